What follows belongs to an exercise in optimizing a design on an open flow for small area; a production flow would make more cautious choices.
Only simulation tests tie the RTL to the original design; equivalence was not proved.
The runs stand in the order in which they began. Some may have run side by side, so a run need not build on the results above it, and the first need not be the original design.
Not every run is shown, and edits may drop behaviour that the tests do not exercise.
Power and IR drop assume default switching activity. The clock port is modelled as an ideal driver; clocking choices that lean on that would not hold on a real chip.

<file path="config.mk">
export PLATFORM = sky130hd
export DESIGN_NAME = core_top
export DESIGN_NICKNAME = core_top
export VERILOG_FILES = /design/flow/design.v
export SDC_FILE = /design/flow/constraint.sdc
export NUM_CORES = 4
export LEC_CHECK = 0
export CAP_MARGIN = 20
export CELL_PAD_IN_SITES_DETAIL_PLACEMENT = 1
export CELL_PAD_IN_SITES_GLOBAL_PLACEMENT = 2
export CORE_MARGIN = 2
export CORE_UTILIZATION = 35
export SLEW_MARGIN = 20
</file>
<file path="constraint.sdc">
create_clock -name core_clock -period 10.0 [get_ports {clk_i}]
set_input_delay 2.0000 -clock core_clock [delete_from_list [all_inputs] [get_ports {clk_i}]]
set_output_delay 2.0000 -clock core_clock [all_outputs]
set_load 0.01 [all_outputs]
</file>
<file path="run.sh">
#!/bin/bash
# synth_recipe.tcl (not shown) runs the flow's synth.tcl, then flattens the netlist and writes it again
# the make line also repeats each setting of config.mk as NAME=value (left out here)
make -C /OpenROAD-flow-scripts/flow DESIGN_CONFIG=/design/flow/config.mk WORK_HOME=/design/flow/orfs CLKGATE_MAP_FILE= SYNTH_SCRIPT=/design/flow/synth_recipe.tcl finish
</file>
<file path="design.v">
`default_nettype none
package core_pkg;
	localparam int XLEN       = 32;
	localparam int REG_ADDR_W = 5;
	localparam logic [XLEN-1:0] RESET_PC = 32'h0000_0000;
	localparam logic [2:0] F3_ADD_SUB = 3'b000;
	localparam logic [2:0] F3_XOR     = 3'b100;
	localparam logic [2:0] F3_OR      = 3'b110;
	localparam logic [2:0] F3_AND     = 3'b111;
	localparam logic [2:0] F3_WORD    = 3'b010;
	localparam logic [2:0] F3_BEQ     = 3'b000;
	localparam logic [2:0] F3_BNE     = 3'b001;
	localparam logic [6:0] F7_BASE    = 7'b000_0000;
	localparam logic [6:0] F7_SUB     = 7'b010_0000;
	typedef enum logic [6:0] {
		OPC_LUI    = 7'b011_0111,
		OPC_OP_IMM = 7'b001_0011,
		OPC_OP     = 7'b011_0011,
		OPC_LOAD   = 7'b000_0011,
		OPC_STORE  = 7'b010_0011,
		OPC_BRANCH = 7'b110_0011,
		OPC_JAL    = 7'b110_1111
	} opcode_e;
	typedef enum logic [2:0] {
		ALU_ADD,
		ALU_SUB,
		ALU_AND,
		ALU_OR,
		ALU_XOR,
		ALU_PASS_B
	} alu_op_e;
	typedef enum logic [1:0] {
		WAIT_INSTR,
		EXECUTE,
		WAIT_DATA
	} ctrl_state_e;
	typedef struct packed {
		alu_op_e               alu_op;
		logic [REG_ADDR_W-1:0] rs1;
		logic [REG_ADDR_W-1:0] rs2;
		logic [REG_ADDR_W-1:0] rd;
		logic [XLEN-1:0]       imm;
		logic                  reg_write;
		logic                  use_imm;
		logic                  is_load;
		logic                  is_store;
		logic                  is_branch;
		logic                  branch_on_ne;
		logic                  is_jal;
		logic                  illegal;
	} decoded_instr_t;
	typedef struct packed {
		logic            we;
		logic [XLEN-1:0] addr;
		logic [XLEN-1:0] wdata;
	} lsu_req_t;
	typedef struct packed {
		logic            req;
		logic            we;
		logic [XLEN-1:0] addr;
		logic [XLEN-1:0] wdata;
	} data_bus_req_t;
endpackage
`default_nettype wire
`default_nettype none
module alu (
	input  core_pkg::alu_op_e         op_i,
	input  logic [core_pkg::XLEN-1:0] a_i,
	input  logic [core_pkg::XLEN-1:0] b_i,
	output logic [core_pkg::XLEN-1:0] result_o,
	output logic            equal_o
);
	logic [core_pkg::XLEN-1:0] sum;
	logic [core_pkg::XLEN-1:0] diff;
	assign sum  = a_i + b_i;
	assign diff = a_i - b_i;
	always_comb begin
		case (op_i)
			core_pkg::ALU_ADD:    result_o = sum;
			core_pkg::ALU_SUB:    result_o = diff;
			core_pkg::ALU_AND:    result_o = a_i & b_i;
			core_pkg::ALU_OR:     result_o = a_i | b_i;
			core_pkg::ALU_XOR:    result_o = a_i ^ b_i;
			core_pkg::ALU_PASS_B: result_o = b_i;
			default:    result_o = '0;
		endcase
	end
	assign equal_o = (diff == '0);
endmodule
`default_nettype wire
`default_nettype none
module register_file (
	input  logic                  clk_i,
	input  logic                  rst_n_i,
	input  logic [core_pkg::REG_ADDR_W-1:0] raddr_a_i,
	input  logic [core_pkg::REG_ADDR_W-1:0] raddr_b_i,
	output logic [core_pkg::XLEN-1:0]       rdata_a_o,
	output logic [core_pkg::XLEN-1:0]       rdata_b_o,
	input  logic                  we_i,
	input  logic [core_pkg::REG_ADDR_W-1:0] waddr_i,
	input  logic [core_pkg::XLEN-1:0]       wdata_i
);
	logic [core_pkg::XLEN-1:0] regs_q [1:31];
	always_ff @(posedge clk_i or negedge rst_n_i) begin
		if (!rst_n_i) begin
			for (int i = 1; i < 32; i++) begin
				regs_q[i] <= '0;
			end
		end else if (we_i && waddr_i != '0) begin
			regs_q[waddr_i] <= wdata_i;
		end
	end
	assign rdata_a_o = (raddr_a_i == '0) ? '0 : regs_q[raddr_a_i];
	assign rdata_b_o = (raddr_b_i == '0) ? '0 : regs_q[raddr_b_i];
endmodule
`default_nettype wire
`default_nettype none
module decoder (
	input  logic [core_pkg::XLEN-1:0] instr_i,
	output core_pkg::decoded_instr_t  dec_o
);
	logic [6:0]      opcode;
	logic [2:0]      funct3;
	logic [6:0]      funct7;
	logic [core_pkg::XLEN-1:0] imm_i;
	logic [core_pkg::XLEN-1:0] imm_s;
	logic [core_pkg::XLEN-1:0] imm_b;
	logic [core_pkg::XLEN-1:0] imm_u;
	logic [core_pkg::XLEN-1:0] imm_j;
	assign opcode = instr_i[6:0];
	assign funct3 = instr_i[14:12];
	assign funct7 = instr_i[31:25];
	assign imm_i = {{20{instr_i[31]}}, instr_i[31:20]};
	assign imm_s = {{20{instr_i[31]}}, instr_i[31:25], instr_i[11:7]};
	assign imm_b = {{19{instr_i[31]}}, instr_i[31], instr_i[7], instr_i[30:25],
		instr_i[11:8], 1'b0};
	assign imm_u = {instr_i[31:12], 12'b0};
	assign imm_j = {{11{instr_i[31]}}, instr_i[31], instr_i[19:12], instr_i[20],
		instr_i[30:21], 1'b0};
	always_comb begin
		dec_o        = '0;
		dec_o.alu_op = core_pkg::ALU_ADD;
		dec_o.rs1    = instr_i[19:15];
		dec_o.rs2    = instr_i[24:20];
		dec_o.rd     = instr_i[11:7];
		case (opcode)
			core_pkg::OPC_LUI: begin
				dec_o.alu_op    = core_pkg::ALU_PASS_B;
				dec_o.imm       = imm_u;
				dec_o.use_imm   = 1'b1;
				dec_o.reg_write = 1'b1;
			end
			core_pkg::OPC_OP_IMM, core_pkg::OPC_OP: begin
				dec_o.imm       = imm_i;
				dec_o.use_imm   = (opcode == core_pkg::OPC_OP_IMM);
				dec_o.reg_write = 1'b1;
				case (funct3)
					core_pkg::F3_ADD_SUB: dec_o.alu_op = core_pkg::ALU_ADD;
					core_pkg::F3_XOR:     dec_o.alu_op = core_pkg::ALU_XOR;
					core_pkg::F3_OR:      dec_o.alu_op = core_pkg::ALU_OR;
					core_pkg::F3_AND:     dec_o.alu_op = core_pkg::ALU_AND;
					default:    dec_o.illegal = 1'b1;
				endcase
				if (opcode == core_pkg::OPC_OP) begin
					if (funct7 == core_pkg::F7_SUB && funct3 == core_pkg::F3_ADD_SUB) begin
						dec_o.alu_op = core_pkg::ALU_SUB;
					end else if (funct7 != core_pkg::F7_BASE) begin
						dec_o.illegal = 1'b1;
					end
				end
			end
			core_pkg::OPC_LOAD: begin
				dec_o.imm       = imm_i;
				dec_o.use_imm   = 1'b1;
				dec_o.is_load   = 1'b1;
				dec_o.reg_write = 1'b1;
				dec_o.illegal   = (funct3 != core_pkg::F3_WORD);
			end
			core_pkg::OPC_STORE: begin
				dec_o.imm      = imm_s;
				dec_o.use_imm  = 1'b1;
				dec_o.is_store = 1'b1;
				dec_o.illegal  = (funct3 != core_pkg::F3_WORD);
			end
			core_pkg::OPC_BRANCH: begin
				dec_o.alu_op       = core_pkg::ALU_SUB;
				dec_o.imm          = imm_b;
				dec_o.is_branch    = 1'b1;
				dec_o.branch_on_ne = (funct3 == core_pkg::F3_BNE);
				dec_o.illegal      = (funct3 != core_pkg::F3_BEQ) && (funct3 != core_pkg::F3_BNE);
			end
			core_pkg::OPC_JAL: begin
				dec_o.imm       = imm_j;
				dec_o.is_jal    = 1'b1;
				dec_o.reg_write = 1'b1;
			end
			default: dec_o.illegal = 1'b1;
		endcase
	end
endmodule
`default_nettype wire
`default_nettype none
module fetch_stage (
	input  logic            clk_i,
	input  logic            rst_n_i,
	input  logic            fetch_enable_i,
	input  logic            next_pc_valid_i,
	input  logic [core_pkg::XLEN-1:0] next_pc_i,
	output logic            instr_req_o,
	output logic [core_pkg::XLEN-1:0] instr_addr_o,
	input  logic            instr_gnt_i,
	input  logic            instr_rvalid_i,
	input  logic [core_pkg::XLEN-1:0] instr_rdata_i,
	output logic            instr_valid_o,
	output logic [core_pkg::XLEN-1:0] instr_o,
	output logic [core_pkg::XLEN-1:0] pc_o,
	output logic            fetch_busy_o
);
	logic [core_pkg::XLEN-1:0] pc_q;
	logic [core_pkg::XLEN-1:0] instr_q;
	logic            boot_q;
	logic            req_q;
	logic            wait_q;
	logic            exec_q;
	logic            valid_q;
	logic            idle;
	logic            launch;
	assign idle   = ~req_q & ~wait_q & ~exec_q;
	assign launch = fetch_enable_i & (idle | next_pc_valid_i);
	always_ff @(posedge clk_i or negedge rst_n_i) begin
		if (!rst_n_i) begin
			pc_q    <= core_pkg::RESET_PC;
			boot_q  <= 1'b1;
			req_q   <= 1'b0;
			wait_q  <= 1'b0;
			exec_q  <= 1'b0;
			valid_q <= 1'b0;
		end else begin
			valid_q <= 1'b0;
			if (next_pc_valid_i) begin
				pc_q   <= next_pc_i;
				exec_q <= 1'b0;
			end
			if (launch) begin
				req_q  <= 1'b1;
				boot_q <= 1'b0;
			end else if (req_q && instr_gnt_i) begin
				req_q  <= 1'b0;
				wait_q <= 1'b1;
			end
			if (wait_q && instr_rvalid_i) begin
				wait_q  <= 1'b0;
				exec_q  <= 1'b1;
				valid_q <= 1'b1;
			end
		end
	end
	always_ff @(posedge clk_i) begin
		if (wait_q && instr_rvalid_i) begin
			instr_q <= instr_rdata_i;
		end
	end
	assign instr_req_o   = req_q;
	assign instr_addr_o  = pc_q;
	assign instr_valid_o = valid_q;
	assign instr_o       = instr_q;
	assign pc_o          = pc_q;
	assign fetch_busy_o  = boot_q | ~idle;
endmodule
`default_nettype wire
`default_nettype none
module controller (
	input  logic                  clk_i,
	input  logic                  rst_n_i,
	input  logic                  instr_valid_i,
	input  logic [core_pkg::XLEN-1:0]       pc_i,
	input  core_pkg::decoded_instr_t        dec_i,
	output logic [core_pkg::REG_ADDR_W-1:0] rf_raddr_a_o,
	output logic [core_pkg::REG_ADDR_W-1:0] rf_raddr_b_o,
	input  logic [core_pkg::XLEN-1:0]       rs1_rdata_i,
	input  logic [core_pkg::XLEN-1:0]       rs2_rdata_i,
	input  logic [core_pkg::XLEN-1:0]       alu_result_i,
	input  logic                  alu_equal_i,
	output core_pkg::alu_op_e               alu_op_o,
	output logic [core_pkg::XLEN-1:0]       alu_a_o,
	output logic [core_pkg::XLEN-1:0]       alu_b_o,
	output logic                  lsu_start_o,
	output core_pkg::lsu_req_t              lsu_req_o,
	input  logic                  lsu_done_i,
	input  logic [core_pkg::XLEN-1:0]       lsu_rdata_i,
	output logic                  rf_we_o,
	output logic [core_pkg::REG_ADDR_W-1:0] rf_waddr_o,
	output logic [core_pkg::XLEN-1:0]       rf_wdata_o,
	output logic                  next_pc_valid_o,
	output logic [core_pkg::XLEN-1:0]       next_pc_o
);
	core_pkg::ctrl_state_e     state_q;
	core_pkg::ctrl_state_e     state_d;
	core_pkg::decoded_instr_t  dec_q;
	logic            legal;
	logic            is_mem;
	logic            taken;
	logic [core_pkg::XLEN-1:0] pc_plus4;
	logic [core_pkg::XLEN-1:0] target;
	assign legal    = ~dec_q.illegal;
	assign is_mem   = legal & (dec_q.is_load | dec_q.is_store);
	assign pc_plus4 = pc_i + 32'd4;
	assign target   = pc_i + dec_q.imm;
	assign taken    = legal & (dec_q.is_jal |
		(dec_q.is_branch & (alu_equal_i ^ dec_q.branch_on_ne)));
	assign rf_raddr_a_o = dec_q.rs1;
	assign rf_raddr_b_o = dec_q.rs2;
	assign alu_op_o = dec_q.alu_op;
	assign alu_a_o  = rs1_rdata_i;
	assign alu_b_o  = dec_q.use_imm ? dec_q.imm : rs2_rdata_i;
	assign lsu_start_o     = (state_q == core_pkg::EXECUTE) & is_mem;
	assign lsu_req_o.we    = dec_q.is_store;
	assign lsu_req_o.addr  = alu_result_i;
	assign lsu_req_o.wdata = rs2_rdata_i;
	always_comb begin
		state_d         = state_q;
		next_pc_valid_o = 1'b0;
		case (state_q)
			core_pkg::WAIT_INSTR: begin
				if (instr_valid_i) begin
					state_d = core_pkg::EXECUTE;
				end
			end
			core_pkg::EXECUTE: begin
				if (is_mem) begin
					state_d = core_pkg::WAIT_DATA;
				end else begin
					next_pc_valid_o = 1'b1;
					state_d         = core_pkg::WAIT_INSTR;
				end
			end
			core_pkg::WAIT_DATA: begin
				if (lsu_done_i) begin
					next_pc_valid_o = 1'b1;
					state_d         = core_pkg::WAIT_INSTR;
				end
			end
			default: state_d = core_pkg::WAIT_INSTR;
		endcase
	end
	assign next_pc_o = taken ? target : pc_plus4;
	assign rf_we_o    = next_pc_valid_o & legal & dec_q.reg_write;
	assign rf_waddr_o = dec_q.rd;
	assign rf_wdata_o = dec_q.is_load ? lsu_rdata_i :
		dec_q.is_jal ? pc_plus4 : alu_result_i;
	always_ff @(posedge clk_i or negedge rst_n_i) begin
		if (!rst_n_i) begin
			state_q <= core_pkg::WAIT_INSTR;
		end else begin
			state_q <= state_d;
		end
	end
	always_ff @(posedge clk_i) begin
		if (state_q == core_pkg::WAIT_INSTR && instr_valid_i) begin
			dec_q <= dec_i;
		end
	end
endmodule
`default_nettype wire
`default_nettype none
module load_store_unit (
	input  logic            clk_i,
	input  logic            rst_n_i,
	input  logic            lsu_start_i,
	input  core_pkg::lsu_req_t        lsu_req_i,
	output logic            lsu_done_o,
	output logic [core_pkg::XLEN-1:0] lsu_rdata_o,
	output core_pkg::data_bus_req_t   bus_o,
	input  logic            data_gnt_i,
	input  logic            data_rvalid_i,
	input  logic [core_pkg::XLEN-1:0] data_rdata_i,
	output logic            lsu_busy_o
);
	core_pkg::lsu_req_t        req_data_q;
	logic [core_pkg::XLEN-1:0] rdata_q;
	logic            req_q;
	logic            wait_q;
	logic            done_q;
	always_ff @(posedge clk_i or negedge rst_n_i) begin
		if (!rst_n_i) begin
			req_q  <= 1'b0;
			wait_q <= 1'b0;
			done_q <= 1'b0;
		end else begin
			done_q <= 1'b0;
			if (lsu_start_i) begin
				req_q <= 1'b1;
			end else if (req_q && data_gnt_i) begin
				req_q  <= 1'b0;
				wait_q <= 1'b1;
			end
			if (wait_q && data_rvalid_i) begin
				wait_q <= 1'b0;
				done_q <= 1'b1;
			end
		end
	end
	always_ff @(posedge clk_i) begin
		if (lsu_start_i) begin
			req_data_q <= lsu_req_i;
		end
		if (wait_q && data_rvalid_i) begin
			rdata_q <= data_rdata_i;
		end
	end
	assign bus_o.req   = req_q;
	assign bus_o.we    = req_data_q.we;
	assign bus_o.addr  = req_data_q.addr;
	assign bus_o.wdata = req_data_q.wdata;
	assign lsu_done_o  = done_q;
	assign lsu_rdata_o = rdata_q;
	assign lsu_busy_o  = req_q | wait_q;
endmodule
`default_nettype wire
`default_nettype none
module core_top (
	input  logic            clk_i,
	input  logic            rst_n_i,
	input  logic            fetch_enable_i,
	output logic            instr_req_o,
	output logic [core_pkg::XLEN-1:0] instr_addr_o,
	input  logic            instr_gnt_i,
	input  logic            instr_rvalid_i,
	input  logic [core_pkg::XLEN-1:0] instr_rdata_i,
	output logic            data_req_o,
	output logic            data_we_o,
	output logic [core_pkg::XLEN-1:0] data_addr_o,
	output logic [core_pkg::XLEN-1:0] data_wdata_o,
	input  logic            data_gnt_i,
	input  logic            data_rvalid_i,
	input  logic [core_pkg::XLEN-1:0] data_rdata_i,
	output logic            core_busy_o
);
	logic                  instr_valid;
	logic [core_pkg::XLEN-1:0]       instr;
	logic [core_pkg::XLEN-1:0]       pc;
	logic                  fetch_busy;
	logic                  next_pc_valid;
	logic [core_pkg::XLEN-1:0]       next_pc;
	core_pkg::decoded_instr_t        dec;
	logic [core_pkg::REG_ADDR_W-1:0] rf_raddr_a;
	logic [core_pkg::REG_ADDR_W-1:0] rf_raddr_b;
	logic [core_pkg::XLEN-1:0]       rf_rdata_a;
	logic [core_pkg::XLEN-1:0]       rf_rdata_b;
	logic                  rf_we;
	logic [core_pkg::REG_ADDR_W-1:0] rf_waddr;
	logic [core_pkg::XLEN-1:0]       rf_wdata;
	core_pkg::alu_op_e               alu_op;
	logic [core_pkg::XLEN-1:0]       alu_a;
	logic [core_pkg::XLEN-1:0]       alu_b;
	logic [core_pkg::XLEN-1:0]       alu_result;
	logic                  alu_equal;
	logic                  lsu_start;
	core_pkg::lsu_req_t              lsu_req;
	logic                  lsu_done;
	logic [core_pkg::XLEN-1:0]       lsu_rdata;
	logic                  lsu_busy;
	core_pkg::data_bus_req_t         data_bus;
	fetch_stage u_fetch_stage (
		.clk_i           (clk_i),
		.rst_n_i         (rst_n_i),
		.fetch_enable_i  (fetch_enable_i),
		.next_pc_valid_i (next_pc_valid),
		.next_pc_i       (next_pc),
		.instr_req_o     (instr_req_o),
		.instr_addr_o    (instr_addr_o),
		.instr_gnt_i     (instr_gnt_i),
		.instr_rvalid_i  (instr_rvalid_i),
		.instr_rdata_i   (instr_rdata_i),
		.instr_valid_o   (instr_valid),
		.instr_o         (instr),
		.pc_o            (pc),
		.fetch_busy_o    (fetch_busy)
	);
	decoder u_decoder (
		.instr_i (instr),
		.dec_o   (dec)
	);
	controller u_controller (
		.clk_i           (clk_i),
		.rst_n_i         (rst_n_i),
		.instr_valid_i   (instr_valid),
		.pc_i            (pc),
		.dec_i           (dec),
		.rf_raddr_a_o    (rf_raddr_a),
		.rf_raddr_b_o    (rf_raddr_b),
		.rs1_rdata_i     (rf_rdata_a),
		.rs2_rdata_i     (rf_rdata_b),
		.alu_result_i    (alu_result),
		.alu_equal_i     (alu_equal),
		.alu_op_o        (alu_op),
		.alu_a_o         (alu_a),
		.alu_b_o         (alu_b),
		.lsu_start_o     (lsu_start),
		.lsu_req_o       (lsu_req),
		.lsu_done_i      (lsu_done),
		.lsu_rdata_i     (lsu_rdata),
		.rf_we_o         (rf_we),
		.rf_waddr_o      (rf_waddr),
		.rf_wdata_o      (rf_wdata),
		.next_pc_valid_o (next_pc_valid),
		.next_pc_o       (next_pc)
	);
	alu u_alu (
		.op_i     (alu_op),
		.a_i      (alu_a),
		.b_i      (alu_b),
		.result_o (alu_result),
		.equal_o  (alu_equal)
	);
	register_file u_register_file (
		.clk_i     (clk_i),
		.rst_n_i   (rst_n_i),
		.raddr_a_i (rf_raddr_a),
		.raddr_b_i (rf_raddr_b),
		.rdata_a_o (rf_rdata_a),
		.rdata_b_o (rf_rdata_b),
		.we_i      (rf_we),
		.waddr_i   (rf_waddr),
		.wdata_i   (rf_wdata)
	);
	load_store_unit u_load_store_unit (
		.clk_i         (clk_i),
		.rst_n_i       (rst_n_i),
		.lsu_start_i   (lsu_start),
		.lsu_req_i     (lsu_req),
		.lsu_done_o    (lsu_done),
		.lsu_rdata_o   (lsu_rdata),
		.bus_o         (data_bus),
		.data_gnt_i    (data_gnt_i),
		.data_rvalid_i (data_rvalid_i),
		.data_rdata_i  (data_rdata_i),
		.lsu_busy_o    (lsu_busy)
	);
	assign data_req_o   = data_bus.req;
	assign data_we_o    = data_bus.we;
	assign data_addr_o  = data_bus.addr;
	assign data_wdata_o = data_bus.wdata;
	assign core_busy_o = fetch_busy | lsu_busy;
endmodule
`default_nettype wire
</file>
==> results of run 1 <==
## through the flow
stage / util / power [mW] / instances / instance area [um2] / hold slack (ns)
after floorplan: - / 7.51 / 6996 / 63900 / 0.427
after global placement: 0.385 / 9.28 / 9234 / 69600 / 0.439
after detailed placement: 0.385 / 9.30 / 9234 / 69600 / 0.454
after CTS: 0.412 / 14.8 / 9496 / 74500 / 0.468
after global routing: 0.412 / 15.3 / 9498 / 74500 / 0.483
final: 0.412 / 14.9 / 9504 / 74500 / 0.471
## cell usage in the layout, fill, tap and decap left out, types with 130 or more instances in the layout
cell | synthesis | layout
edfxtp_1 | 187 | 187
clkdlybuf4s50_1 | 0 | 169
ha_1 | 130 | 130
nor2_1 | 656 | 589
inv_1 | 132 | 131
nand2_1 | 828 | 795
nand3_1 | 191 | 190
o21ai_0 | 725 | 716
a22oi_1 | 693 | 692
clkbuf_16 | 0 | 154
a21oi_1 | 603 | 588
buf_4 | 2 | 278
dfrtp_1 | 1033 | 1033
## synthesized netlist by cell type (18+ instances only)
library cell / instances / area share
dfrtp_1: 1033 / 0.40
nand2_1: 828 / 0.049
o21ai_0: 725 / 0.057
a22oi_1: 693 / 0.081
nor2_1: 656 / 0.039
a21oi_1: 603 / 0.047
clkbuf_1: 526 / 0.031
nand3_1: 191 / 0.015
edfxtp_1: 187 / 0.088
inv_1: 132 / 0.0078
ha_1: 130 / 0.025
nand4_1: 111 / 0.011
a22o_1: 79 / 0.011
nor3_1: 69 / 0.0054
xnor2_1: 69 / 0.0095
a221oi_1: 67 / 0.0092
mux2i_1: 64 / 0.010
a21o_1: 59 / 0.0069
a222oi_1: 53 / 0.0083
a31oi_1: 53 / 0.0052
buf_2: 41 / 0.0032
mux2_2: 40 / 0.0071
and3_1: 39 / 0.0038
buf_1: 37 / 0.0022
nand2b_1: 32 / 0.0031
nor2b_1: 31 / 0.0030
nor4_1: 31 / 0.0030
and2_1: 30 / 0.0029
xor2_1: 28 / 0.0038
o22ai_1: 24 / 0.0024
a221o_1: 22 / 0.0034
o21bai_1: 19 / 0.0022
o211ai_1: 18 / 0.0021
## worst max path at each step
| stage | start | to | slack (ns) | cells after the start |
|---|---|---|---|---|
| detailed placement | u_controller.dec_q[49] | u_fetch_stage.pc_q[25] | 1.17 | 24 |
| floorplan | u_controller.dec_q[48] | u_fetch_stage.pc_q[25] | 3.77 | 25 |
| finish | u_controller.dec_q[49] | u_fetch_stage.pc_q[25] | 0.73 | 24 |
| CTS | u_controller.dec_q[49] | u_fetch_stage.pc_q[25] | 1.11 | 24 |
| global placement | u_controller.dec_q[49] | u_fetch_stage.pc_q[25] | 1.26 | 24 |
| global route | u_controller.dec_q[49] | u_fetch_stage.pc_q[8] | 0.65 | 23 |
## final cells by class
type	instances	area [um2]	area share
Multi-Input combinational cell	5031	30300	0.407
Inverter	136	512	0.00687
Clock buffer	216	4400	0.0590
Clock inverter	46	443	0.00594
Tap cell	2370	2970	0.0398
Sequential cell	1221	31500	0.423
Antenna cell	6	15.0	0.000201
Timing Repair Buffer	478	4390	0.0589
## power by group through the flow
stage	sequential [mW]	clock, mW	combinational [mW]
2_1_floorplan	5.69	0	1.82
3_3_place_gp	5.87	0	3.41
3_5_place_dp	5.86	0	3.43
4_1_cts	5.78	5.60	3.45
5_1_grt	5.81	5.78	3.72
6_report	5.80	5.55	3.54
## sequential cells by signal (all words and copies together) (netlist names)
| register | cells |
|---|---|
| u_load_store_unit.wait_q | 1 |
| u_load_store_unit.done_q | 1 |
| u_controller.state_q | 2 |
| u_fetch_stage.valid_q | 1 |
| u_fetch_stage.pc_q | 32 |
| u_register_file.regs_q | 992 |
| u_load_store_unit.rdata_q | 32 |
| u_fetch_stage.boot_q | 1 |
| u_fetch_stage.instr_q | 32 |
| u_load_store_unit.req_data_q | 65 |
| u_fetch_stage.req_q | 1 |
| u_fetch_stage.exec_q | 1 |
| u_load_store_unit.req_q | 1 |
| u_fetch_stage.wait_q | 1 |
| u_controller.dec_q | 58 |
## per-layer routing
layer | routed length [um] | part of all wire
met1 | 163000 | 0.41
met2 | 164000 | 0.42
met3 | 38500 | 0.098
met4 | 27900 | 0.071
met5 | 210 | 0.00053
## cells by family after synthesis
group           Yosys count  share of synthesized area
fa+ha+maj               133                     0.0264
buf+inv                 744                     0.0449
simple gates           2103                      0.145
flops                  1221                      0.493
xor+xnor                 97                     0.0133
mux                     110                     0.0185
compound gates         2588                      0.259
## critical path: stages (launching register included)
cell and delay (ns):
edfxtp_1 0.69, buf_4 0.32, nand2_1 0.35, nor2_4 0.73, buf_4 0.68, a22oi_1 0.14
nand4_1 0.13, nor4_1 0.11, nor2_1 0.70, mux2i_1 0.64, inv_1 0.19, ha_1 0.34
inv_1 0.28, nand2_1 0.12, nor4_1 0.73, nor2_1 0.14, o2bb2ai_1 0.17, o211ai_1 0.26
nand4b_1 0.31, nor4_2 0.33, nand4_1 0.31, a21oi_4 0.76, buf_4 0.25, mux2_1 0.33
o21ai_1 0.12
==> impl_metrics.csv, run 1 <==
group,metric,value,unit
critical_path,cp.arrival,10.01,ns
drt,ant_nets,0,
drt,wl,394000,um
sta,fin_crit_sh,0.927,
critical_path,end_kind,"register",
sta,slew_viol_final,0,
cts,cts.sinks,1221,
die,start_util,0.353,
sta,setup_viol,0,
yosys,synthArstFlopShare,0.847,
power_and_ir_drop,irDropWorstVdd,0.153,mV
critical_path,worstReg2RegEnd,"u_fetch_stage.pc_q[25]",
cts,clk_path_buf_depth,3,
critical_path,critPathMaxFanout,17,
power_and_ir_drop,p_sw,5.23,mW
placement,dp_hpwl,261000,um
flow_run,maxCapViolations,0,
sta,slew_headroom,0.143,
critical_path,startpoint_type,"register",
min_path,worstHoldPathCells,0,
cts,cts_tree,"built",
die,die_height,431,um
yosys,synth_edf_count,187,
sta,max_freq,108,MHz
drt,via_per_inst,6.66,
yosys,synth_cell_type_count,89,
cts,cts_resized,0,
yosys,synth_seq_cells,1221,
min_path,whs_endpoint,"u_controller.dec_q[42]",
sta,post-route-min-period,9.27,ns
drt,vias,63337,
drt,drc,0,
yosys,synth_ff_type,"dfrtp_1",
die,row_count,156,
sta,tns,0,ns
die,dieArea,186000,um2
min_path,hold_start,"u_fetch_stage.instr_q[9]",
grt,grtUsageMet1,0.561,
grt,grt_overflow,0,
grt,met2_usage,0.601,
critical_path,required,10.74,ns
grt,grt_max_degree,157,
grt,grt_pass1_vias,61246,
finish,syn_to_final_growth,16.7,%
sta,fin_ws,0.725,ns
cts,htree_levels,4,
sta,rsz0062_at_grt,"no",
placement,finalWeightedCongestion,0.992,
placement,dp_slack,1.17,ns
yosys,synthesis.area,63900,um2
placement,port_buffers,170,
cts,insertion_delay,0.83,ns
critical_path,r2r_slack,0.73,ns
power_and_ir_drop,power.leakage,31.6,nW
outcome,status,"no timing/DRC/antenna violations",
power_and_ir_drop,power_density,200,nW/um2
yosys,avgSynthCellArea,9.13,um2
die,chipWidth,431,um
drt,wl_per_cell,41.4,um
finish,drive_gt1_frac,0.108,
power_and_ir_drop,switching_share,0.351,
min_path,min-delay-path-class,"reg2reg",
cts,cts_root_buf,"clkbuf_16",
cts,clk_pin_slew,0.06,ns
die,pin_count,171,
sta,finalHoldViolations,0,
power_and_ir_drop,p_clk_frac,0.373,
sta,clock_skew,0.0361,ns
cts,post_cts_buffers,0,
grt,busiest_layer,"met2",
power_and_ir_drop,seq_power_share,0.390,
sta,worst_pin_slew,1.25,ns
cts,cts_made_buffers,147,
grt,met3_usage,0.103,
drt,dr.pass1.iters,7,
yosys,ys_warn_count,7,
critical_path,crit_type,"reg2reg",
die,coreArea,181000,um2
finish,layout.nets,7219,
grt,grt_pass1_wl,534000,um
yosys,ys_seq_area_frac,0.493,
grt,antenna_found_initial,27,
power_and_ir_drop,intPower,9.65,mW
cts,cts_hold_buffers,0,
finish,fillers,20443,
critical_path,ff2ff_path_depth,24,
drt,drtIter0Drc,9409,
critical_path,timing.rr.start,"u_controller.dec_q[49]",
yosys,synthCells,6996,
grt,track_usage,0.415,
power_and_ir_drop,comb_power_share,0.238,
==> run 2: changes to the inputs <==
==> design.v (replaced) <==
`default_nettype none
module core_top (
	input  logic        clk_i,
	input  logic        rst_n_i,
	input  logic        fetch_enable_i,
	output logic        instr_req_o,
	output logic [31:0] instr_addr_o,
	input  logic        instr_gnt_i,
	input  logic        instr_rvalid_i,
	input  logic [31:0] instr_rdata_i,
	output logic        data_req_o,
	output logic        data_we_o,
	output logic [31:0] data_addr_o,
	output logic [31:0] data_wdata_o,
	input  logic        data_gnt_i,
	input  logic        data_rvalid_i,
	input  logic [31:0] data_rdata_i,
	output logic        core_busy_o
);
	localparam logic [3:0] S_CLR   = 4'd0;   
	localparam logic [3:0] S_IDLE  = 4'd1;
	localparam logic [3:0] S_FREQ  = 4'd2;   
	localparam logic [3:0] S_FWAIT = 4'd3;   
	localparam logic [3:0] S_RDY1  = 4'd4;   
	localparam logic [3:0] S_P1    = 4'd5;   
	localparam logic [3:0] S_P2B   = 4'd6;   
	localparam logic [3:0] S_P2S   = 4'd7;   
	localparam logic [3:0] S_DREQ  = 4'd8;   
	localparam logic [3:0] S_DWAIT = 4'd9;   
	localparam logic [3:0] S_RDY3  = 4'd10;  
	localparam logic [3:0] S_P3    = 4'd11;  
	logic [3:0]  state_q, state_d;
	logic [4:0]  ph_q;
	logic        st_q;      
	logic        neq_q;     
	logic        calu_q;    
	logic        cpc_q;     
	logic [31:0] ir_q;      
	logic [4:0]  rs2_q;     
	logic [31:0] addr_q;    
	logic [31:0] ring_q [0:31];   
	logic [31:0] head;
	wire ph0 = (ph_q == 5'd0);
	wire ph31 = (ph_q == 5'd31);
	wire [6:0] opc = ir_q[6:0];
	wire [2:0] f3  = ir_q[14:12];
	wire [6:0] f7  = ir_q[31:25];
	wire [4:0] rd  = ir_q[11:7];
	wire [4:0] rs1 = ir_q[19:15];
	wire f3_alu = (f3 == 3'b000) | (f3 == 3'b100) | (f3 == 3'b110) | (f3 == 3'b111);
	wire is_lui = (opc == 7'b0110111);
	wire is_opi = (opc == 7'b0010011) & f3_alu;
	wire is_op  = (opc == 7'b0110011) & f3_alu &
		((f7 == 7'b0000000) | ((f7 == 7'b0100000) & (f3 == 3'b000)));
	wire is_ld  = (opc == 7'b0000011) & (f3 == 3'b010);
	wire is_st  = (opc == 7'b0100011) & (f3 == 3'b010);
	wire is_br  = (opc == 7'b1100011) & (f3[2:1] == 2'b00);
	wire is_jal = (opc == 7'b1101111);
	wire in_clr = (state_q == S_CLR);
	wire in_p1  = (state_q == S_P1);
	wire in_p2b = (state_q == S_P2B);
	wire in_p2s = (state_q == S_P2S);
	wire in_p3  = (state_q == S_P3);
	logic imm_i, imm_s, imm_b, imm_u, imm_j, imm;
	always_comb begin
		imm_i = (ph_q <= 5'd10) ? ir_q[5'd20 + ph_q] : ir_q[31];
		imm_s = (ph_q <= 5'd4) ? ir_q[5'd7 + ph_q] : imm_i;
		imm_b = (ph_q == 5'd0) ? 1'b0 : (ph_q == 5'd11) ? ir_q[7] : imm_s;
		imm_u = (ph_q <= 5'd11) ? 1'b0 : ir_q[ph_q];
		imm_j = (ph_q == 5'd0) ? 1'b0 : (ph_q == 5'd11) ? ir_q[20] :
			((ph_q >= 5'd12) && (ph_q <= 5'd19)) ? ir_q[ph_q] : imm_i;
		imm = is_lui ? imm_u : is_st ? imm_s : is_br ? imm_b : is_jal ? imm_j : imm_i;
	end
	wire four = (ph_q == 5'd2);
	always_comb begin
		for (int k = 0; k < 32; k++) head[k] = ring_q[k][0];
	end
	wire pc_bit = head[0];
	wire rs1_bit = (rs1 == 5'd0) ? 1'b0 : head[rs1];
	wire rs2_bit = (rs2_q == 5'd0) ? 1'b0 : head[rs2_q];
	wire a = is_jal ? pc_bit : is_lui ? 1'b0 : rs1_bit;
	wire b0 = (is_op | is_br) ? rs2_bit : is_jal ? four : imm;
	wire sub = is_op & ir_q[30];
	wire b = b0 ^ sub;
	wire cin = ph0 ? sub : calu_q;
	wire sum = a ^ b ^ cin;
	wire cout = (a & b) | (a & cin) | (b & cin);
	logic alu;
	always_comb begin
		if (is_op | is_opi) begin
			case (f3)
				3'b100:  alu = a ^ b;
				3'b110:  alu = a | b;
				3'b111:  alu = a & b;
				default: alu = sum;
			endcase
		end else begin
			alu = sum;
		end
	end
	wire taken = neq_q ^ ~f3[0];
	logic inc;
	always_comb begin
		inc = 1'b0;
		if (in_p1) inc = is_jal ? imm_j : is_br ? 1'b0 : four;
		if (in_p2b) inc = taken ? imm_b : four;
	end
	wire cpc_in = ph0 ? 1'b0 : cpc_q;
	wire pc_sum = pc_bit ^ inc ^ cpc_in;
	wire pc_in = in_clr ? 1'b0 : pc_sum;
	wire rf_we = (in_p1 & (is_lui | is_opi | is_op | is_jal)) | (in_p3 & ~st_q);
	wire wbit = in_clr ? 1'b0 : in_p3 ? addr_q[0] : alu;
	always_ff @(posedge clk_i) begin
		ring_q[0] <= {pc_in, ring_q[0][31:1]};
	end
	for (genvar k = 1; k < 32; k++) begin : g_rf
		wire wen = in_clr | (rf_we & (rd == k));
		always_ff @(posedge clk_i) begin
			ring_q[k] <= {wen ? wbit : ring_q[k][0], ring_q[k][31:1]};
		end
	end
	wire running = in_clr | in_p1 | in_p2b | in_p3;
	wire [3:0] go = fetch_enable_i ? S_FREQ : S_IDLE;
	always_comb begin
		state_d = state_q;
		case (state_q)
			S_CLR:   if (ph31) state_d = go;
			S_IDLE:  if (fetch_enable_i) state_d = S_FREQ;
			S_FREQ:  if (instr_gnt_i) state_d = S_FWAIT;
			S_FWAIT: if (instr_rvalid_i) state_d = ph31 ? S_P1 : S_RDY1;
			S_RDY1:  if (ph31) state_d = S_P1;
			S_P1:    if (ph31) state_d = is_br ? S_P2B : is_st ? S_P2S :
					is_ld ? S_DREQ : go;
			S_P2B:   if (ph31) state_d = go;
			S_P2S:   if (ph31) state_d = S_DREQ;
			S_DREQ:  if (data_gnt_i) state_d = S_DWAIT;
			S_DWAIT: if (data_rvalid_i) state_d = ph31 ? S_P3 : S_RDY3;
			S_RDY3:  if (ph31) state_d = S_P3;
			S_P3:    if (ph31) state_d = go;
			default: state_d = S_CLR;
		endcase
	end
	always_ff @(posedge clk_i or negedge rst_n_i) begin
		if (!rst_n_i) begin
			state_q <= S_CLR;
			ph_q    <= 5'd0;
		end else begin
			state_q <= state_d;
			ph_q    <= ph_q + 5'd1;
		end
	end
	always_ff @(posedge clk_i) begin
		calu_q <= cout;
		cpc_q  <= (pc_bit & inc) | (pc_bit & cpc_in) | (inc & cpc_in);
		if (in_p1) neq_q <= (ph0 ? 1'b0 : neq_q) | (a ^ b);
		if (in_p1 & ph31) st_q <= is_st;
		if (state_q == S_FWAIT & instr_rvalid_i) begin
			ir_q  <= instr_rdata_i;
			rs2_q <= instr_rdata_i[24:20];
		end else if (in_p2s) begin
			ir_q <= {rs2_bit, ir_q[31:1]};
		end
		if (state_q == S_DWAIT & data_rvalid_i) begin
			addr_q <= data_rdata_i;
		end else if (running) begin
			addr_q <= {(in_p1 & (is_ld | is_st)) ? alu : pc_in, addr_q[31:1]};
		end
	end
	assign instr_req_o  = (state_q == S_FREQ);
	assign instr_addr_o = addr_q;
	assign data_req_o   = (state_q == S_DREQ);
	assign data_we_o    = st_q;
	assign data_addr_o  = addr_q;
	assign data_wdata_o = ir_q;
	assign core_busy_o  = (state_q != S_IDLE);
endmodule
`default_nettype wire
==> run 2 against run 1 <==
Final area shrank 55%. Cell count shrank 69%. Die area shrank 57%. Wire length shrank 87%. Critical path type unchanged. Largest power group unchanged.
==> impl_metrics.csv, run 2 <==
group,metric,value,unit
outcome,status,"no timing/DRC/antenna violations",
drt,ant_nets,0,
critical_path,startpoint_type,"register",
yosys,synth_common_cells,"dfxtp_1, edfxtp_1, mux2_2, nand2_1, clkbuf_1",
critical_path,crit_type,"reg2reg",
die,start_util,0.352,
sta,tns,0,ns
cts,cts_hold_buffers,0,
yosys,ys_warn_count,2,
min_path,min-delay-path-class,"reg2reg",
power_and_ir_drop,irDropWorstVdd,0.149,mV
finish,reg_top3,"ring_q x1024, addr_q x32, ir_q x32",
finish,syn_to_final_growth,23.2,%
drt,drc,0,
placement,dp_hpwl,32300,um
finish,multiInputGateArea,3800,um2
grt,grt_overflow,0,
cts,clk_pin_slew,0.06,ns
die,dieArea,79800,um2
yosys,avgSynthCellArea,16.6,um2
yosys,ys_seq_area_frac,0.843,
grt,grt_pass1_wl,75900,um
power_and_ir_drop,power_density,289,nW/um2
sta,slew_headroom,0.267,
power_and_ir_drop,p_sw,2.20,mW
critical_path,cp.arrival,5.69,ns
placement,dp_slack,4.70,ns
sta,setup_viol,0,
yosys,yosys.area.top_type_share,0.756,
grt,grt_pass1_vias,12902,
cts,post_cts_buffers,0,
drt,wl_per_cell,16.8,um
sta,slew_viol_final,0,
yosys,synth_top_cell_by_area,"dfxtp_1",
grt,antenna_found_initial,6,
power_and_ir_drop,p_clk_frac,0.411,
finish,largest_reg_flops,1024,
finish,regMostFlops,"ring_q",
critical_path,timing.rr.start,"ph_q[1]",
grt,grt_max_degree,41,
die,coreArea,77100,um2
finish,fillers,7600,
power_and_ir_drop,seq_power_share,0.496,
drt,vias,12312,
critical_path,required,10.48,ns
sta,fin_ws,4.79,ns
finish,drive_gt1_frac,0.155,
die,row_count,102,
placement,finalWeightedCongestion,0.800,
power_and_ir_drop,switching_share,0.228,
cts,cts.sinks,1106,
yosys,synth.most_common_cell,"dfxtp_1",
die,chipWidth,283,um
finish,layout.nets,1924,
cts,cts_made_buffers,104,
grt,track_usage,0.125,
sta,worst_pin_slew,1.08,ns
critical_path,end_kind,"register",
placement,port_buffers,170,
critical_path,ff2ff_path_depth,17,
drt,drtIter0Drc,523,
min_path,worstHoldPathCells,0,
sta,rsz0062_at_grt,"no",
drt,via_per_inst,4.15,
sta,clock_skew,0.0332,ns
die,pin_count,171,
placement,placed_cell_area,29800,um2
yosys,synth_cell_type_count,67,
cts,cts_resized,0,
cts,clk_path_buf_depth,3,
finish,layout_common_cells,"dfxtp_1, clkdlybuf4s50_1, clkbuf_16",
critical_path,worstReg2RegEnd,"ring_q[14][31]",
critical_path,crit_start,"ph_q[1]",
finish,final_common_cell,"dfxtp_1",
critical_path,critPathMaxFanout,31,
drt,wl,49900,um
yosys,synth_edf_count,71,
power_and_ir_drop,power.leakage,13.0,nW
critical_path,r2r_slack,4.79,ns
sta,max_freq,192,MHz
finish,seqCellArea,22900,um2
cts,cts_tree,"built",
yosys,synth_seq_cells,1106,
drt,dr.pass1.iters,7,
yosys,synth_ff_type,"dfxtp_1",
min_path,whs_endpoint,"ring_q[1][3]",
flow_run,maxCapViolations,0,
cts,cts_root_buf,"clkbuf_16",
power_and_ir_drop,intPower,7.47,mW
sta,hold_ws,0.303,ns
finish,fin_area,33500,um2
sta,post-route-min-period,5.21,ns
yosys,synthCells,1637,
sta,finalHoldViolations,0,
yosys,synthesis.area,27200,um2
yosys,yosys-top-cells-area,"dfxtp_1, edfxtp_1, mux4_2",
cts,htree_levels,3,
cts,insertion_delay,0.65,ns
die,die_height,283,um
power_and_ir_drop,comb_power_share,0.093,
sta,fin_crit_sh,0.521,
min_path,hold_start,"ring_q[1][4]",
yosys,synthArstFlopShare,0.00814,
## run 2: cell types whose count changed after synthesis, sizes merged, moves of 123 or more
| cell | delta |
|---|---|
| a21oi | -585 |
| a22oi | -691 |
| clkbuf | -486 |
| dfrtp | -1024 |
| dfxtp | +1026 |
| inv | -123 |
| nand2 | -761 |
| nand3 | -179 |
| nor2 | -621 |
| o21ai | -718 |
## run 2: power by group through the flow
stage	clock network [mW]	logic, mW	registers, mW
final	3.98	0.898	4.80
after global routing	4.30	0.979	4.81
after CTS	4.12	0.919	4.80
after detailed placement	0	0.915	4.90
after global placement	0	0.897	4.89
after floorplan	0	0.501	4.85
## run 2: cell type report
class                           instances  share of cell area
Clock inverter                         37              0.0134
Antenna cell                            3            0.000224
Multi-Input combinational cell        440               0.114
Sequential cell                      1106               0.684
Inverter                               12             0.00135
Tap cell                             1040              0.0389
Clock buffer                          154              0.0949
Timing Repair Buffer                  177              0.0530
## run 2: per-stage QoR
| step | cells | util | power [mW] |
|---|---|---|---|
| global route | 2967 | 0.434 | 10.1 |
| finish | 2969 | 0.434 | 9.67 |
| global placement | 2774 | 0.386 | 5.79 |
| detailed placement | 2775 | 0.387 | 5.81 |
| floorplan | 1637 | - | 5.35 |
| CTS | 2966 | 0.434 | 9.84 |
## run 2: critical path, cell delays in order (launching register included)
cell      delay, ns
dfrtp_1        0.85
inv_1          0.35
ha_1           0.34
xnor2_1        0.41
mux4_2         0.56
mux2i_1        0.14
o22a_1         0.20
and3_1         0.17
nor3_1         0.06
nor2_1         0.22
ha_1           0.30
nor2_1         0.10
a211oi_1       0.06
a31oi_1        0.18
mux2i_1        0.13
mux2_2         0.29
nand2_2        0.48
mux2i_1        0.20
## run 2: layer usage
layer	wire [um]	vias up	GRT usage
met2	22700	242	0.193
met1	23400	6092	0.172
li1	-	5880	-
met5	0	-	0
met4	1390	0	0.0509
met3	2450	98	0.0268
## run 2: logic make-up (layout without fill, tap and decap cells)
group | count (synthesis) | after routing | share of synthesized area
flip-flops | 1106 | 1106 | 0.843
AND/OR/NAND/NOR | 188 | 188 | 0.0361
AO/OA/AOI/OAI | 96 | 96 | 0.0239
XOR/XNOR | 8 | 8 | 0.00258
other | 0 | 3 | 0
buffers and inverters | 91 | 380 | 0.0172
multiplexers | 136 | 136 | 0.0709
adder cells (fa/ha/maj) | 12 | 12 | 0.00608
## run 2: worst max path at each step
stage                endpoint  cells past startpoint
3_5_place_dp    ring_q[2][31]                     17
6_report       ring_q[14][31]                     17
4_1_cts        ring_q[14][31]                     17
2_1_floorplan  ring_q[10][31]                     21
5_1_grt        ring_q[14][31]                     17
3_3_place_gp   ring_q[19][31]                     17
==> run 3: changes to the inputs <==
==> config.mk (replaced) <==
export PLATFORM = sky130hd
export DESIGN_NAME = core_top
export DESIGN_NICKNAME = core_top
export VERILOG_FILES = /design/flow/design.v
export SDC_FILE = /design/flow/constraint.sdc
export NUM_CORES = 4
export LEC_CHECK = 0
export CAP_MARGIN = 20
export CELL_PAD_IN_SITES_DETAIL_PLACEMENT = 0
export CELL_PAD_IN_SITES_GLOBAL_PLACEMENT = 0
export CORE_MARGIN = 2
export CORE_UTILIZATION = 60
export CTS_BUF_LIST = sky130_fd_sc_hd__clkbuf_4
export PLACE_DENSITY = 0.7
export SLEW_MARGIN = 20
==> run 3 against run 2 <==
Sequential share of layout area rose by 2.5 points. Combinational power decreased by 2%. Largest cell class unchanged. Largest power group unchanged. Hold slack got worse by 0.014 ns. Clock skew up 0.0080 ns. Final area decreased by 3.5%. Critical endpoint is now ring_q[30][31]. Still clean. Critical path depth increased by 1. Sequential power about the same. Core utilization increased by 29 points.
==> impl_metrics.csv, run 3 <==
group,metric,value,unit
outcome,status,"no timing/DRC/antenna violations",
drt,wl_per_cell,16.5,um
finish,syn_to_final_growth,18.8,%
drt,ant_nets,0,
drt,wl,45200,um
grt,track_usage,0.202,
power_and_ir_drop,irDropWorstVdd,0.179,mV
finish,regMostFlops,"ring_q",
cts,post_cts_buffers,0,
drt,vias,13001,
die,pin_count,171,
critical_path,crit_family,"multiplexers",
yosys,synth_common_cells,"dfxtp_1, edfxtp_1, mux2_2, nand2_1, clkbuf_1",
sta,post-route-min-period,4.93,ns
critical_path,crit_type,"reg2reg",
critical_path,critPathBufInv,2,
yosys,synth_edf_count,71,
critical_path,end_kind,"register",
yosys,synth_ff_type,"dfxtp_1",
critical_path,cp.arrival,5.77,ns
sta,fin_crit_sh,0.493,
finish,reg_top3,"ring_q x1024, addr_q x32, ir_q x32",
cts,cts_root_buf,"clkbuf_4",
yosys,synthXorXnorAreaFrac,0.00258,
yosys,synth_top_cell_by_area,"dfxtp_1",
placement,place_inst,2325,
critical_path,critPathMaxFanout,24,
cts,cts_hold_buffers,0,
yosys,synthCells,1637,
die,coreArea,44400,um2
drt,dr.pass1.iters,5,
yosys,synthesis.area,27200,um2
cts,cts.sinks,1106,
min_path,min-delay-path-class,"reg2reg",
critical_path,max_stage_delay,0.79,ns
sta,worst_pin_slew,1.04,ns
placement,finalWeightedCongestion,0.778,
finish,fin_cells,2744,
finish,largest_reg_flops,1024,
flow_run,maxCapViolations,0,
cts,htree_levels,4,
critical_path,critPathSlowestCell,"dfrtp_1",
grt,antenna_found_initial,2,
sta,slew_headroom,0.303,
drt,drtIter0Drc,654,
power_and_ir_drop,power.leakage,13.0,nW
sta,clock_skew,0.0413,ns
die,start_util,0.611,
power_and_ir_drop,power_density,276,nW/um2
die,die_height,217,um
sta,rsz0062_at_grt,"no",
die,row_count,77,
cts,cts_resized,0,
die,dieArea,47000,um2
drt,drc,0,
sta,setup_viol,0,
critical_path,startpoint_type,"register",
grt,grt_overflow,0,
grt,grt_max_degree,41,
sta,finalHoldViolations,0,
yosys,synthAdderAreaFrac,0.00608,
yosys,synthSimpleGateAreaFrac,0.0361,
yosys,synth_seq_cells,1106,
sta,max_freq,203,MHz
yosys,yosys.area.top_type_share,0.756,
yosys,synthArstFlopShare,0.00814,
yosys,synth_cell_type_count,67,
placement,port_buffers,170,
finish,drive_gt1_frac,0.232,
critical_path,cpMostUsedCell,"mux2i_1",
yosys,synth.most_common_cell,"dfxtp_1",
sta,tns,0,ns
critical_path,crit_chain,"inv_1 > ha_1 > xnor2_1 > mux4_2 > mux2i_1 > o22a_1 > and3_1 > nor3_1 > nor2_1 > ha_1 > nor2_1 > a211oi_1 > a31oi_1 > mux2i_1 > mux2_2 > nand2_1 > buf_8 > mux2i_1",
drt,via_per_inst,4.74,
finish,layout.nets,2055,
placement,dp_hpwl,27400,um
yosys,yosys-top-cells-area,"dfxtp_1, edfxtp_1, mux4_2",
cts,cts_tree,"built",
yosys,synth_compound_area_frac,0.0239,
sta,slew_viol_final,0,
cts,clk_path_buf_depth,3,
yosys,ys_warn_count,2,
die,chipWidth,217,um
yosys,synth_comb_area_leader,"multiplexers",
grt,grt_pass1_wl,72000,um
finish,layout_common_cells,"dfxtp_1, clkbuf_4, clkdlybuf4s50_1",
finish,final_common_cell,"dfxtp_1",
cts,clk_pin_slew,0.07,ns
yosys,synthMuxAreaShare,0.0709,
cts,cts_made_buffers,235,
grt,grt_pass1_vias,13533,
critical_path,required,10.85,ns
yosys,avgSynthCellArea,16.6,um2
cts,insertion_delay,1.00,ns
yosys,ys_seq_area_frac,0.843,
run 3: cell counts after synthesis:
No cell type changed its count.
run 3: final timing paths:
path,startpoint,to,slack [ns],depth (start not counted)
max,ph_q[1],ring_q[30][31],5.07,18
min,ring_q[0][28],ring_q[0][27],0.29,0
max reg2reg,ph_q[1],ring_q[30][31],5.07,18
min reg2reg,ring_q[0][28],ring_q[0][27],0.29,0
max in group asynchronous,rst_n_i,ph_q[1],8.10,1
min in group asynchronous,rst_n_i,ph_q[3],1.43,1
run 3: layout make-up:
| type | instances | area [um2] |
|---|---|---|
| Multi-Input combinational cell | 440 | 3800 |
| Sequential cell | 1106 | 22900 |
| Timing Repair Buffer | 177 | 1780 |
| Fill cell | 2826 | 12100 |
| Antenna cell | 6 | 15.0 |
| Inverter | 12 | 45.0 |
| Clock buffer | 357 | 2680 |
| Clock inverter | 54 | 314 |
| Tap cell | 592 | 741 |
run 3: cell families (layout without fill, tap and decap cells):
logic type / count (synthesis) / after routing
DFF: 1106 / 1106
and+or+nand+nor: 188 / 188
muxes: 136 / 136
AOI/OAI and AO/OA: 96 / 96
buffers and inverters: 91 / 600
adders and majority gates: 12 / 12
xor gates and xnor gates: 8 / 8
other: 0 / 6
run 3: per-stage QoR:
step	area [um2]	utilization	hold slack [ns]	total power [mW]	worst slack (ns)
after detailed placement	29200	0.658	0.312	5.75	4.70
after global routing	32300	0.726	0.301	9.34	4.54
after global placement	29200	0.658	0.310	5.74	4.74
after CTS	32200	0.725	0.285	9.02	4.66
final	32300	0.727	0.289	8.90	5.07
after floorplan	27200	-	0.310	5.35	5.48
run 3: power breakdown:
group          internal (mW)  switching (mW)  total [mW]
Sequential              4.63           0.159        4.79
Combinational          0.478           0.402       0.880
Clock                   1.70            1.54        3.24
Total                   6.80            2.10        8.90
run 3: layer usage:
metal / vias up / routed length [um] / GRT usage
met5: - / 0 / 0
met4: 0 / 1290 / 0.106
met3: 90 / 2780 / 0.0730
met2: 353 / 20100 / 0.294
met1: 6267 / 21100 / 0.268
li1: 6291 / - / -
==> run 4: changes to the inputs <==
==> flow/run.sh (new file) <==
#!/bin/bash
set -euo pipefail
export BUFFER_PORTS_ARGS="-buffer_cell sky130_fd_sc_hd__buf_1"
export CTS_ARGS="-sink_clustering_enable -repair_clock_nets -dont_use_dummy_load -buf_list sky130_fd_sc_hd__clkbuf_4 -sink_clustering_size 12 -sink_clustering_max_diameter 40"
bash standard.sh > standard_flow.log 2>&1
==> standard.sh (new file) <==
#!/bin/bash
# synth_recipe.tcl (not shown) runs the flow's synth.tcl, then flattens the netlist and writes it again
# the make line also repeats each setting of config.mk as NAME=value (left out here)
make -C /OpenROAD-flow-scripts/flow DESIGN_CONFIG=/design/flow/config.mk WORK_HOME=/design/flow/orfs CLKGATE_MAP_FILE= SYNTH_SCRIPT=/design/flow/synth_recipe.tcl "${@:-finish}"
--- a/config.mk
+++ b/config.mk
@@ -10,6 +10,5 @@
 export CELL_PAD_IN_SITES_GLOBAL_PLACEMENT = 0
 export CORE_MARGIN = 2
 export CORE_UTILIZATION = 60
-export CTS_BUF_LIST = sky130_fd_sc_hd__clkbuf_4
 export PLACE_DENSITY = 0.7
 export SLEW_MARGIN = 20
removed: run.sh
==> run 4 against run 3 <==
Still clean. Core utilization shrank 7.3 points. Global-route usage decreased by 1.8 points. Combinational power fell by 26%. Synthesized cell count unchanged. Clock power decreased by 48%. Power shrank 20%. Area after synthesis is the same. Count of clock-buffer cells in the layout fell by 247. Flip-flop and latch count is the same. Highest routed layer is now met5.
==> impl_metrics.csv, run 4 <==
group,metric,value,unit
die,dieArea,47000,um2
drt,ant_nets,0,
cts,clk_pin_slew,0.11,ns
finish,syn_to_final_growth,6.88,%
finish,multiInputGateArea,3800,um2
critical_path,required,10.64,ns
yosys,avgSynthCellArea,16.6,um2
power_and_ir_drop,finalPower,7.12,mW
die,row_count,77,
critical_path,critPathBufInv,1,
grt,grt_max_degree,41,
yosys,synth_top_cell_by_area,"dfxtp_1",
yosys,synth_ff_type,"dfxtp_1",
cts,post_cts_buffers,0,
die,start_util,0.611,
sta,rsz0062_at_grt,"no",
cts,cts_tree,"built",
drt,wl,42200,um
critical_path,r2r_slack,4.72,ns
finish,seqCellArea,22900,um2
critical_path,critPathMaxFanout,31,
yosys,yosys-top-cells-area,"dfxtp_1, edfxtp_1, mux4_2",
sta,max_freq,189,MHz
finish,drive_gt1_frac,0.126,
die,pin_count,171,
cts,cts.sinks,1106,
critical_path,crit_start,"ph_q[1]",
die,die_height,217,um
critical_path,crit_type,"reg2reg",
yosys,synth_cell_type_count,67,
sta,fin_crit_sh,0.528,
min_path,hold_start,"ring_q[5][13]",
placement,port_buffers,170,
drt,drtIter0Drc,713,
finish,reg_top3,"ring_q x1024, addr_q x32, ir_q x32",
sta,finalHoldViolations,0,
power_and_ir_drop,comb_power_share,0.091,
grt,grt_pass1_wl,66100,um
finish,fin_area,29000,um2
cts,clk_path_buf_depth,3,
cts,cts_made_buffers,110,
die,chipWidth,217,um
sta,setup_viol,0,
cts,cts_root_buf,"clkbuf_4",
grt,grt_pass1_vias,12165,
critical_path,startpoint_type,"register",
yosys,synthCells,1637,
placement,finalWeightedCongestion,0.794,
power_and_ir_drop,power_density,245,nW/um2
yosys,synthArstFlopShare,0.00814,
finish,largest_reg_flops,1024,
drt,wl_per_cell,17.3,um
power_and_ir_drop,seq_power_share,0.672,
sta,post-route-min-period,5.28,ns
power_and_ir_drop,switching_share,0.243,
outcome,status,"no timing/DRC/antenna violations",
grt,antenna_found_initial,6,
finish,regMostFlops,"ring_q",
sta,worst_pin_slew,1.04,ns
power_and_ir_drop,power.leakage,11.2,nW
sta,slew_headroom,0.310,
yosys,ys_warn_count,2,
sta,slew_viol_final,0,
drt,via_per_inst,4.90,
yosys,yosys.area.top_type_share,0.756,
drt,drc,0,
critical_path,cp.arrival,5.92,ns
min_path,min-delay-path-class,"reg2reg",
power_and_ir_drop,p_sw,1.73,mW
yosys,synth_common_cells,"dfxtp_1, edfxtp_1, mux2_2, nand2_1, clkbuf_1",
yosys,ys_seq_area_frac,0.843,
finish,final_common_cell,"dfxtp_1",
grt,track_usage,0.184,
cts,htree_levels,3,
cts,cts_resized,0,
critical_path,crit_family,"multiplexers",
power_and_ir_drop,p_clk_frac,0.237,
critical_path,timing.rr.start,"ph_q[1]",
yosys,synth_seq_cells,1106,
yosys,synth_edf_count,71,
power_and_ir_drop,intPower,5.39,mW
critical_path,end_kind,"register",
placement,placed_cell_area,28200,um2
sta,tns,0,ns
finish,fillers,3092,
critical_path,max_stage_delay,0.77,ns
grt,grt_overflow,0,
drt,dr.pass1.iters,5,
yosys,synthesis.area,27200,um2
finish,layout_common_cells,"dfxtp_1, buf_1, clkbuf_4",
drt,vias,11952,
critical_path,cpMostUsedCell,"mux2i_1",
yosys,synth.most_common_cell,"dfxtp_1",
placement,dp_hpwl,27000,um
die,coreArea,44400,um2
critical_path,critPathSlowestCell,"dfrtp_1",
cts,insertion_delay,0.88,ns
power_and_ir_drop,irDropWorstVdd,0.153,mV
cts,cts_hold_buffers,0,
finish,layout.nets,1929,
sta,clock_skew,0.117,ns
flow_run,maxCapViolations,0,
critical_path,crit_chain,"inv_1 > ha_1 > xor2_1 > mux4_2 > mux2i_1 > o22a_1 > and3_1 > nor3_1 > nor2_1 > ha_1 > nor2_1 > a211oi_1 > a31oi_1 > mux2i_1 > mux2_2 > nand2_1 > mux2i_1",
## run 4: cell counts after synthesis
Identical to the previous run, type by type.
## run 4: power by group through the flow
stage,Sequential (mW),Combinational [mW],Clock [mW]
after CTS,4.78,0.650,1.77
after global placement,4.88,0.637,0
final,4.78,0.650,1.69
after detailed placement,4.88,0.647,0
after global routing,4.80,0.711,1.94
after floorplan,4.85,0.501,0
## run 4: per-stage QoR
| stage | hold WS (ns) | setup WS, ns | util | instances |
|---|---|---|---|---|
| floorplan | 0.310 | 5.48 | - | 1637 |
| global placement | 0.309 | 4.72 | 0.634 | 2325 |
| detailed placement | 0.312 | 4.67 | 0.634 | 2325 |
| CTS | 0.252 | 4.68 | 0.653 | 2435 |
| global route | 0.260 | 4.25 | 0.653 | 2441 |
| finish | 0.264 | 4.72 | 0.653 | 2441 |
## run 4: area by class of cell
class	count	share of cell area
repair buffers	176	0.0242
well taps	592	0.0255
diodes	5	0.000431
multi-input cells	440	0.131
flip-flops and latches	1106	0.789
clock buffers	110	0.0285
inverters	12	0.00155
## run 4: logic make-up after synthesis
group	Yosys count	synth area share
flip-flops	1106	0.843
AND/OR/NAND/NOR	188	0.0361
multiplexers	136	0.0709
AO/OA/AOI/OAI	96	0.0239
buffers and inverters	91	0.0172
adder cells (fa/ha/maj)	12	0.00608
XOR/XNOR	8	0.00258
## run 4: worst paths after layout
check                           endpoint  cells after the start
setup / recovery           ring_q[4][31]                     17
hold / removal             ring_q[5][12]                      0
setup reg to reg           ring_q[4][31]                     17
hold reg to reg            ring_q[5][12]                      0
max in group asynchronous     state_q[3]                      1
min in group asynchronous     state_q[2]                      1
## run 4: routing by layer
layer / track usage / wire, um / vias up
met3: 0.0496 / 2140 / 111
met5: 0 / 39 / -
met4: 0.0731 / 1330 / 6
met1: 0.266 / 20700 / 5722
met2: 0.266 / 18000 / 276
li1: - / - / 5837
==> run 5: changes to the inputs <==
==> flow/run.sh (replaced) <==
#!/bin/bash
set -euo pipefail
export BUFFER_PORTS_ARGS="-buffer_cell sky130_fd_sc_hd__buf_1"
export CTS_ARGS="-sink_clustering_enable -repair_clock_nets -dont_use_dummy_load -buf_list sky130_fd_sc_hd__clkbuf_8 -sink_clustering_size 20 -sink_clustering_max_diameter 50"
bash standard.sh > standard_flow.log 2>&1
==> run 5 against run 4 <==
Global-route usage shrank 0.19 points. Sequential share of layout area is 0.41 points lower. Largest power group unchanged. Maximum frequency up 0.32%. Still clean on timing, DRC and antenna. Register-to-register slack improved by 0.02 ns. Highest routed layer unchanged. Via count fell by 1.9%. Clock skew fell by 0.010 ns. Area after synthesis stayed put.
==> impl_metrics.csv, run 5 <==
group,metric,value,unit
outcome,status,"no timing/DRC/antenna violations",
sta,setup_viol,0,
placement,finalWeightedCongestion,0.794,
die,pin_count,171,
sta,tns,0,ns
sta,finalHoldViolations,0,
finish,layout_common_cells,"dfxtp_1, buf_1, clkbuf_8",
finish,antennaDiodeCount,0,
cts,cts_tree,"built",
power_and_ir_drop,p_sw,1.74,mW
grt,grt_pass1_wl,65100,um
grt,met2_usage,0.263,
yosys,synth_top_cell_by_area,"dfxtp_1",
power_and_ir_drop,intPower,5.53,mW
grt,grt_pass1_vias,11717,
min_path,min-delay-path-class,"reg2reg",
yosys,ys_warn_count,2,
die,coreArea,44400,um2
power_and_ir_drop,irDropWorstVdd,0.180,mV
yosys,synth_seq_cells,1106,
die,die_height,217,um
yosys,synthCells,1637,
critical_path,end_kind,"register",
sta,clock_skew,0.107,ns
finish,reg_top3,"ring_q x1024, addr_q x32, ir_q x32",
power_and_ir_drop,comb_power_share,0.089,
finish,layout.nets,1891,
yosys,synthesis.area,27200,um2
power_and_ir_drop,switching_share,0.239,
critical_path,worstReg2RegEnd,"ring_q[3][31]",
critical_path,timing.rr.start,"ph_q[1]",
cts,cts_root_buf,"clkbuf_8",
cts,cts.sinks,1106,
drt,ant_nets,0,
die,dieArea,47000,um2
critical_path,crit_type,"reg2reg",
cts,insertion_delay,0.68,ns
finish,drive_gt1_frac,0.107,
finish,largest_reg_flops,1024,
sta,slew_headroom,0.310,
cts,cts_resized,0,
yosys,yosys-top-cells-area,"dfxtp_1, edfxtp_1, mux4_2",
grt,grt_max_degree,41,
finish,regMostFlops,"ring_q",
drt,via_per_inst,4.89,
power_and_ir_drop,p_clk_frac,0.253,
critical_path,critPathMaxFanout,31,
grt,grtUsageMet1,0.266,
sta,rsz0062_at_grt,"no",
flow_run,maxCapViolations,0,
yosys,synth_ff_type,"dfxtp_1",
finish,finish.utilization,0.657,
die,row_count,77,
yosys,yosys.area.top_type_share,0.756,
sta,fin_ws,4.73,ns
critical_path,ff2ff_path_depth,17,
critical_path,r2r_slack,4.73,ns
finish,syn_to_final_growth,7.44,%
drt,wl,42200,um
drt,drtIter0Drc,741,
grt,antenna_found_initial,4,
drt,drc,0,
sta,max_freq,190,MHz
critical_path,cp.arrival,5.77,ns
sta,fin_crit_sh,0.527,
cts,htree_levels,3,
die,start_util,0.611,
power_and_ir_drop,seq_power_share,0.658,
power_and_ir_drop,power.leakage,11.2,nW
cts,cts_hold_buffers,0,
yosys,synth_cell_type_count,67,
cts,clk_path_buf_depth,3,
cts,clk_pin_slew,0.11,ns
grt,track_usage,0.182,
yosys,synth_edf_count,71,
yosys,synthArstFlopShare,0.00814,
placement,dp_hpwl,27000,um
power_and_ir_drop,power_density,249,nW/um2
yosys,avgSynthCellArea,16.6,um2
placement,port_buffers,170,
min_path,hold_start,"ring_q[2][1]",
yosys,synth.most_common_cell,"dfxtp_1",
finish,final_common_cell,"dfxtp_1",
placement,place_inst,2325,
critical_path,startpoint_type,"register",
min_path,worstHoldPathCells,0,
critical_path,required,10.50,ns
yosys,ys_seq_area_frac,0.843,
sta,slew_viol_final,0,
drt,wl_per_cell,17.6,um
yosys,synth_common_cells,"dfxtp_1, edfxtp_1, mux2_2, nand2_1, clkbuf_1",
drt,vias,11720,
placement,dp_slack,4.67,ns
grt,met3_usage,0.0458,
grt,grt_overflow,0,
drt,dr.pass1.iters,5,
cts,cts_made_buffers,72,
finish,fin_cells,2398,
sta,post-route-min-period,5.27,ns
die,chipWidth,217,um
grt,busiest_layer,"met1",
cts,post_cts_buffers,0,
sta,worst_pin_slew,1.03,ns
min_path,whs_endpoint,"ring_q[2][0]",
[run 5: kinds of logic (layout without fill, tap and decap cells)]
group	after synthesis	after routing	share of synthesized area
xor+xnor	8	8	0.00258
mux	136	136	0.0709
buf+inv	91	260	0.0172
compound gates	96	96	0.0239
fa+ha+maj	12	12	0.00608
simple gates	188	188	0.0361
flops	1106	1106	0.843
[run 5: area by class of cell]
class / count / area (um2)
tap: 592 / 741
timing repair buffer: 176 / 703
multi-input combinational: 440 / 3800
sequential: 1106 / 22900
inverter: 12 / 45.0
fill: 3020 / 15200
clock buffer: 72 / 991
[run 5: per-stage QoR]
stage | power (mW) | cell area (um2) | hold slack [ns]
floorplan | 5.35 | 27200 | 0.310
global placement | 5.52 | 28200 | 0.309
detailed placement | 5.53 | 28200 | 0.312
CTS | 7.33 | 29100 | 0.294
global route | 7.57 | 29200 | 0.280
finish | 7.27 | 29200 | 0.286
[run 5: power groups by stage]
stage / clock (mW) / combinational, mW / sequential (mW)
2_1_floorplan: 0 / 0.501 / 4.85
3_3_place_gp: 0 / 0.637 / 4.88
3_5_place_dp: 0 / 0.647 / 4.88
4_1_cts: 1.90 / 0.650 / 4.78
5_1_grt: 2.06 / 0.710 / 4.80
6_report: 1.84 / 0.650 / 4.78
[run 5: worst max path at each step]
stage	slack (ns)	from	end	cells after the start
finish	4.73	ph_q[1]	ring_q[3][31]	17
global route	4.29	ph_q[1]	ring_q[6][31]	17
CTS	4.74	ph_q[1]	ring_q[3][31]	17
detailed placement	4.67	ph_q[1]	ring_q[10][31]	17
global placement	4.72	ph_q[1]	ring_q[17][31]	17
floorplan	5.48	ph_q[0]	ring_q[10][31]	21
[run 5: critical path: stages (launching register included)]
cell and delay [ns]:
dfrtp_1 0.77, inv_1 0.32, ha_1 0.32, xor2_1 0.39
mux4_2 0.56, mux2i_1 0.17, o22a_1 0.20, and3_1 0.19
nor3_1 0.06, nor2_1 0.21, ha_1 0.29, nor2_1 0.10
a211oi_1 0.06, a31oi_1 0.17, mux2i_1 0.10, mux2_2 0.28
nand2_1 0.75, mux2i_1 0.20
[run 5: metal layers]
metal,part of all wire,vias to the layer above
met5,0.00085,-
met4,0.032,6
met3,0.051,100
met2,0.42,271
met1,0.49,5628
li1,-,5715
==> run 6: changes to the inputs <==
--- a/design.v
+++ b/design.v
@@ -61,23 +61,44 @@
 	wire in_p2b = (state_q == S_P2B);
 	wire in_p2s = (state_q == S_P2S);
 	wire in_p3  = (state_q == S_P3);
-	logic imm_i, imm_s, imm_b, imm_u, imm_j, imm;
-	always_comb begin
-		imm_i = (ph_q <= 5'd10) ? ir_q[5'd20 + ph_q] : ir_q[31];
-		imm_s = (ph_q <= 5'd4) ? ir_q[5'd7 + ph_q] : imm_i;
-		imm_b = (ph_q == 5'd0) ? 1'b0 : (ph_q == 5'd11) ? ir_q[7] : imm_s;
-		imm_u = (ph_q <= 5'd11) ? 1'b0 : ir_q[ph_q];
-		imm_j = (ph_q == 5'd0) ? 1'b0 : (ph_q == 5'd11) ? ir_q[20] :
-			((ph_q >= 5'd12) && (ph_q <= 5'd19)) ? ir_q[ph_q] : imm_i;
-		imm = is_lui ? imm_u : is_st ? imm_s : is_br ? imm_b : is_jal ? imm_j : imm_i;
+	logic [11:0] lo_v;
+	logic [19:0] hi_v;
+	logic [4:0]  s_v;
+	logic        m_lo, m_hi, m_s, imm;
+	assign lo_v = ir_q[31:20];
+	assign hi_v = ir_q[31:12];
+	assign s_v  = ir_q[11:7];
+	assign m_lo = lo_v[ph_q[3:0]];
+	assign m_hi = hi_v[ph_q - 5'd12];
+	assign m_s  = s_v[ph_q[2:0]];
+	always_comb begin
+		if (is_lui) imm = (ph_q >= 5'd12) ? m_hi : 1'b0;
+		else if ((ph_q == 5'd0) && (is_br | is_jal)) imm = 1'b0;
+		else if (ph_q <= 5'd4) imm = (is_st | is_br) ? m_s : m_lo;
+		else if (ph_q <= 5'd10) imm = m_lo;
+		else if (ph_q == 5'd11) imm = is_br ? ir_q[7] : is_jal ? ir_q[20] : ir_q[31];
+		else if ((ph_q <= 5'd19) && is_jal) imm = m_hi;
+		else imm = ir_q[31];
 	end
 	wire four = (ph_q == 5'd2);
 	always_comb begin
 		for (int k = 0; k < 32; k++) head[k] = ring_q[k][0];
 	end
 	wire pc_bit = head[0];
-	wire rs1_bit = (rs1 == 5'd0) ? 1'b0 : head[rs1];
-	wire rs2_bit = (rs2_q == 5'd0) ? 1'b0 : head[rs2_q];
+	logic [31:0] hz;
+	assign hz = {head[31:1], 1'b0};
+	logic [7:0] a1, b1;
+	logic [1:0] a2, b2;
+	for (genvar j = 0; j < 8; j++) begin : g_rd1
+		assign a1[j] = hz[4*j + rs1[1:0]];
+		assign b1[j] = hz[4*j + rs2_q[1:0]];
+	end
+	for (genvar j = 0; j < 2; j++) begin : g_rd2
+		assign a2[j] = a1[4*j + rs1[3:2]];
+		assign b2[j] = b1[4*j + rs2_q[3:2]];
+	end
+	wire rs1_bit = a2[rs1[4]];
+	wire rs2_bit = b2[rs2_q[4]];
 	wire a = is_jal ? pc_bit : is_lui ? 1'b0 : rs1_bit;
 	wire b0 = (is_op | is_br) ? rs2_bit : is_jal ? four : imm;
 	wire sub = is_op & ir_q[30];
@@ -102,8 +123,8 @@
 	logic inc;
 	always_comb begin
 		inc = 1'b0;
-		if (in_p1) inc = is_jal ? imm_j : is_br ? 1'b0 : four;
-		if (in_p2b) inc = taken ? imm_b : four;
+		if (in_p1) inc = is_jal ? imm : is_br ? 1'b0 : four;
+		if (in_p2b) inc = taken ? imm : four;
 	end
 	wire cpc_in = ph0 ? 1'b0 : cpc_q;
 	wire pc_sum = pc_bit ^ inc ^ cpc_in;
@@ -113,8 +134,16 @@
 	always_ff @(posedge clk_i) begin
 		ring_q[0] <= {pc_in, ring_q[0][31:1]};
 	end
+	logic [3:0] wen_hi;
+	logic [7:0] wen_lo;
+	for (genvar i = 0; i < 4; i++) begin : g_whi
+		assign wen_hi[i] = in_clr | (rf_we & (rd[4:3] == i));
+	end
+	for (genvar i = 0; i < 8; i++) begin : g_wlo
+		assign wen_lo[i] = in_clr | (rd[2:0] == i);
+	end
 	for (genvar k = 1; k < 32; k++) begin : g_rf
-		wire wen = in_clr | (rf_we & (rd == k));
+		wire wen = wen_hi[k >> 3] & wen_lo[k & 7];
 		always_ff @(posedge clk_i) begin
 			ring_q[k] <= {wen ? wbit : ring_q[k][0], ring_q[k][31:1]};
 		end
--- a/config.mk
+++ b/config.mk
@@ -5,6 +5,7 @@
 export SDC_FILE = /design/flow/constraint.sdc
 export NUM_CORES = 4
 export LEC_CHECK = 0
+export ABC_AREA = 1
 export CAP_MARGIN = 20
 export CELL_PAD_IN_SITES_DETAIL_PLACEMENT = 0
 export CELL_PAD_IN_SITES_GLOBAL_PLACEMENT = 0
==> run 6 against run 5 <==
Still clean. Clock skew fell by 0.010 ns. Register-to-register slack improved by 1.4 ns. Maximum frequency is 38% higher. Critical path depth up 10. Core utilization decreased by 0.56 points. Non-clock buffer count is 1 lower. Flip-flop and latch count unchanged. Synthesized cell count is 15% higher. Final area is 1.7% lower. Critical endpoint is now ring_q[22][31]. Highest routed layer is now met4.
==> impl_metrics.csv, run 6 <==
group,metric,value,unit
sta,slew_headroom,0.391,
finish,layout.nets,2151,
placement,port_buffers,170,
sta,clock_skew,0.0973,ns
sta,fin_crit_sh,0.382,
sta,setup_viol,0,
yosys,avgSynthCellArea,14.2,um2
finish,fillers,3216,
cts,cts_resized,0,
placement,dp_slack,5.94,ns
yosys,ys_warn_count,2,
die,coreArea,44000,um2
yosys,yosys.area.top_type_share,0.770,
drt,via_per_inst,4.71,
min_path,min-delay-path-class,"reg2reg",
grt,grt_max_degree,57,
cts,clk_path_buf_depth,3,
die,pin_count,171,
sta,rsz0062_at_grt,"no",
cts,post_cts_buffers,0,
finish,regMostFlops,"ring_q",
cts,cts_root_buf,"clkbuf_8",
finish,syn_to_final_growth,7.44,%
cts,clk_pin_slew,0.11,ns
sta,slew_viol_final,0,
power_and_ir_drop,power.leakage,11.6,nW
power_and_ir_drop,irDropWorstVdd,0.195,mV
grt,grt_pass1_vias,12116,
yosys,synth_edf_count,71,
sta,worst_pin_slew,0.913,ns
drt,drc,0,
critical_path,startpoint_type,"register",
sta,post-route-min-period,3.82,ns
critical_path,crit_type,"reg2reg",
yosys,synthArstFlopShare,0.00814,
flow_run,maxCapViolations,0,
drt,vias,12536,
cts,cts_tree,"built",
cts,cts_hold_buffers,0,
yosys,synth_cell_type_count,51,
critical_path,required,10.57,ns
die,dieArea,46200,um2
sta,max_freq,262,MHz
yosys,synth_common_cells,"dfxtp_1, nand2_1, edfxtp_1, o21ai_0, nand3_1",
drt,wl,42100,um
yosys,synth.most_common_cell,"dfxtp_1",
grt,grt_overflow,0,
drt,drtIter0Drc,877,
finish,largest_reg_flops,1024,
yosys,synth_top_cell_by_area,"dfxtp_1",
finish,reg_top3,"ring_q x1024, addr_q x32, ir_q x32",
critical_path,end_kind,"register",
yosys,yosys-top-cells-area,"dfxtp_1, edfxtp_1, nand2_1",
yosys,synthCells,1884,
grt,antenna_found_initial,1,
finish,layout_common_cells,"dfxtp_1, nand2_1, buf_1",
finish,drive_gt1_frac,0.0595,
drt,ant_nets,0,
grt,track_usage,0.185,
die,start_util,0.606,
sta,finalHoldViolations,0,
sta,tns,0,ns
yosys,synth_ff_type,"dfxtp_1",
sta,fin_ws,6.18,ns
critical_path,critPathMaxFanout,31,
placement,finalWeightedCongestion,0.890,
cts,insertion_delay,0.68,ns
drt,dr.pass1.iters,5,
cts,cts_made_buffers,71,
placement,dp_hpwl,27700,um
critical_path,cp.arrival,4.39,ns
power_and_ir_drop,power_density,284,nW/um2
cts,cts.sinks,1106,
yosys,synth_seq_cells,1106,
yosys,ys_seq_area_frac,0.858,
yosys,synthesis.area,26700,um2
die,chipWidth,215,um
die,row_count,77,
finish,final_common_cell,"dfxtp_1",
outcome,status,"no timing/DRC/antenna violations",
cts,htree_levels,3,
grt,grt_pass1_wl,65700,um
die,die_height,215,um
drt,wl_per_cell,15.8,um
[run 6: changes by cell type after synthesis, sizes merged, moves of 30 or more]
| cell | before | now |
|---|---|---|
| mux2i | 31 | 1 |
| o21ai | 18 | 85 |
| mux2 | 67 | 1 |
| nand3 | 12 | 71 |
| mux4 | 38 | 0 |
| inv | 11 | 81 |
| nand2 | 67 | 327 |
[run 6: critical path, stage by stage, from the launching register on]
cell and delay, ns:
edfxtp_1 0.72, inv_1 0.37, nand2_1 0.13, nand3_1 0.08
nand2_1 0.08, nand2_1 0.04, nand2_1 0.07, nand2_1 0.04
nand2_1 0.05, nand2_1 0.06, nand3_1 0.06, nand2_1 0.05
nand2_1 0.05, nand2_1 0.05, nand2_1 0.06, nand2_1 0.06
nand2_1 0.09, nand2_1 0.05, nand2_1 0.10, nand2_1 0.08
nand2_1 0.06, nand2_1 0.09, fa_1 0.54, mux2i_1 0.11
a21oi_2 0.16, buf_4 0.33, nand3_1 0.12, nand2_1 0.09
[run 6: layout make-up]
cell class,count,area (um2),share of cell area
antenna,1,2.50,0.0000873
multi-input combinational,632,3080,0.107
clock buffer,71,977,0.0341
sequential,1106,22900,0.798
inverter,82,308,0.0107
tap,592,741,0.0258
timing repair buffer,175,676,0.0236
[run 6: power breakdown]
group	switching, mW	internal [mW]
logic	0.644	0.244
clock network	1.18	0.642
registers	0.250	5.17
total	2.07	6.06
[run 6: stage by stage]
step	power (mW)	std cells	hold slack [ns]	util	instance area, um2
6_report	8.13	2659	0.270	0.651	28700
5_1_grt	8.53	2659	0.266	0.651	28700
4_1_cts	8.22	2658	0.257	0.651	28700
3_5_place_dp	6.41	2587	0.312	0.629	27700
3_3_place_gp	6.38	2587	0.309	0.629	27700
2_1_floorplan	6.12	1884	0.310	-	26700
[run 6: cells by family after synthesis]
logic type               count (synthesis)  share of synthesized area
flip-flops                            1106                      0.858
AND/OR/NAND/NOR                        478                     0.0770
buffers and inverters                  146                     0.0271
AO/OA/AOI/OAI                          137                     0.0300
adder cells (fa/ha/maj)                 12                    0.00619
XOR/XNOR                                 3                   0.000985
multiplexers                             2                   0.000797
[run 6: worst paths after layout]
| check | start | to | slack [ns] | cells after the start |
|---|---|---|---|---|
| worst max-delay path | ir_q[15] | ring_q[22][31] | 6.18 | 27 |
| worst min-delay path | ring_q[0][1] | ring_q[0][0] | 0.27 | 0 |
| worst max register to register | ir_q[15] | ring_q[22][31] | 6.18 | 27 |
| worst min register to register | ring_q[0][1] | ring_q[0][0] | 0.27 | 0 |
| max in group asynchronous | rst_n_i | ph_q[3] | 8.04 | 1 |
| min in group asynchronous | rst_n_i | ph_q[0] | 1.41 | 1 |
[run 6: metal layers]
| layer | part of all wire | GRT usage | vias to the layer above | wire length [um] |
|---|---|---|---|---|
| met4 | 0.037 | 0.0743 | 0 | 1570 |
| met5 | 0 | 0 | - | 0 |
| met1 | 0.49 | 0.267 | 5817 | 20600 |
| met3 | 0.056 | 0.0453 | 99 | 2380 |
| met2 | 0.42 | 0.270 | 358 | 17600 |
| li1 | - | - | 6262 | - |
==> run 7: changes to the inputs <==
==> design.v: back to that of run 2 <==
==> flow/run.sh (replaced) <==
#!/bin/bash
set -euo pipefail
export BUFFER_PORTS_ARGS="-buffer_cell sky130_fd_sc_hd__buf_1"
export CTS_ARGS="-sink_clustering_enable -repair_clock_nets -dont_use_dummy_load -buf_list sky130_fd_sc_hd__clkbuf_16 -sink_clustering_size 36 -sink_clustering_max_diameter 60"
bash standard.sh > standard_flow.log 2>&1
--- a/config.mk
+++ b/config.mk
@@ -5,7 +5,6 @@
 export SDC_FILE = /design/flow/constraint.sdc
 export NUM_CORES = 4
 export LEC_CHECK = 0
-export ABC_AREA = 1
 export CAP_MARGIN = 20
 export CELL_PAD_IN_SITES_DETAIL_PLACEMENT = 0
 export CELL_PAD_IN_SITES_GLOBAL_PLACEMENT = 0
==> run 7 against run 6 <==
Still clean on timing, DRC and antenna. First-iteration DRC count fell by 16%. Register-to-register slack got worse by 1.4 ns. Maximum frequency fell by 27%. Sequential share of layout area fell by 1.7 points. Largest power group unchanged.
==> impl_metrics.csv, run 7 <==
group,metric,value,unit
critical_path,cp.arrival,5.67,ns
yosys,synthSimpleGateAreaFrac,0.0361,
placement,placed_cell_area,28200,um2
sta,fin_crit_sh,0.524,
sta,max_freq,191,MHz
sta,slew_viol_final,0,
yosys,synthXorXnorAreaFrac,0.00258,
yosys,synthCells,1637,
placement,dp_hpwl,27000,um
critical_path,required,10.43,ns
yosys,synth_cell_type_count,67,
cts,clk_pin_slew,0.12,ns
finish,layout.nets,1863,
yosys,avgSynthCellArea,16.6,um2
critical_path,crit_type,"reg2reg",
finish,reg_top3,"ring_q x1024, addr_q x32, ir_q x32",
die,pin_count,171,
yosys,synth_compound_area_frac,0.0239,
cts,clk_path_buf_depth,3,
outcome,status,"no timing/DRC/antenna violations",
power_and_ir_drop,irDropWorstVdd,0.217,mV
yosys,yosys.area.top_type_share,0.756,
sta,slew_headroom,0.312,
yosys,synthesis.area,27200,um2
placement,dp_slack,4.67,ns
critical_path,timing.rr.start,"ph_q[1]",
grt,grt_max_degree,41,
power_and_ir_drop,power.leakage,11.3,nW
critical_path,crit_end,"ring_q[3][31]",
yosys,synth_seq_cells,1106,
min_path,worstHoldPathCells,0,
grt,grt_overflow,0,
power_and_ir_drop,power_density,253,nW/um2
yosys,synth.most_common_cell,"dfxtp_1",
finish,largest_reg_flops,1024,
drt,dr.pass1.iters,5,
critical_path,worstReg2RegEnd,"ring_q[3][31]",
grt,grt_pass1_vias,11466,
cts,cts_hold_buffers,0,
finish,layout_common_cells,"dfxtp_1, buf_1, edfxtp_1",
finish,syn_to_final_growth,7.85,%
yosys,synth_ff_type,"dfxtp_1",
grt,grt_pass1_wl,64900,um
die,dieArea,47000,um2
cts,cts_made_buffers,44,
critical_path,crit_start,"ph_q[1]",
min_path,min-delay-path-class,"reg2reg",
yosys,synthMuxAreaShare,0.0709,
grt,track_usage,0.181,
finish,drive_gt1_frac,0.0934,
die,row_count,77,
flow_run,maxCapViolations,0,
cts,cts.sinks,1106,
yosys,synth_top_cell_by_area,"dfxtp_1",
finish,fillers,3026,
finish,regMostFlops,"ring_q",
sta,fin_ws,4.76,ns
sta,finalHoldViolations,0,
min_path,hold_start,"ring_q[0][11]",
finish,fin_area,29300,um2
drt,wl_per_cell,17.9,um
critical_path,end_kind,"register",
drt,vias,11585,
yosys,ys_seq_area_frac,0.843,
die,coreArea,44400,um2
drt,drtIter0Drc,740,
yosys,synth_edf_count,71,
sta,tns,0,ns
drt,via_per_inst,4.89,
sta,setup_viol,0,
cts,cts_root_buf,"clkbuf_16",
cts,htree_levels,2,
drt,wl,42300,um
sta,worst_pin_slew,1.03,ns
drt,drc,0,
cts,post_cts_buffers,0,
critical_path,ff2ff_path_depth,17,
finish,final_common_cell,"dfxtp_1",
grt,antenna_found_initial,4,
yosys,synthArstFlopShare,0.00814,
finish,finish.utilization,0.659,
die,die_height,217,um
sta,rsz0062_at_grt,"no",
yosys,ys_warn_count,2,
critical_path,critPathMaxFanout,31,
placement,port_buffers,170,
finish,antennaDiodeCount,0,
power_and_ir_drop,finalPower,7.40,mW
cts,cts_resized,0,
sta,clock_skew,0.0848,ns
sta,post-route-min-period,5.24,ns
yosys,yosys-top-cells-area,"dfxtp_1, edfxtp_1, mux4_2",
yosys,synthAdderAreaFrac,0.00608,
drt,ant_nets,0,
cts,cts_tree,"built",
critical_path,r2r_slack,4.76,ns
placement,finalWeightedCongestion,0.794,
cts,insertion_delay,0.61,ns
die,start_util,0.611,
critical_path,startpoint_type,"register",
die,chipWidth,217,um
yosys,synth_common_cells,"dfxtp_1, edfxtp_1, mux2_2, nand2_1, clkbuf_1",
yosys,synth_comb_area_leader,"multiplexers",
run 7: routing by layer:
metal  global-route usage  part of all wire  routed length [um]
met1                0.268              0.49               20900
met2                0.270              0.43               18200
met5                    0           0.00087                  37
met4               0.0644             0.026                1100
met3               0.0330             0.047                2010
run 7: how the worst min path moves through the flow:
stage,end
after floorplan,ring_q[0][0]
after global placement,ring_q[23][22]
after detailed placement,ring_q[11][27]
after CTS,ring_q[12][3]
after global routing,ring_q[0][10]
final,ring_q[0][10]
run 7: cells by family after synthesis:
logic type               after synthesis
adder cells (fa/ha/maj)               12
AND/OR/NAND/NOR                      188
buffers and inverters                 91
AO/OA/AOI/OAI                         96
XOR/XNOR                               8
multiplexers                         136
flip-flops                          1106
run 7: through the flow:
step / hold slack [ns] / cells
after global placement: 0.309 / 2325
after global routing: 0.282 / 2370
final: 0.290 / 2370
after detailed placement: 0.312 / 2325
after CTS: 0.294 / 2369
after floorplan: 0.310 / 1637
run 7: cell type report:
| type | instances | area (um2) | share of cell area |
|---|---|---|---|
| multi-input combinational | 440 | 3800 | 0.130 |
| sequential | 1106 | 22900 | 0.782 |
| tap | 592 | 741 | 0.0253 |
| inverter | 12 | 45.0 | 0.00154 |
| timing repair buffer | 176 | 703 | 0.0240 |
| clock buffer | 44 | 1100 | 0.0376 |
run 7: worst max-delay path, stage by stage, from the launching register on:
cell,delay (ns)
dfrtp_1,0.78
inv_1,0.32
ha_1,0.32
xor2_1,0.39
mux4_2,0.55
mux2i_1,0.16
o22a_1,0.20
and3_1,0.19
nor3_1,0.06
nor2_1,0.20
ha_1,0.29
nor2_1,0.10
a211oi_1,0.06
a31oi_1,0.17
mux2i_1,0.10
mux2_2,0.27
nand2_1,0.74
mux2i_1,0.19
run 7: where the power goes:
part	total (mW)	internal [mW]	switching (mW)
logic	0.649	0.256	0.393
registers	4.78	4.63	0.157
clock network	1.97	0.794	1.18
==> run 8: changes to the inputs <==
==> design.v: back to that of run 6 <==
==> flow/run.sh (replaced) <==
#!/bin/bash
set -euo pipefail
export BUFFER_PORTS_ARGS="-buffer_cell sky130_fd_sc_hd__buf_1"
export CTS_ARGS="-sink_clustering_enable -repair_clock_nets -dont_use_dummy_load -buf_list sky130_fd_sc_hd__clkbuf_4 -sink_clustering_size 10 -sink_clustering_max_diameter 30"
bash standard.sh > standard_flow.log 2>&1
--- a/config.mk
+++ b/config.mk
@@ -5,10 +5,11 @@
 export SDC_FILE = /design/flow/constraint.sdc
 export NUM_CORES = 4
 export LEC_CHECK = 0
+export ABC_AREA = 1
 export CAP_MARGIN = 20
 export CELL_PAD_IN_SITES_DETAIL_PLACEMENT = 0
 export CELL_PAD_IN_SITES_GLOBAL_PLACEMENT = 0
 export CORE_MARGIN = 2
-export CORE_UTILIZATION = 60
-export PLACE_DENSITY = 0.7
+export CORE_UTILIZATION = 70
+export PLACE_DENSITY = 0.85
 export SLEW_MARGIN = 20
==> run 8 against run 7 <==
Critical path depth up 4. Critical path type unchanged. Sequential power grew 14%. Cell count rose by 12%. Sequential share of layout area grew 1.7 points. Largest power group unchanged. Combinational power is 38% higher. Highest routed layer is now met4. Clock power decreased by 5%.
==> impl_metrics.csv, run 8 <==
group,metric,value,unit
outcome,status,"no timing/DRC/antenna violations",
die,die_height,199,um
yosys,synth_compound_area_frac,0.0300,
die,pin_count,171,
critical_path,required,10.69,ns
drt,maxUsedRoutingLayer,"met4",
yosys,synthMuxAreaShare,0.000797,
power_and_ir_drop,p_clk_frac,0.229,
yosys,synth_comb_area_leader,"simple AND/OR/NAND/NOR gates",
finish,largest_reg_flops,1024,
critical_path,end_kind,"register",
yosys,synthCells,1884,
flow_run,maxCapViolations,0,
grt,grt_pass1_wl,70500,um
finish,layout.nets,2222,
power_and_ir_drop,comb_power_share,0.109,
grt,track_usage,0.239,
placement,dp_hpwl,30700,um
power_and_ir_drop,power_density,287,nW/um2
cts,clk_path_buf_depth,3,
power_and_ir_drop,finalPower,8.24,mW
critical_path,startpoint_type,"register",
grt,antenna_found_initial,3,
drt,met1_length,19900,um
grt,grt_max_degree,59,
drt,drtIter0Drc,813,
cts,cts_root_buf,"clkbuf_4",
yosys,synth_seq_cells,1106,
sta,setup_viol,0,
power_and_ir_drop,irDropWorstVdd,0.188,mV
drt,route.met3.wl,3220,um
min_path,min-delay-path-class,"reg2reg",
sta,slew_headroom,0.409,
power_and_ir_drop,power.leakage,11.7,nW
drt,wl,46100,um
finish,regMostFlops,"ring_q",
cts,cts_tree,"built",
sta,finalHoldViolations,0,
die,row_count,71,
grt,grt_overflow,0,
power_and_ir_drop,seq_power_share,0.663,
sta,fin_crit_sh,0.412,
yosys,ys_seq_area_frac,0.858,
cts,cts_resized,0,
yosys,avgSynthCellArea,14.2,um2
sta,clock_skew,0.105,ns
die,start_util,0.710,
yosys,synthesis.area,26700,um2
finish,drive_gt1_frac,0.0908,
power_and_ir_drop,intPower,6.08,mW
yosys,synth_ff_type,"dfxtp_1",
cts,clk_pin_slew,0.09,ns
die,chipWidth,199,um
placement,finalWeightedCongestion,0.877,
cts,insertion_delay,0.82,ns
yosys,synthSimpleGateAreaFrac,0.0770,
grt,grt_pass1_vias,13462,
critical_path,crit_type,"reg2reg",
finish,reg_top3,"ring_q x1024, addr_q x32, ir_q x32",
placement,place_inst,2506,
yosys,synthAdderAreaFrac,0.00619,
drt,dr.pass1.iters,7,
yosys,ys_warn_count,2,
finish,layout_common_cells,"dfxtp_1, nand2_1, buf_1",
yosys,synth_edf_count,71,
sta,max_freq,243,MHz
yosys,synthXorXnorAreaFrac,0.000984,
sta,worst_pin_slew,0.886,ns
yosys,synth_cell_type_count,51,
cts,htree_levels,4,
yosys,synth_common_cells,"dfxtp_1, nand2_1, edfxtp_1, o21ai_0, nand3_1",
drt,wl_met2,21700,um
cts,cts_hold_buffers,0,
sta,tns,0,ns
yosys,yosys.area.top_type_share,0.770,
drt,via_per_inst,4.95,
drt,vias,13119,
drt,drc,0,
sta,slew_viol_final,0,
yosys,synth_top_cell_by_area,"dfxtp_1",
finish,syn_to_final_growth,7.40,%
sta,rsz0062_at_grt,"no",
sta,fin_ws,5.88,ns
critical_path,critPathMaxFanout,31,
die,dieArea,39700,um2
cts,cts_made_buffers,142,
sta,post-route-min-period,4.12,ns
cts,post_cts_buffers,0,
finish,finish.utilization,0.763,
finish,final_common_cell,"dfxtp_1",
power_and_ir_drop,switching_share,0.262,
placement,dp_slack,5.98,ns
power_and_ir_drop,p_sw,2.16,mW
yosys,synth.most_common_cell,"dfxtp_1",
drt,wl_per_cell,17.4,um
placement,port_buffers,170,
cts,cts.sinks,1106,
critical_path,cp.arrival,4.81,ns
yosys,yosys-top-cells-area,"dfxtp_1, edfxtp_1, nand2_1",
drt,ant_nets,0,
finish,fin_cells,2650,
yosys,synthArstFlopShare,0.00814,
die,coreArea,37600,um2
-- run 8: cell types whose count changed in the layout (fill, tap and decap cells not counted), sizes merged, moves of 9 or more --
cell    before  now
nand2       67  327
clkbuf      44  142
inv         11   81
o21ai       18   85
mux2        67    1
nand3       12   71
mux4        38    0
mux2i       31    1
nor2        35   61
nor2b       11    0
o211ai      15    4
o31ai       11    1
nand4        1   10
o221ai       1   10
-- run 8: power by group through the flow --
stage          registers [mW]  clock network [mW]  logic, mW
2_1_floorplan            5.46                   0      0.654
3_3_place_gp             5.51                   0      0.862
3_5_place_dp             5.55                   0      0.891
4_1_cts                  5.47                1.95      0.891
5_1_grt                  5.52                2.12      0.990
6_report                 5.46                1.88      0.896
-- run 8: final timing paths --
kind | cells past startpoint | to | slack (ns) | from
hold / removal | 0 | ring_q[12][29] | 0.27 | ring_q[12][30]
setup reg to reg | 21 | ring_q[23][31] | 5.88 | ph_q[0]
setup / recovery | 21 | ring_q[23][31] | 5.88 | ph_q[0]
min in group asynchronous | 1 | ph_q[0] | 1.20 | rst_n_i
hold reg to reg | 0 | ring_q[12][29] | 0.27 | ring_q[12][30]
max in group asynchronous | 1 | ph_q[4] | 8.24 | rst_n_i
-- run 8: final cells by class --
| class | count | area, um2 |
|---|---|---|
| Sequential cell | 1106 | 22900 |
| Inverter | 82 | 308 |
| Multi-Input combinational cell | 632 | 3080 |
| Clock buffer | 142 | 1070 |
| Antenna cell | 2 | 5.00 |
| Fill cell | 2186 | 8910 |
| Timing Repair Buffer | 175 | 676 |
| Tap cell | 511 | 639 |
-- run 8: cell families after synthesis --
group / count (synthesis)
flops: 1106
simple gates: 478
buf+inv: 146
compound gates: 137
fa+ha+maj: 12
xor+xnor: 3
mux: 2
-- run 8: layer usage --
metal / vias up / track usage
li1: 6457 / -
met1: 6072 / 0.310
met2: 484 / 0.382
met3: 106 / 0.0667
met4: 0 / 0.101
met5: - / 0
-- run 8: through the flow --
| stage | cell area [um2] | hold slack (ns) |
|---|---|---|
| detailed placement | 27600 | 0.312 |
| global placement | 27600 | 0.310 |
| finish | 28700 | 0.273 |
| floorplan | 26700 | 0.310 |
| CTS | 28700 | 0.263 |
| global route | 28700 | 0.246 |
-- run 8: worst max-delay path, stage by stage, from the launching register on --
cell and delay [ns]:
dfrtp_1 0.71, inv_2 0.28, a21oi_1 0.20, o21ai_1 0.09, o21ai_2 0.11, nand3_1 0.14, a41oi_1 0.23, nand2_1 0.08
nand2_1 0.06, nand2_1 0.06, nand2_1 0.08, nand2_1 0.06, nand2_1 0.12, nand2_1 0.09, nand2_1 0.06, nand2_1 0.08
fa_1 0.53, mux2i_1 0.15, a21oi_2 0.22, buf_4 0.35, nand3_1 0.14, nand2_1 0.12
==> run 9: changes to the inputs <==
--- a/design.v
+++ b/design.v
@@ -1,3 +1,55 @@
+`default_nettype none
+module rf_ring (
+	input  logic clk_i,
+	input  logic wen_i,
+	input  logic wbit_i,
+	output logic head_o
+);
+	logic [31:0] q;
+	always_ff @(posedge clk_i) begin
+		q <= {wen_i ? wbit_i : q[0], q[31:1]};
+	end
+	assign head_o = q[0];
+endmodule
+module rf_rmux (
+	input  logic [31:0] v_i,
+	input  logic [4:0]  sel_i,
+	output logic        o
+);
+	assign o = v_i[sel_i];
+endmodule
+module sh_reg (
+	input  logic        clk_i,
+	input  logic        ld_i,
+	input  logic [31:0] pin_i,
+	input  logic        sh_i,
+	input  logic        sin_i,
+	output logic [31:0] q_o
+);
+	always_ff @(posedge clk_i) begin
+		if (ld_i) q_o <= pin_i;
+		else if (sh_i) q_o <= {sin_i, q_o[31:1]};
+	end
+endmodule
+module rf_wdec (
+	input  logic [4:0]  rd_i,
+	input  logic        we_i,
+	input  logic        all_i,
+	output logic [31:1] wen_o
+);
+	logic [3:0] hi;
+	logic [7:0] lo;
+	for (genvar i = 0; i < 4; i++) begin : g_hi
+		assign hi[i] = all_i | (we_i & (rd_i[4:3] == i));
+	end
+	for (genvar i = 0; i < 8; i++) begin : g_lo
+		assign lo[i] = all_i | (rd_i[2:0] == i);
+	end
+	for (genvar k = 1; k < 32; k++) begin : g_w
+		assign wen_o[k] = hi[k >> 3] & lo[k & 7];
+	end
+endmodule
+`default_nettype wire
 `default_nettype none
 module core_top (
 	input  logic        clk_i,
@@ -38,9 +90,9 @@
 	logic [31:0] ir_q;      
 	logic [4:0]  rs2_q;     
 	logic [31:0] addr_q;    
-	logic [31:0] ring_q [0:31];   
-	logic [31:0] head;
+	logic [31:0] head;      
 	wire ph0 = (ph_q == 5'd0);
+	wire ir_ld = (state_q == S_FWAIT) & instr_rvalid_i;
 	wire ph31 = (ph_q == 5'd31);
 	wire [6:0] opc = ir_q[6:0];
 	wire [2:0] f3  = ir_q[14:12];
@@ -81,24 +133,12 @@
 		else imm = ir_q[31];
 	end
 	wire four = (ph_q == 5'd2);
-	always_comb begin
-		for (int k = 0; k < 32; k++) head[k] = ring_q[k][0];
-	end
 	wire pc_bit = head[0];
 	logic [31:0] hz;
+	logic rs1_bit, rs2_bit;
 	assign hz = {head[31:1], 1'b0};
-	logic [7:0] a1, b1;
-	logic [1:0] a2, b2;
-	for (genvar j = 0; j < 8; j++) begin : g_rd1
-		assign a1[j] = hz[4*j + rs1[1:0]];
-		assign b1[j] = hz[4*j + rs2_q[1:0]];
-	end
-	for (genvar j = 0; j < 2; j++) begin : g_rd2
-		assign a2[j] = a1[4*j + rs1[3:2]];
-		assign b2[j] = b1[4*j + rs2_q[3:2]];
-	end
-	wire rs1_bit = a2[rs1[4]];
-	wire rs2_bit = b2[rs2_q[4]];
+	rf_rmux u_rmux_a (.v_i(hz), .sel_i(rs1), .o(rs1_bit));
+	rf_rmux u_rmux_b (.v_i(hz), .sel_i(rs2_q), .o(rs2_bit));
 	wire a = is_jal ? pc_bit : is_lui ? 1'b0 : rs1_bit;
 	wire b0 = (is_op | is_br) ? rs2_bit : is_jal ? four : imm;
 	wire sub = is_op & ir_q[30];
@@ -131,22 +171,15 @@
 	wire pc_in = in_clr ? 1'b0 : pc_sum;
 	wire rf_we = (in_p1 & (is_lui | is_opi | is_op | is_jal)) | (in_p3 & ~st_q);
 	wire wbit = in_clr ? 1'b0 : in_p3 ? addr_q[0] : alu;
-	always_ff @(posedge clk_i) begin
-		ring_q[0] <= {pc_in, ring_q[0][31:1]};
-	end
-	logic [3:0] wen_hi;
-	logic [7:0] wen_lo;
-	for (genvar i = 0; i < 4; i++) begin : g_whi
-		assign wen_hi[i] = in_clr | (rf_we & (rd[4:3] == i));
-	end
-	for (genvar i = 0; i < 8; i++) begin : g_wlo
-		assign wen_lo[i] = in_clr | (rd[2:0] == i);
-	end
+	logic [31:0] pc_q;
+	always_ff @(posedge clk_i) begin
+		pc_q <= {pc_in, pc_q[31:1]};
+	end
+	assign head[0] = pc_q[0];
+	logic [31:1] wen;
+	rf_wdec u_wdec (.rd_i(rd), .we_i(rf_we), .all_i(in_clr), .wen_o(wen));
 	for (genvar k = 1; k < 32; k++) begin : g_rf
-		wire wen = wen_hi[k >> 3] & wen_lo[k & 7];
-		always_ff @(posedge clk_i) begin
-			ring_q[k] <= {wen ? wbit : ring_q[k][0], ring_q[k][31:1]};
-		end
+		rf_ring u_ring (.clk_i(clk_i), .wen_i(wen[k]), .wbit_i(wbit), .head_o(head[k]));
 	end
 	wire running = in_clr | in_p1 | in_p2b | in_p3;
 	wire [3:0] go = fetch_enable_i ? S_FREQ : S_IDLE;
@@ -183,18 +216,13 @@
 		cpc_q  <= (pc_bit & inc) | (pc_bit & cpc_in) | (inc & cpc_in);
 		if (in_p1) neq_q <= (ph0 ? 1'b0 : neq_q) | (a ^ b);
 		if (in_p1 & ph31) st_q <= is_st;
-		if (state_q == S_FWAIT & instr_rvalid_i) begin
-			ir_q  <= instr_rdata_i;
-			rs2_q <= instr_rdata_i[24:20];
-		end else if (in_p2s) begin
-			ir_q <= {rs2_bit, ir_q[31:1]};
-		end
-		if (state_q == S_DWAIT & data_rvalid_i) begin
-			addr_q <= data_rdata_i;
-		end else if (running) begin
-			addr_q <= {(in_p1 & (is_ld | is_st)) ? alu : pc_in, addr_q[31:1]};
-		end
-	end
+		if (ir_ld) rs2_q <= instr_rdata_i[24:20];
+	end
+	sh_reg u_ir (.clk_i(clk_i), .ld_i(ir_ld), .pin_i(instr_rdata_i), .sh_i(in_p2s),
+		.sin_i(rs2_bit), .q_o(ir_q));
+	sh_reg u_addr (.clk_i(clk_i), .ld_i((state_q == S_DWAIT) & data_rvalid_i),
+		.pin_i(data_rdata_i), .sh_i(running),
+		.sin_i((in_p1 & (is_ld | is_st)) ? alu : pc_in), .q_o(addr_q));
 	assign instr_req_o  = (state_q == S_FREQ);
 	assign instr_addr_o = addr_q;
 	assign data_req_o   = (state_q == S_DREQ);
==> flow/run.sh (replaced) <==
#!/bin/bash
set -euo pipefail
export BUFFER_PORTS_ARGS="-buffer_cell sky130_fd_sc_hd__buf_1"
export CTS_ARGS="-sink_clustering_enable -repair_clock_nets -dont_use_dummy_load -buf_list sky130_fd_sc_hd__clkbuf_8 -sink_clustering_size 20 -sink_clustering_max_diameter 50"
bash standard.sh > standard_flow.log 2>&1
--- a/config.mk
+++ b/config.mk
@@ -10,6 +10,7 @@
 export CELL_PAD_IN_SITES_DETAIL_PLACEMENT = 0
 export CELL_PAD_IN_SITES_GLOBAL_PLACEMENT = 0
 export CORE_MARGIN = 2
-export CORE_UTILIZATION = 70
-export PLACE_DENSITY = 0.85
+export CORE_UTILIZATION = 60
+export PLACE_DENSITY = 0.7
 export SLEW_MARGIN = 20
+export SYNTH_HIERARCHICAL = 1
==> run 9 against run 8 <==
Sequential power rose by 1%. Register-to-register slack better by 0.37 ns. Worst setup slack improved by 0.25 ns. Area after synthesis is 1.3% higher. Combinational power down 7.3%. Synthesized cell count up 4.8%. Clock power is 3% lower. Maximum frequency rose by 6.6%. Critical endpoint is now data_req_o. Largest cell class unchanged. Largest power group unchanged.
==> impl_metrics.csv, run 9 <==
group,metric,value,unit
outcome,status,"no timing/DRC/antenna violations",
drt,drtIter0Drc,657,
die,die_height,216,um
sta,worst_pin_slew,0.899,ns
critical_path,cp.arrival,1.86,ns
yosys,yosys.area.top_type_share,0.760,
grt,grt_overflow,0,
yosys,yosys-top-cells-area,"dfxtp_1, edfxtp_1, nand2_1",
finish,layout_common_cells,"dfxtp_1, nand2_1, buf_1",
yosys,synthSimpleGateAreaFrac,0.0940,
cts,clk_path_buf_depth,3,
drt,vias,12760,
drt,drc,0,
critical_path,max_stage_delay,0.42,ns
sta,post-route-min-period,3.86,ns
yosys,synthXorXnorAreaFrac,0.000972,
finish,syn_to_final_growth,6.91,%
drt,dr.pass1.iters,5,
yosys,avgSynthCellArea,13.7,um2
yosys,synthMuxAreaShare,0.000740,
critical_path,crit_family,"simple AND/OR/NAND/NOR gates",
yosys,ys_seq_area_frac,0.847,
sta,slew_viol_final,0,
yosys,synth_top_cell_by_area,"dfxtp_1",
placement,port_buffers,170,
grt,grt_max_degree,40,
cts,cts_made_buffers,71,
grt,grt_pass1_vias,12436,
grt,busiest_layer,"met2",
sta,max_freq,259,MHz
power_and_ir_drop,power_density,283,nW/um2
critical_path,critPathBufInv,3,
yosys,synth_common_cells,"dfxtp_1, nand2_1, inv_1",
critical_path,required,8.00,ns
placement,dp_hpwl,26900,um
die,start_util,0.610,
yosys,synth_ff_type,"dfxtp_1",
die,row_count,77,
critical_path,end_kind,"output port",
drt,wl_per_cell,14.8,um
sta,slew_headroom,0.399,
flow_run,maxCapViolations,0,
sta,tns,0,ns
cts,cts_root_buf,"clkbuf_8",
die,pin_count,171,
yosys,synth_edf_count,71,
critical_path,crit_chain,"inv_1 > nor2_1 > inv_1 > nor2_1 > buf_1",
power_and_ir_drop,power.leakage,11.9,nW
finish,layout.nets,2243,
die,dieArea,46800,um2
grt,met3_usage,0.0390,
sta,clock_skew,0.107,ns
placement,finalWeightedCongestion,0.820,
finish,final_common_cell,"dfxtp_1",
cts,cts_hold_buffers,0,
finish,fillers,3261,
yosys,synthesis.area,27000,um2
power_and_ir_drop,finalPower,8.18,mW
yosys,ys_warn_count,9,
drt,wl,40700,um
cts,cts.sinks,1106,
grt,grtUsageMet1,0.261,
yosys,synth.most_common_cell,"dfxtp_1",
grt,met2_usage,0.262,
die,coreArea,44300,um2
cts,cts_tree,"built",
sta,fin_crit_sh,0.386,
finish,largest_reg_flops,992,
min_path,min-delay-path-class,"reg2reg",
die,chipWidth,216,um
critical_path,critPathMaxFanout,4,
cts,post_cts_buffers,0,
sta,setup_viol,0,
yosys,synth_compound_area_frac,0.0168,
sta,rsz0062_at_grt,"no",
critical_path,crit_type,"reg2out",
sta,finalHoldViolations,0,
critical_path,critPathSlowestCell,"dfrtp_1",
finish,regMostFlops,"g_rf.u_ring.q",
yosys,synth_cell_type_count,49,
yosys,synthCells,1975,
cts,clk_pin_slew,0.11,ns
critical_path,startpoint_type,"register",
yosys,synthAdderAreaFrac,0.00611,
yosys,synth_seq_cells,1106,
cts,htree_levels,3,
yosys,synthArstFlopShare,0.00814,
cts,cts_resized,0,
grt,grt_pass1_wl,65200,um
grt,antenna_found_initial,2,
cts,insertion_delay,0.66,ns
yosys,synth_comb_area_leader,"simple AND/OR/NAND/NOR gates",
drt,via_per_inst,4.64,
drt,ant_nets,0,
power_and_ir_drop,irDropWorstVdd,0.190,mV
grt,track_usage,0.179,
finish,drive_gt1_frac,0.0616,
-- run 9: worst reg2reg max path: cells and delay by family, from the launching register on --
| family | cells | cell delay, ns |
|---|---|---|
| flops | 1 | 0.58 |
| buf+inv | 2 | 0.64 |
| mux | 1 | 0.32 |
| compound gates | 4 | 0.65 |
| simple gates | 11 | 0.81 |
| fa+ha+maj | 2 | 0.72 |
-- run 9: stage by stage --
step / area (um2) / hold slack, ns / setup WS [ns] / utilization / cells
2_1_floorplan: 27000 / 0.310 / 6.24 / - / 1976
3_5_place_dp: 27900 / 0.312 / 5.92 / 0.630 / 2679
5_1_grt: 28900 / 0.227 / 5.87 / 0.652 / 2751
3_3_place_gp: 27900 / 0.310 / 5.95 / 0.630 / 2679
4_1_cts: 28900 / 0.235 / 6.08 / 0.652 / 2750
6_report: 28900 / 0.237 / 6.14 / 0.652 / 2751
-- run 9: Yosys stat by module, one instance, submodules excluded --
module | times used | cell area (um2) | flip-flops and latches | cells inside
core_top | 1 | 2910 | 50 | 376
rf_ring | 31 | 656 | 32 | 36
rf_rmux | 2 | 375 | 0 | 78
rf_wdec | 1 | 251 | 0 | 53
sh_reg | 2 | 1400 | 32 | 137
-- run 9: path summary, 6_finish.rpt --
check	start	endpoint	slack (ns)	depth (start not counted)
worst max-delay path	state_q[3]	data_req_o	6.14	5
worst min-delay path	pc_q[25]	pc_q[24]	0.24	0
worst max register to register	ph_q[0]	g_rf[29].u_ring.q[31]	6.25	20
worst min register to register	pc_q[25]	pc_q[24]	0.24	0
max in group asynchronous	rst_n_i	ph_q[3]	8.14	1
min in group asynchronous	rst_n_i	state_q[3]	1.32	1
-- run 9: logic make-up after synthesis --
kind of cell | Yosys count
other | 1
XOR/XNOR | 3
adder cells (fa/ha/maj) | 12
AO/OA/AOI/OAI | 80
buffers and inverters | 164
AND/OR/NAND/NOR | 607
flip-flops | 1106
multiplexers | 2
-- run 9: area by class of cell --
type                            instances  area (um2)  share of cell area
Sequential cell                      1106       22900               0.792
Multi-Input combinational cell        706        3230               0.112
Clock buffer                           71         977              0.0338
Tap cell                              592         741              0.0256
Timing Repair Buffer                  172         653              0.0226
Inverter                              103         407              0.0141
Antenna cell                            1        2.50           0.0000866
-- run 9: routing by layer --
layer	share of wire	wire length (um)
met4	0.032	1320
met3	0.043	1760
met2	0.43	17400
met5	0	0
met1	0.50	20200
-- run 9: power breakdown --
group | internal [mW] | leakage, nW | switching, mW
sequential | 5.26 | 9.11 | 0.276
clock | 0.642 | 0.510 | 1.17
combinational | 0.244 | 2.30 | 0.586
==> run 10: changes to the inputs <==
--- a/config.mk
+++ b/config.mk
@@ -13,4 +13,3 @@
 export CORE_UTILIZATION = 60
 export PLACE_DENSITY = 0.7
 export SLEW_MARGIN = 20
-export SYNTH_HIERARCHICAL = 1
==> run 10 against run 9 <==
Non-clock buffer count increased by 2. Worst setup slack improved by 0.025 ns. Sequential share of layout area increased by 1.2 points. Synthesized cell count decreased by 10%. Clock skew increased by 0.0025 ns. Combinational power increased by 8.8%. Global-route usage increased by 0.45 points. Maximum frequency increased by 0.65%. Area after synthesis decreased by 2.1%. Clock power about the same. First-iteration DRC count increased by 18%. Highest routed layer unchanged.
==> impl_metrics.csv, run 10 <==
group,metric,value,unit
finish,drive_gt1_frac,0.0711,
cts,htree_levels,3,
placement,port_buffers,170,
sta,rsz0062_at_grt,"no",
finish,regMostFlops,"g_rf.u_ring.q",
drt,via_per_inst,4.76,
sta,clock_skew,0.110,ns
cts,cts_root_buf,"clkbuf_8",
critical_path,startpoint_type,"register",
power_and_ir_drop,p_clk_frac,0.214,
critical_path,critPathSlowestCell,"edfxtp_1",
yosys,ys_seq_area_frac,0.865,
sta,fin_crit_sh,0.384,
drt,wl_met2,18200,um
yosys,avgSynthCellArea,15.0,um2
critical_path,max_stage_delay,0.56,ns
yosys,synth_common_cells,"dfxtp_1, nand2_1, inv_1",
die,die_height,214,um
cts,cts_made_buffers,71,
cts,post_cts_buffers,0,
power_and_ir_drop,p_sw,2.13,mW
sta,hold_ws,0.301,ns
power_and_ir_drop,intPower,6.38,mW
grt,grt_max_degree,62,
die,pin_count,171,
power_and_ir_drop,power.leakage,11.3,nW
sta,tns,0,ns
yosys,synthArstFlopShare,0.00814,
grt,track_usage,0.184,
critical_path,ff2ff_path_depth,29,
grt,grt_pass1_vias,11856,
die,start_util,0.611,
finish,largest_reg_flops,992,
sta,post-route-min-period,3.84,ns
placement,finalWeightedCongestion,0.866,
min_path,worstHoldPathCells,0,
die,dieArea,45800,um2
finish,layout_common_cells,"dfxtp_1, buf_1, nand2_1",
yosys,synthesis.area,26500,um2
yosys,synth_ff_type,"dfxtp_1",
die,coreArea,43400,um2
finish,layout.nets,2039,
yosys,synthCells,1770,
sta,setup_viol,0,
placement,dp_hpwl,27900,um
finish,syn_to_final_growth,7.56,%
grt,grt_overflow,0,
critical_path,cpMostUsedCell,"nand2_1",
power_and_ir_drop,comb_power_share,0.106,
drt,route.met3.wl,2350,um
die,row_count,76,
cts,cts_resized,0,
yosys,yosys-top-cells-area,"dfxtp_1, edfxtp_1, nand2_1",
critical_path,end_kind,"register",
sta,worst_pin_slew,0.823,ns
power_and_ir_drop,seq_power_share,0.680,
power_and_ir_drop,switching_share,0.251,
yosys,synth_top_cell_by_area,"dfxtp_1",
grt,grt_pass1_wl,65100,um
cts,clk_pin_slew,0.11,ns
power_and_ir_drop,power_density,299,nW/um2
flow_run,maxCapViolations,0,
critical_path,crit_type,"reg2reg",
cts,cts_hold_buffers,0,
sta,slew_viol_final,0,
cts,clk_path_buf_depth,3,
drt,met1_length,20100,um
yosys,synth_edf_count,71,
yosys,synth.most_common_cell,"dfxtp_1",
yosys,yosys.area.top_type_share,0.776,
power_and_ir_drop,irDropWorstVdd,0.225,mV
drt,drc,0,
drt,wl_per_cell,16.5,um
yosys,synth_seq_cells,1106,
yosys,synth_cell_type_count,44,
die,chipWidth,214,um
sta,max_freq,261,MHz
drt,maxUsedRoutingLayer,"met4",
sta,finalHoldViolations,0,
yosys,ys_warn_count,3,
outcome,status,"no timing/DRC/antenna violations",
critical_path,critPathMaxFanout,31,
critical_path,required,10.48,ns
min_path,min-delay-path-class,"reg2reg",
drt,vias,12078,
cts,cts.sinks,1106,
grt,antenna_found_initial,1,
sta,slew_headroom,0.448,
cts,cts_tree,"built",
drt,ant_nets,0,
drt,wl,42000,um
critical_path,cp.arrival,4.31,ns
drt,dr.pass1.iters,5,
drt,drtIter0Drc,775,
cts,insertion_delay,0.67,ns
finish,final_common_cell,"dfxtp_1",
-- run 10: path summary, 6_finish.rpt --
kind	startpoint	endpoint	slack (ns)
setup / recovery	u_ir.q_o[15]	g_rf[18].u_ring.q[31]	6.16
hold / removal	g_rf[3].u_ring.q[3]	g_rf[3].u_ring.q[2]	0.30
max in group asynchronous	rst_n_i	ph_q[3]	8.03
setup reg to reg	u_ir.q_o[15]	g_rf[18].u_ring.q[31]	6.16
hold reg to reg	g_rf[3].u_ring.q[3]	g_rf[3].u_ring.q[2]	0.30
min in group asynchronous	rst_n_i	ph_q[2]	1.40
-- run 10: cell type report --
type                       instances  area (um2)
timing repair buffer             174         668
antenna                            1        2.50
clock buffer                      71         977
multi-input combinational        513        2870
inverter                          90         338
sequential                      1106       22900
tap                              585         732
fill                            3131       14900
-- run 10: power groups by stage --
stage,registers (mW),clock network (mW),logic [mW]
final,5.79,1.83,0.904
after global routing,5.88,2.04,1.00
after CTS,5.80,1.89,0.906
after detailed placement,5.89,0,0.903
after global placement,5.87,0,0.893
after floorplan,5.79,0,0.674
-- run 10: per-layer routing --
| metal | vias to the layer above | track usage |
|---|---|---|
| li1 | 6002 | - |
| met1 | 5610 | 0.258 |
| met2 | 376 | 0.281 |
| met3 | 90 | 0.0426 |
| met4 | 0 | 0.0694 |
| met5 | - | 0 |
-- run 10: logic make-up after synthesis --
kind of cell    synth area share
flops                      0.865
xor+xnor                0.000993
fa+ha+maj                0.00624
mux                       0.0136
compound gates            0.0449
simple gates              0.0419
buf+inv                   0.0276
-- run 10: metrics by stage --
| stage | cells | power (mW) | util | instance area [um2] | setup slack [ns] |
|---|---|---|---|---|---|
| after CTS | 2539 | 8.60 | 0.657 | 28500 | 6.14 |
| after detailed placement | 2468 | 6.79 | 0.634 | 27500 | 5.88 |
| after global placement | 2468 | 6.76 | 0.634 | 27500 | 5.92 |
| final | 2540 | 8.52 | 0.657 | 28500 | 6.16 |
| after global routing | 2539 | 8.93 | 0.657 | 28500 | 5.64 |
| after floorplan | 1770 | 6.46 | - | 26500 | 6.13 |
-- run 10: worst max-delay path, delay by kind of cell (launching register included) --
kind            cells  cell delay [ns]
flops               1             0.56
buf+inv             2             0.57
fa+ha+maj           1             0.16
simple gates       20             1.32
compound gates      6             1.10
==> run 11: changes to the inputs <==
==> flow/run.sh (replaced) <==
#!/bin/bash
set -euo pipefail
export BUFFER_PORTS_ARGS="-buffer_cell sky130_fd_sc_hd__buf_1"
export CTS_ARGS="-sink_clustering_enable -repair_clock_nets -dont_use_dummy_load -buf_list sky130_fd_sc_hd__clkbuf_4 -sink_clustering_size 12 -sink_clustering_max_diameter 30"
bash standard.sh > standard_flow.log 2>&1
==> run 11 against run 10 <==
Cell count increased by 2.8%. Power increased by 0.19%. Sequential share of layout area decreased by 0.16 points. Count of clock-buffer cells in the layout increased by 65. Global-route usage increased by 0.71 points. Critical endpoint is now instr_req_o. Largest power group unchanged.
==> impl_metrics.csv, run 11 <==
group,metric,value,unit
drt,ant_nets,0,
yosys,ys_warn_count,3,
sta,finalHoldViolations,0,
power_and_ir_drop,power_density,299,nW/um2
drt,wl,42400,um
yosys,synth_seq_cells,1106,
die,dieArea,45800,um2
sta,clock_skew,0.0927,ns
yosys,synth_cell_type_count,44,
cts,cts.sinks,1106,
drt,vias,12550,
grt,grt_pass1_wl,66700,um
die,start_util,0.611,
sta,slew_viol_final,0,
finish,regMostFlops,"g_rf.u_ring.q",
finish,finish.utilization,0.658,
die,coreArea,43400,um2
sta,slew_headroom,0.444,
yosys,synth_edf_count,71,
critical_path,end_kind,"output port",
critical_path,cp.arrival,2.12,ns
sta,max_freq,242,MHz
finish,final_common_cell,"dfxtp_1",
critical_path,critPathMaxFanout,4,
drt,drtIter0Drc,774,
sta,setup_viol,0,
finish,drive_gt1_frac,0.101,
placement,dp_hpwl,27900,um
grt,antenna_found_initial,2,
drt,via_per_inst,4.81,
yosys,avgSynthCellArea,15.0,um2
sta,fin_crit_sh,0.412,
drt,wl_per_cell,16.3,um
yosys,synth.most_common_cell,"dfxtp_1",
die,chipWidth,214,um
yosys,synth_common_cells,"dfxtp_1, nand2_1, inv_1",
finish,largest_reg_flops,992,
yosys,synthCells,1770,
flow_run,maxCapViolations,0,
cts,cts_resized,0,
yosys,synth_ff_type,"dfxtp_1",
cts,cts_root_buf,"clkbuf_4",
grt,grt_max_degree,62,
cts,post_cts_buffers,0,
yosys,ys_seq_area_frac,0.865,
finish,layout.nets,2104,
critical_path,required,8.00,ns
power_and_ir_drop,irDropWorstVdd,0.191,mV
cts,insertion_delay,0.98,ns
yosys,synthesis.area,26500,um2
cts,cts_tree,"built",
drt,drc,0,
yosys,yosys-top-cells-area,"dfxtp_1, edfxtp_1, nand2_1",
die,pin_count,171,
sta,tns,0,ns
finish,syn_to_final_growth,7.77,%
sta,worst_pin_slew,0.830,ns
drt,dr.pass1.iters,5,
cts,clk_pin_slew,0.11,ns
cts,clk_path_buf_depth,3,
finish,layout_common_cells,"dfxtp_1, buf_1, nand2_1",
die,die_height,214,um
sta,hold_ws,0.253,ns
cts,cts_made_buffers,136,
yosys,yosys.area.top_type_share,0.776,
critical_path,crit_type,"reg2out",
power_and_ir_drop,finalPower,8.53,mW
critical_path,startpoint_type,"register",
cts,htree_levels,4,
sta,rsz0062_at_grt,"no",
grt,grt_pass1_vias,12428,
grt,track_usage,0.191,
outcome,status,"no timing/DRC/antenna violations",
min_path,min-delay-path-class,"reg2reg",
finish,fin_cells,2610,
sta,post-route-min-period,4.12,ns
placement,finalWeightedCongestion,0.866,
yosys,synthArstFlopShare,0.00814,
grt,grt_overflow,0,
finish,fillers,3177,
cts,cts_hold_buffers,0,
placement,port_buffers,170,
placement,place_inst,2468,
power_and_ir_drop,power.leakage,11.4,nW
die,row_count,76,
yosys,synth_top_cell_by_area,"dfxtp_1",
-- run 11: cell counts after synthesis --
Identical to the previous run, type by type.
-- run 11: routing by layer --
| layer | vias up | GRT usage | wire length [um] |
|---|---|---|---|
| met5 | - | 0 | 0 |
| met4 | 0 | 0.0731 | 1160 |
| met3 | 96 | 0.0647 | 2580 |
| met2 | 407 | 0.286 | 18700 |
| met1 | 5840 | 0.258 | 20000 |
| li1 | 6207 | - | - |
-- run 11: layout make-up --
type,count,area [um2],share of cell area
inverter,90,338,0.0118
tap,585,732,0.0257
clock buffer,136,1020,0.0358
timing repair buffer,174,668,0.0234
antenna,6,15.0,0.000526
sequential,1106,22900,0.802
multi-input combinational,513,2870,0.100
-- run 11: report_power, final --
part | total [mW] | leakage, nW | switching [mW] | internal, mW
registers | 5.79 | 9.11 | 0.317 | 5.47
clock network | 1.84 | 0.626 | 1.21 | 0.627
logic | 0.905 | 1.66 | 0.632 | 0.273
-- run 11: final timing paths --
check / to / from / cells after the start / slack (ns)
hold reg to reg: g_rf[13].u_ring.q[29] / g_rf[13].u_ring.q[30] / 0 / 0.25
max in group asynchronous: ph_q[1] / rst_n_i / 1 / 8.33
setup reg to reg: g_rf[26].u_ring.q[31] / u_ir.q_o[15] / 29 / 6.15
hold / removal: g_rf[13].u_ring.q[29] / g_rf[13].u_ring.q[30] / 0 / 0.25
min in group asynchronous: state_q[0] / rst_n_i / 1 / 1.11
setup / recovery: instr_req_o / state_q[2] / 4 / 5.88
-- run 11: critical path: stages, from the launching register on --
cell     delay (ns)
dfrtp_1        0.43
nor2_1         0.20
inv_1          0.14
nor2_1         0.18
buf_1          0.24
-- run 11: kinds of logic (layout without fill, tap and decap cells) --
family,count (synthesis),after routing,synth area share
adders and majority gates,12,12,0.00624
muxes,32,32,0.0136
DFF,1106,1106,0.865
xor gates and xnor gates,3,3,0.000993
AOI/OAI and AO/OA,209,209,0.0449
other,0,6,0
and+or+nand+nor,257,257,0.0419
buffers and inverters,151,400,0.0276
-- run 11: metrics by stage --
| stage | setup WS [ns] | area (um2) |
|---|---|---|
| final | 5.88 | 28500 |
| after global routing | 5.66 | 28500 |
| after CTS | 5.77 | 28500 |
| after detailed placement | 5.88 | 27500 |
| after global placement | 5.92 | 27500 |
| after floorplan | 6.13 | 26500 |
==> run 12: changes to the inputs <==
==> flow/run.sh (replaced) <==
#!/bin/bash
set -euo pipefail
export BUFFER_PORTS_ARGS="-buffer_cell sky130_fd_sc_hd__buf_1"
export CTS_ARGS="-sink_clustering_enable -repair_clock_nets -dont_use_dummy_load -buf_list {sky130_fd_sc_hd__clkbuf_4 sky130_fd_sc_hd__clkbuf_8 sky130_fd_sc_hd__clkbuf_16} -sink_clustering_size 20 -sink_clustering_max_diameter 50"
bash standard.sh > standard_flow.log 2>&1
==> run 12 against run 11 <==
Register-to-register slack about the same. Largest power group unchanged. Critical path type is now reg2reg. Maximum frequency increased by 7.4%. Critical path depth increased by 25. Global-route usage increased by 0.61 points. Area after synthesis unchanged. Die area unchanged. Still clean on timing, DRC and antenna.
==> impl_metrics.csv, run 12 <==
group,metric,value,unit
power_and_ir_drop,seq_power_share,0.627,
critical_path,required,10.42,ns
finish,layout_common_cells,"dfxtp_1, buf_1, nand2_1",
power_and_ir_drop,intPower,7.00,mW
yosys,yosys.area.top_type_share,0.776,
grt,busiest_layer,"met2",
grt,antenna_found_initial,2,
power_and_ir_drop,finalPower,9.26,mW
placement,finalWeightedCongestion,0.866,
finish,final_common_cell,"dfxtp_1",
power_and_ir_drop,power.leakage,11.6,nW
cts,insertion_delay,0.62,ns
drt,dr.pass1.iters,7,
power_and_ir_drop,p_sw,2.26,mW
power_and_ir_drop,irDropWorstVdd,0.270,mV
die,dieArea,45800,um2
drt,vias,12295,
finish,layout.nets,2039,
sta,setup_viol,0,
finish,largest_reg_flops,992,
finish,drive_gt1_frac,0.0711,
die,start_util,0.611,
yosys,ys_seq_area_frac,0.865,
yosys,synthCells,1770,
grt,grt_overflow,0,
critical_path,crit_type,"reg2reg",
cts,htree_levels,3,
sta,clock_skew,0.0958,ns
die,chipWidth,214,um
yosys,ys_warn_count,3,
yosys,synthArstFlopShare,0.00814,
power_and_ir_drop,p_clk_frac,0.276,
die,die_height,214,um
grt,met3_usage,0.0427,
grt,met2_usage,0.317,
finish,regMostFlops,"g_rf.u_ring.q",
sta,rsz0062_at_grt,"no",
sta,tns,0,ns
critical_path,critPathSlowestCell,"edfxtp_1",
yosys,synth_cell_type_count,44,
finish,multiInputGateArea,2870,um2
critical_path,cp.arrival,4.26,ns
yosys,synth_common_cells,"dfxtp_1, nand2_1, inv_1",
cts,cts_hold_buffers,0,
sta,finalHoldViolations,0,
finish,fillers,3053,
die,pin_count,171,
sta,max_freq,260,MHz
critical_path,end_kind,"register",
critical_path,max_stage_delay,0.56,ns
yosys,yosys-top-cells-area,"dfxtp_1, edfxtp_1, nand2_1",
drt,wl,44500,um
sta,worst_pin_slew,0.826,ns
min_path,min-delay-path-class,"reg2reg",
cts,clk_path_buf_depth,3,
die,coreArea,43400,um2
yosys,synth.most_common_cell,"dfxtp_1",
critical_path,startpoint_type,"register",
drt,drtIter0Drc,822,
grt,grt_max_degree,62,
drt,ant_nets,0,
critical_path,critPathMaxFanout,31,
grt,grt_pass1_vias,12427,
yosys,synth_edf_count,71,
cts,clk_pin_slew,0.08,ns
outcome,status,"no timing/DRC/antenna violations",
cts,cts_tree,"built",
yosys,synth_seq_cells,1106,
finish,syn_to_final_growth,10.6,%
cts,post_cts_buffers,0,
yosys,avgSynthCellArea,15.0,um2
critical_path,cpMostUsedCell,"nand2_1",
sta,slew_headroom,0.445,
grt,grt_pass1_wl,69200,um
sta,post-route-min-period,3.84,ns
sta,slew_viol_final,0,
grt,grtUsageMet1,0.267,
cts,cts.sinks,1106,
finish,seqCellArea,22900,um2
power_and_ir_drop,comb_power_share,0.097,
drt,via_per_inst,4.84,
flow_run,maxCapViolations,0,
drt,drc,0,
yosys,synth_ff_type,"dfxtp_1",
placement,port_buffers,170,
placement,dp_hpwl,27900,um
sta,fin_crit_sh,0.384,
power_and_ir_drop,switching_share,0.244,
drt,wl_per_cell,17.5,um
die,row_count,76,
cts,cts_root_buf,"clkbuf_16",
cts,cts_made_buffers,71,
cts,cts_resized,0,
power_and_ir_drop,power_density,316,nW/um2
yosys,synth_top_cell_by_area,"dfxtp_1",
grt,track_usage,0.197,
yosys,synthesis.area,26500,um2
==> run 12: cell types whose count changed in the layout (fill, tap and decap cells not counted) <==
cell / change
clkbuf_4: -136
diode_2: -4
clkbuf_16: +71
==> run 12: cell families (layout without fill, tap and decap cells) <==
logic type               after synthesis  count (layout)  synth area share
flip-flops                          1106            1106             0.865
AND/OR/NAND/NOR                      257             257            0.0419
AO/OA/AOI/OAI                        209             209            0.0449
buffers and inverters                151             335            0.0276
multiplexers                          32              32            0.0136
adder cells (fa/ha/maj)               12              12           0.00624
XOR/XNOR                               3               3          0.000993
other                                  0               2                 0
==> run 12: area by class of cell <==
type | instances | share of cell area
diodes | 2 | 0.000171
clock buffers | 71 | 0.0607
inverters | 90 | 0.0115
multi-input cells | 513 | 0.0979
flip-flops and latches | 1106 | 0.782
well taps | 585 | 0.0250
repair buffers | 174 | 0.0228
==> run 12: power by group through the flow <==
| stage | registers, mW | logic (mW) | clock network, mW |
|---|---|---|---|
| 5_1_grt | 5.90 | 1.00 | 2.78 |
| 4_1_cts | 5.83 | 0.906 | 2.62 |
| 6_report | 5.81 | 0.902 | 2.55 |
| 3_5_place_dp | 5.89 | 0.903 | 0 |
| 3_3_place_gp | 5.87 | 0.893 | 0 |
| 2_1_floorplan | 5.79 | 0.674 | 0 |
==> run 12: path summary, 6_finish.rpt <==
kind / from / cells after the start / to / slack, ns
max: u_ir.q_o[15] / 29 / g_rf[18].u_ring.q[31] / 6.16
min: g_rf[5].u_ring.q[29] / 0 / g_rf[5].u_ring.q[28] / 0.30
max reg2reg: u_ir.q_o[15] / 29 / g_rf[18].u_ring.q[31] / 6.16
min reg2reg: g_rf[5].u_ring.q[29] / 0 / g_rf[5].u_ring.q[28] / 0.30
max in group asynchronous: rst_n_i / 1 / ph_q[3] / 7.99
min in group asynchronous: rst_n_i / 1 / ph_q[2] / 1.48
==> run 12: stage by stage <==
step / util / cells / instance area, um2 / setup slack, ns / hold slack, ns
global placement: 0.634 / 2468 / 27500 / 5.92 / 0.310
CTS: 0.675 / 2539 / 29300 / 6.16 / 0.296
floorplan: - / 1770 / 26500 / 6.13 / 0.310
detailed placement: 0.634 / 2468 / 27500 / 5.88 / 0.312
global route: 0.675 / 2539 / 29300 / 5.63 / 0.301
finish: 0.675 / 2541 / 29300 / 6.16 / 0.305
==> run 12: per-layer routing <==
metal / wire length (um) / vias to the layer above
met5: 0 / -
met3: 2440 / 96
met4: 1420 / 0
met2: 20300 / 396
li1: - / 6024
met1: 20300 / 5779
==> run 12: worst max-delay path, delay by kind of cell (launching register included) <==
kind            cells  cell delay (ns)
simple gates       20             1.32
compound gates      6             1.10
flops               1             0.56
fa+ha+maj           1             0.16
buf+inv             2             0.56
==> run 13: changes to the inputs <==
==> flow/run.sh (replaced) <==
#!/bin/bash
set -euo pipefail
export BUFFER_PORTS_ARGS="-buffer_cell sky130_fd_sc_hd__buf_1"
export CTS_ARGS="-sink_clustering_enable -repair_clock_nets -dont_use_dummy_load -buf_list sky130_fd_sc_hd__clkbuf_8 -sink_clustering_size 22 -sink_clustering_max_diameter 50"
bash standard.sh > standard_flow.log 2>&1
--- a/config.mk
+++ b/config.mk
@@ -5,7 +5,7 @@
 export SDC_FILE = /design/flow/constraint.sdc
 export NUM_CORES = 4
 export LEC_CHECK = 0
-export ABC_AREA = 1
+export ABC_AREA = 0
 export CAP_MARGIN = 20
 export CELL_PAD_IN_SITES_DETAIL_PLACEMENT = 0
 export CELL_PAD_IN_SITES_GLOBAL_PLACEMENT = 0
==> run 13 against run 12 <==
Worst setup slack worse by 1.1 ns. Clock skew is 0.0023 ns lower. Sequential share of layout area is 2.0 points higher. Core utilization is 2.6 points lower. Critical path type unchanged.
==> impl_metrics.csv, run 13 <==
group,metric,value,unit
power_and_ir_drop,power.leakage,11.2,nW
min_path,min-delay-path-class,"reg2reg",
drt,wl,40700,um
sta,fin_ws,5.07,ns
sta,clock_skew,0.0935,ns
sta,rsz0062_at_grt,"no",
placement,port_buffers,170,
die,die_height,215,um
drt,vias,11575,
finish,largest_reg_flops,992,
sta,setup_viol,0,
yosys,synth_ff_type,"dfxtp_1",
die,coreArea,44000,um2
grt,grt_max_degree,34,
critical_path,critPathSlowestCell,"dfrtp_1",
yosys,yosys.area.top_type_share,0.772,
finish,drive_gt1_frac,0.0912,
cts,clk_pin_slew,0.12,ns
cts,post_cts_buffers,0,
sta,post-route-min-period,4.93,ns
placement,finalWeightedCongestion,0.848,
cts,cts_resized,0,
die,chipWidth,215,um
drt,via_per_inst,4.82,
sta,slew_viol_final,0,
finish,finish.utilization,0.649,
grt,grt_pass1_vias,11520,
placement,placed_cell_area,27600,um2
critical_path,critPathMaxFanout,20,
grt,grt_pass1_wl,63200,um
finish,fin_area,28600,um2
yosys,yosys-top-cells-area,"dfxtp_1, edfxtp_1, mux2_2",
critical_path,crit_family,"multiplexers",
die,dieArea,46000,um2
critical_path,end_kind,"register",
placement,dp_hpwl,26400,um
die,start_util,0.604,
sta,max_freq,203,MHz
yosys,synth.most_common_cell,"dfxtp_1",
drt,drc,0,
sta,slew_headroom,0.476,
yosys,synth_seq_cells,1106,
grt,antenna_found_initial,2,
finish,layout.nets,1894,
cts,cts_made_buffers,68,
sta,worst_pin_slew,0.771,ns
cts,cts_root_buf,"clkbuf_8",
finish,antennaDiodeCount,0,
cts,insertion_delay,0.68,ns
yosys,synthArstFlopShare,0.00814,
outcome,status,"no timing/DRC/antenna violations",
cts,cts_hold_buffers,0,
yosys,synth_common_cells,"dfxtp_1, nand2_1, edfxtp_1",
sta,fin_crit_sh,0.493,
critical_path,critPathBufInv,1,
finish,regMostFlops,"g_rf.u_ring.q",
finish,syn_to_final_growth,7.39,%
finish,fillers,3104,
yosys,avgSynthCellArea,16.2,um2
yosys,synth_cell_type_count,63,
finish,final_common_cell,"dfxtp_1",
sta,finalHoldViolations,0,
yosys,ys_seq_area_frac,0.861,
die,row_count,77,
die,pin_count,171,
grt,grt_overflow,0,
critical_path,crit_chain,"inv_1 > ha_1 > or4b_2 > o21ai_0 > o21ai_0 > o31ai_1 > a21oi_1 > o21a_1 > ha_1 > a22oi_1 > mux2i_1 > mux2i_2 > nor2_2 > mux2_2",
drt,ant_nets,0,
power_and_ir_drop,finalPower,8.69,mW
critical_path,cp.arrival,5.44,ns
critical_path,max_stage_delay,0.79,ns
grt,track_usage,0.179,
cts,cts.sinks,1106,
cts,htree_levels,3,
yosys,ys_warn_count,3,
flow_run,maxCapViolations,0,
sta,tns,0,ns
placement,dp_slack,5.00,ns
drt,dr.pass1.iters,5,
cts,cts_tree,"built",
power_and_ir_drop,power_density,304,nW/um2
yosys,synthCells,1639,
yosys,synth_top_cell_by_area,"dfxtp_1",
critical_path,required,10.51,ns
critical_path,crit_type,"reg2reg",
cts,clk_path_buf_depth,3,
drt,wl_per_cell,16.9,um
yosys,synth_edf_count,71,
critical_path,startpoint_type,"register",
finish,layout_common_cells,"dfxtp_1, buf_1, nand2_1",
yosys,synthesis.area,26600,um2
power_and_ir_drop,irDropWorstVdd,0.189,mV
drt,drtIter0Drc,914,
run 13: cell count changes after synthesis, sizes merged, moves of 12 or more:
cell / change
nand3: -20
mux2: +24
inv: -71
nor2b: +13
clkbuf: +18
nor2: -21
a31oi: -12
nand2: -25
a21oi: -56
o31ai: +13
mux4: +23
o21ai: -58
run 13: power breakdown:
part           switching, mW  internal (mW)
sequential             0.445           5.61
clock                   1.17          0.616
combinational          0.498          0.349
total                   2.11           6.58
run 13: cell type report:
cell class / count / area, um2 / area share
timing repair buffer: 176 / 703 / 0.0246
multi-input combinational: 441 / 3220 / 0.113
clock buffer: 68 / 936 / 0.0328
tap: 592 / 741 / 0.0259
sequential: 1106 / 22900 / 0.802
inverter: 18 / 67.6 / 0.00237
run 13: final timing paths:
path,cells after the start,from,endpoint,slack [ns]
min in group asynchronous,1,rst_n_i,ph_q[2],1.35
min,0,g_rf[3].u_ring.q[23],g_rf[3].u_ring.q[22],0.24
min reg2reg,0,g_rf[3].u_ring.q[23],g_rf[3].u_ring.q[22],0.24
max,14,ph_q[2],g_rf[24].u_ring.q[31],5.07
max in group asynchronous,1,rst_n_i,state_q[2],8.10
max reg2reg,14,ph_q[2],g_rf[24].u_ring.q[31],5.07
run 13: worst register-to-register path, cell delays in order (launching register included):
cell,delay [ns]
dfrtp_1,0.79
inv_1,0.26
ha_1,0.39
or4b_2,0.64
o21ai_0,0.16
o21ai_0,0.14
o31ai_1,0.08
a21oi_1,0.15
o21a_1,0.24
ha_1,0.30
a22oi_1,0.18
mux2i_1,0.13
mux2i_2,0.64
nor2_2,0.32
mux2_2,0.35
run 13: cells by family after synthesis:
logic type | synth area share
XOR/XNOR | 0.00132
flip-flops | 0.861
AND/OR/NAND/NOR | 0.0421
multiplexers | 0.0463
adder cells (fa/ha/maj) | 0.00621
buffers and inverters | 0.0186
AO/OA/AOI/OAI | 0.0247
run 13: layer usage:
layer | vias to the layer above | part of all wire | GRT usage | routed length (um)
li1 | 5651 | - | - | -
met1 | 5582 | 0.48 | 0.255 | 19600
met2 | 240 | 0.43 | 0.259 | 17400
met3 | 100 | 0.060 | 0.0529 | 2430
met4 | 2 | 0.032 | 0.0704 | 1300
met5 | - | 0.00032 | 0 | 13
run 13: metrics by stage:
stage	hold slack (ns)	cells
after detailed placement	0.312	2333
after global routing	0.222	2401
final	0.239	2401
after global placement	0.310	2332
after CTS	0.229	2401
after floorplan	0.310	1639
==> run 14: changes to the inputs <==
--- a/config.mk
+++ b/config.mk
@@ -5,7 +5,7 @@
 export SDC_FILE = /design/flow/constraint.sdc
 export NUM_CORES = 4
 export LEC_CHECK = 0
-export ABC_AREA = 0
+export ABC_AREA = 1
 export CAP_MARGIN = 20
 export CELL_PAD_IN_SITES_DETAIL_PLACEMENT = 0
 export CELL_PAD_IN_SITES_GLOBAL_PLACEMENT = 0
==> run 14 against run 13 <==
Via count rose by 4.7%. Clock power barely moved. Sequential share of layout area rose by 0.36 points. Clock skew rose by 0.018 ns. Worst setup slack improved by 1.1 ns. First-iteration DRC count fell by 8.6%. Largest cell class unchanged. Highest routed layer is now met4. Die area fell by 0.45%. Final area fell by 0.45%. Largest power group unchanged. Flip-flop and latch count did not move.
==> impl_metrics.csv, run 14 <==
group,metric,value,unit
critical_path,cp.arrival,4.31,ns
critical_path,max_stage_delay,0.57,ns
cts,clk_pin_slew,0.12,ns
sta,fin_crit_sh,0.386,
finish,syn_to_final_growth,7.40,%
critical_path,crit_family,"simple AND/OR/NAND/NOR gates",
die,coreArea,43400,um2
critical_path,ff2ff_path_depth,29,
yosys,yosys.area.top_type_share,0.776,
drt,drtIter0Drc,835,
power_and_ir_drop,irDropWorstVdd,0.223,mV
drt,wl,41800,um
finish,drive_gt1_frac,0.0697,
die,row_count,76,
yosys,synthArstFlopShare,0.00814,
drt,dr.pass1.iters,5,
critical_path,crit_type,"reg2reg",
grt,grtUsageMet1,0.258,
power_and_ir_drop,power.leakage,11.3,nW
finish,layout_common_cells,"dfxtp_1, buf_1, nand2_1",
sta,slew_viol_final,0,
cts,cts_made_buffers,68,
min_path,min-delay-path-class,"reg2reg",
drt,via_per_inst,4.78,
yosys,synth_seq_cells,1106,
die,die_height,214,um
critical_path,r2r_slack,6.14,ns
sta,slew_headroom,0.428,
die,start_util,0.611,
critical_path,critPathMaxFanout,31,
critical_path,cpMostUsedCell,"nand2_1",
critical_path,worstReg2RegEnd,"g_rf[18].u_ring.q[31]",
sta,post-route-min-period,3.86,ns
power_and_ir_drop,power_density,298,nW/um2
sta,clock_skew,0.111,ns
outcome,status,"no timing/DRC/antenna violations",
sta,tns,0,ns
yosys,synthesis.area,26500,um2
cts,cts.sinks,1106,
finish,fin_cells,2537,
placement,place_inst,2468,
drt,drc,0,
finish,regMostFlops,"g_rf.u_ring.q",
critical_path,end_kind,"register",
grt,grt_pass1_wl,64900,um
yosys,synth_common_cells,"dfxtp_1, nand2_1, inv_1",
cts,cts_root_buf,"clkbuf_8",
critical_path,required,10.45,ns
finish,largest_reg_flops,992,
die,chipWidth,214,um
critical_path,startpoint_type,"register",
min_path,worstHoldPathCells,0,
critical_path,crit_end,"g_rf[18].u_ring.q[31]",
cts,cts_resized,0,
yosys,ys_seq_area_frac,0.865,
grt,antenna_found_initial,1,
sta,finalHoldViolations,0,
yosys,ys_warn_count,3,
drt,ant_nets,0,
cts,htree_levels,3,
sta,setup_viol,0,
cts,cts_hold_buffers,0,
die,dieArea,45800,um2
placement,finalWeightedCongestion,0.866,
sta,max_freq,259,MHz
finish,final_common_cell,"dfxtp_1",
grt,busiest_layer,"met2",
grt,met3_usage,0.0369,
yosys,synth_cell_type_count,44,
yosys,synth_ff_type,"dfxtp_1",
yosys,yosys-top-cells-area,"dfxtp_1, edfxtp_1, nand2_1",
sta,rsz0062_at_grt,"no",
grt,track_usage,0.183,
flow_run,maxCapViolations,0,
critical_path,critPathSlowestCell,"edfxtp_1",
yosys,avgSynthCellArea,15.0,um2
critical_path,timing.rr.start,"u_ir.q_o[15]",
cts,post_cts_buffers,0,
grt,grt_overflow,0,
yosys,synth_edf_count,71,
cts,insertion_delay,0.65,ns
grt,grt_pass1_vias,11843,
placement,dp_hpwl,27900,um
grt,met2_usage,0.280,
placement,port_buffers,170,
critical_path,cp_num_cells,29,
critical_path,critPathBufInv,2,
grt,grt_max_degree,62,
drt,vias,12124,
cts,clk_path_buf_depth,3,
drt,wl_per_cell,16.5,um
sta,worst_pin_slew,0.853,ns
critical_path,crit_start,"u_ir.q_o[15]",
yosys,synth.most_common_cell,"dfxtp_1",
die,pin_count,171,
finish,layout.nets,2036,
cts,cts_tree,"built",
yosys,synth_top_cell_by_area,"dfxtp_1",
yosys,synthCells,1770,
run 14: worst min-delay path by stage:
stage / start / end / slack [ns]
floorplan: g_rf[10].u_ring.q[1] / g_rf[10].u_ring.q[0] / 0.31
global placement: g_rf[27].u_ring.q[14] / g_rf[27].u_ring.q[13] / 0.31
detailed placement: g_rf[12].u_ring.q[22] / g_rf[12].u_ring.q[21] / 0.31
CTS: g_rf[27].u_ring.q[25] / g_rf[27].u_ring.q[24] / 0.27
global route: g_rf[27].u_ring.q[25] / g_rf[27].u_ring.q[24] / 0.27
finish: g_rf[27].u_ring.q[25] / g_rf[27].u_ring.q[24] / 0.27
run 14: worst reg2reg max path, delay by kind of cell (launching register included):
family | cells | cell delay [ns]
DFF | 1 | 0.57
and+or+nand+nor | 20 | 1.34
buffers and inverters | 2 | 0.58
adders and majority gates | 1 | 0.16
AOI/OAI and AO/OA | 6 | 1.09
run 14: final cells by class:
type | instances | area, um2
sequential | 1106 | 22900
fill | 3132 | 14900
multi-input combinational | 513 | 2870
clock buffer | 68 | 936
tap | 585 | 732
timing repair buffer | 174 | 668
inverter | 90 | 338
antenna | 1 | 2.50
run 14: cells by family after synthesis:
kind of cell,count (synthesis),share of synthesized area
buf+inv,151,0.0276
compound gates,209,0.0449
fa+ha+maj,12,0.00624
flops,1106,0.865
xor+xnor,3,0.000993
mux,32,0.0136
simple gates,257,0.0419
run 14: per-stage QoR:
stage	power (mW)	hold WS (ns)	instance area, um2	utilization	worst slack, ns
floorplan	6.46	0.310	26500	-	6.13
global placement	6.76	0.310	27500	0.634	5.92
detailed placement	6.79	0.312	27500	0.634	5.88
CTS	8.57	0.272	28400	0.656	6.14
global route	8.89	0.270	28400	0.656	5.64
finish	8.48	0.274	28400	0.656	6.14
run 14: per-layer routing:
metal,vias to the layer above,share of wire
li1,6001,-
met1,5673,0.48
met2,349,0.44
met3,101,0.054
met4,0,0.032
met5,-,0
run 14: power by group:
group | switching, mW | internal [mW]
registers | 0.317 | 5.47
logic | 0.632 | 0.273
clock network | 1.17 | 0.617
total | 2.12 | 6.36
==> run 15: changes to the inputs <==
--- a/design.v
+++ b/design.v
@@ -76,7 +76,6 @@
 	localparam logic [3:0] S_RDY1  = 4'd4;   
 	localparam logic [3:0] S_P1    = 4'd5;   
 	localparam logic [3:0] S_P2B   = 4'd6;   
-	localparam logic [3:0] S_P2S   = 4'd7;   
 	localparam logic [3:0] S_DREQ  = 4'd8;   
 	localparam logic [3:0] S_DWAIT = 4'd9;   
 	localparam logic [3:0] S_RDY3  = 4'd10;  
@@ -88,6 +87,7 @@
 	logic        calu_q;    
 	logic        cpc_q;     
 	logic [31:0] ir_q;      
+	logic [4:0]  rs1_q;     
 	logic [4:0]  rs2_q;     
 	logic [31:0] addr_q;    
 	logic [31:0] head;      
@@ -98,20 +98,18 @@
 	wire [2:0] f3  = ir_q[14:12];
 	wire [6:0] f7  = ir_q[31:25];
 	wire [4:0] rd  = ir_q[11:7];
-	wire [4:0] rs1 = ir_q[19:15];
 	wire f3_alu = (f3 == 3'b000) | (f3 == 3'b100) | (f3 == 3'b110) | (f3 == 3'b111);
-	wire is_lui = (opc == 7'b0110111);
-	wire is_opi = (opc == 7'b0010011) & f3_alu;
-	wire is_op  = (opc == 7'b0110011) & f3_alu &
+	wire is_lui = ~st_q & (opc == 7'b0110111);
+	wire is_opi = ~st_q & (opc == 7'b0010011) & f3_alu;
+	wire is_op  = ~st_q & (opc == 7'b0110011) & f3_alu &
 		((f7 == 7'b0000000) | ((f7 == 7'b0100000) & (f3 == 3'b000)));
-	wire is_ld  = (opc == 7'b0000011) & (f3 == 3'b010);
-	wire is_st  = (opc == 7'b0100011) & (f3 == 3'b010);
-	wire is_br  = (opc == 7'b1100011) & (f3[2:1] == 2'b00);
-	wire is_jal = (opc == 7'b1101111);
+	wire is_ld  = ~st_q & (opc == 7'b0000011) & (f3 == 3'b010);
+	wire is_br  = ~st_q & (opc == 7'b1100011) & (f3[2:1] == 2'b00);
+	wire is_jal = ~st_q & (opc == 7'b1101111);
+	wire st_dec = (instr_rdata_i[6:0] == 7'b0100011) & (instr_rdata_i[14:12] == 3'b010);
 	wire in_clr = (state_q == S_CLR);
 	wire in_p1  = (state_q == S_P1);
 	wire in_p2b = (state_q == S_P2B);
-	wire in_p2s = (state_q == S_P2S);
 	wire in_p3  = (state_q == S_P3);
 	logic [11:0] lo_v;
 	logic [19:0] hi_v;
@@ -124,9 +122,10 @@
 	assign m_hi = hi_v[ph_q - 5'd12];
 	assign m_s  = s_v[ph_q[2:0]];
 	always_comb begin
-		if (is_lui) imm = (ph_q >= 5'd12) ? m_hi : 1'b0;
+		if (st_q) imm = (ph_q <= 5'd4) ? ir_q[7] : (ph_q <= 5'd10) ? ir_q[20] : neq_q;
+		else if (is_lui) imm = (ph_q >= 5'd12) ? m_hi : 1'b0;
 		else if ((ph_q == 5'd0) && (is_br | is_jal)) imm = 1'b0;
-		else if (ph_q <= 5'd4) imm = (is_st | is_br) ? m_s : m_lo;
+		else if (ph_q <= 5'd4) imm = is_br ? m_s : m_lo;
 		else if (ph_q <= 5'd10) imm = m_lo;
 		else if (ph_q == 5'd11) imm = is_br ? ir_q[7] : is_jal ? ir_q[20] : ir_q[31];
 		else if ((ph_q <= 5'd19) && is_jal) imm = m_hi;
@@ -137,7 +136,7 @@
 	logic [31:0] hz;
 	logic rs1_bit, rs2_bit;
 	assign hz = {head[31:1], 1'b0};
-	rf_rmux u_rmux_a (.v_i(hz), .sel_i(rs1), .o(rs1_bit));
+	rf_rmux u_rmux_a (.v_i(hz), .sel_i(rs1_q), .o(rs1_bit));
 	rf_rmux u_rmux_b (.v_i(hz), .sel_i(rs2_q), .o(rs2_bit));
 	wire a = is_jal ? pc_bit : is_lui ? 1'b0 : rs1_bit;
 	wire b0 = (is_op | is_br) ? rs2_bit : is_jal ? four : imm;
@@ -191,10 +190,8 @@
 			S_FREQ:  if (instr_gnt_i) state_d = S_FWAIT;
 			S_FWAIT: if (instr_rvalid_i) state_d = ph31 ? S_P1 : S_RDY1;
 			S_RDY1:  if (ph31) state_d = S_P1;
-			S_P1:    if (ph31) state_d = is_br ? S_P2B : is_st ? S_P2S :
-					is_ld ? S_DREQ : go;
+			S_P1:    if (ph31) state_d = is_br ? S_P2B : (is_ld | st_q) ? S_DREQ : go;
 			S_P2B:   if (ph31) state_d = go;
-			S_P2S:   if (ph31) state_d = S_DREQ;
 			S_DREQ:  if (data_gnt_i) state_d = S_DWAIT;
 			S_DWAIT: if (data_rvalid_i) state_d = ph31 ? S_P3 : S_RDY3;
 			S_RDY3:  if (ph31) state_d = S_P3;
@@ -214,15 +211,19 @@
 	always_ff @(posedge clk_i) begin
 		calu_q <= cout;
 		cpc_q  <= (pc_bit & inc) | (pc_bit & cpc_in) | (inc & cpc_in);
-		if (in_p1) neq_q <= (ph0 ? 1'b0 : neq_q) | (a ^ b);
-		if (in_p1 & ph31) st_q <= is_st;
-		if (ir_ld) rs2_q <= instr_rdata_i[24:20];
-	end
-	sh_reg u_ir (.clk_i(clk_i), .ld_i(ir_ld), .pin_i(instr_rdata_i), .sh_i(in_p2s),
+		if (ir_ld) neq_q <= instr_rdata_i[31];
+		else if (in_p1 & ~st_q) neq_q <= (ph0 ? 1'b0 : neq_q) | (a ^ b);
+		if (ir_ld) begin
+			st_q  <= st_dec;
+			rs1_q <= instr_rdata_i[19:15];
+			rs2_q <= instr_rdata_i[24:20];
+		end
+	end
+	sh_reg u_ir (.clk_i(clk_i), .ld_i(ir_ld), .pin_i(instr_rdata_i), .sh_i(in_p1 & st_q),
 		.sin_i(rs2_bit), .q_o(ir_q));
 	sh_reg u_addr (.clk_i(clk_i), .ld_i((state_q == S_DWAIT) & data_rvalid_i),
 		.pin_i(data_rdata_i), .sh_i(running),
-		.sin_i((in_p1 & (is_ld | is_st)) ? alu : pc_in), .q_o(addr_q));
+		.sin_i((in_p1 & (is_ld | st_q)) ? alu : pc_in), .q_o(addr_q));
 	assign instr_req_o  = (state_q == S_FREQ);
 	assign instr_addr_o = addr_q;
 	assign data_req_o   = (state_q == S_DREQ);
==> run 15 against run 14 <==
Still clean on timing, DRC and antenna. Wire length down 1.7%. Hold slack improved by 0.016 ns. Die area rose by 1.2%. Non-clock buffer count is 2 higher. Maximum frequency fell by 6.6%. Cell count increased by 1.7%. Register-to-register slack worse by 0.27 ns. Synthesized cell count is 1.8% higher. Largest cell class unchanged. Largest power group unchanged.
==> impl_metrics.csv, run 15 <==
group,metric,value,unit
yosys,synthCells,1801,
drt,wl_per_cell,15.9,um
min_path,worstHoldPathCells,0,
critical_path,crit_type,"reg2reg",
sta,tns,0,ns
yosys,yosys.area.top_type_share,0.767,
placement,dp_hpwl,27200,um
cts,cts_resized,0,
placement,finalWeightedCongestion,0.870,
flow_run,maxCapViolations,0,
sta,slew_headroom,0.357,
min_path,whs_endpoint,"g_rf[18].u_ring.q[29]",
die,coreArea,44100,um2
sta,worst_pin_slew,0.954,ns
drt,dr.pass1.iters,5,
yosys,synth_top_cell_by_area,"dfxtp_1",
sta,clock_skew,0.102,ns
yosys,synth_seq_cells,1111,
yosys,synth_cell_type_count,52,
grt,antenna_found_initial,2,
cts,insertion_delay,0.68,ns
outcome,status,"no timing/DRC/antenna violations",
die,dieArea,46400,um2
cts,htree_levels,3,
yosys,synthArstFlopShare,0.00810,
power_and_ir_drop,power.leakage,11.4,nW
yosys,synth_common_cells,"dfxtp_1, nand2_1, inv_1",
yosys,avgSynthCellArea,14.9,um2
cts,clk_pin_slew,0.12,ns
die,pin_count,171,
yosys,yosys-top-cells-area,"dfxtp_1, edfxtp_1, nand2_1",
grt,track_usage,0.181,
yosys,synth_edf_count,76,
sta,setup_viol,0,
placement,placed_cell_area,27800,um2
drt,ant_nets,0,
finish,fin_area,28800,um2
sta,finalHoldViolations,0,
critical_path,crit_chain,"inv_1 > o21ai_0 > o21ai_0 > o211ai_1 > nand2_1 > o21ai_0 > nand2_1 > nand3_1 > nand2_1 > fa_1 > nand2_1 > o21ai_1 > a21oi_2 > o21ai_4 > buf_4 > o21ai_2",
sta,post-route-min-period,4.13,ns
yosys,ys_seq_area_frac,0.860,
cts,clk_path_buf_depth,3,
drt,drtIter0Drc,715,
critical_path,ff2ff_path_depth,16,
finish,syn_to_final_growth,7.43,%
sta,slew_viol_final,0,
cts,cts_hold_buffers,0,
drt,via_per_inst,4.75,
yosys,synth_ff_type,"dfxtp_1",
finish,antennaDiodeCount,0,
critical_path,timing.rr.start,"rs2_q[0]",
finish,layout.nets,2072,
critical_path,cp.arrival,4.66,ns
critical_path,max_stage_delay,0.70,ns
sta,rsz0062_at_grt,"no",
cts,cts.sinks,1111,
critical_path,worstReg2RegEnd,"g_rf[6].u_ring.q[31]",
min_path,min-delay-path-class,"reg2reg",
critical_path,critPathSlowestCell,"edfxtp_1",
grt,grt_overflow,0,
sta,fin_ws,5.87,ns
grt,grt_max_degree,35,
placement,dp_slack,6.02,ns
finish,drive_gt1_frac,0.0765,
yosys,synthesis.area,26800,um2
grt,grt_pass1_wl,64600,um
finish,final_common_cell,"dfxtp_1",
die,start_util,0.607,
sta,fin_crit_sh,0.413,
power_and_ir_drop,power_density,278,nW/um2
placement,port_buffers,170,
sta,hold_ws,0.290,ns
cts,cts_made_buffers,68,
critical_path,critPathBufInv,2,
finish,regMostFlops,"g_rf.u_ring.q",
cts,post_cts_buffers,0,
critical_path,crit_family,"compound AO/OA/AOI/OAI gates",
critical_path,r2r_slack,5.87,ns
finish,layout_common_cells,"dfxtp_1, nand2_1, buf_1",
die,chipWidth,215,um
finish,largest_reg_flops,992,
critical_path,startpoint_type,"register",
finish,finish.utilization,0.652,
critical_path,end_kind,"register",
grt,grt_pass1_vias,11891,
critical_path,critPathMaxFanout,31,
critical_path,cpMostUsedCell,"nand2_1",
cts,cts_tree,"built",
critical_path,required,10.53,ns
sta,max_freq,242,MHz
drt,drc,0,
die,row_count,77,
min_path,hold_start,"g_rf[18].u_ring.q[30]",
power_and_ir_drop,irDropWorstVdd,0.185,mV
drt,wl,41100,um
die,die_height,215,um
yosys,synth.most_common_cell,"dfxtp_1",
cts,cts_root_buf,"clkbuf_8",
drt,vias,12239,
yosys,ys_warn_count,3,
run 15: worst max-delay path by stage:
stage / cells past startpoint / slack [ns] / startpoint / to
2_1_floorplan: 3 / 5.92 / instr_rvalid_i / u_ir.q_o[0]
3_3_place_gp: 24 / 6.06 / ph_q[2] / g_rf[9].u_ring.q[31]
3_5_place_dp: 16 / 6.02 / rs2_q[0] / g_rf[6].u_ring.q[31]
4_1_cts: 16 / 6.01 / rs2_q[0] / g_rf[6].u_ring.q[31]
5_1_grt: 27 / 5.59 / ph_q[0] / g_rf[6].u_ring.q[31]
6_report: 16 / 5.87 / rs2_q[0] / g_rf[6].u_ring.q[31]
run 15: cell families after synthesis:
logic type                 after synthesis  synth area share
buffers and inverters                  140            0.0256
xor gates and xnor gates                 4           0.00131
adders and majority gates               12           0.00616
and+or+nand+nor                        335            0.0523
DFF                                   1111             0.860
AOI/OAI and AO/OA                      165            0.0402
muxes                                   34            0.0141
run 15: cell type report:
| cell class | instances | area (um2) |
|---|---|---|
| Clock buffer | 68 | 936 |
| Fill cell | 3283 | 15300 |
| Inverter | 82 | 308 |
| Multi-Input combinational cell | 550 | 3070 |
| Sequential cell | 1111 | 23000 |
| Tap cell | 592 | 741 |
| Timing Repair Buffer | 176 | 683 |
run 15: report_power, final:
group	internal, mW	leakage, nW	switching, mW
clock network	0.617	0.489	1.18
logic	0.241	1.83	0.549
registers	5.17	9.11	0.241
total	6.02	11.4	1.97
run 15: worst reg2reg max path: stages, from the launching register on:
cell and delay [ns]:
edfxtp_1 0.70, inv_1 0.31, o21ai_0 0.23, o21ai_0 0.09, o211ai_1 0.16, nand2_1 0.07
o21ai_0 0.58, nand2_1 0.20, nand3_1 0.13, nand2_1 0.10, fa_1 0.51, nand2_1 0.05
o21ai_1 0.13, a21oi_2 0.10, o21ai_4 0.07, buf_4 0.47, o21ai_2 0.13
run 15: through the flow:
stage	power [mW]	cells
2_1_floorplan	6.03	1801
3_3_place_gp	6.28	2511
3_5_place_dp	6.30	2511
4_1_cts	8.07	2579
5_1_grt	8.36	2579
6_report	7.99	2579
run 15: per-layer routing:
metal / up-vias / part of all wire / global-route usage
li1: 6075 / - / -
met1: 5745 / 0.49 / 0.262
met2: 336 / 0.42 / 0.267
met3: 79 / 0.061 / 0.0473
met4: 4 / 0.027 / 0.0605
met5: - / 0.00056 / 0
==> run 16: changes to the inputs <==
==> design.v: back to that of run 9 <==
==> flow/run.sh (replaced) <==
#!/bin/bash
set -euo pipefail
export BUFFER_PORTS_ARGS="-buffer_cell sky130_fd_sc_hd__buf_1"
export CTS_ARGS="-sink_clustering_enable -repair_clock_nets -dont_use_dummy_load -buf_list sky130_fd_sc_hd__clkbuf_8 -sink_clustering_size 22 -sink_clustering_max_diameter 50"
bash standard.sh synth > synth.log 2>&1
export SYNTH_ODB="$PWD/orfs/results/$FLOW_PLATFORM/core_top/base/1_synth.odb"
openroad -no_init -exit flow/downsize.tcl > downsize.log 2>&1
bash standard.sh > standard_flow.log 2>&1
==> flow/downsize.tcl (new file) <==
# Swap every combinational cell that synthesis sized up back to its
# smallest drive strength; flip-flops and clock cells are left alone.
# Timing slack is several ns, and later repair steps size up where needed.
read_db $::env(SYNTH_ODB)
set db [ord::get_db]
set block [[$db getChip] getBlock]
set n 0
foreach inst [$block getInsts] {
  set name [[$inst getMaster] getName]
  if {![regexp {^sky130_fd_sc_hd__([a-z0-9]+)_([0-9]+)$} $name -> fn drv]} { continue }
  if {$drv <= 1} { continue }
  if {[regexp {^(df|edf|sdf|sedf|dl|clk|tap|fill|decap|conb)} $fn]} { continue }
  foreach t {1 0} {
    set m [$db findMaster sky130_fd_sc_hd__${fn}_$t]
    if {$m ne "NULL"} {
      $inst swapMaster $m
      incr n
      break
    }
  }
}
puts "downsized $n instances"
write_db $::env(SYNTH_ODB)
==> run 16 against run 15 <==
Clock power about the same. Maximum frequency is 4.7% higher. Count of clock-buffer cells in the layout decreased by 1. Hold slack got worse by 0.033 ns. Critical path depth down 9. Flip-flop and latch count down 5. Final area decreased by 1.5%. Power increased by 5.8%. Area after synthesis shrank 2.1%. Global-route usage increased by 0.51 points. Clock skew fell by 0.0048 ns. Worst setup slack better by 0.19 ns. Critical endpoint is now u_ir.q_o[7]. Highest routed layer is now met4.
==> impl_metrics.csv, run 16 <==
group,metric,value,unit
outcome,status,"no timing/DRC/antenna violations",
sta,clock_skew,0.0969,ns
critical_path,critPathSlowestCell,"nand2_1",
drt,dr.pass1.iters,5,
cts,cts.sinks,1106,
sta,max_freq,254,MHz
grt,grt_pass1_wl,63500,um
die,die_height,213,um
power_and_ir_drop,irDropWorstVdd,0.213,mV
finish,syn_to_final_growth,8.08,%
cts,cts_made_buffers,67,
sta,hold_ws,0.256,ns
yosys,synth_ff_type,"dfxtp_1",
placement,dp_hpwl,27800,um
sta,slew_headroom,0.435,
finish,regMostFlops,"g_rf.u_ring.q",
yosys,synth_edf_count,71,
yosys,ys_seq_area_frac,0.865,
yosys,synth_top_cell_by_area,"dfxtp_1",
sta,worst_pin_slew,0.842,ns
yosys,synth_seq_cells,1106,
yosys,synthArstFlopShare,0.00814,
finish,antennaDiodeCount,0,
placement,port_buffers,170,
finish,seqCellArea,22900,um2
cts,clk_pin_slew,0.11,ns
critical_path,cpMostUsedCell,"buf_4",
die,chipWidth,213,um
cts,cts_resized,0,
cts,clk_path_buf_depth,3,
sta,setup_viol,0,
flow_run,maxCapViolations,0,
critical_path,crit_type,"in2reg",
finish,fillers,3008,
yosys,ys_warn_count,3,
drt,wl_per_cell,16.4,um
drt,drtIter0Drc,880,
critical_path,crit_chain,"buf_1 > inv_1 > nor2_4 > buf_4 > clkinv_1 > nand2_1 > buf_4",
finish,multiInputGateArea,2780,um2
grt,track_usage,0.186,
critical_path,end_kind,"register",
sta,post-route-min-period,3.94,ns
drt,vias,12141,
critical_path,critPathBufInv,5,
die,row_count,76,
grt,grt_pass1_vias,11722,
critical_path,cp.arrival,4.20,ns
yosys,synth.most_common_cell,"dfxtp_1",
drt,ant_nets,0,
grt,grt_max_degree,62,
grt,antenna_found_initial,0,
critical_path,critPathMaxFanout,61,
yosys,yosys.area.top_type_share,0.776,
finish,layout.nets,2037,
critical_path,max_stage_delay,0.60,ns
die,coreArea,43100,um2
yosys,synth_common_cells,"dfxtp_1, nand2_1, inv_1",
finish,layout_common_cells,"dfxtp_1, buf_1, nand2_1",
yosys,yosys-top-cells-area,"dfxtp_1, edfxtp_1, nand2_1",
grt,grt_overflow,0,
yosys,avgSynthCellArea,14.8,um2
finish,final_common_cell,"dfxtp_1",
drt,wl,41600,um
critical_path,startpoint_type,"input pin",
die,start_util,0.609,
min_path,min-delay-path-class,"reg2reg",
critical_path,crit_family,"buffers and inverters",
sta,rsz0062_at_grt,"no",
finish,largest_reg_flops,992,
yosys,synthCells,1770,
cts,htree_levels,3,
critical_path,required,10.25,ns
sta,finalHoldViolations,0,
power_and_ir_drop,power.leakage,11.3,nW
power_and_ir_drop,power_density,298,nW/um2
drt,via_per_inst,4.79,
cts,cts_root_buf,"clkbuf_8",
yosys,synthesis.area,26200,um2
sta,fin_crit_sh,0.394,
sta,slew_viol_final,0,
yosys,synth_cell_type_count,44,
drt,drc,0,
cts,insertion_delay,0.66,ns
sta,tns,0,ns
cts,cts_tree,"built",
yosys,yosysChipArea,26500,um2
placement,finalWeightedCongestion,0.933,
die,dieArea,45400,um2
cts,post_cts_buffers,0,
die,pin_count,171,
finish,drive_gt1_frac,0.0384,
cts,cts_hold_buffers,0,
==> run 16: cell count changes in the layout (fill, tap and decap cells not counted), moves of 7 or more <==
cell / delta
nand2_1: -54
mux2_2: -31
o21ai_1: +10
nand3_1: -7
o21ai_2: -33
nor3_1: +7
o211ai_1: +8
a31oi_1: +29
nor2_1: -14
mux2_1: +32
inv_1: +9
o221ai_1: -9
a21oi_1: +49
==> run 16: per-stage QoR <==
stage / power (mW) / util / cell area, um2 / setup slack, ns / cells
4_1_cts: 8.55 / 0.658 / 28400 / 6.13 / 2537
5_1_grt: 8.86 / 0.658 / 28400 / 5.60 / 2537
6_report: 8.45 / 0.658 / 28400 / 6.06 / 2537
3_3_place_gp: 6.75 / 0.637 / 27400 / 5.62 / 2470
2_1_floorplan: 6.35 / - / 26200 / 6.11 / 1770
3_5_place_dp: 6.79 / 0.637 / 27400 / 5.51 / 2470
==> run 16: where the power goes <==
group / internal, mW / total (mW) / switching, mW / leakage [nW]
combinational: 0.255 / 0.881 / 0.626 / 1.66
sequential: 5.47 / 5.81 / 0.335 / 9.11
clock: 0.608 / 1.77 / 1.16 / 0.482
total: 6.33 / 8.45 / 2.12 / 11.3
==> run 16: area by class of cell <==
| type | count | area share |
|---|---|---|
| timing repair buffer | 176 | 0.0241 |
| clock buffer | 67 | 0.0325 |
| sequential | 1106 | 0.808 |
| tap | 585 | 0.0258 |
| multi-input combinational | 513 | 0.0981 |
| inverter | 90 | 0.0119 |
==> run 16: worst paths after layout <==
kind / slack [ns] / startpoint / to / depth (start not counted)
worst max-delay path: 6.06 / instr_rvalid_i / u_ir.q_o[7] / 7
worst min-delay path: 0.26 / g_rf[12].u_ring.q[3] / g_rf[12].u_ring.q[2] / 0
worst max register to register: 6.12 / u_ir.q_o[15] / g_rf[12].u_ring.q[31] / 30
worst min register to register: 0.26 / g_rf[12].u_ring.q[3] / g_rf[12].u_ring.q[2] / 0
max in group asynchronous: 8.19 / rst_n_i / state_q[3] / 1
min in group asynchronous: 1.34 / rst_n_i / ph_q[2] / 1
==> run 16: metal layers <==
metal  global-route usage  wire [um]  share of wire
met2                0.283      18300           0.44
met5                    0          0              0
met1                0.259      19900           0.48
met3               0.0369       1970          0.047
met4               0.0883       1490          0.036
==> run 16: cells by family after synthesis <==
family | Yosys count | synth area share
muxes | 32 | 0.0136
and+or+nand+nor | 257 | 0.0419
DFF | 1106 | 0.865
adders and majority gates | 12 | 0.00624
AOI/OAI and AO/OA | 209 | 0.0449
buffers and inverters | 151 | 0.0276
xor gates and xnor gates | 3 | 0.000993
==> run 17: changes to the inputs <==
==> flow/run.sh (replaced) <==
#!/bin/bash
set -euo pipefail
export BUFFER_PORTS_ARGS="-buffer_cell sky130_fd_sc_hd__buf_1"
export CTS_ARGS="-sink_clustering_enable -repair_clock_nets -dont_use_dummy_load -buf_list sky130_fd_sc_hd__clkbuf_8 -sink_clustering_size 22 -sink_clustering_max_diameter 50"
sed "s|SYNTH_SCRIPT=[^ ]*|SYNTH_SCRIPT=$PWD/flow/my_synth.tcl|" standard.sh > my_synth.sh
bash my_synth.sh synth > synth.log 2>&1
export SYNTH_ODB="$PWD/orfs/results/$FLOW_PLATFORM/core_top/base/1_synth.odb"
openroad -no_init -exit flow/downsize.tcl > downsize.log 2>&1
bash standard.sh > standard_flow.log 2>&1
==> flow/area.abc (new file) <==
strash
dc2
dch -f
map -a
topo
dnsize -c
==> flow/my_synth.tcl (new file) <==
# The standard synthesis (synth_recipe.tcl), with one change: abc maps
# the combinational logic with the area script flow/area.abc instead of
# ORFS's own. Flip-flops are mapped before abc runs, so they are unchanged.
set flow_dir [file dirname [file normalize [info script]]]
proc abc {args} {
  global flow_dir
  set i [lsearch $args -script]
  if {$i >= 0} { lset args [expr {$i + 1}] [file join $flow_dir area.abc] }
  yosys abc {*}$args
}
source [file join [file dirname $flow_dir] synth_recipe.tcl]
==> run 17 against run 16 <==
Flip-flop and latch count did not move. Critical path depth is 13 higher. Highest routed layer is now met5. Power is 1.2% lower. Sequential power is 2% lower. Sequential share of layout area increased by 0.19 points. Area after synthesis is 1.0% lower. Critical endpoint is now g_rf[7].u_ring.q[31].
==> impl_metrics.csv, run 17 <==
group,metric,value,unit
die,die_height,212,um
finish,regMostFlops,"g_rf.u_ring.q",
placement,placed_cell_area,27300,um2
cts,cts.sinks,1106,
yosys,yosys.area.top_type_share,0.787,
power_and_ir_drop,power.leakage,11.0,nW
finish,layout.nets,2041,
cts,insertion_delay,0.65,ns
cts,cts_tree,"built",
drt,drtIter0Drc,874,
placement,dp_hpwl,27100,um
sta,slew_headroom,0.270,
finish,fillers,3044,
power_and_ir_drop,irDropWorstVdd,0.207,mV
grt,track_usage,0.184,
yosys,synth_ff_type,"dfxtp_1",
finish,layout_common_cells,"dfxtp_1, nand2_1, buf_1",
grt,grt_pass1_wl,63100,um
cts,clk_pin_slew,0.12,ns
drt,via_per_inst,4.77,
cts,cts_root_buf,"clkbuf_8",
critical_path,cp.arrival,5.19,ns
critical_path,crit_type,"reg2reg",
drt,drc,0,
cts,post_cts_buffers,0,
grt,grt_max_degree,64,
power_and_ir_drop,power_density,295,nW/um2
critical_path,startpoint_type,"register",
cts,cts_made_buffers,67,
yosys,synth.most_common_cell,"dfxtp_1",
drt,vias,12113,
power_and_ir_drop,finalPower,8.35,mW
sta,max_freq,211,MHz
yosys,synth_cell_type_count,35,
yosys,synth_edf_count,71,
die,start_util,0.606,
critical_path,critPathMaxFanout,31,
grt,grt_pass1_vias,11698,
cts,cts_hold_buffers,0,
yosys,yosysChipArea,26100,um2
placement,finalWeightedCongestion,0.886,
yosys,synthesis.area,26000,um2
finish,fin_area,28300,um2
yosys,ys_seq_area_frac,0.878,
finish,largest_reg_flops,992,
yosys,synth_common_cells,"dfxtp_1, nand2_1, clkinv_1",
drt,wl,41500,um
yosys,synthArstFlopShare,0.00814,
yosys,ys_warn_count,3,
drt,ant_nets,0,
die,row_count,76,
sta,finalHoldViolations,0,
critical_path,required,10.46,ns
yosys,synth_seq_cells,1106,
placement,port_buffers,170,
die,dieArea,45000,um2
outcome,status,"no timing/DRC/antenna violations",
yosys,synth_top_cell_by_area,"dfxtp_1",
drt,dr.pass1.iters,5,
grt,antenna_found_initial,5,
sta,fin_crit_sh,0.474,
die,pin_count,171,
die,chipWidth,212,um
finish,seqCellArea,22900,um2
flow_run,maxCapViolations,0,
yosys,synthCells,1742,
finish,drive_gt1_frac,0.0445,
finish,antennaDiodeCount,0,
die,coreArea,42900,um2
cts,clk_path_buf_depth,3,
cts,htree_levels,3,
sta,setup_viol,0,
sta,slew_viol_final,0,
sta,rsz0062_at_grt,"no",
finish,final_common_cell,"dfxtp_1",
min_path,min-delay-path-class,"reg2reg",
yosys,avgSynthCellArea,14.9,um2
sta,clock_skew,0.103,ns
sta,worst_pin_slew,1.09,ns
sta,post-route-min-period,4.74,ns
grt,grt_overflow,0,
finish,multiInputGateArea,2730,um2
critical_path,end_kind,"register",
finish,syn_to_final_growth,8.93,%
cts,cts_resized,0,
yosys,yosys-top-cells-area,"dfxtp_1, edfxtp_1, nand2_1",
drt,wl_per_cell,16.4,um
finish,finish.utilization,0.660,
sta,tns,0,ns
-- run 17: worst paths after layout --
kind	start	end	cells past startpoint	slack (ns)
setup / recovery	u_ir.q_o[1]	g_rf[7].u_ring.q[31]	20	5.26
hold / removal	g_rf[27].u_ring.q[31]	g_rf[27].u_ring.q[30]	0	0.25
setup reg to reg	u_ir.q_o[1]	g_rf[7].u_ring.q[31]	20	5.26
hold reg to reg	g_rf[27].u_ring.q[31]	g_rf[27].u_ring.q[30]	0	0.25
max in group asynchronous	rst_n_i	state_q[3]	1	8.14
min in group asynchronous	rst_n_i	ph_q[3]	1	1.38
-- run 17: through the flow --
step           hold WS, ns  std cells  setup slack, ns
6_report             0.251       2541             5.26
5_1_grt              0.244       2541             4.86
4_1_cts              0.242       2541             5.24
3_5_place_dp         0.312       2474             5.29
3_3_place_gp         0.310       2474             5.49
2_1_floorplan        0.310       1742             3.77
-- run 17: cell type report --
type | count | share of cell area
clock buffers | 67 | 0.0326
multi-input cells | 525 | 0.0966
repair buffers | 179 | 0.0249
well taps | 585 | 0.0259
flip-flops and latches | 1106 | 0.809
inverters | 79 | 0.0105
-- run 17: worst max-delay path, stage by stage, from the launching register on --
cell and delay [ns]:
edfxtp_1 0.37, clkinv_1 0.08, nor2_1 0.19, nand2_1 0.07, nor2_1 0.14, clkinv_1 0.13, nor4_1 0.77, nor2_1 0.21
and3_1 0.21, o32ai_1 0.24, a21oi_1 0.15, nor2_1 0.11, nor3_1 0.05, a21oi_1 0.15, xor2_1 0.24, clkinv_1 0.15
fa_1 0.52, mux2i_1 0.11, o21ai_2 0.16, buf_4 0.33, a31oi_1 0.16
-- run 17: logic make-up after synthesis --
family,share of synthesized area
XOR/XNOR,0.00134
buffers and inverters,0.0206
AO/OA/AOI/OAI,0.0509
flip-flops,0.878
AND/OR/NAND/NOR,0.0420
multiplexers,0.00120
adder cells (fa/ha/maj),0.00633
-- run 17: power by group --
group | switching, mW | internal, mW | leakage (nW)
logic | 0.618 | 0.260 | 1.40
registers | 0.315 | 5.38 | 9.12
clock network | 1.17 | 0.609 | 0.482
total | 2.10 | 6.25 | 11.0
-- run 17: metal layers --
metal / track usage / vias up / part of all wire
li1: - / 6044 / -
met3: 0.0378 / 110 / 0.043
met2: 0.270 / 253 / 0.43
met4: 0.0867 / 10 / 0.036
met5: 0 / - / 0.0013
met1: 0.265 / 5696 / 0.49
==> run 18: changes to the inputs <==
==> flow/area.abc (replaced) <==
strash
dch -f
amap
topo
dnsize -c
==> run 18 against run 17 <==
Largest cell class unchanged. Synthesized cell count down 6.5%. Die area decreased by 0.73%. Area after synthesis fell by 0.74%. Sequential share of layout area grew 1.2 points. Clock skew rose by 0.027 ns. Clock power is 5% lower. Wire length barely moved. Global-route usage rose by 0.18 points. Cell count fell by 6.6%. Flip-flop and latch count stayed put. Highest routed layer is now met4. Hold slack got worse by 0.022 ns.
==> impl_metrics.csv, run 18 <==
group,metric,value,unit
die,coreArea,42100,um2
yosys,avgSynthCellArea,15.8,um2
cts,cts_tree,"built",
yosys,yosys.area.top_type_share,0.793,
finish,fin_area,27900,um2
drt,ant_nets,0,
critical_path,startpoint_type,"register",
placement,dp_hpwl,27900,um
grt,track_usage,0.186,
flow_run,maxCapViolations,0,
sta,worst_pin_slew,1.09,ns
yosys,synthArstFlopShare,0.00814,
cts,cts_root_buf,"clkbuf_8",
yosys,synth_top_cell_by_area,"dfxtp_1",
sta,fin_ws,4.58,ns
sta,max_freq,184,MHz
sta,rsz0062_at_grt,"no",
placement,port_buffers,170,
cts,cts_made_buffers,59,
critical_path,critPathSlowestCell,"dfrtp_1",
outcome,status,"no timing/DRC/antenna violations",
drt,drc,0,
grt,grt_overflow,0,
die,row_count,75,
cts,cts_hold_buffers,0,
cts,insertion_delay,0.70,ns
placement,dp_slack,4.64,ns
critical_path,cpMostUsedCell,"nor2_1",
yosys,synth_seq_cells,1106,
die,start_util,0.612,
critical_path,required,10.57,ns
drt,vias,11687,
critical_path,ff2ff_path_depth,27,
yosys,synthCells,1629,
die,die_height,211,um
sta,fin_crit_sh,0.542,
critical_path,critPathBufInv,5,
yosys,synth_cell_type_count,39,
critical_path,crit_type,"reg2reg",
grt,grt_max_degree,55,
placement,placed_cell_area,27000,um2
sta,setup_viol,0,
die,pin_count,171,
drt,drtIter0Drc,753,
placement,finalWeightedCongestion,0.924,
yosys,yosys-top-cells-area,"dfxtp_1, edfxtp_1, nor2_1",
power_and_ir_drop,finalPower,9.37,mW
sta,post-route-min-period,5.42,ns
drt,dr.pass1.iters,5,
power_and_ir_drop,power.leakage,10.8,nW
finish,largest_reg_flops,992,
cts,htree_levels,2,
finish,syn_to_final_growth,8.11,%
yosys,synth_common_cells,"dfxtp_1, nor2_1, edfxtp_1",
finish,drive_gt1_frac,0.0371,
drt,wl,41500,um
critical_path,cp.arrival,5.99,ns
cts,post_cts_buffers,0,
cts,cts.sinks,1106,
yosys,ys_seq_area_frac,0.884,
sta,finalHoldViolations,0,
yosys,yosysChipArea,25900,um2
power_and_ir_drop,irDropWorstVdd,0.205,mV
yosys,synth_ff_type,"dfxtp_1",
sta,slew_viol_final,0,
min_path,worstHoldPathCells,0,
yosys,ys_warn_count,3,
die,dieArea,44600,um2
sta,slew_headroom,0.270,
grt,grt_pass1_wl,62900,um
critical_path,max_stage_delay,0.61,ns
finish,finish.utilization,0.661,
finish,layout_common_cells,"dfxtp_1, buf_1, nor2_1",
yosys,synth.most_common_cell,"dfxtp_1",
yosys,synthesis.area,25800,um2
cts,clk_pin_slew,0.12,ns
grt,antenna_found_initial,2,
critical_path,end_kind,"register",
finish,final_common_cell,"dfxtp_1",
cts,cts_resized,0,
yosys,synth_edf_count,71,
finish,regMostFlops,"g_rf.u_ring.q",
drt,via_per_inst,4.92,
critical_path,crit_family,"compound AO/OA/AOI/OAI gates",
critical_path,critPathMaxFanout,31,
drt,wl_per_cell,17.5,um
cts,clk_path_buf_depth,3,
critical_path,cp_num_cells,27,
power_and_ir_drop,power_density,336,nW/um2
min_path,min-delay-path-class,"reg2reg",
sta,clock_skew,0.129,ns
sta,tns,0,ns
grt,grt_pass1_vias,11337,
finish,layout.nets,1916,
die,chipWidth,211,um
[run 18: cell count changes after synthesis, sizes merged, moves of 21 or more]
cell / previous run / this run
o21ai: 69 / 21
nor2: 62 / 122
a31oi: 38 / 17
o22a: 0 / 45
nand2: 177 / 24
clkinv: 79 / 57
[run 18: path summary, 6_finish.rpt]
kind / slack [ns] / startpoint / to
min reg2reg: 0.23 / g_rf[20].u_ring.q[13] / g_rf[20].u_ring.q[12]
max: 4.58 / ph_q[0] / g_rf[14].u_ring.q[31]
min in group asynchronous: 1.40 / rst_n_i / ph_q[3]
max reg2reg: 4.58 / ph_q[0] / g_rf[14].u_ring.q[31]
max in group asynchronous: 8.07 / rst_n_i / state_q[1]
min: 0.23 / g_rf[20].u_ring.q[13] / g_rf[20].u_ring.q[12]
[run 18: stage by stage]
stage | hold WS [ns] | std cells
2_1_floorplan | 0.310 | 1629
3_3_place_gp | 0.311 | 2310
3_5_place_dp | 0.312 | 2310
4_1_cts | 0.222 | 2369
5_1_grt | 0.205 | 2371
6_report | 0.228 | 2373
[run 18: routing by layer]
| metal | GRT usage | vias up | part of all wire |
|---|---|---|---|
| met5 | 0 | - | 0 |
| met4 | 0.0838 | 0 | 0.039 |
| met3 | 0.0409 | 85 | 0.062 |
| met2 | 0.286 | 344 | 0.43 |
| met1 | 0.256 | 5488 | 0.47 |
| li1 | - | 5770 | - |
[run 18: layout make-up]
cell class | count | area [um2]
fillers | 2953 | 14300
clock buffers | 59 | 812
repair buffers | 175 | 696
well taps | 539 | 674
flip-flops and latches | 1106 | 22900
inverters | 57 | 214
multi-input cells | 434 | 2570
diodes | 3 | 7.51
[run 18: cell families after synthesis]
logic type,after synthesis,synth area share
AND/OR/NAND/NOR,190,0.0304
adder cells (fa/ha/maj),12,0.00638
buffers and inverters,89,0.0175
flip-flops,1106,0.884
AO/OA/AOI/OAI,232,0.0615
[run 18: worst reg2reg max path, stage by stage, from the launching register on]
cell and delay, ns:
dfrtp_1 0.61, clkinv_1 0.54, a22oi_1 0.37, o22ai_1 0.11
a222oi_1 0.26, o21ai_0 0.16, a22oi_1 0.29, nand2_1 0.08
o211ai_1 0.09, nand3_1 0.10, a32oi_1 0.21, nor2_1 0.07
nand2_1 0.07, clkinv_1 0.05, nor2_1 0.21, nor2_1 0.07
o32ai_1 0.37, nor2_1 0.09, a21oi_1 0.18, clkinv_1 0.14
ha_1 0.30, clkinv_1 0.07, o22ai_1 0.16, nor2_1 0.05
a21oi_1 0.22, o21ai_2 0.08, buf_4 0.25, a21oi_1 0.19
[run 18: power by group]
group          internal [mW]  switching, mW
clock                  0.532           1.15
sequential              6.18          0.557
combinational          0.325          0.629
==> run 19: changes to the inputs <==
==> flow/area.abc (replaced) <==
strash
dc2
strash
dch -f
amap -m
topo
dnsize -c
==> run 19 against run 18 <==
Still clean on timing, DRC and antenna. Sequential power fell by 13%. Core utilization increased by 0.077 points. Area after synthesis fell by 0.10%. Critical path depth is 2 lower. Combinational power is about 10% lower. Hold slack better by 0.039 ns. First-iteration DRC count is 15% higher. Critical path type unchanged. Largest power group unchanged.
==> impl_metrics.csv, run 19 <==
group,metric,value,unit
outcome,status,"no timing/DRC/antenna violations",
cts,clk_pin_slew,0.11,ns
finish,layout.nets,1917,
drt,route.met3.wl,2020,um
die,row_count,75,
sta,tns,0,ns
critical_path,required,10.48,ns
yosys,synth_cell_type_count,40,
sta,post-route-min-period,5.34,ns
finish,layout_common_cells,"dfxtp_1, buf_1, nor2_1",
yosys,synthCells,1622,
yosys,synth_common_cells,"dfxtp_1, nor2_1, edfxtp_1",
critical_path,end_kind,"register",
finish,syn_to_final_growth,8.35,%
power_and_ir_drop,switching_share,0.247,
cts,cts_root_buf,"clkbuf_8",
critical_path,cp.arrival,5.83,ns
drt,maxUsedRoutingLayer,"met4",
critical_path,r2r_slack,4.66,ns
critical_path,crit_start,"ph_q[0]",
drt,vias,11669,
drt,drtIter0Drc,869,
yosys,ys_seq_area_frac,0.885,
yosys,synth_edf_count,71,
cts,insertion_delay,0.62,ns
yosys,ys_warn_count,3,
critical_path,crit_type,"reg2reg",
die,die_height,211,um
critical_path,worstReg2RegEnd,"g_rf[17].u_ring.q[31]",
yosys,synthesis.area,25700,um2
sta,hold_ws,0.267,ns
finish,drive_gt1_frac,0.0398,
cts,post_cts_buffers,0,
drt,via_per_inst,4.92,
finish,fillers,2944,
finish,largest_reg_flops,992,
finish,regMostFlops,"g_rf.u_ring.q",
grt,track_usage,0.179,
min_path,min-delay-path-class,"reg2reg",
sta,fin_crit_sh,0.534,
critical_path,crit_family,"compound AO/OA/AOI/OAI gates",
cts,cts_made_buffers,66,
sta,slew_viol_final,0,
power_and_ir_drop,p_sw,2.10,mW
placement,dp_hpwl,26300,um
yosys,yosysChipArea,25900,um2
yosys,yosys-top-cells-area,"dfxtp_1, edfxtp_1, nor2_1",
yosys,synth_seq_cells,1106,
placement,finalWeightedCongestion,0.841,
die,pin_count,171,
die,chipWidth,211,um
yosys,synth.most_common_cell,"dfxtp_1",
critical_path,critPathSlowestCell,"dfrtp_1",
sta,finalHoldViolations,0,
critical_path,max_stage_delay,0.67,ns
cts,cts_resized,0,
finish,seqCellArea,22900,um2
flow_run,maxCapViolations,0,
finish,fin_cells,2371,
drt,wl_met2,16700,um
drt,ant_nets,0,
critical_path,crit_end,"g_rf[17].u_ring.q[31]",
critical_path,startpoint_type,"register",
sta,clock_skew,0.0733,ns
cts,htree_levels,3,
power_and_ir_drop,power.leakage,10.8,nW
cts,clk_path_buf_depth,3,
yosys,synth_ff_type,"dfxtp_1",
sta,rsz0062_at_grt,"no",
drt,drc,0,
sta,slew_headroom,0.340,
finish,multiInputGateArea,2540,um2
finish,antennaDiodeCount,0,
critical_path,critPathBufInv,3,
critical_path,critPathMaxFanout,31,
grt,grt_overflow,0,
power_and_ir_drop,irDropWorstVdd,0.191,mV
grt,antenna_found_initial,1,
grt,grt_pass1_wl,60800,um
yosys,synthArstFlopShare,0.00814,
power_and_ir_drop,comb_power_share,0.101,
yosys,yosys.area.top_type_share,0.794,
grt,grt_pass1_vias,11280,
die,coreArea,42100,um2
sta,worst_pin_slew,0.981,ns
power_and_ir_drop,power_density,304,nW/um2
finish,final_common_cell,"dfxtp_1",
power_and_ir_drop,seq_power_share,0.691,
grt,grt_max_degree,39,
yosys,avgSynthCellArea,15.9,um2
drt,wl_per_cell,16.9,um
die,dieArea,44600,um2
cts,cts_tree,"built",
die,start_util,0.611,
power_and_ir_drop,intPower,6.38,mW
yosys,synth_top_cell_by_area,"dfxtp_1",
critical_path,cp_num_cells,25,
cts,cts.sinks,1106,
power_and_ir_drop,p_clk_frac,0.208,
drt,dr.pass1.iters,5,
placement,place_inst,2305,
sta,setup_viol,0,
drt,wl,40000,um
drt,met1_length,19400,um
sta,max_freq,187,MHz
cts,cts_hold_buffers,0,
critical_path,timing.rr.start,"ph_q[0]",
placement,port_buffers,170,
critical_path,ff2ff_path_depth,25,
## run 19: worst min path at each step
stage	slack, ns	from	cells after the start	end
6_report	0.27	g_rf[31].u_ring.q[9]	0	g_rf[31].u_ring.q[8]
5_1_grt	0.25	g_rf[31].u_ring.q[9]	0	g_rf[31].u_ring.q[8]
4_1_cts	0.27	g_rf[27].u_ring.q[20]	0	g_rf[27].u_ring.q[19]
3_5_place_dp	0.31	g_rf[12].u_ring.q[3]	0	g_rf[12].u_ring.q[2]
3_3_place_gp	0.31	g_rf[17].u_ring.q[30]	0	g_rf[17].u_ring.q[29]
2_1_floorplan	0.31	g_rf[10].u_ring.q[1]	0	g_rf[10].u_ring.q[0]
## run 19: per-stage QoR
stage	util	worst slack [ns]	instance area, um2	power, mW
floorplan	-	5.18	25700	6.37
global placement	0.641	4.94	27000	6.77
detailed placement	0.641	4.80	27000	6.81
CTS	0.662	4.79	27900	8.56
global route	0.662	4.19	27900	8.88
finish	0.662	4.66	27900	8.48
## run 19: cell families after synthesis
| group | Yosys count | share of synthesized area |
|---|---|---|
| AO/OA/AOI/OAI | 228 | 0.0600 |
| buffers and inverters | 85 | 0.0170 |
| AND/OR/NAND/NOR | 189 | 0.0307 |
| multiplexers | 2 | 0.000871 |
| adder cells (fa/ha/maj) | 12 | 0.00638 |
| flip-flops | 1106 | 0.885 |
## run 19: routing by layer
metal	global-route usage	vias to the layer above
met3	0.0384	119
met5	0	-
li1	-	5769
met2	0.253	317
met1	0.260	5464
met4	0.0940	0
## run 19: final cells by class
cell class                      instances  area share
Clock buffer                           66      0.0326
Tap cell                              539      0.0242
Inverter                               53     0.00713
Timing Repair Buffer                  176      0.0245
Multi-Input combinational cell        431      0.0909
Sequential cell                      1106       0.821
## run 19: power by group through the flow
stage          Clock [mW]  Combinational, mW  Sequential (mW)
2_1_floorplan           0              0.524             5.85
3_3_place_gp            0              0.840             5.93
3_5_place_dp            0              0.854             5.96
4_1_cts              1.83              0.858             5.88
5_1_grt              1.98              0.938             5.96
6_report             1.76              0.857             5.86
==> run 20: changes to the inputs <==
==> design.v (replaced) <==
`default_nettype none
module core_top (
	input  logic        clk_i,
	input  logic        rst_n_i,
	input  logic        fetch_enable_i,
	output logic        instr_req_o,
	output logic [31:0] instr_addr_o,
	input  logic        instr_gnt_i,
	input  logic        instr_rvalid_i,
	input  logic [31:0] instr_rdata_i,
	output logic        data_req_o,
	output logic        data_we_o,
	output logic [31:0] data_addr_o,
	output logic [31:0] data_wdata_o,
	input  logic        data_gnt_i,
	input  logic        data_rvalid_i,
	input  logic [31:0] data_rdata_i,
	output logic        core_busy_o
);
	localparam logic [3:0] S_CLR   = 4'd0;   
	localparam logic [3:0] S_IDLE  = 4'd1;
	localparam logic [3:0] S_FREQ  = 4'd2;   
	localparam logic [3:0] S_FWAIT = 4'd3;   
	localparam logic [3:0] S_RDY1  = 4'd4;   
	localparam logic [3:0] S_P0    = 4'd5;   
	localparam logic [3:0] S_P1    = 4'd6;   
	localparam logic [3:0] S_P2B   = 4'd7;   
	localparam logic [3:0] S_P2S   = 4'd8;   
	localparam logic [3:0] S_DREQ  = 4'd9;   
	localparam logic [3:0] S_DWAIT = 4'd10;  
	localparam logic [3:0] S_RDY3  = 4'd11;  
	localparam logic [3:0] S_P3    = 4'd12;  
	logic [3:0]  state_q, state_d;
	logic [3:0]  ph_q;
	logic        st_q;      
	logic        neq_q;     
	logic        calu_q;    
	logic        cpc_q;     
	logic [31:0] ir_q;      
	logic [4:0]  rs2_q;     
	logic [31:0] addr_q;    
	wire ph0  = (ph_q == 4'd0);
	wire ph15 = (ph_q == 4'd15);
	wire in_clr = (state_q == S_CLR);
	wire in_p0  = (state_q == S_P0);
	wire in_p1  = (state_q == S_P1);
	wire in_p2b = (state_q == S_P2B);
	wire in_p2s = (state_q == S_P2S);
	wire in_p3  = (state_q == S_P3);
	wire ir_ld  = (state_q == S_FWAIT) & instr_rvalid_i;
	wire [6:0] opc = ir_q[6:0];
	wire [2:0] f3  = ir_q[14:12];
	wire [6:0] f7  = ir_q[31:25];
	wire [4:0] rd  = ir_q[11:7];
	wire [4:0] rs1 = ir_q[19:15];
	wire f3_alu = (f3 == 3'b000) | (f3 == 3'b100) | (f3 == 3'b110) | (f3 == 3'b111);
	wire is_lui = (opc == 7'b0110111);
	wire is_opi = (opc == 7'b0010011) & f3_alu;
	wire is_op  = (opc == 7'b0110011) & f3_alu &
		((f7 == 7'b0000000) | ((f7 == 7'b0100000) & (f3 == 3'b000)));
	wire is_ld  = (opc == 7'b0000011) & (f3 == 3'b010);
	wire is_st  = (opc == 7'b0100011) & (f3 == 3'b010);
	wire is_br  = (opc == 7'b1100011) & (f3[2:1] == 2'b00);
	wire is_jal = (opc == 7'b1101111);
	logic [1:0] imm;
	for (genvar l = 0; l < 2; l++) begin : g_imm
		wire [4:0] bi = {ph_q, l[0]};
		logic [5:0] lo_v;
		logic [9:0] hi_v;
		logic [2:0] s_v;
		for (genvar j = 0; j < 6; j++) begin : g_lo
			assign lo_v[j] = ir_q[20 + 2*j + l];
		end
		for (genvar j = 0; j < 10; j++) begin : g_hi
			assign hi_v[j] = ir_q[12 + 2*j + l];
		end
		for (genvar j = 0; j < 3; j++) begin : g_s
			if (7 + 2*j + l <= 11) begin : g_in
				assign s_v[j] = ir_q[7 + 2*j + l];
			end else begin : g_out
				assign s_v[j] = 1'b0;
			end
		end
		wire m_lo = lo_v[ph_q[2:0]];
		wire m_hi = hi_v[ph_q - 4'd6];
		wire m_s  = s_v[ph_q[1:0]];
		always_comb begin
			if (is_lui) imm[l] = (bi >= 5'd12) ? m_hi : 1'b0;
			else if ((bi == 5'd0) && (is_br | is_jal)) imm[l] = 1'b0;
			else if (bi <= 5'd4) imm[l] = (is_st | is_br) ? m_s : m_lo;
			else if (bi <= 5'd10) imm[l] = m_lo;
			else if (bi == 5'd11) imm[l] = is_br ? ir_q[7] : is_jal ? ir_q[20] : ir_q[31];
			else if ((bi <= 5'd19) && is_jal) imm[l] = m_hi;
			else imm[l] = ir_q[31];
		end
	end
	wire [1:0] four = {1'b0, ph_q == 4'd1};
	logic [31:0] pc_q;
	logic [1:0]  head [0:31];
	assign head[0] = 2'b00;   
	wire [4:0] ridx = (in_p0 | in_p2s) ? rs2_q : rs1;
	wire [1:0] rdat = head[ridx];
	wire [1:0] pc_bit = pc_q[1:0];
	wire [1:0] a = is_jal ? pc_bit : is_lui ? 2'b00 : rdat;
	wire [1:0] bsel = (is_op | is_br) ? addr_q[1:0] : is_jal ? four : imm;
	wire sub = is_op & ir_q[30];
	wire [1:0] b = bsel ^ {2{sub}};
	wire c0 = ph0 ? sub : calu_q;
	wire s0 = a[0] ^ b[0] ^ c0;
	wire c1 = (a[0] & b[0]) | (a[0] & c0) | (b[0] & c0);
	wire s1 = a[1] ^ b[1] ^ c1;
	wire c2 = (a[1] & b[1]) | (a[1] & c1) | (b[1] & c1);
	logic [1:0] alu;
	always_comb begin
		if (is_op | is_opi) begin
			case (f3)
				3'b100:  alu = a ^ b;
				3'b110:  alu = a | b;
				3'b111:  alu = a & b;
				default: alu = {s1, s0};
			endcase
		end else begin
			alu = {s1, s0};
		end
	end
	wire taken = neq_q ^ ~f3[0];
	logic [1:0] inc;
	always_comb begin
		inc = 2'b00;
		if (in_p1) inc = is_jal ? imm : is_br ? 2'b00 : four;
		if (in_p2b) inc = taken ? imm : four;
	end
	wire pc0 = ph0 ? 1'b0 : cpc_q;
	wire ps0 = pc_bit[0] ^ inc[0] ^ pc0;
	wire pc1 = (pc_bit[0] & inc[0]) | (pc_bit[0] & pc0) | (inc[0] & pc0);
	wire ps1 = pc_bit[1] ^ inc[1] ^ pc1;
	wire pc2 = (pc_bit[1] & inc[1]) | (pc_bit[1] & pc1) | (inc[1] & pc1);
	wire [1:0] pc_in = in_clr ? 2'b00 : {ps1, ps0};
	wire rf_we = (in_p1 & (is_lui | is_opi | is_op | is_jal)) | (in_p3 & ~st_q);
	wire [1:0] wbit = in_clr ? 2'b00 : in_p3 ? addr_q[1:0] : alu;
	logic [3:0] wen_hi;
	logic [7:0] wen_lo;
	for (genvar i = 0; i < 4; i++) begin : g_whi
		assign wen_hi[i] = in_clr | (rf_we & (rd[4:3] == i));
	end
	for (genvar i = 0; i < 8; i++) begin : g_wlo
		assign wen_lo[i] = in_clr | (rd[2:0] == i);
	end
	always_ff @(posedge clk_i) begin
		pc_q <= {pc_in, pc_q[31:2]};
	end
	for (genvar k = 1; k < 32; k++) begin : g_rf
		logic [31:0] q;
		wire wen = wen_hi[k >> 3] & wen_lo[k & 7];
		always_ff @(posedge clk_i) begin
			q <= {wen ? wbit : q[1:0], q[31:2]};
		end
		assign head[k] = q[1:0];
	end
	wire [3:0] go = fetch_enable_i ? S_FREQ : S_IDLE;
	wire [3:0] first = (is_op | is_br) ? S_P0 : S_P1;
	always_comb begin
		state_d = state_q;
		case (state_q)
			S_CLR:   if (ph15) state_d = go;
			S_IDLE:  if (fetch_enable_i) state_d = S_FREQ;
			S_FREQ:  if (instr_gnt_i) state_d = S_FWAIT;
			S_FWAIT: if (instr_rvalid_i) state_d = S_RDY1;
			S_RDY1:  if (ph15) state_d = first;
			S_P0:    if (ph15) state_d = S_P1;
			S_P1:    if (ph15) state_d = is_br ? S_P2B : is_st ? S_P2S :
					is_ld ? S_DREQ : go;
			S_P2B:   if (ph15) state_d = go;
			S_P2S:   if (ph15) state_d = S_DREQ;
			S_DREQ:  if (data_gnt_i) state_d = S_DWAIT;
			S_DWAIT: if (data_rvalid_i) state_d = ph15 ? S_P3 : S_RDY3;
			S_RDY3:  if (ph15) state_d = S_P3;
			S_P3:    if (ph15) state_d = go;
			default: state_d = S_CLR;
		endcase
	end
	always_ff @(posedge clk_i or negedge rst_n_i) begin
		if (!rst_n_i) begin
			state_q <= S_CLR;
			ph_q    <= 4'd0;
		end else begin
			state_q <= state_d;
			ph_q    <= ph_q + 4'd1;
		end
	end
	wire ad_sh = in_clr | in_p0 | in_p1 | in_p2b | in_p3;
	wire [1:0] ad_in = in_p0 ? rdat : (in_p1 & (is_ld | is_st)) ? alu : pc_in;
	always_ff @(posedge clk_i) begin
		calu_q <= c2;
		cpc_q  <= pc2;
		if (in_p1) neq_q <= (ph0 ? 1'b0 : neq_q) | (a[0] ^ b[0]) | (a[1] ^ b[1]);
		if (in_p1 & ph15) st_q <= is_st;
		if (ir_ld) begin
			ir_q  <= instr_rdata_i;
			rs2_q <= instr_rdata_i[24:20];
		end else if (in_p2s) begin
			ir_q <= {rdat, ir_q[31:2]};
		end
		if ((state_q == S_DWAIT) & data_rvalid_i) begin
			addr_q <= data_rdata_i;
		end else if (ad_sh) begin
			addr_q <= {ad_in, addr_q[31:2]};
		end
	end
	assign instr_req_o  = (state_q == S_FREQ);
	assign instr_addr_o = addr_q;
	assign data_req_o   = (state_q == S_DREQ);
	assign data_we_o    = st_q;
	assign data_addr_o  = addr_q;
	assign data_wdata_o = ir_q;
	assign core_busy_o  = (state_q != S_IDLE);
endmodule
`default_nettype wire
==> run 20 against run 19 <==
Highest routed layer unchanged. Synthesized cell count increased by 12%. Area after synthesis increased by 3.5%. Largest cell class unchanged. Combinational power up 100%. Worst setup slack worse by 0.57 ns.
==> impl_metrics.csv, run 20 <==
group,metric,value,unit
finish,final_common_cell,"dfxtp_1",
cts,cts_tree,"built",
cts,insertion_delay,0.70,ns
finish,drive_gt1_frac,0.0399,
finish,antennaDiodeCount,0,
cts,cts.sinks,1105,
drt,via_per_inst,4.96,
grt,grt_pass1_wl,73900,um
yosys,synth.most_common_cell,"dfxtp_1",
min_path,min-delay-path-class,"reg2reg",
placement,dp_hpwl,35200,um
cts,cts_resized,0,
yosys,synth_top_cell_by_area,"dfxtp_1",
finish,syn_to_final_growth,8.40,%
grt,grt_overflow,0,
sta,slew_viol_final,0,
drt,vias,13018,
drt,ant_nets,0,
drt,wl,49200,um
yosys,avgSynthCellArea,14.7,um2
flow_run,maxCapViolations,0,
sta,rsz0062_at_grt,"no",
yosys,synthesis.area,26700,um2
cts,cts_made_buffers,61,
sta,clock_skew,0.119,ns
sta,hold_ws,0.260,ns
yosys,synth_edf_count,71,
grt,met2_usage,0.346,
die,die_height,215,um
critical_path,cp.arrival,6.24,ns
drt,drc,0,
outcome,status,"no timing/DRC/antenna violations",
drt,dr.pass1.iters,4,
yosys,synth_ff_type,"dfxtp_1",
die,start_util,0.605,
die,pin_count,171,
cts,clk_path_buf_depth,3,
yosys,yosys-top-cells-area,"dfxtp_1, edfxtp_1, o22ai_1",
grt,track_usage,0.214,
critical_path,startpoint_type,"register",
sta,finalHoldViolations,0,
grt,grt_max_degree,52,
sta,tns,0,ns
sta,max_freq,169,MHz
yosys,yosys.area.top_type_share,0.767,
finish,largest_reg_flops,992,
sta,setup_viol,0,
die,coreArea,44000,um2
critical_path,end_kind,"register",
sta,fin_crit_sh,0.591,
grt,busiest_layer,"met2",
cts,post_cts_buffers,0,
power_and_ir_drop,power.leakage,11.4,nW
power_and_ir_drop,power_density,369,nW/um2
cts,cts_root_buf,"clkbuf_8",
yosys,synthArstFlopShare,0.00724,
die,row_count,77,
sta,post-route-min-period,5.91,ns
grt,antenna_found_initial,5,
placement,finalWeightedCongestion,0.890,
grt,met3_usage,0.0337,
yosys,ys_warn_count,2,
critical_path,required,10.33,ns
cts,htree_levels,2,
grt,grt_pass1_vias,12779,
critical_path,critPathMaxFanout,10,
grt,grtUsageMet1,0.302,
die,dieArea,46100,um2
yosys,synth_seq_cells,1105,
drt,drtIter0Drc,924,
cts,cts_hold_buffers,0,
sta,worst_pin_slew,1.14,ns
yosys,synth_common_cells,"dfxtp_1, clkinv_1, o22ai_1",
yosys,ys_seq_area_frac,0.854,
sta,slew_headroom,0.235,
power_and_ir_drop,irDropWorstVdd,0.209,mV
yosys,synthCells,1818,
finish,regMostFlops,"g_rf.q",
placement,port_buffers,170,
cts,clk_pin_slew,0.11,ns
critical_path,crit_type,"reg2reg",
drt,wl_per_cell,18.7,um
finish,layout_common_cells,"dfxtp_1, buf_1, clkinv_1",
die,chipWidth,215,um
yosys,yosysChipArea,26800,um2
finish,layout.nets,2120,
yosys,synth_cell_type_count,38,
run 20: power breakdown:
part / internal, mW / switching [mW] / leakage, nW
Combinational: 0.502 / 1.22 / 1.52
Clock: 0.549 / 1.15 / 0.439
Sequential: 6.61 / 0.636 / 9.40
Total: 7.66 / 3.01 / 11.4
run 20: path summary, 6_finish.rpt:
path	to	slack, ns	startpoint	cells past startpoint
worst max register to register	addr_q[31]	4.09	state_q[1]	23
worst min register to register	g_rf[5].q[26]	0.26	g_rf[5].q[28]	0
worst min-delay path	g_rf[5].q[26]	0.26	g_rf[5].q[28]	0
worst max-delay path	addr_q[31]	4.09	state_q[1]	23
max in group asynchronous	state_q[3]	8.18	rst_n_i	1
min in group asynchronous	ph_q[0]	1.32	rst_n_i	1
run 20: cells by family (layout without fill, tap and decap cells):
kind of cell | after synthesis | count (layout) | share of synthesized area
DFF | 1105 | 1105 | 0.854
AOI/OAI and AO/OA | 252 | 252 | 0.0627
and+or+nand+nor | 248 | 248 | 0.0428
buffers and inverters | 198 | 412 | 0.0322
adders and majority gates | 15 | 15 | 0.00813
run 20: metrics by stage:
stage | area [um2] | worst slack [ns] | utilization | cells | power (mW)
finish | 28900 | 4.09 | 0.656 | 2624 | 10.7
global route | 28900 | 3.53 | 0.656 | 2624 | 11.2
CTS | 28900 | 4.13 | 0.656 | 2624 | 10.8
detailed placement | 28100 | 4.13 | 0.637 | 2563 | 9.10
global placement | 28100 | 4.24 | 0.637 | 2563 | 9.00
floorplan | 26700 | 3.86 | - | 1818 | 8.08
run 20: worst max-delay path, stage by stage (launching register included):
cell	delay, ns
dfrtp_1	0.46
nor2_1	0.31
clkinv_1	0.24
o21ai_0	0.20
buf_4	0.18
clkinv_1	0.14
o22ai_1	0.53
clkinv_1	0.24
or3_1	0.41
or2_0	0.25
o22ai_1	0.25
nor4_1	0.11
nand3_1	0.09
nor2_1	0.10
o22ai_1	0.25
clkinv_1	0.16
fa_1	0.44
clkinv_1	0.07
fa_1	0.40
nand2_1	0.07
o21ai_0	0.14
a221oi_1	0.32
a21oi_1	0.07
a22o_1	0.20
run 20: area by class of cell:
cell class                 instances  area (um2)
tap                              592         741
timing repair buffer             185         751
fill                            3151       15100
sequential                      1105       22900
inverter                         166         623
clock buffer                      61         840
multi-input combinational        515        3070
run 20: layer usage:
metal,share of wire,vias to the layer above
met3,0.053,78
met5,0,-
met1,0.47,6165
met4,0.023,0
li1,-,6381
met2,0.45,394
==> run 21: changes to the inputs <==
==> flow/area.abc (replaced) <==
strash
dch -f
amap
topo
dnsize -c
==> run 21 against run 20 <==
Still clean. Global-route usage is 2.0 points lower. Synthesized cell count decreased by 2.9%. Maximum frequency is 11% lower. Critical endpoint unchanged.
==> impl_metrics.csv, run 21 <==
group,metric,value,unit
die,start_util,0.604,
sta,setup_viol,0,
critical_path,cp_num_cells,23,
placement,finalWeightedCongestion,0.864,
yosys,synth_seq_cells,1105,
drt,drc,0,
yosys,synthArstFlopShare,0.00724,
yosys,yosys-top-cells-area,"dfxtp_1, edfxtp_1, o22a_1",
min_path,min-delay-path-class,"reg2reg",
min_path,whs_endpoint,"g_rf[7].q[5]",
sta,max_freq,151,MHz
critical_path,required,10.40,ns
critical_path,crit_chain,"clkinv_1 > nand2_1 > nor2_1 > nor2_1 > clkinv_1 > o22ai_1 > clkinv_1 > nand4_1 > or2_0 > nor2b_1 > a2111oi_0 > o2111ai_1 > nor4_1 > o22ai_1 > clkinv_1 > ha_1 > a221oi_1 > nor2_1 > a21oi_1 > nor2_1 > a211oi_1 > a21oi_1 > a22o_1",
sta,slew_headroom,0.270,
yosys,synthAdderAreaFrac,0.00814,
sta,post-route-min-period,6.64,ns
placement,port_buffers,170,
placement,dp_hpwl,31100,um
drt,dr.pass1.iters,4,
cts,cts_root_buf,"clkbuf_8",
critical_path,r2r_slack,3.36,ns
grt,antenna_found_initial,1,
sta,fin_ws,3.36,ns
power_and_ir_drop,irDropWorstVdd,0.253,mV
min_path,hold_start,"g_rf[7].q[7]",
sta,rsz0062_at_grt,"no",
sta,slew_viol_final,0,
yosys,synthSimpleGateAreaFrac,0.0388,
cts,cts.sinks,1105,
cts,cts_tree,"built",
sta,fin_crit_sh,0.664,
yosys,synth_common_cells,"dfxtp_1, nor2_1, clkinv_1",
finish,drive_gt1_frac,0.0380,
cts,cts_resized,0,
finish,syn_to_final_growth,8.28,%
finish,fillers,3186,
critical_path,critPathBufInv,4,
drt,wl,44700,um
sta,worst_pin_slew,1.10,ns
cts,cts_made_buffers,61,
placement,dp_slack,3.51,ns
drt,vias,12726,
grt,grt_pass1_vias,12245,
cts,insertion_delay,0.69,ns
critical_path,max_stage_delay,0.90,ns
critical_path,critPathMaxFanout,9,
sta,clock_skew,0.101,ns
outcome,status,"no timing/DRC/antenna violations",
yosys,synthMuxAreaShare,0,
yosys,avgSynthCellArea,15.1,um2
finish,regMostFlops,"g_rf.q",
power_and_ir_drop,power.leakage,11.2,nW
drt,ant_nets,0,
critical_path,crit_type,"reg2reg",
critical_path,startpoint_type,"register",
finish,final_common_cell,"dfxtp_1",
critical_path,worstReg2RegEnd,"addr_q[31]",
sta,finalHoldViolations,0,
flow_run,maxCapViolations,0,
die,row_count,77,
cts,htree_levels,2,
cts,clk_pin_slew,0.12,ns
critical_path,cp.arrival,7.04,ns
critical_path,timing.rr.start,"state_q[1]",
yosys,synthCells,1765,
die,pin_count,171,
yosys,synth_cell_type_count,39,
critical_path,ff2ff_path_depth,23,
drt,drtIter0Drc,753,
power_and_ir_drop,finalPower,9.88,mW
drt,via_per_inst,4.96,
yosys,synthXorXnorAreaFrac,0,
min_path,worstHoldPathCells,0,
yosys,ys_warn_count,2,
yosys,synth_comb_area_leader,"compound AO/OA/AOI/OAI gates",
grt,grt_max_degree,47,
critical_path,crit_start,"state_q[1]",
finish,largest_reg_flops,992,
yosys,synth_ff_type,"dfxtp_1",
die,die_height,215,um
sta,tns,0,ns
yosys,yosys.area.top_type_share,0.768,
finish,finish.utilization,0.654,
grt,grt_pass1_wl,68200,um
yosys,synth_edf_count,71,
drt,wl_per_cell,17.4,um
yosys,synthesis.area,26600,um2
critical_path,critPathSlowestCell,"nor4_1",
grt,track_usage,0.194,
finish,layout_common_cells,"dfxtp_1, buf_1, nor2_1",
power_and_ir_drop,power_density,343,nW/um2
finish,fin_area,28800,um2
grt,grt_overflow,0,
critical_path,crit_family,"compound AO/OA/AOI/OAI gates",
finish,layout.nets,2061,
die,dieArea,46100,um2
yosys,synth.most_common_cell,"dfxtp_1",
critical_path,end_kind,"register",
placement,placed_cell_area,28000,um2
yosys,yosysChipArea,26700,um2
cts,clk_path_buf_depth,3,
yosys,ys_seq_area_frac,0.856,
die,coreArea,44000,um2
yosys,synth_compound_area_frac,0.0729,
cts,post_cts_buffers,0,
die,chipWidth,215,um
yosys,synth_top_cell_by_area,"dfxtp_1",
cts,cts_hold_buffers,0,
==> run 21: logic make-up after synthesis <==
kind of cell,after synthesis
flip-flops,1105
adder cells (fa/ha/maj),15
AND/OR/NAND/NOR,235
buffers and inverters,143
AO/OA/AOI/OAI,267
==> run 21: how the worst max path moves through the flow <==
stage	endpoint
floorplan	g_rf[10].q[31]
global placement	addr_q[31]
detailed placement	addr_q[31]
CTS	addr_q[31]
global route	addr_q[31]
finish	addr_q[31]
==> run 21: through the flow <==
stage | hold WS [ns] | instances
floorplan | 0.310 | 1765
global placement | 0.310 | 2504
detailed placement | 0.312 | 2504
CTS | 0.271 | 2565
global route | 0.275 | 2566
finish | 0.274 | 2567
==> run 21: layout make-up <==
type,count,area (um2),area share
Inverter,111,417,0.0145
Tap cell,592,741,0.0257
Multi-Input combinational cell,517,3240,0.112
Antenna cell,2,5.00,0.000174
Sequential cell,1105,22900,0.794
Timing Repair Buffer,179,706,0.0245
Clock buffer,61,840,0.0291
==> run 21: report_power, final <==
part           leakage (nW)  internal [mW]  total, mW  switching, mW
Clock                 0.439          0.549       1.70           1.15
Combinational          1.42          0.472       1.37          0.894
Sequential             9.32           6.25       6.81          0.561
Total                  11.2           7.27       9.88           2.61
==> run 21: worst reg2reg max path, delay by kind of cell (launching register included) <==
family | cells | cell delay (ns)
AO/OA/AOI/OAI | 9 | 2.60
flip-flops | 1 | 0.44
adder cells (fa/ha/maj) | 1 | 0.26
AND/OR/NAND/NOR | 9 | 2.22
buffers and inverters | 4 | 0.89
==> run 21: metal layers <==
layer | global-route usage | routed length, um | vias up
met4 | 0.0752 | 1430 | 0
met1 | 0.273 | 21300 | 6084
met5 | 0 | 0 | -
met2 | 0.306 | 20100 | 286
met3 | 0.0311 | 1910 | 86
li1 | - | - | 6270
==> run 22: changes to the inputs <==
--- a/design.v
+++ b/design.v
@@ -25,13 +25,14 @@
 	localparam logic [3:0] S_P0    = 4'd5;   
 	localparam logic [3:0] S_P1    = 4'd6;   
 	localparam logic [3:0] S_P2B   = 4'd7;   
+	localparam logic [3:0] S_P2W   = 4'd13;  
+	localparam logic [3:0] S_WB1   = 4'd14;  
 	localparam logic [3:0] S_P2S   = 4'd8;   
 	localparam logic [3:0] S_DREQ  = 4'd9;   
 	localparam logic [3:0] S_DWAIT = 4'd10;  
 	localparam logic [3:0] S_RDY3  = 4'd11;  
-	localparam logic [3:0] S_P3    = 4'd12;  
 	logic [3:0]  state_q, state_d;
-	logic [3:0]  ph_q;
+	logic [4:0]  ph_q;      
 	logic        st_q;      
 	logic        neq_q;     
 	logic        calu_q;    
@@ -39,14 +40,16 @@
 	logic [31:0] ir_q;      
 	logic [4:0]  rs2_q;     
 	logic [31:0] addr_q;    
-	wire ph0  = (ph_q == 4'd0);
-	wire ph15 = (ph_q == 4'd15);
+	wire ph0  = (ph_q[3:0] == 4'd0);
+	wire ph15 = (ph_q[3:0] == 4'd15);
+	wire half = ph_q[4];
 	wire in_clr = (state_q == S_CLR);
 	wire in_p0  = (state_q == S_P0);
 	wire in_p1  = (state_q == S_P1);
 	wire in_p2b = (state_q == S_P2B);
 	wire in_p2s = (state_q == S_P2S);
-	wire in_p3  = (state_q == S_P3);
+	wire in_p2w = (state_q == S_P2W);
+	wire in_wb1 = (state_q == S_WB1);
 	wire ir_ld  = (state_q == S_FWAIT) & instr_rvalid_i;
 	wire [6:0] opc = ir_q[6:0];
 	wire [2:0] f3  = ir_q[14:12];
@@ -64,7 +67,7 @@
 	wire is_jal = (opc == 7'b1101111);
 	logic [1:0] imm;
 	for (genvar l = 0; l < 2; l++) begin : g_imm
-		wire [4:0] bi = {ph_q, l[0]};
+		wire [4:0] bi = {ph_q[3:0], l[0]};
 		logic [5:0] lo_v;
 		logic [9:0] hi_v;
 		logic [2:0] s_v;
@@ -82,7 +85,7 @@
 			end
 		end
 		wire m_lo = lo_v[ph_q[2:0]];
-		wire m_hi = hi_v[ph_q - 4'd6];
+		wire m_hi = hi_v[ph_q[3:0] - 4'd6];
 		wire m_s  = s_v[ph_q[1:0]];
 		always_comb begin
 			if (is_lui) imm[l] = (bi >= 5'd12) ? m_hi : 1'b0;
@@ -94,12 +97,13 @@
 			else imm[l] = ir_q[31];
 		end
 	end
-	wire [1:0] four = {1'b0, ph_q == 4'd1};
+	wire [1:0] four = {1'b0, ph_q[3:0] == 4'd1};
 	logic [31:0] pc_q;
 	logic [1:0]  head [0:31];
 	assign head[0] = 2'b00;   
 	wire [4:0] ridx = (in_p0 | in_p2s) ? rs2_q : rs1;
-	wire [1:0] rdat = head[ridx];
+	wire [1:0] rraw = head[ridx];
+	wire [1:0] rdat = half ? {rraw[0], rraw[1]} : rraw;
 	wire [1:0] pc_bit = pc_q[1:0];
 	wire [1:0] a = is_jal ? pc_bit : is_lui ? 2'b00 : rdat;
 	wire [1:0] bsel = (is_op | is_br) ? addr_q[1:0] : is_jal ? four : imm;
@@ -136,8 +140,10 @@
 	wire ps1 = pc_bit[1] ^ inc[1] ^ pc1;
 	wire pc2 = (pc_bit[1] & inc[1]) | (pc_bit[1] & pc1) | (inc[1] & pc1);
 	wire [1:0] pc_in = in_clr ? 2'b00 : {ps1, ps0};
-	wire rf_we = (in_p1 & (is_lui | is_opi | is_op | is_jal)) | (in_p3 & ~st_q);
-	wire [1:0] wbit = in_clr ? 2'b00 : in_p3 ? addr_q[1:0] : alu;
+	wire rd_op = is_lui | is_opi | is_op | is_jal;
+	wire rf_we = (in_p1 & rd_op) | ((in_wb1 | in_p2w) & ~st_q);
+	wire [1:0] wval = in_p1 ? alu : addr_q[1:0];
+	wire wbit = ~in_clr & (half ? wval[0] : wval[1]);
 	logic [3:0] wen_hi;
 	logic [7:0] wen_lo;
 	for (genvar i = 0; i < 4; i++) begin : g_whi
@@ -153,7 +159,7 @@
 		logic [31:0] q;
 		wire wen = wen_hi[k >> 3] & wen_lo[k & 7];
 		always_ff @(posedge clk_i) begin
-			q <= {wen ? wbit : q[1:0], q[31:2]};
+			q <= {q[0], wen ? wbit : q[1], q[31:2]};
 		end
 		assign head[k] = q[1:0];
 	end
@@ -162,34 +168,36 @@
 	always_comb begin
 		state_d = state_q;
 		case (state_q)
-			S_CLR:   if (ph15) state_d = go;
+			S_CLR:   if (ph15 & half) state_d = go;
 			S_IDLE:  if (fetch_enable_i) state_d = S_FREQ;
 			S_FREQ:  if (instr_gnt_i) state_d = S_FWAIT;
 			S_FWAIT: if (instr_rvalid_i) state_d = S_RDY1;
 			S_RDY1:  if (ph15) state_d = first;
 			S_P0:    if (ph15) state_d = S_P1;
 			S_P1:    if (ph15) state_d = is_br ? S_P2B : is_st ? S_P2S :
-					is_ld ? S_DREQ : go;
+					is_ld ? S_DREQ : rd_op ? S_P2W : go;
+			S_P2W:   if (ph15) state_d = go;
 			S_P2B:   if (ph15) state_d = go;
 			S_P2S:   if (ph15) state_d = S_DREQ;
 			S_DREQ:  if (data_gnt_i) state_d = S_DWAIT;
-			S_DWAIT: if (data_rvalid_i) state_d = ph15 ? S_P3 : S_RDY3;
-			S_RDY3:  if (ph15) state_d = S_P3;
-			S_P3:    if (ph15) state_d = go;
+			S_DWAIT: if (data_rvalid_i) state_d = S_RDY3;
+			S_RDY3:  if (ph15) state_d = st_q ? S_P2W : S_WB1;
+			S_WB1:   if (ph15) state_d = S_P2W;
 			default: state_d = S_CLR;
 		endcase
 	end
 	always_ff @(posedge clk_i or negedge rst_n_i) begin
 		if (!rst_n_i) begin
 			state_q <= S_CLR;
-			ph_q    <= 4'd0;
+			ph_q    <= 5'd0;
 		end else begin
 			state_q <= state_d;
-			ph_q    <= ph_q + 4'd1;
-		end
-	end
-	wire ad_sh = in_clr | in_p0 | in_p1 | in_p2b | in_p3;
-	wire [1:0] ad_in = in_p0 ? rdat : (in_p1 & (is_ld | is_st)) ? alu : pc_in;
+			ph_q    <= ph_q + 5'd1;
+		end
+	end
+	wire ad_sh = in_clr | in_p0 | in_p1 | in_p2b | in_p2w | in_wb1;
+	wire [1:0] ad_in = in_p0 ? rdat : in_wb1 ? addr_q[1:0] :
+		(in_p1 & (is_ld | is_st | rd_op)) ? alu : pc_in;
 	always_ff @(posedge clk_i) begin
 		calu_q <= c2;
 		cpc_q  <= pc2;
==> run 22 against run 21 <==
Cell count shrank 1.5%. Critical path type unchanged. Critical path depth up 3. Count of clock-buffer cells in the layout did not move. Die area decreased by 1.1%. Non-clock buffer count decreased by 1. Power decreased by 1.1%. Hold slack lost 0.0032 ns.
==> impl_metrics.csv, run 22 <==
group,metric,value,unit
yosys,synth.most_common_cell,"dfxtp_1",
drt,dr.pass1.iters,5,
finish,antennaDiodeCount,0,
yosys,synthMuxAreaShare,0,
min_path,worstHoldPathCells,0,
die,die_height,213,um
outcome,status,"no timing/DRC/antenna violations",
placement,finalWeightedCongestion,0.892,
sta,tns,0,ns
critical_path,end_kind,"register",
placement,port_buffers,170,
cts,clk_pin_slew,0.11,ns
drt,drtIter0Drc,859,
cts,post_cts_buffers,0,
finish,layout_common_cells,"dfxtp_1, buf_1, nor2_1",
sta,slew_viol_final,0,
drt,vias,12303,
yosys,synth_seq_cells,1106,
grt,grt_pass1_vias,11886,
cts,cts_resized,0,
min_path,min-delay-path-class,"reg2reg",
yosys,synth_ff_type,"dfxtp_1",
grt,grt_pass1_wl,64600,um
cts,cts_tree,"built",
yosys,synthCells,1736,
critical_path,critPathMaxFanout,31,
finish,fillers,3107,
drt,drc,0,
yosys,avgSynthCellArea,15.2,um2
critical_path,cp.arrival,6.68,ns
grt,track_usage,0.189,
yosys,ys_seq_area_frac,0.866,
yosys,synthXorXnorAreaFrac,0,
sta,post-route-min-period,6.20,ns
grt,grt_overflow,0,
cts,cts_hold_buffers,0,
sta,worst_pin_slew,1.00,ns
grt,antenna_found_initial,1,
power_and_ir_drop,power_density,343,nW/um2
cts,clk_path_buf_depth,3,
yosys,yosysChipArea,26400,um2
finish,regMostFlops,"g_rf.q",
cts,insertion_delay,0.70,ns
sta,setup_viol,0,
critical_path,crit_type,"reg2reg",
cts,htree_levels,2,
cts,cts.sinks,1106,
yosys,synth_edf_count,71,
critical_path,ff2ff_path_depth,26,
flow_run,maxCapViolations,0,
die,pin_count,171,
sta,max_freq,161,MHz
finish,largest_reg_flops,992,
yosys,ys_warn_count,2,
drt,ant_nets,0,
sta,fin_crit_sh,0.620,
power_and_ir_drop,power.leakage,11.0,nW
finish,drive_gt1_frac,0.0365,
drt,wl,42500,um
sta,fin_ws,3.80,ns
die,coreArea,43200,um2
yosys,synth_compound_area_frac,0.0596,
die,row_count,76,
sta,clock_skew,0.113,ns
yosys,synth_cell_type_count,37,
finish,syn_to_final_growth,8.33,%
drt,via_per_inst,4.87,
critical_path,startpoint_type,"register",
finish,layout.nets,2032,
die,start_util,0.610,
drt,wl_per_cell,16.8,um
yosys,synthAdderAreaFrac,0.00871,
yosys,synth_common_cells,"dfxtp_1, nor2_1, clkinv_1",
cts,cts_made_buffers,61,
sta,finalHoldViolations,0,
placement,dp_hpwl,29400,um
die,dieArea,45500,um2
sta,slew_headroom,0.329,
yosys,synthSimpleGateAreaFrac,0.0457,
cts,cts_root_buf,"clkbuf_8",
grt,grt_max_degree,47,
critical_path,required,10.48,ns
yosys,synthArstFlopShare,0.00814,
yosys,synth_comb_area_leader,"compound AO/OA/AOI/OAI gates",
power_and_ir_drop,irDropWorstVdd,0.229,mV
yosys,yosys.area.top_type_share,0.777,
die,chipWidth,213,um
placement,dp_slack,3.85,ns
yosys,synth_top_cell_by_area,"dfxtp_1",
yosys,yosys-top-cells-area,"dfxtp_1, edfxtp_1, nor2_1",
yosys,synthesis.area,26300,um2
sta,hold_ws,0.271,ns
sta,rsz0062_at_grt,"no",
finish,final_common_cell,"dfxtp_1",
[run 22: cell types whose count changed after synthesis, sizes merged, moves of 4 or more]
cell and delta:
or3 +7, o21ai -5, clkinv -36, nor2 +16
nand4 -5, nand2 +13, a31oi +4, nor2b +6
a21oi +21, or2 -6, o22a -49, nor3 +12
[run 22: final cells by class]
class,count,area [um2],share of cell area
sequential,1106,22900,0.803
timing repair buffer,178,718,0.0252
tap,585,732,0.0257
clock buffer,61,840,0.0295
inverter,75,282,0.00988
multi-input combinational,523,3040,0.107
[run 22: worst max-delay path, stage by stage, from the launching register on]
cell,delay (ns)
dfrtp_1,0.37
clkinv_1,0.18
nor2_1,0.28
clkinv_1,0.24
nor2_1,0.27
nor2_1,0.19
o22ai_1,0.60
clkinv_1,0.26
or3_1,0.44
or2_0,0.24
nor2b_1,0.11
nor3_1,0.06
nand4_1,0.12
nor2_1,0.06
nand4_1,0.12
o22ai_1,0.18
o22ai_1,0.28
clkinv_1,0.17
fa_1,0.44
clkinv_1,0.06
fa_1,0.40
nor2_1,0.11
a31oi_1,0.07
o221a_1,0.23
o21ai_2,0.10
buf_4,0.33
a21oi_1,0.14
[run 22: worst paths after layout]
check | to | start | slack [ns]
hold reg to reg | g_rf[15].q[28] | g_rf[15].q[30] | 0.27
max in group asynchronous | ph_q[3] | rst_n_i | 8.17
setup reg to reg | g_rf[27].q[30] | state_q[2] | 3.80
hold / removal | g_rf[15].q[28] | g_rf[15].q[30] | 0.27
min in group asynchronous | state_q[1] | rst_n_i | 1.33
setup / recovery | g_rf[27].q[30] | state_q[2] | 3.80
[run 22: cells by family after synthesis]
| family | count (synthesis) |
|---|---|
| buf+inv | 107 |
| simple gates | 276 |
| flops | 1106 |
| compound gates | 231 |
| fa+ha+maj | 16 |
[run 22: stage by stage]
stage | power, mW | std cells | util | cell area [um2]
floorplan | 7.47 | 1736 | - | 26300
global placement | 8.11 | 2466 | 0.640 | 27600
detailed placement | 8.18 | 2466 | 0.640 | 27600
CTS | 9.85 | 2527 | 0.660 | 28500
global route | 10.3 | 2528 | 0.660 | 28500
finish | 9.77 | 2528 | 0.660 | 28500
[run 22: routing by layer]
| metal | up-vias | global-route usage | part of all wire |
|---|---|---|---|
| li1 | 6129 | - | - |
| met1 | 5773 | 0.275 | 0.49 |
| met2 | 325 | 0.287 | 0.43 |
| met3 | 76 | 0.0325 | 0.050 |
| met4 | 0 | 0.0726 | 0.030 |
| met5 | - | 0 | 0 |
[run 22: power by group]
group / switching (mW) / internal [mW] / total (mW)
clock: 1.14 / 0.548 / 1.69
sequential: 0.622 / 6.28 / 6.90
combinational: 0.781 / 0.403 / 1.18
==> run 23: changes to the inputs <==
==> flow/area.abc (replaced) <==
strash
dc2
dch -f
amap
topo
dnsize -c
==> run 23 against run 22 <==
Register-to-register slack worse by 0.88 ns. Clock skew up 0.021 ns. Global-route usage increased by 1.3 points. Via count up 1.4%. Non-clock buffer count stayed put. Power fell by 15%. Critical endpoint is now g_rf[17].q[30]. Flip-flop and latch count is the same. Critical path depth rose by 3. Core utilization about the same. Still clean. Largest cell class unchanged.
==> impl_metrics.csv, run 23 <==
group,metric,value,unit
outcome,status,"no timing/DRC/antenna violations",
critical_path,max_stage_delay,0.44,ns
yosys,synth_ff_type,"dfxtp_1",
critical_path,crit_type,"reg2reg",
sta,post-route-min-period,7.08,ns
critical_path,end_kind,"register",
critical_path,ff2ff_path_depth,29,
yosys,ys_warn_count,2,
placement,port_buffers,170,
critical_path,timing.rr.start,"state_q[2]",
cts,clk_path_buf_depth,3,
yosys,synth_edf_count,71,
finish,largest_reg_flops,992,
sta,slew_viol_final,0,
grt,grt_max_degree,63,
finish,syn_to_final_growth,8.20,%
finish,fin_area,28500,um2
critical_path,cp.arrival,7.57,ns
grt,track_usage,0.202,
critical_path,cp_num_cells,29,
cts,cts.sinks,1106,
yosys,avgSynthCellArea,15.1,um2
power_and_ir_drop,power_density,292,nW/um2
critical_path,r2r_slack,2.92,ns
critical_path,worstReg2RegEnd,"g_rf[17].q[30]",
cts,cts_root_buf,"clkbuf_8",
die,start_util,0.610,
grt,grt_overflow,0,
cts,cts_tree,"built",
drt,dr.pass1.iters,6,
finish,multiInputGateArea,2960,um2
drt,wl,45700,um
sta,tns,0,ns
grt,grt_pass1_vias,11745,
sta,worst_pin_slew,1.08,ns
sta,rsz0062_at_grt,"no",
yosys,synth_common_cells,"dfxtp_1, nor2_1, clkinv_1",
finish,finish.utilization,0.660,
drt,ant_nets,0,
critical_path,critPathBufInv,8,
yosys,synth.most_common_cell,"dfxtp_1",
yosys,synthArstFlopShare,0.00814,
yosys,synthCells,1750,
drt,wl_per_cell,18.0,um
critical_path,required,10.49,ns
finish,layout.nets,2046,
die,dieArea,45600,um2
yosys,yosysChipArea,26500,um2
min_path,min-delay-path-class,"reg2reg",
grt,antenna_found_initial,1,
sta,max_freq,141,MHz
finish,fillers,3041,
finish,regMostFlops,"g_rf.q",
critical_path,cpMostUsedCell,"clkinv_1",
cts,post_cts_buffers,0,
drt,via_per_inst,4.90,
critical_path,crit_end,"g_rf[17].q[30]",
power_and_ir_drop,irDropWorstVdd,0.206,mV
sta,fin_crit_sh,0.708,
yosys,synthesis.area,26300,um2
yosys,synth_top_cell_by_area,"dfxtp_1",
yosys,synth_seq_cells,1106,
yosys,ys_seq_area_frac,0.865,
cts,cts_hold_buffers,0,
finish,drive_gt1_frac,0.0363,
die,pin_count,171,
drt,drtIter0Drc,800,
placement,dp_hpwl,31900,um
flow_run,maxCapViolations,0,
die,coreArea,43200,um2
cts,cts_resized,0,
die,row_count,76,
sta,setup_viol,0,
finish,seqCellArea,22900,um2
critical_path,crit_family,"compound AO/OA/AOI/OAI gates",
finish,layout_common_cells,"dfxtp_1, buf_1, nor2_1",
critical_path,critPathSlowestCell,"dfrtp_1",
cts,htree_levels,2,
power_and_ir_drop,power.leakage,11.0,nW
grt,grt_pass1_wl,68100,um
cts,insertion_delay,0.73,ns
critical_path,crit_start,"state_q[2]",
yosys,yosys-top-cells-area,"dfxtp_1, edfxtp_1, nor2_1",
sta,clock_skew,0.134,ns
yosys,yosys.area.top_type_share,0.776,
die,die_height,214,um
sta,slew_headroom,0.274,
cts,clk_pin_slew,0.12,ns
drt,vias,12470,
yosys,synth_cell_type_count,40,
placement,finalWeightedCongestion,0.864,
finish,final_common_cell,"dfxtp_1",
die,chipWidth,214,um
drt,drc,0,
placement,placed_cell_area,27700,um2
cts,cts_made_buffers,61,
critical_path,startpoint_type,"register",
sta,finalHoldViolations,0,
critical_path,critPathMaxFanout,31,
[run 23: cell families after synthesis]
kind of cell	count (synthesis)	synth area share
AO/OA/AOI/OAI	230	0.0590
adder cells (fa/ha/maj)	16	0.00870
buffers and inverters	131	0.0231
flip-flops	1106	0.865
AND/OR/NAND/NOR	267	0.0439
[run 23: worst min-delay path by stage]
stage                         from        endpoint  slack (ns)  depth (start not counted)
floorplan            g_rf[10].q[2]   g_rf[10].q[0]        0.31                          0
global placement    g_rf[30].q[29]  g_rf[30].q[27]        0.31                          0
detailed placement  g_rf[15].q[15]  g_rf[15].q[13]        0.31                          0
CTS                        pc_q[2]         pc_q[0]        0.20                          0
global route               pc_q[2]         pc_q[0]        0.18                          0
finish                     pc_q[2]         pc_q[0]        0.21                          0
[run 23: stage by stage]
stage | hold slack, ns | setup WS (ns) | instances | power, mW
2_1_floorplan | 0.310 | 3.00 | 1750 | 6.29
3_3_place_gp | 0.310 | 3.16 | 2480 | 6.69
3_5_place_dp | 0.312 | 3.02 | 2480 | 6.73
4_1_cts | 0.201 | 3.01 | 2541 | 8.41
5_1_grt | 0.181 | 2.37 | 2542 | 8.70
6_report | 0.209 | 2.92 | 2543 | 8.33
[run 23: cell type report]
cell class	count	area share
Antenna cell	1	0.0000878
Timing Repair Buffer	178	0.0245
Sequential cell	1106	0.803
Inverter	99	0.0130
Multi-Input combinational cell	513	0.104
Clock buffer	61	0.0295
Tap cell	585	0.0257
[run 23: power by group]
group	internal [mW]	switching [mW]
sequential	5.45	0.316
combinational	0.259	0.606
clock	0.548	1.15
total	6.26	2.07
[run 23: layer usage]
layer	track usage	up-vias	share of wire
met5	0	-	0
li1	-	6165	-
met4	0.0690	0	0.028
met3	0.0324	78	0.046
met2	0.315	334	0.44
met1	0.290	5893	0.48
==> run 24: changes to the inputs <==
==> flow/area.abc (replaced) <==
strash
dch -f
amap
topo
dnsize -c
--- a/config.mk
+++ b/config.mk
@@ -10,6 +10,6 @@
 export CELL_PAD_IN_SITES_DETAIL_PLACEMENT = 0
 export CELL_PAD_IN_SITES_GLOBAL_PLACEMENT = 0
 export CORE_MARGIN = 2
-export CORE_UTILIZATION = 60
-export PLACE_DENSITY = 0.7
+export CORE_UTILIZATION = 50
+export PLACE_DENSITY = 0.6
 export SLEW_MARGIN = 20
==> run 24 against run 23 <==
Still clean. Core utilization is 11 points lower. Hold slack better by 0.022 ns. Power is 19% higher. Maximum frequency is 13% higher. Area after synthesis is 0.11% lower. Wire length is 4.2% lower. Register-to-register slack better by 0.82 ns. Clock skew is 0.026 ns lower. Die area is 19% higher. Largest cell class unchanged.
==> impl_metrics.csv, run 24 <==
group,metric,value,unit
die,row_count,84,
critical_path,required,10.49,ns
finish,antennaDiodeCount,0,
sta,worst_pin_slew,1.04,ns
drt,via_per_inst,4.66,
finish,drive_gt1_frac,0.0429,
drt,drtIter0Drc,626,
critical_path,critPathMaxFanout,31,
cts,clk_path_buf_depth,3,
critical_path,crit_type,"reg2reg",
critical_path,max_stage_delay,0.62,ns
yosys,synth_cell_type_count,37,
yosys,avgSynthCellArea,15.2,um2
yosys,synthesis.area,26300,um2
finish,layout_common_cells,"dfxtp_1, buf_1, nor2_1",
cts,htree_levels,3,
sta,slew_viol_final,0,
critical_path,startpoint_type,"register",
power_and_ir_drop,power_density,344,nW/um2
finish,finish.utilization,0.550,
sta,clock_skew,0.109,ns
placement,dp_hpwl,29800,um
critical_path,cpMostUsedCell,"clkinv_1",
placement,finalWeightedCongestion,0.826,
yosys,synth_common_cells,"dfxtp_1, nor2_1, clkinv_1",
sta,post-route-min-period,6.26,ns
finish,regMostFlops,"g_rf.q",
sta,fin_crit_sh,0.626,
cts,cts.sinks,1106,
min_path,min-delay-path-class,"reg2reg",
drt,drc,0,
yosys,synth_edf_count,71,
sta,setup_viol,0,
sta,max_freq,160,MHz
power_and_ir_drop,finalPower,9.91,mW
cts,cts_hold_buffers,0,
yosys,synth_seq_cells,1106,
cts,cts_root_buf,"clkbuf_8",
yosys,synth.most_common_cell,"dfxtp_1",
cts,cts_resized,0,
critical_path,critPathSlowestCell,"o22ai_1",
yosys,ys_warn_count,2,
die,coreArea,52300,um2
drt,vias,12330,
sta,rsz0062_at_grt,"no",
sta,finalHoldViolations,0,
grt,grt_pass1_wl,67000,um
cts,insertion_delay,0.70,ns
drt,met1_length,22100,um
critical_path,end_kind,"register",
power_and_ir_drop,irDropWorstVdd,0.188,mV
cts,cts_made_buffers,75,
yosys,synthCells,1736,
finish,largest_reg_flops,992,
sta,hold_ws,0.232,ns
die,chipWidth,233,um
die,dieArea,54500,um2
finish,final_common_cell,"dfxtp_1",
cts,post_cts_buffers,0,
drt,wl,43800,um
drt,wl_per_cell,16.6,um
finish,syn_to_final_growth,9.44,%
power_and_ir_drop,power.leakage,11.1,nW
grt,grt_pass1_vias,11767,
placement,port_buffers,170,
grt,track_usage,0.164,
sta,slew_headroom,0.304,
die,pin_count,171,
yosys,synth_top_cell_by_area,"dfxtp_1",
drt,wl_met2,18600,um
drt,ant_nets,0,
cts,clk_pin_slew,0.11,ns
drt,dr.pass1.iters,6,
flow_run,maxCapViolations,0,
grt,grt_overflow,0,
yosys,synth_ff_type,"dfxtp_1",
cts,cts_tree,"built",
die,die_height,233,um
finish,layout.nets,2045,
die,start_util,0.503,
outcome,status,"no timing/DRC/antenna violations",
grt,grt_max_degree,47,
critical_path,cp.arrival,6.75,ns
yosys,yosysChipArea,26400,um2
sta,tns,0,ns
yosys,synthArstFlopShare,0.00814,
yosys,yosys-top-cells-area,"dfxtp_1, edfxtp_1, nor2_1",
drt,route.met3.wl,1840,um
grt,antenna_found_initial,1,
yosys,ys_seq_area_frac,0.866,
yosys,yosys.area.top_type_share,0.777,
drt,maxUsedRoutingLayer,"met4",
run 24: cell count changes in the layout (fill, tap and decap cells not counted), sizes merged, moves of 8 or more:
cell    change
a21oi      +24
a22o       -40
a22oi       +8
clkbuf     +14
clkinv     -24
nand2      -26
nor2       +28
nor2b      +10
o21ai      -32
o22a       +45
run 24: routing by layer:
metal,GRT usage,vias to the layer above
li1,-,6151
met5,0,-
met4,0.0631,0
met3,0.0342,89
met2,0.243,262
met1,0.236,5828
run 24: power breakdown:
group / switching, mW / leakage [nW] / total (mW) / internal, mW
Sequential: 0.613 / 9.24 / 6.89 / 6.28
Clock: 1.19 / 0.539 / 1.87 / 0.676
Combinational: 0.772 / 1.31 / 1.15 / 0.381
Total: 2.58 / 11.1 / 9.91 / 7.34
run 24: area by class of cell:
| type | count | area [um2] |
|---|---|---|
| clock buffer | 75 | 1030 |
| fill | 4299 | 23500 |
| multi-input combinational | 523 | 3040 |
| sequential | 1106 | 22900 |
| tap | 688 | 861 |
| timing repair buffer | 177 | 691 |
| inverter | 75 | 282 |
run 24: worst max-delay path: cells and delay by family, from the launching register on:
| kind | cells | cell delay, ns |
|---|---|---|
| compound gates | 7 | 1.61 |
| flops | 1 | 0.39 |
| simple gates | 11 | 1.94 |
| buf+inv | 7 | 1.33 |
| fa+ha+maj | 2 | 0.84 |
run 24: cell families after synthesis:
| kind of cell | Yosys count | share of synthesized area |
|---|---|---|
| buffers and inverters | 107 | 0.0197 |
| AND/OR/NAND/NOR | 276 | 0.0457 |
| flip-flops | 1106 | 0.866 |
| AO/OA/AOI/OAI | 231 | 0.0596 |
| adder cells (fa/ha/maj) | 16 | 0.00871 |
run 24: final timing paths:
kind	depth (start not counted)	endpoint	start	slack, ns
min reg2reg	0	g_rf[26].q[26]	g_rf[26].q[28]	0.23
min in group asynchronous	1	ph_q[0]	rst_n_i	1.40
min	0	g_rf[26].q[26]	g_rf[26].q[28]	0.23
max reg2reg	27	g_rf[24].q[30]	state_q[2]	3.74
max in group asynchronous	1	ph_q[2]	rst_n_i	8.18
max	27	g_rf[24].q[30]	state_q[2]	3.74
run 24: stage by stage:
stage | cell area, um2 | instances | setup WS, ns
6_report | 28800 | 2644 | 3.74
5_1_grt | 28800 | 2644 | 3.22
4_1_cts | 28800 | 2644 | 3.71
3_5_place_dp | 27800 | 2569 | 3.70
3_3_place_gp | 27800 | 2569 | 3.88
2_1_floorplan | 26300 | 1736 | 3.24
==> run 25: changes to the inputs <==
--- a/design.v
+++ b/design.v
@@ -18,19 +18,19 @@
 	output logic        core_busy_o
 );
 	localparam logic [3:0] S_CLR   = 4'd0;   
-	localparam logic [3:0] S_IDLE  = 4'd1;
-	localparam logic [3:0] S_FREQ  = 4'd2;   
-	localparam logic [3:0] S_FWAIT = 4'd3;   
-	localparam logic [3:0] S_RDY1  = 4'd4;   
-	localparam logic [3:0] S_P0    = 4'd5;   
-	localparam logic [3:0] S_P1    = 4'd6;   
-	localparam logic [3:0] S_P2B   = 4'd7;   
-	localparam logic [3:0] S_P2W   = 4'd13;  
-	localparam logic [3:0] S_WB1   = 4'd14;  
-	localparam logic [3:0] S_P2S   = 4'd8;   
-	localparam logic [3:0] S_DREQ  = 4'd9;   
-	localparam logic [3:0] S_DWAIT = 4'd10;  
-	localparam logic [3:0] S_RDY3  = 4'd11;  
+	localparam logic [3:0] S_P2W   = 4'd1;   
+	localparam logic [3:0] S_WB1   = 4'd3;   
+	localparam logic [3:0] S_IDLE  = 4'd4;
+	localparam logic [3:0] S_FREQ  = 4'd5;   
+	localparam logic [3:0] S_RDY1  = 4'd6;   
+	localparam logic [3:0] S_FWAIT = 4'd7;   
+	localparam logic [3:0] S_P0    = 4'd8;   
+	localparam logic [3:0] S_P1    = 4'd9;   
+	localparam logic [3:0] S_P2S   = 4'd10;  
+	localparam logic [3:0] S_P2B   = 4'd11;  
+	localparam logic [3:0] S_DREQ  = 4'd12;  
+	localparam logic [3:0] S_DWAIT = 4'd13;  
+	localparam logic [3:0] S_RDY3  = 4'd15;  
 	logic [3:0]  state_q, state_d;
 	logic [4:0]  ph_q;      
 	logic        st_q;      
--- a/config.mk
+++ b/config.mk
@@ -10,6 +10,6 @@
 export CELL_PAD_IN_SITES_DETAIL_PLACEMENT = 0
 export CELL_PAD_IN_SITES_GLOBAL_PLACEMENT = 0
 export CORE_MARGIN = 2
-export CORE_UTILIZATION = 50
-export PLACE_DENSITY = 0.6
+export CORE_UTILIZATION = 60
+export PLACE_DENSITY = 0.7
 export SLEW_MARGIN = 20
==> run 25 against run 24 <==
Cell count is 5.3% lower. Synthesized cell count decreased by 1.7%. Via count barely moved. Still clean. Core utilization increased by 11 points. Maximum frequency rose by 0.29%. Largest power group unchanged. Register-to-register slack improved by 0.02 ns. Clock power down 4%. Highest routed layer unchanged. Worst setup slack improved by 0.018 ns. Non-clock buffer count shrank 1. Critical endpoint is now addr_q[31]. Wire length is 3.4% higher. Global-route usage rose by 3.9 points.
==> impl_metrics.csv, run 25 <==
group,metric,value,unit
sta,post-route-min-period,6.24,ns
finish,fin_area,28400,um2
grt,track_usage,0.203,
sta,tns,0,ns
cts,cts_root_buf,"clkbuf_8",
drt,vias,12338,
drt,drtIter0Drc,795,
yosys,synth_common_cells,"dfxtp_1, nor2_1, edfxtp_1",
sta,finalHoldViolations,0,
finish,antennaDiodeCount,0,
cts,cts_resized,0,
sta,fin_crit_sh,0.624,
yosys,synth_top_cell_by_area,"dfxtp_1",
cts,cts_tree,"built",
critical_path,end_kind,"register",
die,coreArea,43100,um2
drt,wl_per_cell,18.1,um
critical_path,max_stage_delay,0.60,ns
die,row_count,76,
critical_path,required,10.36,ns
sta,fin_ws,3.76,ns
critical_path,critPathSlowestCell,"o22ai_2",
yosys,synthesis.area,26200,um2
drt,dr.pass1.iters,5,
sta,setup_viol,0,
yosys,yosys.area.top_type_share,0.780,
grt,antenna_found_initial,1,
grt,grt_max_degree,46,
finish,layout.nets,2007,
yosys,yosys-top-cells-area,"dfxtp_1, edfxtp_1, nor2_1",
flow_run,maxCapViolations,0,
placement,finalWeightedCongestion,0.866,
finish,drive_gt1_frac,0.0407,
yosys,yosysChipArea,26300,um2
placement,dp_hpwl,31000,um
cts,clk_pin_slew,0.12,ns
finish,regMostFlops,"g_rf.q",
finish,final_common_cell,"dfxtp_1",
yosys,synth_seq_cells,1106,
sta,clock_skew,0.0883,ns
critical_path,critPathBufInv,5,
critical_path,crit_type,"reg2reg",
critical_path,cpMostUsedCell,"clkinv_1",
yosys,ys_seq_area_frac,0.870,
drt,via_per_inst,4.93,
critical_path,crit_family,"compound AO/OA/AOI/OAI gates",
critical_path,cp.arrival,6.60,ns
yosys,ys_warn_count,2,
cts,post_cts_buffers,0,
die,start_util,0.608,
die,dieArea,45300,um2
cts,insertion_delay,0.69,ns
yosys,synth_cell_type_count,40,
grt,grt_pass1_vias,11975,
finish,finish.utilization,0.660,
finish,layout_common_cells,"dfxtp_1, buf_1, nor2_1",
drt,ant_nets,0,
die,pin_count,171,
sta,slew_headroom,0.325,
cts,cts.sinks,1106,
yosys,synth_ff_type,"dfxtp_1",
placement,placed_cell_area,27500,um2
drt,drc,0,
outcome,status,"no timing/DRC/antenna violations",
min_path,min-delay-path-class,"reg2reg",
sta,slew_viol_final,0,
placement,port_buffers,170,
yosys,synthArstFlopShare,0.00814,
cts,cts_made_buffers,67,
power_and_ir_drop,power_density,284,nW/um2
sta,rsz0062_at_grt,"no",
finish,largest_reg_flops,992,
placement,dp_slack,3.87,ns
critical_path,crit_chain,"clkinv_1 > nand2_1 > nor2_1 > clkinv_1 > o22ai_2 > clkinv_1 > or3_1 > o21ai_0 > a221oi_1 > nand4_1 > or2_0 > o22ai_1 > o22ai_1 > clkinv_1 > fa_1 > clkinv_1 > fa_1 > nand2_1 > o21ai_0 > a22oi_1 > nor2_1 > a21oi_1 > o22ai_1 > a22o_1",
yosys,synth.most_common_cell,"dfxtp_1",
cts,cts_hold_buffers,0,
yosys,synth_edf_count,71,
yosys,synthCells,1707,
cts,htree_levels,3,
power_and_ir_drop,irDropWorstVdd,0.196,mV
power_and_ir_drop,power.leakage,10.9,nW
die,die_height,213,um
critical_path,r2r_slack,3.76,ns
sta,worst_pin_slew,1.01,ns
sta,max_freq,160,MHz
grt,grt_pass1_wl,67500,um
sta,hold_ws,0.248,ns
die,chipWidth,213,um
cts,clk_path_buf_depth,3,
finish,syn_to_final_growth,8.54,%
grt,grt_overflow,0,
yosys,avgSynthCellArea,15.3,um2
critical_path,startpoint_type,"register",
drt,wl,45300,um
critical_path,critPathMaxFanout,17,
-- run 25: cell types whose count changed in the layout (fill, tap and decap cells not counted), moves of 4 or more --
cell,delta
a22o_1,+5
or3_1,-6
clkinv_1,-5
nor2_1,-23
nand4_1,-4
or2_0,-4
o22ai_1,+4
nor2b_1,-11
clkbuf_8,-8
nor3_1,+15
a221oi_1,+4
a211oi_1,-4
-- run 25: report_power, final --
| group | leakage [nW] | switching, mW | total (mW) | internal [mW] |
|---|---|---|---|---|
| combinational | 1.28 | 0.469 | 0.693 | 0.224 |
| clock | 0.482 | 1.18 | 1.79 | 0.608 |
| sequential | 9.10 | 0.265 | 5.60 | 5.33 |
-- run 25: final cells by class --
type / count / area (um2)
inverters: 70 / 263
repair buffers: 176 / 683
well taps: 585 / 732
clock buffers: 67 / 922
multi-input cells: 499 / 2940
fillers: 3035 / 14600
flip-flops and latches: 1106 / 22900
-- run 25: cells by family (layout without fill, tap and decap cells) --
family,after synthesis,in the layout,synth area share
AND/OR/NAND/NOR,244,244,0.0400
buffers and inverters,102,313,0.0191
adder cells (fa/ha/maj),16,16,0.00875
AO/OA/AOI/OAI,239,239,0.0621
flip-flops,1106,1106,0.870
-- run 25: per-stage QoR --
stage / power, mW / std cells
2_1_floorplan: 6.05 / 1707
3_3_place_gp: 6.36 / 2436
3_5_place_dp: 6.39 / 2436
4_1_cts: 8.16 / 2503
5_1_grt: 8.43 / 2503
6_report: 8.07 / 2503
-- run 25: worst paths after layout --
| path | end | depth (start not counted) | startpoint |
|---|---|---|---|
| setup / recovery | addr_q[31] | 24 | state_q[2] |
| hold / removal | g_rf[12].q[20] | 0 | g_rf[12].q[22] |
| setup reg to reg | addr_q[31] | 24 | state_q[2] |
| hold reg to reg | g_rf[12].q[20] | 0 | g_rf[12].q[22] |
| max in group asynchronous | state_q[1] | 1 | rst_n_i |
| min in group asynchronous | ph_q[4] | 1 | rst_n_i |
-- run 25: per-layer routing --
metal	up-vias	GRT usage	wire length, um
li1	6078	-	-
met4	0	0.0832	1640
met2	373	0.317	20000
met1	5786	0.276	21100
met5	-	0	0
met3	101	0.0457	2530
==> run 26: changes to the inputs <==
==> flow/run.sh (replaced) <==
#!/bin/bash
set -euo pipefail
export BUFFER_PORTS_ARGS="-buffer_cell sky130_fd_sc_hd__buf_1"
export CTS_ARGS="-sink_clustering_enable -repair_clock_nets -dont_use_dummy_load -buf_list sky130_fd_sc_hd__clkbuf_8 -sink_clustering_size 20 -sink_clustering_max_diameter 60"
sed "s|SYNTH_SCRIPT=[^ ]*|SYNTH_SCRIPT=$PWD/flow/my_synth.tcl|" standard.sh > my_synth.sh
bash my_synth.sh synth > synth.log 2>&1
export SYNTH_ODB="$PWD/orfs/results/$FLOW_PLATFORM/core_top/base/1_synth.odb"
openroad -no_init -exit flow/downsize.tcl > downsize.log 2>&1
bash standard.sh > standard_flow.log 2>&1
==> run 26 against run 25 <==
Count of clock-buffer cells in the layout is 1 higher. Register-to-register slack worse by 0.09 ns. First-iteration DRC count decreased by 3.6%. Worst setup slack got worse by 0.089 ns. Critical endpoint is now g_rf[8].q[30]. Power rose by 0.20%. Sequential power hardly changed. Hold slack worse by 0.00074 ns. Final area hardly changed. Via count shrank 0.19%. Clock skew decreased by 0.0032 ns.
==> impl_metrics.csv, run 26 <==
group,metric,value,unit
sta,slew_viol_final,0,
critical_path,crit_start,"state_q[2]",
sta,fin_ws,3.67,ns
critical_path,crit_family,"compound AO/OA/AOI/OAI gates",
sta,hold_ws,0.247,ns
critical_path,critPathBufInv,6,
drt,dr.pass1.iters,5,
finish,final_common_cell,"dfxtp_1",
grt,track_usage,0.204,
sta,post-route-min-period,6.33,ns
finish,fin_area,28400,um2
finish,layout.nets,2008,
power_and_ir_drop,power_density,284,nW/um2
critical_path,crit_chain,"clkinv_1 > nand2_1 > nor2_1 > clkinv_1 > o22ai_2 > clkinv_1 > or3_1 > o21ai_0 > a221oi_1 > nand4_1 > or2_0 > o22ai_1 > o22ai_1 > clkinv_1 > fa_1 > clkinv_1 > fa_1 > nand2_1 > o21ai_0 > o22ai_1 > nor2_1 > o21ai_2 > buf_4 > a21oi_1",
power_and_ir_drop,finalPower,8.09,mW
die,start_util,0.608,
sta,fin_crit_sh,0.633,
die,chipWidth,213,um
die,dieArea,45300,um2
cts,cts_tree,"built",
yosys,synthesis.area,26200,um2
critical_path,cp_num_cells,24,
critical_path,cp.arrival,6.81,ns
grt,antenna_found_initial,1,
yosys,synthCells,1707,
cts,clk_path_buf_depth,3,
sta,setup_viol,0,
drt,wl,45500,um
cts,cts_made_buffers,68,
sta,worst_pin_slew,1.07,ns
critical_path,timing.rr.start,"state_q[2]",
critical_path,cpMostUsedCell,"clkinv_1",
yosys,yosys-top-cells-area,"dfxtp_1, edfxtp_1, nor2_1",
yosys,ys_warn_count,2,
die,row_count,76,
die,coreArea,43100,um2
finish,layout_common_cells,"dfxtp_1, buf_1, nor2_1",
drt,drc,0,
die,die_height,213,um
critical_path,max_stage_delay,0.61,ns
placement,placed_cell_area,27500,um2
yosys,synth.most_common_cell,"dfxtp_1",
drt,wl_per_cell,18.2,um
cts,cts.sinks,1106,
finish,antennaDiodeCount,0,
critical_path,critPathSlowestCell,"o22ai_2",
yosys,yosys.area.top_type_share,0.780,
cts,clk_pin_slew,0.11,ns
grt,grt_pass1_vias,12012,
drt,via_per_inst,4.92,
cts,htree_levels,3,
drt,ant_nets,0,
grt,grt_max_degree,46,
yosys,synth_edf_count,71,
min_path,min-delay-path-class,"reg2reg",
placement,finalWeightedCongestion,0.866,
yosys,synth_cell_type_count,40,
yosys,synthArstFlopShare,0.00814,
power_and_ir_drop,irDropWorstVdd,0.206,mV
critical_path,critPathMaxFanout,31,
yosys,avgSynthCellArea,15.3,um2
critical_path,worstReg2RegEnd,"g_rf[8].q[30]",
drt,vias,12314,
placement,dp_slack,3.87,ns
placement,dp_hpwl,31000,um
cts,post_cts_buffers,0,
yosys,ys_seq_area_frac,0.870,
sta,max_freq,158,MHz
grt,grt_pass1_wl,67900,um
placement,port_buffers,170,
yosys,synth_ff_type,"dfxtp_1",
sta,finalHoldViolations,0,
yosys,yosysChipArea,26300,um2
finish,syn_to_final_growth,8.59,%
die,pin_count,171,
finish,regMostFlops,"g_rf.q",
flow_run,maxCapViolations,0,
cts,insertion_delay,0.68,ns
min_path,hold_start,"g_rf[9].q[9]",
sta,rsz0062_at_grt,"no",
critical_path,crit_end,"g_rf[8].q[30]",
cts,cts_root_buf,"clkbuf_8",
critical_path,startpoint_type,"register",
critical_path,crit_type,"reg2reg",
yosys,synth_common_cells,"dfxtp_1, nor2_1, edfxtp_1",
sta,clock_skew,0.0851,ns
grt,grt_overflow,0,
critical_path,ff2ff_path_depth,24,
outcome,status,"no timing/DRC/antenna violations",
yosys,synth_top_cell_by_area,"dfxtp_1",
drt,drtIter0Drc,766,
finish,drive_gt1_frac,0.0412,
critical_path,r2r_slack,3.67,ns
cts,cts_resized,0,
cts,cts_hold_buffers,0,
critical_path,required,10.48,ns
critical_path,end_kind,"register",
finish,largest_reg_flops,992,
power_and_ir_drop,power.leakage,10.9,nW
sta,slew_headroom,0.284,
sta,tns,0,ns
yosys,synth_seq_cells,1106,
## run 26: changes by cell type in the layout (fill, tap and decap cells not counted), sizes merged
cell	delta
clkbuf	+1
## run 26: logic make-up after synthesis
kind of cell | after synthesis | synth area share
flops | 1106 | 0.870
simple gates | 244 | 0.0400
compound gates | 239 | 0.0621
buf+inv | 102 | 0.0191
fa+ha+maj | 16 | 0.00875
## run 26: how the worst min path moves through the flow
stage,depth (start not counted),endpoint
global route,0,g_rf[16].q[28]
global placement,0,g_rf[26].q[0]
detailed placement,0,g_rf[12].q[1]
floorplan,0,g_rf[10].q[0]
CTS,0,pc_q[3]
finish,0,g_rf[9].q[7]
## run 26: cell type report
| class | instances | area, um2 |
|---|---|---|
| flip-flops and latches | 1106 | 22900 |
| fillers | 3029 | 14600 |
| multi-input cells | 499 | 2940 |
| clock buffers | 68 | 936 |
| well taps | 585 | 732 |
| repair buffers | 176 | 683 |
| inverters | 70 | 263 |
## run 26: worst reg2reg max path, cell delays in order (launching register included)
cell and delay (ns):
dfrtp_1 0.45, clkinv_1 0.12, nand2_1 0.15, nor2_1 0.36, clkinv_1 0.27, o22ai_2 0.61
clkinv_1 0.58, or3_1 0.47, o21ai_0 0.17, a221oi_1 0.09, nand4_1 0.11, or2_0 0.19
o22ai_1 0.18, o22ai_1 0.31, clkinv_1 0.18, fa_1 0.44, clkinv_1 0.06, fa_1 0.40
nand2_1 0.07, o21ai_0 0.12, o22ai_1 0.18, nor2_1 0.07, o21ai_2 0.11, buf_4 0.33
a21oi_1 0.13
## run 26: through the flow
step / util / instances
after global routing: 0.660 / 2504
after detailed placement: 0.639 / 2436
after CTS: 0.660 / 2504
after global placement: 0.638 / 2436
after floorplan: - / 1707
final: 0.660 / 2504
## run 26: where the power goes
part | internal (mW) | switching, mW | total [mW]
logic | 0.224 | 0.471 | 0.695
clock network | 0.617 | 1.18 | 1.80
registers | 5.33 | 0.268 | 5.60
## run 26: per-layer routing
metal | part of all wire | track usage | vias to the layer above | wire, um
li1 | - | - | 6078 | -
met1 | 0.47 | 0.278 | 5765 | 21400
met2 | 0.44 | 0.321 | 370 | 20100
met3 | 0.050 | 0.0412 | 101 | 2290
met4 | 0.037 | 0.0866 | 0 | 1690
met5 | 0 | 0 | - | 0
==> run 27: changes to the inputs <==
==> flow/run.sh (replaced) <==
#!/bin/bash
set -euo pipefail
export BUFFER_PORTS_ARGS="-buffer_cell sky130_fd_sc_hd__buf_1"
export CTS_ARGS="-sink_clustering_enable -repair_clock_nets -dont_use_dummy_load -buf_list sky130_fd_sc_hd__clkbuf_8 -sink_clustering_size 22 -sink_clustering_max_diameter 60"
sed "s|SYNTH_SCRIPT=[^ ]*|SYNTH_SCRIPT=$PWD/flow/my_synth.tcl|" standard.sh > my_synth.sh
bash my_synth.sh synth > synth.log 2>&1
export SYNTH_ODB="$PWD/orfs/results/$FLOW_PLATFORM/core_top/base/1_synth.odb"
openroad -no_init -exit flow/downsize.tcl > downsize.log 2>&1
bash standard.sh > standard_flow.log 2>&1
==> run 27 against run 26 <==
Hold slack got worse by 0.0025 ns. Global-route usage decreased by 0.32 points. Sequential share of layout area up 0.35 points. Final area shrank 0.44%. Die area unchanged. Worst setup slack improved by 0.046 ns. Synthesized cell count stayed put. Non-clock buffer count is the same. Wire length decreased by 0.66%. First-iteration DRC count increased by 3.0%. Clock power is 6% lower. Critical path type unchanged. Critical endpoint is now addr_q[31]. Largest cell class unchanged.
==> impl_metrics.csv, run 27 <==
group,metric,value,unit
cts,clk_path_buf_depth,3,
power_and_ir_drop,finalPower,7.98,mW
cts,insertion_delay,0.72,ns
grt,antenna_found_initial,1,
finish,fin_area,28300,um2
sta,post-route-min-period,6.29,ns
power_and_ir_drop,power_density,282,nW/um2
critical_path,crit_type,"reg2reg",
finish,layout_common_cells,"dfxtp_1, buf_1, nor2_1",
sta,finalHoldViolations,0,
yosys,synthArstFlopShare,0.00814,
cts,cts_root_buf,"clkbuf_8",
cts,cts_tree,"built",
yosys,synth_edf_count,71,
placement,finalWeightedCongestion,0.866,
flow_run,maxCapViolations,0,
yosys,yosys.area.top_type_share,0.780,
critical_path,critPathSlowestCell,"o22ai_2",
grt,grt_max_degree,46,
yosys,synthesis.area,26200,um2
sta,fin_ws,3.71,ns
critical_path,max_stage_delay,0.61,ns
outcome,status,"no timing/DRC/antenna violations",
cts,htree_levels,2,
cts,clk_pin_slew,0.12,ns
grt,track_usage,0.201,
yosys,yosysChipArea,26300,um2
die,die_height,213,um
yosys,avgSynthCellArea,15.3,um2
drt,wl_per_cell,18.1,um
finish,layout.nets,1999,
sta,fin_crit_sh,0.629,
finish,fin_cells,2495,
yosys,synth_seq_cells,1106,
grt,grt_pass1_wl,67400,um
finish,regMostFlops,"g_rf.q",
sta,worst_pin_slew,1.01,ns
placement,placed_cell_area,27500,um2
grt,grt_overflow,0,
sta,max_freq,159,MHz
drt,dr.pass1.iters,7,
yosys,synthCells,1707,
cts,cts_resized,0,
die,dieArea,45300,um2
cts,cts_hold_buffers,0,
sta,setup_viol,0,
critical_path,critPathMaxFanout,17,
finish,fillers,3046,
drt,drtIter0Drc,789,
power_and_ir_drop,power.leakage,10.8,nW
drt,via_per_inst,4.93,
yosys,yosys-top-cells-area,"dfxtp_1, edfxtp_1, nor2_1",
critical_path,end_kind,"register",
die,row_count,76,
yosys,synth.most_common_cell,"dfxtp_1",
yosys,synthSimpleGateAreaFrac,0.0400,
drt,vias,12310,
yosys,synth_ff_type,"dfxtp_1",
critical_path,crit_family,"compound AO/OA/AOI/OAI gates",
cts,cts_made_buffers,59,
yosys,synth_cell_type_count,40,
placement,place_inst,2436,
power_and_ir_drop,irDropWorstVdd,0.251,mV
finish,final_common_cell,"dfxtp_1",
yosys,synthMuxAreaShare,0,
placement,dp_slack,3.87,ns
finish,finish.utilization,0.658,
yosys,ys_warn_count,2,
grt,grt_pass1_vias,11854,
sta,tns,0,ns
sta,rsz0062_at_grt,"no",
min_path,min-delay-path-class,"reg2reg",
cts,post_cts_buffers,0,
sta,slew_viol_final,0,
die,chipWidth,213,um
yosys,synthXorXnorAreaFrac,0,
yosys,synth_compound_area_frac,0.0621,
sta,clock_skew,0.119,ns
yosys,ys_seq_area_frac,0.870,
finish,syn_to_final_growth,8.12,%
critical_path,crit_chain,"clkinv_1 > nand2_1 > nor2_1 > clkinv_1 > o22ai_2 > clkinv_1 > or3_1 > o21ai_0 > a221oi_1 > nand4_1 > or2_0 > o22ai_1 > o22ai_1 > clkinv_1 > fa_1 > clkinv_1 > fa_1 > nand2_1 > o21ai_0 > a22oi_1 > nor2_1 > a21oi_1 > o22ai_1 > a22o_1",
yosys,synthAdderAreaFrac,0.00875,
critical_path,cp.arrival,6.68,ns
finish,largest_reg_flops,992,
finish,seqCellArea,22900,um2
die,pin_count,171,
yosys,synth_common_cells,"dfxtp_1, nor2_1, edfxtp_1",
yosys,synth_comb_area_leader,"compound AO/OA/AOI/OAI gates",
sta,hold_ws,0.245,ns
finish,antennaDiodeCount,0,
drt,drc,0,
drt,ant_nets,0,
placement,port_buffers,170,
sta,slew_headroom,0.325,
finish,drive_gt1_frac,0.0366,
critical_path,startpoint_type,"register",
placement,dp_hpwl,31000,um
drt,wl,45200,um
die,coreArea,43100,um2
yosys,synth_top_cell_by_area,"dfxtp_1",
critical_path,required,10.39,ns
critical_path,critPathBufInv,5,
cts,cts.sinks,1106,
die,start_util,0.608,
finish,multiInputGateArea,2940,um2
critical_path,cpMostUsedCell,"clkinv_1",
[run 27: per-layer routing]
metal / vias up / GRT usage / wire length (um)
li1: 6061 / - / -
met1: 5784 / 0.278 / 21400
met2: 363 / 0.320 / 20000
met3: 102 / 0.0309 / 2140
met4: 0 / 0.0815 / 1590
met5: - / 0 / 0
[run 27: cells by family (layout without fill, tap and decap cells)]
logic type / Yosys count / in the layout
AND/OR/NAND/NOR: 244 / 244
flip-flops: 1106 / 1106
AO/OA/AOI/OAI: 239 / 239
buffers and inverters: 102 / 305
adder cells (fa/ha/maj): 16 / 16
[run 27: final cells by class]
| type | count | area share |
|---|---|---|
| clock buffer | 59 | 0.0287 |
| inverter | 70 | 0.00928 |
| multi-input combinational | 499 | 0.104 |
| sequential | 1106 | 0.808 |
| tap | 585 | 0.0258 |
| timing repair buffer | 176 | 0.0241 |
[run 27: worst paths after layout]
check,start,to,slack [ns],cells past startpoint
setup / recovery,state_q[2],addr_q[31],3.71,24
hold / removal,g_rf[9].q[9],g_rf[9].q[7],0.24,0
setup reg to reg,state_q[2],addr_q[31],3.71,24
hold reg to reg,g_rf[9].q[9],g_rf[9].q[7],0.24,0
max in group asynchronous,rst_n_i,ph_q[0],8.20,1
min in group asynchronous,rst_n_i,ph_q[4],1.35,1
[run 27: power breakdown]
part	switching, mW	internal, mW
Clock	1.16	0.532
Combinational	0.472	0.224
Sequential	0.264	5.33
Total	1.90	6.09
==> run 28: changes to the inputs <==
==> flow/run.sh (replaced) <==
#!/bin/bash
set -euo pipefail
export BUFFER_PORTS_ARGS="-buffer_cell sky130_fd_sc_hd__buf_1"
export CTS_ARGS="-sink_clustering_enable -repair_clock_nets -dont_use_dummy_load -buf_list sky130_fd_sc_hd__clkbuf_8 -sink_clustering_size 21 -sink_clustering_max_diameter 60"
sed "s|SYNTH_SCRIPT=[^ ]*|SYNTH_SCRIPT=$PWD/flow/my_synth.tcl|" standard.sh > my_synth.sh
bash my_synth.sh synth > synth.log 2>&1
export SYNTH_ODB="$PWD/orfs/results/$FLOW_PLATFORM/core_top/base/1_synth.odb"
openroad -no_init -exit flow/downsize.tcl > downsize.log 2>&1
bash standard.sh > standard_flow.log 2>&1
==> run 28 against run 27 <==
Sequential share of layout area is 0.27 points lower. Sequential power hardly changed. Synthesized cell count stayed put. Largest cell class unchanged. Combinational power about the same. Via count is 0.58% higher.
==> impl_metrics.csv, run 28 <==
group,metric,value,unit
yosys,synth.most_common_cell,"dfxtp_1",
finish,syn_to_final_growth,8.49,%
drt,vias,12382,
critical_path,cp_num_cells,24,
yosys,yosys.area.top_type_share,0.780,
grt,track_usage,0.204,
yosys,avgSynthCellArea,15.3,um2
placement,dp_slack,3.87,ns
critical_path,worstReg2RegEnd,"g_rf[28].q[30]",
critical_path,crit_start,"state_q[2]",
sta,setup_viol,0,
drt,via_per_inst,4.95,
grt,met3_usage,0.0413,
critical_path,startpoint_type,"register",
finish,drive_gt1_frac,0.0402,
die,row_count,76,
power_and_ir_drop,power_density,284,nW/um2
cts,cts_root_buf,"clkbuf_8",
cts,cts_resized,0,
cts,clk_pin_slew,0.12,ns
finish,seqCellArea,22900,um2
grt,grt_overflow,0,
sta,worst_pin_slew,1.03,ns
cts,cts.sinks,1106,
yosys,synth_ff_type,"dfxtp_1",
critical_path,cp.arrival,6.79,ns
cts,htree_levels,3,
die,die_height,213,um
placement,place_inst,2436,
finish,fillers,3040,
drt,dr.pass1.iters,5,
critical_path,critPathMaxFanout,31,
yosys,synthArstFlopShare,0.00814,
drt,wl,45400,um
grt,grtUsageMet1,0.279,
yosys,ys_seq_area_frac,0.870,
yosys,synth_common_cells,"dfxtp_1, nor2_1, edfxtp_1",
cts,cts_hold_buffers,0,
grt,busiest_layer,"met2",
die,start_util,0.608,
power_and_ir_drop,power.leakage,10.9,nW
yosys,synth_top_cell_by_area,"dfxtp_1",
sta,slew_headroom,0.312,
finish,fin_area,28400,um2
finish,fin_cells,2502,
critical_path,crit_end,"g_rf[28].q[30]",
grt,antenna_found_initial,1,
finish,multiInputGateArea,2940,um2
sta,hold_ws,0.242,ns
sta,fin_ws,3.68,ns
yosys,yosysChipArea,26300,um2
grt,grt_pass1_vias,11941,
cts,insertion_delay,0.68,ns
placement,placed_cell_area,27500,um2
drt,drc,0,
die,coreArea,43100,um2
power_and_ir_drop,irDropWorstVdd,0.231,mV
finish,largest_reg_flops,992,
grt,met2_usage,0.320,
critical_path,ff2ff_path_depth,24,
sta,clock_skew,0.0890,ns
yosys,synth_seq_cells,1106,
placement,dp_hpwl,31000,um
yosys,synth_edf_count,71,
cts,cts_made_buffers,66,
sta,post-route-min-period,6.32,ns
sta,slew_viol_final,0,
outcome,status,"no timing/DRC/antenna violations",
drt,wl_per_cell,18.1,um
die,pin_count,171,
critical_path,critPathBufInv,6,
grt,grt_max_degree,46,
yosys,synth_cell_type_count,40,
critical_path,timing.rr.start,"state_q[2]",
yosys,yosys-top-cells-area,"dfxtp_1, edfxtp_1, nor2_1",
drt,ant_nets,0,
finish,final_common_cell,"dfxtp_1",
finish,layout_common_cells,"dfxtp_1, buf_1, nor2_1",
sta,tns,0,ns
critical_path,crit_chain,"clkinv_1 > nand2_1 > nor2_1 > clkinv_1 > o22ai_2 > clkinv_1 > or3_1 > o21ai_0 > a221oi_1 > nand4_1 > or2_0 > o22ai_1 > o22ai_1 > clkinv_1 > fa_1 > clkinv_1 > fa_1 > nand2_1 > o21ai_0 > o22ai_1 > nor2_1 > o21ai_2 > buf_4 > a21oi_1",
critical_path,r2r_slack,3.68,ns
yosys,synthesis.area,26200,um2
sta,rsz0062_at_grt,"no",
critical_path,end_kind,"register",
flow_run,maxCapViolations,0,
critical_path,critPathSlowestCell,"o22ai_2",
yosys,ys_warn_count,2,
critical_path,crit_family,"compound AO/OA/AOI/OAI gates",
drt,drtIter0Drc,850,
die,dieArea,45300,um2
die,chipWidth,213,um
yosys,synthCells,1707,
placement,finalWeightedCongestion,0.866,
sta,fin_crit_sh,0.632,
placement,port_buffers,170,
sta,finalHoldViolations,0,
critical_path,max_stage_delay,0.61,ns
cts,cts_tree,"built",
critical_path,cpMostUsedCell,"clkinv_1",
critical_path,required,10.47,ns
cts,clk_path_buf_depth,3,
grt,grt_pass1_wl,67700,um
critical_path,crit_type,"reg2reg",
finish,regMostFlops,"g_rf.q",
min_path,min-delay-path-class,"reg2reg",
finish,layout.nets,2006,
sta,max_freq,158,MHz
finish,antennaDiodeCount,0,
cts,post_cts_buffers,0,
## run 28: routing by layer
layer  vias to the layer above  routed length [um]
met2                       380               20100
met4                         0                1630
met3                        97                2500
met1                      5840               21200
li1                       6065                   -
met5                         -                   0
## run 28: how the worst min path moves through the flow
stage                        start              to  cells after the start
CTS                        pc_q[5]         pc_q[3]                      0
global placement     g_rf[26].q[2]   g_rf[26].q[0]                      0
finish                g_rf[9].q[9]    g_rf[9].q[7]                      0
detailed placement   g_rf[12].q[3]   g_rf[12].q[1]                      0
global route        g_rf[16].q[30]  g_rf[16].q[28]                      0
floorplan            g_rf[10].q[2]   g_rf[10].q[0]                      0
## run 28: cells by family after synthesis
kind of cell | Yosys count | synth area share
flip-flops | 1106 | 0.870
AND/OR/NAND/NOR | 244 | 0.0400
buffers and inverters | 102 | 0.0191
AO/OA/AOI/OAI | 239 | 0.0621
adder cells (fa/ha/maj) | 16 | 0.00875
## run 28: report_power, final
part	internal (mW)	leakage, nW	switching [mW]
Sequential	5.33	9.10	0.264
Combinational	0.224	1.28	0.472
Clock	0.600	0.475	1.18
## run 28: area by class of cell
type | instances | area share
tap | 585 | 0.0258
clock buffer | 66 | 0.0320
multi-input combinational | 499 | 0.103
sequential | 1106 | 0.806
inverter | 70 | 0.00924
timing repair buffer | 176 | 0.0240
## run 28: worst reg2reg max path, stage by stage (launching register included)
cell      delay, ns
dfrtp_1        0.45
clkinv_1       0.12
nand2_1        0.14
nor2_1         0.38
clkinv_1       0.28
o22ai_2        0.61
clkinv_1       0.58
or3_1          0.48
o21ai_0        0.16
a221oi_1       0.09
nand4_1        0.10
or2_0          0.19
o22ai_1        0.17
o22ai_1        0.29
clkinv_1       0.18
fa_1           0.44
clkinv_1       0.07
fa_1           0.40
nand2_1        0.07
o21ai_0        0.12
o22ai_1        0.18
nor2_1         0.07
o21ai_2        0.11
buf_4          0.33
a21oi_1        0.12
## run 28: per-stage QoR
stage | total power, mW | utilization
floorplan | 6.05 | -
global placement | 6.36 | 0.638
detailed placement | 6.39 | 0.639
CTS | 8.15 | 0.660
global route | 8.42 | 0.660
finish | 8.07 | 0.660
==> run 29: changes to the inputs <==
==> flow/run.sh (replaced) <==
#!/bin/bash
set -euo pipefail
export BUFFER_PORTS_ARGS="-buffer_cell sky130_fd_sc_hd__buf_1"
export CTS_ARGS="-sink_clustering_enable -repair_clock_nets -dont_use_dummy_load -buf_list sky130_fd_sc_hd__clkbuf_8 -sink_clustering_size 22 -sink_clustering_max_diameter 60"
sed "s|SYNTH_SCRIPT=[^ ]*|SYNTH_SCRIPT=$PWD/flow/my_synth.tcl|" standard.sh > my_synth.sh
bash my_synth.sh synth > synth.log 2>&1
export SYNTH_ODB="$PWD/orfs/results/$FLOW_PLATFORM/core_top/base/1_synth.odb"
openroad -no_init -exit flow/downsize.tcl > downsize.log 2>&1
bash standard.sh > standard_flow.log 2>&1
--- a/config.mk
+++ b/config.mk
@@ -11,5 +11,5 @@
 export CELL_PAD_IN_SITES_GLOBAL_PLACEMENT = 0
 export CORE_MARGIN = 2
 export CORE_UTILIZATION = 60
-export PLACE_DENSITY = 0.7
+export PLACE_DENSITY = 0.65
 export SLEW_MARGIN = 20
==> run 29 against run 28 <==
Still clean. Power shrank 1.2%. Clock power shrank 5%. Non-clock buffer count grew 2. Combinational power shrank 1%. Via count shrank 0.52%. Global-route usage shrank 0.83 points. Cell count shrank 0.16%. Sequential power is essentially flat. Worst setup slack gained 0.11 ns.
==> impl_metrics.csv, run 29 <==
group,metric,value,unit
die,dieArea,45300,um2
die,die_height,213,um
drt,via_per_inst,4.93,
finish,drive_gt1_frac,0.0376,
critical_path,crit_start,"state_q[2]",
yosys,ys_seq_area_frac,0.870,
critical_path,critPathMaxFanout,17,
finish,final_common_cell,"dfxtp_1",
cts,insertion_delay,0.69,ns
yosys,ys_warn_count,2,
yosys,synth_seq_cells,1106,
sta,max_freq,161,MHz
finish,regMostFlops,"g_rf.q",
finish,largest_reg_flops,992,
drt,dr.pass1.iters,5,
sta,rsz0062_at_grt,"no",
yosys,yosysChipArea,26300,um2
drt,wl_per_cell,17.6,um
die,start_util,0.608,
finish,antennaDiodeCount,0,
cts,cts_resized,0,
cts,clk_pin_slew,0.12,ns
cts,post_cts_buffers,0,
yosys,synthCells,1707,
grt,grt_overflow,0,
grt,track_usage,0.195,
finish,fillers,3105,
critical_path,cp.arrival,6.54,ns
drt,vias,12317,
drt,wl,44000,um
sta,fin_crit_sh,0.621,
yosys,yosys.area.top_type_share,0.780,
drt,drc,0,
placement,place_inst,2438,
cts,cts_made_buffers,60,
sta,worst_pin_slew,0.975,ns
grt,grt_pass1_wl,65800,um
cts,htree_levels,2,
yosys,synth_cell_type_count,40,
die,pin_count,171,
cts,clk_path_buf_depth,3,
drt,ant_nets,0,
drt,drtIter0Drc,750,
yosys,synth_edf_count,71,
flow_run,maxCapViolations,0,
cts,cts_tree,"built",
finish,layout.nets,2002,
yosys,synthesis.area,26200,um2
yosys,synth_ff_type,"dfxtp_1",
yosys,yosys-top-cells-area,"dfxtp_1, edfxtp_1, nor2_1",
cts,cts_hold_buffers,0,
yosys,synth_common_cells,"dfxtp_1, nor2_1, edfxtp_1",
sta,slew_viol_final,0,
grt,grt_max_degree,46,
placement,finalWeightedCongestion,0.857,
yosys,synth.most_common_cell,"dfxtp_1",
outcome,status,"no timing/DRC/antenna violations",
min_path,min-delay-path-class,"reg2reg",
sta,setup_viol,0,
finish,layout_common_cells,"dfxtp_1, buf_1, nor2_1",
grt,grt_pass1_vias,11710,
critical_path,crit_type,"reg2reg",
placement,dp_hpwl,30400,um
power_and_ir_drop,power.leakage,10.8,nW
sta,tns,0,ns
cts,cts.sinks,1106,
cts,cts_root_buf,"clkbuf_8",
die,row_count,76,
critical_path,required,10.33,ns
power_and_ir_drop,power_density,281,nW/um2
placement,port_buffers,170,
finish,syn_to_final_growth,8.22,%
min_path,worstHoldPathCells,0,
critical_path,end_kind,"register",
finish,fin_cells,2498,
yosys,synthArstFlopShare,0.00814,
min_path,hold_start,"pc_q[5]",
sta,slew_headroom,0.347,
critical_path,r2r_slack,3.79,ns
sta,post-route-min-period,6.21,ns
power_and_ir_drop,irDropWorstVdd,0.179,mV
critical_path,timing.rr.start,"state_q[2]",
critical_path,ff2ff_path_depth,24,
yosys,avgSynthCellArea,15.3,um2
grt,antenna_found_initial,3,
critical_path,startpoint_type,"register",
sta,clock_skew,0.111,ns
die,coreArea,43100,um2
yosys,synth_top_cell_by_area,"dfxtp_1",
sta,finalHoldViolations,0,
sta,hold_ws,0.268,ns
die,chipWidth,213,um
==> run 29: cell types whose count changed in the layout (fill, tap and decap cells not counted), sizes merged <==
cell / previous run / this run
buf: 176 / 178
clkbuf: 66 / 60
==> run 29: final timing paths <==
path | endpoint
min in group asynchronous | state_q[1]
setup reg to reg | addr_q[31]
max in group asynchronous | ph_q[2]
hold reg to reg | pc_q[3]
setup / recovery | addr_q[31]
hold / removal | pc_q[3]
==> run 29: kinds of logic after synthesis <==
family / synth area share
AO/OA/AOI/OAI: 0.0621
adder cells (fa/ha/maj): 0.00875
buffers and inverters: 0.0191
flip-flops: 0.870
AND/OR/NAND/NOR: 0.0400
==> run 29: through the flow <==
step                      cell area [um2]  setup slack (ns)  utilization  power, mW
after global placement              27500              3.62        0.639       6.35
after CTS                           28400              3.90        0.658       8.05
final                               28400              3.79        0.658       7.97
after global routing                28400              3.17        0.658       8.33
after detailed placement            27500              3.96        0.639       6.39
after floorplan                     26200              3.32            -       6.05
==> run 29: metal layers <==
| layer | vias up | GRT usage | wire length, um |
|---|---|---|---|
| met5 | - | 0 | 0 |
| met4 | 0 | 0.0767 | 1390 |
| met3 | 86 | 0.0341 | 2240 |
| met2 | 341 | 0.294 | 18700 |
| met1 | 5828 | 0.284 | 21700 |
| li1 | 6062 | - | - |
==> run 29: area by class of cell <==
class,instances,area [um2],share of cell area
Sequential cell,1106,22900,0.808
Multi-Input combinational cell,499,2940,0.104
Clock buffer,60,826,0.0291
Tap cell,585,732,0.0258
Timing Repair Buffer,178,698,0.0246
Inverter,70,263,0.00927
==> run 29: where the power goes <==
group          switching [mW]  internal, mW
logic                   0.462         0.225
clock network            1.15         0.540
registers               0.263          5.33
total                    1.88          6.10
==> run 29: critical path: stages, from the launching register on <==
cell      delay (ns)
dfrtp_1         0.44
clkinv_1        0.12
nand2_1         0.15
nor2_1          0.38
clkinv_1        0.30
o22ai_2         0.63
clkinv_1        0.55
or3_1           0.45
o21ai_0         0.16
a221oi_1        0.09
nand4_1         0.10
or2_0           0.15
o22ai_1         0.15
o22ai_1         0.26
clkinv_1        0.16
fa_1            0.43
clkinv_1        0.06
fa_1            0.41
nand2_1         0.07
o21ai_0         0.13
a22oi_1         0.22
nor2_1          0.06
a21oi_1         0.12
o22ai_1         0.10
a22o_1          0.23
==> run 30: changes to the inputs <==
--- a/config.mk
+++ b/config.mk
@@ -11,5 +11,5 @@
 export CELL_PAD_IN_SITES_GLOBAL_PLACEMENT = 0
 export CORE_MARGIN = 2
 export CORE_UTILIZATION = 60
-export PLACE_DENSITY = 0.65
+export PLACE_DENSITY = 0.75
 export SLEW_MARGIN = 20
==> run 30 against run 29 <==
Largest power group unchanged. Combinational power is 2% higher. Power is 0.54% higher. Hold slack better by 0.0077 ns. Clock power hardly changed. Count of clock-buffer cells in the layout is 1 lower. Global-route usage is 1.3 points higher. Core utilization hardly changed. Critical path type unchanged. Still clean on timing, DRC and antenna. First-iteration DRC count is 20% higher. Critical path depth is 1 higher. Maximum frequency is 4.5% higher. Register-to-register slack better by 0.27 ns.
==> impl_metrics.csv, run 30 <==
group,metric,value,unit
sta,clock_skew,0.0887,ns
finish,drive_gt1_frac,0.0371,
grt,grt_pass1_vias,12171,
critical_path,ff2ff_path_depth,25,
cts,clk_pin_slew,0.12,ns
sta,post-route-min-period,5.95,ns
min_path,min-delay-path-class,"reg2reg",
cts,insertion_delay,0.69,ns
drt,wl_per_cell,18.7,um
yosys,synth_ff_type,"dfxtp_1",
yosys,yosysChipArea,26300,um2
yosys,synthArstFlopShare,0.00814,
power_and_ir_drop,finalPower,8.01,mW
finish,final_common_cell,"dfxtp_1",
yosys,synth_edf_count,71,
yosys,synth_cell_type_count,40,
die,coreArea,43100,um2
cts,cts.sinks,1106,
min_path,worstHoldPathCells,0,
sta,fin_ws,4.05,ns
power_and_ir_drop,power_density,283,nW/um2
sta,hold_ws,0.275,ns
critical_path,end_kind,"register",
sta,worst_pin_slew,0.980,ns
yosys,avgSynthCellArea,15.3,um2
cts,cts_tree,"built",
die,chipWidth,213,um
sta,max_freq,168,MHz
drt,vias,12448,
drt,dr.pass1.iters,5,
drt,drtIter0Drc,901,
sta,setup_viol,0,
drt,wl,46700,um
cts,cts_resized,0,
outcome,status,"no timing/DRC/antenna violations",
finish,regMostFlops,"g_rf.q",
yosys,ys_warn_count,2,
cts,cts_root_buf,"clkbuf_8",
drt,drc,0,
critical_path,cp.arrival,6.43,ns
grt,grt_overflow,0,
finish,largest_reg_flops,992,
cts,post_cts_buffers,0,
critical_path,critPathMaxFanout,31,
yosys,synth_top_cell_by_area,"dfxtp_1",
cts,clk_path_buf_depth,3,
finish,layout.nets,2002,
finish,syn_to_final_growth,8.18,%
yosys,ys_seq_area_frac,0.870,
power_and_ir_drop,power.leakage,10.8,nW
sta,fin_crit_sh,0.595,
die,row_count,76,
sta,slew_viol_final,0,
placement,dp_slack,4.18,ns
yosys,synth_seq_cells,1106,
critical_path,required,10.48,ns
critical_path,crit_type,"reg2reg",
critical_path,startpoint_type,"register",
die,start_util,0.608,
die,dieArea,45300,um2
drt,via_per_inst,4.98,
yosys,synth.most_common_cell,"dfxtp_1",
yosys,synth_common_cells,"dfxtp_1, nor2_1, edfxtp_1",
sta,tns,0,ns
placement,place_inst,2439,
grt,track_usage,0.208,
die,pin_count,171,
placement,finalWeightedCongestion,0.882,
cts,cts_made_buffers,59,
drt,ant_nets,0,
grt,grt_max_degree,34,
die,die_height,213,um
yosys,yosys.area.top_type_share,0.780,
power_and_ir_drop,irDropWorstVdd,0.207,mV
sta,rsz0062_at_grt,"no",
sta,finalHoldViolations,0,
yosys,synthCells,1707,
sta,slew_headroom,0.343,
cts,cts_hold_buffers,0,
placement,dp_hpwl,32700,um
cts,htree_levels,2,
finish,fin_cells,2499,
grt,grt_pass1_wl,69300,um
grt,antenna_found_initial,0,
yosys,synthesis.area,26200,um2
finish,layout_common_cells,"dfxtp_1, buf_1, nor2_1",
yosys,yosys-top-cells-area,"dfxtp_1, edfxtp_1, nor2_1",
flow_run,maxCapViolations,0,
placement,port_buffers,170,
==> run 30: cell counts after synthesis <==
Identical to the previous run, type by type.
==> run 30: logic make-up (layout without fill, tap and decap cells) <==
kind of cell	Yosys count	in the layout	synth area share
compound gates	239	239	0.0621
buf+inv	102	308	0.0191
flops	1106	1106	0.870
other cells	0	1	0
fa+ha+maj	16	16	0.00875
simple gates	244	244	0.0400
==> run 30: worst paths after layout <==
path | from | endpoint | slack (ns)
setup reg to reg | state_q[2] | g_rf[11].q[30] | 4.05
hold / removal | g_rf[9].q[18] | g_rf[9].q[16] | 0.28
hold reg to reg | g_rf[9].q[18] | g_rf[9].q[16] | 0.28
setup / recovery | state_q[2] | g_rf[11].q[30] | 4.05
min in group asynchronous | rst_n_i | ph_q[2] | 1.33
max in group asynchronous | rst_n_i | ph_q[4] | 8.24
==> run 30: metrics by stage <==
step / area, um2 / util
after floorplan: 26200 / -
after global placement: 27500 / 0.639
after detailed placement: 27500 / 0.639
after CTS: 28300 / 0.658
after global routing: 28300 / 0.658
final: 28300 / 0.658
==> run 30: layer usage <==
metal | up-vias | share of wire | global-route usage
li1 | 6065 | - | -
met4 | 0 | 0.037 | 0.0895
met2 | 431 | 0.46 | 0.344
met3 | 94 | 0.051 | 0.0344
met1 | 5858 | 0.45 | 0.274
met5 | - | 0 | 0
==> run 30: critical path, stage by stage (launching register included) <==
cell and delay [ns]:
dfrtp_1 0.45, clkinv_1 0.13, nand2_1 0.15, nor2_1 0.36, clkinv_1 0.27, o22ai_1 0.32
clkinv_1 0.12, or2_0 0.43, or3_1 0.48, o22ai_1 0.14, a221oi_1 0.07, nand4_1 0.15
or2_0 0.21, o22ai_1 0.13, o22ai_1 0.27, clkinv_1 0.17, fa_1 0.44, clkinv_1 0.06
fa_1 0.41, nand2_1 0.07, o21ai_0 0.13, o22ai_1 0.19, nor2_1 0.07, o21ai_2 0.11
buf_4 0.33, a21oi_1 0.13
==> run 30: cell type report <==
| class | instances | area [um2] |
|---|---|---|
| sequential | 1106 | 22900 |
| fill | 3026 | 14700 |
| multi-input combinational | 499 | 2930 |
| clock buffer | 59 | 812 |
| tap | 585 | 732 |
| timing repair buffer | 179 | 706 |
| inverter | 70 | 263 |
| antenna | 1 | 2.50 |
==> run 30: report_power, final <==
group	leakage (nW)	switching (mW)	total (mW)	internal [mW]
Sequential	9.10	0.288	5.62	5.33
Combinational	1.29	0.473	0.703	0.230
Clock	0.424	1.16	1.69	0.532

-- separate check: timing with driven ports --
The flow's constraints put no driver on any port. The routed layouts listed below were extracted and timed again, unchanged, in two steps.
Step 1 assumes that a clkbuf_16 drives the clock port and a buf_2 every other input.
Step 2 moves the port delays by t, midway between the first and last clock arrival at a register: inputs arrive t later, outputs are due t later. That takes back most of the time a late clock gives input paths.
a / b / c = ideal ports / drivers / drivers and shift; a / b = the first two.
| run | shift t [ns] | setup slack, ns | worst setup path after step 2 |
|---|---|---|---|
| run 1 | 0.904 | 0.725 / 0.725 / 0.725 | register to register |
| run 2 | 0.696 | 4.791 / 4.791 / 4.791 | register to register |
| run 3 | 1.029 | 5.075 / 5.075 / 5.075 | register to register |
| run 4 | 0.877 | 4.715 / 4.715 / 4.715 | register to register |
| run 5 | 0.677 | 4.732 / 4.732 / 4.732 | register to register |
| run 6 | 0.674 | 6.176 / 6.176 / 5.906 | input to register |
| run 7 | 0.623 | 4.755 / 4.755 / 4.755 | register to register |
| run 8 | 0.819 | 5.882 / 5.882 / 5.882 | register to register |
| run 9 | 0.666 | 6.137 / 6.082 / 5.863 | input to register |
| run 10 | 0.663 | 6.161 / 6.135 / 5.801 | input to register |
| run 11 | 0.967 | 5.876 / 5.828 / 5.808 | input to register |
| run 12 | 0.622 | 6.159 / 6.159 / 5.797 | input to register |
| run 13 | 0.685 | 5.069 / 5.069 / 5.069 | register to register |
| run 14 | 0.645 | 6.142 / 6.137 / 5.811 | input to register |
| run 15 | 0.679 | 5.868 / 5.868 / 5.868 | register to register |
| run 16 | 0.664 | 6.056 / 6.077 / 5.412 | input to register |
| run 17 | 0.652 | 5.262 / 5.262 / 5.262 | register to register |
| run 18 | 0.692 | 4.577 / 4.577 / 4.577 | register to register |
| run 19 | 0.653 | 4.656 / 4.656 / 4.656 | register to register |
| run 20 | 0.687 | 4.089 / 4.089 / 4.089 | register to register |
| run 21 | 0.693 | 3.361 / 3.361 / 3.361 | register to register |
| run 22 | 0.696 | 3.797 / 3.797 / 3.797 | register to register |
| run 23 | 0.712 | 2.918 / 2.918 / 2.918 | register to register |
| run 24 | 0.700 | 3.737 / 3.737 / 3.737 | register to register |
| run 25 | 0.699 | 3.755 / 3.755 / 3.755 | register to register |
| run 26 | 0.692 | 3.666 / 3.666 / 3.666 | register to register |
| run 27 | 0.710 | 3.712 / 3.712 / 3.712 | register to register |
| run 28 | 0.687 | 3.681 / 3.681 / 3.681 | register to register |
| run 29 | 0.691 | 3.788 / 3.788 / 3.788 | register to register |
| run 30 | 0.705 | 4.053 / 4.053 / 4.053 | register to register |
After both steps every run listed still meets setup and hold. For run 16, which loses most, drivers alone change the setup slack by +0.021 ns; drivers and shift together by -0.644 ns.
